Context: an optimization exercise on an open-source flow, tuned for small area and a short achievable clock period. The choices shown serve that exercise and are no tape-out recipe. RTL that was checked went through simulation tests only; none was proved equivalent to the original. The runs stand in the order in which they began. Some may have run side by side, so a run need not build on the results above it, and the first need not be the original design. Some runs may be left out. An edit can pass the tests and still lose a function that they never use. Function not checked in runs 2 to 9, 33 and 34: the RTL went through the layout flow alone.

<file path="flow/design.v">
module echo_train_gen #(
  parameter int N_ECHO  = 5,
  parameter int DW      = 10,
  parameter int CNT_W   = 16,
  parameter int PERIOD  = 200,
  parameter int NOISE_W = 4
) (
  input  logic                          clk,
  input  logic                          reset,
  input  logic                          start,
  input  logic                          stop,
  input  logic                          mode,
  input  logic                          noise_en,
  input  logic [8*(N_ECHO+1)-1:0]       amp_i,
  input  logic [CNT_W*(N_ECHO+1)-1:0]   delay_i,
  output logic [DW-1:0]                 sum_o,
  output logic [7:0]                    start_o,
  output logic                          busy,
  output logic                          frame_o
);
  localparam int NP  = N_ECHO + 1;
  localparam int SW0 = (DW > 12) ? DW : 12;
  localparam int SW  = ((NOISE_W > SW0) ? NOISE_W : SW0) + 2;
  typedef enum logic {IDLE, RUN} state_t;
  state_t                  state_q, state_d;
  logic [CNT_W-1:0]        cnt_q, cnt_d;
  logic [8*NP-1:0]         amp_q, amp_d;
  logic [CNT_W*NP-1:0]     dly_q, dly_d;
  logic [15:0]             lfsr_q, lfsr_d;
  logic [DW-1:0]           sum_q, sum_d;
  logic [7:0]              st_q, st_d;
  logic                    frame_q, frame_d;
  logic                    last;
  logic [7:0]              pv [NP];
  logic [SW-1:0]           acc;
  logic [SW-1:0]           noise;
  function automatic logic [7:0] shape(input logic [3:0] i);
    case (i)
      4'd0:  shape = 8'd2;
      4'd1:  shape = 8'd5;
      4'd2:  shape = 8'd14;
      4'd3:  shape = 8'd35;
      4'd4:  shape = 8'd71;
      4'd5:  shape = 8'd124;
      4'd6:  shape = 8'd185;
      4'd7:  shape = 8'd235;
      4'd8:  shape = 8'd255;
      4'd9:  shape = 8'd235;
      4'd10: shape = 8'd185;
      4'd11: shape = 8'd124;
      4'd12: shape = 8'd71;
      4'd13: shape = 8'd35;
      4'd14: shape = 8'd14;
      default: shape = 8'd5;
    endcase
  endfunction
  function automatic logic [7:0] pulse_val(input logic [7:0] a, input logic [CNT_W-1:0] d,
                                           input logic [CNT_W-1:0] c);
    logic [CNT_W:0] cw, lo, hi, off;
    logic [15:0]    prod;
    cw   = {1'b0, c};
    lo   = {1'b0, d};
    hi   = lo + (CNT_W+1)'(15);
    off  = cw - lo;
    prod = {8'd0, a} * {8'd0, shape(4'(off))};
    pulse_val = (cw >= lo && cw <= hi) ? 8'(prod >> 8) : 8'd0;
  endfunction
  assign last = (cnt_q == CNT_W'(PERIOD - 1));
  always_comb begin
    state_d = state_q;
    cnt_d   = cnt_q;
    amp_d   = amp_q;
    dly_d   = dly_q;
    frame_d = 1'b0;
    case (state_q)
      IDLE: begin
        if (start && !stop) begin
          state_d = RUN;
          cnt_d   = '0;
          amp_d   = amp_i;
          dly_d   = delay_i;
        end
      end
      RUN: begin
        if (stop) begin
          state_d = IDLE;
          cnt_d   = '0;
        end else if (last) begin
          frame_d = 1'b1;
          cnt_d   = '0;
          if (mode) begin
            amp_d = amp_i;
            dly_d = delay_i;
          end else begin
            state_d = IDLE;
          end
        end else begin
          cnt_d = cnt_q + 1'b1;
        end
      end
    endcase
  end
  generate
    if (NOISE_W > 0) begin : g_noise
      assign noise = noise_en ? SW'(lfsr_q[NOISE_W-1:0]) : '0;
    end else begin : g_no_noise
      assign noise = '0;
    end
  endgenerate
  always_comb begin
    acc = '0;
    for (int k = 0; k < NP; k++) begin
      pv[k] = pulse_val(amp_q[8*k +: 8], dly_q[CNT_W*k +: CNT_W], cnt_q);
      acc   = acc + SW'(pv[k]);
    end
    acc = acc + noise;
  end
  always_comb begin
    sum_d = '0;
    st_d  = '0;
    if (state_q == RUN && !stop) begin
      sum_d = (acc > SW'((1 << DW) - 1)) ? '1 : acc[DW-1:0];
      st_d  = pv[0];
    end
  end
  assign lfsr_d = (state_q == RUN) ?
                  {lfsr_q[0] ^ lfsr_q[2] ^ lfsr_q[3] ^ lfsr_q[5], lfsr_q[15:1]} : lfsr_q;
  always_ff @(posedge clk or posedge reset) begin
    if (reset) begin
      state_q <= IDLE;
      cnt_q   <= '0;
      amp_q   <= '0;
      dly_q   <= '0;
      lfsr_q  <= 16'hACE1;
      sum_q   <= '0;
      st_q    <= '0;
      frame_q <= 1'b0;
    end else begin
      state_q <= state_d;
      cnt_q   <= cnt_d;
      amp_q   <= amp_d;
      dly_q   <= dly_d;
      lfsr_q  <= lfsr_d;
      sum_q   <= sum_d;
      st_q    <= st_d;
      frame_q <= frame_d;
    end
  end
  assign sum_o   = sum_q;
  assign start_o = st_q;
  assign frame_o = frame_q;
  assign busy    = (state_q == RUN);
endmodule
</file>
<file path="flow/run.sh">
#!/bin/bash
# synth_recipe.tcl (not shown) runs the flow's synth.tcl, then flattens the netlist and writes it again
# the make line also repeats each setting of config.mk as NAME=value (left out here)
make -C /OpenROAD-flow-scripts/flow DESIGN_CONFIG=/design/flow/config.mk WORK_HOME=/design/flow/orfs CLKGATE_MAP_FILE= SYNTH_SCRIPT=/design/flow/synth_recipe.tcl finish
</file>
<file path="flow/constraint.sdc">
create_clock -name core_clock -period 10.5 [get_ports {clk}]
set_input_delay 2.1000 -clock core_clock [delete_from_list [all_inputs] [get_ports {clk}]]
set_output_delay 2.1000 -clock core_clock [all_outputs]
set_load 0.01 [all_outputs]
</file>
<file path="flow/config.mk">
export PLATFORM = sky130hd
export DESIGN_NAME = echo_train_gen
export DESIGN_NICKNAME = echo_train_gen
export VERILOG_FILES = /design/flow/design.v
export SDC_FILE = /design/flow/constraint.sdc
export NUM_CORES = 4
export LEC_CHECK = 0
export CAP_MARGIN = 20
export CORE_MARGIN = 2
export CORE_UTILIZATION = 40
export SLEW_MARGIN = 20
</file>
==> summary.md, run 1 <==
| Metric | Value |
|---|---|
| Clk sinks | `slightly below 200` |
| Count of cell types in the netlist | `71` |
| Vias in the first global route | `21,826` |
| Port Buffer Count | `approximately 170` |
| Antenna violations before repair | `3` |
| CP dominant cell by count | `fa_1` |
| Outcome | `timing/DRC/antenna clean` |
| First-pass GRT wire length | `115,900 µm` |
| Top FF cell, synth | `dfrtp_1` |
| CP Max Fanout | `8` |
| DP Wirelength | `57,480 µm` |
| Post-synthesis mux area share | `0.03208` |
| Post-route ant nets | `0` |
| Multi-input combinational cell area | `21,410 µm²` |
| Yosys top cell area share | `0.1988` |
| Die height | `267.1 µm` |
| Gr usage total | `0.2053` |
| Largest net degree at the start of global routing | `roughly 110` |
| Min Tclk post-route | `~10,000 ps` |
| Adder-cell area share of the yosys netlist | `0.3796` |
| IO Pins | `170` |
| Synth warnings | `2` |
| FP Rows | `96` |
| Synth async-reset ratio | `1.000` |
| Main combinational cell family by area after synthesis | `adder cells` |
| Net count, final | `4,198` |
| Critical Setup Path Class | `reg2reg` |
| Via count | `21,938` |
| CP max-delay cell | `fa_1` |
| DR vias/cell | `just over 5` |
| Clk buf depth | `2` |
| Most common cell in the synthesized netlist | `ha_1` |
| H-tree levels | `4` |
| F_max | `99.72 MHz` |
| Synth Area per Inst | `8.886 µm²` |
| Crit path largest cell delay | `550 ps` |
| Reg area | `4917 µm²` |
| Most frequent cells after synthesis | `ha_1, inv_1, nand2_1` |
| Die outline area | `~71,000 µm²` |
| Max-cap violations | `0` |
| Final core utilization | `0.4684` |
| Tcrit/Tclk final | `0.9550` |
| Setup crit start kind | `register` |
| Clk root buf | `clkbuf_16` |
| Hold crit path type | `reg2reg` |
| Crit path capture type | `register` |
| DRC | `0` |
| Synth area leaders | `ha_1, fa_1, dfrtp_1, inv_1, and2_1` |
| Gate Count Post-Synth | `3,116` |
| Core ar. | `~69,000 µm²` |
| Simple-gate share of the synthesized area | `0.1917` |
| Gr ovfl total | `0` |
| Worst-Margin Slew | `about 950 ps` |
| Final-report hold violation count | `0` |
| Yosys top cell by area | `ha_1` |
| Wirelength per Cell | `16.46 µm` |
| Clock slew at reported path FFs | `80 ps` |
| Seq/Total Area, Yosys | `0.1775` |
| Compound-Gate Fraction of Synth Area | `0.1092` |
| Xor/xnor share of the synthesized area | `0.04650` |
| Netlist Area Pre-Place | `27,690 µm²` |
| WP data required | `10,840 ps` |
| CTS Buf Count | `17` |
| Final WL | `70,850 µm` |
| Initial core utilization | `0.4037` |
| Drt first pass iters | `5` |
| Gpl congestion | `0.8721` |
| # setup viols final | `0` |
| Hold_buf cts | `0` |
| #FFs+latches synth | `~200` |
| Layout area overhead | `16.02%` |
| TritonCTS clock tree | `built` |
| Slew margin rel. | `0.3693` |
| DR iter-0 viols | `1,010` |
| Ratio of cells with drive above 1 in the final layout | `0.08751` |
| Worst Skew | `17.16 ps` |
| Final slew viol count | `0` |
| Clock latency on the worst-skew pair | `approximately 500 ps` |
| Filler cells | `6,651` |
| Die Span X | `267.1 µm` |
| Worst path arrival time | `10,370 ps` |
| Min Hold Slack | `506.3 ps` |
| EDFF count, synth | `0` |
[placed cells by master, fill, tap and decap left out, types with 18 or more instances in the layout]
cell / n
ha_1: 432
inv_1: 420
nand2_1: 314
fa_1: 245
and2_1: 222
dfrtp_1: 186
o21ai_0: 176
clkdlybuf4s50_1: 169
nor2_1: 134
xnor2_1: 118
a21oi_1: 99
buf_4: 94
nor2b_1: 80
mux2_2: 66
a21o_1: 56
nor3_1: 53
nand3_1: 53
nand4_1: 41
nand2b_1: 29
o21a_1: 23
and3_1: 23
o211ai_1: 21
xor2_1: 20
o21ai_1: 18
[layer usage]
metal / up-vias / part of all wire / track usage / wire length (µm)
met3: 52 / 0.034 / 0.02666 / 2419
li1: 10907 / - / - / -
met5: - / 0.00018 / 0 / 13
met1: 10644 / 0.49 / 0.2887 / 34680
met4: 2 / 0.015 / 0.04601 / 1076
met2: 333 / 0.46 / 0.3362 / 32650
[cell families (layout without fill, tap and decap cells)]
family,after synthesis,count (layout)
other cells,0,2
mux,78,78
fa+ha+maj,690,690
compound gates,500,500
buf+inv,468,723
xor+xnor,147,147
flops,196,196
simple gates,1037,1037
[timing repair]
| action | 4_1_cts | 5_1_grt |
|---|---|---|
| cloned | 0 | 1 |
| pin swaps | 0 | 19 |
| gates resized for setup | 4 | 99 |
| setup buffers | 0 | 16 |
| setup endpoints to repair | 8 | 10 |
[final cells by class]
class	count	area share
inverters	425	0.05005
clock buffers	19	0.01379
well taps	931	0.03626
clock inverters	13	0.004479
repair buffers	266	0.07579
diodes	2	0.0001558
multi-input cells	2452	0.6664
flip-flops and latches	196	0.1531
[per-stage QoR]
step | instance area [µm²] | cells | TNS (ps) | worst slack (ps)
floorplan | 27690 | 3116 | 0 | 211.6
global placement | 31000 | 4253 | 0 | 12.22
detailed placement | 31000 | 4253 | -424.0 | -65.82
CTS | 31600 | 4285 | 0 | 34.44
global route | 32120 | 4302 | -302.7 | -54.06
finish | 32130 | 4304 | 0 | 472.3
[worst max-delay path, delay by kind of cell, from the launching register on]
family                     cells  cell delay [ps]
AOI/OAI and AO/OA             16             2690
xor gates and xnor gates       1              280
adders and majority gates     11             5010
buffers and inverters          9              920
DFF                            1              510
and+or+nand+nor                3              450
[worst paths after layout]
check	endpoint	from	slack, ps	cells past startpoint
worst max-delay path	sum_q[7]$_DFF_PP0_	cnt_q[1]$_DFFE_PP0P_	470	40
worst min-delay path	lfsr_q[8]$_DFFE_PP0P_	lfsr_q[9]$_DFFE_PP0P_	510	1
worst max register to register	sum_q[7]$_DFF_PP0_	cnt_q[1]$_DFFE_PP0P_	470	40
worst min register to register	lfsr_q[8]$_DFFE_PP0P_	lfsr_q[9]$_DFFE_PP0P_	510	1
max in group asynchronous	cnt_q[1]$_DFFE_PP0P_	reset	6980	3
min in group asynchronous	amp_q[28]$_DFFE_PP0P_	reset	2090	2
[sequential cells by signal, summed over array words and instances, names as in the netlist]
register  flops
state_q       1
frame_q       1
st_q          8
lfsr_q       16
dly_q        96
amp_q        48
sum_q        10
cnt_q        16
Power of run 1 is left out: the tool's default activity adds up to more than one toggle a clock period on the data nets, which glitch-free logic cannot reach.
==> inputs of run 2 (changes only) <==
==> flow/design.v (replaced) <==
module echo_train_gen #(
  parameter int N_ECHO  = 5,
  parameter int DW      = 10,
  parameter int CNT_W   = 16,
  parameter int PERIOD  = 200,
  parameter int NOISE_W = 4
) (
  input  logic                          clk,
  input  logic                          reset,
  input  logic                          start,
  input  logic                          stop,
  input  logic                          mode,
  input  logic                          noise_en,
  input  logic [8*(N_ECHO+1)-1:0]       amp_i,
  input  logic [CNT_W*(N_ECHO+1)-1:0]   delay_i,
  output logic [DW-1:0]                 sum_o,
  output logic [7:0]                    start_o,
  output logic                          busy,
  output logic                          frame_o
);
  localparam int NP = N_ECHO + 1;
  logic             run_q;
  logic [7:0]       cnt_q;
  logic [15:0]      lfsr_q;
  logic [DW-1:0]    sum_q;
  logic [7:0]       st_q;
  logic             frame_q;
  logic [7:0]       amp_q [NP];
  logic [8:0]       pos_q [NP];
  logic [7:0]       sb_q  [NP];
  logic [7:0]       h1_q  [NP];
  logic [7:0]       h2_q  [NP];
  logic             hc_q  [NP];
  logic [10:0]      y1_q, y2_q;
  logic [7:0]       p0_q;
  logic             last, latch, go;
  function automatic logic [7:0] shape4(input logic [3:0] i);
    case (i)
      4'd0:  shape4 = 8'd71;
      4'd1:  shape4 = 8'd124;
      4'd2:  shape4 = 8'd185;
      4'd3:  shape4 = 8'd235;
      4'd4:  shape4 = 8'd255;
      4'd5:  shape4 = 8'd235;
      4'd6:  shape4 = 8'd185;
      4'd7:  shape4 = 8'd124;
      4'd8:  shape4 = 8'd71;
      4'd9:  shape4 = 8'd35;
      4'd10: shape4 = 8'd14;
      4'd11: shape4 = 8'd5;
      4'd12: shape4 = 8'd2;
      4'd13: shape4 = 8'd5;
      4'd14: shape4 = 8'd14;
      default: shape4 = 8'd35;
    endcase
  endfunction
  assign last  = (cnt_q == 8'(PERIOD - 1));
  assign go    = run_q && !stop;
  assign latch = !stop && (run_q ? (last && mode) : start);
  logic [2:0] pv1_in [NP];    
  logic [8:0] pos_in [NP];
  logic [7:0] sb_in  [NP];    
  logic [5:0] b0_in;          
  always_comb begin
    for (int k = 0; k < NP; k++) begin
      logic [7:0]  a;
      logic [15:0] d;
      logic [10:0] a5;
      logic        hz;
      a  = amp_i[8*k +: 8];
      d  = delay_i[CNT_W*k +: CNT_W];
      a5 = 11'(a) + (11'(a) << 2);
      hz = (d[15:2] == 14'd0);
      b0_in[k]  = hz && d[1:0] == 2'd0 && a[7];
      pv1_in[k] = (hz && d[1:0] == 2'd1) ? {2'd0, a[7]} : (hz && d[1:0] == 2'd0) ? a5[10:8] : 3'd0;
      sb_in[k]  = !hz ? 8'd0 : (d[1:0] == 2'd0) ? 8'd14 : (d[1:0] == 2'd1) ? 8'd5 :
                  (d[1:0] == 2'd2) ? 8'd2 : 8'd0;
      pos_in[k] = (d[15:8] != 8'd0) ? 9'h100 : {1'b1, ~d[7:0]};
    end
  end
  logic [7:0] sb_d [NP];
  for (genvar k = 0; k < NP; k++) begin : g_shape
    logic [8:0] u;
    assign u = pos_q[k];
    assign sb_d[k] = ((u[8:4] == 5'd0 && u[3:0] <= 4'd11) || (u[8:2] == 7'h7F)) ? shape4(u[3:0]) : 8'd0;
  end
  logic [7:0] h1_d [NP];
  logic [7:0] h2_d [NP];
  logic       hc_d [NP];
  for (genvar k = 0; k < NP; k++) begin : g_mul
    etg_mul u_mul (.a(amp_q[k]), .s(sb_q[k]), .h1(h1_d[k]), .h2(h2_d[k]), .hc(hc_d[k]));
  end
  logic [10:0] y1_d, y2_d;
  etg_sum u_sum (
    .h1({h1_q[5], h1_q[4], h1_q[3], h1_q[2], h1_q[1], h1_q[0]}),
    .h2({h2_q[5], h2_q[4], h2_q[3], h2_q[2], h2_q[1], h2_q[0]}),
    .hc({hc_q[5], hc_q[4], hc_q[3], hc_q[2], hc_q[1], hc_q[0]}),
    .y1(y1_d), .y2(y2_d));
  logic [10:0] xs, xns;
  logic [DW-1:0] xsat, xnsat;
  assign xs    = y1_q + y2_q;
  assign xns   = y1_q + y2_q + 11'(lfsr_q[3:0]);
  assign xsat  = xs[10]  ? 10'd1023 : xs[9:0];
  assign xnsat = xns[10] ? 10'd1023 : xns[9:0];
  always_ff @(posedge clk or posedge reset) begin
    if (reset) begin
      run_q   <= 1'b0;
      lfsr_q  <= 16'hACE1;
      sum_q   <= '0;
      st_q    <= '0;
      frame_q <= 1'b0;
    end else begin
      run_q   <= run_q ? !(stop || (last && !mode)) : (start && !stop);
      if (run_q) lfsr_q <= {lfsr_q[0] ^ lfsr_q[2] ^ lfsr_q[3] ^ lfsr_q[5], lfsr_q[15:1]};
      sum_q   <= go ? (noise_en ? xnsat : xsat) : 10'd0;
      st_q    <= go ? p0_q : 8'd0;
      frame_q <= go && last;
    end
  end
  always_ff @(posedge clk) begin
    cnt_q <= (!go || last) ? 8'd0 : cnt_q + 8'd1;
    if (latch) begin
      y1_q <= 11'(b0_in[0]) + 11'(b0_in[1]) + 11'(b0_in[2]);
      y2_q <= 11'(b0_in[3]) + 11'(b0_in[4]) + 11'(b0_in[5]);
      p0_q <= {7'd0, b0_in[0]};
      for (int k = 0; k < NP; k++) begin
        amp_q[k] <= amp_i[8*k +: 8];
        pos_q[k] <= pos_in[k];
        sb_q[k]  <= sb_in[k];
        h1_q[k]  <= {5'd0, pv1_in[k]};
        h2_q[k]  <= 8'd0;
        hc_q[k]  <= 1'b0;
      end
    end else begin
      y1_q <= y1_d;
      y2_q <= y2_d;
      p0_q <= h1_q[0] + h2_q[0] + {7'd0, hc_q[0]};
      for (int k = 0; k < NP; k++) begin
        pos_q[k] <= pos_q[k] + 9'd1;
        sb_q[k]  <= sb_d[k];
        h1_q[k]  <= h1_d[k];
        h2_q[k]  <= h2_d[k];
        hc_q[k]  <= hc_d[k];
      end
    end
  end
  assign sum_o   = sum_q;
  assign start_o = st_q;
  assign frame_o = frame_q;
  assign busy    = run_q;
endmodule
module etg_mul (input logic [7:0] a, input logic [7:0] s, output logic [7:0] h1, output logic [7:0] h2, output logic hc);
  logic t1, t2, t3, t4, t5, t6, t7, t8, t9, t10, t11, t12, t13, t14, t15, t16;
  logic t17, t18, t19, t20, t21, t22, t23, t24, t25, t26, t27, t28, t29, t30, t31, t32;
  logic t33, t34, t35, t36, t37, t38, t39, t40, t41, t42, t43, t44, t45, t46, t47, t48;
  logic t49, t50, t51, t52, t53, t54, t55, t56, t57, t58, t59, t60, t61, t62, t63, t64;
  logic t65, t66, t67, t68, t69, t70, t71, t72, t73, t74, t75, t76, t77, t78, t79, t80;
  logic t81, t82, t83, t84;
  assign t1 = (a[0] & s[6]) ^ (a[1] & s[5]);
  assign t2 = (a[0] & s[6]) & (a[1] & s[5]);
  assign t3 = (a[0] & s[7]) ^ (a[1] & s[6]) ^ (a[2] & s[5]);
  assign t4 = ((a[0] & s[7]) & (a[1] & s[6])) | ((a[2] & s[5]) & ((a[0] & s[7]) ^ (a[1] & s[6])));
  assign t5 = (a[3] & s[4]) ^ (a[4] & s[3]);
  assign t6 = (a[3] & s[4]) & (a[4] & s[3]);
  assign t7 = (a[1] & s[7]) ^ (a[2] & s[6]) ^ (a[3] & s[5]);
  assign t8 = ((a[1] & s[7]) & (a[2] & s[6])) | ((a[3] & s[5]) & ((a[1] & s[7]) ^ (a[2] & s[6])));
  assign t9 = (a[4] & s[4]) ^ (a[5] & s[3]);
  assign t10 = (a[4] & s[4]) & (a[5] & s[3]);
  assign t11 = (a[2] & s[7]) ^ (a[3] & s[6]) ^ (a[4] & s[5]);
  assign t12 = ((a[2] & s[7]) & (a[3] & s[6])) | ((a[4] & s[5]) & ((a[2] & s[7]) ^ (a[3] & s[6])));
  assign t13 = (a[0] & s[4]) ^ (a[1] & s[3]);
  assign t14 = (a[0] & s[4]) & (a[1] & s[3]);
  assign t15 = (a[0] & s[5]) ^ (a[1] & s[4]) ^ (a[2] & s[3]);
  assign t16 = ((a[0] & s[5]) & (a[1] & s[4])) | ((a[2] & s[3]) & ((a[0] & s[5]) ^ (a[1] & s[4])));
  assign t17 = (a[3] & s[2]) ^ (a[4] & s[1]);
  assign t18 = (a[3] & s[2]) & (a[4] & s[1]);
  assign t19 = t1 ^ (a[2] & s[4]) ^ (a[3] & s[3]);
  assign t20 = (t1 & (a[2] & s[4])) | ((a[3] & s[3]) & (t1 ^ (a[2] & s[4])));
  assign t21 = (a[4] & s[2]) ^ (a[5] & s[1]) ^ (a[6] & s[0]);
  assign t22 = ((a[4] & s[2]) & (a[5] & s[1])) | ((a[6] & s[0]) & ((a[4] & s[2]) ^ (a[5] & s[1])));
  assign t23 = t2 ^ t3 ^ t5;
  assign t24 = (t2 & t3) | (t5 & (t2 ^ t3));
  assign t25 = (a[5] & s[2]) ^ (a[6] & s[1]) ^ (a[7] & s[0]);
  assign t26 = ((a[5] & s[2]) & (a[6] & s[1])) | ((a[7] & s[0]) & ((a[5] & s[2]) ^ (a[6] & s[1])));
  assign t27 = t4 ^ t6 ^ t7;
  assign t28 = (t4 & t6) | (t7 & (t4 ^ t6));
  assign t29 = t9 ^ (a[6] & s[2]) ^ (a[7] & s[1]);
  assign t30 = (t9 & (a[6] & s[2])) | ((a[7] & s[1]) & (t9 ^ (a[6] & s[2])));
  assign t31 = t8 ^ t10 ^ t11;
  assign t32 = (t8 & t10) | (t11 & (t8 ^ t10));
  assign t33 = (a[5] & s[4]) ^ (a[6] & s[3]) ^ (a[7] & s[2]);
  assign t34 = ((a[5] & s[4]) & (a[6] & s[3])) | ((a[7] & s[2]) & ((a[5] & s[4]) ^ (a[6] & s[3])));
  assign t35 = t12 ^ (a[3] & s[7]) ^ (a[4] & s[6]);
  assign t36 = (t12 & (a[3] & s[7])) | ((a[4] & s[6]) & (t12 ^ (a[3] & s[7])));
  assign t37 = (a[5] & s[5]) ^ (a[6] & s[4]) ^ (a[7] & s[3]);
  assign t38 = ((a[5] & s[5]) & (a[6] & s[4])) | ((a[7] & s[3]) & ((a[5] & s[5]) ^ (a[6] & s[4])));
  assign t39 = (a[4] & s[7]) ^ (a[5] & s[6]) ^ (a[6] & s[5]);
  assign t40 = ((a[4] & s[7]) & (a[5] & s[6])) | ((a[6] & s[5]) & ((a[4] & s[7]) ^ (a[5] & s[6])));
  assign t41 = (a[0] & s[3]) ^ (a[1] & s[2]);
  assign t42 = (a[0] & s[3]) & (a[1] & s[2]);
  assign t43 = t13 ^ (a[2] & s[2]) ^ (a[3] & s[1]);
  assign t44 = (t13 & (a[2] & s[2])) | ((a[3] & s[1]) & (t13 ^ (a[2] & s[2])));
  assign t45 = t14 ^ t15 ^ t17;
  assign t46 = (t14 & t15) | (t17 & (t14 ^ t15));
  assign t47 = t16 ^ t18 ^ t19;
  assign t48 = (t16 & t18) | (t19 & (t16 ^ t18));
  assign t49 = t20 ^ t22 ^ t23;
  assign t50 = (t20 & t22) | (t23 & (t20 ^ t22));
  assign t51 = t24 ^ t26 ^ t27;
  assign t52 = (t24 & t26) | (t27 & (t24 ^ t26));
  assign t53 = t28 ^ t30 ^ t31;
  assign t54 = (t28 & t30) | (t31 & (t28 ^ t30));
  assign t55 = t32 ^ t34 ^ t35;
  assign t56 = (t32 & t34) | (t35 & (t32 ^ t34));
  assign t57 = t36 ^ t38 ^ t39;
  assign t58 = (t36 & t38) | (t39 & (t36 ^ t38));
  assign t59 = t40 ^ (a[5] & s[7]) ^ (a[6] & s[6]);
  assign t60 = (t40 & (a[5] & s[7])) | ((a[6] & s[6]) & (t40 ^ (a[5] & s[7])));
  assign t61 = (a[0] & s[2]) ^ (a[1] & s[1]);
  assign t62 = (a[0] & s[2]) & (a[1] & s[1]);
  assign t63 = t41 ^ (a[2] & s[1]) ^ (a[3] & s[0]);
  assign t64 = (t41 & (a[2] & s[1])) | ((a[3] & s[0]) & (t41 ^ (a[2] & s[1])));
  assign t65 = t42 ^ t43 ^ (a[4] & s[0]);
  assign t66 = (t42 & t43) | ((a[4] & s[0]) & (t42 ^ t43));
  assign t67 = t44 ^ t45 ^ (a[5] & s[0]);
  assign t68 = (t44 & t45) | ((a[5] & s[0]) & (t44 ^ t45));
  assign t69 = t46 ^ t47 ^ t21;
  assign t70 = (t46 & t47) | (t21 & (t46 ^ t47));
  assign t71 = t48 ^ t49 ^ t25;
  assign t72 = (t48 & t49) | (t25 & (t48 ^ t49));
  assign t73 = t50 ^ t51 ^ t29;
  assign t74 = (t50 & t51) | (t29 & (t50 ^ t51));
  assign t75 = t52 ^ t53 ^ t33;
  assign t76 = (t52 & t53) | (t33 & (t52 ^ t53));
  assign t77 = t54 ^ t55 ^ t37;
  assign t78 = (t54 & t55) | (t37 & (t54 ^ t55));
  assign t79 = t56 ^ t57 ^ (a[7] & s[4]);
  assign t80 = (t56 & t57) | ((a[7] & s[4]) & (t56 ^ t57));
  assign t81 = t58 ^ t59 ^ (a[7] & s[5]);
  assign t82 = (t58 & t59) | ((a[7] & s[5]) & (t58 ^ t59));
  assign t83 = t60 ^ (a[6] & s[7]) ^ (a[7] & s[6]);
  assign t84 = (t60 & (a[6] & s[7])) | ((a[7] & s[6]) & (t60 ^ (a[6] & s[7])));
  logic [15:0] r1, r2;
  assign r1 = {1'b0, t84, t82, t80, t78, t76, t74, t72, t70, t68, t66, t64, t62, t61, (a[0] & s[1]), (a[0] & s[0])};
  assign r2 = {1'b0, (a[7] & s[7]), t83, t81, t79, t77, t75, t73, t71, t69, t67, t65, t63, (a[2] & s[0]), (a[1] & s[0]), 1'b0};
  logic [8:0] lo;
  assign lo = {1'b0, r1[7:0]} + {1'b0, r2[7:0]};
  assign hc = lo[8];
  assign h1 = r1[15:8];
  assign h2 = r2[15:8];
endmodule
module etg_sum (input logic [47:0] h1, input logic [47:0] h2, input logic [5:0] hc, output logic [10:0] y1, output logic [10:0] y2);
  logic t1, t2, t3, t4, t5, t6, t7, t8, t9, t10, t11, t12, t13, t14, t15, t16;
  logic t17, t18, t19, t20, t21, t22, t23, t24, t25, t26, t27, t28, t29, t30, t31, t32;
  logic t33, t34, t35, t36, t37, t38, t39, t40, t41, t42, t43, t44, t45, t46, t47, t48;
  logic t49, t50, t51, t52, t53, t54, t55, t56, t57, t58, t59, t60, t61, t62, t63, t64;
  logic t65, t66, t67, t68, t69, t70, t71, t72, t73, t74, t75, t76, t77, t78, t79, t80;
  logic t81, t82, t83, t84, t85, t86, t87, t88, t89, t90, t91, t92, t93, t94, t95, t96;
  logic t97, t98, t99, t100, t101, t102, t103, t104, t105, t106, t107, t108, t109, t110, t111, t112;
  logic t113, t114, t115, t116, t117, t118, t119, t120, t121, t122, t123, t124, t125, t126, t127, t128;
  logic t129, t130, t131, t132, t133, t134, t135, t136, t137, t138, t139, t140, t141, t142, t143, t144;
  logic t145, t146, t147, t148, t149, t150, t151, t152, t153, t154, t155, t156, t157, t158, t159, t160;
  logic t161, t162, t163, t164, t165, t166, t167, t168, t169, t170, t171, t172, t173, t174, t175, t176;
  logic t177, t178, t179, t180, t181, t182, t183, t184, t185, t186, t187, t188;
  assign t1 = h1[0] ^ h2[0] ^ hc[0];
  assign t2 = (h1[0] & h2[0]) | (hc[0] & (h1[0] ^ h2[0]));
  assign t3 = h1[8] ^ h2[8] ^ hc[1];
  assign t4 = (h1[8] & h2[8]) | (hc[1] & (h1[8] ^ h2[8]));
  assign t5 = h1[16] ^ h2[16];
  assign t6 = h1[16] & h2[16];
  assign t7 = h1[1] ^ h2[1] ^ h1[9];
  assign t8 = (h1[1] & h2[1]) | (h1[9] & (h1[1] ^ h2[1]));
  assign t9 = t1 ^ t3 ^ t5;
  assign t10 = (t1 & t3) | (t5 & (t1 ^ t3));
  assign t11 = hc[2] ^ h1[24] ^ h2[24];
  assign t12 = (hc[2] & h1[24]) | (h2[24] & (hc[2] ^ h1[24]));
  assign t13 = t2 ^ t4 ^ t6;
  assign t14 = (t2 & t4) | (t6 & (t2 ^ t4));
  assign t15 = t7 ^ h2[9] ^ h1[17];
  assign t16 = (t7 & h2[9]) | (h1[17] & (t7 ^ h2[9]));
  assign t17 = h2[17] ^ h1[25] ^ h2[25];
  assign t18 = (h2[17] & h1[25]) | (h2[25] & (h2[17] ^ h1[25]));
  assign t19 = t8 ^ h1[2] ^ h2[2];
  assign t20 = (t8 & h1[2]) | (h2[2] & (t8 ^ h1[2]));
  assign t21 = h1[10] ^ h2[10] ^ h1[18];
  assign t22 = (h1[10] & h2[10]) | (h1[18] & (h1[10] ^ h2[10]));
  assign t23 = h2[18] ^ h1[26] ^ h2[26];
  assign t24 = (h2[18] & h1[26]) | (h2[26] & (h2[18] ^ h1[26]));
  assign t25 = h1[34] ^ h2[34];
  assign t26 = h1[34] & h2[34];
  assign t27 = h1[3] ^ h2[3] ^ h1[11];
  assign t28 = (h1[3] & h2[3]) | (h1[11] & (h1[3] ^ h2[3]));
  assign t29 = h2[11] ^ h1[19] ^ h2[19];
  assign t30 = (h2[11] & h1[19]) | (h2[19] & (h2[11] ^ h1[19]));
  assign t31 = h1[27] ^ h2[27] ^ h1[35];
  assign t32 = (h1[27] & h2[27]) | (h1[35] & (h1[27] ^ h2[27]));
  assign t33 = h2[35] ^ h1[43];
  assign t34 = h2[35] & h1[43];
  assign t35 = h1[4] ^ h2[4] ^ h1[12];
  assign t36 = (h1[4] & h2[4]) | (h1[12] & (h1[4] ^ h2[4]));
  assign t37 = h2[12] ^ h1[20] ^ h2[20];
  assign t38 = (h2[12] & h1[20]) | (h2[20] & (h2[12] ^ h1[20]));
  assign t39 = h1[28] ^ h2[28] ^ h1[36];
  assign t40 = (h1[28] & h2[28]) | (h1[36] & (h1[28] ^ h2[28]));
  assign t41 = h2[36] ^ h1[44];
  assign t42 = h2[36] & h1[44];
  assign t43 = h1[5] ^ h2[5] ^ h1[13];
  assign t44 = (h1[5] & h2[5]) | (h1[13] & (h1[5] ^ h2[5]));
  assign t45 = h2[13] ^ h1[21] ^ h2[21];
  assign t46 = (h2[13] & h1[21]) | (h2[21] & (h2[13] ^ h1[21]));
  assign t47 = h1[29] ^ h2[29] ^ h1[37];
  assign t48 = (h1[29] & h2[29]) | (h1[37] & (h1[29] ^ h2[29]));
  assign t49 = h2[37] ^ h1[45];
  assign t50 = h2[37] & h1[45];
  assign t51 = h1[6] ^ h2[6] ^ h1[14];
  assign t52 = (h1[6] & h2[6]) | (h1[14] & (h1[6] ^ h2[6]));
  assign t53 = h2[14] ^ h1[22] ^ h2[22];
  assign t54 = (h2[14] & h1[22]) | (h2[22] & (h2[14] ^ h1[22]));
  assign t55 = h1[30] ^ h2[30] ^ h1[38];
  assign t56 = (h1[30] & h2[30]) | (h1[38] & (h1[30] ^ h2[30]));
  assign t57 = h2[38] ^ h1[46];
  assign t58 = h2[38] & h1[46];
  assign t59 = h1[7] ^ h2[7] ^ h1[15];
  assign t60 = (h1[7] & h2[7]) | (h1[15] & (h1[7] ^ h2[7]));
  assign t61 = h2[15] ^ h1[23] ^ h2[23];
  assign t62 = (h2[15] & h1[23]) | (h2[23] & (h2[15] ^ h1[23]));
  assign t63 = h1[31] ^ h2[31] ^ h1[39];
  assign t64 = (h1[31] & h2[31]) | (h1[39] & (h1[31] ^ h2[31]));
  assign t65 = h2[39] ^ h1[47];
  assign t66 = h2[39] & h1[47];
  assign t67 = t9 ^ t11 ^ hc[3];
  assign t68 = (t9 & t11) | (hc[3] & (t9 ^ t11));
  assign t69 = h1[32] ^ h2[32];
  assign t70 = h1[32] & h2[32];
  assign t71 = t10 ^ t12 ^ t13;
  assign t72 = (t10 & t12) | (t13 & (t10 ^ t12));
  assign t73 = t15 ^ t17 ^ h1[33];
  assign t74 = (t15 & t17) | (h1[33] & (t15 ^ t17));
  assign t75 = h2[33] ^ h1[41];
  assign t76 = h2[33] & h1[41];
  assign t77 = t14 ^ t16 ^ t18;
  assign t78 = (t14 & t16) | (t18 & (t14 ^ t16));
  assign t79 = t19 ^ t21 ^ t23;
  assign t80 = (t19 & t21) | (t23 & (t19 ^ t21));
  assign t81 = t25 ^ h1[42] ^ h2[42];
  assign t82 = (t25 & h1[42]) | (h2[42] & (t25 ^ h1[42]));
  assign t83 = t20 ^ t22 ^ t24;
  assign t84 = (t20 & t22) | (t24 & (t20 ^ t22));
  assign t85 = t26 ^ t27 ^ t29;
  assign t86 = (t26 & t27) | (t29 & (t26 ^ t27));
  assign t87 = t31 ^ t33 ^ h2[43];
  assign t88 = (t31 & t33) | (h2[43] & (t31 ^ t33));
  assign t89 = t28 ^ t30 ^ t32;
  assign t90 = (t28 & t30) | (t32 & (t28 ^ t30));
  assign t91 = t34 ^ t35 ^ t37;
  assign t92 = (t34 & t35) | (t37 & (t34 ^ t35));
  assign t93 = t39 ^ t41 ^ h2[44];
  assign t94 = (t39 & t41) | (h2[44] & (t39 ^ t41));
  assign t95 = t36 ^ t38 ^ t40;
  assign t96 = (t36 & t38) | (t40 & (t36 ^ t38));
  assign t97 = t42 ^ t43 ^ t45;
  assign t98 = (t42 & t43) | (t45 & (t42 ^ t43));
  assign t99 = t47 ^ t49 ^ h2[45];
  assign t100 = (t47 & t49) | (h2[45] & (t47 ^ t49));
  assign t101 = t44 ^ t46 ^ t48;
  assign t102 = (t44 & t46) | (t48 & (t44 ^ t46));
  assign t103 = t50 ^ t51 ^ t53;
  assign t104 = (t50 & t51) | (t53 & (t50 ^ t51));
  assign t105 = t55 ^ t57 ^ h2[46];
  assign t106 = (t55 & t57) | (h2[46] & (t55 ^ t57));
  assign t107 = t52 ^ t54 ^ t56;
  assign t108 = (t52 & t54) | (t56 & (t52 ^ t54));
  assign t109 = t58 ^ t59 ^ t61;
  assign t110 = (t58 & t59) | (t61 & (t58 ^ t59));
  assign t111 = t63 ^ t65 ^ h2[47];
  assign t112 = (t63 & t65) | (h2[47] & (t63 ^ t65));
  assign t113 = t60 ^ t62;
  assign t114 = t60 & t62;
  assign t115 = t67 ^ t69 ^ hc[4];
  assign t116 = (t67 & t69) | (hc[4] & (t67 ^ t69));
  assign t117 = t68 ^ t70 ^ t71;
  assign t118 = (t68 & t70) | (t71 & (t68 ^ t70));
  assign t119 = t73 ^ t75;
  assign t120 = t73 & t75;
  assign t121 = t72 ^ t74 ^ t76;
  assign t122 = (t72 & t74) | (t76 & (t72 ^ t74));
  assign t123 = t77 ^ t79 ^ t81;
  assign t124 = (t77 & t79) | (t81 & (t77 ^ t79));
  assign t125 = t78 ^ t80 ^ t82;
  assign t126 = (t78 & t80) | (t82 & (t78 ^ t80));
  assign t127 = t83 ^ t85 ^ t87;
  assign t128 = (t83 & t85) | (t87 & (t83 ^ t85));
  assign t129 = t84 ^ t86 ^ t88;
  assign t130 = (t84 & t86) | (t88 & (t84 ^ t86));
  assign t131 = t89 ^ t91 ^ t93;
  assign t132 = (t89 & t91) | (t93 & (t89 ^ t91));
  assign t133 = t90 ^ t92 ^ t94;
  assign t134 = (t90 & t92) | (t94 & (t90 ^ t92));
  assign t135 = t95 ^ t97 ^ t99;
  assign t136 = (t95 & t97) | (t99 & (t95 ^ t97));
  assign t137 = t96 ^ t98 ^ t100;
  assign t138 = (t96 & t98) | (t100 & (t96 ^ t98));
  assign t139 = t101 ^ t103 ^ t105;
  assign t140 = (t101 & t103) | (t105 & (t101 ^ t103));
  assign t141 = t102 ^ t104 ^ t106;
  assign t142 = (t102 & t104) | (t106 & (t102 ^ t104));
  assign t143 = t107 ^ t109 ^ t111;
  assign t144 = (t107 & t109) | (t111 & (t107 ^ t109));
  assign t145 = t108 ^ t110 ^ t112;
  assign t146 = (t108 & t110) | (t112 & (t108 ^ t110));
  assign t147 = t113 ^ t64 ^ t66;
  assign t148 = (t113 & t64) | (t66 & (t113 ^ t64));
  assign t149 = t115 ^ h1[40];
  assign t150 = t115 & h1[40];
  assign t151 = t116 ^ t117 ^ t119;
  assign t152 = (t116 & t117) | (t119 & (t116 ^ t117));
  assign t153 = t118 ^ t120 ^ t121;
  assign t154 = (t118 & t120) | (t121 & (t118 ^ t120));
  assign t155 = t122 ^ t124 ^ t125;
  assign t156 = (t122 & t124) | (t125 & (t122 ^ t124));
  assign t157 = t126 ^ t128 ^ t129;
  assign t158 = (t126 & t128) | (t129 & (t126 ^ t128));
  assign t159 = t130 ^ t132 ^ t133;
  assign t160 = (t130 & t132) | (t133 & (t130 ^ t132));
  assign t161 = t134 ^ t136 ^ t137;
  assign t162 = (t134 & t136) | (t137 & (t134 ^ t136));
  assign t163 = t138 ^ t140 ^ t141;
  assign t164 = (t138 & t140) | (t141 & (t138 ^ t140));
  assign t165 = t142 ^ t144 ^ t145;
  assign t166 = (t142 & t144) | (t145 & (t142 ^ t144));
  assign t167 = t146 ^ t148;
  assign t168 = t146 & t148;
  assign t169 = t149 ^ h2[40];
  assign t170 = t149 & h2[40];
  assign t171 = t150 ^ t151 ^ h2[41];
  assign t172 = (t150 & t151) | (h2[41] & (t150 ^ t151));
  assign t173 = t152 ^ t153 ^ t123;
  assign t174 = (t152 & t153) | (t123 & (t152 ^ t153));
  assign t175 = t154 ^ t155 ^ t127;
  assign t176 = (t154 & t155) | (t127 & (t154 ^ t155));
  assign t177 = t156 ^ t157 ^ t131;
  assign t178 = (t156 & t157) | (t131 & (t156 ^ t157));
  assign t179 = t158 ^ t159 ^ t135;
  assign t180 = (t158 & t159) | (t135 & (t158 ^ t159));
  assign t181 = t160 ^ t161 ^ t139;
  assign t182 = (t160 & t161) | (t139 & (t160 ^ t161));
  assign t183 = t162 ^ t163 ^ t143;
  assign t184 = (t162 & t163) | (t143 & (t162 ^ t163));
  assign t185 = t164 ^ t165 ^ t147;
  assign t186 = (t164 & t165) | (t147 & (t164 ^ t165));
  assign t187 = t166 ^ t167 ^ t114;
  assign t188 = (t166 & t167) | (t114 & (t166 ^ t167));
  logic [10:0] r1, r2;
  assign r1 = {t188, t186, t184, t182, t180, t178, t176, t174, t172, t170, t169};
  assign r2 = {t168, t187, t185, t183, t181, t179, t177, t175, t173, t171, hc[5]};
  assign y1 = r1;
  assign y2 = r2;
endmodule
--- a/flow/config.mk
+++ b/flow/config.mk
@@ -8,4 +8,5 @@
 export CAP_MARGIN = 20
 export CORE_MARGIN = 2
 export CORE_UTILIZATION = 40
+export SETUP_SLACK_MARGIN = 5
 export SLEW_MARGIN = 20
==> summary.md, run 2 <==
| Metric | Value |
|---|---|
| Final core utilization | `0.4717 (+0.003276)` |
| Gate Count Post-Synth | `2,541 (-18%)` |
| Reg with most FFs | `pos_q` |
| Netlist Area Pre-Place | `25,140 µm² (-9.2%)` |
| Multi-input combinational cell area | `15,610 µm² (-27%)` |
| Die Span X | `254.7 µm (-4.6%)` |
| Yosys top cell area share | `0.2269 (+0.02811)` |
| Count of cell types in the netlist | `78 (+9.9%)` |
| Drt first pass iters | `5 (unchanged)` |
| Worst Skew | `16.58 ps (-0.5856 ps)` |
| Highest Signal Layer | `met4` |
| Max reg flops | `54 (-44%)` |
| Regs by FF count | `pos_q: 54 flops, amp_q: 48 flops, sb_q: 48 flops` |
| Worst path arrival time | `5320 ps (-5050 ps)` |
| Top FF cell, synth | `dfxtp_1` |
| # resized after CTS | `0 (-4)` |
| Die outline area | `64,880 µm² (-9.1%)` |
| Clk buf depth | `3 (+1)` |
| Setup crit start kind | `input pin` |
| Critical register-to-register path startpoint | `run_q$_DFF_PP0_` |
| EDFF count, synth | `48 (+48)` |
| Gr ovfl total | `0 (unchanged)` |
| DRC | `0 (unchanged)` |
| F_max | `205.5 MHz (+110%)` |
| Most common cell in the synthesized netlist | `inv_1` |
| DR vias/cell | `4.850 (-4.8%)` |
| RSZ-0062 raised after global routing | `no` |
| Gpl congestion | `0.8248 (-5.4%)` |
| Die height | `254.7 µm (-4.6%)` |
| Vias in the first global route | `18,624 (-15%)` |
| Outcome | `timing/DRC/antenna clean` |
| Synth async-reset ratio | `0.1000 (-0.9000)` |
| Reg area | `7878 µm² (+60%)` |
| Max-cap violations | `0 (unchanged)` |
| Synth warnings | `24 (+22)` |
| Postcts setup bufs | `0 (unchanged)` |
| Min Tclk post-route | `4866 ps (-5162 ps)` |
| Most common cell after layout, fill and taps aside | `inv_1` |
| Synth area leaders | `fa_1, dfxtp_1, ha_1, and2_1, inv_1` |
| Worst-Margin Slew | `1125 ps (+178.7 ps)` |
| Clock slew at reported path FFs | `50 ps (-30 ps)` |
| Most frequent cells in the layout | `inv_1, nand2_1, fa_1` |
| Worst setup path startpoint | `mode` |
| Hold_buf cts | `0 (unchanged)` |
| Seq/Total Area, Yosys | `0.3133 (+0.1358)` |
| # setup viols final | `0 (unchanged)` |
| Critical Setup Path Class | `in2reg` |
| Port Buffer Count | `169 (unchanged)` |
| Yosys top cell by area | `fa_1` |
| Tcrit/Tclk final | `0.4634 (-0.4916)` |
| First-pass GRT wire length | `93,650 µm (-19%)` |
| Gr usage total | `0.1782 (-0.02719)` |
| H-tree levels | `2 (-2)` |
| Layout area overhead | `16.20%` |
| #FFs+latches synth | `360 (+84%)` |
| FP Rows | `91 (-5.2%)` |
| TNS Setup | `0 ps (unchanged)` |
| Clk root buf | `clkbuf_16` |
| Post-route ant nets | `0 (unchanged)` |
| Largest net degree at the start of global routing | `80 (-24%)` |
| CTS Buf Count | `42 (+25)` |
| Initial core utilization | `0.4059 (+0.002194)` |
| DR iter-0 viols | `862 (-15%)` |
| Via count | `17,393 (-21%)` |
| Clk sinks | `360 (+84%)` |
| CP Max Fanout | `59 (+51)` |
| Synth Area per Inst | `9.895 µm² (+11%)` |
| Most frequent cells after synthesis | `inv_1, nand2_1, fa_1` |
| TritonCTS clock tree | `built` |
| Metal1 wirelength | `25,200 µm (-27%)` |
| DP Wirelength | `43,550 µm (-24%)` |
| Met2 wire length | `26,260 µm (-20%)` |
| Final WL | `55,100 µm (-22%)` |
| Antenna violations before repair | `0 (-3)` |
| Ratio of cells with drive above 1 in the final layout | `0.05638 (-0.03113)` |
| Clock latency on the worst-skew pair | `570 ps (+60 ps)` |
| WP data required | `10,950 ps (+110 ps)` |
| Wirelength per Cell | `15.36 µm (-6.7%)` |
| Hold Path Origin | `shape4$func$/design/flow/design.v:85$6695.$result[6]$_DFF_P_` |
| Crit path capture type | `register` |
| Hold crit path type | `reg2reg` |
| Slew margin rel. | `0.2287 (-0.1406)` |
| Filler cells | `5,845 (-12%)` |
| Metal3 WL | `2250 µm (-7.0%)` |
| Net count, final | `3,340 (-20%)` |
| IO Pins | `170 (unchanged)` |
| Final slew viol count | `0 (unchanged)` |
| Core ar. | `61,940 µm² (-9.7%)` |
| Final-report hold violation count | `0 (unchanged)` |
| Ant diodes | `0 (-2)` |
[run 2: path summary, 6_finish.rpt]
path	end	cells after the start	slack (ps)
max in group asynchronous	lfsr_q[0]$_DFFE_PP1P_	3	8210
worst max-delay path	shape4$func$/design/flow/design.v:85$6695.$result[5]$_DFF_P_	9	5630
min in group asynchronous	st_q[2]$_DFF_PP0_	3	1950
worst max register to register	shape4$func$/design/flow/design.v:85$6695.$result[2]$_DFF_P_	9	6700
worst min-delay path	sb_q[3][6]$_SDFF_PP0_	1	420
worst min register to register	sb_q[3][6]$_SDFF_PP0_	1	420
[run 2: metrics by stage]
| step | std cells | instance area [µm²] | hold slack (ps) | setup WS [ps] |
|---|---|---|---|---|
| final | 3586 | 29220 | 424.3 | 5634 |
| after global routing | 3586 | 29220 | 441.2 | 5416 |
| after CTS | 3585 | 29200 | 427.7 | 5619 |
| after detailed placement | 3507 | 27740 | 414.8 | 5033 |
| after global placement | 3507 | 27740 | 411.0 | 5141 |
| after floorplan | 2541 | 25140 | 398.9 | 5450 |
[run 2: cell families (layout without fill, tap and decap cells)]
family / after synthesis / count (layout) / share of synthesized area
mux: 67 / 67 / 0.02822
fa+ha+maj: 475 / 475 / 0.3215
simple gates: 856 / 856 / 0.1738
compound gates: 270 / 270 / 0.07032
flops: 360 / 360 / 0.3133
xor+xnor: 74 / 74 / 0.02637
buf+inv: 439 / 647 / 0.06653
[run 2: cell type report]
type,instances,share of cell area
Clock inverter,19,0.008565
Timing Repair Buffer,177,0.05987
Sequential cell,360,0.2696
Tap cell,837,0.03585
Multi-Input combinational cell,1742,0.5343
Inverter,392,0.05045
Clock buffer,59,0.04128
[run 2: metal layers]
| metal | vias up | GRT usage |
|---|---|---|
| met3 | 96 | 0.02888 |
| met1 | 8498 | 0.2335 |
| li1 | 8500 | - |
| met4 | 0 | 0.05664 |
| met2 | 299 | 0.3009 |
| met5 | - | 0 |
[run 2: worst max-delay path: stages]
cell	delay (ps)
clkdlybuf4s50_1	490
nand4_1	120
a21o_4	440
inv_4	200
buf_4	570
o21ai_1	160
o21ai_1	530
mux2_2	410
mux2_2	250
Power of run 2 is not shown: the default activity estimate is doubtful for this run.
==> inputs of run 3 (changes only) <==
--- a/flow/design.v
+++ b/flow/design.v
@@ -33,30 +33,12 @@
   logic             hc_q  [NP];
   logic [10:0]      y1_q, y2_q;
   logic [7:0]       p0_q;
-  logic             last, latch, go;
-  function automatic logic [7:0] shape4(input logic [3:0] i);
-    case (i)
-      4'd0:  shape4 = 8'd71;
-      4'd1:  shape4 = 8'd124;
-      4'd2:  shape4 = 8'd185;
-      4'd3:  shape4 = 8'd235;
-      4'd4:  shape4 = 8'd255;
-      4'd5:  shape4 = 8'd235;
-      4'd6:  shape4 = 8'd185;
-      4'd7:  shape4 = 8'd124;
-      4'd8:  shape4 = 8'd71;
-      4'd9:  shape4 = 8'd35;
-      4'd10: shape4 = 8'd14;
-      4'd11: shape4 = 8'd5;
-      4'd12: shape4 = 8'd2;
-      4'd13: shape4 = 8'd5;
-      4'd14: shape4 = 8'd14;
-      default: shape4 = 8'd35;
-    endcase
-  endfunction
-  assign last  = (cnt_q == 8'(PERIOD - 1));
-  assign go    = run_q && !stop;
-  assign latch = !stop && (run_q ? (last && mode) : start);
+  logic             last, go;
+  logic             last_q;
+  logic ld;
+  assign last = last_q;
+  assign go   = run_q && !stop;
+  assign ld   = !run_q || last_q;
   logic [2:0] pv1_in [NP];    
   logic [8:0] pos_in [NP];
   logic [7:0] sb_in  [NP];    
@@ -82,7 +64,12 @@
   for (genvar k = 0; k < NP; k++) begin : g_shape
     logic [8:0] u;
     assign u = pos_q[k];
-    assign sb_d[k] = ((u[8:4] == 5'd0 && u[3:0] <= 4'd11) || (u[8:2] == 7'h7F)) ? shape4(u[3:0]) : 8'd0;
+    logic       win;
+    logic [7:0] s4;
+    assign win = (u[8:4] == 5'd0 && u[3:0] <= 4'd11) || (u[8:2] == 7'h7F);
+    localparam logic [127:0] SHAPE4 = 128'h230e0502050e23477cb9ebffebb97c47;
+    assign s4 = SHAPE4[8*u[3:0] +: 8];
+    assign sb_d[k] = win ? s4 : 8'd0;
   end
   logic [7:0] h1_d [NP];
   logic [7:0] h2_d [NP];
@@ -118,8 +105,9 @@
     end
   end
   always_ff @(posedge clk) begin
-    cnt_q <= (!go || last) ? 8'd0 : cnt_q + 8'd1;
-    if (latch) begin
+    cnt_q  <= ld ? 8'd0 : cnt_q + 8'd1;
+    last_q <= run_q && cnt_q == 8'(PERIOD - 2);
+    if (ld) begin
       y1_q <= 11'(b0_in[0]) + 11'(b0_in[1]) + 11'(b0_in[2]);
       y2_q <= 11'(b0_in[3]) + 11'(b0_in[4]) + 11'(b0_in[5]);
       p0_q <= {7'd0, b0_in[0]};
--- a/flow/config.mk
+++ b/flow/config.mk
@@ -7,6 +7,6 @@
 export LEC_CHECK = 0
 export CAP_MARGIN = 20
 export CORE_MARGIN = 2
-export CORE_UTILIZATION = 40
+export CORE_UTILIZATION = 60
 export SETUP_SLACK_MARGIN = 5
 export SLEW_MARGIN = 20
==> summary.md, run 3 <==
| Metric | Value |
|---|---|
| F_max | `230.1 MHz (+12%)` |
| Hold crit path type | `reg2reg` |
| Final WL | `51,250 µm (-7.0%)` |
| Synth warnings | `24 (unchanged)` |
| # resized after CTS | `0 (unchanged)` |
| Die outline area | `40,940 µm² (-37%)` |
| Hold path cells | `1 (unchanged)` |
| Critical Setup Path Class | `in2reg` |
| # setup viols final | `0 (unchanged)` |
| Reg2reg path depth | `10 (+1)` |
| WP depth | `7 (-2)` |
| Gr ovfl total | `0 (unchanged)` |
| Postcts setup bufs | `0 (unchanged)` |
| Bufs and invs on worst path | `1 (-2)` |
| Seq/Total Area, Yosys | `0.2939 (-0.01940)` |
| DP Wirelength | `40,230 µm (-7.6%)` |
| Post-route ant nets | `0 (unchanged)` |
| Max reg flops | `54 (unchanged)` |
| Die height | `202.3 µm (-21%)` |
| Most frequent cells after synthesis | `inv_1, nand2_1, fa_1` |
| CP max-delay cell | `nor4_1` |
| TNS Setup | `0 ps (unchanged)` |
| DR vias/cell | `5.373 (+11%)` |
| Largest net degree at the start of global routing | `86 (+7.5%)` |
| Synth async-reset ratio | `0.1150 (+0.01502)` |
| Final core utilization | `0.6984 (+0.2267)` |
| CP Max Fanout | `3 (-95%)` |
| Reg with most FFs | `pos_q` |
| Hold_buf cts | `0 (unchanged)` |
| Gr usage total | `0.2629 (+0.08474)` |
| EDFF count, synth | `48 (unchanged)` |
| Ratio of cells with drive above 1 in the final layout | `0.04796 (-0.008421)` |
| FP Rows | `72 (-21%)` |
| Net count, final | `3,208 (-4.0%)` |
| Yosys top cell by area | `fa_1` |
| #FFs+latches synth | `313 (-13%)` |
| Wirelength per Cell | `16.30 µm (+6.1%)` |
| Initial core utilization | `0.6093 (+0.2033)` |
| Max-cap violations | `0 (unchanged)` |
| Most common cell in the synthesized netlist | `inv_1` |
| Synth Area per Inst | `9.681 µm² (-2.2%)` |
| Worst Skew | `13.84 ps (-2.737 ps)` |
| Slew margin rel. | `0.3388 (+0.1102)` |
| Regs by FF count | `pos_q: 54 flops, amp_q: 48 flops, sb_q: 48 flops` |
| Clk sinks | `313 (-13%)` |
| Worst-Margin Slew | `991.8 ps (-133.1 ps)` |
| TritonCTS clock tree | `built` |
| Filler cells | `3,043 (-48%)` |
| WP data required | `10,940 ps (about the same)` |
| CP delay by family, top | `simple AND/OR/NAND/NOR gates` |
| Reg area | `6937 µm² (-12%)` |
| First-pass GRT wire length | `87,620 µm (-6.4%)` |
| Clk root buf | `clkbuf_16` |
| IO Pins | `170 (unchanged)` |
| DRC | `0 (unchanged)` |
| Netlist Area Pre-Place | `23,600 µm² (-6.1%)` |
| Most frequent cells in the layout | `inv_1, nand2_1, fa_1` |
| Synth area leaders | `fa_1, dfxtp_1, ha_1, inv_1, edfxtp_1` |
| Drt first pass iters | `5 (unchanged)` |
| Outcome | `timing/DRC/antenna clean` |
| DR iter-0 viols | `813 (-5.7%)` |
| Most common cell after layout, fill and taps aside | `inv_1` |
| Gpl congestion | `0.8881 (+7.7%)` |
| Clk buf depth | `3 (unchanged)` |
| Ant diodes | `0 (unchanged)` |
| Die Span X | `202.3 µm (-21%)` |
| Top FF cell, synth | `dfxtp_1` |
| Multi-input combinational cell area | `15,010 µm² (-3.9%)` |
| H-tree levels | `2 (unchanged)` |
| Tcrit/Tclk final | `0.4138 (-0.04960)` |
| Min Tclk post-route | `4345 ps (-520.8 ps)` |
| Vias in the first global route | `17,796 (-4.4%)` |
| Core ar. | `38,740 µm² (-37%)` |
| Yosys top cell area share | `0.2417 (+0.01482)` |
| Gate Count Post-Synth | `2,438 (-4.1%)` |
| Layout area overhead | `14.63%` |
| Port Buffer Count | `169 (unchanged)` |
| Crit path largest cell delay | `570 ps (about the same)` |
| Crit path cell chain | `clkdlybuf4s50_1 -> or4_1 -> or4_1 -> nor4_1 -> fa_1 -> nand2_1 -> nand2_1` |
| RSZ-0062 raised after global routing | `no` |
| CTS Buf Count | `36 (-14%)` |
| Count of cell types in the netlist | `69 (-12%)` |
| Crit path capture type | `register` |
| Final slew viol count | `0 (unchanged)` |
| Setup crit start kind | `input pin` |
| Worst path arrival time | `4790 ps (-530 ps)` |
| Via count | `16,899 (-2.8%)` |
| Clock latency on the worst-skew pair | `550 ps (-20 ps)` |
| Final-report hold violation count | `0 (unchanged)` |
| Antenna violations before repair | `1 (+1)` |
| Clock slew at reported path FFs | `60 ps (about the same)` |
## run 3: cell families (layout without fill, tap and decap cells)
logic type | Yosys count | in the layout | synth area share
AOI/OAI and AO/OA | 280 | 280 | 0.07623
adders and majority gates | 458 | 458 | 0.3335
DFF | 313 | 313 | 0.2939
buffers and inverters | 443 | 632 | 0.07046
and+or+nand+nor | 838 | 838 | 0.1817
muxes | 30 | 30 | 0.01575
xor gates and xnor gates | 76 | 76 | 0.02852
## run 3: path summary, 6_finish.rpt
kind                                         start                     to  slack (ps)
worst max-delay path                   delay_i[37]        y1_q[0]$_DFF_P_        6150
worst min-delay path            p0_q[2]$_SDFF_PN0_      st_q[2]$_DFF_PP0_         430
worst max register to register  h1_q[0][0]$_DFF_P_        y2_q[1]$_DFF_P_        6490
worst min register to register  p0_q[2]$_SDFF_PN0_      st_q[2]$_DFF_PP0_         430
max in group asynchronous                    reset  lfsr_q[0]$_DFFE_PP1P_        8200
min in group asynchronous                    reset      st_q[0]$_DFF_PP0_        1950
## run 3: cell type report
type                            instances  share of cell area
Clock buffer                           44             0.03741
Clock inverter                         21            0.008972
Inverter                              394             0.05485
Multi-Input combinational cell       1682              0.5548
Sequential cell                       313              0.2564
Tap cell                              518             0.02396
Timing Repair Buffer                  173             0.06364
## run 3: metal layers
layer / up-vias / routed length, µm / part of all wire / track usage
li1: 8149 / - / - / -
met5: - / 0 / 0 / 0
met2: 374 / 25100 / 0.49 / 0.4535
met3: 73 / 2359 / 0.046 / 0.03983
met1: 8303 / 22780 / 0.44 / 0.3503
met4: 0 / 1003 / 0.020 / 0.06230
## run 3: stage by stage
stage	cell area (µm²)	setup WS [ps]	std cells	hold WS [ps]
final	27050	6155	3145	434.3
after global routing	27050	6040	3145	453.8
after CTS	27050	6096	3145	437.2
after detailed placement	25800	5506	3080	424.1
after global placement	25800	5529	3080	417.9
after floorplan	23600	6423	2438	391.8
## run 3: worst register-to-register path: cells and delay by family, from the launching register on
| kind | cells | cell delay (ps) |
|---|---|---|
| buffers and inverters | 3 | 190 |
| DFF | 1 | 310 |
| AOI/OAI and AO/OA | 1 | 110 |
| adders and majority gates | 6 | 3240 |
Power of run 3 is not shown: the default activity estimate is doubtful for this run.
==> inputs of run 4 (changes only) <==
--- a/flow/config.mk
+++ b/flow/config.mk
@@ -7,6 +7,6 @@
 export LEC_CHECK = 0
 export CAP_MARGIN = 20
 export CORE_MARGIN = 2
-export CORE_UTILIZATION = 60
+export CORE_UTILIZATION = 40
 export SETUP_SLACK_MARGIN = 5
 export SLEW_MARGIN = 20
==> summary.md, run 4 <==
| Metric | Value |
|---|---|
| Top FF cell, synth | `dfxtp_1` |
| Clock slew at reported path FFs | `60 ps (about the same)` |
| Worst path arrival time | `4820 ps (+30 ps)` |
| Synth async-reset ratio | `0.1150 (unchanged)` |
| DR vias/cell | `4.927 (-8.3%)` |
| Worst-Margin Slew | `842.3 ps (-149.5 ps)` |
| Final WL | `52,710 µm (+2.9%)` |
| Initial core utilization | `0.4022 (-0.2071)` |
| Flop-to-flop setup slack | `6550 ps (+60 ps)` |
| Finished Cell Area | `27,420 µm² (+1.4%)` |
| Worst setup path startpoint | `delay_i[37]` |
| H-tree levels | `2 (unchanged)` |
| Via count | `16,781 (-0.70%)` |
| Max-cap violations | `0 (unchanged)` |
| CP Max Fanout | `3 (unchanged)` |
| Synth warnings | `24 (unchanged)` |
| Reg2reg path depth | `10 (unchanged)` |
| EDFF count, synth | `48 (unchanged)` |
| Slew margin rel. | `0.4385 (+0.09967)` |
| Synth Area per Inst | `9.681 µm² (unchanged)` |
| Reg with most FFs | `pos_q` |
| Netlist Area Pre-Place | `23,600 µm² (unchanged)` |
| Gr ovfl total | `0 (unchanged)` |
| Reg area | `6937 µm² (unchanged)` |
| Gr usage total | `0.1798 (-0.08308)` |
| Die outline area | `60,960 µm² (+49%)` |
| Die Span X | `246.9 µm (+22%)` |
| Max reg flops | `54 (unchanged)` |
| Setup crit start kind | `input pin` |
| TNS Setup | `0 ps (unchanged)` |
| DR iter-0 viols | `808 (-0.62%)` |
| Antenna violations before repair | `0 (-1)` |
| Worst reg2reg endpoint | `y2_q[1]$_DFF_P_` |
| Hold crit path type | `reg2reg` |
| #FFs+latches synth | `313 (unchanged)` |
| RSZ-0062 raised after global routing | `no` |
| Clk buf depth | `3 (unchanged)` |
| Seq/Total Area, Yosys | `0.2939 (unchanged)` |
| Tcrit/Tclk final | `0.4169 (+0.003089)` |
| FP Rows | `89 (+24%)` |
| Final core utilization | `0.4672 (-0.2312)` |
| Clock latency on the worst-skew pair | `560 ps (about the same)` |
| First-pass GRT wire length | `88,500 µm (+1.0%)` |
| Hold path cells | `1 (unchanged)` |
| Post-route ant nets | `0 (unchanged)` |
| Hold_buf cts | `0 (unchanged)` |
| Multi-input combinational cell area | `15,010 µm² (unchanged)` |
| Dpl cell area | `26,130 µm² (+1.3%)` |
| Layout area overhead | `16.18%` |
| Most common cell in the synthesized netlist | `inv_1` |
| Critical Setup Path Class | `in2reg` |
| Postcts setup bufs | `0 (unchanged)` |
| Port Buffer Count | `169 (unchanged)` |
| Ratio of cells with drive above 1 in the final layout | `0.04673 (-0.001231)` |
| Yosys top cell area share | `0.2417 (unchanged)` |
| Vias in the first global route | `17,634 (-0.91%)` |
| WP data required | `10,950 ps (about the same)` |
| Clk sinks | `313 (unchanged)` |
| DP Wirelength | `41,920 µm (+4.2%)` |
| Min Tclk post-route | `4378 ps (+32.43 ps)` |
| F_max | `228.4 MHz (-0.74%)` |
| Critical register-to-register path startpoint | `h1_q[0][0]$_DFF_P_` |
| IO Pins | `170 (unchanged)` |
| CTS Buf Count | `38 (+5.6%)` |
| Most frequent cells in the layout | `inv_1, nand2_1, fa_1` |
| Synth area leaders | `fa_1, dfxtp_1, ha_1, inv_1, edfxtp_1` |
| Worst Setup EP | `y1_q[0]$_DFF_P_` |
| Yosys top cell by area | `fa_1` |
| Regs by FF count | `pos_q: 54 flops, amp_q: 48 flops, sb_q: 48 flops` |
| Outcome | `timing/DRC/antenna clean` |
| Gate Count Post-Synth | `2,438 (unchanged)` |
| Final-report hold violation count | `0 (unchanged)` |
| Largest net degree at the start of global routing | `70 (-19%)` |
| Min Hold Slack | `453.0 ps (+18.69 ps)` |
| Count of cell types in the netlist | `69 (unchanged)` |
| Filler cells | `5,542 (+82%)` |
| Die height | `246.9 µm (+22%)` |
| TritonCTS clock tree | `built` |
| Net count, final | `3,211 (+0.094%)` |
| Gpl congestion | `0.8511 (-4.2%)` |
| Most common cell after layout, fill and taps aside | `inv_1` |
| Clk root buf | `clkbuf_16` |
| DRC | `0 (unchanged)` |
| # setup viols final | `0 (unchanged)` |
| Crit path capture type | `register` |
| Wirelength per Cell | `15.48 µm (-5.0%)` |
| # resized after CTS | `0 (unchanged)` |
| Most frequent cells after synthesis | `inv_1, nand2_1, fa_1` |
| Core ar. | `58,690 µm² (+51%)` |
| Worst Skew | `25.43 ps (+11.58 ps)` |
| Drt first pass iters | `7 (+2)` |
| Final slew viol count | `0 (unchanged)` |
## run 4: cell families (layout without fill, tap and decap cells)
logic type,count (synthesis),in the layout,share of synthesized area
AO/OA/AOI/OAI,280,280,0.07623
XOR/XNOR,76,76,0.02852
adder cells (fa/ha/maj),458,458,0.3335
flip-flops,313,313,0.2939
multiplexers,30,30,0.01575
buffers and inverters,443,637,0.07046
other,0,1,0
AND/OR/NAND/NOR,838,838,0.1817
## run 4: stage by stage
step | setup WS (ps) | std cells
after floorplan | 6423 | 2438
after global placement | 5530 | 3336
after detailed placement | 5512 | 3336
after CTS | 6100 | 3405
after global routing | 6015 | 3405
final | 6122 | 3406
## run 4: layer usage
layer,vias to the layer above,track usage,share of wire
met2,296,0.3095,0.49
met1,8254,0.2311,0.45
li1,8154,-,-
met5,-,0,0
met4,0,0.06308,0.029
met3,77,0.02442,0.037
## run 4: worst min path at each step
| stage | endpoint | slack, ps | start |
|---|---|---|---|
| final | cnt_q[0]$_SDFF_PN0_ | 450 | cnt_q[0]$_SDFF_PN0_ |
| after CTS | cnt_q[0]$_SDFF_PN0_ | 460 | cnt_q[0]$_SDFF_PN0_ |
| after floorplan | y2_q[0]$_DFF_P_ | 390 | hc_q[5]$_SDFF_PN0_ |
| after global routing | st_q[1]$_DFF_PP0_ | 470 | p0_q[1]$_SDFF_PN0_ |
| after global placement | cnt_q[0]$_SDFF_PN0_ | 440 | cnt_q[0]$_SDFF_PN0_ |
| after detailed placement | cnt_q[0]$_SDFF_PN0_ | 440 | cnt_q[0]$_SDFF_PN0_ |
## run 4: layout make-up
class,instances,share of cell area
antenna,1,0.00009126
clock buffer,54,0.04107
clock inverter,15,0.006023
inverter,394,0.05412
multi-input combinational,1682,0.5474
sequential,313,0.2530
tap,773,0.03527
timing repair buffer,174,0.06306
## run 4: critical path: stages
cell and delay [ps]:
clkdlybuf4s50_1 420, or4_1 500, or4_1 580, nor4_1 570
fa_1 530, nand2_1 70, nand2_1 50
Power of run 4 is not shown: the default activity estimate is doubtful for this run.
==> inputs of run 5 (changes only) <==
==> flow/flow/run.sh (new file) <==
#!/bin/bash
set -euo pipefail
MARGIN=${MARGIN:-7}
sed "s/SETUP_SLACK_MARGIN=[0-9.]*/SETUP_SLACK_MARGIN=$MARGIN/" standard.sh > standard_margin.sh
bash standard_margin.sh > standard.log 2>&1
==> flow/standard.sh (new file) <==
#!/bin/bash
# synth_recipe.tcl (not shown) runs the flow's synth.tcl, then flattens the netlist and writes it again
# the make line also repeats each setting of config.mk as NAME=value (left out here)
make -C /OpenROAD-flow-scripts/flow DESIGN_CONFIG=/design/flow/config.mk WORK_HOME=/design/flow/orfs CLKGATE_MAP_FILE= SYNTH_SCRIPT=/design/flow/synth_recipe.tcl "${@:-finish}"
removed: flow/run.sh
==> summary.md, run 5 <==
| Metric | Value |
|---|---|
| DP Wirelength | `40,980 µm (-2.3%)` |
| CP Max Fanout | `2 (-1)` |
| Via count | `16,930 (+0.89%)` |
| EDFF count, synth | `48 (unchanged)` |
| Clk root buf | `clkbuf_16` |
| #FFs+latches synth | `313 (unchanged)` |
| H-tree levels | `2 (unchanged)` |
| Gr ovfl total | `0 (unchanged)` |
| Port Buffer Count | `169 (unchanged)` |
| Bufs and invs on worst path | `1 (unchanged)` |
| Netlist Area Pre-Place | `23,600 µm² (unchanged)` |
| DRC | `0 (unchanged)` |
| DR vias/cell | `4.912 (-0.31%)` |
| Hold crit path type | `reg2reg` |
| Crit path largest cell delay | `510 ps (-70 ps)` |
| IO Pins | `170 (unchanged)` |
| Most frequent cells after synthesis | `inv_1, nand2_1, fa_1` |
| Worst path arrival time | `4180 ps (-640 ps)` |
| CP max-delay cell | `or4_4` |
| Synth warnings | `24 (unchanged)` |
| Clock slew at reported path FFs | `60 ps (about the same)` |
| Synth async-reset ratio | `0.1150 (unchanged)` |
| Top FF cell, synth | `dfxtp_1` |
| Worst setup path startpoint | `delay_i[37]` |
| Drt first pass iters | `5 (-2)` |
| Yosys top cell area share | `0.2417 (unchanged)` |
| Count of cell types in the netlist | `69 (unchanged)` |
| First-pass GRT wire length | `87,260 µm (-1.4%)` |
| Most common cell in the synthesized netlist | `inv_1` |
| Gate Count Post-Synth | `2,438 (unchanged)` |
| Max-cap violations | `0 (unchanged)` |
| Initial core utilization | `0.4022 (unchanged)` |
| Reg with most FFs | `pos_q` |
| # setup viols final | `0 (unchanged)` |
| Synth Area per Inst | `9.681 µm² (unchanged)` |
| FP Rows | `89 (unchanged)` |
| Final slew viol count | `0 (unchanged)` |
| Most frequent cells in the layout | `inv_1, nand2_1, fa_1` |
| Setup crit start kind | `input pin` |
| Largest net degree at the start of global routing | `76 (+8.6%)` |
| Final-report hold violation count | `0 (unchanged)` |
| CP delay by family, top | `simple AND/OR/NAND/NOR gates` |
| Critical Setup Path Class | `in2reg` |
| Max reg flops | `54 (unchanged)` |
| Core ar. | `58,690 µm² (unchanged)` |
| Crit path cell chain | `buf_6 -> or4_4 -> or4_4 -> nor4_4 -> fa_1 -> nand2_1 -> nand2_1` |
| Crit path capture type | `register` |
| Clock latency on the worst-skew pair | `550 ps (about the same)` |
| Die outline area | `60,960 µm² (unchanged)` |
| Ratio of cells with drive above 1 in the final layout | `0.1003 (+0.05353)` |
| WP data required | `10,950 ps (about the same)` |
| Seq/Total Area, Yosys | `0.2939 (unchanged)` |
| Post-route ant nets | `0 (unchanged)` |
| Final WL | `52,800 µm (+0.17%)` |
| Net count, final | `3,252 (+1.3%)` |
| Min Tclk post-route | `3733 ps (-645.2 ps)` |
| RSZ-0062 raised after global routing | `yes` |
| Clk buf depth | `3 (unchanged)` |
| F_max | `267.9 MHz (+17%)` |
| Yosys top cell by area | `fa_1` |
| DR iter-0 viols | `632 (-22%)` |
| CTS Buf Count | `38 (unchanged)` |
| Worst-Margin Slew | `806.8 ps (-35.42 ps)` |
| Synth area leaders | `fa_1, dfxtp_1, ha_1, inv_1, edfxtp_1` |
| Outcome | `timing/DRC/antenna clean` |
| Hold Path Origin | `p0_q[6]$_SDFF_PN0_` |
| Vias in the first global route | `17,774 (+0.79%)` |
| Worst Skew | `20.08 ps (-5.342 ps)` |
| Critical register-to-register path startpoint | `hc_q[0]$_SDFF_PN0_` |
| TNS Setup | `0 ps (unchanged)` |
| Regs by FF count | `pos_q: 54 flops, amp_q: 48 flops, sb_q: 48 flops` |
| Antenna violations before repair | `1 (+1)` |
| Die Span X | `246.9 µm (unchanged)` |
| Most common cell after layout, fill and taps aside | `inv_1` |
| TritonCTS clock tree | `built` |
| Tcrit/Tclk final | `0.3555 (-0.06145)` |
| Slew margin rel. | `0.4621 (+0.02362)` |
| Clk sinks | `313 (unchanged)` |
| Gpl congestion | `0.8411 (-1.2%)` |
| Wirelength per Cell | `15.32 µm (-1.0%)` |
| Die height | `246.9 µm (unchanged)` |
| Gr usage total | `0.1763 (-0.003515)` |
| Filler cells | `5,420 (-2.2%)` |
| Layout area overhead | `18.93%` |
==> run 5: cell types whose count changed in the layout (fill, tap and decap cells not counted), moves of 9 or more <==
| cell | before | now |
|---|---|---|
| fa_2 | 0 | 13 |
| clkbuf_2 | 0 | 12 |
| dlymetal6s2s_1 | 0 | 9 |
| dlygate4sd2_1 | 0 | 25 |
| buf_4 | 5 | 45 |
| clkdlybuf4s50_1 | 169 | 114 |
| dfxtp_2 | 0 | 14 |
| fa_1 | 285 | 272 |
| nor4_1 | 20 | 6 |
| dfxtp_1 | 229 | 214 |
==> run 5: cell type report <==
type	count	area (µm²)	area share
repair buffers	215	1972	0.07025
clock inverters	16	165.2	0.005884
well taps	773	967.2	0.03446
diodes	1	2.502	0.00008915
flip-flops and latches	313	6962	0.2480
inverters	394	1484	0.05287
clock buffers	53	1164	0.04146
multi-input cells	1682	15350	0.5470
==> run 5: worst reg2reg max path: cells and delay by family (launching register included) <==
family / cells / cell delay (ps)
buffers and inverters: 3 / 180
AOI/OAI and AO/OA: 1 / 160
DFF: 1 / 340
adders and majority gates: 6 / 2910
==> run 5: worst paths after layout <==
kind                       slack [ps]                endpoint  depth (start not counted)
setup reg to reg                 6850         y2_q[1]$_DFF_P_                         10
min in group asynchronous        1950  lfsr_q[14]$_DFFE_PP0P_                          3
max in group asynchronous        8220         run_q$_DFF_PP0_                          3
hold reg to reg                   440       st_q[6]$_DFF_PP0_                          1
setup / recovery                 6770         y1_q[0]$_DFF_P_                          7
hold / removal                    440       st_q[6]$_DFF_PP0_                          1
==> run 5: per-stage QoR <==
stage               area (µm²)  std cells  setup WS (ps)    util  hold WS, ps
global route             28070       3447           6701  0.4783        470.6
CTS                      27680       3418           6625  0.4717        446.7
finish                   28070       3447           6767  0.4783        444.3
detailed placement       26220       3336           5781  0.4468        433.2
floorplan                23690       2438           6558       -        398.9
global placement         26220       3336           5791  0.4468        429.4
==> run 5: routing by layer <==
metal  track usage  vias to the layer above  routed length (µm)
li1              -                     8241                   -
met1        0.2227                     8365               22950
met2        0.3174                      256               26960
met3       0.02116                       68                1848
met4       0.04642                        0                1048
met5             0                        -                   0
==> run 5: logic make-up after synthesis <==
family	share of synthesized area
flops	0.2939
compound gates	0.07623
buf+inv	0.07046
xor+xnor	0.02852
fa+ha+maj	0.3335
simple gates	0.1817
mux	0.01575
==> run 5: what timing repair did <==
action | CTS | global route
setup endpoints to repair | 49 | 37
endpoints found under the hold margin | 0 | 0
setup buffers | 13 | 28
resized for setup | 90 | 98
hold buffers | 0 | 0
pin swaps | 31 | 45
Power of run 5 is not shown: the default activity estimate is doubtful for this run.
==> inputs of run 6 (changes only) <==
--- a/flow/design.v
+++ b/flow/design.v
@@ -20,6 +20,8 @@
 );
   localparam int NP = N_ECHO + 1;
   logic             run_q;
+  logic             last_q;
+  logic             first_q;
   logic [7:0]       cnt_q;
   logic [15:0]      lfsr_q;
   logic [DW-1:0]    sum_q;
@@ -31,41 +33,17 @@
   logic [7:0]       h1_q  [NP];
   logic [7:0]       h2_q  [NP];
   logic             hc_q  [NP];
-  logic [10:0]      y1_q, y2_q;
+  logic [10:0]      y1_q, y2_q, y3_q;
   logic [7:0]       p0_q;
-  logic             last, go;
-  logic             last_q;
-  logic ld;
-  assign last = last_q;
-  assign go   = run_q && !stop;
-  assign ld   = !run_q || last_q;
-  logic [2:0] pv1_in [NP];    
-  logic [8:0] pos_in [NP];
-  logic [7:0] sb_in  [NP];    
-  logic [5:0] b0_in;          
-  always_comb begin
-    for (int k = 0; k < NP; k++) begin
-      logic [7:0]  a;
-      logic [15:0] d;
-      logic [10:0] a5;
-      logic        hz;
-      a  = amp_i[8*k +: 8];
-      d  = delay_i[CNT_W*k +: CNT_W];
-      a5 = 11'(a) + (11'(a) << 2);
-      hz = (d[15:2] == 14'd0);
-      b0_in[k]  = hz && d[1:0] == 2'd0 && a[7];
-      pv1_in[k] = (hz && d[1:0] == 2'd1) ? {2'd0, a[7]} : (hz && d[1:0] == 2'd0) ? a5[10:8] : 3'd0;
-      sb_in[k]  = !hz ? 8'd0 : (d[1:0] == 2'd0) ? 8'd14 : (d[1:0] == 2'd1) ? 8'd5 :
-                  (d[1:0] == 2'd2) ? 8'd2 : 8'd0;
-      pos_in[k] = (d[15:8] != 8'd0) ? 9'h100 : {1'b1, ~d[7:0]};
-    end
-  end
+  logic go, ld;
+  assign go = run_q && !stop;
+  assign ld = !run_q || last_q;
   logic [7:0] sb_d [NP];
   for (genvar k = 0; k < NP; k++) begin : g_shape
     logic [8:0] u;
-    assign u = pos_q[k];
     logic       win;
     logic [7:0] s4;
+    assign u = pos_q[k];
     assign win = (u[8:4] == 5'd0 && u[3:0] <= 4'd11) || (u[8:2] == 7'h7F);
     localparam logic [127:0] SHAPE4 = 128'h230e0502050e23477cb9ebffebb97c47;
     assign s4 = SHAPE4[8*u[3:0] +: 8];
@@ -77,18 +55,52 @@
   for (genvar k = 0; k < NP; k++) begin : g_mul
     etg_mul u_mul (.a(amp_q[k]), .s(sb_q[k]), .h1(h1_d[k]), .h2(h2_d[k]), .hc(hc_d[k]));
   end
-  logic [10:0] y1_d, y2_d;
+  logic [10:0] y1_d, y2_d, y3_d;
   etg_sum u_sum (
     .h1({h1_q[5], h1_q[4], h1_q[3], h1_q[2], h1_q[1], h1_q[0]}),
     .h2({h2_q[5], h2_q[4], h2_q[3], h2_q[2], h2_q[1], h2_q[0]}),
     .hc({hc_q[5], hc_q[4], hc_q[3], hc_q[2], hc_q[1], hc_q[0]}),
-    .y1(y1_d), .y2(y2_d));
-  logic [10:0] xs, xns;
+    .y1(y1_d), .y2(y2_d), .y3(y3_d));
+  logic       v0 [NP];    
+  logic       z0_q [NP];  
+  logic [2:0] v1 [NP];    
+  logic [3:0] v2 [NP];    
+  for (genvar k = 0; k < NP; k++) begin : g_early
+    logic [7:0]  a;
+    logic [10:0] a5;
+    logic [11:0] a14;
+    logic        d0, d1, d2;
+    assign a   = amp_q[k];
+    assign a5  = 11'(a) + {1'b0, a, 2'b00};
+    assign a14 = {a, 4'b0000} - {3'b000, a, 1'b0};
+    logic        hi1;
+    assign hi1 = &pos_q[k][8:2];
+    assign d0  = hi1 &&  pos_q[k][1] &&  pos_q[k][0];
+    assign d1  = hi1 &&  pos_q[k][1] && !pos_q[k][0];
+    assign d2  = hi1 && !pos_q[k][1] &&  pos_q[k][0];
+    assign v0[k] = z0_q[k] && a[7];
+    assign v1[k] = d1 ? {2'b00, a[7]} : d0 ? a5[10:8] : 3'd0;
+    assign v2[k] = d2 ? {3'b000, a[7]} : d1 ? {1'b0, a5[10:8]} : d0 ? a14[11:8] : 4'd0;
+  end
+  logic [2:0] x0;
+  logic [4:0] x0n;
+  logic s1, c1, s2, c2, s3, c3, s4, c4;
+  assign s1 = v0[0] ^ v0[1] ^ v0[2];
+  assign c1 = (v0[0] & v0[1]) | (v0[2] & (v0[0] ^ v0[1]));
+  assign s2 = v0[3] ^ v0[4] ^ v0[5];
+  assign c2 = (v0[3] & v0[4]) | (v0[5] & (v0[3] ^ v0[4]));
+  assign s3 = s1 ^ s2 ^ lfsr_q[0];
+  assign c3 = (s1 & s2) | (lfsr_q[0] & (s1 ^ s2));
+  assign s4 = c1 ^ c2 ^ lfsr_q[1];
+  assign c4 = (c1 & c2) | (lfsr_q[1] & (c1 ^ c2));
+  assign x0  = {1'b0, c1, s1} + {1'b0, c2, s2};
+  assign x0n = {1'b0, lfsr_q[3:2], s4, s3} + {1'b0, c4, c3, 1'b0};
+  logic [10:0]   xs, xns;
   logic [DW-1:0] xsat, xnsat;
-  assign xs    = y1_q + y2_q;
-  assign xns   = y1_q + y2_q + 11'(lfsr_q[3:0]);
-  assign xsat  = xs[10]  ? 10'd1023 : xs[9:0];
-  assign xnsat = xns[10] ? 10'd1023 : xns[9:0];
+  assign xs    = y1_q + y2_q + y3_q;
+  assign xns   = y1_q + y2_q + y3_q + 11'(lfsr_q[3:0]);
+  assign xsat  = first_q ? 10'(x0)  : xs[10]  ? 10'd1023 : xs[9:0];
+  assign xnsat = first_q ? 10'(x0n) : xns[10] ? 10'd1023 : xns[9:0];
   always_ff @(posedge clk or posedge reset) begin
     if (reset) begin
       run_q   <= 1'b0;
@@ -97,38 +109,46 @@
       st_q    <= '0;
       frame_q <= 1'b0;
     end else begin
-      run_q   <= run_q ? !(stop || (last && !mode)) : (start && !stop);
+      run_q   <= run_q ? !(stop || (last_q && !mode)) : (start && !stop);
       if (run_q) lfsr_q <= {lfsr_q[0] ^ lfsr_q[2] ^ lfsr_q[3] ^ lfsr_q[5], lfsr_q[15:1]};
       sum_q   <= go ? (noise_en ? xnsat : xsat) : 10'd0;
-      st_q    <= go ? p0_q : 8'd0;
-      frame_q <= go && last;
+      st_q    <= go ? (first_q ? {7'd0, v0[0]} : p0_q) : 8'd0;
+      frame_q <= go && last_q;
     end
   end
   always_ff @(posedge clk) begin
-    cnt_q  <= ld ? 8'd0 : cnt_q + 8'd1;
-    last_q <= run_q && cnt_q == 8'(PERIOD - 2);
-    if (ld) begin
-      y1_q <= 11'(b0_in[0]) + 11'(b0_in[1]) + 11'(b0_in[2]);
-      y2_q <= 11'(b0_in[3]) + 11'(b0_in[4]) + 11'(b0_in[5]);
-      p0_q <= {7'd0, b0_in[0]};
-      for (int k = 0; k < NP; k++) begin
+    cnt_q   <= ld ? 8'd0 : cnt_q + 8'd1;
+    last_q  <= run_q && cnt_q == 8'(PERIOD - 2);
+    first_q <= ld;
+    for (int k = 0; k < NP; k++) begin
+      if (ld) begin
         amp_q[k] <= amp_i[8*k +: 8];
-        pos_q[k] <= pos_in[k];
-        sb_q[k]  <= sb_in[k];
-        h1_q[k]  <= {5'd0, pv1_in[k]};
-        h2_q[k]  <= 8'd0;
-        hc_q[k]  <= 1'b0;
+        z0_q[k]  <= delay_i[CNT_W*k +: CNT_W] == 16'd0;
+        pos_q[k] <= (delay_i[CNT_W*k+8 +: 8] != 8'd0) ? 9'h100 : {1'b1, ~delay_i[CNT_W*k +: 8]};
+      end else begin
+        pos_q[k] <= pos_q[k] + 9'd1;
+      end
+      sb_q[k] <= sb_d[k];
+    end
+    if (first_q) begin
+      y1_q <= 11'(v1[0]) + 11'(v1[1]);
+      y2_q <= 11'(v1[2]) + 11'(v1[3]);
+      y3_q <= 11'(v1[4]) + 11'(v1[5]);
+      p0_q <= {5'd0, v1[0]};
+      for (int k = 0; k < NP; k++) begin
+        h1_q[k] <= {4'd0, v2[k]};
+        h2_q[k] <= 8'd0;
+        hc_q[k] <= 1'b0;
       end
     end else begin
       y1_q <= y1_d;
       y2_q <= y2_d;
+      y3_q <= y3_d;
       p0_q <= h1_q[0] + h2_q[0] + {7'd0, hc_q[0]};
       for (int k = 0; k < NP; k++) begin
-        pos_q[k] <= pos_q[k] + 9'd1;
-        sb_q[k]  <= sb_d[k];
-        h1_q[k]  <= h1_d[k];
-        h2_q[k]  <= h2_d[k];
-        hc_q[k]  <= hc_d[k];
+        h1_q[k] <= h1_d[k];
+        h2_q[k] <= h2_d[k];
+        hc_q[k] <= hc_d[k];
       end
     end
   end
@@ -228,8 +248,9 @@
   assign t82 = (t58 & t59) | ((a[7] & s[5]) & (t58 ^ t59));
   assign t83 = t60 ^ (a[6] & s[7]) ^ (a[7] & s[6]);
   assign t84 = (t60 & (a[6] & s[7])) | ((a[7] & s[6]) & (t60 ^ (a[6] & s[7])));
-  logic [15:0] r1, r2;
+  logic [15:0] r1;
   assign r1 = {1'b0, t84, t82, t80, t78, t76, t74, t72, t70, t68, t66, t64, t62, t61, (a[0] & s[1]), (a[0] & s[0])};
+  logic [15:0] r2;
   assign r2 = {1'b0, (a[7] & s[7]), t83, t81, t79, t77, t75, t73, t71, t69, t67, t65, t63, (a[2] & s[0]), (a[1] & s[0]), 1'b0};
   logic [8:0] lo;
   assign lo = {1'b0, r1[7:0]} + {1'b0, r2[7:0]};
@@ -237,7 +258,7 @@
   assign h1 = r1[15:8];
   assign h2 = r2[15:8];
 endmodule
-module etg_sum (input logic [47:0] h1, input logic [47:0] h2, input logic [5:0] hc, output logic [10:0] y1, output logic [10:0] y2);
+module etg_sum (input logic [47:0] h1, input logic [47:0] h2, input logic [5:0] hc, output logic [10:0] y1, output logic [10:0] y2, output logic [10:0] y3);
   logic t1, t2, t3, t4, t5, t6, t7, t8, t9, t10, t11, t12, t13, t14, t15, t16;
   logic t17, t18, t19, t20, t21, t22, t23, t24, t25, t26, t27, t28, t29, t30, t31, t32;
   logic t33, t34, t35, t36, t37, t38, t39, t40, t41, t42, t43, t44, t45, t46, t47, t48;
@@ -248,8 +269,7 @@
   logic t113, t114, t115, t116, t117, t118, t119, t120, t121, t122, t123, t124, t125, t126, t127, t128;
   logic t129, t130, t131, t132, t133, t134, t135, t136, t137, t138, t139, t140, t141, t142, t143, t144;
   logic t145, t146, t147, t148, t149, t150, t151, t152, t153, t154, t155, t156, t157, t158, t159, t160;
-  logic t161, t162, t163, t164, t165, t166, t167, t168, t169, t170, t171, t172, t173, t174, t175, t176;
-  logic t177, t178, t179, t180, t181, t182, t183, t184, t185, t186, t187, t188;
+  logic t161, t162, t163, t164, t165, t166, t167, t168;
   assign t1 = h1[0] ^ h2[0] ^ hc[0];
   assign t2 = (h1[0] & h2[0]) | (hc[0] & (h1[0] ^ h2[0]));
   assign t3 = h1[8] ^ h2[8] ^ hc[1];
@@ -418,29 +438,13 @@
   assign t166 = (t142 & t144) | (t145 & (t142 ^ t144));
   assign t167 = t146 ^ t148;
   assign t168 = t146 & t148;
-  assign t169 = t149 ^ h2[40];
-  assign t170 = t149 & h2[40];
-  assign t171 = t150 ^ t151 ^ h2[41];
-  assign t172 = (t150 & t151) | (h2[41] & (t150 ^ t151));
-  assign t173 = t152 ^ t153 ^ t123;
-  assign t174 = (t152 & t153) | (t123 & (t152 ^ t153));
-  assign t175 = t154 ^ t155 ^ t127;
-  assign t176 = (t154 & t155) | (t127 & (t154 ^ t155));
-  assign t177 = t156 ^ t157 ^ t131;
-  assign t178 = (t156 & t157) | (t131 & (t156 ^ t157));
-  assign t179 = t158 ^ t159 ^ t135;
-  assign t180 = (t158 & t159) | (t135 & (t158 ^ t159));
-  assign t181 = t160 ^ t161 ^ t139;
-  assign t182 = (t160 & t161) | (t139 & (t160 ^ t161));
-  assign t183 = t162 ^ t163 ^ t143;
-  assign t184 = (t162 & t163) | (t143 & (t162 ^ t163));
-  assign t185 = t164 ^ t165 ^ t147;
-  assign t186 = (t164 & t165) | (t147 & (t164 ^ t165));
-  assign t187 = t166 ^ t167 ^ t114;
-  assign t188 = (t166 & t167) | (t114 & (t166 ^ t167));
-  logic [10:0] r1, r2;
-  assign r1 = {t188, t186, t184, t182, t180, t178, t176, t174, t172, t170, t169};
-  assign r2 = {t168, t187, t185, t183, t181, t179, t177, t175, t173, t171, hc[5]};
+  logic [10:0] r1;
+  assign r1 = {t168, t166, t164, t162, t160, t158, t156, t154, t152, t150, t149};
+  logic [10:0] r2;
+  assign r2 = {1'b0, t167, t165, t163, t161, t159, t157, t155, t153, t151, h2[40]};
+  logic [10:0] r3;
+  assign r3 = {1'b0, t114, t147, t143, t139, t135, t131, t127, t123, h2[41], hc[5]};
   assign y1 = r1;
   assign y2 = r2;
+  assign y3 = r3;
 endmodule
==> summary.md, run 6 <==
| Metric | Value |
|---|---|
| Outcome | `timing/DRC/antenna clean` |
| Synth Area per Inst | `9.475 µm² (-2.1%)` |
| Via count | `18,957 (+12%)` |
| F_max | `290.7 MHz (+8.5%)` |
| Slew margin rel. | `0.4697 (+0.007611)` |
| First-pass GRT wire length | `100,300 µm (+15%)` |
| Most common cell after layout, fill and taps aside | `inv_1` |
| FP Rows | `93 (+4.5%)` |
| Top FF cell, synth | `dfxtp_1` |
| Seq/Total Area, Yosys | `0.2808 (-0.01309)` |
| Final WL | `60,770 µm (+15%)` |
| Filler cells | `6,074 (+12%)` |
| Worst path arrival time | `3880 ps (-300 ps)` |
| Wirelength per Cell | `15.91 µm (+3.8%)` |
| Synth area leaders | `fa_1, dfxtp_1, ha_1, edfxtp_1, inv_1` |
| Worst Skew | `18.43 ps (-1.652 ps)` |
| Final slew viol count | `0 (unchanged)` |
| Max-cap violations | `0 (unchanged)` |
| Crit path capture type | `register` |
| Drt first pass iters | `4 (-1)` |
| IO Pins | `170 (unchanged)` |
| Gr ovfl total | `0 (unchanged)` |
| DP Wirelength | `46,380 µm (+13%)` |
| Ant diodes | `0 (-1)` |
| Netlist Area Pre-Place | `25,910 µm² (+9.8%)` |
| Setup crit start kind | `register` |
| CP Max Fanout | `4 (+2)` |
| Tcrit/Tclk final | `0.3276 (-0.02788)` |
| Worst-Margin Slew | `795.4 ps (-11.42 ps)` |
| Most frequent cells after synthesis | `inv_1, fa_1, nand2_1` |
| Most common cell in the synthesized netlist | `inv_1` |
| Die outline area | `66,840 µm² (+9.6%)` |
| Synth warnings | `26 (+8.3%)` |
| Clk root buf | `clkbuf_16` |
| Regs by FF count | `pos_q: 54 flops, amp_q: 48 flops, sb_q: 48 flops` |
| Port Buffer Count | `169 (unchanged)` |
| Clock slew at reported path FFs | `60 ps (about the same)` |
| EDFF count, synth | `54 (+13%)` |
| Min Tclk post-route | `3440 ps (-292.7 ps)` |
| Antenna violations before repair | `1 (unchanged)` |
| Vias in the first global route | `19,913 (+12%)` |
| Yosys top cell by area | `fa_1` |
| TritonCTS clock tree | `built` |
| Final-report hold violation count | `0 (unchanged)` |
| Gpl congestion | `0.8490 (+0.94%)` |
| Final core utilization | `0.4759 (-0.002420)` |
| Clk buf depth | `3 (unchanged)` |
| Max reg flops | `54 (unchanged)` |
| Die Span X | `258.5 µm (+4.7%)` |
| WP data required | `10,940 ps (about the same)` |
| DR iter-0 viols | `940 (+49%)` |
| DR vias/cell | `4.963 (+1.0%)` |
| Yosys top cell area share | `0.2264 (-0.01539)` |
| Gate Count Post-Synth | `2,735 (+12%)` |
| Gr usage total | `0.1843 (+0.008005)` |
| CTS Buf Count | `39 (+2.6%)` |
| DRC | `0 (unchanged)` |
| Reg with most FFs | `pos_q` |
| Clk sinks | `327 (+4.5%)` |
| Largest net degree at the start of global routing | `68 (-11%)` |
| Initial core utilization | `0.4034 (+0.001270)` |
| Hold crit path type | `reg2reg` |
| Critical Setup Path Class | `reg2reg` |
| Layout area overhead | `17.95%` |
| Ratio of cells with drive above 1 in the final layout | `0.08904 (-0.01122)` |
| # setup viols final | `0 (unchanged)` |
| Net count, final | `3,590 (+10%)` |
| Hold path cells | `1 (unchanged)` |
| Most frequent cells in the layout | `inv_1, fa_1, nand2_1` |
| TNS Setup | `0 ps (unchanged)` |
| Reg2reg path depth | `11 (+1)` |
| Post-route ant nets | `0 (unchanged)` |
| Die height | `258.5 µm (+4.7%)` |
| Core ar. | `64,230 µm² (+9.5%)` |
| Synth async-reset ratio | `0.1101 (-0.004924)` |
| RSZ-0062 raised after global routing | `yes` |
| #FFs+latches synth | `327 (+4.5%)` |
| H-tree levels | `2 (unchanged)` |
| Count of cell types in the netlist | `76 (+10%)` |
| Clock latency on the worst-skew pair | `570 ps (+20 ps)` |
## run 6: changes by cell type in the layout (fill, tap and decap cells not counted), sizes merged, moves of 18 or more
cell / delta
a21oi: +34
buf: +27
clkdlybuf4s50: +34
ha: +40
inv: +18
nand2: -19
nand3: +19
nor2: +67
xnor2: +24
## run 6: kinds of logic after synthesis
logic type / Yosys count / synth area share
and+or+nand+nor: 950 / 0.1855
AOI/OAI and AO/OA: 327 / 0.08073
xor gates and xnor gates: 85 / 0.02974
muxes: 47 / 0.02216
buffers and inverters: 493 / 0.07189
DFF: 327 / 0.2808
adders and majority gates: 506 / 0.3292
## run 6: final cells by class
cell class	instances	area, µm²	area share
Clock inverter	17	151.4	0.004953
Multi-Input combinational cell	1915	17090	0.5590
Clock buffer	55	1190	0.03893
Timing Repair Buffer	246	2255	0.07376
Tap cell	855	1070	0.03500
Inverter	405	1523	0.04982
Sequential cell	327	7292	0.2386
## run 6: per-layer routing
layer / track usage / up-vias / wire, µm
li1: - / 9262 / -
met1: 0.2415 / 9345 / 27730
met2: 0.3234 / 284 / 29950
met3: 0.02523 / 66 / 1999
met4: 0.04078 / 0 / 1085
met5: 0 / - / 0
## run 6: stage by stage
step           worst slack, ps  cell area [µm²]  hold WS [ps]  instances
5_1_grt                   6926            30570         485.7       3820
3_5_place_dp              6513            28390         457.0       3677
2_1_floorplan             7014            25910         412.6       2735
3_3_place_gp              6533            28390         439.1       3677
4_1_cts                   7001            30060         470.7       3788
6_report                  7060            30570         462.0       3820
## run 6: what timing repair did
item,in CTS,in global routing
setup buffers,39,32
pin swaps,6,44
gates resized for setup,38,52
hold buffers,0,0
endpoints found under the setup margin,32,21
## run 6: path summary, 6_finish.rpt
check                                           start                endpoint  slack, ps
worst max register to register  amp_q[1][1]$_DFFE_PN_      hc_q[1]$_SDFF_PP0_       7060
worst max-delay path            amp_q[1][1]$_DFFE_PN_      hc_q[1]$_SDFF_PP0_       7060
min in group asynchronous                       reset  lfsr_q[12]$_DFFE_PP0P_       1940
worst min register to register    cnt_q[0]$_SDFF_PN0_     cnt_q[0]$_SDFF_PN0_        460
max in group asynchronous                       reset         run_q$_DFF_PP0_       8220
worst min-delay path              cnt_q[0]$_SDFF_PN0_     cnt_q[0]$_SDFF_PN0_        460
## run 6: critical path, cell delays in order, from the launching register on
cell and delay, ps:
edfxtp_1 440, buf_6 150, and2_4 130, fa_1 500
inv_1 50, fa_1 480, inv_2 40, fa_1 470
fa_1 490, ha_2 210, a2111oi_4 280, nor3_1 70
Power of run 6 is not shown: the default activity estimate is doubtful for this run.
==> inputs of run 7 (changes only) <==
==> flow/flow/run.sh (replaced) <==
#!/bin/bash
set -euo pipefail
MARGIN=${MARGIN:-7.5}
sed "s/SETUP_SLACK_MARGIN=[0-9.]*/SETUP_SLACK_MARGIN=$MARGIN/" standard.sh > standard_margin.sh
bash standard_margin.sh > standard.log 2>&1
==> summary.md, run 7 <==
| Metric | Value |
|---|---|
| Hold path cells | `1 (unchanged)` |
| Hold Path Origin | `p0_q[7]$_SDFF_PP0_` |
| Hold crit path type | `reg2reg` |
| CP dominant cell by count | `fa_1` |
| CTS Buf Count | `39 (unchanged)` |
| Main combinational cell family by area after synthesis | `adder cells` |
| Max-cap violations | `0 (unchanged)` |
| Seq/Total Area, Yosys | `0.2808 (unchanged)` |
| Final WL | `63,210 µm (+4.0%)` |
| Crit path capture type | `register` |
| DRC | `0 (unchanged)` |
| Worst reg2reg endpoint | `hc_q[1]$_SDFF_PP0_` |
| Regs by FF count | `pos_q: 54 flops, amp_q: 48 flops, sb_q: 48 flops` |
| Filler cells | `5,884 (-3.1%)` |
| CP max-delay cell | `fa_1` |
| DR vias/cell | `4.990 (+0.56%)` |
| Largest net degree at the start of global routing | `73 (+7.4%)` |
| TNS Setup | `0 ps (unchanged)` |
| Reg area | `7297 µm² (about the same)` |
| Final slew viol count | `0 (unchanged)` |
| Initial core utilization | `0.4034 (unchanged)` |
| Die outline area | `66,840 µm² (unchanged)` |
| # setup viols final | `0 (unchanged)` |
| Tcrit/Tclk final | `0.3243 (-0.003260)` |
| Most common cell in the synthesized netlist | `inv_1` |
| Xor/xnor share of the synthesized area | `0.02974 (unchanged)` |
| Synth area leaders | `fa_1, dfxtp_1, ha_1, edfxtp_1, inv_1` |
| Ant diodes | `0 (unchanged)` |
| Clk root buf | `clkbuf_16` |
| Antenna violations before repair | `0 (-1)` |
| Max reg flops | `54 (unchanged)` |
| Most frequent cells in the layout | `inv_1, nand2_1, fa_1` |
| Outcome | `timing/DRC/antenna clean` |
| H-tree levels | `2 (unchanged)` |
| Worst Skew | `18.82 ps (+0.3886 ps)` |
| CP delay by family, top | `adder cells` |
| RSZ-0062 raised after global routing | `yes` |
| Reg with most FFs | `pos_q` |
| Die height | `258.5 µm (unchanged)` |
| TritonCTS clock tree | `built` |
| Synth warnings | `26 (unchanged)` |
| Setup crit start kind | `register` |
| Slew margin rel. | `0.4447 (-0.02501)` |
| IO Pins | `170 (unchanged)` |
| #FFs+latches synth | `327 (unchanged)` |
| Worst path arrival time | `3820 ps (-60 ps)` |
| Count of cell types in the netlist | `76 (unchanged)` |
| Clock slew at reported path FFs | `60 ps (about the same)` |
| Most frequent cells after synthesis | `inv_1, fa_1, nand2_1` |
| Post-route ant nets | `0 (unchanged)` |
| Yosys top cell area share | `0.2264 (unchanged)` |
| Ratio of cells with drive above 1 in the final layout | `0.1749 (+0.08586)` |
| Net count, final | `3,661 (+2.0%)` |
| Clk sinks | `327 (unchanged)` |
| Worst-Margin Slew | `832.9 ps (+37.51 ps)` |
| Clk buf depth | `3 (unchanged)` |
| FP Rows | `93 (unchanged)` |
| Bufs and invs on worst path | `2 (-1)` |
| Post-Place Setup Slack | `6654 ps (+140.7 ps)` |
| Drt first pass iters | `5 (+1)` |
| Flop-to-flop setup slack | `7090 ps (+30 ps)` |
| Compound-Gate Fraction of Synth Area | `0.08073 (unchanged)` |
| Core ar. | `64,230 µm² (unchanged)` |
| Hold Path Sink | `st_q[7]$_DFF_PP0_` |
| Wirelength per Cell | `16.24 µm (+2.1%)` |
| Min Tclk post-route | `3406 ps (-34.23 ps)` |
| Top FF cell, synth | `dfxtp_1` |
| DP Wirelength | `46,710 µm (+0.73%)` |
| Layout area overhead | `22.58%` |
| EDFF count, synth | `54 (unchanged)` |
| Vias in the first global route | `20,573 (+3.3%)` |
| WP depth | `12 (+1)` |
| WP data required | `10,920 ps (-20 ps)` |
| Synth Area per Inst | `9.475 µm² (unchanged)` |
| Gate Count Post-Synth | `2,735 (unchanged)` |
| Gpl congestion | `0.8465 (-0.29%)` |
| Gr ovfl total | `0 (unchanged)` |
| F_max | `293.6 MHz (+1.0%)` |
| Reg2reg path depth | `12 (+1)` |
| Adder-cell area share of the yosys netlist | `0.3292 (unchanged)` |
| Critical register-to-register path startpoint | `amp_q[1][0]$_DFFE_PN_` |
| DR iter-0 viols | `860 (-8.5%)` |
| Multi-input combinational cell area | `17,790 µm² (+4.1%)` |
| Clock latency on the worst-skew pair | `560 ps (about the same)` |
| Crit path largest cell delay | `540 ps (+40 ps)` |
| Simple-gate share of the synthesized area | `0.1855 (unchanged)` |
| Port Buffer Count | `169 (unchanged)` |
| Critical Setup Path Class | `reg2reg` |
| Via count | `19,418 (+2.4%)` |
| Crit path cell chain | `and2_1 -> ha_4 -> fa_1 -> inv_1 -> fa_1 -> inv_1 -> fa_1 -> ha_4 -> nand2_1 -> nor2_1 -> a2111oi_4 -> nor3_2` |
| Final-report hold violation count | `0 (unchanged)` |
| Yosys top cell by area | `fa_1` |
| CP Max Fanout | `3 (-1)` |
| Netlist Area Pre-Place | `25,910 µm² (unchanged)` |
| First-pass GRT wire length | `102,900 µm (+2.6%)` |
| Gr usage total | `0.1895 (+0.005246)` |
| Most common cell after layout, fill and taps aside | `inv_1` |
| Die Span X | `258.5 µm (unchanged)` |
| Post-synthesis mux area share | `0.02216 (unchanged)` |
| Synth async-reset ratio | `0.1101 (unchanged)` |
| Setup WS post-layout | `7094 ps (+34.23 ps)` |
[run 7: layout make-up]
class	count	share of cell area
Sequential cell	327	0.2297
Tap cell	855	0.03368
Multi-Input combinational cell	1915	0.5600
Inverter	405	0.04802
Timing Repair Buffer	317	0.08883
Clock buffer	50	0.03435
Clock inverter	22	0.005436
[run 7: worst max path at each step]
stage                                     start            endpoint  slack (ps)
after global routing      amp_q[1][1]$_DFFE_PN_  hc_q[1]$_SDFF_PP0_        6980
final                     amp_q[1][0]$_DFFE_PN_  hc_q[1]$_SDFF_PP0_        7090
after global placement                 noise_en  sum_q[4]$_DFF_PP0_        6660
after floorplan           amp_q[2][1]$_DFFE_PN_  hc_q[2]$_SDFF_PP0_        7200
after CTS                 amp_q[1][0]$_DFFE_PN_  hc_q[1]$_SDFF_PP0_        7040
after detailed placement               noise_en  sum_q[4]$_DFF_PP0_        6650
[run 7: layer usage]
metal / wire length, µm / global-route usage
met2: 31350 / 0.3335
met4: 1810 / 0.06487
met3: 2413 / 0.02807
met5: 0 / 0
met1: 27630 / 0.2374
[run 7: cell families after synthesis]
logic type,Yosys count
adders and majority gates,506
buffers and inverters,493
xor gates and xnor gates,85
and+or+nand+nor,950
AOI/OAI and AO/OA,327
DFF,327
muxes,47
[run 7: worst reg2reg max path, cell delays in order, from the launching register on]
cell	delay [ps]
edfxtp_1	480
and2_1	230
ha_4	220
fa_1	480
inv_1	50
fa_1	480
inv_1	50
fa_1	540
ha_4	220
nand2_1	60
nor2_1	50
a2111oi_4	300
nor3_2	100
[run 7: through the flow]
stage / cells / utilization / cell area (µm²) / hold WS, ps
floorplan: 2735 / - / 26160 / 412.6
global placement: 3676 / 0.4445 / 28550 / 430.2
detailed placement: 3676 / 0.4445 / 28550 / 435.1
CTS: 3857 / 0.4832 / 31030 / 448.5
global route: 3891 / 0.4945 / 31760 / 456.9
finish: 3891 / 0.4945 / 31760 / 442.4
[run 7: repair_timing]
item                                    CTS  global route
setup buffers                           109            34
gates resized for setup                 201           133
hold buffers                              0             0
endpoints found under the setup margin  140           146
pin swaps                                72            77
Power of run 7 is not shown: the default activity estimate is doubtful for this run.
==> inputs of run 8 (changes only) <==
==> flow/flow/run.sh (replaced) <==
#!/bin/bash
set -euo pipefail
MARGIN=${MARGIN:-7}
PORTBUF=${PORTBUF:-sky130_fd_sc_hd__buf_1}
sed -e "s/SETUP_SLACK_MARGIN=[0-9.]*/SETUP_SLACK_MARGIN=$MARGIN/" \
    -e "s/\"\${@:-finish}\"/BUFFER_PORTS_ARGS='-buffer_cell $PORTBUF' \"\${@:-finish}\"/" \
    standard.sh > standard_flow.sh
bash standard_flow.sh > standard.log 2>&1
==> summary.md, run 8 <==
| Metric | Value |
|---|---|
| Outcome | `timing/DRC/antenna clean` |
| Tcrit/Tclk final | `0.3261 (+0.001792)` |
| Worst-Margin Slew | `817.2 ps (-15.77 ps)` |
| Reg2reg path depth | `8 (-4)` |
| First-pass GRT wire length | `100,200 µm (-2.6%)` |
| WP data required | `10,920 ps (about the same)` |
| Hold Path Origin | `p0_q[5]$_SDFF_PP0_` |
| Most common cell after layout, fill and taps aside | `inv_1` |
| EDFF count, synth | `54 (unchanged)` |
| Worst path arrival time | `3850 ps (+30 ps)` |
| Max-cap violations | `0 (unchanged)` |
| Hold_buf cts | `0 (unchanged)` |
| Clk sinks | `327 (unchanged)` |
| Clk root buf | `clkbuf_16` |
| Synth async-reset ratio | `0.1101 (unchanged)` |
| Reg with most FFs | `pos_q` |
| Top FF cell, synth | `dfxtp_1` |
| Ant diodes | `0 (unchanged)` |
| Final-report hold violation count | `0 (unchanged)` |
| Clock latency on the worst-skew pair | `570 ps (about the same)` |
| Setup crit start kind | `register` |
| Yosys top cell by area | `fa_1` |
| Antenna violations before repair | `0 (unchanged)` |
| Layout area overhead | `14.10%` |
| DRC | `0 (unchanged)` |
| Max reg flops | `54 (unchanged)` |
| Final WL | `60,570 µm (-4.2%)` |
| Slew margin rel. | `0.4552 (+0.01051)` |
| Worst reg2reg endpoint | `hc_q[5]$_SDFF_PP0_` |
| Wirelength per Cell | `15.82 µm (-2.6%)` |
| Core ar. | `64,230 µm² (unchanged)` |
| Hold crit path type | `reg2reg` |
| Min Tclk post-route | `3424 ps (+18.82 ps)` |
| Most frequent cells after synthesis | `inv_1, fa_1, nand2_1` |
| Clk buf depth | `3 (unchanged)` |
| Yosys top cell area share | `0.2264 (unchanged)` |
| Vias in the first global route | `19,827 (-3.6%)` |
| Die Span X | `258.5 µm (unchanged)` |
| IO Pins | `170 (unchanged)` |
| Gate Count Post-Synth | `2,735 (unchanged)` |
| Largest net degree at the start of global routing | `74 (+1.4%)` |
| DP Wirelength | `46,050 µm (-1.4%)` |
| Crit path capture type | `register` |
| #FFs+latches synth | `327 (unchanged)` |
| FP Rows | `93 (unchanged)` |
| Final slew viol count | `0 (unchanged)` |
| Post-route ant nets | `0 (unchanged)` |
| H-tree levels | `2 (unchanged)` |
| DR iter-0 viols | `894 (+4.0%)` |
| # setup viols final | `0 (unchanged)` |
| RSZ-0062 raised after global routing | `yes` |
| Ratio of cells with drive above 1 in the final layout | `0.08914 (-0.08577)` |
| Initial core utilization | `0.4034 (unchanged)` |
| Die height | `258.5 µm (unchanged)` |
| Synth area leaders | `fa_1, dfxtp_1, ha_1, edfxtp_1, inv_1` |
| Critical Setup Path Class | `reg2reg` |
| Synth warnings | `26 (unchanged)` |
| Hold path cells | `1 (unchanged)` |
| Hold Path Sink | `st_q[5]$_DFF_PP0_` |
| Filler cells | `6,179 (+5.0%)` |
| Synth Area per Inst | `9.475 µm² (unchanged)` |
| Gr usage total | `0.1835 (-0.006086)` |
| TritonCTS clock tree | `built` |
| TNS Setup | `0 ps (unchanged)` |
| Flop-to-flop setup slack | `7080 ps (-20 ps)` |
| DR vias/cell | `4.974 (-0.33%)` |
| Drt first pass iters | `5 (unchanged)` |
| CTS Buf Count | `40 (+2.6%)` |
| Via count | `19,041 (-1.9%)` |
| Regs by FF count | `pos_q: 54 flops, amp_q: 48 flops, sb_q: 48 flops` |
| CP Max Fanout | `6 (+3)` |
| Most common cell in the synthesized netlist | `inv_1` |
| Worst Skew | `17.54 ps (-1.279 ps)` |
| Gpl congestion | `0.8446 (-0.22%)` |
| Most frequent cells in the layout | `inv_1, fa_1, nand2_1` |
| Critical register-to-register path startpoint | `amp_q[5][1]$_DFFE_PN_` |
| Seq/Total Area, Yosys | `0.2808 (unchanged)` |
| Gr ovfl total | `0 (unchanged)` |
| Net count, final | `3,597 (-1.7%)` |
| Die outline area | `66,840 µm² (unchanged)` |
| Clock slew at reported path FFs | `60 ps (about the same)` |
| Port Buffer Count | `169 (unchanged)` |
| F_max | `292.0 MHz (-0.55%)` |
| Netlist Area Pre-Place | `25,910 µm² (unchanged)` |
| Count of cell types in the netlist | `76 (unchanged)` |
## run 8: how the worst max path moves through the flow
stage,startpoint,to,cells past startpoint
after floorplan,amp_q[0][2]$_DFFE_PN_,hc_q[0]$_SDFF_PP0_,11
after detailed placement,noise_en,sum_q[4]$_DFF_PP0_,6
final,amp_q[5][1]$_DFFE_PN_,hc_q[5]$_SDFF_PP0_,8
after CTS,run_q$_DFF_PP0_,busy,1
after global routing,amp_q[4][1]$_DFFE_PN_,hc_q[4]$_SDFF_PP0_,12
after global placement,noise_en,sum_q[4]$_DFF_PP0_,6
## run 8: worst max-delay path, cell delays in order (launching register included)
cell	delay, ps
edfxtp_1	460
and2_1	210
fa_1	470
fa_1	540
fa_1	440
fa_1	470
ha_1	240
a2111oi_2	360
nor3_1	80
## run 8: final cells by class
type | instances | area [µm²] | area share
Multi-Input combinational cell | 1915 | 17050 | 0.5767
Sequential cell | 327 | 7292 | 0.2466
Inverter | 405 | 1523 | 0.05150
Timing Repair Buffer | 252 | 1257 | 0.04253
Clock buffer | 51 | 1200 | 0.04058
Tap cell | 855 | 1070 | 0.03618
Clock inverter | 23 | 175.2 | 0.005924
## run 8: cells by family (layout without fill, tap and decap cells)
logic type,count (synthesis),after routing,synth area share
simple gates,950,950,0.1855
fa+ha+maj,506,506,0.3292
buf+inv,493,731,0.07189
compound gates,327,327,0.08073
flops,327,327,0.2808
xor+xnor,85,85,0.02974
mux,47,47,0.02216
## run 8: layer usage
metal / up-vias / wire length, µm / global-route usage / part of all wire
li1: 9265 / - / - / -
met1: 9376 / 27410 / 0.2422 / 0.45
met2: 327 / 29830 / 0.3171 / 0.49
met3: 73 / 2167 / 0.02318 / 0.036
met4: 0 / 1156 / 0.04961 / 0.019
met5: - / 0 / 0 / 0
## run 8: what timing repair did
item	4_1_cts	5_1_grt
setup buffers	27	50
resized for setup	12	47
setup endpoints to repair	7	21
pin swaps	1	22
## run 8: through the flow
| step | utilization | instance area, µm² | cells | setup slack, ps | hold WS (ps) |
|---|---|---|---|---|---|
| 6_report | 0.4603 | 29570 | 3828 | 7076 | 438.8 |
| 5_1_grt | 0.4603 | 29570 | 3828 | 6939 | 465.5 |
| 4_1_cts | 0.4506 | 28940 | 3778 | 7000 | 446.7 |
| 3_5_place_dp | 0.4255 | 27330 | 3677 | 6775 | 434.1 |
| 3_3_place_gp | 0.4255 | 27330 | 3677 | 6842 | 431.3 |
| 2_1_floorplan | - | 25910 | 2735 | 7014 | 412.6 |
Power of run 8 is not shown: the default activity estimate is doubtful for this run.
==> inputs of run 9 (changes only) <==
--- a/flow/config.mk
+++ b/flow/config.mk
@@ -7,6 +7,7 @@
 export LEC_CHECK = 0
 export CAP_MARGIN = 20
 export CORE_MARGIN = 2
-export CORE_UTILIZATION = 40
+export CORE_UTILIZATION = 50
+export CTS_BUF_LIST = sky130_fd_sc_hd__clkbuf_4 sky130_fd_sc_hd__clkbuf_8
 export SETUP_SLACK_MARGIN = 5
 export SLEW_MARGIN = 20
==> summary.md, run 9 <==
| Metric | Value |
|---|---|
| Gr usage total | `0.2270 (+0.04350)` |
| Ant diodes | `0 (unchanged)` |
| Top FF cell, synth | `dfxtp_1` |
| DR vias/cell | `5.146 (+3.5%)` |
| CP dominant cell by count | `fa_1` |
| CP max-delay cell | `fa_1` |
| #FFs+latches synth | `327 (unchanged)` |
| Die Span X | `231.7 µm (-10%)` |
| Ratio of cells with drive above 1 in the final layout | `0.09783 (+0.008694)` |
| Synth async-reset ratio | `0.1101 (unchanged)` |
| Setup crit start kind | `register` |
| Dpl cell area | `27,110 µm² (-0.80%)` |
| Min Tclk post-route | `3452 ps (+27.53 ps)` |
| Port Buffer Count | `169 (unchanged)` |
| Most common cell in the synthesized netlist | `inv_1` |
| TNS Setup | `0 ps (unchanged)` |
| Reg with most FFs | `pos_q` |
| Clock slew at reported path FFs | `60 ps (about the same)` |
| Outcome | `timing/DRC/antenna clean` |
| Highest Signal Layer | `met4` |
| Metal3 WL | `1996 µm (-7.9%)` |
| CTS Buf Count | `58 (+45%)` |
| Final slew viol count | `0 (unchanged)` |
| IO Pins | `170 (unchanged)` |
| Synth Area per Inst | `9.475 µm² (unchanged)` |
| Final WL | `59,300 µm (-2.1%)` |
| Metal1 wirelength | `26,970 µm (-1.6%)` |
| DP Wirelength | `44,790 µm (-2.7%)` |
| Gate Count Post-Synth | `2,735 (unchanged)` |
| RSZ-0062 raised after global routing | `yes` |
| Finished Cell Area | `29,240 µm² (-1.1%)` |
| Crit path largest cell delay | `490 ps (-50 ps)` |
| Most frequent cells in the layout | `inv_1, fa_1, nand2_1` |
| Crit path cell chain | `buf_6 -> and2_4 -> fa_1 -> inv_1 -> fa_1 -> inv_2 -> fa_1 -> fa_1 -> ha_2 -> a2111oi_4 -> nor3_2` |
| Max reg flops | `54 (unchanged)` |
| Final-report hold violation count | `0 (unchanged)` |
| Clock latency on the worst-skew pair | `650 ps (+80 ps)` |
| Reg area | `7291 µm² (about the same)` |
| Die outline area | `53,660 µm² (-20%)` |
| Worst setup path startpoint | `amp_q[1][0]$_DFFE_PN_` |
| Count of cell types in the netlist | `76 (unchanged)` |
| Multi-input combinational cell area | `17,030 µm² (-0.10%)` |
| H-tree levels | `2 (unchanged)` |
| Yosys top cell by area | `fa_1` |
| Hold crit path type | `reg2reg` |
| EDFF count, synth | `54 (unchanged)` |
| Clk sinks | `327 (unchanged)` |
| Gr ovfl total | `0 (unchanged)` |
| Hold_buf cts | `0 (unchanged)` |
| Vias in the first global route | `19,486 (-1.7%)` |
| Via count | `18,912 (-0.68%)` |
| Tcrit/Tclk final | `0.3288 (+0.002622)` |
| Flop-to-flop setup slack | `7050 ps (-30 ps)` |
| First-pass GRT wire length | `97,810 µm (-2.4%)` |
| Post-route ant nets | `0 (unchanged)` |
| DR iter-0 viols | `955 (+6.8%)` |
| TritonCTS clock tree | `built` |
| Drt first pass iters | `5 (unchanged)` |
| Net count, final | `3,604 (+0.19%)` |
| Most frequent cells after synthesis | `inv_1, fa_1, nand2_1` |
| Core ar. | `51,300 µm² (-20%)` |
| Seq/Total Area, Yosys | `0.2808 (unchanged)` |
| Clk buf depth | `3 (unchanged)` |
| Synth warnings | `26 (unchanged)` |
| Antenna violations before repair | `0 (unchanged)` |
| Critical register-to-register path startpoint | `amp_q[1][0]$_DFFE_PN_` |
| FP Rows | `83 (-11%)` |
| Synth area leaders | `fa_1, dfxtp_1, ha_1, edfxtp_1, inv_1` |
| Filler cells | `4,621 (-25%)` |
| Met2 wire length | `28,700 µm (-3.8%)` |
| Layout area overhead | `12.83%` |
| # setup viols final | `0 (unchanged)` |
| DRC | `0 (unchanged)` |
| WP data required | `11,000 ps (+80 ps)` |
| Gpl congestion | `0.8695 (+2.9%)` |
| Clk root buf | `clkbuf_8` |
| Initial core utilization | `0.5051 (+0.1017)` |
| Die height | `231.7 µm (-10%)` |
| Worst Skew | `25.56 ps (+8.021 ps)` |
| Most common cell after layout, fill and taps aside | `inv_1` |
| Worst path arrival time | `3950 ps (+100 ps)` |
| Wirelength per Cell | `16.14 µm (+2.0%)` |
| Worst-Margin Slew | `848.7 ps (+31.55 ps)` |
| Slew margin rel. | `0.4290 (-0.02625)` |
| Regs by FF count | `pos_q: 54 flops, amp_q: 48 flops, sb_q: 48 flops` |
| CP Max Fanout | `3 (-3)` |
| Largest net degree at the start of global routing | `85 (+15%)` |
| Max-cap violations | `0 (unchanged)` |
| Reg2reg path depth | `11 (+3)` |
| Critical Setup Path Class | `reg2reg` |
| F_max | `289.7 MHz (-0.80%)` |
| Worst reg2reg endpoint | `hc_q[1]$_SDFF_PP0_` |
| Netlist Area Pre-Place | `25,910 µm² (unchanged)` |
| Yosys top cell area share | `0.2264 (unchanged)` |
| Worst Setup EP | `hc_q[1]$_SDFF_PP0_` |
| Crit path capture type | `register` |
[run 9: cell types whose count changed in the layout (fill, tap and decap cells not counted), moves of 3 or more]
| cell | change |
|---|---|
| clkbuf_8 | +71 |
| clkbuf_16 | -46 |
| buf_4 | -15 |
| clkbuf_4 | +12 |
| clkinv_2 | +5 |
| ha_2 | +4 |
| inv_6 | -4 |
| bufinv_16 | +3 |
| ha_4 | -3 |
| inv_4 | -3 |
[run 9: final cells by class]
type | instances | area share
well taps | 680 | 0.02910
flip-flops and latches | 327 | 0.2493
repair buffers | 241 | 0.04176
clock inverters | 21 | 0.007232
clock buffers | 86 | 0.03791
inverters | 405 | 0.05208
multi-input cells | 1915 | 0.5826
[run 9: logic make-up (layout without fill, tap and decap cells)]
kind of cell | after synthesis | after routing | synth area share
adder cells (fa/ha/maj) | 506 | 506 | 0.3292
AO/OA/AOI/OAI | 327 | 327 | 0.08073
XOR/XNOR | 85 | 85 | 0.02974
buffers and inverters | 493 | 753 | 0.07189
flip-flops | 327 | 327 | 0.2808
multiplexers | 47 | 47 | 0.02216
AND/OR/NAND/NOR | 950 | 950 | 0.1855
[run 9: through the flow]
stage,instances,setup WS (ps),util,hold WS [ps]
2_1_floorplan,2735,7014,-,412.6
3_3_place_gp,3502,6865,0.5285,425.2
3_5_place_dp,3502,6798,0.5285,427.7
4_1_cts,3639,6992,0.5597,440.5
5_1_grt,3675,6910,0.5699,466.1
6_report,3675,7048,0.5699,443.0
[run 9: critical path, delay by kind of cell (launching register included)]
family                   cells  cell delay (ps)
adder cells (fa/ha/maj)      5             2140
AND/OR/NAND/NOR              2              190
buffers and inverters        3              240
AO/OA/AOI/OAI                1              320
flip-flops                   1              440
[run 9: worst min path at each step]
| stage | cells after the start | slack (ps) | startpoint | to |
|---|---|---|---|---|
| final | 1 | 440 | p0_q[2]$_DFF_P_ | st_q[2]$_DFF_PP0_ |
| after global routing | 1 | 470 | p0_q[3]$_SDFF_PP0_ | st_q[3]$_DFF_PP0_ |
| after floorplan | 1 | 410 | p0_q[1]$_DFF_P_ | st_q[1]$_DFF_PP0_ |
| after detailed placement | 1 | 430 | p0_q[2]$_DFF_P_ | st_q[2]$_DFF_PP0_ |
| after CTS | 1 | 440 | p0_q[6]$_SDFF_PP0_ | st_q[6]$_DFF_PP0_ |
| after global placement | 1 | 430 | p0_q[1]$_DFF_P_ | st_q[1]$_DFF_PP0_ |
[run 9: metal layers]
metal,vias to the layer above,global-route usage
li1,9291,-
met1,9235,0.2976
met2,292,0.3888
met3,94,0.03396
met4,0,0.06731
met5,-,0
[run 9: repair_timing]
action | 4_1_cts | 5_1_grt
setup buffers | 29 | 36
gates resized for setup | 10 | 56
gates cloned | 1 | 0
setup endpoints to repair | 7 | 18
pin swaps | 1 | 23
endpoints found under the hold margin | 0 | 0
Power of run 9 is not shown: the default activity estimate is doubtful for this run.
==> inputs of run 10 (changes only) <==
--- a/flow/design.v
+++ b/flow/design.v
@@ -61,26 +61,37 @@
     .h2({h2_q[5], h2_q[4], h2_q[3], h2_q[2], h2_q[1], h2_q[0]}),
     .hc({hc_q[5], hc_q[4], hc_q[3], hc_q[2], hc_q[1], hc_q[0]}),
     .y1(y1_d), .y2(y2_d), .y3(y3_d));
-  logic       v0 [NP];    
+  logic       v0   [NP];
   logic       z0_q [NP];  
-  logic [2:0] v1 [NP];    
-  logic [3:0] v2 [NP];    
   for (genvar k = 0; k < NP; k++) begin : g_early
-    logic [7:0]  a;
-    logic [10:0] a5;
-    logic [11:0] a14;
-    logic        d0, d1, d2;
-    assign a   = amp_q[k];
-    assign a5  = 11'(a) + {1'b0, a, 2'b00};
-    assign a14 = {a, 4'b0000} - {3'b000, a, 1'b0};
-    logic        hi1;
-    assign hi1 = &pos_q[k][8:2];
-    assign d0  = hi1 &&  pos_q[k][1] &&  pos_q[k][0];
-    assign d1  = hi1 &&  pos_q[k][1] && !pos_q[k][0];
-    assign d2  = hi1 && !pos_q[k][1] &&  pos_q[k][0];
-    assign v0[k] = z0_q[k] && a[7];
-    assign v1[k] = d1 ? {2'b00, a[7]} : d0 ? a5[10:8] : 3'd0;
-    assign v2[k] = d2 ? {3'b000, a[7]} : d1 ? {1'b0, a5[10:8]} : d0 ? a14[11:8] : 4'd0;
+    assign v0[k] = z0_q[k] && amp_q[k][7];
+  end
+  logic [7:0] sb_in [NP];    
+  logic [1:0] h1_in [NP];    
+  logic       h2_in [NP];
+  logic       hc_in [NP];
+  logic       z0_in [NP];
+  logic [8:0] pos_in [NP];
+  always_comb begin
+    for (int k = 0; k < NP; k++) begin
+      logic [7:0]  a;
+      logic [15:0] d;
+      logic        hz, d0, d1, d2;
+      logic [8:0]  lo5;
+      a  = amp_i[8*k +: 8];
+      d  = delay_i[CNT_W*k +: CNT_W];
+      hz = d[15:2] == 14'd0;
+      d0 = hz && d[1:0] == 2'd0;
+      d1 = hz && d[1:0] == 2'd1;
+      d2 = hz && d[1:0] == 2'd2;
+      lo5 = {1'b0, a[5:0], 2'b00} + {1'b0, a};
+      z0_in[k]  = d0;
+      sb_in[k]  = d0 ? 8'd14 : d1 ? 8'd5 : d2 ? 8'd2 : 8'd0;
+      h1_in[k]  = d0 ? a[7:6] : 2'd0;
+      h2_in[k]  = d1 && a[7];
+      hc_in[k]  = d0 && lo5[8];
+      pos_in[k] = (d[15:8] != 8'd0) ? 9'h100 : {1'b1, ~d[7:0]};
+    end
   end
   logic [2:0] x0;
   logic [4:0] x0n;
@@ -123,34 +134,24 @@
     for (int k = 0; k < NP; k++) begin
       if (ld) begin
         amp_q[k] <= amp_i[8*k +: 8];
-        z0_q[k]  <= delay_i[CNT_W*k +: CNT_W] == 16'd0;
-        pos_q[k] <= (delay_i[CNT_W*k+8 +: 8] != 8'd0) ? 9'h100 : {1'b1, ~delay_i[CNT_W*k +: 8]};
+        z0_q[k]  <= z0_in[k];
+        pos_q[k] <= pos_in[k];
+        sb_q[k]  <= sb_in[k];
+        h1_q[k]  <= {6'd0, h1_in[k]};
+        h2_q[k]  <= {7'd0, h2_in[k]};
+        hc_q[k]  <= hc_in[k];
       end else begin
         pos_q[k] <= pos_q[k] + 9'd1;
-      end
-      sb_q[k] <= sb_d[k];
-    end
-    if (first_q) begin
-      y1_q <= 11'(v1[0]) + 11'(v1[1]);
-      y2_q <= 11'(v1[2]) + 11'(v1[3]);
-      y3_q <= 11'(v1[4]) + 11'(v1[5]);
-      p0_q <= {5'd0, v1[0]};
-      for (int k = 0; k < NP; k++) begin
-        h1_q[k] <= {4'd0, v2[k]};
-        h2_q[k] <= 8'd0;
-        hc_q[k] <= 1'b0;
-      end
-    end else begin
-      y1_q <= y1_d;
-      y2_q <= y2_d;
-      y3_q <= y3_d;
-      p0_q <= h1_q[0] + h2_q[0] + {7'd0, hc_q[0]};
-      for (int k = 0; k < NP; k++) begin
-        h1_q[k] <= h1_d[k];
-        h2_q[k] <= h2_d[k];
-        hc_q[k] <= hc_d[k];
+        sb_q[k]  <= sb_d[k];
+        h1_q[k]  <= h1_d[k];
+        h2_q[k]  <= h2_d[k];
+        hc_q[k]  <= hc_d[k];
       end
     end
+    y1_q <= y1_d;
+    y2_q <= y2_d;
+    y3_q <= y3_d;
+    p0_q <= h1_q[0] + h2_q[0] + {7'd0, hc_q[0]};
   end
   assign sum_o   = sum_q;
   assign start_o = st_q;
--- a/flow/config.mk
+++ b/flow/config.mk
@@ -7,7 +7,6 @@
 export LEC_CHECK = 0
 export CAP_MARGIN = 20
 export CORE_MARGIN = 2
-export CORE_UTILIZATION = 50
-export CTS_BUF_LIST = sky130_fd_sc_hd__clkbuf_4 sky130_fd_sc_hd__clkbuf_8
+export CORE_UTILIZATION = 40
 export SETUP_SLACK_MARGIN = 5
 export SLEW_MARGIN = 20
==> summary.md, run 10 <==
| Metric | Value |
|---|---|
| Most common cell after layout, fill and taps aside | `inv_1` |
| Finished Cell Area | `26,990 µm² (-7.7%)` |
| Final-report hold violation count | `0 (unchanged)` |
| Die outline area | `61,350 µm² (+14%)` |
| Synth async-reset ratio | `0.1101 (unchanged)` |
| Worst Skew | `24.33 ps (-1.235 ps)` |
| Largest net degree at the start of global routing | `86 (+1.2%)` |
| Initial core utilization | `0.4032 (-0.1019)` |
| WP data required | `10,940 ps (-60 ps)` |
| F_max | `293.3 MHz (+1.2%)` |
| Vias in the first global route | `17,455 (-10%)` |
| EDFF count, synth | `54 (unchanged)` |
| Final WL | `53,680 µm (-9.5%)` |
| IO Pins | `170 (unchanged)` |
| Reg2reg path depth | `10 (-1)` |
| Wirelength per Cell | `15.98 µm (-0.99%)` |
| Highest Signal Layer | `met4` |
| Clk root buf | `clkbuf_16` |
| Clock slew at reported path FFs | `60 ps (about the same)` |
| Metal1 wirelength | `24,170 µm (-10%)` |
| Most frequent cells after synthesis | `inv_1, fa_1, and2_1` |
| Crit path cell chain | `and2_4 -> fa_1 -> inv_1 -> fa_1 -> fa_1 -> inv_1 -> fa_1 -> ha_1 -> a21oi_2 -> o22ai_1` |
| Clock latency on the worst-skew pair | `580 ps (-70 ps)` |
| Multi-input combinational cell area | `15,150 µm² (-11%)` |
| Synth Area per Inst | `10.09 µm² (+6.5%)` |
| #FFs+latches synth | `327 (unchanged)` |
| Gr usage total | `0.1812 (-0.04572)` |
| Min Hold Slack | `326.4 ps (-116.7 ps)` |
| Final slew viol count | `0 (unchanged)` |
| DRC | `0 (unchanged)` |
| CP dominant cell by count | `fa_1` |
| Metal3 WL | `1739 µm (-13%)` |
| Clk buf depth | `3 (unchanged)` |
| Antenna violations before repair | `0 (unchanged)` |
| # setup viols final | `0 (unchanged)` |
| H-tree levels | `2 (unchanged)` |
| Most frequent cells in the layout | `inv_1, fa_1, and2_1` |
| Top FF cell, synth | `dfxtp_1` |
| TNS Setup | `0 ps (unchanged)` |
| Most common cell in the synthesized netlist | `inv_1` |
| Die height | `247.7 µm (+6.9%)` |
| DP Wirelength | `41,500 µm (-7.3%)` |
| FP Rows | `89 (+7.2%)` |
| Core ar. | `58,910 µm² (+15%)` |
| Hold_buf cts | `0 (unchanged)` |
| Post-route ant nets | `0 (unchanged)` |
| Met2 wire length | `26,560 µm (-7.5%)` |
| Slew margin rel. | `0.4822 (+0.05324)` |
| Gate Count Post-Synth | `2,355 (-14%)` |
| Outcome | `timing/DRC/antenna clean` |
| Synth area leaders | `fa_1, dfxtp_1, ha_1, and2_1, edfxtp_1` |
| Crit path largest cell delay | `500 ps (about the same)` |
| DR vias/cell | `4.919 (-4.4%)` |
| Layout area overhead | `13.63%` |
| TritonCTS clock tree | `built` |
| Critical Setup Path Class | `reg2reg` |
| Yosys top cell by area | `fa_1` |
| Seq/Total Area, Yosys | `0.3064 (+0.02555)` |
| Die Span X | `247.7 µm (+6.9%)` |
| Clk sinks | `327 (unchanged)` |
| Max reg flops | `54 (unchanged)` |
| Dpl cell area | `25,220 µm² (-7.0%)` |
| Reg area | `7282 µm² (-0.12%)` |
| Max-cap violations | `0 (unchanged)` |
| Gr ovfl total | `0 (unchanged)` |
| Setup crit start kind | `register` |
| Netlist Area Pre-Place | `23,750 µm² (-8.3%)` |
| CP Max Fanout | `7 (+4)` |
| DR iter-0 viols | `671 (-30%)` |
| RSZ-0062 raised after global routing | `yes` |
| Tcrit/Tclk final | `0.3247 (-0.004060)` |
| Net count, final | `3,170 (-12%)` |
| Via count | `16,528 (-13%)` |
| Yosys top cell area share | `0.2444 (+0.01806)` |
| Port Buffer Count | `169 (unchanged)` |
| Hold path cells | `0 (-1)` |
| Min Tclk post-route | `3409 ps (-42.63 ps)` |
| Worst path arrival time | `3850 ps (-100 ps)` |
| Hold crit path type | `reg2reg` |
| Drt first pass iters | `5 (unchanged)` |
| Synth warnings | `34 (+31%)` |
| CP max-delay cell | `fa_1` |
| CTS Buf Count | `39 (-33%)` |
| Regs by FF count | `pos_q: 54 flops, amp_q: 48 flops, sb_q: 48 flops` |
| Filler cells | `5,516 (+19%)` |
| Count of cell types in the netlist | `70 (-7.9%)` |
| First-pass GRT wire length | `89,290 µm (-8.7%)` |
| Gpl congestion | `0.8333 (-4.2%)` |
| Crit path capture type | `register` |
| Worst-Margin Slew | `776.7 ps (-72.04 ps)` |
| Ratio of cells with drive above 1 in the final layout | `0.07654 (-0.02129)` |
| Ant diodes | `0 (unchanged)` |
| Reg with most FFs | `pos_q` |
-- run 10: changes by cell type after synthesis, sizes merged, moves of 21 or more --
cell    previous run  this run
and2             233       286
ha               213       174
clkbuf            75        46
inv              404       346
nand2            268       201
a21oi             92        50
nor3              44        23
nor2             179       100
xnor2             51        25
-- run 10: path summary, 6_finish.rpt --
| check | startpoint | endpoint | slack, ps |
|---|---|---|---|
| max | amp_q[3][1]$_DFFE_PN_ | hc_q[3]$_DFF_P_ | 7090 |
| min | h2_q[5][1]$_SDFF_PN0_ | y3_q[1]$_DFF_P_ | 330 |
| max reg2reg | amp_q[3][1]$_DFFE_PN_ | hc_q[3]$_DFF_P_ | 7090 |
| min reg2reg | h2_q[5][1]$_SDFF_PN0_ | y3_q[1]$_DFF_P_ | 330 |
| max in group asynchronous | reset | run_q$_DFF_PP0_ | 8530 |
| min in group asynchronous | reset | st_q[6]$_DFF_PP0_ | 1600 |
-- run 10: layout make-up --
class	count	area share
well taps	773	0.03583
clock buffers	53	0.04274
repair buffers	211	0.03560
flip-flops and latches	327	0.2698
multi-input cells	1631	0.5614
clock inverters	19	0.005934
inverters	346	0.04872
-- run 10: timing repair --
item,CTS,global route
gates resized for setup,11,36
pin swaps,2,35
setup buffers,8,29
endpoints found under the setup margin,29,21
cloned,0,0
-- run 10: per-layer routing --
layer | vias to the layer above | GRT usage
met5 | - | 0
met4 | 0 | 0.05160
met3 | 66 | 0.02217
met2 | 257 | 0.3116
met1 | 8186 | 0.2402
li1 | 8019 | -
-- run 10: through the flow --
stage / utilization / setup slack (ps) / cells
global placement: 0.4281 / 6565 / 3251
detailed placement: 0.4281 / 6513 / 3251
finish: 0.4582 / 7091 / 3360
CTS: 0.4520 / 7002 / 3331
floorplan: - / 7015 / 2355
global route: 0.4582 / 6970 / 3360
-- run 10: logic make-up (layout without fill, tap and decap cells) --
kind of cell               Yosys count  in the layout  synth area share
and+or+nand+nor                    786            786            0.1742
adders and majority gates          464            464            0.3361
buffers and inverters              397            629           0.06311
DFF                                327            327            0.3064
AOI/OAI and AO/OA                  286            286           0.07959
xor gates and xnor gates            66             66           0.02497
muxes                               29             29           0.01570
-- run 10: critical path: cells and delay by family, from the launching register on --
kind	cells	cell delay, ps
compound gates	2	210
fa+ha+maj	5	2270
buf+inv	2	100
flops	1	490
simple gates	1	210
Power of run 10 is not shown: the default activity estimate is doubtful for this run.
==> inputs of run 11 (changes only) <==
==> flow/flow/run.sh (replaced) <==
#!/bin/bash
set -euo pipefail
MARGIN=${MARGIN:-6.5}
PORTBUF=${PORTBUF:-sky130_fd_sc_hd__buf_1}
sed -e "s/SETUP_SLACK_MARGIN=[0-9.]*/SETUP_SLACK_MARGIN=$MARGIN/" \
    -e "s/\"\${@:-finish}\"/BUFFER_PORTS_ARGS='-buffer_cell $PORTBUF' \"\${@:-finish}\"/" \
    standard.sh > standard_flow.sh
bash standard_flow.sh > standard.log 2>&1
==> summary.md, run 11 <==
| Metric | Value |
|---|---|
| Hold crit path type | `reg2reg` |
| IO Pins | `170 (unchanged)` |
| Seq/Total Area, Yosys | `0.3064 (unchanged)` |
| Top FF cell, synth | `dfxtp_1` |
| Synth area leaders | `fa_1, dfxtp_1, ha_1, and2_1, edfxtp_1` |
| Net count, final | `3,133 (-1.2%)` |
| Clk root buf | `clkbuf_16` |
| Critical Setup Path Class | `reg2out` |
| CTS Buf Count | `39 (unchanged)` |
| CP Max Fanout | `24 (+17)` |
| Slew margin rel. | `0.4040 (-0.07827)` |
| Hold Path Sink | `y3_q[1]$_DFF_P_` |
| Die outline area | `61,350 µm² (unchanged)` |
| Most frequent cells after synthesis | `inv_1, fa_1, and2_1` |
| Most frequent cells in the layout | `inv_1, fa_1, and2_1` |
| Yosys top cell by area | `fa_1` |
| Gr usage total | `0.1774 (-0.003809)` |
| Port Buffer Count | `169 (unchanged)` |
| EDFF count, synth | `54 (unchanged)` |
| Synth Area per Inst | `10.09 µm² (unchanged)` |
| Yosys top cell area share | `0.2444 (unchanged)` |
| Final core utilization | `0.4497 (-0.008453)` |
| Clk sinks | `327 (unchanged)` |
| F_max | `266.1 MHz (-9.3%)` |
| CP max-delay cell | `dfrtp_1` |
| Layout area overhead | `11.54%` |
| Drt first pass iters | `5 (unchanged)` |
| H-tree levels | `2 (unchanged)` |
| Ant diodes | `0 (unchanged)` |
| Max-cap violations | `0 (unchanged)` |
| Initial core utilization | `0.4032 (unchanged)` |
| Final WL | `51,920 µm (-3.3%)` |
| Final slew viol count | `0 (unchanged)` |
| Synth warnings | `34 (unchanged)` |
| Hold path cells | `0 (unchanged)` |
| DRC | `0 (unchanged)` |
| Final-report hold violation count | `0 (unchanged)` |
| Via count | `16,360 (-1.0%)` |
| Postcts setup bufs | `0 (-8)` |
| Netlist Area Pre-Place | `23,750 µm² (unchanged)` |
| Worst-Margin Slew | `894.1 ps (+117.4 ps)` |
| Gate Count Post-Synth | `2,355 (unchanged)` |
| Hold Path Origin | `h2_q[5][1]$_SDFF_PN0_` |
| Crit path capture type | `output pin` |
| Clock latency on the worst-skew pair | `560 ps (-20 ps)` |
| Outcome | `timing/DRC/antenna clean` |
| Gr ovfl total | `0 (unchanged)` |
| Most common cell in the synthesized netlist | `inv_1` |
| Post-Place Setup Slack | `6355 ps (-158.2 ps)` |
| Max reg flops | `54 (unchanged)` |
| Bufs and invs on worst path | `1 (-1)` |
| Reg2reg path depth | `9 (-1)` |
| TritonCTS clock tree | `built` |
| Reg with most FFs | `pos_q` |
| CP delay by family, top | `flip-flops` |
| Critical register-to-register path startpoint | `run_q$_DFF_PP0_` |
| Setup WS post-layout | `6742 ps (-348.6 ps)` |
| Crit path cell chain | `buf_1` |
| Min Tclk post-route | `3758 ps (+348.6 ps)` |
| Die Span X | `247.7 µm (unchanged)` |
| Worst reg2reg endpoint | `h1_q[3][0]$_DFF_P_` |
| DR iter-0 viols | `717 (+6.9%)` |
| DP Wirelength | `41,180 µm (-0.77%)` |
| Clock slew at reported path FFs | `60 ps (about the same)` |
| Synth async-reset ratio | `0.1101 (unchanged)` |
| Most common cell after layout, fill and taps aside | `inv_1` |
| Setup crit start kind | `register` |
| Ratio of cells with drive above 1 in the final layout | `0.04941 (-0.02712)` |
| Antenna violations before repair | `0 (unchanged)` |
| Filler cells | `5,505 (-0.20%)` |
| Clk buf depth | `3 (unchanged)` |
| Largest net degree at the start of global routing | `87 (+1.2%)` |
| Die height | `247.7 µm (unchanged)` |
| FP Rows | `89 (unchanged)` |
| Tcrit/Tclk final | `0.3579 (+0.03320)` |
| TNS Setup | `0 ps (unchanged)` |
| # setup viols final | `0 (unchanged)` |
| Vias in the first global route | `17,296 (-0.91%)` |
| Regs by FF count | `pos_q: 54 flops, amp_q: 48 flops, sb_q: 48 flops` |
| Wirelength per Cell | `15.62 µm (-2.2%)` |
| Worst path arrival time | `1660 ps (-2190 ps)` |
| Crit path largest cell delay | `840 ps (+340 ps)` |
| #FFs+latches synth | `327 (unchanged)` |
| Core ar. | `58,910 µm² (unchanged)` |
| DR vias/cell | `4.923 (about the same)` |
| First-pass GRT wire length | `87,850 µm (-1.6%)` |
| WP data required | `8400 ps (-2540 ps)` |
| Post-route ant nets | `0 (unchanged)` |
| RSZ-0062 raised after global routing | `no` |
| Count of cell types in the netlist | `70 (unchanged)` |
| Worst Skew | `25.45 ps (+1.126 ps)` |
| Gpl congestion | `0.8540 (+2.5%)` |
| Flop-to-flop setup slack | `6820 ps (-270 ps)` |
## run 11: cell counts after synthesis
Identical to the previous run, type by type.
## run 11: worst max-delay path by stage
stage	start	to	slack, ps	cells after the start
4_1_cts	run_q$_DFF_PP0_	h1_q[3][0]$_DFF_P_	6520	9
2_1_floorplan	delay_i[93]	h1_q[5][0]$_DFF_P_	6980	5
6_report	run_q$_DFF_PP0_	busy	6740	1
3_5_place_dp	run_q$_DFF_PP0_	h1_q[3][0]$_DFF_P_	6360	9
5_1_grt	run_q$_DFF_PP0_	h1_q[3][1]$_DFF_P_	6530	9
3_3_place_gp	run_q$_DFF_PP0_	h1_q[3][0]$_DFF_P_	6420	9
## run 11: cells by family (layout without fill, tap and decap cells)
| logic type | count (synthesis) | count (layout) | share of synthesized area |
|---|---|---|---|
| DFF | 327 | 327 | 0.3064 |
| and+or+nand+nor | 786 | 786 | 0.1742 |
| muxes | 29 | 29 | 0.01570 |
| buffers and inverters | 397 | 592 | 0.06311 |
| xor gates and xnor gates | 66 | 66 | 0.02497 |
| AOI/OAI and AO/OA | 286 | 286 | 0.07959 |
| adders and majority gates | 464 | 464 | 0.3361 |
## run 11: layer usage
metal / GRT usage / vias up / part of all wire
li1: - / 7950 / -
met1: 0.2386 / 8057 / 0.46
met2: 0.3014 / 285 / 0.49
met3: 0.02617 / 68 / 0.036
met4: 0.04209 / 0 / 0.019
met5: 0 / - / 0
## run 11: layout make-up
type | count | area, µm² | share of cell area
tap | 773 | 967.2 | 0.03651
sequential | 327 | 7277 | 0.2747
multi-input combinational | 1631 | 14980 | 0.5656
inverter | 346 | 1306 | 0.04931
timing repair buffer | 174 | 679.4 | 0.02564
clock inverter | 23 | 234.0 | 0.008832
clock buffer | 49 | 1045 | 0.03944
## run 11: metrics by stage
step,cell area [µm²],hold WS [ps],instances
after floorplan,23750,309.6,2355
after global placement,25200,313.7,3251
after detailed placement,25200,316.7,3251
after CTS,26490,337.6,3323
after global routing,26490,356.3,3323
final,26490,334.9,3323
## run 11: repair_timing
action                     in CTS  in global routing
hold buffers                    0                  0
setup endpoints to repair       4                  5
resized for setup               1                  2
Power of run 11 is not shown: the default activity estimate is doubtful for this run.
==> inputs of run 12 (changes only) <==
--- a/flow/design.v
+++ b/flow/design.v
@@ -28,7 +28,7 @@
   logic [7:0]       st_q;
   logic             frame_q;
   logic [7:0]       amp_q [NP];
-  logic [8:0]       pos_q [NP];
+  logic [7:0]       pos_q [NP];
   logic [7:0]       sb_q  [NP];
   logic [7:0]       h1_q  [NP];
   logic [7:0]       h2_q  [NP];
@@ -40,11 +40,11 @@
   assign ld = !run_q || last_q;
   logic [7:0] sb_d [NP];
   for (genvar k = 0; k < NP; k++) begin : g_shape
-    logic [8:0] u;
+    logic [7:0] u;
     logic       win;
     logic [7:0] s4;
     assign u = pos_q[k];
-    assign win = (u[8:4] == 5'd0 && u[3:0] <= 4'd11) || (u[8:2] == 7'h7F);
+    assign win = (u[7:4] == 4'd0 && u[3:0] <= 4'd11) || (u[7:2] == 6'h3F);
     localparam logic [127:0] SHAPE4 = 128'h230e0502050e23477cb9ebffebb97c47;
     assign s4 = SHAPE4[8*u[3:0] +: 8];
     assign sb_d[k] = win ? s4 : 8'd0;
@@ -71,7 +71,7 @@
   logic       h2_in [NP];
   logic       hc_in [NP];
   logic       z0_in [NP];
-  logic [8:0] pos_in [NP];
+  logic [7:0] pos_in [NP];
   always_comb begin
     for (int k = 0; k < NP; k++) begin
       logic [7:0]  a;
@@ -90,7 +90,7 @@
       h1_in[k]  = d0 ? a[7:6] : 2'd0;
       h2_in[k]  = d1 && a[7];
       hc_in[k]  = d0 && lo5[8];
-      pos_in[k] = (d[15:8] != 8'd0) ? 9'h100 : {1'b1, ~d[7:0]};
+      pos_in[k] = (d[15:8] != 8'd0 || d[7:0] >= 8'(PERIOD)) ? 8'd13 : ~d[7:0];
     end
   end
   logic [2:0] x0;
@@ -141,7 +141,7 @@
         h2_q[k]  <= {7'd0, h2_in[k]};
         hc_q[k]  <= hc_in[k];
       end else begin
-        pos_q[k] <= pos_q[k] + 9'd1;
+        pos_q[k] <= pos_q[k] + 8'd1;
         sb_q[k]  <= sb_d[k];
         h1_q[k]  <= h1_d[k];
         h2_q[k]  <= h2_d[k];
==> summary.md, run 12 <==
| Metric | Value |
|---|---|
| Outcome | `timing/DRC/antenna clean` |
| Initial core utilization | `0.4056 (+0.002349)` |
| CTS Buf Count | `38 (-2.6%)` |
| Crit path cell chain | `buf_1` |
| TNS Setup | `0 ps (unchanged)` |
| Post-route ant nets | `0 (unchanged)` |
| Tcrit/Tclk final | `0.3589 (+0.0009971)` |
| Postcts setup bufs | `0 (unchanged)` |
| Crit path largest cell delay | `890 ps (+50 ps)` |
| EDFF count, synth | `54 (unchanged)` |
| Slew margin rel. | `0.4368 (+0.03281)` |
| Count of cell types in the netlist | `78 (+11%)` |
| Clk root buf | `clkbuf_16` |
| Die Span X | `246.3 µm (-0.55%)` |
| Gr ovfl total | `0 (unchanged)` |
| Seq/Total Area, Yosys | `0.3047 (-0.001670)` |
| Ant diodes | `0 (unchanged)` |
| Net count, final | `3,092 (-1.3%)` |
| Die outline area | `60,680 µm² (-1.1%)` |
| Regs by FF count | `amp_q: 48 flops, pos_q: 48 flops, sb_q: 48 flops` |
| WP data required | `8400 ps (about the same)` |
| DR vias/cell | `4.939 (+0.32%)` |
| Clk buf depth | `3 (unchanged)` |
| # resized after CTS | `0 (-1)` |
| DP Wirelength | `40,180 µm (-2.4%)` |
| Vias in the first global route | `17,131 (-0.95%)` |
| Worst-Margin Slew | `844.9 ps (-49.22 ps)` |
| Synth area leaders | `fa_1, dfxtp_1, ha_1, and2_1, edfxtp_1` |
| Most common cell in the synthesized netlist | `inv_1` |
| Setup crit start kind | `register` |
| Synth warnings | `34 (unchanged)` |
| DRC | `0 (unchanged)` |
| Clock slew at reported path FFs | `60 ps (about the same)` |
| Final WL | `50,920 µm (-1.9%)` |
| Antenna violations before repair | `0 (unchanged)` |
| Worst path arrival time | `1670 ps (about the same)` |
| Synth Area per Inst | `10.16 µm² (+0.68%)` |
| Via count | `16,165 (-1.2%)` |
| # setup viols final | `0 (unchanged)` |
| Netlist Area Pre-Place | `23,490 µm² (-1.1%)` |
| Bufs and invs on worst path | `1 (unchanged)` |
| TritonCTS clock tree | `built` |
| CP delay by family, top | `flip-flops` |
| IO Pins | `170 (unchanged)` |
| DR iter-0 viols | `846 (+18%)` |
| Hold crit path type | `reg2reg` |
| Gpl congestion | `0.8375 (-1.9%)` |
| #FFs+latches synth | `321 (-1.8%)` |
| Hold Path Origin | `h2_q[5][1]$_SDFF_PN0_` |
| Min Tclk post-route | `3768 ps (+10.47 ps)` |
| Critical Setup Path Class | `reg2out` |
| Most frequent cells in the layout | `inv_1, fa_1, and2_1` |
| Core ar. | `57,920 µm² (-1.7%)` |
| FP Rows | `88 (-1.1%)` |
| Most common cell after layout, fill and taps aside | `inv_1` |
| Layout area overhead | `11.72%` |
| Clock latency on the worst-skew pair | `570 ps (about the same)` |
| Wirelength per Cell | `15.56 µm (-0.43%)` |
| First-pass GRT wire length | `86,320 µm (-1.7%)` |
| Yosys top cell area share | `0.2472 (+0.002747)` |
| H-tree levels | `2 (unchanged)` |
| Yosys top cell by area | `fa_1` |
| Final-report hold violation count | `0 (unchanged)` |
| Worst Skew | `32.10 ps (+6.650 ps)` |
| Port Buffer Count | `169 (unchanged)` |
| Largest net degree at the start of global routing | `61 (-30%)` |
| Most frequent cells after synthesis | `inv_1, fa_1, and2_1` |
| RSZ-0062 raised after global routing | `no` |
| Final slew viol count | `0 (unchanged)` |
| Synth async-reset ratio | `0.1121 (+0.002058)` |
| CP max-delay cell | `dfrtp_1` |
| CP Max Fanout | `24 (unchanged)` |
| Critical register-to-register path startpoint | `y1_q[1]$_DFF_P_` |
| Gr usage total | `0.1745 (-0.002907)` |
| Top FF cell, synth | `dfxtp_1` |
| Crit path capture type | `output pin` |
| Drt first pass iters | `5 (unchanged)` |
| Hold_buf cts | `0 (unchanged)` |
| Worst setup path startpoint | `run_q$_DFF_PP0_` |
| Gate Count Post-Synth | `2,313 (-1.8%)` |
| Max-cap violations | `0 (unchanged)` |
| Ratio of cells with drive above 1 in the final layout | `0.04785 (-0.001565)` |
| Clk sinks | `321 (-1.8%)` |
| Die height | `246.3 µm (-0.55%)` |
| F_max | `265.4 MHz (-0.28%)` |
==> run 12: cell types whose count changed after synthesis, moves of 8 or more <==
cell      delta
a22oi_1     +17
clkbuf_1     -8
nand2_1     -10
nand3_1      +8
nand4_1      -8
nor2b_1     -11
o31ai_1     -12
xnor2_1     +10
xor2_1      -19
==> run 12: per-stage QoR <==
| step | area (µm²) | instances | hold slack (ps) | setup slack [ps] | util |
|---|---|---|---|---|---|
| floorplan | 23490 | 2313 | 309.6 | 6753 | - |
| global placement | 24920 | 3203 | 320.5 | 6565 | 0.4303 |
| detailed placement | 24920 | 3203 | 337.0 | 6526 | 0.4303 |
| CTS | 26240 | 3273 | 351.9 | 6653 | 0.4531 |
| global route | 26240 | 3273 | 357.8 | 6598 | 0.4531 |
| finish | 26240 | 3273 | 342.9 | 6732 | 0.4531 |
==> run 12: worst paths after layout <==
kind	slack [ps]	cells past startpoint	end
setup / recovery	6730	1	busy
hold / removal	340	0	y3_q[1]$_DFF_P_
setup reg to reg	6830	14	sum_q[0]$_DFF_PP0_
hold reg to reg	340	0	y3_q[1]$_DFF_P_
max in group asynchronous	8550	3	lfsr_q[10]$_DFFE_PP1P_
min in group asynchronous	1610	3	st_q[2]$_DFF_PP0_
==> run 12: cell families after synthesis <==
kind of cell,after synthesis,share of synthesized area
and+or+nand+nor,756,0.1692
adders and majority gates,464,0.3398
buffers and inverters,393,0.06382
DFF,321,0.3047
AOI/OAI and AO/OA,298,0.08544
xor gates and xnor gates,57,0.02285
muxes,24,0.01417
==> run 12: final cells by class <==
type,instances,area [µm²]
fillers,5570,31670
multi-input cells,1599,14840
flip-flops and latches,321,7157
inverters,344,1294
clock buffers,52,1140
well taps,765,957.2
repair buffers,174,671.9
clock inverters,18,182.7
==> run 12: per-layer routing <==
metal	track usage	vias to the layer above	part of all wire
met5	0	-	0
met3	0.02527	57	0.036
met1	0.2384	8020	0.46
li1	-	7834	-
met2	0.2943	254	0.48
met4	0.03685	0	0.016
Power of run 12 is not shown: the default activity estimate is doubtful for this run.
==> inputs of run 13 (changes only) <==
==> flow/flow/run.sh (replaced) <==
#!/bin/bash
set -euo pipefail
MARGIN=${MARGIN:-7}
PORTBUF=${PORTBUF:-sky130_fd_sc_hd__buf_1}
sed -e "s/SETUP_SLACK_MARGIN=[0-9.]*/SETUP_SLACK_MARGIN=$MARGIN/" \
    -e "s/\"\${@:-finish}\"/BUFFER_PORTS_ARGS='-buffer_cell $PORTBUF' \"\${@:-finish}\"/" \
    standard.sh > standard_flow.sh
bash standard_flow.sh > standard.log 2>&1
--- a/flow/config.mk
+++ b/flow/config.mk
@@ -5,6 +5,7 @@
 export SDC_FILE = /design/flow/constraint.sdc
 export NUM_CORES = 4
 export LEC_CHECK = 0
+export ABC_AREA = 1
 export CAP_MARGIN = 20
 export CORE_MARGIN = 2
 export CORE_UTILIZATION = 40
==> summary.md, run 13 <==
| Metric | Value |
|---|---|
| Outcome | `timing/DRC/antenna clean` |
| Most common cell in the synthesized netlist | `inv_1` |
| DRC | `0 (unchanged)` |
| Reg2reg path depth | `14 (unchanged)` |
| Core ar. | `60,360 µm² (+4.2%)` |
| Synth Area per Inst | `8.328 µm² (-18%)` |
| Hold_buf cts | `0 (unchanged)` |
| Gpl congestion | `0.8688 (+3.7%)` |
| RSZ-0062 raised after global routing | `yes` |
| First-pass GRT wire length | `91,090 µm (+5.5%)` |
| Clock latency on the worst-skew pair | `580 ps (about the same)` |
| Flop-to-flop setup slack | `7010 ps (+180 ps)` |
| CTS Buf Count | `40 (+5.3%)` |
| Crit path cell chain | `nand2_1 -> inv_1 -> fa_1 -> inv_1 -> fa_1 -> fa_1 -> inv_1 -> fa_1 -> ha_4 -> nand2_2 -> nor2_1 -> o21ai_0 -> o211ai_1 -> a22o_1` |
| Die Span X | `251.0 µm (+1.9%)` |
| Hold Path Origin | `h2_q[5][1]$_SDFF_PN0_` |
| Slew margin rel. | `0.3904 (-0.04641)` |
| Worst path arrival time | `3960 ps (+2290 ps)` |
| Most frequent cells in the layout | `inv_1, nand2_1, fa_1` |
| Die height | `251.0 µm (+1.9%)` |
| Critical register-to-register path startpoint | `amp_q[2][2]$_DFFE_PN_` |
| TNS Setup | `0 ps (unchanged)` |
| Worst setup path startpoint | `amp_q[2][2]$_DFFE_PN_` |
| Initial core utilization | `0.4044 (-0.001175)` |
| Worst-Margin Slew | `914.5 ps (+69.61 ps)` |
| H-tree levels | `2 (unchanged)` |
| Worst reg2reg endpoint | `hc_q[2]$_DFF_P_` |
| Max-cap violations | `0 (unchanged)` |
| Netlist Area Pre-Place | `24,410 µm² (+3.9%)` |
| Most frequent cells after synthesis | `inv_1, nand2_1, fa_1` |
| Net count, final | `3,676 (+19%)` |
| F_max | `286.5 MHz (+8.0%)` |
| Clk sinks | `321 (unchanged)` |
| Most common cell after layout, fill and taps aside | `inv_1` |
| CP delay by family, top | `adder cells` |
| IO Pins | `170 (unchanged)` |
| Bufs and invs on worst path | `3 (+2)` |
| DP Wirelength | `42,560 µm (+5.9%)` |
| Post-route ant nets | `0 (unchanged)` |
| Clock slew at reported path FFs | `60 ps (about the same)` |
| Layout area overhead | `11.62% (about the same)` |
| DR iter-0 viols | `842 (-0.47%)` |
| Ant diodes | `0 (unchanged)` |
| Via count | `17,965 (+11%)` |
| Setup crit start kind | `register` |
| CP Max Fanout | `8 (-67%)` |
| Critical Setup Path Class | `reg2reg` |
| Gate Count Post-Synth | `2,931 (+27%)` |
| Hold crit path type | `reg2reg` |
| Yosys top cell area share | `0.2379 (-0.009312)` |
| Clk buf depth | `3 (unchanged)` |
| EDFF count, synth | `54 (unchanged)` |
| Synth warnings | `34 (unchanged)` |
| Top FF cell, synth | `dfxtp_1` |
| Crit path largest cell delay | `530 ps (-360 ps)` |
| Wirelength per Cell | `13.96 µm (-10%)` |
| DR vias/cell | `4.635 (-6.2%)` |
| Hold path cells | `0 (unchanged)` |
| Min Tclk post-route | `3491 ps (-277.6 ps)` |
| Largest net degree at the start of global routing | `110 (+80%)` |
| Tcrit/Tclk final | `0.3325 (-0.02644)` |
| Antenna violations before repair | `0 (unchanged)` |
| FP Rows | `90 (+2.3%)` |
| Port Buffer Count | `169 (unchanged)` |
| Regs by FF count | `amp_q: 48 flops, pos_q: 48 flops, sb_q: 48 flops` |
| Synth area leaders | `fa_1, dfxtp_1, inv_1, ha_1, nand2_1` |
| Die outline area | `63,010 µm² (+3.9%)` |
| WP data required | `10,970 ps (+2570 ps)` |
| CP dominant cell by count | `fa_1` |
| Clk root buf | `clkbuf_16` |
| Gr usage total | `0.1781 (+0.003575)` |
| Synth async-reset ratio | `0.1121 (unchanged)` |
| Min Hold Slack | `325.3 ps (-17.65 ps)` |
| Crit path capture type | `register` |
| Worst Skew | `14.08 ps (-18.02 ps)` |
| Final slew viol count | `0 (unchanged)` |
| Vias in the first global route | `17,993 (+5.0%)` |
| CP max-delay cell | `fa_1` |
| Count of cell types in the netlist | `56 (-28%)` |
| #FFs+latches synth | `321 (unchanged)` |
| TritonCTS clock tree | `built` |
| Final WL | `54,130 µm (+6.3%)` |
| Gr ovfl total | `0 (unchanged)` |
| Yosys top cell by area | `fa_1` |
| Final-report hold violation count | `0 (unchanged)` |
| # setup viols final | `0 (unchanged)` |
| Hold Path Sink | `y3_q[1]$_DFF_P_` |
| Seq/Total Area, Yosys | `0.2932 (-0.01148)` |
| Ratio of cells with drive above 1 in the final layout | `0.05785 (+0.01001)` |
| Drt first pass iters | `5 (unchanged)` |
==> run 13: changes by cell type in the layout (fill, tap and decap cells not counted), moves of 14 or more <==
cell	change
inv_1	+405
nand2_1	+379
o21ai_0	+32
xnor2_1	-31
a21oi_1	+43
nand2b_1	-26
o32ai_1	+18
nand4_1	+16
and2_1	-281
or3_1	-24
nor2_1	+103
mux2_2	-14
buf_4	+26
==> run 13: worst max path at each step <==
| stage | to | depth (start not counted) | slack, ps |
|---|---|---|---|
| 2_1_floorplan | hc_q[1]$_DFF_P_ | 14 | 7040 |
| 3_3_place_gp | hc_q[2]$_DFF_P_ | 14 | 6890 |
| 3_5_place_dp | hc_q[2]$_DFF_P_ | 14 | 6850 |
| 4_1_cts | hc_q[2]$_DFF_P_ | 14 | 6910 |
| 5_1_grt | hc_q[2]$_DFF_P_ | 14 | 6870 |
| 6_report | hc_q[2]$_DFF_P_ | 14 | 7010 |
==> run 13: cell type report <==
type	count	area (µm²)
clock inverters	22	203.9
inverters	756	2844
well taps	782	978.4
multi-input cells	1743	14050
fillers	6063	33110
repair buffers	200	867.1
flip-flops and latches	321	7164
clock buffers	52	1137
==> run 13: stage by stage <==
| step | setup WS [ps] | util | area, µm² | std cells |
|---|---|---|---|---|
| 2_1_floorplan | 7040 | - | 24410 | 2931 |
| 3_3_place_gp | 6895 | 0.4246 | 25630 | 3775 |
| 3_5_place_dp | 6854 | 0.4246 | 25630 | 3775 |
| 4_1_cts | 6913 | 0.4481 | 27040 | 3859 |
| 5_1_grt | 6869 | 0.4514 | 27240 | 3876 |
| 6_report | 7009 | 0.4514 | 27240 | 3876 |
==> run 13: per-layer routing <==
| metal | vias up | track usage | wire length, µm |
|---|---|---|---|
| met5 | - | 0 | 0 |
| met4 | 0 | 0.04728 | 1010 |
| met3 | 64 | 0.02744 | 2517 |
| met2 | 298 | 0.3009 | 25630 |
| met1 | 8508 | 0.2384 | 24970 |
| li1 | 9095 | - | - |
==> run 13: timing repair <==
action / 4_1_cts / 5_1_grt
endpoints found under the setup margin: 5 / 13
resized for setup: 2 / 21
setup buffers: 10 / 17
pin swaps: 2 / 35
==> run 13: kinds of logic (layout without fill, tap and decap cells) <==
group | Yosys count | in the layout | share of synthesized area
and+or+nand+nor | 934 | 934 | 0.1593
AOI/OAI and AO/OA | 328 | 328 | 0.08038
buffers and inverters | 867 | 1030 | 0.1339
adders and majority gates | 464 | 464 | 0.3270
xor gates and xnor gates | 17 | 17 | 0.006100
DFF | 321 | 321 | 0.2932
Power of run 13 is not shown: the default activity estimate is doubtful for this run.
==> inputs of run 14 (changes only) <==
--- a/flow/config.mk
+++ b/flow/config.mk
@@ -5,9 +5,10 @@
 export SDC_FILE = /design/flow/constraint.sdc
 export NUM_CORES = 4
 export LEC_CHECK = 0
-export ABC_AREA = 1
 export CAP_MARGIN = 20
 export CORE_MARGIN = 2
 export CORE_UTILIZATION = 40
+export CTS_BUF_LIST = sky130_fd_sc_hd__clkbuf_8
+export CTS_CLUSTER_SIZE = 30
 export SETUP_SLACK_MARGIN = 5
 export SLEW_MARGIN = 20
==> summary.md, run 14 <==
| Metric | Value |
|---|---|
| Clk sinks | `321 (unchanged)` |
| Xor/xnor share of the synthesized area | `0.02285 (+0.01675)` |
| Worst-Margin Slew | `902.6 ps (-11.89 ps)` |
| Worst setup path startpoint | `amp_q[0][0]$_DFFE_PN_` |
| Ratio of cells with drive above 1 in the final layout | `0.08304 (+0.02519)` |
| Crit path largest cell delay | `530 ps (about the same)` |
| Final slew viol count | `0 (unchanged)` |
| Via count | `16,522 (-8.0%)` |
| Yosys top cell area share | `0.2472 (+0.009312)` |
| Main combinational cell family by area after synthesis | `adder cells` |
| Yosys top cell by area | `fa_1` |
| Final WL | `52,230 µm (-3.5%)` |
| Crit path capture type | `register` |
| Post-route ant nets | `0 (unchanged)` |
| Critical register-to-register path startpoint | `amp_q[0][0]$_DFFE_PN_` |
| CTS Buf Count | `57 (+43%)` |
| FP Rows | `88 (-2.2%)` |
| # setup viols final | `0 (unchanged)` |
| Final-report hold violation count | `0 (unchanged)` |
| Hold_buf cts | `0 (unchanged)` |
| Core ar. | `57,920 µm² (-4.0%)` |
| Seq/Total Area, Yosys | `0.3047 (+0.01148)` |
| CP max-delay cell | `fa_1` |
| Clk buf depth | `3 (unchanged)` |
| Flop-to-flop setup slack | `7080 ps (+70 ps)` |
| Wirelength per Cell | `15.68 µm (+12%)` |
| Netlist Area Pre-Place | `23,490 µm² (-3.8%)` |
| DR vias/cell | `4.960 (+7.0%)` |
| Hold Path Sink | `y3_q[1]$_DFF_P_` |
| Post-synthesis mux area share | `0.01417 (+0.01417)` |
| Vias in the first global route | `17,347 (-3.6%)` |
| Initial core utilization | `0.4056 (+0.001175)` |
| Multi-input combinational cell area | `15,050 µm² (+7.1%)` |
| TNS Setup | `0 ps (unchanged)` |
| Die outline area | `60,680 µm² (-3.7%)` |
| Count of cell types in the netlist | `78 (+39%)` |
| Compound-Gate Fraction of Synth Area | `0.08544 (+0.005065)` |
| Most frequent cells in the layout | `inv_1, fa_1, and2_1` |
| Setup crit start kind | `register` |
| H-tree levels | `2 (unchanged)` |
| TritonCTS clock tree | `built` |
| CP Max Fanout | `7 (-1)` |
| First-pass GRT wire length | `86,300 µm (-5.3%)` |
| Top FF cell, synth | `dfxtp_1` |
| Most frequent cells after synthesis | `inv_1, fa_1, and2_1` |
| Reg area | `7162 µm² (about the same)` |
| Die height | `246.3 µm (-1.9%)` |
| Hold crit path type | `reg2reg` |
| Filler cells | `5,536 (-8.7%)` |
| Simple-gate share of the synthesized area | `0.1692 (+0.009860)` |
| Drt first pass iters | `5 (unchanged)` |
| F_max | `292.2 MHz (+2.0%)` |
| Clock slew at reported path FFs | `60 ps (about the same)` |
| Synth warnings | `34 (unchanged)` |
| DR iter-0 viols | `807 (-4.2%)` |
| Synth async-reset ratio | `0.1121 (unchanged)` |
| Critical Setup Path Class | `reg2reg` |
| Adder-cell area share of the yosys netlist | `0.3398 (+0.01280)` |
| Largest net degree at the start of global routing | `77 (-30%)` |
| Reg2reg path depth | `10 (-4)` |
| Port Buffer Count | `169 (unchanged)` |
| Worst path arrival time | `3920 ps (-40 ps)` |
| Net count, final | `3,132 (-15%)` |
| Most common cell after layout, fill and taps aside | `inv_1` |
| DRC | `0 (unchanged)` |
| Gr ovfl total | `0 (unchanged)` |
| Most common cell in the synthesized netlist | `inv_1` |
| Gr usage total | `0.1761 (-0.001949)` |
| WP data required | `11,000 ps (+30 ps)` |
| Outcome | `timing/DRC/antenna clean` |
| Clk root buf | `clkbuf_8` |
| EDFF count, synth | `54 (unchanged)` |
| Max-cap violations | `0 (unchanged)` |
| Hold path cells | `0 (unchanged)` |
| Setup WS post-layout | `7078 ps (+69.00 ps)` |
| Crit path cell chain | `and2_4 -> fa_1 -> inv_1 -> fa_1 -> fa_1 -> inv_1 -> fa_1 -> ha_1 -> a21oi_2 -> o22ai_1` |
| IO Pins | `170 (unchanged)` |
| Worst Skew | `38.12 ps (+24.04 ps)` |
| Die Span X | `246.3 µm (-1.9%)` |
| CP dominant cell by count | `fa_1` |
| Regs by FF count | `amp_q: 48 flops, pos_q: 48 flops, sb_q: 48 flops` |
| Hold Path Origin | `h2_q[5][1]$_SDFF_PN0_` |
| Final core utilization | `0.4595 (+0.008082)` |
| Synth Area per Inst | `10.16 µm² (+22%)` |
| Min Tclk post-route | `3422 ps (-69.00 ps)` |
| Antenna violations before repair | `1 (+1)` |
| Worst reg2reg endpoint | `hc_q[0]$_DFF_P_` |
| Gpl congestion | `0.8690 (about the same)` |
| Tcrit/Tclk final | `0.3259 (-0.006571)` |
| Slew margin rel. | `0.3983 (+0.007929)` |
| Layout area overhead | `13.29%` |
| RSZ-0062 raised after global routing | `yes` |
| Synth area leaders | `fa_1, dfxtp_1, ha_1, and2_1, edfxtp_1` |
| Clock latency on the worst-skew pair | `670 ps (+90 ps)` |
| Gate Count Post-Synth | `2,313 (-21%)` |
| Post-Place Setup Slack | `6573 ps (-281.0 ps)` |
| #FFs+latches synth | `321 (unchanged)` |
| DP Wirelength | `40,390 µm (-5.1%)` |
==> run 14: per-stage QoR <==
step | instance area [µm²] | hold WS (ps) | cells
after detailed placement | 24970 | 328.9 | 3202
after global placement | 24970 | 329.4 | 3202
after global routing | 26610 | 339.6 | 3331
final | 26610 | 337.5 | 3331
after floorplan | 23540 | 309.6 | 2313
after CTS | 26370 | 338.6 | 3315
==> run 14: worst max path at each step <==
stage	to	slack, ps	cells past startpoint
after floorplan	h1_q[5][0]$_DFF_P_	6780	6
final	hc_q[0]$_DFF_P_	7080	10
after global routing	sum_q[9]$_DFF_PP0_	6930	15
after detailed placement	h1_q[2][1]$_DFF_P_	6570	8
after CTS	sum_q[9]$_DFF_PP0_	6990	15
after global placement	h1_q[5][1]$_DFF_P_	6600	8
==> run 14: timing repair <==
| action | CTS | global route |
|---|---|---|
| endpoints found under the hold margin | 0 | 0 |
| endpoints found under the setup margin | 11 | 15 |
| pin swaps | 3 | 21 |
| resized for setup | 13 | 31 |
| setup buffers | 7 | 15 |
==> run 14: final cells by class <==
class / count / area share
Timing Repair Buffer: 195 / 0.03146
Antenna cell: 1 / 0.00009404
Multi-Input combinational cell: 1599 / 0.5655
Clock buffer: 68 / 0.03517
Clock inverter: 38 / 0.01397
Tap cell: 765 / 0.03597
Sequential cell: 321 / 0.2691
Inverter: 344 / 0.04871
==> run 14: layer usage <==
metal | vias up | track usage | routed length (µm)
li1 | 7933 | - | -
met1 | 8199 | 0.2296 | 23360
met2 | 308 | 0.3030 | 25730
met3 | 82 | 0.02919 | 2082
met4 | 0 | 0.04642 | 1053
met5 | - | 0 | 0
==> run 14: worst max-delay path, delay by kind of cell, from the launching register on <==
| kind | cells | cell delay (ps) |
|---|---|---|
| compound gates | 2 | 200 |
| fa+ha+maj | 5 | 2280 |
| buf+inv | 2 | 100 |
| flops | 1 | 480 |
| simple gates | 1 | 210 |
==> run 14: cell families after synthesis <==
| logic type | Yosys count |
|---|---|
| AOI/OAI and AO/OA | 298 |
| xor gates and xnor gates | 57 |
| adders and majority gates | 464 |
| buffers and inverters | 393 |
| DFF | 321 |
| muxes | 24 |
| and+or+nand+nor | 756 |
Power of run 14 is not shown: the default activity estimate is doubtful for this run.
==> inputs of run 15 (changes only) <==
==> flow/flow/run.sh (replaced) <==
#!/bin/bash
set -euo pipefail
MARGIN=${MARGIN:-7.5}
PORTBUF=${PORTBUF:-sky130_fd_sc_hd__buf_1}
sed -e "s/SETUP_SLACK_MARGIN=[0-9.]*/SETUP_SLACK_MARGIN=$MARGIN/" \
    -e "s/\"\${@:-finish}\"/BUFFER_PORTS_ARGS='-buffer_cell $PORTBUF' \"\${@:-finish}\"/" \
    standard.sh > standard_flow.sh
bash standard_flow.sh > standard.log 2>&1
--- a/flow/config.mk
+++ b/flow/config.mk
@@ -8,7 +8,5 @@
 export CAP_MARGIN = 20
 export CORE_MARGIN = 2
 export CORE_UTILIZATION = 40
-export CTS_BUF_LIST = sky130_fd_sc_hd__clkbuf_8
-export CTS_CLUSTER_SIZE = 30
 export SETUP_SLACK_MARGIN = 5
 export SLEW_MARGIN = 20
==> summary.md, run 15 <==
| Metric | Value |
|---|---|
| Outcome | `timing/DRC/antenna clean` |
| Final-report hold violation count | `0 (unchanged)` |
| First-pass GRT wire length | `89,300 µm (+3.5%)` |
| Min Tclk post-route | `3409 ps (-12.98 ps)` |
| H-tree levels | `2 (unchanged)` |
| Ratio of cells with drive above 1 in the final layout | `0.1634 (+0.08033)` |
| Most frequent cells in the layout | `inv_1, and2_1, fa_1` |
| TritonCTS clock tree | `built` |
| Hold crit path type | `reg2reg` |
| DR iter-0 viols | `741 (-8.2%)` |
| Port Buffer Count | `169 (unchanged)` |
| Worst path arrival time | `3830 ps (-90 ps)` |
| Wirelength per Cell | `15.97 µm (+1.9%)` |
| Initial core utilization | `0.4056 (unchanged)` |
| Clock latency on the worst-skew pair | `570 ps (-100 ps)` |
| Slew margin rel. | `0.4236 (+0.02534)` |
| FP Rows | `88 (unchanged)` |
| Inst Count DP | `3,203 (+0.031%)` |
| Top FF cell, synth | `dfxtp_1` |
| Largest net degree at the start of global routing | `77 (unchanged)` |
| Max-cap violations | `0 (unchanged)` |
| Net count, final | `3,167 (+1.1%)` |
| Synth warnings | `34 (unchanged)` |
| # setup viols final | `0 (unchanged)` |
| Ant diodes | `0 (-1)` |
| Setup crit start kind | `register` |
| Gr ovfl total | `0 (unchanged)` |
| Antenna violations before repair | `0 (-1)` |
| Vias in the first global route | `17,561 (+1.2%)` |
| Synth async-reset ratio | `0.1121 (unchanged)` |
| Crit path capture type | `register` |
| Worst-Margin Slew | `864.6 ps (-38.00 ps)` |
| Final slew viol count | `0 (unchanged)` |
| Netlist Area Pre-Place | `23,490 µm² (unchanged)` |
| Gate Count Post-Synth | `2,313 (unchanged)` |
| Drt first pass iters | `5 (unchanged)` |
| Clk root buf | `clkbuf_16` |
| DRC | `0 (unchanged)` |
| Clk buf depth | `3 (unchanged)` |
| Synth area leaders | `fa_1, dfxtp_1, ha_1, and2_1, edfxtp_1` |
| F_max | `293.4 MHz (+0.38%)` |
| CTS Buf Count | `38 (-33%)` |
| Seq/Total Area, Yosys | `0.3047 (unchanged)` |
| Critical Setup Path Class | `reg2reg` |
| Clock slew at reported path FFs | `60 ps (about the same)` |
| Via count | `16,682 (+0.97%)` |
| Yosys top cell by area | `fa_1` |
| Clk sinks | `321 (unchanged)` |
| Worst Skew | `25.71 ps (-12.41 ps)` |
| Regs by FF count | `amp_q: 48 flops, pos_q: 48 flops, sb_q: 48 flops` |
| Synth Area per Inst | `10.16 µm² (unchanged)` |
| DR vias/cell | `4.983 (+0.46%)` |
| Gr usage total | `0.1819 (+0.005752)` |
| EDFF count, synth | `54 (unchanged)` |
| Die height | `246.3 µm (unchanged)` |
| IO Pins | `170 (unchanged)` |
| Die outline area | `60,680 µm² (unchanged)` |
| Count of cell types in the netlist | `78 (unchanged)` |
| Most common cell in the synthesized netlist | `inv_1` |
| WP data required | `10,920 ps (-80 ps)` |
| CP Max Fanout | `3 (-4)` |
| #FFs+latches synth | `321 (unchanged)` |
| Finished Layout Cells | `3,348 (+0.51%)` |
| Gpl congestion | `0.8522 (-1.9%)` |
| Final core utilization | `0.4828 (+0.02340)` |
| Core ar. | `57,920 µm² (unchanged)` |
| TNS Setup | `0 ps (unchanged)` |
| Yosys top cell area share | `0.2472 (unchanged)` |
| Die Span X | `246.3 µm (unchanged)` |
| Layout area overhead | `19.05%` |
| Final WL | `53,470 µm (+2.4%)` |
| Most common cell after layout, fill and taps aside | `inv_1` |
| Post-route ant nets | `0 (unchanged)` |
| Tcrit/Tclk final | `0.3246 (-0.001236)` |
| Most frequent cells after synthesis | `inv_1, fa_1, and2_1` |
| DP Wirelength | `40,940 µm (+1.4%)` |
| RSZ-0062 raised after global routing | `yes` |
-- run 15: cell types whose count changed in the layout (fill, tap and decap cells not counted), sizes merged --
cell	change
bufinv	-4
clkinv	-3
buf	+38
inv	-10
clkinvlp	-3
diode	-1
-- run 15: cell families (layout without fill, tap and decap cells) --
| family | Yosys count | after routing | synth area share |
|---|---|---|---|
| xor+xnor | 57 | 57 | 0.02285 |
| compound gates | 298 | 298 | 0.08544 |
| fa+ha+maj | 464 | 464 | 0.3398 |
| mux | 24 | 24 | 0.01417 |
| flops | 321 | 321 | 0.3047 |
| buf+inv | 393 | 663 | 0.06382 |
| simple gates | 756 | 756 | 0.1692 |
-- run 15: worst max-delay path: stages, from the launching register on --
cell	delay (ps)
edfxtp_1	450
and2_1	190
fa_1	530
inv_1	50
fa_1	470
fa_1	510
inv_1	60
fa_1	460
ha_1	300
a21oi_2	180
o22ai_1	90
-- run 15: metal layers --
metal | wire length [µm] | track usage | part of all wire
met2 | 26900 | 0.3161 | 0.50
met1 | 23280 | 0.2347 | 0.44
met4 | 1294 | 0.05209 | 0.024
met3 | 2002 | 0.02712 | 0.037
met5 | 0 | 0 | 0
-- run 15: path summary, 6_finish.rpt --
| path | slack, ps | cells after the start | startpoint | end |
|---|---|---|---|---|
| worst max-delay path | 7090 | 10 | amp_q[5][0]$_DFFE_PN_ | hc_q[5]$_DFF_P_ |
| worst min-delay path | 330 | 0 | h2_q[5][1]$_SDFF_PN0_ | y3_q[1]$_DFF_P_ |
| worst max register to register | 7090 | 10 | amp_q[5][0]$_DFFE_PN_ | hc_q[5]$_DFF_P_ |
| worst min register to register | 330 | 0 | h2_q[5][1]$_SDFF_PN0_ | y3_q[1]$_DFF_P_ |
| max in group asynchronous | 8520 | 3 | reset | run_q$_DFF_PP0_ |
| min in group asynchronous | 1600 | 3 | reset | st_q[3]$_DFF_PP0_ |
-- run 15: area by class of cell --
type / instances / area (µm²)
clock buffer: 52 / 1129
clock inverter: 18 / 203.9
fill: 5348 / 29950
inverter: 344 / 1294
multi-input combinational: 1599 / 15830
sequential: 321 / 7174
tap: 765 / 957.2
timing repair buffer: 249 / 1373
-- run 15: what timing repair did --
action                                 4_1_cts  5_1_grt
pin swaps                                   63       70
endpoints found under the hold margin        0        0
gates resized for setup                    103      135
setup endpoints to repair                  143      125
hold buffers                                 0        0
setup buffers                               50       25
-- run 15: per-stage QoR --
stage                     hold slack [ps]  setup slack [ps]  cell area (µm²)
after CTS                           330.0              7068            27370
final                               327.2              7091            27960
after global placement              315.2              6591            25340
after global routing                342.2              7012            27960
after detailed placement            315.8              6551            25340
after floorplan                     309.6              6776            23920
Power of run 15 is not shown: the default activity estimate is doubtful for this run.
==> inputs of run 16 (changes only) <==
==> flow/flow/run.sh (replaced) <==
#!/bin/bash
set -euo pipefail
MARGIN=${MARGIN:-7}
PORTBUF=${PORTBUF:-sky130_fd_sc_hd__buf_1}
sed -e "s/SETUP_SLACK_MARGIN=[0-9.]*/SETUP_SLACK_MARGIN=$MARGIN/" \
    -e "s/\"\${@:-finish}\"/BUFFER_PORTS_ARGS='-buffer_cell $PORTBUF' \"\${@:-finish}\"/" \
    standard.sh > standard_flow.sh
bash standard_flow.sh > standard.log 2>&1
--- a/flow/config.mk
+++ b/flow/config.mk
@@ -7,6 +7,6 @@
 export LEC_CHECK = 0
 export CAP_MARGIN = 20
 export CORE_MARGIN = 2
-export CORE_UTILIZATION = 40
+export CORE_UTILIZATION = 60
 export SETUP_SLACK_MARGIN = 5
 export SLEW_MARGIN = 20
==> summary.md, run 16 <==
| Metric | Value |
|---|---|
| Regs by FF count | `amp_q: 48 flops, pos_q: 48 flops, sb_q: 48 flops` |
| DRC | `0 (unchanged)` |
| Final WL | `50,960 µm (-4.7%)` |
| Gr usage total | `0.2645 (+0.08260)` |
| TNS Setup | `0 ps (unchanged)` |
| Vias in the first global route | `17,464 (-0.55%)` |
| Initial core utilization | `0.6078 (+0.2022)` |
| Gpl congestion | `0.8946 (+5.0%)` |
| FP Rows | `72 (-18%)` |
| Most frequent cells after synthesis | `inv_1, fa_1, and2_1` |
| Die outline area | `40,750 µm² (-33%)` |
| Crit path capture type | `register` |
| Net count, final | `3,115 (-1.6%)` |
| Slew margin rel. | `0.3873 (-0.03637)` |
| WP data required | `10,910 ps (about the same)` |
| Ant diodes | `0 (unchanged)` |
| #FFs+latches synth | `321 (unchanged)` |
| Gate Count Post-Synth | `2,313 (unchanged)` |
| H-tree levels | `2 (unchanged)` |
| Largest net degree at the start of global routing | `108 (+40%)` |
| Yosys top cell area share | `0.2472 (unchanged)` |
| Clk sinks | `321 (unchanged)` |
| Antenna violations before repair | `1 (+1)` |
| Outcome | `timing/DRC/antenna clean` |
| EDFF count, synth | `54 (unchanged)` |
| Worst setup path startpoint | `amp_q[5][0]$_DFFE_PN_` |
| Max-cap violations | `0 (unchanged)` |
| Crit path largest cell delay | `530 ps (about the same)` |
| Via count | `16,594 (-0.53%)` |
| Gr ovfl total | `0 (unchanged)` |
| Die Span X | `201.9 µm (-18%)` |
| # setup viols final | `0 (unchanged)` |
| Top FF cell, synth | `dfxtp_1` |
| CP Max Fanout | `7 (+4)` |
| Clock slew at reported path FFs | `60 ps (about the same)` |
| Synth async-reset ratio | `0.1121 (unchanged)` |
| Ratio of cells with drive above 1 in the final layout | `0.07631 (-0.08706)` |
| Synth area leaders | `fa_1, dfxtp_1, ha_1, and2_1, edfxtp_1` |
| IO Pins | `170 (unchanged)` |
| Worst Setup EP | `hc_q[5]$_DFF_P_` |
| Final-report hold violation count | `0 (unchanged)` |
| Metal1 wirelength | `22,890 µm (-1.7%)` |
| Final slew viol count | `0 (unchanged)` |
| Layout area overhead | `11.84%` |
| Clock latency on the worst-skew pair | `570 ps (about the same)` |
| Clk root buf | `clkbuf_16` |
| Wirelength per Cell | `16.72 µm (+4.7%)` |
| Seq/Total Area, Yosys | `0.3047 (unchanged)` |
| Port Buffer Count | `169 (unchanged)` |
| Reg2reg path depth | `10 (unchanged)` |
| Critical register-to-register path startpoint | `amp_q[5][0]$_DFFE_PN_` |
| Flop-to-flop setup slack | `7070 ps (-20 ps)` |
| Most common cell in the synthesized netlist | `inv_1` |
| Met2 wire length | `24,550 µm (-8.7%)` |
| Tcrit/Tclk final | `0.3267 (+0.002016)` |
| Worst-Margin Slew | `919.1 ps (+54.56 ps)` |
| CP delay by family, top | `adder cells` |
| CP max-delay cell | `fa_1` |
| RSZ-0062 raised after global routing | `yes` |
| Drt first pass iters | `5 (unchanged)` |
| DP Wirelength | `38,880 µm (-5.0%)` |
| Netlist Area Pre-Place | `23,490 µm² (unchanged)` |
| WP depth | `10 (unchanged)` |
| Min Hold Slack | `331.3 ps (+4.075 ps)` |
| Crit path cell chain | `and2_4 -> fa_1 -> inv_1 -> fa_1 -> fa_1 -> inv_2 -> fa_1 -> ha_1 -> a21oi_2 -> o22ai_1` |
| Highest Signal Layer | `met4` |
| Hold crit path type | `reg2reg` |
| Most common cell after layout, fill and taps aside | `inv_1` |
| First-pass GRT wire length | `86,860 µm (-2.7%)` |
| Hold_buf cts | `0 (unchanged)` |
| Post-route ant nets | `0 (unchanged)` |
| Die height | `201.9 µm (-18%)` |
| Clk buf depth | `3 (unchanged)` |
| CP dominant cell by count | `fa_1` |
| Min Tclk post-route | `3430 ps (+21.17 ps)` |
| Worst reg2reg endpoint | `hc_q[5]$_DFF_P_` |
| DR iter-0 viols | `797 (+7.6%)` |
| Core ar. | `38,650 µm² (-33%)` |
| Worst path arrival time | `3840 ps (about the same)` |
| Final core utilization | `0.6797 (+0.1969)` |
| Setup crit start kind | `register` |
| Count of cell types in the netlist | `78 (unchanged)` |
| Synth warnings | `34 (unchanged)` |
| Worst Skew | `26.21 ps (+0.4989 ps)` |
| F_max | `291.5 MHz (-0.62%)` |
| CTS Buf Count | `37 (-2.6%)` |
| TritonCTS clock tree | `built` |
| Metal3 WL | `2124 µm (+6.1%)` |
| Synth Area per Inst | `10.16 µm² (unchanged)` |
| Yosys top cell by area | `fa_1` |
| Critical Setup Path Class | `reg2reg` |
| Most frequent cells in the layout | `inv_1, fa_1, and2_1` |
| Bufs and invs on worst path | `2 (unchanged)` |
| DR vias/cell | `5.446 (+9.3%)` |
## run 16: cell counts after synthesis
Identical to the previous run, type by type.
## run 16: cell families (layout without fill, tap and decap cells)
group / after synthesis / after routing / share of synthesized area
AOI/OAI and AO/OA: 298 / 298 / 0.08544
xor gates and xnor gates: 57 / 57 / 0.02285
adders and majority gates: 464 / 464 / 0.3398
buffers and inverters: 393 / 609 / 0.06382
DFF: 321 / 321 / 0.3047
muxes: 24 / 24 / 0.01417
and+or+nand+nor: 756 / 756 / 0.1692
## run 16: final cells by class
cell class / count / area [µm²]
clock buffers: 51 / 1071
fillers: 3086 / 12380
inverters: 344 / 1296
clock inverters: 16 / 190.2
well taps: 518 / 648.1
repair buffers: 198 / 855.8
flip-flops and latches: 321 / 7166
multi-input cells: 1599 / 15040
## run 16: per-stage QoR
stage	instances	setup WS [ps]	instance area, µm²
2_1_floorplan	2313	6776	23540
4_1_cts	3032	7007	26040
3_5_place_dp	2955	6560	24660
3_3_place_gp	2955	6604	24660
6_report	3047	7070	26270
5_1_grt	3047	6950	26270
## run 16: how the worst min path moves through the flow
| stage | cells after the start | startpoint | to |
|---|---|---|---|
| 6_report | 0 | h2_q[5][1]$_SDFF_PN0_ | y3_q[1]$_DFF_P_ |
| 5_1_grt | 0 | h2_q[5][1]$_SDFF_PN0_ | y3_q[1]$_DFF_P_ |
| 4_1_cts | 0 | h2_q[5][1]$_SDFF_PN0_ | y3_q[1]$_DFF_P_ |
| 3_5_place_dp | 0 | h2_q[5][1]$_SDFF_PN0_ | y3_q[1]$_DFF_P_ |
| 3_3_place_gp | 0 | h2_q[5][1]$_SDFF_PN0_ | y3_q[1]$_DFF_P_ |
| 2_1_floorplan | 0 | h2_q[5][0]$_DFF_P_ | y2_q[0]$_DFF_P_ |
## run 16: repair_timing
action	4_1_cts	5_1_grt
setup endpoints to repair	12	15
setup buffers	10	15
pin swaps	3	36
hold endpoints to repair	0	0
resized for setup	13	37
## run 16: routing by layer
| metal | vias to the layer above | global-route usage |
|---|---|---|
| li1 | 7889 | - |
| met1 | 8274 | 0.3586 |
| met2 | 347 | 0.4422 |
| met3 | 84 | 0.03354 |
| met4 | 0 | 0.08981 |
| met5 | - | 0 |
Power of run 16 is not shown: the default activity estimate is doubtful for this run.
==> inputs of run 17 (changes only) <==
--- a/flow/config.mk
+++ b/flow/config.mk
@@ -7,6 +7,6 @@
 export LEC_CHECK = 0
 export CAP_MARGIN = 20
 export CORE_MARGIN = 2
-export CORE_UTILIZATION = 60
+export CORE_UTILIZATION = 40
 export SETUP_SLACK_MARGIN = 5
 export SLEW_MARGIN = 20
==> summary.md, run 17 <==
| Metric | Value |
|---|---|
| Gate Count Post-Synth | `2,313 (unchanged)` |
| FP Rows | `88 (+22%)` |
| WP data required | `10,910 ps (about the same)` |
| Core ar. | `57,920 µm² (+50%)` |
| Synth async-reset ratio | `0.1121 (unchanged)` |
| Worst-Margin Slew | `905.1 ps (-14.07 ps)` |
| Ratio of cells with drive above 1 in the final layout | `0.07273 (-0.003587)` |
| Worst reg2reg endpoint | `hc_q[0]$_DFF_P_` |
| #FFs+latches synth | `321 (unchanged)` |
| Clk sinks | `321 (unchanged)` |
| Yosys top cell by area | `fa_1` |
| F_max | `292.1 MHz (+0.19%)` |
| Final WL | `51,660 µm (+1.4%)` |
| Top FF cell, synth | `dfxtp_1` |
| Most common cell in the synthesized netlist | `inv_1` |
| Final-report hold violation count | `0 (unchanged)` |
| Antenna violations before repair | `0 (-1)` |
| TritonCTS clock tree | `built` |
| Post-Place Setup Slack | `6573 ps (+12.69 ps)` |
| Clock latency on the worst-skew pair | `570 ps (about the same)` |
| Wirelength per Cell | `15.68 µm (-6.2%)` |
| Flop-to-flop setup slack | `7080 ps (about the same)` |
| EDFF count, synth | `54 (unchanged)` |
| Max-cap violations | `0 (unchanged)` |
| DR iter-0 viols | `760 (-4.6%)` |
| Setup crit start kind | `register` |
| Post-synthesis mux area share | `0.01417 (unchanged)` |
| M2 GR Usage | `0.2999 (-0.1423)` |
| Post-route ant nets | `0 (unchanged)` |
| Initial core utilization | `0.4056 (-0.2022)` |
| Outcome | `timing/DRC/antenna clean` |
| DRC | `0 (unchanged)` |
| Critical Setup Path Class | `reg2reg` |
| Synth Area per Inst | `10.16 µm² (unchanged)` |
| Adder-cell area share of the yosys netlist | `0.3398 (unchanged)` |
| Count of cell types in the netlist | `78 (unchanged)` |
| Most used routing layer | `met2` |
| Netlist Area Pre-Place | `23,490 µm² (unchanged)` |
| Worst setup path startpoint | `amp_q[0][0]$_DFFE_PN_` |
| Die Span X | `246.3 µm (+22%)` |
| Most common cell after layout, fill and taps aside | `inv_1` |
| CTS Buf Count | `39 (+5.4%)` |
| Worst Skew | `27.56 ps (+1.352 ps)` |
| Setup WS post-layout | `7077 ps (+6.670 ps)` |
| Seq/Total Area, Yosys | `0.3047 (unchanged)` |
| Die height | `246.3 µm (+22%)` |
| Hold_buf cts | `0 (unchanged)` |
| Clock slew at reported path FFs | `60 ps (about the same)` |
| Hold crit path type | `reg2reg` |
| Via count | `16,344 (-1.5%)` |
| Min Hold Slack | `336.0 ps (+4.710 ps)` |
| Critical register-to-register path startpoint | `amp_q[0][0]$_DFFE_PN_` |
| Most frequent cells after synthesis | `inv_1, fa_1, and2_1` |
| Final slew viol count | `0 (unchanged)` |
| Hold Path Sink | `y3_q[1]$_DFF_P_` |
| Ant diodes | `0 (unchanged)` |
| DR vias/cell | `4.960 (-8.9%)` |
| H-tree levels | `2 (unchanged)` |
| Regs by FF count | `amp_q: 48 flops, pos_q: 48 flops, sb_q: 48 flops` |
| Most frequent cells in the layout | `inv_1, fa_1, and2_1` |
| Xor/xnor share of the synthesized area | `0.02285 (unchanged)` |
| Reg2reg path depth | `10 (unchanged)` |
| Port Buffer Count | `169 (unchanged)` |
| DP Wirelength | `40,390 µm (+3.9%)` |
| Layout area overhead | `13.05%` |
| Slew margin rel. | `0.3966 (+0.009378)` |
| First-pass GRT wire length | `85,660 µm (-1.4%)` |
| Crit path capture type | `register` |
| IO Pins | `170 (unchanged)` |
| Worst path arrival time | `3830 ps (about the same)` |
| Clk root buf | `clkbuf_16` |
| Largest net degree at the start of global routing | `77 (-29%)` |
| Compound-Gate Fraction of Synth Area | `0.08544 (unchanged)` |
| Main combinational cell family by area after synthesis | `adder cells` |
| Gr usage total | `0.1748 (-0.08965)` |
| Gpl congestion | `0.8690 (-2.9%)` |
| Tcrit/Tclk final | `0.3260 (-0.0006352)` |
| Die outline area | `60,680 µm² (+49%)` |
| # setup viols final | `0 (unchanged)` |
| Routing usage on met1 | `0.2288 (-0.1298)` |
| CP Max Fanout | `7 (unchanged)` |
| GR Util met3 | `0.02810 (-0.005433)` |
| Yosys top cell area share | `0.2472 (unchanged)` |
| Drt first pass iters | `4 (-1)` |
| Hold Path Origin | `h2_q[5][1]$_SDFF_PN0_` |
| TNS Setup | `0 ps (unchanged)` |
| Min Tclk post-route | `3423 ps (-6.670 ps)` |
| Gr ovfl total | `0 (unchanged)` |
| Net count, final | `3,113 (-0.064%)` |
| Synth warnings | `34 (unchanged)` |
| Clk buf depth | `3 (unchanged)` |
| Simple-gate share of the synthesized area | `0.1692 (unchanged)` |
| Hold path cells | `0 (unchanged)` |
| Synth area leaders | `fa_1, dfxtp_1, ha_1, and2_1, edfxtp_1` |
| RSZ-0062 raised after global routing | `yes` |
| Vias in the first global route | `17,163 (-1.7%)` |
==> run 17: worst max path at each step <==
| stage | cells after the start | slack, ps | endpoint |
|---|---|---|---|
| final | 10 | 7080 | hc_q[0]$_DFF_P_ |
| after floorplan | 6 | 6780 | h1_q[5][0]$_DFF_P_ |
| after detailed placement | 8 | 6570 | h1_q[2][1]$_DFF_P_ |
| after CTS | 10 | 7010 | hc_q[0]$_DFF_P_ |
| after global placement | 8 | 6600 | h1_q[5][1]$_DFF_P_ |
| after global routing | 15 | 6970 | sum_q[9]$_DFF_PP0_ |
==> run 17: cell type report <==
type,count,area [µm²]
fillers,5495,31360
multi-input cells,1599,15050
flip-flops and latches,321,7162
inverters,344,1296
clock buffers,53,1090
well taps,765,957.2
repair buffers,194,825.8
clock inverters,19,170.2
==> run 17: through the flow <==
stage / instances / cell area, µm² / utilization
detailed placement: 3202 / 24970 / 0.4311
CTS: 3282 / 26330 / 0.4546
global route: 3295 / 26550 / 0.4585
floorplan: 2313 / 23540 / -
global placement: 3202 / 24970 / 0.4311
finish: 3295 / 26550 / 0.4585
==> run 17: kinds of logic (layout without fill, tap and decap cells) <==
| logic type | after synthesis | count (layout) |
|---|---|---|
| buffers and inverters | 393 | 610 |
| AO/OA/AOI/OAI | 298 | 298 |
| XOR/XNOR | 57 | 57 |
| AND/OR/NAND/NOR | 756 | 756 |
| multiplexers | 24 | 24 |
| flip-flops | 321 | 321 |
| adder cells (fa/ha/maj) | 464 | 464 |
==> run 17: worst max-delay path, stage by stage, from the launching register on <==
cell      delay [ps]
edfxtp_1         490
and2_4           220
fa_1             530
inv_1             50
fa_1             480
fa_1             500
inv_1             50
fa_1             470
ha_1             290
a21oi_2          120
o22ai_1           80
==> run 17: timing repair <==
action                                  CTS  global route
pin swaps                                 3            24
endpoints found under the hold margin     0             0
setup buffers                             8            13
endpoints found under the setup margin   11            15
resized for setup                        13            29
==> run 17: layer usage <==
metal / vias up / routed length, µm
met5: - / 0
met4: 0 / 1049
met3: 71 / 2002
met2: 279 / 25340
met1: 8113 / 23270
li1: 7881 / -
Power of run 17 is not shown: the default activity estimate is doubtful for this run.
--- run 18: outline of the changes from run 17 ---
flow/design.v: 451 -> 405 lines; modules unchanged: 0
  echo_train_gen: edited, 160 -> 163 lines
  etg_mul: edited, 101 -> 103 lines
  etg_sum: edited, 190 -> 139 lines, shown in part
==> module echo_train_gen, changes in run 18 <==
@@ -20,6 +20,7 @@
 );
   localparam int NP = N_ECHO + 1;
   logic             run_q;
+  logic             busy_q;    
   logic             last_q;
   logic             first_q;
   logic [7:0]       cnt_q;
@@ -115,12 +116,14 @@
   always_ff @(posedge clk or posedge reset) begin
     if (reset) begin
       run_q   <= 1'b0;
+      busy_q  <= 1'b0;
       lfsr_q  <= 16'hACE1;
       sum_q   <= '0;
       st_q    <= '0;
       frame_q <= 1'b0;
     end else begin
       run_q   <= run_q ? !(stop || (last_q && !mode)) : (start && !stop);
+      busy_q  <= busy_q ? !(stop || (last_q && !mode)) : (start && !stop);
       if (run_q) lfsr_q <= {lfsr_q[0] ^ lfsr_q[2] ^ lfsr_q[3] ^ lfsr_q[5], lfsr_q[15:1]};
       sum_q   <= go ? (noise_en ? xnsat : xsat) : 10'd0;
       st_q    <= go ? (first_q ? {7'd0, v0[0]} : p0_q) : 8'd0;
@@ -156,5 +159,5 @@
   assign sum_o   = sum_q;
   assign start_o = st_q;
   assign frame_o = frame_q;
-  assign busy    = run_q;
+  assign busy    = busy_q;
 endmodule
==> module etg_mul, changes in run 18 <==
@@ -94,8 +94,10 @@
   logic [15:0] r2;
   assign r2 = {1'b0, (a[7] & s[7]), t83, t81, t79, t77, t75, t73, t71, t69, t67, t65, t63, (a[2] & s[0]), (a[1] & s[0]), 1'b0};
   logic [8:0] lo;
-  assign lo = {1'b0, r1[7:0]} + {1'b0, r2[7:0]};
-  assign hc = lo[8];
-  assign h1 = r1[15:8];
-  assign h2 = r2[15:8];
+  logic [3:0] top;
+  assign lo  = {1'b0, r1[7:0]} + {1'b0, r2[7:0]};
+  assign top = r1[15:12] + r2[15:12];
+  assign hc  = lo[8];
+  assign h1  = {top, r1[11:8]};
+  assign h2  = {4'd0, r2[11:8]};
 endmodule
==> module etg_sum as of run 18, first 30 of 139 lines <==
module etg_sum (input logic [47:0] h1, input logic [47:0] h2, input logic [5:0] hc, output logic [10:0] y1, output logic [10:0] y2, output logic [10:0] y3);
  logic t1, t2, t3, t4, t5, t6, t7, t8, t9, t10, t11, t12, t13, t14, t15, t16;
  logic t17, t18, t19, t20, t21, t22, t23, t24, t25, t26, t27, t28, t29, t30, t31, t32;
  logic t33, t34, t35, t36, t37, t38, t39, t40, t41, t42, t43, t44, t45, t46, t47, t48;
  logic t49, t50, t51, t52, t53, t54, t55, t56, t57, t58, t59, t60, t61, t62, t63, t64;
  logic t65, t66, t67, t68, t69, t70, t71, t72, t73, t74, t75, t76, t77, t78, t79, t80;
  logic t81, t82, t83, t84, t85, t86, t87, t88, t89, t90, t91, t92, t93, t94, t95, t96;
  logic t97, t98, t99, t100, t101, t102, t103, t104, t105, t106, t107, t108, t109, t110, t111, t112;
  logic t113, t114, t115, t116, t117, t118, t119, t120;
  assign t1 = h1[0] ^ h2[0] ^ hc[0];
  assign t2 = (h1[0] & h2[0]) | (hc[0] & (h1[0] ^ h2[0]));
  assign t3 = h1[8] ^ h2[8] ^ hc[1];
  assign t4 = (h1[8] & h2[8]) | (hc[1] & (h1[8] ^ h2[8]));
  assign t5 = h1[16] ^ h2[16];
  assign t6 = h1[16] & h2[16];
  assign t7 = h1[1] ^ h2[1] ^ h1[9];
  assign t8 = (h1[1] & h2[1]) | (h1[9] & (h1[1] ^ h2[1]));
  assign t9 = t1 ^ t3 ^ t5;
  assign t10 = (t1 & t3) | (t5 & (t1 ^ t3));
  assign t11 = hc[2] ^ h1[24] ^ h2[24];
  assign t12 = (hc[2] & h1[24]) | (h2[24] & (hc[2] ^ h1[24]));
  assign t13 = t2 ^ t4 ^ t6;
  assign t14 = (t2 & t4) | (t6 & (t2 ^ t4));
  assign t15 = t7 ^ h2[9] ^ h1[17];
  assign t16 = (t7 & h2[9]) | (h1[17] & (t7 ^ h2[9]));
  assign t17 = h2[17] ^ h1[25] ^ h2[25];
  assign t18 = (h2[17] & h1[25]) | (h2[25] & (h2[17] ^ h1[25]));
  assign t19 = t8 ^ h1[2] ^ h2[2];
  assign t20 = (t8 & h1[2]) | (h2[2] & (t8 ^ h1[2]));
  assign t21 = h1[10] ^ h2[10] ^ h1[18];
--- a/flow/config.mk
+++ b/flow/config.mk
@@ -8,5 +8,7 @@
 export CAP_MARGIN = 20
 export CORE_MARGIN = 2
 export CORE_UTILIZATION = 40
+export CTS_CLUSTER_DIAMETER = 100
+export CTS_CLUSTER_SIZE = 20
 export SETUP_SLACK_MARGIN = 5
 export SLEW_MARGIN = 20
==> summary.md, run 18 <==
| Metric | Value |
|---|---|
| Main combinational cell family by area after synthesis | `adder cells` |
| Clk buf depth | `3 (unchanged)` |
| Gpl congestion | `0.8350 (-3.9%)` |
| Gr usage total | `0.1749 (about the same)` |
| Adder-cell area share of the yosys netlist | `0.3422 (+0.002340)` |
| TritonCTS clock tree | `built` |
| Hold path cells | `0 (unchanged)` |
| Post-synthesis mux area share | `0.01440 (+0.0002353)` |
| Tcrit/Tclk final | `0.3291 (+0.003027)` |
| CTS Buf Count | `22 (-44%)` |
| Most frequent cells in the layout | `inv_1, fa_1, nand2_1` |
| WP data required | `10,920 ps (about the same)` |
| Largest net degree at the start of global routing | `60 (-22%)` |
| Drt first pass iters | `4 (unchanged)` |
| Hold_buf cts | `0 (unchanged)` |
| Seq/Total Area, Yosys | `0.2968 (-0.007851)` |
| Net count, final | `3,160 (+1.5%)` |
| Wirelength per Cell | `15.57 µm (-0.68%)` |
| Port Buffer Count | `169 (unchanged)` |
| DP Wirelength | `40,710 µm (+0.79%)` |
| Gate Count Post-Synth | `2,356 (+1.9%)` |
| Top FF cell, synth | `dfxtp_1` |
| Crit path capture type | `register` |
| Core ar. | `57,810 µm² (-0.19%)` |
| Clk root buf | `clkbuf_16` |
| Worst Skew | `23.90 ps (-3.659 ps)` |
| Clock latency on the worst-skew pair | `560 ps (about the same)` |
| Clk sinks | `311 (-3.1%)` |
| CP Max Fanout | `7 (unchanged)` |
| EDFF count, synth | `54 (unchanged)` |
| # setup viols final | `0 (unchanged)` |
| Worst-Margin Slew | `803.0 ps (-102.0 ps)` |
| Gr ovfl total | `0 (unchanged)` |
| Die outline area | `60,580 µm² (-0.15%)` |
| Max-cap violations | `0 (unchanged)` |
| Flop-to-flop setup slack | `7040 ps (-30 ps)` |
| Reg area | `6963 µm² (-2.8%)` |
| Hold crit path type | `reg2reg` |
| DR vias/cell | `4.952 (-0.16%)` |
| Ratio of cells with drive above 1 in the final layout | `0.07361 (+0.0008828)` |
| DR iter-0 viols | `783 (+3.0%)` |
| Simple-gate share of the synthesized area | `0.1657 (-0.003526)` |
| DRC | `0 (unchanged)` |
| F_max | `289.4 MHz (-0.92%)` |
| Yosys top cell by area | `fa_1` |
| Multi-input combinational cell area | `15,150 µm² (+0.66%)` |
| Most common cell in the synthesized netlist | `inv_1` |
| Hold Path Origin | `h2_q[5][1]$_SDFF_PN0_` |
| Final-report hold violation count | `0 (unchanged)` |
| Ant diodes | `0 (unchanged)` |
| Count of cell types in the netlist | `75 (-3.8%)` |
| Slew margin rel. | `0.4647 (+0.06803)` |
| TNS Setup | `0 ps (unchanged)` |
| Worst path arrival time | `3870 ps (+40 ps)` |
| RSZ-0062 raised after global routing | `yes` |
| Final slew viol count | `0 (unchanged)` |
| FP Rows | `88 (unchanged)` |
| Filler cells | `5,473 (-0.40%)` |
| IO Pins | `170 (unchanged)` |
| #FFs+latches synth | `311 (-3.1%)` |
| Via count | `16,437 (+0.57%)` |
| Most common cell after layout, fill and taps aside | `inv_1` |
| Hold Path Sink | `y3_q[1]$_DFF_P_` |
| Vias in the first global route | `17,197 (+0.20%)` |
| Synth area leaders | `fa_1, dfxtp_1, ha_1, edfxtp_1, and2_1` |
| Critical register-to-register path startpoint | `amp_q[1][1]$_DFFE_PN_` |
| Compound-Gate Fraction of Synth Area | `0.08691 (+0.001466)` |
| Antenna violations before repair | `1 (+1)` |
| Worst setup path startpoint | `amp_q[1][1]$_DFFE_PN_` |
| Yosys top cell area share | `0.2424 (-0.004739)` |
| Post-route ant nets | `0 (unchanged)` |
| Synth async-reset ratio | `0.1190 (+0.006822)` |
| Synth Area per Inst | `9.954 µm² (-2.0%)` |
| Min Tclk post-route | `3455 ps (+31.78 ps)` |
| Initial core utilization | `0.4057 (about the same)` |
| Setup crit start kind | `register` |
| Worst reg2reg endpoint | `hc_q[1]$_DFF_P_` |
| First-pass GRT wire length | `86,820 µm (+1.4%)` |
| Final WL | `51,680 µm (about the same)` |
| Clock slew at reported path FFs | `80 ps (+20 ps)` |
| Most frequent cells after synthesis | `inv_1, fa_1, and2_1` |
| Outcome | `timing/DRC/antenna clean` |
| Die Span X | `246.1 µm (about the same)` |
| Critical Setup Path Class | `reg2reg` |
| Netlist Area Pre-Place | `23,450 µm² (-0.15%)` |
| Die height | `246.1 µm (about the same)` |
| Xor/xnor share of the synthesized area | `0.02646 (+0.003610)` |
| Synth warnings | `34 (unchanged)` |
| Layout area overhead | `11.32%` |
| Reg2reg path depth | `10 (unchanged)` |
| H-tree levels | `1 (-1)` |
## run 18: changes by cell type after synthesis, sizes merged, moves of 7 or more
cell / previous run / this run
dfxtp: 231 / 220
nor2: 97 / 71
xnor2: 35 / 43
ha: 174 / 187
nor2b: 12 / 19
inv: 342 / 369
o22ai: 22 / 30
and2: 283 / 255
nand2: 191 / 247
a21o: 11 / 21
or4: 4 / 11
## run 18: worst max-delay path by stage
stage | cells after the start | end | slack, ps
global route | 13 | hc_q[1]$_DFF_P_ | 6920
CTS | 9 | h1_q[1][6]$_SDFF_PN0_ | 6990
detailed placement | 6 | hc_q[1]$_DFF_P_ | 6660
global placement | 6 | hc_q[1]$_DFF_P_ | 6680
finish | 10 | hc_q[1]$_DFF_P_ | 7040
floorplan | 5 | hc_q[1]$_DFF_P_ | 6820
## run 18: cells by family after synthesis
logic type | after synthesis
AOI/OAI and AO/OA | 305
xor gates and xnor gates | 70
adders and majority gates | 471
buffers and inverters | 419
DFF | 311
muxes | 27
and+or+nand+nor | 753
## run 18: critical path, cell delays in order (launching register included)
cell      delay, ps
edfxtp_1        500
and2_1          200
fa_1            500
inv_1            60
fa_1            470
fa_1            490
inv_1            50
fa_1            460
ha_1            320
a21oi_2         180
o22ai_1          90
## run 18: area by class of cell
class,count,area share
Clock inverter,8,0.004170
Sequential cell,311,0.2667
Tap cell,765,0.03666
Clock buffer,31,0.02320
Multi-Input combinational cell,1626,0.5804
Inverter,370,0.05329
Timing Repair Buffer,208,0.03551
## run 18: metrics by stage
stage / util / area [µm²] / hold WS, ps / setup WS [ps] / std cells
2_1_floorplan: - / 23530 / 309.6 / 6819 / 2356
3_3_place_gp: 0.4321 / 24980 / 325.5 / 6685 / 3246
3_5_place_dp: 0.4321 / 24980 / 324.8 / 6661 / 3246
4_1_cts: 0.4474 / 25860 / 343.9 / 6989 / 3305
5_1_grt: 0.4516 / 26110 / 355.2 / 6921 / 3319
6_report: 0.4516 / 26110 / 338.1 / 7045 / 3319
## run 18: layer usage
metal	up-vias	GRT usage	routed length [µm]
li1	7980	-	-
met1	8135	0.2301	22930
met2	272	0.3035	25620
met3	50	0.02353	2166
met4	0	0.04260	964
met5	-	0	0
## run 18: repair_timing
item | 4_1_cts | 5_1_grt
resized for setup | 8 | 42
endpoints found under the setup margin | 15 | 25
endpoints found under the hold margin | 0 | 0
pin swaps | 2 | 25
setup buffers | 20 | 14
Power of run 18 is not shown: the default activity estimate is doubtful for this run.
==> inputs of run 19 (changes only) <==
--- a/flow/config.mk
+++ b/flow/config.mk
@@ -8,7 +8,5 @@
 export CAP_MARGIN = 20
 export CORE_MARGIN = 2
 export CORE_UTILIZATION = 40
-export CTS_CLUSTER_DIAMETER = 100
-export CTS_CLUSTER_SIZE = 20
 export SETUP_SLACK_MARGIN = 5
 export SLEW_MARGIN = 20
==> summary.md, run 19 <==
| Metric | Value |
|---|---|
| WP data required | `10,910 ps (about the same)` |
| Die Span X | `246.1 µm (unchanged)` |
| TNS Setup | `0 ps (unchanged)` |
| Port Buffer Count | `169 (unchanged)` |
| DP Wirelength | `40,710 µm (unchanged)` |
| Max-cap violations | `0 (unchanged)` |
| Flop-to-flop setup slack | `7060 ps (about the same)` |
| Crit path capture type | `register` |
| Gate Count Post-Synth | `2,356 (unchanged)` |
| Via count | `16,600 (+0.99%)` |
| Dpl cell area | `24,980 µm² (unchanged)` |
| DR iter-0 viols | `734 (-6.3%)` |
| Most frequent cells after synthesis | `inv_1, fa_1, and2_1` |
| Initial core utilization | `0.4057 (unchanged)` |
| Hold Path Origin | `h2_q[5][1]$_SDFF_PN0_` |
| DR vias/cell | `4.952 (about the same)` |
| Worst path arrival time | `3850 ps (-20 ps)` |
| Clk sinks | `311 (unchanged)` |
| Clock slew at reported path FFs | `60 ps (-20 ps)` |
| First-pass GRT wire length | `87,620 µm (+0.93%)` |
| Bufs and invs on worst path | `2 (unchanged)` |
| Gpl congestion | `0.8350 (unchanged)` |
| Vias in the first global route | `17,345 (+0.86%)` |
| Most common cell after layout, fill and taps aside | `inv_1` |
| Filler cells | `5,407 (-1.2%)` |
| Crit path largest cell delay | `530 ps (+30 ps)` |
| RSZ-0062 raised after global routing | `yes` |
| Netlist Area Pre-Place | `23,450 µm² (unchanged)` |
| Post-route ant nets | `0 (unchanged)` |
| Yosys top cell by area | `fa_1` |
| Ant diodes | `0 (unchanged)` |
| Setup WS post-layout | `7057 ps (+12.34 ps)` |
| CP delay by family, top | `adder cells` |
| Ratio of cells with drive above 1 in the final layout | `0.08620 (+0.01259)` |
| Post-Place Setup Slack | `6661 ps (unchanged)` |
| CP dominant cell by count | `fa_1` |
| Drt first pass iters | `5 (+1)` |
| Tcrit/Tclk final | `0.3279 (-0.001175)` |
| Core ar. | `57,810 µm² (unchanged)` |
| Hold Path Sink | `y3_q[1]$_DFF_P_` |
| TritonCTS clock tree | `built` |
| Hold crit path type | `reg2reg` |
| Gr ovfl total | `0 (unchanged)` |
| Reg area | `6964 µm² (about the same)` |
| Yosys top cell area share | `0.2424 (unchanged)` |
| Final WL | `52,190 µm (+0.99%)` |
| Multi-input combinational cell area | `15,160 µm² (about the same)` |
| Reg2reg path depth | `10 (unchanged)` |
| CTS Buf Count | `38 (+73%)` |
| Die outline area | `60,580 µm² (unchanged)` |
| Critical register-to-register path startpoint | `amp_q[1][0]$_DFFE_PN_` |
| Top FF cell, synth | `dfxtp_1` |
| CP Max Fanout | `6 (-1)` |
| Setup crit start kind | `register` |
| Crit path cell chain | `and2_4 -> fa_1 -> inv_1 -> fa_1 -> fa_1 -> inv_1 -> fa_1 -> ha_1 -> a21oi_2 -> o22ai_1` |
| Gr usage total | `0.1778 (+0.002914)` |
| Slew margin rel. | `0.4628 (-0.001897)` |
| Largest net degree at the start of global routing | `60 (unchanged)` |
| Layout area overhead | `14.06%` |
| Wirelength per Cell | `15.57 µm (about the same)` |
| Final-report hold violation count | `0 (unchanged)` |
| CP max-delay cell | `fa_1` |
| Clk buf depth | `3 (unchanged)` |
| Min Tclk post-route | `3443 ps (-12.34 ps)` |
| Critical Setup Path Class | `reg2reg` |
| Synth area leaders | `fa_1, dfxtp_1, ha_1, edfxtp_1, and2_1` |
| Final slew viol count | `0 (unchanged)` |
| Outcome | `timing/DRC/antenna clean` |
| Worst Skew | `18.90 ps (-5.006 ps)` |
| Most common cell in the synthesized netlist | `inv_1` |
| Synth async-reset ratio | `0.1190 (unchanged)` |
| # setup viols final | `0 (unchanged)` |
| FP Rows | `88 (unchanged)` |
| EDFF count, synth | `54 (unchanged)` |
| Seq/Total Area, Yosys | `0.2968 (unchanged)` |
| IO Pins | `170 (unchanged)` |
| DRC | `0 (unchanged)` |
| Count of cell types in the netlist | `75 (unchanged)` |
| Antenna violations before repair | `1 (unchanged)` |
| #FFs+latches synth | `311 (unchanged)` |
| Finished Cell Area | `26,750 µm² (+2.5%)` |
| Clock latency on the worst-skew pair | `550 ps (about the same)` |
| Worst-Margin Slew | `805.9 ps (+2.846 ps)` |
| Clk root buf | `clkbuf_16` |
| Die height | `246.1 µm (unchanged)` |
| Synth Area per Inst | `9.954 µm² (unchanged)` |
| Worst reg2reg endpoint | `hc_q[1]$_DFF_P_` |
| F_max | `290.5 MHz (+0.36%)` |
| Most frequent cells in the layout | `inv_1, fa_1, nand2_1` |
| Synth warnings | `34 (unchanged)` |
| Hold path cells | `0 (unchanged)` |
| WP depth | `10 (unchanged)` |
| Net count, final | `3,178 (+0.57%)` |
| H-tree levels | `2 (+1)` |
## run 19: cell count changes in the layout (fill, tap and decap cells not counted), sizes merged
cell	before	now
clkinv	3	5
clkbuf	31	58
bufinv	1	2
clkinvlp	0	3
buf	208	210
inv	374	372
## run 19: per-layer routing
metal / GRT usage / vias up / wire length (µm)
li1: - / 8050 / -
met1: 0.2309 / 8200 / 22980
met2: 0.3050 / 296 / 25940
met3: 0.03214 / 54 / 2307
met4: 0.04528 / 0 / 964
met5: 0 / - / 0
## run 19: area by class of cell
cell class	instances	area share
Tap cell	765	0.03578
Clock inverter	12	0.004865
Clock buffer	58	0.04500
Sequential cell	311	0.2603
Multi-Input combinational cell	1626	0.5668
Inverter	370	0.05201
Timing Repair Buffer	210	0.03522
## run 19: logic make-up after synthesis
group | Yosys count | synth area share
simple gates | 753 | 0.1657
fa+ha+maj | 471 | 0.3422
buf+inv | 419 | 0.06754
flops | 311 | 0.2968
compound gates | 305 | 0.08691
xor+xnor | 70 | 0.02646
mux | 27 | 0.01440
## run 19: worst max path at each step
stage | slack [ps] | startpoint | end
2_1_floorplan | 6820 | delay_i[21] | hc_q[1]$_DFF_P_
3_3_place_gp | 6680 | delay_i[21] | hc_q[1]$_DFF_P_
3_5_place_dp | 6660 | delay_i[21] | hc_q[1]$_DFF_P_
4_1_cts | 7000 | amp_q[1][2]$_DFFE_PN_ | h1_q[1][6]$_SDFF_PN0_
5_1_grt | 6960 | amp_q[3][0]$_DFFE_PN_ | hc_q[3]$_DFF_P_
6_report | 7060 | amp_q[1][0]$_DFFE_PN_ | hc_q[1]$_DFF_P_
## run 19: what timing repair did
item                                    in CTS  in global routing
hold buffers                                 0                  0
gates cloned                                 0                  0
resized for setup                            8                 45
endpoints found under the setup margin      16                 26
hold endpoints to repair                     0                  0
pin swaps                                    1                 34
setup buffers                               19                 17
## run 19: stage by stage
step,instances,utilization,hold slack (ps)
2_1_floorplan,2356,-,309.6
3_3_place_gp,3246,0.4321,325.5
3_5_place_dp,3246,0.4321,324.8
4_1_cts,3335,0.4579,337.7
5_1_grt,3352,0.4627,350.7
6_report,3352,0.4627,333.2
Power of run 19 is not shown: the default activity estimate is doubtful for this run.
==> inputs of run 20 (changes only) <==
--- a/flow/config.mk
+++ b/flow/config.mk
@@ -8,5 +8,7 @@
 export CAP_MARGIN = 20
 export CORE_MARGIN = 2
 export CORE_UTILIZATION = 40
+export CTS_CLUSTER_DIAMETER = 80
+export CTS_CLUSTER_SIZE = 40
 export SETUP_SLACK_MARGIN = 5
 export SLEW_MARGIN = 20
==> summary.md, run 20 <==
| Metric | Value |
|---|---|
| # setup viols final | `0 (unchanged)` |
| Worst path arrival time | `3910 ps (+60 ps)` |
| RSZ-0062 raised after global routing | `yes` |
| DR iter-0 viols | `746 (+1.6%)` |
| Crit path largest cell delay | `560 ps (+30 ps)` |
| Filler cells | `5,431 (+0.44%)` |
| DP Wirelength | `40,710 µm (unchanged)` |
| Outcome | `timing/DRC/antenna clean` |
| Clk buf depth | `3 (unchanged)` |
| #FFs+latches synth | `311 (unchanged)` |
| Tcrit/Tclk final | `0.3296 (+0.001738)` |
| Wirelength per Cell | `15.59 µm (+0.12%)` |
| Reg area | `6963 µm² (about the same)` |
| Vias in the first global route | `17,244 (-0.58%)` |
| Initial core utilization | `0.4057 (unchanged)` |
| TNS Setup | `0 ps (unchanged)` |
| Hold crit path type | `reg2reg` |
| Die Span X | `246.1 µm (unchanged)` |
| FP Rows | `88 (unchanged)` |
| Synth area leaders | `fa_1, dfxtp_1, ha_1, edfxtp_1, and2_1` |
| Critical Setup Path Class | `reg2reg` |
| Gpl congestion | `0.8350 (unchanged)` |
| Synth async-reset ratio | `0.1190 (unchanged)` |
| Clk root buf | `clkbuf_16` |
| First-pass GRT wire length | `87,050 µm (-0.65%)` |
| Gate Count Post-Synth | `2,356 (unchanged)` |
| Final WL | `51,840 µm (-0.68%)` |
| Worst-Margin Slew | `805.7 ps (-0.1876 ps)` |
| Worst Skew | `41.47 ps (+22.57 ps)` |
| Largest net degree at the start of global routing | `60 (unchanged)` |
| Net count, final | `3,163 (-0.47%)` |
| Setup crit start kind | `register` |
| Die outline area | `60,580 µm² (unchanged)` |
| Ant diodes | `0 (unchanged)` |
| Finished Layout Cells | `3,325 (-0.81%)` |
| Dpl cell area | `24,980 µm² (unchanged)` |
| Most frequent cells after synthesis | `inv_1, fa_1, and2_1` |
| Most used routing layer | `met2` |
| Port Buffer Count | `169 (unchanged)` |
| Crit path cell chain | `inv_1 -> fa_1 -> inv_1 -> ha_2 -> inv_2 -> fa_2 -> inv_2 -> ha_4 -> a21o_1 -> a21oi_2 -> nor3_2 -> and4bb_2 -> o32a_1 -> o211a_1` |
| Clock slew at reported path FFs | `90 ps (+30 ps)` |
| Netlist Area Pre-Place | `23,450 µm² (unchanged)` |
| Via count | `16,515 (-0.51%)` |
| Core ar. | `57,810 µm² (unchanged)` |
| Drt first pass iters | `7 (+2)` |
| Seq/Total Area, Yosys | `0.2968 (unchanged)` |
| CP max-delay cell | `fa_2` |
| Synth Area per Inst | `9.954 µm² (unchanged)` |
| CP Max Fanout | `5 (-1)` |
| F_max | `288.9 MHz (-0.53%)` |
| Count of cell types in the netlist | `75 (unchanged)` |
| Crit path capture type | `register` |
| DRC | `0 (unchanged)` |
| Slew margin rel. | `0.4629 (about the same)` |
| Yosys top cell by area | `fa_1` |
| Post-route ant nets | `0 (unchanged)` |
| TritonCTS clock tree | `built` |
| Inst Count DP | `3,246 (unchanged)` |
| Routing usage on met1 | `0.2310 (about the same)` |
| Reg2reg path depth | `14 (+4)` |
| Most common cell after layout, fill and taps aside | `inv_1` |
| Clk sinks | `311 (unchanged)` |
| EDFF count, synth | `54 (unchanged)` |
| Die height | `246.1 µm (unchanged)` |
| Multi-input combinational cell area | `15,180 µm² (+0.11%)` |
| WP data required | `10,950 ps (+40 ps)` |
| H-tree levels | `1 (-1)` |
| Clock latency on the worst-skew pair | `590 ps (+40 ps)` |
| Most frequent cells in the layout | `inv_1, fa_1, nand2_1` |
| Most common cell in the synthesized netlist | `inv_1` |
| Synth warnings | `34 (unchanged)` |
| Final-report hold violation count | `0 (unchanged)` |
| Max-cap violations | `0 (unchanged)` |
| IO Pins | `170 (unchanged)` |
| DR vias/cell | `4.967 (+0.30%)` |
| Ratio of cells with drive above 1 in the final layout | `0.08203 (-0.004169)` |
| Top FF cell, synth | `dfxtp_1` |
| Yosys top cell area share | `0.2424 (unchanged)` |
| Hold_buf cts | `0 (unchanged)` |
| Final core utilization | `0.4560 (-0.006732)` |
| CTS Buf Count | `24 (-37%)` |
| Antenna violations before repair | `1 (unchanged)` |
| Finished Cell Area | `26,360 µm² (-1.5%)` |
| Final slew viol count | `0 (unchanged)` |
| Hold path cells | `0 (unchanged)` |
| Layout area overhead | `12.40%` |
| Gr usage total | `0.1751 (-0.002663)` |
| M2 GR Usage | `0.3034 (-0.001652)` |
| Min Tclk post-route | `3461 ps (+18.25 ps)` |
| Gr ovfl total | `0 (unchanged)` |
| GR Util met3 | `0.02418 (-0.007952)` |
run 20: cell count changes in the layout (fill, tap and decap cells not counted), sizes merged:
cell | before | now
clkinvlp | 3 | 0
bufinv | 2 | 0
inv | 372 | 379
buf | 210 | 209
clkbuf | 58 | 30
run 20: cell families after synthesis:
logic type                 count (synthesis)  synth area share
and+or+nand+nor                          753            0.1657
muxes                                     27           0.01440
AOI/OAI and AO/OA                        305           0.08691
buffers and inverters                    419           0.06754
xor gates and xnor gates                  70           0.02646
adders and majority gates                471            0.3422
DFF                                      311            0.2968
run 20: layout make-up:
class / count / share of cell area
timing repair buffer: 209 / 0.03560
multi-input combinational: 1626 / 0.5758
clock buffer: 30 / 0.02725
sequential: 311 / 0.2641
clock inverter: 14 / 0.008164
inverter: 370 / 0.05278
tap: 765 / 0.03631
run 20: per-layer routing:
| layer | vias to the layer above | wire [µm] |
|---|---|---|
| met5 | - | 0 |
| met1 | 8185 | 22930 |
| met4 | 0 | 960 |
| li1 | 8002 | - |
| met3 | 51 | 2195 |
| met2 | 277 | 25750 |
run 20: worst max-delay path: cells and delay by family (launching register included):
kind	cells	cell delay (ps)
buf+inv	4	220
flops	1	320
simple gates	2	380
compound gates	4	970
fa+ha+maj	4	1440
run 20: final timing paths:
kind	startpoint	end	slack [ps]
min in group asynchronous	reset	st_q[7]$_DFF_PP0_	1590
hold reg to reg	h2_q[5][1]$_SDFF_PN0_	y3_q[1]$_DFF_P_	340
hold / removal	h2_q[5][1]$_SDFF_PN0_	y3_q[1]$_DFF_P_	340
setup reg to reg	y1_q[1]$_DFF_P_	sum_q[4]$_DFF_PP0_	7040
setup / recovery	y1_q[1]$_DFF_P_	sum_q[4]$_DFF_PP0_	7040
max in group asynchronous	reset	lfsr_q[15]$_DFFE_PP1P_	8550
run 20: per-stage QoR:
| stage | hold slack (ps) | setup WS, ps |
|---|---|---|
| CTS | 347.2 | 6948 |
| detailed placement | 324.8 | 6661 |
| global route | 357.5 | 6941 |
| floorplan | 309.6 | 6819 |
| finish | 343.1 | 7039 |
| global placement | 325.5 | 6685 |
run 20: repair_timing:
item,CTS,global route
resized for setup,9,51
setup endpoints to repair,16,24
setup buffers,18,17
cloned,0,0
pin swaps,1,37
Power of run 20 is not shown: the default activity estimate is doubtful for this run.
==> inputs of run 21 (changes only) <==
==> flow/flow/run.sh (replaced) <==
#!/bin/bash
set -euo pipefail
MARGIN=${MARGIN:-7.2}
PORTBUF=${PORTBUF:-sky130_fd_sc_hd__buf_1}
sed -e "s/SETUP_SLACK_MARGIN=[0-9.]*/SETUP_SLACK_MARGIN=$MARGIN/" \
    -e "s/\"\${@:-finish}\"/BUFFER_PORTS_ARGS='-buffer_cell $PORTBUF' \"\${@:-finish}\"/" \
    standard.sh > standard_flow.sh
bash standard_flow.sh > standard.log 2>&1
--- a/flow/config.mk
+++ b/flow/config.mk
@@ -8,7 +8,7 @@
 export CAP_MARGIN = 20
 export CORE_MARGIN = 2
 export CORE_UTILIZATION = 40
-export CTS_CLUSTER_DIAMETER = 80
-export CTS_CLUSTER_SIZE = 40
+export CTS_CLUSTER_DIAMETER = 100
+export CTS_CLUSTER_SIZE = 30
 export SETUP_SLACK_MARGIN = 5
 export SLEW_MARGIN = 20
==> summary.md, run 21 <==
| Metric | Value |
|---|---|
| Seq/Total Area, Yosys | `0.2968 (unchanged)` |
| CTS Buf Count | `17 (-29%)` |
| WP data required | `10,930 ps (-20 ps)` |
| Critical Setup Path Class | `reg2reg` |
| Crit path capture type | `register` |
| Final WL | `51,690 µm (-0.28%)` |
| Synth area leaders | `fa_1, dfxtp_1, ha_1, edfxtp_1, and2_1` |
| Hold crit path type | `reg2reg` |
| # setup viols final | `0 (unchanged)` |
| Gate Count Post-Synth | `2,356 (unchanged)` |
| Synth Area per Inst | `9.954 µm² (unchanged)` |
| H-tree levels | `1 (unchanged)` |
| Hold path cells | `0 (unchanged)` |
| Slew margin rel. | `0.5594 (+0.09647)` |
| Gr usage total | `0.1751 (about the same)` |
| TritonCTS clock tree | `built` |
| Clk buf depth | `3 (unchanged)` |
| Reg2reg path depth | `10 (-4)` |
| Hold Path Sink | `y3_q[1]$_DFF_P_` |
| Yosys top cell area share | `0.2424 (unchanged)` |
| Count of cell types in the netlist | `75 (unchanged)` |
| Final-report hold violation count | `0 (unchanged)` |
| Core ar. | `57,810 µm² (unchanged)` |
| Outcome | `timing/DRC/antenna clean` |
| Clk root buf | `clkbuf_16` |
| #FFs+latches synth | `311 (unchanged)` |
| Setup crit start kind | `register` |
| Final slew viol count | `0 (unchanged)` |
| Min Hold Slack | `343.4 ps (+0.3650 ps)` |
| Most common cell after layout, fill and taps aside | `inv_1` |
| Clock slew at reported path FFs | `110 ps (+20 ps)` |
| Gpl congestion | `0.8585 (+2.8%)` |
| Clock latency on the worst-skew pair | `560 ps (-30 ps)` |
| Post-route ant nets | `0 (unchanged)` |
| IO Pins | `170 (unchanged)` |
| Drt first pass iters | `5 (-2)` |
| Hold Path Origin | `h2_q[5][1]$_SDFF_PN0_` |
| Ratio of cells with drive above 1 in the final layout | `0.1173 (+0.03532)` |
| Worst-Margin Slew | `661.0 ps (-144.7 ps)` |
| Synth warnings | `34 (unchanged)` |
| DR vias/cell | `4.954 (-0.25%)` |
| Yosys top cell by area | `fa_1` |
| Antenna violations before repair | `1 (unchanged)` |
| Port Buffer Count | `169 (unchanged)` |
| Tcrit/Tclk final | `0.3244 (-0.005212)` |
| Netlist Area Pre-Place | `23,450 µm² (unchanged)` |
| Vias in the first global route | `17,344 (+0.58%)` |
| Top FF cell, synth | `dfxtp_1` |
| TNS Setup | `0 ps (unchanged)` |
| Most frequent cells after synthesis | `inv_1, fa_1, and2_1` |
| RSZ-0062 raised after global routing | `yes` |
| EDFF count, synth | `54 (unchanged)` |
| First-pass GRT wire length | `86,790 µm (-0.30%)` |
| Net count, final | `3,175 (+0.38%)` |
| DP Wirelength | `40,340 µm (-0.90%)` |
| Finished Layout Cells | `3,332 (+0.21%)` |
| Min Tclk post-route | `3406 ps (-54.73 ps)` |
| Wirelength per Cell | `15.51 µm (-0.49%)` |
| Flop-to-flop setup slack | `7090 ps (+50 ps)` |
| Die height | `246.1 µm (unchanged)` |
| Worst path arrival time | `3840 ps (-70 ps)` |
| Critical register-to-register path startpoint | `amp_q[3][1]$_DFFE_PN_` |
| Die outline area | `60,580 µm² (unchanged)` |
| Hold_buf cts | `0 (unchanged)` |
| Final core utilization | `0.4590 (+0.002966)` |
| F_max | `293.6 MHz (+1.6%)` |
| CP Max Fanout | `6 (+1)` |
| Layout area overhead | `13.13%` |
| Worst reg2reg endpoint | `hc_q[3]$_DFF_P_` |
| Initial core utilization | `0.4057 (unchanged)` |
| Inst Count DP | `3,246 (unchanged)` |
| Synth async-reset ratio | `0.1190 (unchanged)` |
| Most common cell in the synthesized netlist | `inv_1` |
| Worst Skew | `26.84 ps (-14.62 ps)` |
| DRC | `0 (unchanged)` |
| Most frequent cells in the layout | `inv_1, fa_1, nand2_1` |
| Clk sinks | `311 (unchanged)` |
| Gr ovfl total | `0 (unchanged)` |
| DR iter-0 viols | `704 (-5.6%)` |
| Die Span X | `246.1 µm (unchanged)` |
| Largest net degree at the start of global routing | `59 (-1.7%)` |
| FP Rows | `88 (unchanged)` |
| Via count | `16,508 (-0.042%)` |
| Max-cap violations | `0 (unchanged)` |
[run 21: cell counts after synthesis]
Identical to the previous run, type by type.
[run 21: worst max path at each step]
stage / startpoint / end / slack [ps] / cells after the start
after floorplan: delay_i[21] / hc_q[1]$_DFF_P_ / 6820 / 5
after global placement: delay_i[36] / h1_q[2][1]$_DFF_P_ / 6680 / 7
after detailed placement: delay_i[36] / h1_q[2][1]$_DFF_P_ / 6650 / 7
after CTS: amp_q[3][1]$_DFFE_PN_ / hc_q[3]$_DFF_P_ / 7090 / 10
after global routing: amp_q[0][1]$_DFFE_PN_ / hc_q[0]$_DFF_P_ / 6930 / 12
final: amp_q[3][1]$_DFFE_PN_ / hc_q[3]$_DFF_P_ / 7090 / 10
[run 21: timing repair]
| item | 4_1_cts | 5_1_grt |
|---|---|---|
| setup buffers | 40 | 14 |
| setup endpoints to repair | 50 | 46 |
| pin swaps | 60 | 65 |
| resized for setup | 58 | 97 |
[run 21: cell type report]
class / instances / area [µm²]
Fill cell: 5398 / 31270
Multi-Input combinational cell: 1626 / 15520
Sequential cell: 311 / 6979
Inverter: 370 / 1396
Timing Repair Buffer: 228 / 1111
Tap cell: 765 / 957.2
Clock buffer: 20 / 436.7
Clock inverter: 10 / 127.6
Antenna cell: 2 / 5.005
[run 21: worst max-delay path, stage by stage (launching register included)]
cell and delay [ps]:
edfxtp_1 500, and2_4 210, fa_1 500, inv_1 50, fa_1 480, fa_1 490, inv_1 50, fa_1 440
ha_1 300, a21oi_2 180, o22ai_1 90
[run 21: cell families after synthesis]
kind of cell | after synthesis | share of synthesized area
AO/OA/AOI/OAI | 305 | 0.08691
XOR/XNOR | 70 | 0.02646
adder cells (fa/ha/maj) | 471 | 0.3422
buffers and inverters | 419 | 0.06754
flip-flops | 311 | 0.2968
multiplexers | 27 | 0.01440
AND/OR/NAND/NOR | 753 | 0.1657
[run 21: stage by stage]
| step | instance area [µm²] | setup slack [ps] |
|---|---|---|
| 2_1_floorplan | 23630 | 6819 |
| 3_3_place_gp | 25080 | 6684 |
| 3_5_place_dp | 25080 | 6647 |
| 4_1_cts | 26110 | 7087 |
| 5_1_grt | 26530 | 6933 |
| 6_report | 26530 | 7094 |
[run 21: metal layers]
| layer | up-vias | GRT usage | wire [µm] |
|---|---|---|---|
| li1 | 8012 | - | - |
| met1 | 8198 | 0.2302 | 23240 |
| met2 | 244 | 0.3087 | 25730 |
| met3 | 54 | 0.01928 | 1597 |
| met4 | 0 | 0.03975 | 1123 |
| met5 | - | 0 | 0 |
Power of run 21 is not shown: the default activity estimate is doubtful for this run.
==> inputs of run 22 (changes only) <==
==> flow/flow/run.sh (replaced) <==
#!/bin/bash
set -euo pipefail
MARGIN=${MARGIN:-6.8}
PORTBUF=${PORTBUF:-sky130_fd_sc_hd__buf_1}
sed -e "s/SETUP_SLACK_MARGIN=[0-9.]*/SETUP_SLACK_MARGIN=$MARGIN/" \
    -e "s/\"\${@:-finish}\"/BUFFER_PORTS_ARGS='-buffer_cell $PORTBUF' \"\${@:-finish}\"/" \
    standard.sh > standard_flow.sh
bash standard_flow.sh > standard.log 2>&1
==> summary.md, run 22 <==
| Metric | Value |
|---|---|
| Wirelength per Cell | `15.36 µm (-1.0%)` |
| Outcome | `timing/DRC/antenna clean` |
| Gr ovfl total | `0 (unchanged)` |
| Drt first pass iters | `5 (unchanged)` |
| Via count | `16,331 (-1.1%)` |
| Worst setup path startpoint | `amp_q[1][4]$_DFFE_PN_` |
| Flop-to-flop setup slack | `6900 ps (-190 ps)` |
| Final-report hold violation count | `0 (unchanged)` |
| Most frequent cells after synthesis | `inv_1, fa_1, and2_1` |
| Netlist Area Pre-Place | `23,450 µm² (unchanged)` |
| DR vias/cell | `4.973 (+0.37%)` |
| Crit path capture type | `register` |
| Most common cell after layout, fill and taps aside | `inv_1` |
| Most frequent cells in the layout | `inv_1, fa_1, and2_1` |
| Slew margin rel. | `0.5387 (-0.02062)` |
| Hold Path Sink | `y3_q[1]$_DFF_P_` |
| FP Rows | `88 (unchanged)` |
| First-pass GRT wire length | `85,710 µm (-1.2%)` |
| Most common cell in the synthesized netlist | `inv_1` |
| Gr usage total | `0.1729 (-0.002228)` |
| Seq/Total Area, Yosys | `0.2968 (unchanged)` |
| Ratio of cells with drive above 1 in the final layout | `0.03930 (-0.07805)` |
| EDFF count, synth | `54 (unchanged)` |
| Largest net degree at the start of global routing | `55 (-6.8%)` |
| Hold Path Origin | `h2_q[5][1]$_SDFF_PN0_` |
| # setup viols final | `0 (unchanged)` |
| Count of cell types in the netlist | `75 (unchanged)` |
| Synth area leaders | `fa_1, dfxtp_1, ha_1, edfxtp_1, and2_1` |
| Post-route ant nets | `0 (unchanged)` |
| Clk sinks | `311 (unchanged)` |
| Setup crit start kind | `register` |
| Yosys top cell by area | `fa_1` |
| Main combinational cell family by area after synthesis | `adder cells` |
| Reg2reg path depth | `9 (-1)` |
| Clock slew at reported path FFs | `110 ps (about the same)` |
| Final slew viol count | `0 (unchanged)` |
| TritonCTS clock tree | `built` |
| Hold crit path type | `reg2reg` |
| Hold path cells | `0 (unchanged)` |
| Clock latency on the worst-skew pair | `550 ps (about the same)` |
| Worst-Margin Slew | `685.6 ps (+24.61 ps)` |
| DR iter-0 viols | `759 (+7.8%)` |
| Tcrit/Tclk final | `0.3427 (+0.01827)` |
| Die height | `246.1 µm (unchanged)` |
| Min Tclk post-route | `3598 ps (+191.8 ps)` |
| H-tree levels | `1 (unchanged)` |
| Post-Place Setup Slack | `6556 ps (-91.39 ps)` |
| #FFs+latches synth | `311 (unchanged)` |
| Die Span X | `246.1 µm (unchanged)` |
| Yosys top cell area share | `0.2424 (unchanged)` |
| Net count, final | `3,128 (-1.5%)` |
| DRC | `0 (unchanged)` |
| Ant diodes | `0 (-2)` |
| Compound-Gate Fraction of Synth Area | `0.08691 (unchanged)` |
| Critical Setup Path Class | `reg2reg` |
| Setup WS post-layout | `6902 ps (-191.8 ps)` |
| Worst reg2reg endpoint | `h1_q[1][6]$_SDFF_PN0_` |
| Clk root buf | `clkbuf_16` |
| Final WL | `50,430 µm (-2.4%)` |
| Simple-gate share of the synthesized area | `0.1657 (unchanged)` |
| Vias in the first global route | `17,226 (-0.68%)` |
| Gate Count Post-Synth | `2,356 (unchanged)` |
| Clk buf depth | `3 (unchanged)` |
| Filler cells | `5,546 (+2.7%)` |
| Post-synthesis mux area share | `0.01440 (unchanged)` |
| Port Buffer Count | `169 (unchanged)` |
| Die outline area | `60,580 µm² (unchanged)` |
| RSZ-0062 raised after global routing | `yes` |
| Core ar. | `57,810 µm² (unchanged)` |
| Gpl congestion | `0.8127 (-5.3%)` |
| CP Max Fanout | `8 (+2)` |
| DP Wirelength | `40,540 µm (+0.50%)` |
| Synth async-reset ratio | `0.1190 (unchanged)` |
| Max-cap violations | `0 (unchanged)` |
| Initial core utilization | `0.4057 (unchanged)` |
| TNS Setup | `0 ps (unchanged)` |
| CTS Buf Count | `18 (+1)` |
| Adder-cell area share of the yosys netlist | `0.3422 (unchanged)` |
| Worst path arrival time | `4010 ps (+170 ps)` |
| Layout area overhead | `9.176%` |
| Xor/xnor share of the synthesized area | `0.02646 (unchanged)` |
| Worst Skew | `26.44 ps (-0.4043 ps)` |
| Synth warnings | `34 (unchanged)` |
| Critical register-to-register path startpoint | `amp_q[1][4]$_DFFE_PN_` |
| Synth Area per Inst | `9.954 µm² (unchanged)` |
| IO Pins | `170 (unchanged)` |
| WP data required | `10,910 ps (-20 ps)` |
| Antenna violations before repair | `1 (unchanged)` |
| Top FF cell, synth | `dfxtp_1` |
| F_max | `277.9 MHz (-5.3%)` |
-- run 22: per-stage QoR --
step                hold WS (ps)  utilization  cell area [µm²]  std cells
finish                     346.1       0.4429            25600       3284
global route               356.2       0.4429            25600       3284
CTS                        351.0       0.4421            25560       3279
detailed placement         326.2       0.4308            24900       3247
global placement           318.8       0.4308            24900       3247
floorplan                  309.6            -            23450       2356
-- run 22: how the worst max path moves through the flow --
stage                                  endpoint  slack [ps]  cells past startpoint
after floorplan                 hc_q[3]$_DFF_P_        6800                      5
after global placement       h1_q[0][1]$_DFF_P_        6570                      7
after detailed placement     h1_q[4][1]$_DFF_P_        6560                      7
after CTS                    sum_q[4]$_DFF_PP0_        6870                     14
after global routing         sum_q[8]$_DFF_PP0_        6730                     14
final                     h1_q[1][6]$_SDFF_PN0_        6900                      9
-- run 22: repair_timing --
action / in CTS / in global routing
setup endpoints to repair: 0 / 11
hold buffers: 0 / 0
setup buffers: 0 / 5
resized for setup: 0 / 3
-- run 22: area by class of cell --
| cell class | count | area, µm² | share of cell area |
|---|---|---|---|
| Inverter | 370 | 1391 | 0.05434 |
| Tap cell | 765 | 957.2 | 0.03738 |
| Timing Repair Buffer | 180 | 716.9 | 0.02800 |
| Clock buffer | 21 | 483.0 | 0.01886 |
| Clock inverter | 11 | 170.2 | 0.006646 |
| Multi-Input combinational cell | 1626 | 14920 | 0.5829 |
| Sequential cell | 311 | 6962 | 0.2719 |
-- run 22: logic make-up (layout without fill, tap and decap cells) --
logic type | count (synthesis) | count (layout)
AND/OR/NAND/NOR | 753 | 753
multiplexers | 27 | 27
flip-flops | 311 | 311
AO/OA/AOI/OAI | 305 | 305
buffers and inverters | 419 | 582
XOR/XNOR | 70 | 70
adder cells (fa/ha/maj) | 471 | 471
-- run 22: worst max-delay path, stage by stage, from the launching register on --
cell      delay [ps]
edfxtp_1         550
and2_1           240
fa_1             450
fa_1             410
fa_1             460
fa_1             430
ha_1             220
fa_1             380
xnor2_1          240
nor2_1            80
-- run 22: per-layer routing --
metal | vias up | wire [µm] | GRT usage
li1 | 7926 | - | -
met1 | 8061 | 22950 | 0.2334
met2 | 296 | 24830 | 0.3001
met3 | 48 | 1910 | 0.01928
met4 | 0 | 737 | 0.03369
met5 | - | 0 | 0
Power of run 22 is not shown: the default activity estimate is doubtful for this run.
==> inputs of run 23 (changes only) <==
==> flow/flow/run.sh (replaced) <==
#!/bin/bash
set -euo pipefail
MARGIN=${MARGIN:-7}
PORTBUF=${PORTBUF:-sky130_fd_sc_hd__buf_1}
sed -e "s/SETUP_SLACK_MARGIN=[0-9.]*/SETUP_SLACK_MARGIN=$MARGIN/" \
    -e "s/\"\${@:-finish}\"/BUFFER_PORTS_ARGS='-buffer_cell $PORTBUF' \"\${@:-finish}\"/" \
    standard.sh > standard_flow.sh
bash standard_flow.sh > standard.log 2>&1
==> summary.md, run 23 <==
| Metric | Value |
|---|---|
| Outcome | `timing/DRC/antenna clean` |
| Metal1 wirelength | `22,920 µm (-0.16%)` |
| Clk buf depth | `3 (unchanged)` |
| Gate Count Post-Synth | `2,356 (unchanged)` |
| DP Wirelength | `40,710 µm (+0.41%)` |
| Tcrit/Tclk final | `0.3284 (-0.01426)` |
| # setup viols final | `0 (unchanged)` |
| Top FF cell, synth | `dfxtp_1` |
| Post-route ant nets | `0 (unchanged)` |
| Die outline area | `60,580 µm² (unchanged)` |
| Ant diodes | `0 (unchanged)` |
| FP Rows | `88 (unchanged)` |
| CP Max Fanout | `5 (-3)` |
| Gr ovfl total | `0 (unchanged)` |
| Crit path largest cell delay | `540 ps (about the same)` |
| CP delay by family, top | `adder cells` |
| Antenna violations before repair | `1 (unchanged)` |
| Initial core utilization | `0.4057 (unchanged)` |
| F_max | `290.0 MHz (+4.3%)` |
| Most common cell after layout, fill and taps aside | `inv_1` |
| Max-cap violations | `0 (unchanged)` |
| DR vias/cell | `4.969 (about the same)` |
| DR iter-0 viols | `737 (-2.9%)` |
| #FFs+latches synth | `311 (unchanged)` |
| Seq/Total Area, Yosys | `0.2968 (unchanged)` |
| Yosys top cell area share | `0.2424 (unchanged)` |
| Worst setup path startpoint | `y1_q[1]$_DFF_P_` |
| DRC | `0 (unchanged)` |
| EDFF count, synth | `54 (unchanged)` |
| Gr usage total | `0.1742 (+0.001297)` |
| Clock slew at reported path FFs | `110 ps (about the same)` |
| Reg area | `6963 µm² (about the same)` |
| Final core utilization | `0.4504 (+0.007446)` |
| Multi-input combinational cell area | `15,170 µm² (+1.6%)` |
| CTS Buf Count | `18 (unchanged)` |
| Crit path capture type | `register` |
| Die height | `246.1 µm (unchanged)` |
| Clock latency on the worst-skew pair | `550 ps (about the same)` |
| Hold crit path type | `reg2reg` |
| Min Tclk post-route | `3448 ps (-149.7 ps)` |
| Worst Skew | `15.84 ps (-10.60 ps)` |
| Final slew viol count | `0 (unchanged)` |
| TritonCTS clock tree | `built` |
| Largest net degree at the start of global routing | `60 (+9.1%)` |
| Port Buffer Count | `169 (unchanged)` |
| Yosys top cell by area | `fa_1` |
| Most frequent cells after synthesis | `inv_1, fa_1, and2_1` |
| CP max-delay cell | `fa_2` |
| Setup crit start kind | `register` |
| Via count | `16,443 (+0.69%)` |
| Highest Signal Layer | `met4` |
| Clk sinks | `311 (unchanged)` |
| Worst path arrival time | `3900 ps (-110 ps)` |
| Most frequent cells in the layout | `inv_1, fa_1, nand2_1` |
| Metal3 WL | `2021 µm (+5.8%)` |
| RSZ-0062 raised after global routing | `yes` |
| Core ar. | `57,810 µm² (unchanged)` |
| Die Span X | `246.1 µm (unchanged)` |
| Crit path cell chain | `inv_1 -> fa_1 -> inv_1 -> ha_2 -> inv_1 -> fa_2 -> inv_1 -> ha_4 -> a21o_1 -> a21oi_2 -> nor3_1 -> and4bb_2 -> o32a_1 -> o211a_1` |
| Hold Path Origin | `h2_q[5][1]$_SDFF_PN0_` |
| Ratio of cells with drive above 1 in the final layout | `0.07429 (+0.03499)` |
| Final WL | `51,560 µm (+2.2%)` |
| Hold_buf cts | `0 (unchanged)` |
| Finished Cell Area | `26,040 µm² (+1.7%)` |
| Wirelength per Cell | `15.58 µm (+1.5%)` |
| IO Pins | `170 (unchanged)` |
| Bufs and invs on worst path | `4 (+4)` |
| Synth async-reset ratio | `0.1190 (unchanged)` |
| Synth warnings | `34 (unchanged)` |
| Gpl congestion | `0.8350 (+2.7%)` |
| Filler cells | `5,479 (-1.2%)` |
| Synth area leaders | `fa_1, dfxtp_1, ha_1, edfxtp_1, and2_1` |
| Worst-Margin Slew | `795.1 ps (+109.5 ps)` |
| Netlist Area Pre-Place | `23,450 µm² (unchanged)` |
| WP data required | `10,950 ps (+40 ps)` |
| Final-report hold violation count | `0 (unchanged)` |
| Net count, final | `3,153 (+0.80%)` |
| Critical register-to-register path startpoint | `y1_q[1]$_DFF_P_` |
| Synth Area per Inst | `9.954 µm² (unchanged)` |
| Critical Setup Path Class | `reg2reg` |
| Layout area overhead | `11.01%` |
| Dpl cell area | `24,980 µm² (+0.29%)` |
| TNS Setup | `0 ps (unchanged)` |
| Drt first pass iters | `4 (-1)` |
| Count of cell types in the netlist | `75 (unchanged)` |
| Clk root buf | `clkbuf_16` |
| Met2 wire length | `25,630 µm (+3.2%)` |
| Most common cell in the synthesized netlist | `inv_1` |
| Slew margin rel. | `0.4699 (-0.06879)` |
| Vias in the first global route | `17,202 (-0.14%)` |
| CP dominant cell by count | `inv_1` |
| First-pass GRT wire length | `86,580 µm (+1.0%)` |
| H-tree levels | `1 (unchanged)` |
[run 23: final cells by class]
class	instances	area share
inverter	370	0.05344
tap	765	0.03676
clock buffer	21	0.01894
sequential	311	0.2674
clock inverter	11	0.006151
timing repair buffer	205	0.03475
multi-input combinational	1626	0.5825
[run 23: worst reg2reg max path: cells and delay by family (launching register included)]
kind / cells / cell delay (ps)
buffers and inverters: 4 / 260
flip-flops: 1 / 320
adder cells (fa/ha/maj): 4 / 1430
AND/OR/NAND/NOR: 2 / 380
AO/OA/AOI/OAI: 4 / 980
[run 23: what timing repair did]
| action | CTS | global route |
|---|---|---|
| endpoints found under the setup margin | 15 | 25 |
| cloned | 0 | 0 |
| setup buffers | 18 | 13 |
| pin swaps | 1 | 33 |
| resized for setup | 9 | 45 |
[run 23: cell families after synthesis]
logic type,Yosys count,synth area share
AO/OA/AOI/OAI,305,0.08691
XOR/XNOR,70,0.02646
buffers and inverters,419,0.06754
AND/OR/NAND/NOR,753,0.1657
multiplexers,27,0.01440
adder cells (fa/ha/maj),471,0.3422
flip-flops,311,0.2968
[run 23: path summary, 6_finish.rpt]
kind                                    endpoint  cells after the start  slack, ps
max                           sum_q[4]$_DFF_PP0_                     14       7050
min                              y3_q[1]$_DFF_P_                      0        350
max reg2reg                   sum_q[4]$_DFF_PP0_                     14       7050
min reg2reg                      y3_q[1]$_DFF_P_                      0        350
max in group asynchronous  lfsr_q[0]$_DFFE_PP1P_                      3       8540
min in group asynchronous  lfsr_q[9]$_DFFE_PP0P_                      3       1600
[run 23: layer usage]
layer | global-route usage | vias to the layer above
li1 | - | 7976
met1 | 0.2283 | 8150
met2 | 0.3041 | 268
met3 | 0.02429 | 49
met4 | 0.03957 | 0
met5 | 0 | -
[run 23: per-stage QoR]
| step | worst slack (ps) | hold WS (ps) | std cells |
|---|---|---|---|
| 2_1_floorplan | 6819 | 309.6 | 2356 |
| 3_3_place_gp | 6685 | 325.5 | 3246 |
| 3_5_place_dp | 6661 | 324.8 | 3246 |
| 4_1_cts | 6981 | 350.2 | 3296 |
| 5_1_grt | 6950 | 360.4 | 3309 |
| 6_report | 7052 | 345.9 | 3309 |
Power of run 23 is not shown: the default activity estimate is doubtful for this run.
==> inputs of run 24 (changes only) <==
--- a/flow/config.mk
+++ b/flow/config.mk
@@ -10,5 +10,6 @@
 export CORE_UTILIZATION = 40
 export CTS_CLUSTER_DIAMETER = 100
 export CTS_CLUSTER_SIZE = 30
+export GPL_TIMING_DRIVEN = 0
 export SETUP_SLACK_MARGIN = 5
 export SLEW_MARGIN = 20
==> summary.md, run 24 <==
| Metric | Value |
|---|---|
| Port Buffer Count | `169 (unchanged)` |
| Antenna violations before repair | `0 (-1)` |
| Hold crit path type | `reg2reg` |
| CTS Buf Count | `18 (unchanged)` |
| Worst-Margin Slew | `944.1 ps (+149.0 ps)` |
| CP max-delay cell | `edfxtp_1` |
| Clock slew at reported path FFs | `110 ps (about the same)` |
| DP Wirelength | `45,020 µm (+11%)` |
| Slew margin rel. | `0.3706 (-0.09931)` |
| Min Hold Slack | `328.7 ps (-17.24 ps)` |
| Crit path cell chain | `and2_4 -> fa_1 -> inv_1 -> fa_1 -> fa_1 -> inv_1 -> fa_1 -> ha_1 -> a21oi_1 -> o22ai_1` |
| Wirelength per Cell | `16.96 µm (+8.8%)` |
| Yosys top cell area share | `0.2424 (unchanged)` |
| Ratio of cells with drive above 1 in the final layout | `0.08128 (+0.006986)` |
| Hold path cells | `0 (unchanged)` |
| Worst Skew | `25.63 ps (+9.783 ps)` |
| Count of cell types in the netlist | `75 (unchanged)` |
| Clock latency on the worst-skew pair | `550 ps (about the same)` |
| #FFs+latches synth | `311 (unchanged)` |
| Min Tclk post-route | `3472 ps (+23.57 ps)` |
| Core ar. | `57,810 µm² (unchanged)` |
| TNS Setup | `0 ps (unchanged)` |
| Most common cell in the synthesized netlist | `inv_1` |
| Crit path largest cell delay | `530 ps (about the same)` |
| TritonCTS clock tree | `built` |
| Synth async-reset ratio | `0.1190 (unchanged)` |
| Die Span X | `246.1 µm (unchanged)` |
| Gpl congestion | `0.8656 (+3.7%)` |
| Drt first pass iters | `5 (+1)` |
| Via count | `16,941 (+3.0%)` |
| RSZ-0062 raised after global routing | `yes` |
| Final-report hold violation count | `0 (unchanged)` |
| Post-route ant nets | `0 (unchanged)` |
| Clk sinks | `311 (unchanged)` |
| # setup viols final | `0 (unchanged)` |
| Setup WS post-layout | `7028 ps (-23.57 ps)` |
| Filler cells | `5,522 (+0.78%)` |
| EDFF count, synth | `54 (unchanged)` |
| FP Rows | `88 (unchanged)` |
| Net count, final | `3,206 (+1.7%)` |
| DR vias/cell | `5.039 (+1.4%)` |
| Worst path arrival time | `3870 ps (-30 ps)` |
| Synth area leaders | `fa_1, dfxtp_1, ha_1, edfxtp_1, and2_1` |
| Final WL | `57,010 µm (+11%)` |
| Reg2reg path depth | `10 (-4)` |
| Hold_buf cts | `0 (unchanged)` |
| Post-Place Setup Slack | `6191 ps (-469.4 ps)` |
| H-tree levels | `1 (unchanged)` |
| WP data required | `10,900 ps (-50 ps)` |
| CP Max Fanout | `8 (+3)` |
| Most common cell after layout, fill and taps aside | `inv_1` |
| Synth warnings | `34 (unchanged)` |
| Setup crit start kind | `register` |
| Clk root buf | `clkbuf_16` |
| Largest net degree at the start of global routing | `41 (-32%)` |
| Gate Count Post-Synth | `2,356 (unchanged)` |
| Synth Area per Inst | `9.954 µm² (unchanged)` |
| WP depth | `10 (-4)` |
| F_max | `288.0 MHz (-0.68%)` |
| Tcrit/Tclk final | `0.3307 (+0.002245)` |
| Top FF cell, synth | `dfxtp_1` |
| Dpl cell area | `25,170 µm² (+0.79%)` |
| DRC | `0 (unchanged)` |
| Initial core utilization | `0.4057 (unchanged)` |
| Final slew viol count | `0 (unchanged)` |
| Layout area overhead | `12.47%` |
| Bufs and invs on worst path | `2 (-2)` |
| Gr usage total | `0.1926 (+0.01837)` |
| Finished Cell Area | `26,380 µm² (+1.3%)` |
| Die outline area | `60,580 µm² (unchanged)` |
| CP delay by family, top | `adder cells` |
| CP dominant cell by count | `fa_1` |
| Die height | `246.1 µm (unchanged)` |
| Max-cap violations | `0 (unchanged)` |
| Most frequent cells in the layout | `inv_1, fa_1, nand2_1` |
| Outcome | `timing/DRC/antenna clean` |
| Crit path capture type | `register` |
| Yosys top cell by area | `fa_1` |
| Most frequent cells after synthesis | `inv_1, fa_1, and2_1` |
| DR iter-0 viols | `864 (+17%)` |
| Netlist Area Pre-Place | `23,450 µm² (unchanged)` |
| Clk buf depth | `3 (unchanged)` |
| First-pass GRT wire length | `92,690 µm (+7.1%)` |
| Seq/Total Area, Yosys | `0.2968 (unchanged)` |
| IO Pins | `170 (unchanged)` |
| Gr ovfl total | `0 (unchanged)` |
| Vias in the first global route | `17,609 (+2.4%)` |
| Critical Setup Path Class | `reg2reg` |
run 24: cell families (layout without fill, tap and decap cells):
kind of cell               Yosys count  in the layout  synth area share
muxes                               27             27           0.01440
and+or+nand+nor                    753            753            0.1657
other                                0              1                 0
AOI/OAI and AO/OA                  305            305           0.08691
buffers and inverters              419            659           0.06754
adders and majority gates          471            471            0.3422
xor gates and xnor gates            70             70           0.02646
DFF                                311            311            0.2968
run 24: worst register-to-register path, delay by kind of cell (launching register included):
family          cells  cell delay (ps)
buf+inv             2              100
simple gates        1              220
compound gates      2              260
flops               1              530
fa+ha+maj           5             2230
run 24: area by class of cell:
type                    count  area [µm²]  area share
diodes                      1       2.502  0.00009487
repair buffers            209       962.2     0.03648
multi-input cells        1626       15200      0.5762
plain buffers              49       229.0    0.008680
clock inverters            10       158.9    0.006024
well taps                 765       957.2     0.03629
clock buffers              21       514.2     0.01950
inverters                 370        1389     0.05265
flip-flops and latches    311        6967      0.2641
run 24: final timing paths:
path,from,end,slack [ps]
min in group asynchronous,reset,busy_q$_DFF_PP0_,1630
worst min-delay path,h2_q[5][1]$_SDFF_PN0_,y3_q[1]$_DFF_P_,330
worst max register to register,amp_q[2][2]$_DFFE_PN_,hc_q[2]$_DFF_P_,7030
worst max-delay path,amp_q[2][2]$_DFFE_PN_,hc_q[2]$_DFF_P_,7030
worst min register to register,h2_q[5][1]$_SDFF_PN0_,y3_q[1]$_DFF_P_,330
max in group asynchronous,reset,lfsr_q[2]$_DFFE_PP0P_,8410
run 24: routing by layer:
metal	global-route usage	vias to the layer above	wire, µm
li1	-	8071	-
met1	0.2508	8471	25070
met2	0.3379	322	28180
met3	0.01819	77	2130
met4	0.05811	0	1630
met5	0	-	0
run 24: timing repair:
action / CTS / global route
setup buffers: 25 / 13
pin swaps: 4 / 22
setup endpoints to repair: 67 / 25
gates resized for setup: 24 / 51
run 24: per-stage QoR:
step / std cells / utilization
global route: 3361 / 0.4563
floorplan: 2356 / -
detailed placement: 3292 / 0.4355
global placement: 3290 / 0.4346
CTS: 3348 / 0.4520
finish: 3362 / 0.4563
Power of run 24 is not shown: the default activity estimate is doubtful for this run.
==> inputs of run 25 (changes only) <==
--- a/flow/config.mk
+++ b/flow/config.mk
@@ -10,6 +10,6 @@
 export CORE_UTILIZATION = 40
 export CTS_CLUSTER_DIAMETER = 100
 export CTS_CLUSTER_SIZE = 30
-export GPL_TIMING_DRIVEN = 0
+export PLACE_DENSITY = 0.8
 export SETUP_SLACK_MARGIN = 5
 export SLEW_MARGIN = 20
==> summary.md, run 25 <==
| Metric | Value |
|---|---|
| Outcome | `timing/DRC/antenna clean` |
| Synth async-reset ratio | `0.1190 (unchanged)` |
| Clock latency on the worst-skew pair | `560 ps (about the same)` |
| DR vias/cell | `5.055 (+0.32%)` |
| Synth area leaders | `fa_1, dfxtp_1, ha_1, edfxtp_1, and2_1` |
| #FFs+latches synth | `311 (unchanged)` |
| Count of cell types in the netlist | `75 (unchanged)` |
| Worst path arrival time | `3930 ps (+60 ps)` |
| Gr ovfl total | `0 (unchanged)` |
| Die Span X | `246.1 µm (unchanged)` |
| WP data required | `11,000 ps (+100 ps)` |
| # setup viols final | `0 (unchanged)` |
| Highest Signal Layer | `met5` |
| Yosys top cell by area | `fa_1` |
| DP Wirelength | `39,420 µm (-12%)` |
| First-pass GRT wire length | `83,320 µm (-10%)` |
| Metal3 WL | `2797 µm (+31%)` |
| Slew margin rel. | `0.5572 (+0.1866)` |
| Setup crit start kind | `register` |
| Layout area overhead | `11.67%` |
| Seq/Total Area, Yosys | `0.2968 (unchanged)` |
| FP Rows | `88 (unchanged)` |
| Inst Count DP | `3,247 (-1.4%)` |
| Largest net degree at the start of global routing | `61 (+49%)` |
| IO Pins | `170 (unchanged)` |
| Crit path capture type | `register` |
| Max-cap violations | `0 (unchanged)` |
| Min Tclk post-route | `3424 ps (-47.66 ps)` |
| Wirelength per Cell | `15.19 µm (-10%)` |
| Final slew viol count | `0 (unchanged)` |
| Filler cells | `5,315 (-3.7%)` |
| Tcrit/Tclk final | `0.3261 (-0.004539)` |
| Netlist Area Pre-Place | `23,450 µm² (unchanged)` |
| Gpl congestion | `0.8544 (-1.3%)` |
| Synth warnings | `34 (unchanged)` |
| EDFF count, synth | `54 (unchanged)` |
| Drt first pass iters | `6 (+1)` |
| TritonCTS clock tree | `built` |
| Initial core utilization | `0.4057 (unchanged)` |
| CP Max Fanout | `7 (-1)` |
| Die outline area | `60,580 µm² (unchanged)` |
| Die height | `246.1 µm (unchanged)` |
| Metal1 wirelength | `21,330 µm (-15%)` |
| Most frequent cells in the layout | `inv_1, fa_1, nand2_1` |
| Yosys top cell area share | `0.2424 (unchanged)` |
| Hold crit path type | `reg2reg` |
| TNS Setup | `0 ps (unchanged)` |
| Vias in the first global route | `16,954 (-3.7%)` |
| Worst-Margin Slew | `664.2 ps (-279.9 ps)` |
| Final WL | `50,500 µm (-11%)` |
| Post-route ant nets | `0 (unchanged)` |
| Gr usage total | `0.1687 (-0.02392)` |
| H-tree levels | `1 (unchanged)` |
| Met2 wire length | `24,750 µm (-12%)` |
| Ratio of cells with drive above 1 in the final layout | `0.07852 (-0.002763)` |
| Top FF cell, synth | `dfxtp_1` |
| RSZ-0062 raised after global routing | `yes` |
| Core ar. | `57,810 µm² (unchanged)` |
| Ant diodes | `0 (-1)` |
| Most common cell in the synthesized netlist | `inv_1` |
| Reg area | `6965 µm² (about the same)` |
| Net count, final | `3,169 (-1.2%)` |
| Clk root buf | `clkbuf_16` |
| Most frequent cells after synthesis | `inv_1, fa_1, and2_1` |
| F_max | `292.0 MHz (+1.4%)` |
| Clk buf depth | `3 (unchanged)` |
| Antenna violations before repair | `2 (+2)` |
| Final-report hold violation count | `0 (unchanged)` |
| Clk sinks | `311 (unchanged)` |
| CTS Buf Count | `18 (unchanged)` |
| Via count | `16,809 (-0.78%)` |
| Finished Layout Cells | `3,325 (-1.1%)` |
| DRC | `0 (unchanged)` |
| Critical Setup Path Class | `reg2reg` |
| DR iter-0 viols | `935 (+8.2%)` |
| Multi-input combinational cell area | `15,180 µm² (-0.12%)` |
| Gate Count Post-Synth | `2,356 (unchanged)` |
| Worst Skew | `34.97 ps (+9.340 ps)` |
| Clock slew at reported path FFs | `110 ps (about the same)` |
| Port Buffer Count | `169 (unchanged)` |
| Synth Area per Inst | `9.954 µm² (unchanged)` |
| Most common cell after layout, fill and taps aside | `inv_1` |
run 25: cell families after synthesis:
family | Yosys count | share of synthesized area
buffers and inverters | 419 | 0.06754
DFF | 311 | 0.2968
adders and majority gates | 471 | 0.3422
muxes | 27 | 0.01440
and+or+nand+nor | 753 | 0.1657
AOI/OAI and AO/OA | 305 | 0.08691
xor gates and xnor gates | 70 | 0.02646
run 25: path summary, 6_finish.rpt:
path                                        from               endpoint  slack, ps  cells after the start
max                        amp_q[0][4]$_DFFE_PN_  h1_q[0][5]$_SDFF_PN0_       7080                      8
min                        h2_q[5][1]$_SDFF_PN0_        y3_q[1]$_DFF_P_        340                      0
max reg2reg                amp_q[0][4]$_DFFE_PN_  h1_q[0][5]$_SDFF_PN0_       7080                      8
min reg2reg                h2_q[5][1]$_SDFF_PN0_        y3_q[1]$_DFF_P_        340                      0
max in group asynchronous                  reset  lfsr_q[7]$_DFFE_PP1P_       8530                      3
min in group asynchronous                  reset      frame_q$_DFF_PP0_       1610                      3
run 25: area by class of cell:
cell class,count,area share
inverters,370,0.05313
well taps,765,0.03655
flip-flops and latches,311,0.2660
clock inverters,10,0.006689
repair buffers,221,0.03942
clock buffers,22,0.01858
multi-input cells,1626,0.5797
run 25: per-layer routing:
layer	up-vias	global-route usage
met5	-	0
met1	8323	0.2147
li1	7998	-
met3	86	0.02549
met4	2	0.05847
met2	400	0.2911
run 25: worst max-delay path: stages (launching register included):
cell	delay (ps)
edfxtp_1	520
and2_4	230
fa_1	520
fa_2	430
fa_2	410
fa_1	450
ha_2	200
fa_2	510
and2_1	110
run 25: per-stage QoR:
stage,instance area [µm²],utilization,setup slack [ps],hold WS [ps]
after floorplan,23530,-,6819,309.6
after global placement,24980,0.4322,6690,313.2
after detailed placement,24980,0.4322,6679,316.4
after CTS,25790,0.4462,6990,341.5
after global routing,26190,0.4531,6914,362.9
final,26190,0.4531,7076,338.9
run 25: repair_timing:
action,in CTS,in global routing
hold buffers,0,0
setup endpoints to repair,15,26
pin swaps,1,35
setup buffers,18,28
gates resized for setup,4,49
Power of run 25 is not shown: the default activity estimate is doubtful for this run.
==> inputs of run 26 (changes only) <==
--- a/flow/config.mk
+++ b/flow/config.mk
@@ -5,11 +5,10 @@
 export SDC_FILE = /design/flow/constraint.sdc
 export NUM_CORES = 4
 export LEC_CHECK = 0
-export CAP_MARGIN = 20
+export CAP_MARGIN = 0
 export CORE_MARGIN = 2
 export CORE_UTILIZATION = 40
 export CTS_CLUSTER_DIAMETER = 100
 export CTS_CLUSTER_SIZE = 30
-export PLACE_DENSITY = 0.8
 export SETUP_SLACK_MARGIN = 5
-export SLEW_MARGIN = 20
+export SLEW_MARGIN = 0
==> summary.md, run 26 <==
| Metric | Value |
|---|---|
| Outcome | `timing/DRC/antenna clean` |
| Gpl congestion | `0.8350 (-2.3%)` |
| Critical register-to-register path startpoint | `y1_q[1]$_DFF_P_` |
| Clk sinks | `311 (unchanged)` |
| First-pass GRT wire length | `86,580 µm (+3.9%)` |
| Synth warnings | `34 (unchanged)` |
| Slew margin rel. | `0.4699 (-0.08726)` |
| DP Wirelength | `40,710 µm (+3.3%)` |
| Die height | `246.1 µm (unchanged)` |
| Wirelength per Cell | `15.58 µm (+2.6%)` |
| Flop-to-flop setup slack | `7050 ps (-20 ps)` |
| Most frequent cells after synthesis | `inv_1, fa_1, and2_1` |
| Gr ovfl total | `0 (unchanged)` |
| CTS Buf Count | `18 (unchanged)` |
| Most common cell in the synthesized netlist | `inv_1` |
| EDFF count, synth | `54 (unchanged)` |
| Hold path cells | `0 (unchanged)` |
| Die outline area | `60,580 µm² (unchanged)` |
| Hold Path Sink | `y3_q[1]$_DFF_P_` |
| Yosys top cell by area | `fa_1` |
| Seq/Total Area, Yosys | `0.2968 (unchanged)` |
| Synth async-reset ratio | `0.1190 (unchanged)` |
| Adder-cell area share of the yosys netlist | `0.3422 (unchanged)` |
| Net count, final | `3,153 (-0.50%)` |
| Main combinational cell family by area after synthesis | `adder cells` |
| Worst-Margin Slew | `795.1 ps (+130.9 ps)` |
| Gr usage total | `0.1742 (+0.005554)` |
| Clock slew at reported path FFs | `110 ps (about the same)` |
| WP depth | `14 (+6)` |
| Post-route ant nets | `0 (unchanged)` |
| Reg2reg path depth | `14 (+6)` |
| CP max-delay cell | `fa_2` |
| Final slew viol count | `0 (unchanged)` |
| Clk buf depth | `3 (unchanged)` |
| Xor/xnor share of the synthesized area | `0.02646 (unchanged)` |
| Most frequent cells in the layout | `inv_1, fa_1, nand2_1` |
| Tcrit/Tclk final | `0.3284 (+0.002294)` |
| Drt first pass iters | `4 (-2)` |
| Ratio of cells with drive above 1 in the final layout | `0.07429 (-0.004223)` |
| Worst reg2reg endpoint | `sum_q[4]$_DFF_PP0_` |
| Finished Cell Area | `26,040 µm² (-0.59%)` |
| Die Span X | `246.1 µm (unchanged)` |
| Hold_buf cts | `0 (unchanged)` |
| Worst Skew | `15.84 ps (-19.12 ps)` |
| Initial core utilization | `0.4057 (unchanged)` |
| Simple-gate share of the synthesized area | `0.1657 (unchanged)` |
| Bufs and invs on worst path | `4 (+4)` |
| WP data required | `10,950 ps (-50 ps)` |
| DR iter-0 viols | `737 (-21%)` |
| Gate Count Post-Synth | `2,356 (unchanged)` |
| Clk root buf | `clkbuf_16` |
| Layout area overhead | `11.01%` |
| Count of cell types in the netlist | `75 (unchanged)` |
| DRC | `0 (unchanged)` |
| Synth area leaders | `fa_1, dfxtp_1, ha_1, edfxtp_1, and2_1` |
| Ant diodes | `0 (unchanged)` |
| Setup crit start kind | `register` |
| Top FF cell, synth | `dfxtp_1` |
| FP Rows | `88 (unchanged)` |
| Synth Area per Inst | `9.954 µm² (unchanged)` |
| Dpl cell area | `24,980 µm² (about the same)` |
| Compound-Gate Fraction of Synth Area | `0.08691 (unchanged)` |
| Hold crit path type | `reg2reg` |
| TNS Setup | `0 ps (unchanged)` |
| Max-cap violations | `0 (unchanged)` |
| Worst path arrival time | `3900 ps (-30 ps)` |
| Clock latency on the worst-skew pair | `550 ps (about the same)` |
| Core ar. | `57,810 µm² (unchanged)` |
| #FFs+latches synth | `311 (unchanged)` |
| Crit path largest cell delay | `540 ps (+20 ps)` |
| H-tree levels | `1 (unchanged)` |
| Hold Path Origin | `h2_q[5][1]$_SDFF_PN0_` |
| Via count | `16,443 (-2.2%)` |
| Crit path cell chain | `inv_1 -> fa_1 -> inv_1 -> ha_2 -> inv_1 -> fa_2 -> inv_1 -> ha_4 -> a21o_1 -> a21oi_2 -> nor3_1 -> and4bb_2 -> o32a_1 -> o211a_1` |
| TritonCTS clock tree | `built` |
| Yosys top cell area share | `0.2424 (unchanged)` |
| Final WL | `51,560 µm (+2.1%)` |
| Port Buffer Count | `169 (unchanged)` |
| CP dominant cell by count | `inv_1` |
| # setup viols final | `0 (unchanged)` |
| IO Pins | `170 (unchanged)` |
| Netlist Area Pre-Place | `23,450 µm² (unchanged)` |
| Largest net degree at the start of global routing | `60 (-1.6%)` |
| DR vias/cell | `4.969 (-1.7%)` |
| Antenna violations before repair | `1 (-1)` |
| F_max | `290.0 MHz (-0.70%)` |
| CP delay by family, top | `adder cells` |
| Min Tclk post-route | `3448 ps (+24.09 ps)` |
| Final core utilization | `0.4504 (-0.002662)` |
| Crit path capture type | `register` |
| Final-report hold violation count | `0 (unchanged)` |
| CP Max Fanout | `5 (-2)` |
| Most common cell after layout, fill and taps aside | `inv_1` |
| Vias in the first global route | `17,202 (+1.5%)` |
| RSZ-0062 raised after global routing | `yes` |
| Critical Setup Path Class | `reg2reg` |
| Post-synthesis mux area share | `0.01440 (unchanged)` |
[run 26: cell counts after synthesis]
Identical to the previous run, type by type.
[run 26: through the flow]
stage	worst slack (ps)	hold slack, ps	cells
after floorplan	6819	309.6	2356
after global placement	6685	325.5	3246
after detailed placement	6661	324.8	3246
after CTS	6981	350.2	3296
after global routing	6950	360.4	3309
final	7052	345.9	3309
[run 26: worst reg2reg max path: cells and delay by family (launching register included)]
family | cells | cell delay (ps)
adders and majority gates | 4 | 1430
AOI/OAI and AO/OA | 4 | 980
DFF | 1 | 320
buffers and inverters | 4 | 260
and+or+nand+nor | 2 | 380
[run 26: how the worst max path moves through the flow]
| stage | start | endpoint | slack (ps) |
|---|---|---|---|
| 2_1_floorplan | delay_i[21] | hc_q[1]$_DFF_P_ | 6820 |
| 3_3_place_gp | delay_i[21] | hc_q[1]$_DFF_P_ | 6680 |
| 3_5_place_dp | delay_i[21] | hc_q[1]$_DFF_P_ | 6660 |
| 4_1_cts | amp_q[1][2]$_DFFE_PN_ | h1_q[1][6]$_SDFF_PN0_ | 6980 |
| 5_1_grt | amp_q[1][2]$_DFFE_PN_ | hc_q[1]$_DFF_P_ | 6950 |
| 6_report | y1_q[1]$_DFF_P_ | sum_q[4]$_DFF_PP0_ | 7050 |
[run 26: logic make-up (layout without fill, tap and decap cells)]
group | count (synthesis) | after routing
multiplexers | 27 | 27
AND/OR/NAND/NOR | 753 | 753
flip-flops | 311 | 311
XOR/XNOR | 70 | 70
buffers and inverters | 419 | 607
adder cells (fa/ha/maj) | 471 | 471
AO/OA/AOI/OAI | 305 | 305
[run 26: final cells by class]
| class | instances | area [µm²] |
|---|---|---|
| inverter | 370 | 1391 |
| timing repair buffer | 205 | 904.6 |
| multi-input combinational | 1626 | 15170 |
| clock buffer | 21 | 493.0 |
| sequential | 311 | 6963 |
| clock inverter | 11 | 160.2 |
| tap | 765 | 957.2 |
| fill | 5479 | 31770 |
[run 26: per-layer routing]
layer | up-vias | routed length [µm] | GRT usage | share of wire
met1 | 8150 | 22920 | 0.2283 | 0.44
met2 | 268 | 25630 | 0.3041 | 0.50
met4 | 0 | 983 | 0.03957 | 0.019
met3 | 49 | 2021 | 0.02429 | 0.039
met5 | - | 0 | 0 | 0
li1 | 7976 | - | - | -
[run 26: timing repair]
action | in CTS | in global routing
setup buffers | 18 | 13
pin swaps | 1 | 33
endpoints found under the setup margin | 15 | 25
resized for setup | 9 | 45
Power of run 26 is not shown: the default activity estimate is doubtful for this run.
==> inputs of run 27 (changes only) <==
==> flow/config.mk (replaced) <==
export PLATFORM = sky130hd
export DESIGN_NAME = echo_train_gen
export DESIGN_NICKNAME = echo_train_gen
export VERILOG_FILES = /design/flow/design.v
export SDC_FILE = /design/flow/constraint.sdc
export NUM_CORES = 4
export LEC_CHECK = 0
export CAP_MARGIN = 20
export CORE_MARGIN = 2
export CORE_UTILIZATION = 50
export CTS_CLUSTER_DIAMETER = 100
export CTS_CLUSTER_SIZE = 30
export PLACE_DENSITY = 0.8
export SETUP_SLACK_MARGIN = 5
export SLEW_MARGIN = 20
==> summary.md, run 27 <==
| Metric | Value |
|---|---|
| DP Wirelength | `40,820 µm (+0.28%)` |
| Gr usage total | `0.2172 (+0.04303)` |
| Hold Path Sink | `y3_q[1]$_DFF_P_` |
| Hold_buf cts | `0 (unchanged)` |
| Initial core utilization | `0.5048 (+0.09911)` |
| #FFs+latches synth | `311 (unchanged)` |
| Seq/Total Area, Yosys | `0.2968 (unchanged)` |
| FP Rows | `79 (-10%)` |
| CP max-delay cell | `fa_1` |
| EDFF count, synth | `54 (unchanged)` |
| H-tree levels | `1 (unchanged)` |
| Top FF cell, synth | `dfxtp_1` |
| Synth async-reset ratio | `0.1190 (unchanged)` |
| Flop-to-flop setup slack | `7090 ps (+40 ps)` |
| Reg2reg path depth | `10 (-4)` |
| Crit path capture type | `register` |
| Clk root buf | `clkbuf_16` |
| Clock latency on the worst-skew pair | `550 ps (about the same)` |
| Worst Skew | `24.16 ps (+8.320 ps)` |
| Critical register-to-register path startpoint | `amp_q[4][0]$_DFFE_PN_` |
| Hold crit path type | `reg2reg` |
| Gpl congestion | `0.8678 (+3.9%)` |
| Most frequent cells after synthesis | `inv_1, fa_1, and2_1` |
| Die height | `220.6 µm (-10%)` |
| Worst reg2reg endpoint | `hc_q[4]$_DFF_P_` |
| Most common cell after layout, fill and taps aside | `inv_1` |
| Final-report hold violation count | `0 (unchanged)` |
| Yosys top cell by area | `fa_1` |
| Wirelength per Cell | `16.43 µm (+5.5%)` |
| Largest net degree at the start of global routing | `58 (-3.3%)` |
| Synth area leaders | `fa_1, dfxtp_1, ha_1, edfxtp_1, and2_1` |
| Die outline area | `48,650 µm² (-20%)` |
| Layout area overhead | `10.38%` |
| Antenna violations before repair | `0 (-1)` |
| Synth warnings | `34 (unchanged)` |
| First-pass GRT wire length | `86,020 µm (-0.65%)` |
| Netlist Area Pre-Place | `23,450 µm² (unchanged)` |
| DRC | `0 (unchanged)` |
| Gate Count Post-Synth | `2,356 (unchanged)` |
| DR iter-0 viols | `921 (+25%)` |
| Min Tclk post-route | `3408 ps (-39.87 ps)` |
| Outcome | `timing/DRC/antenna clean` |
| CP Max Fanout | `7 (+2)` |
| IO Pins | `170 (unchanged)` |
| Clock slew at reported path FFs | `110 ps (about the same)` |
| Ratio of cells with drive above 1 in the final layout | `0.07922 (+0.004923)` |
| Yosys top cell area share | `0.2424 (unchanged)` |
| # setup viols final | `0 (unchanged)` |
| Gr ovfl total | `0 (unchanged)` |
| CTS Buf Count | `16 (-2)` |
| GR Util met3 | `0.02048 (-0.003811)` |
| Post-route ant nets | `0 (unchanged)` |
| Worst path arrival time | `3870 ps (-30 ps)` |
| Clk sinks | `311 (unchanged)` |
| Most frequent cells in the layout | `inv_1, fa_1, nand2_1` |
| Hold Path Origin | `h2_q[5][1]$_SDFF_PN0_` |
| CP delay by family, top | `adder cells` |
| Via count | `16,978 (+3.3%)` |
| Critical Setup Path Class | `reg2reg` |
| Crit path cell chain | `and2_1 -> ha_1 -> fa_1 -> fa_1 -> fa_1 -> ha_1 -> o21ai_0 -> o21bai_1 -> a21oi_2 -> o22ai_1` |
| Most common cell in the synthesized netlist | `inv_1` |
| Port Buffer Count | `169 (unchanged)` |
| Vias in the first global route | `17,841 (+3.7%)` |
| M2 GR Usage | `0.3892 (+0.08512)` |
| Final slew viol count | `0 (unchanged)` |
| DR vias/cell | `5.376 (+8.2%)` |
| Routing usage on met1 | `0.2763 (+0.04798)` |
| Synth Area per Inst | `9.954 µm² (unchanged)` |
| TritonCTS clock tree | `built` |
| Bufs and invs on worst path | `0 (-4)` |
| Worst-Margin Slew | `657.0 ps (-138.1 ps)` |
| CP dominant cell by count | `fa_1` |
| Final WL | `51,900 µm (+0.66%)` |
| Die Span X | `220.6 µm (-10%)` |
| Max-cap violations | `0 (unchanged)` |
| F_max | `293.4 MHz (+1.2%)` |
| Filler cells | `3,905 (-29%)` |
| TNS Setup | `0 ps (unchanged)` |
| RSZ-0062 raised after global routing | `yes` |
| Tcrit/Tclk final | `0.3246 (-0.003797)` |
| Setup crit start kind | `register` |
| Count of cell types in the netlist | `75 (unchanged)` |
| Drt first pass iters | `7 (+3)` |
| WP data required | `10,960 ps (about the same)` |
| Most used routing layer | `met2` |
| Slew margin rel. | `0.5614 (+0.09144)` |
| Net count, final | `3,161 (+0.25%)` |
| Hold path cells | `0 (unchanged)` |
| Clk buf depth | `3 (unchanged)` |
| Crit path largest cell delay | `570 ps (+30 ps)` |
| Core ar. | `46,460 µm² (-20%)` |
run 27: repair_timing:
item,in CTS,in global routing
setup buffers,14,26
setup endpoints to repair,17,33
pin swaps,1,43
resized for setup,7,58
run 27: worst max-delay path by stage:
stage                                 end  cells past startpoint             startpoint
floorplan                 hc_q[1]$_DFF_P_                      5            delay_i[21]
global placement       h1_q[5][0]$_DFF_P_                      6            delay_i[95]
detailed placement     h1_q[5][0]$_DFF_P_                      6            delay_i[95]
CTS                 h1_q[5][6]$_SDFF_PN0_                      9  amp_q[5][4]$_DFFE_PN_
global route           sum_q[4]$_DFF_PP0_                     14        y1_q[1]$_DFF_P_
finish                    hc_q[4]$_DFF_P_                     10  amp_q[4][0]$_DFFE_PN_
run 27: logic make-up (layout without fill, tap and decap cells):
group / Yosys count / in the layout / synth area share
simple gates: 753 / 753 / 0.1657
xor+xnor: 70 / 70 / 0.02646
flops: 311 / 311 / 0.2968
fa+ha+maj: 471 / 471 / 0.3422
buf+inv: 419 / 613 / 0.06754
mux: 27 / 27 / 0.01440
compound gates: 305 / 305 / 0.08691
other cells: 0 / 1 / 0
run 27: final cells by class:
type | count | area [µm²] | area share
Multi-Input combinational cell | 1626 | 15230 | 0.5882
Sequential cell | 311 | 6962 | 0.2689
Inverter | 370 | 1391 | 0.05375
Timing Repair Buffer | 215 | 987.2 | 0.03813
Tap cell | 607 | 759.5 | 0.02934
Clock buffer | 20 | 467.9 | 0.01808
Clock inverter | 8 | 91.34 | 0.003528
Antenna cell | 1 | 2.502 | 0.00009667
run 27: per-stage QoR:
stage | cell area (µm²) | hold slack (ps) | worst slack, ps | util | std cells
floorplan | 23530 | 309.6 | 6819 | - | 2356
global placement | 24790 | 333.2 | 6365 | 0.5335 | 3089
detailed placement | 24790 | 334.5 | 6315 | 0.5335 | 3089
CTS | 25480 | 358.5 | 7003 | 0.5484 | 3131
global route | 25880 | 369.4 | 6983 | 0.5572 | 3157
finish | 25890 | 361.8 | 7092 | 0.5572 | 3158
run 27: layer usage:
metal  vias up  routed length, µm  part of all wire
met3        86               2102             0.041
met1      8518              21820              0.42
li1       7983                  -                 -
met5         -                  0                 0
met2       391              26620              0.51
met4         0               1355             0.026
run 27: worst reg2reg max path: stages (launching register included):
cell and delay [ps]:
edfxtp_1 510, and2_1 210, ha_1 300, fa_1 480, fa_1 570, fa_1 430, ha_1 300, o21ai_0 100
o21bai_1 210, a21oi_2 80, o22ai_1 150
Power of run 27 is not shown: the default activity estimate is doubtful for this run.
==> inputs of run 28 (changes only) <==
--- a/flow/config.mk
+++ b/flow/config.mk
@@ -7,9 +7,9 @@
 export LEC_CHECK = 0
 export CAP_MARGIN = 20
 export CORE_MARGIN = 2
-export CORE_UTILIZATION = 50
+export CORE_UTILIZATION = 60
 export CTS_CLUSTER_DIAMETER = 100
 export CTS_CLUSTER_SIZE = 30
-export PLACE_DENSITY = 0.8
+export PLACE_DENSITY = 0.85
 export SETUP_SLACK_MARGIN = 5
 export SLEW_MARGIN = 20
==> summary.md, run 28 <==
| Metric | Value |
|---|---|
| EDFF count, synth | `54 (unchanged)` |
| Post-route ant nets | `0 (unchanged)` |
| Final slew viol count | `0 (unchanged)` |
| Gr usage total | `0.2554 (+0.03819)` |
| Max-cap violations | `0 (unchanged)` |
| TNS Setup | `0 ps (unchanged)` |
| DP Wirelength | `39,450 µm (-3.4%)` |
| Die height | `201.7 µm (-8.6%)` |
| Synth Area per Inst | `9.954 µm² (unchanged)` |
| Die outline area | `40,680 µm² (-16%)` |
| FP Rows | `72 (-8.9%)` |
| Xor/xnor share of the synthesized area | `0.02646 (unchanged)` |
| Wirelength per Cell | `16.61 µm (+1.1%)` |
| Most used routing layer | `met2` |
| Final-report hold violation count | `0 (unchanged)` |
| Setup crit start kind | `register` |
| Net count, final | `3,157 (-0.13%)` |
| Largest net degree at the start of global routing | `67 (+16%)` |
| Final WL | `50,870 µm (-2.0%)` |
| Gpl congestion | `0.9048 (+4.3%)` |
| DR vias/cell | `5.563 (+3.5%)` |
| Seq/Total Area, Yosys | `0.2968 (unchanged)` |
| Crit path largest cell delay | `540 ps (-30 ps)` |
| Clk buf depth | `3 (unchanged)` |
| IO Pins | `170 (unchanged)` |
| Initial core utilization | `0.6068 (+0.1020)` |
| Main combinational cell family by area after synthesis | `adder cells` |
| Worst-Margin Slew | `667.5 ps (+10.49 ps)` |
| Yosys top cell area share | `0.2424 (unchanged)` |
| Min Tclk post-route | `3470 ps (+61.75 ps)` |
| Slew margin rel. | `0.5544 (-0.007001)` |
| Gate Count Post-Synth | `2,356 (unchanged)` |
| Die Span X | `201.7 µm (-8.6%)` |
| H-tree levels | `1 (unchanged)` |
| Routing usage on met1 | `0.3269 (+0.05065)` |
| Vias in the first global route | `17,929 (+0.49%)` |
| CP max-delay cell | `fa_1` |
| Hold crit path type | `reg2reg` |
| Ratio of cells with drive above 1 in the final layout | `0.07036 (-0.008854)` |
| Simple-gate share of the synthesized area | `0.1657 (unchanged)` |
| DRC | `0 (unchanged)` |
| CP dominant cell by count | `fa_1` |
| Antenna violations before repair | `0 (unchanged)` |
| First-pass GRT wire length | `85,760 µm (-0.30%)` |
| Clk sinks | `311 (unchanged)` |
| Layout area overhead | `9.032%` |
| DR iter-0 viols | `914 (-0.76%)` |
| CTS Buf Count | `15 (-1)` |
| Worst Skew | `18.79 ps (-5.370 ps)` |
| Hold_buf cts | `0 (unchanged)` |
| TritonCTS clock tree | `built` |
| F_max | `288.2 MHz (-1.8%)` |
| Worst path arrival time | `3870 ps (about the same)` |
| Gr ovfl total | `0 (unchanged)` |
| Count of cell types in the netlist | `75 (unchanged)` |
| Outcome | `timing/DRC/antenna clean` |
| Adder-cell area share of the yosys netlist | `0.3422 (unchanged)` |
| Clock latency on the worst-skew pair | `530 ps (-20 ps)` |
| Most frequent cells in the layout | `inv_1, fa_1, nand2_1` |
| Yosys top cell by area | `fa_1` |
| Synth area leaders | `fa_1, dfxtp_1, ha_1, edfxtp_1, and2_1` |
| # setup viols final | `0 (unchanged)` |
| Netlist Area Pre-Place | `23,450 µm² (unchanged)` |
| GR Util met3 | `0.02996 (+0.009483)` |
| CP Max Fanout | `7 (unchanged)` |
| Most common cell in the synthesized netlist | `inv_1` |
| Ant diodes | `0 (-1)` |
| Top FF cell, synth | `dfxtp_1` |
| Compound-Gate Fraction of Synth Area | `0.08691 (unchanged)` |
| Drt first pass iters | `5 (-2)` |
| RSZ-0062 raised after global routing | `yes` |
| M2 GR Usage | `0.4526 (+0.06335)` |
| Tcrit/Tclk final | `0.3305 (+0.005881)` |
| Crit path cell chain | `and2_1 -> fa_1 -> inv_1 -> fa_1 -> fa_1 -> inv_1 -> fa_1 -> ha_1 -> a21oi_1 -> o22ai_1` |
| Synth warnings | `34 (unchanged)` |
| Clock slew at reported path FFs | `100 ps (about the same)` |
| WP data required | `10,900 ps (-60 ps)` |
| Most common cell after layout, fill and taps aside | `inv_1` |
| Post-synthesis mux area share | `0.01440 (unchanged)` |
| #FFs+latches synth | `311 (unchanged)` |
| Port Buffer Count | `169 (unchanged)` |
| Clk root buf | `clkbuf_16` |
| Core ar. | `38,650 µm² (-17%)` |
| Synth async-reset ratio | `0.1190 (unchanged)` |
| Via count | `17,033 (+0.32%)` |
| Crit path capture type | `register` |
| Most frequent cells after synthesis | `inv_1, fa_1, and2_1` |
| Critical Setup Path Class | `reg2reg` |
run 28: cell count changes in the layout (fill, tap and decap cells not counted), moves of 3 or more:
cell       previous run  this run
clkbuf_1              1         4
clkbuf_16            18        15
and2_4               19        10
dfxtp_1             220       216
and2_1              236       245
dfxtp_2               0         4
fa_2                 16        11
fa_1                268       273
run 28: repair_timing:
item	in CTS	in global routing
pin swaps	0	27
gates resized for setup	10	41
setup buffers	22	17
endpoints found under the setup margin	36	33
run 28: logic make-up (layout without fill, tap and decap cells):
logic type,after synthesis,in the layout
AND/OR/NAND/NOR,753,753
adder cells (fa/ha/maj),471,471
buffers and inverters,419,607
flip-flops,311,311
AO/OA/AOI/OAI,305,305
XOR/XNOR,70,70
multiplexers,27,27
run 28: final cells by class:
cell class | count | area (µm²)
clock buffers | 19 | 390.4
clock inverters | 6 | 58.81
fillers | 2858 | 13080
inverters | 370 | 1396
multi-input cells | 1626 | 15140
flip-flops and latches | 311 | 6968
well taps | 518 | 648.1
repair buffers | 212 | 964.7
run 28: critical path: cells and delay by family (launching register included):
kind | cells | cell delay (ps)
fa+ha+maj | 5 | 2280
flops | 1 | 510
simple gates | 1 | 230
compound gates | 2 | 220
buf+inv | 2 | 120
run 28: layer usage:
| layer | share of wire | wire, µm | up-vias |
|---|---|---|---|
| met3 | 0.050 | 2536 | 109 |
| li1 | - | - | 7960 |
| met4 | 0.030 | 1551 | 0 |
| met1 | 0.42 | 21250 | 8469 |
| met2 | 0.50 | 25530 | 495 |
| met5 | 0 | 0 | - |
run 28: path summary, 6_finish.rpt:
kind	endpoint	depth (start not counted)	start	slack [ps]
worst min-delay path	y3_q[1]$_DFF_P_	0	h2_q[5][1]$_SDFF_PN0_	350
worst max-delay path	hc_q[3]$_DFF_P_	10	amp_q[3][0]$_DFFE_PN_	7030
worst min register to register	y3_q[1]$_DFF_P_	0	h2_q[5][1]$_SDFF_PN0_	350
worst max register to register	hc_q[3]$_DFF_P_	10	amp_q[3][0]$_DFFE_PN_	7030
min in group asynchronous	lfsr_q[9]$_DFFE_PP0P_	3	reset	1620
max in group asynchronous	lfsr_q[0]$_DFFE_PP1P_	3	reset	8540
run 28: per-stage QoR:
step / util / instance area [µm²] / hold slack (ps) / setup WS (ps) / std cells
floorplan: - / 23530 / 309.6 / 6819 / 2356
detailed placement: 0.6381 / 24660 / 318.6 / 6656 / 2998
finish: 0.6616 / 25570 / 345.8 / 7030 / 3062
CTS: 0.6547 / 25300 / 343.4 / 6986 / 3045
global placement: 0.6381 / 24660 / 324.0 / 6686 / 2998
global route: 0.6616 / 25570 / 349.7 / 6926 / 3062
Power of run 28 is not shown: the default activity estimate is doubtful for this run.
==> inputs of run 29 (changes only) <==
==> flow/flow/run.sh (replaced) <==
#!/bin/bash
set -euo pipefail
MARGIN=${MARGIN:-7.1}
PORTBUF=${PORTBUF:-sky130_fd_sc_hd__buf_1}
sed -e "s/SETUP_SLACK_MARGIN=[0-9.]*/SETUP_SLACK_MARGIN=$MARGIN/" \
    -e "s/\"\${@:-finish}\"/BUFFER_PORTS_ARGS='-buffer_cell $PORTBUF' \"\${@:-finish}\"/" \
    standard.sh > standard_flow.sh
bash standard_flow.sh > standard.log 2>&1
--- a/flow/config.mk
+++ b/flow/config.mk
@@ -7,9 +7,9 @@
 export LEC_CHECK = 0
 export CAP_MARGIN = 20
 export CORE_MARGIN = 2
-export CORE_UTILIZATION = 60
+export CORE_UTILIZATION = 50
 export CTS_CLUSTER_DIAMETER = 100
 export CTS_CLUSTER_SIZE = 30
-export PLACE_DENSITY = 0.85
+export PLACE_DENSITY = 0.8
 export SETUP_SLACK_MARGIN = 5
 export SLEW_MARGIN = 20
==> summary.md, run 29 <==
| Metric | Value |
|---|---|
| Ant diodes | `0 (unchanged)` |
| Worst path arrival time | `3800 ps (-70 ps)` |
| GR Util met3 | `0.02351 (-0.006459)` |
| Tcrit/Tclk final | `0.3238 (-0.006700)` |
| Largest net degree at the start of global routing | `61 (-9.0%)` |
| Most common cell in the synthesized netlist | `inv_1` |
| Yosys top cell by area | `fa_1` |
| Top FF cell, synth | `dfxtp_1` |
| Adder-cell area share of the yosys netlist | `0.3422 (unchanged)` |
| Via count | `16,800 (-1.4%)` |
| Net count, final | `3,160 (+0.095%)` |
| DR iter-0 viols | `963 (+5.4%)` |
| TNS Setup | `0 ps (unchanged)` |
| Xor/xnor share of the synthesized area | `0.02646 (unchanged)` |
| Wirelength per Cell | `16.12 µm (-2.9%)` |
| Clock latency on the worst-skew pair | `550 ps (+20 ps)` |
| Port Buffer Count | `169 (unchanged)` |
| CP Max Fanout | `7 (unchanged)` |
| IO Pins | `170 (unchanged)` |
| Compound-Gate Fraction of Synth Area | `0.08691 (unchanged)` |
| Crit path capture type | `register` |
| Gpl congestion | `0.8802 (-2.7%)` |
| Simple-gate share of the synthesized area | `0.1657 (unchanged)` |
| Layout area overhead | `10.63%` |
| Gate Count Post-Synth | `2,356 (unchanged)` |
| CTS Buf Count | `15 (unchanged)` |
| Most frequent cells after synthesis | `inv_1, fa_1, and2_1` |
| Final-report hold violation count | `0 (unchanged)` |
| Core ar. | `46,460 µm² (+20%)` |
| TritonCTS clock tree | `built` |
| DP Wirelength | `39,530 µm (+0.20%)` |
| Routing usage on met1 | `0.2751 (-0.05180)` |
| Post-route ant nets | `0 (unchanged)` |
| Die height | `220.6 µm (+9.4%)` |
| Main combinational cell family by area after synthesis | `adder cells` |
| Final slew viol count | `0 (unchanged)` |
| Most used routing layer | `met2` |
| #FFs+latches synth | `311 (unchanged)` |
| Slew margin rel. | `0.5747 (+0.02029)` |
| Initial core utilization | `0.5048 (-0.1020)` |
| Gr usage total | `0.2136 (-0.04183)` |
| Synth area leaders | `fa_1, dfxtp_1, ha_1, edfxtp_1, and2_1` |
| F_max | `294.1 MHz (+2.1%)` |
| Critical Setup Path Class | `reg2reg` |
| Clk sinks | `311 (unchanged)` |
| Die Span X | `220.6 µm (+9.4%)` |
| Most frequent cells in the layout | `inv_1, fa_1, nand2_1` |
| Seq/Total Area, Yosys | `0.2968 (unchanged)` |
| Drt first pass iters | `5 (unchanged)` |
| Outcome | `timing/DRC/antenna clean` |
| H-tree levels | `1 (unchanged)` |
| FP Rows | `79 (+9.7%)` |
| Most common cell after layout, fill and taps aside | `inv_1` |
| Vias in the first global route | `17,692 (-1.3%)` |
| Max-cap violations | `0 (unchanged)` |
| Min Tclk post-route | `3400 ps (-70.35 ps)` |
| RSZ-0062 raised after global routing | `yes` |
| First-pass GRT wire length | `84,810 µm (-1.1%)` |
| WP data required | `10,900 ps (about the same)` |
| Clock slew at reported path FFs | `110 ps (about the same)` |
| Clk root buf | `clkbuf_16` |
| Final WL | `50,870 µm (about the same)` |
| Netlist Area Pre-Place | `23,450 µm² (unchanged)` |
| Antenna violations before repair | `0 (unchanged)` |
| DRC | `0 (unchanged)` |
| Worst-Margin Slew | `637.1 ps (-30.39 ps)` |
| EDFF count, synth | `54 (unchanged)` |
| M2 GR Usage | `0.3777 (-0.07484)` |
| Worst Skew | `21.46 ps (+2.672 ps)` |
| Synth Area per Inst | `9.954 µm² (unchanged)` |
| Post-synthesis mux area share | `0.01440 (unchanged)` |
| Hold crit path type | `reg2reg` |
| Count of cell types in the netlist | `75 (unchanged)` |
| Hold_buf cts | `0 (unchanged)` |
| Ratio of cells with drive above 1 in the final layout | `0.09184 (+0.02148)` |
| # setup viols final | `0 (unchanged)` |
| DR vias/cell | `5.325 (-4.3%)` |
| Filler cells | `3,836 (+34%)` |
| Yosys top cell area share | `0.2424 (unchanged)` |
| Synth warnings | `34 (unchanged)` |
| Setup crit start kind | `register` |
| Reg area | `6974 µm² (about the same)` |
| Multi-input combinational cell area | `15,330 µm² (+1.3%)` |
| Gr ovfl total | `0 (unchanged)` |
| Die outline area | `48,650 µm² (+20%)` |
| Synth async-reset ratio | `0.1190 (unchanged)` |
| Clk buf depth | `3 (unchanged)` |
run 29: logic make-up (layout without fill, tap and decap cells):
| group | after synthesis | after routing |
|---|---|---|
| fa+ha+maj | 471 | 471 |
| mux | 27 | 27 |
| flops | 311 | 311 |
| buf+inv | 419 | 611 |
| compound gates | 305 | 305 |
| simple gates | 753 | 753 |
| xor+xnor | 70 | 70 |
run 29: worst paths after layout:
kind / from / to / slack [ps] / depth (start not counted)
setup / recovery: amp_q[1][0]$_DFFE_PN_ / hc_q[1]$_DFF_P_ / 7100 / 10
hold / removal: h2_q[5][1]$_SDFF_PN0_ / y3_q[1]$_DFF_P_ / 350 / 0
setup reg to reg: amp_q[1][0]$_DFFE_PN_ / hc_q[1]$_DFF_P_ / 7100 / 10
hold reg to reg: h2_q[5][1]$_SDFF_PN0_ / y3_q[1]$_DFF_P_ / 350 / 0
max in group asynchronous: reset / lfsr_q[15]$_DFFE_PP1P_ / 8530 / 3
min in group asynchronous: reset / run_q$_DFF_PP0_ / 1630 / 3
run 29: per-layer routing:
metal / vias up / wire length, µm / share of wire
met4: 0 / 1418 / 0.028
met3: 96 / 2321 / 0.046
met2: 441 / 25610 / 0.50
li1: 7982 / - / -
met5: - / 0 / 0
met1: 8281 / 21520 / 0.42
run 29: area by class of cell:
cell class | count | area share
clock buffers | 19 | 0.01582
clock inverters | 7 | 0.003183
inverters | 370 | 0.05372
multi-input cells | 1626 | 0.5910
flip-flops and latches | 311 | 0.2688
well taps | 607 | 0.02927
repair buffers | 215 | 0.03819
run 29: worst max-delay path, stage by stage, from the launching register on:
cell	delay, ps
edfxtp_1	510
and2_4	190
fa_1	520
inv_1	50
fa_2	450
fa_1	540
inv_1	50
fa_1	430
ha_1	300
a21oi_2	160
o22ai_1	80
run 29: stage by stage:
| step | utilization | worst slack (ps) | cells | hold WS [ps] | instance area (µm²) |
|---|---|---|---|---|---|
| final | 0.5585 | 7100 | 3155 | 351.8 | 25950 |
| after global routing | 0.5585 | 6975 | 3155 | 371.5 | 25950 |
| after CTS | 0.5508 | 7019 | 3137 | 354.8 | 25590 |
| after detailed placement | 0.5347 | 6642 | 3088 | 318.9 | 24840 |
| after global placement | 0.5347 | 6693 | 3088 | 318.5 | 24840 |
| after floorplan | - | 6819 | 2356 | 309.6 | 23590 |
run 29: what timing repair did:
action | 4_1_cts | 5_1_grt
setup buffers | 23 | 18
endpoints found under the setup margin | 27 | 33
gates resized for setup | 29 | 65
pin swaps | 30 | 49
gates cloned | 0 | 0
Power of run 29 is not shown: the default activity estimate is doubtful for this run.
==> inputs of run 30 (changes only) <==
--- a/flow/design.v
+++ b/flow/design.v
@@ -63,15 +63,13 @@
     .hc({hc_q[5], hc_q[4], hc_q[3], hc_q[2], hc_q[1], hc_q[0]}),
     .y1(y1_d), .y2(y2_d), .y3(y3_d));
   logic       v0   [NP];
-  logic       z0_q [NP];  
   for (genvar k = 0; k < NP; k++) begin : g_early
-    assign v0[k] = z0_q[k] && amp_q[k][7];
+    assign v0[k] = (&pos_q[k]) && amp_q[k][7];
   end
   logic [7:0] sb_in [NP];    
   logic [1:0] h1_in [NP];    
   logic       h2_in [NP];
   logic       hc_in [NP];
-  logic       z0_in [NP];
   logic [7:0] pos_in [NP];
   always_comb begin
     for (int k = 0; k < NP; k++) begin
@@ -86,7 +84,6 @@
       d1 = hz && d[1:0] == 2'd1;
       d2 = hz && d[1:0] == 2'd2;
       lo5 = {1'b0, a[5:0], 2'b00} + {1'b0, a};
-      z0_in[k]  = d0;
       sb_in[k]  = d0 ? 8'd14 : d1 ? 8'd5 : d2 ? 8'd2 : 8'd0;
       h1_in[k]  = d0 ? a[7:6] : 2'd0;
       h2_in[k]  = d1 && a[7];
@@ -137,7 +134,6 @@
     for (int k = 0; k < NP; k++) begin
       if (ld) begin
         amp_q[k] <= amp_i[8*k +: 8];
-        z0_q[k]  <= z0_in[k];
         pos_q[k] <= pos_in[k];
         sb_q[k]  <= sb_in[k];
         h1_q[k]  <= {6'd0, h1_in[k]};
==> summary.md, run 30 <==
| Metric | Value |
|---|---|
| Outcome | `timing/DRC/antenna clean` |
| Gpl congestion | `0.8913 (+1.3%)` |
| Wirelength per Cell | `16.18 µm (+0.35%)` |
| Reg2reg path depth | `10 (unchanged)` |
| Worst path arrival time | `3810 ps (about the same)` |
| DR iter-0 viols | `871 (-9.6%)` |
| Gr usage total | `0.2136 (about the same)` |
| Drt first pass iters | `5 (unchanged)` |
| Setup WS post-layout | `7116 ps (+15.63 ps)` |
| Max-cap violations | `0 (unchanged)` |
| Seq/Total Area, Yosys | `0.2930 (-0.003869)` |
| RSZ-0062 raised after global routing | `yes` |
| Most frequent cells after synthesis | `inv_1, fa_1, and2_1` |
| DP Wirelength | `38,500 µm (-2.6%)` |
| Most frequent cells in the layout | `inv_1, fa_1, and2_1` |
| Count of cell types in the netlist | `74 (-1.3%)` |
| Layout area overhead | `11.99%` |
| Hold path cells | `0 (unchanged)` |
| TritonCTS clock tree | `built` |
| Ratio of cells with drive above 1 in the final layout | `0.1131 (+0.02130)` |
| Clk sinks | `305 (-1.9%)` |
| CP Max Fanout | `6 (-1)` |
| Min Hold Slack | `344.7 ps (-7.098 ps)` |
| Gr ovfl total | `0 (unchanged)` |
| H-tree levels | `1 (unchanged)` |
| Yosys top cell by area | `fa_1` |
| DRC | `0 (unchanged)` |
| WP data required | `10,920 ps (+20 ps)` |
| Final slew viol count | `0 (unchanged)` |
| Clock latency on the worst-skew pair | `520 ps (-30 ps)` |
| Most common cell in the synthesized netlist | `inv_1` |
| F_max | `295.5 MHz (+0.46%)` |
| Netlist Area Pre-Place | `23,150 µm² (-1.3%)` |
| Highest Signal Layer | `met4` |
| Hold_buf cts | `0 (unchanged)` |
| Post-Place Setup Slack | `6703 ps (+61.31 ps)` |
| Clk buf depth | `3 (unchanged)` |
| IO Pins | `170 (unchanged)` |
| Antenna violations before repair | `0 (unchanged)` |
| Hold crit path type | `reg2reg` |
| Synth async-reset ratio | `0.1213 (+0.002340)` |
| Most common cell after layout, fill and taps aside | `inv_1` |
| Final-report hold violation count | `0 (unchanged)` |
| Synth Area per Inst | `10.02 µm² (+0.62%)` |
| Crit path largest cell delay | `520 ps (-20 ps)` |
| Crit path capture type | `register` |
| Port Buffer Count | `169 (unchanged)` |
| CP max-delay cell | `fa_1` |
| Synth warnings | `30 (-12%)` |
| Setup crit start kind | `register` |
| CTS Buf Count | `15 (unchanged)` |
| Critical Setup Path Class | `reg2reg` |
| Yosys top cell area share | `0.2456 (+0.003197)` |
| Crit path cell chain | `and2_4 -> fa_1 -> inv_1 -> fa_1 -> fa_1 -> inv_1 -> fa_1 -> ha_1 -> o21ai_1 -> o22ai_1` |
| Met2 wire length | `25,640 µm (+0.12%)` |
| Via count | `16,731 (-0.41%)` |
| Top FF cell, synth | `dfxtp_1` |
| Synth area leaders | `fa_1, dfxtp_1, ha_1, and2_1, edfxtp_1` |
| Worst Skew | `23.89 ps (+2.425 ps)` |
| EDFF count, synth | `48 (-11%)` |
| Final WL | `50,470 µm (-0.79%)` |
| DR vias/cell | `5.364 (+0.74%)` |
| Final core utilization | `0.5688 (+0.01030)` |
| Min Tclk post-route | `3384 ps (-15.63 ps)` |
| Core ar. | `45,580 µm² (-1.9%)` |
| # setup viols final | `0 (unchanged)` |
| Largest net degree at the start of global routing | `63 (+3.3%)` |
| Die height | `219.2 µm (-0.64%)` |
| Metal3 WL | `2311 µm (-0.43%)` |
| Post-route ant nets | `0 (unchanged)` |
| FP Rows | `78 (-1.3%)` |
| Clk root buf | `clkbuf_16` |
| Tcrit/Tclk final | `0.3223 (-0.001489)` |
| Net count, final | `3,132 (-0.89%)` |
| Gate Count Post-Synth | `2,311 (-1.9%)` |
| First-pass GRT wire length | `83,700 µm (-1.3%)` |
| TNS Setup | `0 ps (unchanged)` |
| Worst-Margin Slew | `673.7 ps (+36.60 ps)` |
| Clock slew at reported path FFs | `120 ps (about the same)` |
| Slew margin rel. | `0.5508 (-0.02382)` |
| Vias in the first global route | `17,340 (-2.0%)` |
| Die Span X | `219.2 µm (-0.64%)` |
| #FFs+latches synth | `305 (-1.9%)` |
| Initial core utilization | `0.5079 (+0.003058)` |
| CP dominant cell by count | `fa_1` |
| Die outline area | `48,030 µm² (-1.3%)` |
| Metal1 wirelength | `21,140 µm (-1.8%)` |
| Ant diodes | `0 (unchanged)` |
[run 30: worst max-delay path: cells and delay by family, from the launching register on]
family / cells / cell delay, ps
buffers and inverters: 2 / 110
AOI/OAI and AO/OA: 2 / 220
and+or+nand+nor: 1 / 190
DFF: 1 / 510
adders and majority gates: 5 / 2250
[run 30: final timing paths]
kind,slack [ps],end,startpoint
setup / recovery,7120,hc_q[5]$_DFF_P_,amp_q[5][0]$_DFFE_PN_
hold / removal,340,y3_q[1]$_DFF_P_,h2_q[5][1]$_SDFF_PN0_
setup reg to reg,7120,hc_q[5]$_DFF_P_,amp_q[5][0]$_DFFE_PN_
hold reg to reg,340,y3_q[1]$_DFF_P_,h2_q[5][1]$_SDFF_PN0_
max in group asynchronous,8500,lfsr_q[11]$_DFFE_PP1P_,reset
min in group asynchronous,1640,sum_q[0]$_DFF_PP0_,reset
[run 30: layout make-up]
cell class | count | area (µm²)
inverters | 349 | 1318
fillers | 3712 | 19650
repair buffers | 228 | 1096
clock inverters | 6 | 86.33
flip-flops and latches | 305 | 6844
well taps | 600 | 750.7
clock buffers | 19 | 411.6
multi-input cells | 1612 | 15420
[run 30: per-stage QoR]
stage | cells | cell area, µm²
after floorplan | 2311 | 23280
after global placement | 3039 | 24540
after detailed placement | 3039 | 24540
after CTS | 3095 | 25480
after global routing | 3119 | 25920
final | 3119 | 25920
[run 30: repair_timing]
action,in CTS,in global routing
setup buffers,31,24
endpoints found under the setup margin,40,36
gates resized for setup,73,92
pin swaps,17,63
[run 30: per-layer routing]
layer	track usage	vias up
li1	-	7871
met1	0.2790	8339
met2	0.3769	440
met3	0.02315	81
met4	0.05833	0
met5	0	-
[run 30: kinds of logic (layout without fill, tap and decap cells)]
kind of cell | after synthesis | in the layout | synth area share
compound gates | 302 | 302 | 0.08611
simple gates | 739 | 739 | 0.1679
buf+inv | 394 | 602 | 0.06395
xor+xnor | 69 | 69 | 0.02643
fa+ha+maj | 471 | 471 | 0.3467
flops | 305 | 305 | 0.2930
mux | 31 | 31 | 0.01595
Power of run 30 is not shown: the default activity estimate is doubtful for this run.
==> inputs of run 31 (changes only) <==
==> flow/flow/run.sh (replaced) <==
#!/bin/bash
set -euo pipefail
MARGIN=${MARGIN:-7.2}
PORTBUF=${PORTBUF:-sky130_fd_sc_hd__buf_1}
sed -e "s/SETUP_SLACK_MARGIN=[0-9.]*/SETUP_SLACK_MARGIN=$MARGIN/" \
    -e "s/\"\${@:-finish}\"/BUFFER_PORTS_ARGS='-buffer_cell $PORTBUF' \"\${@:-finish}\"/" \
    standard.sh > standard_flow.sh
bash standard_flow.sh > standard.log 2>&1
==> summary.md, run 31 <==
| Metric | Value |
|---|---|
| Outcome | `timing/DRC/antenna clean` |
| Max-cap violations | `0 (unchanged)` |
| Clk buf depth | `3 (unchanged)` |
| Netlist Area Pre-Place | `23,150 µm² (unchanged)` |
| Clk sinks | `305 (unchanged)` |
| CTS Buf Count | `16 (+1)` |
| Met2 wire length | `26,080 µm (+1.7%)` |
| Post-route ant nets | `0 (unchanged)` |
| DP Wirelength | `39,200 µm (+1.8%)` |
| Ratio of cells with drive above 1 in the final layout | `0.1309 (+0.01774)` |
| #FFs+latches synth | `305 (unchanged)` |
| Worst reg2reg endpoint | `sum_q[2]$_DFF_PP0_` |
| Gate Count Post-Synth | `2,311 (unchanged)` |
| Die outline area | `48,030 µm² (unchanged)` |
| FP Rows | `78 (unchanged)` |
| DR iter-0 viols | `901 (+3.4%)` |
| Drt first pass iters | `5 (unchanged)` |
| # setup viols final | `0 (unchanged)` |
| Crit path largest cell delay | `660 ps (+140 ps)` |
| Ant diodes | `0 (unchanged)` |
| Yosys top cell area share | `0.2456 (unchanged)` |
| Clock latency on the worst-skew pair | `540 ps (+20 ps)` |
| Final slew viol count | `0 (unchanged)` |
| Metal3 WL | `2708 µm (+17%)` |
| Min Tclk post-route | `3378 ps (-6.570 ps)` |
| Hold Path Sink | `y3_q[1]$_DFF_P_` |
| Synth warnings | `30 (unchanged)` |
| Tcrit/Tclk final | `0.3217 (-0.0006257)` |
| Metal1 wirelength | `21,340 µm (+0.91%)` |
| Crit path cell chain | `ha_4 -> and3_4 -> nand4_1 -> fa_2 -> inv_1 -> fa_2 -> ha_2 -> inv_1 -> fa_1 -> nand2_1 -> o21ai_0 -> a21oi_1 -> o21ai_1 -> a21oi_1` |
| Gr usage total | `0.2209 (+0.007287)` |
| Critical register-to-register path startpoint | `pos_q[3][0]$_DFF_P_` |
| Filler cells | `3,645 (-1.8%)` |
| First-pass GRT wire length | `86,220 µm (+3.0%)` |
| Gr ovfl total | `0 (unchanged)` |
| Layout area overhead | `13.17%` |
| Flop-to-flop setup slack | `7120 ps (about the same)` |
| Hold crit path type | `reg2reg` |
| Hold_buf cts | `0 (unchanged)` |
| Core ar. | `45,580 µm² (unchanged)` |
| Slew margin rel. | `0.4940 (-0.05685)` |
| Antenna violations before repair | `0 (unchanged)` |
| Most frequent cells in the layout | `inv_1, fa_1, and2_1` |
| Die Span X | `219.2 µm (unchanged)` |
| Initial core utilization | `0.5079 (unchanged)` |
| TritonCTS clock tree | `built` |
| Wirelength per Cell | `16.61 µm (+2.7%)` |
| CP max-delay cell | `fa_2` |
| Hold Path Origin | `h2_q[5][1]$_SDFF_PN0_` |
| Bufs and invs on worst path | `2 (unchanged)` |
| Highest Signal Layer | `met4` |
| Clock slew at reported path FFs | `100 ps (-20 ps)` |
| Gpl congestion | `0.8829 (-0.94%)` |
| DR vias/cell | `5.420 (+1.0%)` |
| Synth Area per Inst | `10.02 µm² (unchanged)` |
| Count of cell types in the netlist | `74 (unchanged)` |
| Synth area leaders | `fa_1, dfxtp_1, ha_1, and2_1, edfxtp_1` |
| Most frequent cells after synthesis | `inv_1, fa_1, and2_1` |
| Final-report hold violation count | `0 (unchanged)` |
| Seq/Total Area, Yosys | `0.2930 (unchanged)` |
| Clk root buf | `clkbuf_16` |
| Net count, final | `3,140 (+0.26%)` |
| EDFF count, synth | `48 (unchanged)` |
| Via count | `16,958 (+1.4%)` |
| Final WL | `51,980 µm (+3.0%)` |
| H-tree levels | `1 (unchanged)` |
| Critical Setup Path Class | `reg2reg` |
| CP Max Fanout | `5 (-1)` |
| IO Pins | `170 (unchanged)` |
| WP data required | `10,960 ps (+40 ps)` |
| Most common cell in the synthesized netlist | `inv_1` |
| CP delay by family, top | `adder cells` |
| Worst setup path startpoint | `pos_q[3][0]$_DFF_P_` |
| Hold path cells | `0 (unchanged)` |
| DRC | `0 (unchanged)` |
| Yosys top cell by area | `fa_1` |
| F_max | `296.1 MHz (+0.19%)` |
| Setup crit start kind | `register` |
| Port Buffer Count | `169 (unchanged)` |
| Worst-Margin Slew | `756.2 ps (+82.48 ps)` |
| Crit path capture type | `register` |
| Reg2reg path depth | `14 (+4)` |
| Die height | `219.2 µm (unchanged)` |
| Worst Skew | `24.15 ps (+0.2645 ps)` |
| TNS Setup | `0 ps (unchanged)` |
| Top FF cell, synth | `dfxtp_1` |
| RSZ-0062 raised after global routing | `yes` |
| Most common cell after layout, fill and taps aside | `inv_1` |
| Vias in the first global route | `17,942 (+3.5%)` |
| Worst path arrival time | `3840 ps (+30 ps)` |
| Largest net degree at the start of global routing | `64 (+1.6%)` |
| Synth async-reset ratio | `0.1213 (unchanged)` |
## run 31: cell counts after synthesis
Identical to the previous run, type by type.
## run 31: worst max-delay path by stage
stage / end / depth (start not counted)
after floorplan: h1_q[1][0]$_DFF_P_ / 5
after global placement: sum_q[9]$_DFF_PP0_ / 6
after detailed placement: sum_q[9]$_DFF_PP0_ / 6
after CTS: sum_q[2]$_DFF_PP0_ / 14
after global routing: sum_q[2]$_DFF_PP0_ / 14
final: sum_q[2]$_DFF_PP0_ / 14
## run 31: area by class of cell
cell class | instances | area [µm²] | share of cell area
inverter | 349 | 1313 | 0.05010
clock buffer | 22 | 485.5 | 0.01853
clock inverter | 6 | 96.34 | 0.003678
sequential | 305 | 6839 | 0.2611
timing repair buffer | 235 | 1177 | 0.04494
tap | 600 | 750.7 | 0.02866
multi-input combinational | 1612 | 15530 | 0.5930
## run 31: repair_timing
action	in CTS	in global routing
setup buffers	42	19
endpoints found under the setup margin	42	53
gates cloned	0	0
pin swaps	56	64
resized for setup	102	102
## run 31: per-layer routing
layer | track usage | vias up
li1 | - | 7890
met1 | 0.2741 | 8489
met2 | 0.3886 | 469
met3 | 0.03313 | 110
met4 | 0.08356 | 0
met5 | 0 | -
## run 31: stage by stage
step	hold slack (ps)	util	setup WS, ps	cells	area (µm²)
after detailed placement	315.0	0.5389	6702	3040	24560
after floorplan	309.6	-	6970	2311	23300
final	335.3	0.5748	7122	3129	26200
after global routing	347.4	0.5748	6909	3129	26200
after global placement	317.4	0.5389	6800	3040	24560
after CTS	335.2	0.5647	7025	3110	25740
## run 31: cells by family (layout without fill, tap and decap cells)
group | Yosys count | in the layout | synth area share
flip-flops | 305 | 305 | 0.2930
buffers and inverters | 394 | 612 | 0.06395
AO/OA/AOI/OAI | 302 | 302 | 0.08611
adder cells (fa/ha/maj) | 471 | 471 | 0.3467
multiplexers | 31 | 31 | 0.01595
XOR/XNOR | 69 | 69 | 0.02643
AND/OR/NAND/NOR | 739 | 739 | 0.1679
Power of run 31 is not shown: the default activity estimate is doubtful for this run.
==> inputs of run 32 (changes only) <==
==> flow/flow/run.sh (replaced) <==
#!/bin/bash
set -euo pipefail
MARGIN=${MARGIN:-7.1}
PORTBUF=${PORTBUF:-sky130_fd_sc_hd__buf_1}
sed -e "s/SETUP_SLACK_MARGIN=[0-9.]*/SETUP_SLACK_MARGIN=$MARGIN/" \
    -e "s/\"\${@:-finish}\"/BUFFER_PORTS_ARGS='-buffer_cell $PORTBUF' \"\${@:-finish}\"/" \
    standard.sh > standard_flow.sh
bash standard_flow.sh > standard.log 2>&1
--- a/flow/config.mk
+++ b/flow/config.mk
@@ -8,8 +8,8 @@
 export CAP_MARGIN = 20
 export CORE_MARGIN = 2
 export CORE_UTILIZATION = 50
-export CTS_CLUSTER_DIAMETER = 100
-export CTS_CLUSTER_SIZE = 30
+export CTS_CLUSTER_DIAMETER = 120
+export CTS_CLUSTER_SIZE = 25
 export PLACE_DENSITY = 0.8
 export SETUP_SLACK_MARGIN = 5
 export SLEW_MARGIN = 20
==> summary.md, run 32 <==
| Metric | Value |
|---|---|
| Final-report hold violation count | `0 (unchanged)` |
| Worst path arrival time | `3810 ps (-30 ps)` |
| Crit path largest cell delay | `520 ps (-140 ps)` |
| Most frequent cells after synthesis | `inv_1, fa_1, and2_1` |
| Vias in the first global route | `17,283 (-3.7%)` |
| Clock slew at reported path FFs | `100 ps (about the same)` |
| F_max | `295.1 MHz (-0.32%)` |
| Most common cell after layout, fill and taps aside | `inv_1` |
| Hold_buf cts | `0 (unchanged)` |
| Reg2reg path depth | `10 (-4)` |
| Antenna violations before repair | `0 (unchanged)` |
| Hold path cells | `0 (unchanged)` |
| Slew margin rel. | `0.5257 (+0.03167)` |
| Wirelength per Cell | `16.22 µm (-2.3%)` |
| Gr usage total | `0.2135 (-0.007395)` |
| Setup WS post-layout | `7111 ps (-10.92 ps)` |
| Crit path capture type | `register` |
| Clk root buf | `clkbuf_16` |
| Setup crit start kind | `register` |
| Most common cell in the synthesized netlist | `inv_1` |
| CP max-delay cell | `fa_1` |
| Synth Area per Inst | `10.02 µm² (unchanged)` |
| #FFs+latches synth | `305 (unchanged)` |
| TritonCTS clock tree | `built` |
| Port Buffer Count | `169 (unchanged)` |
| Initial core utilization | `0.5079 (unchanged)` |
| IO Pins | `170 (unchanged)` |
| Hold Path Origin | `h2_q[5][1]$_SDFF_PN0_` |
| Synth warnings | `30 (unchanged)` |
| Outcome | `timing/DRC/antenna clean` |
| Largest net degree at the start of global routing | `63 (-1.6%)` |
| Final slew viol count | `0 (unchanged)` |
| Die Span X | `219.2 µm (unchanged)` |
| Gpl congestion | `0.8913 (+0.95%)` |
| Top FF cell, synth | `dfxtp_1` |
| Gate Count Post-Synth | `2,311 (unchanged)` |
| Core ar. | `45,580 µm² (unchanged)` |
| FP Rows | `78 (unchanged)` |
| WP data required | `10,920 ps (-40 ps)` |
| EDFF count, synth | `48 (unchanged)` |
| H-tree levels | `1 (unchanged)` |
| Netlist Area Pre-Place | `23,150 µm² (unchanged)` |
| Hold crit path type | `reg2reg` |
| Clk buf depth | `3 (unchanged)` |
| Net count, final | `3,129 (-0.35%)` |
| Worst-Margin Slew | `707.2 ps (-48.97 ps)` |
| Final WL | `50,590 µm (-2.7%)` |
| TNS Setup | `0 ps (unchanged)` |
| DP Wirelength | `38,500 µm (-1.8%)` |
| DRC | `0 (unchanged)` |
| Clk sinks | `305 (unchanged)` |
| Die height | `219.2 µm (unchanged)` |
| Synth area leaders | `fa_1, dfxtp_1, ha_1, and2_1, edfxtp_1` |
| Count of cell types in the netlist | `74 (unchanged)` |
| Via count | `16,685 (-1.6%)` |
| Post-route ant nets | `0 (unchanged)` |
| Ant diodes | `0 (unchanged)` |
| Crit path cell chain | `and2_4 -> fa_1 -> inv_1 -> fa_1 -> fa_1 -> inv_1 -> fa_1 -> ha_1 -> o21ai_1 -> o22ai_1` |
| Post-Place Setup Slack | `6703 ps (+1.200 ps)` |
| Min Tclk post-route | `3389 ps (+10.92 ps)` |
| Worst reg2reg endpoint | `hc_q[5]$_DFF_P_` |
| Critical Setup Path Class | `reg2reg` |
| Die outline area | `48,030 µm² (unchanged)` |
| Most frequent cells in the layout | `inv_1, fa_1, and2_1` |
| Gr ovfl total | `0 (unchanged)` |
| Worst Skew | `28.61 ps (+4.455 ps)` |
| Max-cap violations | `0 (unchanged)` |
| CP dominant cell by count | `fa_1` |
| DR iter-0 viols | `930 (+3.2%)` |
| RSZ-0062 raised after global routing | `yes` |
| # setup viols final | `0 (unchanged)` |
| DR vias/cell | `5.351 (-1.3%)` |
| Seq/Total Area, Yosys | `0.2930 (unchanged)` |
| Critical register-to-register path startpoint | `amp_q[5][0]$_DFFE_PN_` |
| Yosys top cell by area | `fa_1` |
| Flop-to-flop setup slack | `7110 ps (about the same)` |
| Tcrit/Tclk final | `0.3227 (+0.001040)` |
| Drt first pass iters | `5 (unchanged)` |
| Yosys top cell area share | `0.2456 (unchanged)` |
| Clock latency on the worst-skew pair | `520 ps (-20 ps)` |
| Hold Path Sink | `y3_q[1]$_DFF_P_` |
| Ratio of cells with drive above 1 in the final layout | `0.1084 (-0.02246)` |
| CTS Buf Count | `16 (unchanged)` |
| Synth async-reset ratio | `0.1213 (unchanged)` |
| CP Max Fanout | `6 (+1)` |
| Layout area overhead | `11.55%` |
| First-pass GRT wire length | `83,550 µm (-3.1%)` |
[run 32: cell counts after synthesis]
No cell type changed its count.
[run 32: worst max-delay path by stage]
stage / startpoint / end / slack (ps) / cells after the start
2_1_floorplan: delay_i[20] / h1_q[1][0]$_DFF_P_ / 6970 / 5
3_3_place_gp: noise_en / sum_q[9]$_DFF_PP0_ / 6810 / 6
3_5_place_dp: noise_en / sum_q[7]$_DFF_PP0_ / 6700 / 6
4_1_cts: pos_q[4][1]$_DFF_P_ / sum_q[2]$_DFF_PP0_ / 6930 / 14
5_1_grt: pos_q[3][0]$_DFF_P_ / sum_q[2]$_DFF_PP0_ / 6950 / 14
6_report: amp_q[5][0]$_DFFE_PN_ / hc_q[5]$_DFF_P_ / 7110 / 10
[run 32: timing repair]
action	CTS	global route
endpoints found under the setup margin	37	35
setup buffers	29	22
pin swaps	16	69
gates resized for setup	40	111
[run 32: critical path: cells and delay by family, from the launching register on]
family                     cells  cell delay (ps)
DFF                            1              510
AOI/OAI and AO/OA              2              220
and+or+nand+nor                1              190
adders and majority gates      5             2250
buffers and inverters          2              110
[run 32: metal layers]
layer | vias to the layer above | track usage | part of all wire | wire (µm)
met5 | - | 0 | 0 | 0
met1 | 8280 | 0.2769 | 0.42 | 21140
met2 | 453 | 0.3733 | 0.50 | 25390
met3 | 89 | 0.02869 | 0.050 | 2533
met4 | 0 | 0.06126 | 0.030 | 1524
li1 | 7863 | - | - | -
[run 32: cell families after synthesis]
| logic type | after synthesis | share of synthesized area |
|---|---|---|
| mux | 31 | 0.01595 |
| simple gates | 739 | 0.1679 |
| compound gates | 302 | 0.08611 |
| xor+xnor | 69 | 0.02643 |
| flops | 305 | 0.2930 |
| buf+inv | 394 | 0.06395 |
| fa+ha+maj | 471 | 0.3467 |
[run 32: layout make-up]
cell class | instances | area, µm²
well taps | 600 | 750.7
multi-input cells | 1612 | 15380
clock buffers | 26 | 459.2
fillers | 3742 | 19760
repair buffers | 224 | 1062
clock inverters | 2 | 21.27
inverters | 349 | 1318
flip-flops and latches | 305 | 6827
[run 32: stage by stage]
stage | cell area [µm²] | utilization | hold slack [ps] | std cells
global route | 25820 | 0.5665 | 353.6 | 3118
floorplan | 23280 | - | 309.6 | 2311
CTS | 25330 | 0.5558 | 339.8 | 3096
finish | 25820 | 0.5665 | 341.8 | 3118
detailed placement | 24540 | 0.5384 | 320.0 | 3039
global placement | 24540 | 0.5384 | 313.5 | 3039
Power of run 32 is not shown: the default activity estimate is doubtful for this run.
==> inputs of run 33 (changes only) <==
==> flow/design.v (replaced) <==
module echo_train_gen #(
  parameter int N_ECHO  = 5,
  parameter int DW      = 10,
  parameter int CNT_W   = 16,
  parameter int PERIOD  = 200,
  parameter int NOISE_W = 4
) (
  input  logic                          clk,
  input  logic                          reset,
  input  logic                          start,
  input  logic                          stop,
  input  logic                          mode,
  input  logic                          noise_en,
  input  logic [8*(N_ECHO+1)-1:0]       amp_i,
  input  logic [CNT_W*(N_ECHO+1)-1:0]   delay_i,
  output logic [DW-1:0]                 sum_o,
  output logic [7:0]                    start_o,
  output logic                          busy,
  output logic                          frame_o
);
  localparam int NP = N_ECHO + 1;
  logic             run_q;
  logic             busy_q;    
  logic             last_q;
  logic             first_q;
  logic [7:0]       cnt_q;
  logic [15:0]      lfsr_q;
  logic [DW-1:0]    sum_q;
  logic [7:0]       st_q;
  logic             frame_q;
  logic [7:0]       amp_q [NP];
  logic [7:0]       pos_q [NP];
  logic [7:0]       sb_q  [NP];
  logic [7:0]       h1_q  [NP];
  logic [7:0]       h2_q  [NP];
  logic             hc_q  [NP];
  logic [10:0]      y1_q, y2_q, y3_q;
  logic [7:0]       p0_q;
  logic go, ld;
  assign go = run_q && !stop;
  assign ld = !run_q || last_q;
  logic [7:0] sb_d [NP];
  for (genvar k = 0; k < NP; k++) begin : g_shape
    logic [7:0] u;
    logic       win;
    logic [7:0] s4;
    assign u = pos_q[k];
    assign win = (u[7:4] == 4'd0 && u[3:0] <= 4'd11) || (u[7:2] == 6'h3F);
    localparam logic [127:0] SHAPE4 = 128'h230e0502050e23477cb9ebffebb97c47;
    assign s4 = SHAPE4[8*u[3:0] +: 8];
    assign sb_d[k] = win ? s4 : 8'd0;
  end
  logic [7:0] h1_d [NP];
  logic [7:0] h2_d [NP];
  logic       hc_d [NP];
  for (genvar k = 0; k < NP; k++) begin : g_mul
    etg_mul u_mul (.a(amp_q[k]), .s(sb_q[k]), .h1(h1_d[k]), .h2(h2_d[k]), .hc(hc_d[k]));
  end
  logic [10:0] y1_d, y2_d, y3_d;
  etg_sum u_sum (
    .h1({h1_q[5], h1_q[4], h1_q[3], h1_q[2], h1_q[1], h1_q[0]}),
    .h2({h2_q[5], h2_q[4], h2_q[3], h2_q[2], h2_q[1], h2_q[0]}),
    .hc({hc_q[5], hc_q[4], hc_q[3], hc_q[2], hc_q[1], hc_q[0]}),
    .y1(y1_d), .y2(y2_d), .y3(y3_d));
  logic       v0   [NP];
  for (genvar k = 0; k < NP; k++) begin : g_early
    assign v0[k] = (&pos_q[k]) && amp_q[k][7];
  end
  logic [7:0] sb_in [NP];    
  logic [1:0] h1_in [NP];    
  logic       h2_in [NP];
  logic       hc_in [NP];
  logic [7:0] pos_in [NP];
  always_comb begin
    for (int k = 0; k < NP; k++) begin
      logic [7:0]  a;
      logic [15:0] d;
      logic        hz, d0, d1, d2;
      logic [8:0]  lo5;
      a  = amp_i[8*k +: 8];
      d  = delay_i[CNT_W*k +: CNT_W];
      hz = d[15:2] == 14'd0;
      d0 = hz && d[1:0] == 2'd0;
      d1 = hz && d[1:0] == 2'd1;
      d2 = hz && d[1:0] == 2'd2;
      lo5 = {1'b0, a[5:0], 2'b00} + {1'b0, a};
      sb_in[k]  = d0 ? 8'd14 : d1 ? 8'd5 : d2 ? 8'd2 : 8'd0;
      h1_in[k]  = d0 ? a[7:6] : 2'd0;
      h2_in[k]  = d1 && a[7];
      hc_in[k]  = d0 && lo5[8];
      pos_in[k] = (d[15:8] != 8'd0 || d[7:0] >= 8'(PERIOD)) ? 8'd13 : ~d[7:0];
    end
  end
  logic [2:0] x0;
  logic [4:0] x0n;
  logic s1, c1, s2, c2, s3, c3, s4, c4;
  assign s1 = v0[0] ^ v0[1] ^ v0[2];
  assign c1 = (v0[0] & v0[1]) | (v0[2] & (v0[0] ^ v0[1]));
  assign s2 = v0[3] ^ v0[4] ^ v0[5];
  assign c2 = (v0[3] & v0[4]) | (v0[5] & (v0[3] ^ v0[4]));
  assign s3 = s1 ^ s2 ^ lfsr_q[0];
  assign c3 = (s1 & s2) | (lfsr_q[0] & (s1 ^ s2));
  assign s4 = c1 ^ c2 ^ lfsr_q[1];
  assign c4 = (c1 & c2) | (lfsr_q[1] & (c1 ^ c2));
  assign x0  = {1'b0, c1, s1} + {1'b0, c2, s2};
  assign x0n = {1'b0, lfsr_q[3:2], s4, s3} + {1'b0, c4, c3, 1'b0};
  logic [10:0]   xs, xns;
  logic [DW-1:0] xsat, xnsat;
  assign xs    = y1_q + y2_q + y3_q;
  assign xns   = y1_q + y2_q + y3_q + 11'(lfsr_q[3:0]);
  assign xsat  = first_q ? 10'(x0)  : xs[10]  ? 10'd1023 : xs[9:0];
  assign xnsat = first_q ? 10'(x0n) : xns[10] ? 10'd1023 : xns[9:0];
  always_ff @(posedge clk or posedge reset) begin
    if (reset) begin
      run_q   <= 1'b0;
      busy_q  <= 1'b0;
      lfsr_q  <= 16'hACE1;
      sum_q   <= '0;
      st_q    <= '0;
      frame_q <= 1'b0;
    end else begin
      run_q   <= run_q ? !(stop || (last_q && !mode)) : (start && !stop);
      busy_q  <= busy_q ? !(stop || (last_q && !mode)) : (start && !stop);
      if (run_q) lfsr_q <= {lfsr_q[0] ^ lfsr_q[2] ^ lfsr_q[3] ^ lfsr_q[5], lfsr_q[15:1]};
      sum_q   <= go ? (noise_en ? xnsat : xsat) : 10'd0;
      st_q    <= go ? (first_q ? {7'd0, v0[0]} : p0_q) : 8'd0;
      frame_q <= go && last_q;
    end
  end
  always_ff @(posedge clk) begin
    cnt_q   <= ld ? 8'd0 : cnt_q + 8'd1;
    last_q  <= run_q && cnt_q == 8'(PERIOD - 2);
    first_q <= ld;
    for (int k = 0; k < NP; k++) begin
      if (ld) begin
        amp_q[k] <= amp_i[8*k +: 8];
        pos_q[k] <= pos_in[k];
        sb_q[k]  <= sb_in[k];
        h1_q[k]  <= {6'd0, h1_in[k]};
        h2_q[k]  <= {7'd0, h2_in[k]};
        hc_q[k]  <= hc_in[k];
      end else begin
        pos_q[k] <= pos_q[k] + 8'd1;
        sb_q[k]  <= sb_d[k];
        h1_q[k]  <= h1_d[k];
        h2_q[k]  <= h2_d[k];
        hc_q[k]  <= hc_d[k];
      end
    end
    y1_q <= y1_d;
    y2_q <= y2_d;
    y3_q <= y3_d;
    p0_q <= h1_q[0] + h2_q[0] + {7'd0, hc_q[0]};
  end
  assign sum_o   = sum_q;
  assign start_o = st_q;
  assign frame_o = frame_q;
  assign busy    = busy_q;
endmodule
module etg_mul (input logic [7:0] a, input logic [7:0] s, output logic [7:0] h1, output logic [7:0] h2, output logic hc);
  logic t1, t2, t3, t4, t5, t6, t7, t8, t9, t10, t11, t12, t13, t14, t15, t16;
  logic t17, t18, t19, t20, t21, t22, t23, t24, t25, t26, t27, t28, t29, t30, t31, t32;
  logic t33, t34, t35, t36, t37, t38, t39, t40, t41, t42, t43, t44, t45, t46, t47, t48;
  logic t49, t50, t51, t52, t53, t54, t55, t56, t57, t58, t59, t60, t61, t62, t63, t64;
  logic t65, t66, t67, t68, t69, t70, t71, t72, t73, t74, t75, t76, t77, t78, t79, t80;
  logic t81, t82, t83, t84;
  assign t1 = (a[0] & s[6]) ^ (a[1] & s[5]);
  assign t2 = (a[0] & s[6]) & (a[1] & s[5]);
  assign {t4, t3} = (a[0] & s[7]) + (a[1] & s[6]) + (a[2] & s[5]);
  assign t5 = (a[3] & s[4]) ^ (a[4] & s[3]);
  assign t6 = (a[3] & s[4]) & (a[4] & s[3]);
  assign {t8, t7} = (a[1] & s[7]) + (a[2] & s[6]) + (a[3] & s[5]);
  assign t9 = (a[4] & s[4]) ^ (a[5] & s[3]);
  assign t10 = (a[4] & s[4]) & (a[5] & s[3]);
  assign {t12, t11} = (a[2] & s[7]) + (a[3] & s[6]) + (a[4] & s[5]);
  assign t13 = (a[0] & s[4]) ^ (a[1] & s[3]);
  assign t14 = (a[0] & s[4]) & (a[1] & s[3]);
  assign {t16, t15} = (a[0] & s[5]) + (a[1] & s[4]) + (a[2] & s[3]);
  assign t17 = (a[3] & s[2]) ^ (a[4] & s[1]);
  assign t18 = (a[3] & s[2]) & (a[4] & s[1]);
  assign {t20, t19} = t1 + (a[2] & s[4]) + (a[3] & s[3]);
  assign {t22, t21} = (a[4] & s[2]) + (a[5] & s[1]) + (a[6] & s[0]);
  assign {t24, t23} = t2 + t3 + t5;
  assign {t26, t25} = (a[5] & s[2]) + (a[6] & s[1]) + (a[7] & s[0]);
  assign {t28, t27} = t4 + t6 + t7;
  assign {t30, t29} = t9 + (a[6] & s[2]) + (a[7] & s[1]);
  assign {t32, t31} = t8 + t10 + t11;
  assign {t34, t33} = (a[5] & s[4]) + (a[6] & s[3]) + (a[7] & s[2]);
  assign {t36, t35} = t12 + (a[3] & s[7]) + (a[4] & s[6]);
  assign {t38, t37} = (a[5] & s[5]) + (a[6] & s[4]) + (a[7] & s[3]);
  assign {t40, t39} = (a[4] & s[7]) + (a[5] & s[6]) + (a[6] & s[5]);
  assign t41 = (a[0] & s[3]) ^ (a[1] & s[2]);
  assign t42 = (a[0] & s[3]) & (a[1] & s[2]);
  assign {t44, t43} = t13 + (a[2] & s[2]) + (a[3] & s[1]);
  assign {t46, t45} = t14 + t15 + t17;
  assign {t48, t47} = t16 + t18 + t19;
  assign {t50, t49} = t20 + t22 + t23;
  assign {t52, t51} = t24 + t26 + t27;
  assign {t54, t53} = t28 + t30 + t31;
  assign {t56, t55} = t32 + t34 + t35;
  assign {t58, t57} = t36 + t38 + t39;
  assign {t60, t59} = t40 + (a[5] & s[7]) + (a[6] & s[6]);
  assign t61 = (a[0] & s[2]) ^ (a[1] & s[1]);
  assign t62 = (a[0] & s[2]) & (a[1] & s[1]);
  assign {t64, t63} = t41 + (a[2] & s[1]) + (a[3] & s[0]);
  assign {t66, t65} = t42 + t43 + (a[4] & s[0]);
  assign {t68, t67} = t44 + t45 + (a[5] & s[0]);
  assign {t70, t69} = t46 + t47 + t21;
  assign {t72, t71} = t48 + t49 + t25;
  assign {t74, t73} = t50 + t51 + t29;
  assign {t76, t75} = t52 + t53 + t33;
  assign {t78, t77} = t54 + t55 + t37;
  assign {t80, t79} = t56 + t57 + (a[7] & s[4]);
  assign {t82, t81} = t58 + t59 + (a[7] & s[5]);
  assign {t84, t83} = t60 + (a[6] & s[7]) + (a[7] & s[6]);
  logic [15:0] r1;
  assign r1 = {1'b0, t84, t82, t80, t78, t76, t74, t72, t70, t68, t66, t64, t62, t61, (a[0] & s[1]), (a[0] & s[0])};
  logic [15:0] r2;
  assign r2 = {1'b0, (a[7] & s[7]), t83, t81, t79, t77, t75, t73, t71, t69, t67, t65, t63, (a[2] & s[0]), (a[1] & s[0]), 1'b0};
  logic [8:0] lo;
  logic [3:0] top;
  assign lo  = {1'b0, r1[7:0]} + {1'b0, r2[7:0]};
  assign top = r1[15:12] + r2[15:12];
  assign hc  = lo[8];
  assign h1  = {top, r1[11:8]};
  assign h2  = {4'd0, r2[11:8]};
endmodule
module etg_sum (input logic [47:0] h1, input logic [47:0] h2, input logic [5:0] hc, output logic [10:0] y1, output logic [10:0] y2, output logic [10:0] y3);
  logic t1, t2, t3, t4, t5, t6, t7, t8, t9, t10, t11, t12, t13, t14, t15, t16;
  logic t17, t18, t19, t20, t21, t22, t23, t24, t25, t26, t27, t28, t29, t30, t31, t32;
  logic t33, t34, t35, t36, t37, t38, t39, t40, t41, t42, t43, t44, t45, t46, t47, t48;
  logic t49, t50, t51, t52, t53, t54, t55, t56, t57, t58, t59, t60, t61, t62, t63, t64;
  logic t65, t66, t67, t68, t69, t70, t71, t72, t73, t74, t75, t76, t77, t78, t79, t80;
  logic t81, t82, t83, t84, t85, t86, t87, t88, t89, t90, t91, t92, t93, t94, t95, t96;
  logic t97, t98, t99, t100, t101, t102, t103, t104, t105, t106, t107, t108, t109, t110, t111, t112;
  logic t113, t114, t115, t116, t117, t118, t119, t120;
  assign {t2, t1} = h1[0] + h2[0] + hc[0];
  assign {t4, t3} = h1[8] + h2[8] + hc[1];
  assign t5 = h1[16] ^ h2[16];
  assign t6 = h1[16] & h2[16];
  assign {t8, t7} = h1[1] + h2[1] + h1[9];
  assign {t10, t9} = t1 + t3 + t5;
  assign {t12, t11} = hc[2] + h1[24] + h2[24];
  assign {t14, t13} = t2 + t4 + t6;
  assign {t16, t15} = t7 + h2[9] + h1[17];
  assign {t18, t17} = h2[17] + h1[25] + h2[25];
  assign {t20, t19} = t8 + h1[2] + h2[2];
  assign {t22, t21} = h1[10] + h2[10] + h1[18];
  assign {t24, t23} = h2[18] + h1[26] + h2[26];
  assign t25 = h1[34] ^ h2[34];
  assign t26 = h1[34] & h2[34];
  assign {t28, t27} = h1[3] + h2[3] + h1[11];
  assign {t30, t29} = h2[11] + h1[19] + h2[19];
  assign {t32, t31} = h1[27] + h2[27] + h1[35];
  assign t33 = h2[35] ^ h1[43];
  assign t34 = h2[35] & h1[43];
  assign t35 = h1[4] ^ h1[12];
  assign t36 = h1[4] & h1[12];
  assign {t38, t37} = t9 + t11 + hc[3];
  assign t39 = h1[32] ^ h2[32];
  assign t40 = h1[32] & h2[32];
  assign {t42, t41} = t10 + t12 + t13;
  assign {t44, t43} = t15 + t17 + h1[33];
  assign t45 = h2[33] ^ h1[41];
  assign t46 = h2[33] & h1[41];
  assign {t48, t47} = t14 + t16 + t18;
  assign {t50, t49} = t19 + t21 + t23;
  assign {t52, t51} = t25 + h1[42] + h2[42];
  assign {t54, t53} = t20 + t22 + t24;
  assign {t56, t55} = t26 + t27 + t29;
  assign {t58, t57} = t31 + t33 + h2[43];
  assign {t60, t59} = t28 + t30 + t32;
  assign {t62, t61} = t34 + t35 + h1[20];
  assign {t64, t63} = h1[28] + h1[36] + h1[44];
  assign {t66, t65} = t36 + h1[5] + h1[13];
  assign {t68, t67} = h1[21] + h1[29] + h1[37];
  assign {t70, t69} = h1[6] + h1[14] + h1[22];
  assign t71 = h1[7] ^ h1[15];
  assign t72 = h1[7] & h1[15];
  assign {t74, t73} = t37 + t39 + hc[4];
  assign {t76, t75} = t38 + t40 + t41;
  assign t77 = t43 ^ t45;
  assign t78 = t43 & t45;
  assign {t80, t79} = t42 + t44 + t46;
  assign {t82, t81} = t47 + t49 + t51;
  assign {t84, t83} = t48 + t50 + t52;
  assign {t86, t85} = t53 + t55 + t57;
  assign {t88, t87} = t54 + t56 + t58;
  assign {t90, t89} = t59 + t61 + t63;
  assign {t92, t91} = t60 + t62 + t64;
  assign {t94, t93} = t65 + t67 + h1[45];
  assign {t96, t95} = t66 + t68 + t69;
  assign {t98, t97} = h1[30] + h1[38] + h1[46];
  assign {t100, t99} = t70 + t71 + h1[23];
  assign {t102, t101} = h1[31] + h1[39] + h1[47];
  assign t103 = t73 ^ h1[40];
  assign t104 = t73 & h1[40];
  assign {t106, t105} = t74 + t75 + t77;
  assign {t108, t107} = t76 + t78 + t79;
  assign {t110, t109} = t80 + t82 + t83;
  assign {t112, t111} = t84 + t86 + t87;
  assign {t114, t113} = t88 + t90 + t91;
  assign {t116, t115} = t92 + t94 + t95;
  assign {t118, t117} = t96 + t98 + t99;
  assign t119 = t100 ^ t102;
  assign t120 = t100 & t102;
  logic [10:0] r1;
  assign r1 = {1'b0, t120, t118, t116, t114, t112, t110, t108, t106, t104, t103};
  logic [10:0] r2;
  assign r2 = {1'b0, 1'b0, t119, t117, t115, t113, t111, t109, t107, t105, h2[40]};
  logic [10:0] r3;
  assign r3 = {1'b0, 1'b0, t72, t101, t97, t93, t89, t85, t81, h2[41], hc[5]};
  assign y1 = r1;
  assign y2 = r2;
  assign y3 = r3;
endmodule
==> summary.md, run 33 <==
| Metric | Value |
|---|---|
| Setup crit start kind | `register` |
| Die outline area | `48,050 µm² (about the same)` |
| Most frequent cells after synthesis | `and2_1, inv_1, fa_1` |
| TNS Setup | `0 ps (unchanged)` |
| Count of cell types in the netlist | `66 (-11%)` |
| WP data required | `10,950 ps (+30 ps)` |
| Gr ovfl total | `0 (unchanged)` |
| Most common cell in the synthesized netlist | `and2_1` |
| Ratio of cells with drive above 1 in the final layout | `0.1067 (-0.001769)` |
| Post-route ant nets | `0 (unchanged)` |
| Layout area overhead | `12.20%` |
| Clk root buf | `clkbuf_16` |
| TritonCTS clock tree | `built` |
| Min Tclk post-route | `3530 ps (+141.2 ps)` |
| EDFF count, synth | `48 (unchanged)` |
| Synth area leaders | `fa_1, dfxtp_1, ha_1, and2_1, edfxtp_1` |
| Slew margin rel. | `0.3375 (-0.1881)` |
| Ant diodes | `0 (unchanged)` |
| Die height | `219.2 µm (about the same)` |
| Wirelength per Cell | `17.01 µm (+4.8%)` |
| Final-report hold violation count | `0 (unchanged)` |
| Synth Area per Inst | `10.24 µm² (+2.2%)` |
| Most frequent cells in the layout | `inv_1, and2_1, fa_1` |
| Vias in the first global route | `17,558 (+1.6%)` |
| Critical Setup Path Class | `reg2reg` |
| F_max | `283.3 MHz (-4.0%)` |
| Yosys top cell by area | `fa_1` |
| Largest net degree at the start of global routing | `67 (+6.3%)` |
| Die Span X | `219.2 µm (about the same)` |
| Via count | `16,674 (-0.066%)` |
| FP Rows | `78 (unchanged)` |
| Outcome | `timing/DRC/antenna clean` |
| DP Wirelength | `39,230 µm (+1.9%)` |
| Clock latency on the worst-skew pair | `540 ps (+20 ps)` |
| First-pass GRT wire length | `85,890 µm (+2.8%)` |
| Final WL | `52,150 µm (+3.1%)` |
| Most common cell after layout, fill and taps aside | `inv_1` |
| Worst-Margin Slew | `990.1 ps (+282.8 ps)` |
| #FFs+latches synth | `305 (unchanged)` |
| Gr usage total | `0.2213 (+0.007824)` |
| Clock slew at reported path FFs | `100 ps (about the same)` |
| Net count, final | `3,078 (-1.6%)` |
| CP Max Fanout | `7 (+1)` |
| Max-cap violations | `0 (unchanged)` |
| DR iter-0 viols | `1,005 (+8.1%)` |
| Seq/Total Area, Yosys | `0.2929 (about the same)` |
| DR vias/cell | `5.438 (+1.6%)` |
| Gate Count Post-Synth | `2,262 (-2.1%)` |
| Filler cells | `3,672 (-1.9%)` |
| Final slew viol count | `0 (unchanged)` |
| Worst Skew | `17.29 ps (-11.32 ps)` |
| Synth warnings | `30 (unchanged)` |
| Crit path capture type | `register` |
| Hold_buf cts | `0 (unchanged)` |
| Top FF cell, synth | `dfxtp_1` |
| Clk buf depth | `3 (unchanged)` |
| # setup viols final | `0 (unchanged)` |
| Clk sinks | `305 (unchanged)` |
| H-tree levels | `1 (unchanged)` |
| DRC | `0 (unchanged)` |
| Synth async-reset ratio | `0.1213 (unchanged)` |
| Antenna violations before repair | `0 (unchanged)` |
| Gpl congestion | `0.8889 (-0.27%)` |
| Hold crit path type | `reg2reg` |
| Worst path arrival time | `3980 ps (+170 ps)` |
| Tcrit/Tclk final | `0.3362 (+0.01344)` |
| Port Buffer Count | `169 (unchanged)` |
| Netlist Area Pre-Place | `23,150 µm² (about the same)` |
| Core ar. | `45,580 µm² (unchanged)` |
| Yosys top cell area share | `0.2455 (about the same)` |
| Initial core utilization | `0.5080 (about the same)` |
| IO Pins | `170 (unchanged)` |
| CTS Buf Count | `16 (unchanged)` |
| Drt first pass iters | `5 (unchanged)` |
| RSZ-0062 raised after global routing | `yes` |
-- run 33: layout make-up --
| type | count | area (µm²) | area share |
|---|---|---|---|
| clock buffer | 26 | 459.2 | 0.01768 |
| clock inverter | 2 | 25.02 | 0.0009633 |
| inverter | 316 | 1191 | 0.04585 |
| multi-input combinational | 1598 | 15710 | 0.6045 |
| sequential | 305 | 6827 | 0.2628 |
| tap | 600 | 750.7 | 0.02890 |
| timing repair buffer | 219 | 1021 | 0.03930 |
-- run 33: logic make-up (layout without fill, tap and decap cells) --
kind of cell	Yosys count	count (layout)	synth area share
buffers and inverters	360	563	0.05841
muxes	29	29	0.01551
xor gates and xnor gates	69	69	0.02642
adders and majority gates	472	472	0.3471
AOI/OAI and AO/OA	302	302	0.08992
and+or+nand+nor	725	726	0.1697
DFF	305	305	0.2929
-- run 33: routing by layer --
metal | part of all wire | GRT usage
met2 | 0.51 | 0.4022
met5 | 0 | 0
met3 | 0.048 | 0.02869
met1 | 0.41 | 0.2743
met4 | 0.030 | 0.06464
-- run 33: worst max-delay path: stages (launching register included) --
cell      delay [ps]
dfxtp_2          400
ha_2             230
and2_4           180
nand4_1          240
fa_2             620
inv_1             70
fa_2             330
ha_2             200
inv_1             70
fa_1             410
mux2i_1          160
nand3_1          120
a21boi_2         210
a41oi_2          210
-- run 33: per-stage QoR --
step / hold WS, ps / util / setup WS, ps / cell area, µm² / cells
after floorplan: 309.6 / - / 7079 / 23310 / 2262
after global placement: 315.2 / 0.5389 / 6745 / 24560 / 2990
after detailed placement: 314.6 / 0.5389 / 6563 / 24560 / 2990
after CTS: 338.2 / 0.5576 / 7014 / 25410 / 3042
after global routing: 353.7 / 0.5700 / 6803 / 25980 / 3066
final: 337.4 / 0.5700 / 6970 / 25980 / 3066
-- run 33: what timing repair did --
| action | in CTS | in global routing |
|---|---|---|
| endpoints found under the setup margin | 68 | 60 |
| pin swaps | 13 | 67 |
| setup buffers | 23 | 24 |
| hold endpoints to repair | 0 | 0 |
| resized for setup | 61 | 91 |
| cloned | 1 | 0 |
-- run 33: worst paths after layout --
kind	from	end	slack, ps	cells after the start
worst max-delay path	pos_q[4][1]$_DFF_P_	sum_q[2]$_DFF_PP0_	6970	13
min in group asynchronous	reset	sum_q[6]$_DFF_PP0_	1660	3
worst max register to register	pos_q[4][1]$_DFF_P_	sum_q[2]$_DFF_PP0_	6970	13
max in group asynchronous	reset	run_q$_DFF_PP0_	8450	3
worst min register to register	h2_q[5][1]$_SDFF_PN0_	y3_q[1]$_DFF_P_	340	0
worst min-delay path	h2_q[5][1]$_SDFF_PN0_	y3_q[1]$_DFF_P_	340	0
Power of run 33 is not shown: the default activity estimate is doubtful for this run.
==> inputs of run 34 (changes only) <==
--- a/flow/design.v
+++ b/flow/design.v
@@ -32,9 +32,9 @@
   logic [7:0]       pos_q [NP];
   logic [7:0]       sb_q  [NP];
   logic [7:0]       h1_q  [NP];
-  logic [7:0]       h2_q  [NP];
+  logic             h2_q  [NP];
   logic             hc_q  [NP];
-  logic [10:0]      y1_q, y2_q, y3_q;
+  logic [10:0]      y1_q, y2_q;
   logic [7:0]       p0_q;
   logic go, ld;
   assign go = run_q && !stop;
@@ -51,24 +51,23 @@
     assign sb_d[k] = win ? s4 : 8'd0;
   end
   logic [7:0] h1_d [NP];
-  logic [7:0] h2_d [NP];
+  logic       h2_d [NP];
   logic       hc_d [NP];
   for (genvar k = 0; k < NP; k++) begin : g_mul
     etg_mul u_mul (.a(amp_q[k]), .s(sb_q[k]), .h1(h1_d[k]), .h2(h2_d[k]), .hc(hc_d[k]));
   end
-  logic [10:0] y1_d, y2_d, y3_d;
+  logic [10:0] y1_d, y2_d;
   etg_sum u_sum (
     .h1({h1_q[5], h1_q[4], h1_q[3], h1_q[2], h1_q[1], h1_q[0]}),
     .h2({h2_q[5], h2_q[4], h2_q[3], h2_q[2], h2_q[1], h2_q[0]}),
     .hc({hc_q[5], hc_q[4], hc_q[3], hc_q[2], hc_q[1], hc_q[0]}),
-    .y1(y1_d), .y2(y2_d), .y3(y3_d));
+    .y1(y1_d), .y2(y2_d));
   logic       v0   [NP];
   for (genvar k = 0; k < NP; k++) begin : g_early
     assign v0[k] = (&pos_q[k]) && amp_q[k][7];
   end
   logic [7:0] sb_in [NP];    
   logic [1:0] h1_in [NP];    
-  logic       h2_in [NP];
   logic       hc_in [NP];
   logic [7:0] pos_in [NP];
   always_comb begin
@@ -85,8 +84,7 @@
       d2 = hz && d[1:0] == 2'd2;
       lo5 = {1'b0, a[5:0], 2'b00} + {1'b0, a};
       sb_in[k]  = d0 ? 8'd14 : d1 ? 8'd5 : d2 ? 8'd2 : 8'd0;
-      h1_in[k]  = d0 ? a[7:6] : 2'd0;
-      h2_in[k]  = d1 && a[7];
+      h1_in[k]  = d0 ? a[7:6] : {1'b0, d1 && a[7]};
       hc_in[k]  = d0 && lo5[8];
       pos_in[k] = (d[15:8] != 8'd0 || d[7:0] >= 8'(PERIOD)) ? 8'd13 : ~d[7:0];
     end
@@ -106,8 +104,8 @@
   assign x0n = {1'b0, lfsr_q[3:2], s4, s3} + {1'b0, c4, c3, 1'b0};
   logic [10:0]   xs, xns;
   logic [DW-1:0] xsat, xnsat;
-  assign xs    = y1_q + y2_q + y3_q;
-  assign xns   = y1_q + y2_q + y3_q + 11'(lfsr_q[3:0]);
+  assign xs    = y1_q + y2_q;
+  assign xns   = y1_q + y2_q + 11'(lfsr_q[3:0]);
   assign xsat  = first_q ? 10'(x0)  : xs[10]  ? 10'd1023 : xs[9:0];
   assign xnsat = first_q ? 10'(x0n) : xns[10] ? 10'd1023 : xns[9:0];
   always_ff @(posedge clk or posedge reset) begin
@@ -137,7 +135,7 @@
         pos_q[k] <= pos_in[k];
         sb_q[k]  <= sb_in[k];
         h1_q[k]  <= {6'd0, h1_in[k]};
-        h2_q[k]  <= {7'd0, h2_in[k]};
+        h2_q[k]  <= 1'b0;
         hc_q[k]  <= hc_in[k];
       end else begin
         pos_q[k] <= pos_q[k] + 8'd1;
@@ -149,15 +147,14 @@
     end
     y1_q <= y1_d;
     y2_q <= y2_d;
-    y3_q <= y3_d;
-    p0_q <= h1_q[0] + h2_q[0] + {7'd0, hc_q[0]};
+    p0_q <= h1_q[0] + {3'd0, h2_q[0], 3'd0, hc_q[0]};
   end
   assign sum_o   = sum_q;
   assign start_o = st_q;
   assign frame_o = frame_q;
   assign busy    = busy_q;
 endmodule
-module etg_mul (input logic [7:0] a, input logic [7:0] s, output logic [7:0] h1, output logic [7:0] h2, output logic hc);
+module etg_mul (input logic [7:0] a, input logic [7:0] s, output logic [7:0] h1, output logic h2, output logic hc);
   logic t1, t2, t3, t4, t5, t6, t7, t8, t9, t10, t11, t12, t13, t14, t15, t16;
   logic t17, t18, t19, t20, t21, t22, t23, t24, t25, t26, t27, t28, t29, t30, t31, t32;
   logic t33, t34, t35, t36, t37, t38, t39, t40, t41, t42, t43, t44, t45, t46, t47, t48;
@@ -218,99 +215,85 @@
   logic [15:0] r2;
   assign r2 = {1'b0, (a[7] & s[7]), t83, t81, t79, t77, t75, t73, t71, t69, t67, t65, t63, (a[2] & s[0]), (a[1] & s[0]), 1'b0};
   logic [8:0] lo;
+  logic [4:0] mid;
   logic [3:0] top;
   assign lo  = {1'b0, r1[7:0]} + {1'b0, r2[7:0]};
+  assign mid = {1'b0, r1[11:8]} + {1'b0, r2[11:8]};
   assign top = r1[15:12] + r2[15:12];
   assign hc  = lo[8];
-  assign h1  = {top, r1[11:8]};
-  assign h2  = {4'd0, r2[11:8]};
+  assign h2  = mid[4];
+  assign h1  = {top, mid[3:0]};
 endmodule
-module etg_sum (input logic [47:0] h1, input logic [47:0] h2, input logic [5:0] hc, output logic [10:0] y1, output logic [10:0] y2, output logic [10:0] y3);
+module etg_sum (input logic [47:0] h1, input logic [5:0] h2, input logic [5:0] hc, output logic [10:0] y1, output logic [10:0] y2);
   logic t1, t2, t3, t4, t5, t6, t7, t8, t9, t10, t11, t12, t13, t14, t15, t16;
   logic t17, t18, t19, t20, t21, t22, t23, t24, t25, t26, t27, t28, t29, t30, t31, t32;
   logic t33, t34, t35, t36, t37, t38, t39, t40, t41, t42, t43, t44, t45, t46, t47, t48;
   logic t49, t50, t51, t52, t53, t54, t55, t56, t57, t58, t59, t60, t61, t62, t63, t64;
   logic t65, t66, t67, t68, t69, t70, t71, t72, t73, t74, t75, t76, t77, t78, t79, t80;
   logic t81, t82, t83, t84, t85, t86, t87, t88, t89, t90, t91, t92, t93, t94, t95, t96;
-  logic t97, t98, t99, t100, t101, t102, t103, t104, t105, t106, t107, t108, t109, t110, t111, t112;
-  logic t113, t114, t115, t116, t117, t118, t119, t120;
-  assign {t2, t1} = h1[0] + h2[0] + hc[0];
-  assign {t4, t3} = h1[8] + h2[8] + hc[1];
-  assign t5 = h1[16] ^ h2[16];
-  assign t6 = h1[16] & h2[16];
-  assign {t8, t7} = h1[1] + h2[1] + h1[9];
-  assign {t10, t9} = t1 + t3 + t5;
-  assign {t12, t11} = hc[2] + h1[24] + h2[24];
-  assign {t14, t13} = t2 + t4 + t6;
-  assign {t16, t15} = t7 + h2[9] + h1[17];
-  assign {t18, t17} = h2[17] + h1[25] + h2[25];
-  assign {t20, t19} = t8 + h1[2] + h2[2];
-  assign {t22, t21} = h1[10] + h2[10] + h1[18];
-  assign {t24, t23} = h2[18] + h1[26] + h2[26];
-  assign t25 = h1[34] ^ h2[34];
-  assign t26 = h1[34] & h2[34];
-  assign {t28, t27} = h1[3] + h2[3] + h1[11];
-  assign {t30, t29} = h2[11] + h1[19] + h2[19];
-  assign {t32, t31} = h1[27] + h2[27] + h1[35];
-  assign t33 = h2[35] ^ h1[43];
-  assign t34 = h2[35] & h1[43];
-  assign t35 = h1[4] ^ h1[12];
-  assign t36 = h1[4] & h1[12];
-  assign {t38, t37} = t9 + t11 + hc[3];
-  assign t39 = h1[32] ^ h2[32];
-  assign t40 = h1[32] & h2[32];
-  assign {t42, t41} = t10 + t12 + t13;
-  assign {t44, t43} = t15 + t17 + h1[33];
-  assign t45 = h2[33] ^ h1[41];
-  assign t46 = h2[33] & h1[41];
-  assign {t48, t47} = t14 + t16 + t18;
-  assign {t50, t49} = t19 + t21 + t23;
-  assign {t52, t51} = t25 + h1[42] + h2[42];
-  assign {t54, t53} = t20 + t22 + t24;
-  assign {t56, t55} = t26 + t27 + t29;
-  assign {t58, t57} = t31 + t33 + h2[43];
-  assign {t60, t59} = t28 + t30 + t32;
-  assign {t62, t61} = t34 + t35 + h1[20];
-  assign {t64, t63} = h1[28] + h1[36] + h1[44];
-  assign {t66, t65} = t36 + h1[5] + h1[13];
-  assign {t68, t67} = h1[21] + h1[29] + h1[37];
-  assign {t70, t69} = h1[6] + h1[14] + h1[22];
-  assign t71 = h1[7] ^ h1[15];
-  assign t72 = h1[7] & h1[15];
-  assign {t74, t73} = t37 + t39 + hc[4];
-  assign {t76, t75} = t38 + t40 + t41;
-  assign t77 = t43 ^ t45;
-  assign t78 = t43 & t45;
-  assign {t80, t79} = t42 + t44 + t46;
-  assign {t82, t81} = t47 + t49 + t51;
-  assign {t84, t83} = t48 + t50 + t52;
-  assign {t86, t85} = t53 + t55 + t57;
-  assign {t88, t87} = t54 + t56 + t58;
-  assign {t90, t89} = t59 + t61 + t63;
-  assign {t92, t91} = t60 + t62 + t64;
-  assign {t94, t93} = t65 + t67 + h1[45];
-  assign {t96, t95} = t66 + t68 + t69;
-  assign {t98, t97} = h1[30] + h1[38] + h1[46];
-  assign {t100, t99} = t70 + t71 + h1[23];
-  assign {t102, t101} = h1[31] + h1[39] + h1[47];
-  assign t103 = t73 ^ h1[40];
-  assign t104 = t73 & h1[40];
-  assign {t106, t105} = t74 + t75 + t77;
-  assign {t108, t107} = t76 + t78 + t79;
-  assign {t110, t109} = t80 + t82 + t83;
-  assign {t112, t111} = t84 + t86 + t87;
-  assign {t114, t113} = t88 + t90 + t91;
-  assign {t116, t115} = t92 + t94 + t95;
-  assign {t118, t117} = t96 + t98 + t99;
-  assign t119 = t100 ^ t102;
-  assign t120 = t100 & t102;
+  logic t97, t98;
+  assign {t2, t1} = h1[0] + hc[0] + h1[8];
+  assign t3 = hc[1] ^ h1[16];
+  assign t4 = hc[1] & h1[16];
+  assign {t6, t5} = h1[4] + h2[0] + h1[12];
+  assign t7 = h2[1] ^ h1[20];
+  assign t8 = h2[1] & h1[20];
+  assign {t10, t9} = t1 + t3 + hc[2];
+  assign t11 = h1[24] ^ hc[3];
+  assign t12 = h1[24] & hc[3];
+  assign {t14, t13} = t2 + t4 + h1[1];
+  assign {t16, t15} = h1[9] + h1[17] + h1[25];
+  assign {t18, t17} = h1[2] + h1[10] + h1[18];
+  assign t19 = h1[3] ^ h1[11];
+  assign t20 = h1[3] & h1[11];
+  assign {t22, t21} = t5 + t7 + h2[2];
+  assign {t24, t23} = h1[28] + h2[3] + h1[36];
+  assign {t26, t25} = t6 + t8 + h1[5];
+  assign {t28, t27} = h1[13] + h1[21] + h1[29];
+  assign {t30, t29} = h1[6] + h1[14] + h1[22];
+  assign t31 = h1[7] ^ h1[15];
+  assign t32 = h1[7] & h1[15];
+  assign {t34, t33} = t9 + t11 + h1[32];
+  assign {t36, t35} = t10 + t12 + t13;
+  assign t37 = t15 ^ h1[33];
+  assign t38 = t15 & h1[33];
+  assign {t40, t39} = t14 + t16 + t17;
+  assign {t42, t41} = h1[26] + h1[34] + h1[42];
+  assign {t44, t43} = t18 + t19 + h1[19];
+  assign {t46, t45} = h1[27] + h1[35] + h1[43];
+  assign {t48, t47} = t20 + t21 + t23;
+  assign {t50, t49} = h2[4] + h1[44] + h2[5];
+  assign {t52, t51} = t22 + t24 + t25;
+  assign {t54, t53} = t27 + h1[37] + h1[45];
+  assign {t56, t55} = t26 + t28 + t29;
+  assign {t58, t57} = h1[30] + h1[38] + h1[46];
+  assign {t60, t59} = t30 + t31 + h1[23];
+  assign {t62, t61} = h1[31] + h1[39] + h1[47];
+  assign t63 = t33 ^ hc[4];
+  assign t64 = t33 & hc[4];
+  assign {t66, t65} = t34 + t35 + t37;
+  assign {t68, t67} = t36 + t38 + t39;
+  assign {t70, t69} = t40 + t42 + t43;
+  assign {t72, t71} = t44 + t46 + t47;
+  assign {t74, t73} = t48 + t50 + t51;
+  assign {t76, t75} = t52 + t54 + t55;
+  assign {t78, t77} = t56 + t58 + t59;
+  assign t79 = t60 ^ t62;
+  assign t80 = t60 & t62;
+  assign t81 = t63 ^ h1[40];
+  assign t82 = t63 & h1[40];
+  assign {t84, t83} = t64 + t65 + h1[41];
+  assign {t86, t85} = t66 + t67 + t41;
+  assign {t88, t87} = t68 + t69 + t45;
+  assign {t90, t89} = t70 + t71 + t49;
+  assign {t92, t91} = t72 + t73 + t53;
+  assign {t94, t93} = t74 + t75 + t57;
+  assign {t96, t95} = t76 + t77 + t61;
+  assign {t98, t97} = t78 + t79 + t32;
   logic [10:0] r1;
-  assign r1 = {1'b0, t120, t118, t116, t114, t112, t110, t108, t106, t104, t103};
+  assign r1 = {1'b0, t98, t96, t94, t92, t90, t88, t86, t84, t82, t81};
   logic [10:0] r2;
-  assign r2 = {1'b0, 1'b0, t119, t117, t115, t113, t111, t109, t107, t105, h2[40]};
-  logic [10:0] r3;
-  assign r3 = {1'b0, 1'b0, t72, t101, t97, t93, t89, t85, t81, h2[41], hc[5]};
+  assign r2 = {1'b0, t80, t97, t95, t93, t91, t89, t87, t85, t83, hc[5]};
   assign y1 = r1;
   assign y2 = r2;
-  assign y3 = r3;
 endmodule
==> summary.md, run 34 <==
| Metric | Value |
|---|---|
| Outcome | `timing/DRC/antenna clean` |
| DRC | `0 (unchanged)` |
| Reg2reg path depth | `12 (-1)` |
| Slew margin rel. | `0.5242 (+0.1867)` |
| Final-report hold violation count | `0 (unchanged)` |
| Setup crit start kind | `register` |
| Via count | `16,988 (+1.9%)` |
| Tcrit/Tclk final | `0.3598 (+0.02364)` |
| IO Pins | `170 (unchanged)` |
| CTS Buf Count | `15 (-1)` |
| Vias in the first global route | `17,795 (+1.3%)` |
| Worst path arrival time | `4170 ps (+190 ps)` |
| Worst Skew | `18.24 ps (+0.9547 ps)` |
| F_max | `264.7 MHz (-6.6%)` |
| TNS Setup | `0 ps (unchanged)` |
| Hold path cells | `0 (unchanged)` |
| Final slew viol count | `0 (unchanged)` |
| DR vias/cell | `5.374 (-1.2%)` |
| CP max-delay cell | `fa_2` |
| Clk buf depth | `3 (unchanged)` |
| Crit path capture type | `register` |
| Post-route ant nets | `0 (unchanged)` |
| Filler cells | `3,742 (+1.9%)` |
| RSZ-0062 raised after global routing | `yes` |
| Hold Path Origin | `hc_q[5]$_DFF_P_` |
| FP Rows | `78 (unchanged)` |
| Hold_buf cts | `0 (unchanged)` |
| #FFs+latches synth | `279 (-8.5%)` |
| Clock slew at reported path FFs | `100 ps (about the same)` |
| Clk sinks | `279 (-8.5%)` |
| Gr usage total | `0.2175 (-0.003769)` |
| Port Buffer Count | `169 (unchanged)` |
| Wirelength per Cell | `16.44 µm (-3.4%)` |
| Worst setup path startpoint | `amp_q[3][2]$_DFFE_PN_` |
| Initial core utilization | `0.5065 (-0.001537)` |
| Min Tclk post-route | `3778 ps (+248.2 ps)` |
| Clock latency on the worst-skew pair | `510 ps (-30 ps)` |
| Die height | `218.4 µm (-0.36%)` |
| Largest net degree at the start of global routing | `68 (+1.5%)` |
| WP data required | `10,900 ps (-50 ps)` |
| Worst-Margin Slew | `712.2 ps (-277.9 ps)` |
| Seq/Total Area, Yosys | `0.2724 (-0.02049)` |
| Gate Count Post-Synth | `2,344 (+3.6%)` |
| Ratio of cells with drive above 1 in the final layout | `0.1398 (+0.03319)` |
| Die outline area | `47,700 µm² (-0.71%)` |
| Critical Setup Path Class | `reg2reg` |
| Synth async-reset ratio | `0.1326 (+0.01131)` |
| Synth Area per Inst | `9.806 µm² (-4.2%)` |
| Most frequent cells in the layout | `inv_1, and2_1, fa_1` |
| Synth warnings | `28 (-6.7%)` |
| Net count, final | `3,186 (+3.5%)` |
| Most common cell after layout, fill and taps aside | `inv_1` |
| Antenna violations before repair | `1 (+1)` |
| Synth area leaders | `fa_1, dfxtp_1, ha_1, and2_1, inv_1` |
| First-pass GRT wire length | `84,930 µm (-1.1%)` |
| Most frequent cells after synthesis | `inv_1, fa_1, and2_1` |
| Core ar. | `45,380 µm² (-0.43%)` |
| Yosys top cell area share | `0.2352 (-0.01039)` |
| DR iter-0 viols | `830 (-17%)` |
| # setup viols final | `0 (unchanged)` |
| Die Span X | `218.4 µm (-0.36%)` |
| Yosys top cell by area | `fa_1` |
| Final WL | `51,950 µm (-0.38%)` |
| Layout area overhead | `12.86%` |
| TritonCTS clock tree | `built` |
| Drt first pass iters | `5 (unchanged)` |
| Count of cell types in the netlist | `68 (+3.0%)` |
| Most common cell in the synthesized netlist | `inv_1` |
| Max-cap violations | `0 (unchanged)` |
| Netlist Area Pre-Place | `22,990 µm² (-0.73%)` |
| Hold crit path type | `reg2reg` |
| Crit path cell chain | `and2_1 -> fa_1 -> fa_2 -> inv_1 -> fa_1 -> fa_1 -> inv_1 -> ha_1 -> a21o_1 -> a21oi_2 -> xor2_1 -> nor2_1` |
| Crit path largest cell delay | `540 ps (-80 ps)` |
| CP dominant cell by count | `fa_1` |
| Critical register-to-register path startpoint | `amp_q[3][2]$_DFFE_PN_` |
| H-tree levels | `1 (unchanged)` |
| DP Wirelength | `39,940 µm (+1.8%)` |
| Top FF cell, synth | `dfxtp_1` |
| Gr ovfl total | `0 (unchanged)` |
| EDFF count, synth | `48 (unchanged)` |
| CP Max Fanout | `4 (-3)` |
| Clk root buf | `clkbuf_16` |
| Gpl congestion | `0.9330 (+5.0%)` |
==> run 34: cell types whose count changed after synthesis, moves of 10 or more <==
| cell | before | now |
|---|---|---|
| a22o_1 | 12 | 2 |
| inv_1 | 315 | 393 |
| o21ai_0 | 48 | 71 |
| xor2_1 | 26 | 39 |
| nand2_1 | 151 | 188 |
| dfxtp_1 | 220 | 194 |
| ha_1 | 188 | 214 |
| and2_1 | 316 | 264 |
| o32ai_1 | 0 | 10 |
| xnor2_1 | 42 | 32 |
| fa_1 | 284 | 270 |
| clkbuf_1 | 35 | 46 |
==> run 34: timing repair <==
action	in CTS	in global routing
setup endpoints to repair	50	56
setup buffers	39	31
resized for setup	100	101
pin swaps	63	83
==> run 34: path summary, 6_finish.rpt <==
check                                    endpoint  slack, ps
setup / recovery            h1_q[3][3]$_SDFF_PN0_       6720
hold / removal                    y2_q[0]$_DFF_P_        420
setup reg to reg            h1_q[3][3]$_SDFF_PN0_       6720
hold reg to reg                   y2_q[0]$_DFF_P_        420
max in group asynchronous  lfsr_q[10]$_DFFE_PP1P_       8480
min in group asynchronous   lfsr_q[9]$_DFFE_PP0P_       1660
==> run 34: area by class of cell <==
cell class / instances / area (µm²) / area share
flip-flops and latches: 279 / 6340 / 0.2444
well taps: 600 / 750.7 / 0.02894
diodes: 1 / 2.502 / 0.00009646
multi-input cells: 1621 / 15690 / 0.6049
clock inverters: 2 / 20.02 / 0.0007717
repair buffers: 242 / 1226 / 0.04727
inverters: 393 / 1483 / 0.05716
clock buffers: 23 / 426.7 / 0.01645
==> run 34: cell families after synthesis <==
family,count (synthesis),share of synthesized area
flip-flops,279,0.2724
adder cells (fa/ha/maj),484,0.3516
AO/OA/AOI/OAI,316,0.09047
buffers and inverters,444,0.07294
XOR/XNOR,75,0.03037
multiplexers,33,0.01807
AND/OR/NAND/NOR,713,0.1641
==> run 34: through the flow <==
| stage | hold WS, ps | instance area, µm² | setup WS [ps] | instances | utilization |
|---|---|---|---|---|---|
| after floorplan | 309.6 | 23160 | 6916 | 2344 | - |
| after global placement | 388.0 | 24370 | 6707 | 3065 | 0.5370 |
| after detailed placement | 383.1 | 24370 | 6604 | 3065 | 0.5370 |
| after CTS | 421.4 | 25390 | 6765 | 3129 | 0.5595 |
| after global routing | 421.6 | 25940 | 6629 | 3161 | 0.5716 |
| final | 424.9 | 25940 | 6722 | 3161 | 0.5716 |
==> run 34: layer usage <==
metal  global-route usage  up-vias  wire length (µm)  part of all wire
met1               0.2642     8430             21360              0.41
met3              0.02784       97              2356             0.045
met4              0.07256        0              1617             0.031
li1                     -     7994                 -                 -
met2               0.3965      467             26620              0.51
met5                    0        -                 0                 0
==> run 34: critical path, delay by kind of cell, from the launching register on <==
family	cells	cell delay, ps
fa+ha+maj	5	2230
flops	1	500
compound gates	2	380
simple gates	2	280
xor+xnor	1	180
buf+inv	2	100
Power of run 34 is not shown: the default activity estimate is doubtful for this run.
==> inputs of run 35 (changes only) <==
==> flow/design.v: back to that of run 30 <==
--- a/flow/config.mk
+++ b/flow/config.mk
@@ -7,9 +7,9 @@
 export LEC_CHECK = 0
 export CAP_MARGIN = 20
 export CORE_MARGIN = 2
-export CORE_UTILIZATION = 50
+export CORE_UTILIZATION = 45
 export CTS_CLUSTER_DIAMETER = 120
 export CTS_CLUSTER_SIZE = 25
-export PLACE_DENSITY = 0.8
+export PLACE_DENSITY = 0.75
 export SETUP_SLACK_MARGIN = 5
 export SLEW_MARGIN = 20
==> summary.md, run 35 <==
| Metric | Value |
|---|---|
| Clk buf depth | `3 (unchanged)` |
| Top FF cell, synth | `dfxtp_1` |
| Die outline area | `53,270 µm² (+12%)` |
| Multi-input combinational cell area | `15,390 µm² (-1.9%)` |
| TritonCTS clock tree | `built` |
| CTS Buf Count | `17 (+2)` |
| Reg area | `6828 µm² (+7.7%)` |
| Antenna violations before repair | `1 (unchanged)` |
| Dpl cell area | `24,640 µm² (+1.1%)` |
| H-tree levels | `1 (unchanged)` |
| DR iter-0 viols | `838 (+0.96%)` |
| Count of cell types in the netlist | `74 (+8.8%)` |
| Port Buffer Count | `169 (unchanged)` |
| Gate Count Post-Synth | `2,311 (-1.4%)` |
| Worst path arrival time | `3860 ps (-310 ps)` |
| Slew margin rel. | `0.5182 (-0.005962)` |
| DP Wirelength | `38,890 µm (-2.6%)` |
| Initial core utilization | `0.4530 (-0.05348)` |
| F_max | `292.8 MHz (+11%)` |
| Worst Skew | `24.26 ps (+6.024 ps)` |
| Final WL | `50,480 µm (-2.8%)` |
| Most frequent cells in the layout | `inv_1, fa_1, and2_1` |
| First-pass GRT wire length | `83,630 µm (-1.5%)` |
| Clock latency on the worst-skew pair | `530 ps (+20 ps)` |
| Clk sinks | `305 (+9.3%)` |
| Via count | `16,395 (-3.5%)` |
| Flop-to-flop setup slack | `7080 ps (+360 ps)` |
| Outcome | `timing/DRC/antenna clean` |
| FP Rows | `83 (+6.4%)` |
| TNS Setup | `0 ps (unchanged)` |
| Critical Setup Path Class | `reg2reg` |
| Wirelength per Cell | `15.82 µm (-3.8%)` |
| Filler cells | `4,545 (+21%)` |
| Net count, final | `3,121 (-2.0%)` |
| #FFs+latches synth | `305 (+9.3%)` |
| Finished Cell Area | `25,880 µm² (-0.23%)` |
| Crit path largest cell delay | `530 ps (about the same)` |
| Most frequent cells after synthesis | `inv_1, fa_1, and2_1` |
| Setup crit start kind | `register` |
| Synth async-reset ratio | `0.1213 (-0.01131)` |
| Min Tclk post-route | `3415 ps (-362.6 ps)` |
| Hold Path Origin | `h2_q[5][1]$_SDFF_PN0_` |
| Clock slew at reported path FFs | `100 ps (about the same)` |
| Synth warnings | `30 (+7.1%)` |
| Yosys top cell area share | `0.2456 (+0.01047)` |
| CP max-delay cell | `fa_2` |
| Critical register-to-register path startpoint | `y2_q[1]$_DFF_P_` |
| WP data required | `10,940 ps (+40 ps)` |
| Crit path cell chain | `inv_1 -> fa_1 -> inv_1 -> ha_2 -> inv_2 -> fa_2 -> inv_2 -> ha_4 -> a21o_1 -> a21o_1 -> nand4b_4 -> nor4_4 -> mux2_4 -> a221oi_2` |
| Die Span X | `230.8 µm (+5.7%)` |
| Yosys top cell by area | `fa_1` |
| Post-route ant nets | `0 (unchanged)` |
| Layout area overhead | `11.82%` |
| Tcrit/Tclk final | `0.3253 (-0.03454)` |
| RSZ-0062 raised after global routing | `yes` |
| Most common cell after layout, fill and taps aside | `inv_1` |
| Gpl congestion | `0.8899 (-4.6%)` |
| Worst-Margin Slew | `722.7 ps (+10.45 ps)` |
| Clk root buf | `clkbuf_16` |
| Setup WS post-layout | `7085 ps (+362.6 ps)` |
| Die height | `230.8 µm (+5.7%)` |
| EDFF count, synth | `48 (unchanged)` |
| Drt first pass iters | `5 (unchanged)` |
| Core ar. | `51,090 µm² (+13%)` |
| Worst setup path startpoint | `y2_q[1]$_DFF_P_` |
| Most common cell in the synthesized netlist | `inv_1` |
| Ratio of cells with drive above 1 in the final layout | `0.1036 (-0.03626)` |
| Gr ovfl total | `0 (unchanged)` |
| Gr usage total | `0.1926 (-0.02490)` |
| Hold crit path type | `reg2reg` |
| DRC | `0 (unchanged)` |
| Seq/Total Area, Yosys | `0.2930 (+0.02059)` |
| IO Pins | `170 (unchanged)` |
| Post-Place Setup Slack | `6652 ps (+48.00 ps)` |
| CP Max Fanout | `4 (unchanged)` |
| Final slew viol count | `0 (unchanged)` |
| Netlist Area Pre-Place | `23,150 µm² (+0.70%)` |
| Vias in the first global route | `16,962 (-4.7%)` |
| Synth Area per Inst | `10.02 µm² (+2.1%)` |
| Final-report hold violation count | `0 (unchanged)` |
| Crit path capture type | `register` |
| Largest net degree at the start of global routing | `66 (-2.9%)` |
| Synth area leaders | `fa_1, dfxtp_1, ha_1, and2_1, edfxtp_1` |
| DR vias/cell | `5.138 (-4.4%)` |
| # setup viols final | `0 (unchanged)` |
| Max-cap violations | `0 (unchanged)` |
run 35: final timing paths:
| check | endpoint | cells past startpoint |
|---|---|---|
| worst max-delay path | sum_q[6]$_DFF_PP0_ | 14 |
| max in group asynchronous | lfsr_q[11]$_DFFE_PP1P_ | 3 |
| min in group asynchronous | sum_q[7]$_DFF_PP0_ | 3 |
| worst max register to register | sum_q[6]$_DFF_PP0_ | 14 |
| worst min-delay path | y3_q[1]$_DFF_P_ | 0 |
| worst min register to register | y3_q[1]$_DFF_P_ | 0 |
run 35: cell families after synthesis:
logic type,Yosys count,share of synthesized area
AOI/OAI and AO/OA,302,0.08611
xor gates and xnor gates,69,0.02643
adders and majority gates,471,0.3467
buffers and inverters,394,0.06395
DFF,305,0.2930
muxes,31,0.01595
and+or+nand+nor,739,0.1679
run 35: layout make-up:
| type | instances | area share |
|---|---|---|
| diodes | 1 | 0.00009668 |
| clock buffers | 26 | 0.01774 |
| clock inverters | 3 | 0.001885 |
| inverters | 349 | 0.05090 |
| multi-input cells | 1612 | 0.5947 |
| flip-flops and latches | 305 | 0.2638 |
| well taps | 680 | 0.03287 |
| repair buffers | 215 | 0.03800 |
run 35: timing repair:
action                                  in CTS  in global routing
hold endpoints to repair                     0                  0
pin swaps                                   20                 59
hold buffers                                 0                  0
setup buffers                               32                 10
gates resized for setup                     51                 96
endpoints found under the setup margin      41                 39
run 35: through the flow:
| step | cells | hold WS [ps] | utilization |
|---|---|---|---|
| final | 3191 | 338.2 | 0.5066 |
| after global routing | 3190 | 345.2 | 0.5065 |
| after CTS | 3180 | 343.0 | 0.4994 |
| after detailed placement | 3119 | 313.6 | 0.4822 |
| after global placement | 3119 | 316.8 | 0.4822 |
| after floorplan | 2311 | 309.6 | - |
run 35: metal layers:
metal | vias to the layer above | track usage | part of all wire
met2 | 371 | 0.3354 | 0.50
li1 | 7864 | - | -
met1 | 8069 | 0.2446 | 0.42
met5 | - | 0 | 0
met4 | 0 | 0.07440 | 0.034
met3 | 91 | 0.02297 | 0.044
run 35: critical path, delay by kind of cell, from the launching register on:
| kind | cells | cell delay [ps] |
|---|---|---|
| compound gates | 3 | 520 |
| fa+ha+maj | 4 | 1450 |
| buf+inv | 4 | 220 |
| flops | 1 | 340 |
| mux | 1 | 350 |
| simple gates | 2 | 430 |
Power of run 35 is not shown: the default activity estimate is doubtful for this run.
==> inputs of run 36 (changes only) <==
==> flow/flow/run.sh (replaced) <==
#!/bin/bash
set -euo pipefail
MARGIN=${MARGIN:-7.0}
PORTBUF=${PORTBUF:-sky130_fd_sc_hd__buf_1}
sed -e "s/SETUP_SLACK_MARGIN=[0-9.]*/SETUP_SLACK_MARGIN=$MARGIN/" \
    -e "s/\"\${@:-finish}\"/BUFFER_PORTS_ARGS='-buffer_cell $PORTBUF' \"\${@:-finish}\"/" \
    standard.sh > standard_flow.sh
bash standard_flow.sh > standard.log 2>&1
--- a/flow/config.mk
+++ b/flow/config.mk
@@ -7,9 +7,9 @@
 export LEC_CHECK = 0
 export CAP_MARGIN = 20
 export CORE_MARGIN = 2
-export CORE_UTILIZATION = 45
+export CORE_UTILIZATION = 50
 export CTS_CLUSTER_DIAMETER = 120
 export CTS_CLUSTER_SIZE = 25
-export PLACE_DENSITY = 0.75
+export PLACE_DENSITY = 0.8
 export SETUP_SLACK_MARGIN = 5
 export SLEW_MARGIN = 20
==> summary.md, run 36 <==
| Metric | Value |
|---|---|
| Synth area leaders | `fa_1, dfxtp_1, ha_1, and2_1, edfxtp_1` |
| Antenna violations before repair | `0 (-1)` |
| WP data required | `10,950 ps (about the same)` |
| H-tree levels | `1 (unchanged)` |
| Critical Setup Path Class | `reg2reg` |
| DRC | `0 (unchanged)` |
| Hold crit path type | `reg2reg` |
| Most common cell after layout, fill and taps aside | `inv_1` |
| Top FF cell, synth | `dfxtp_1` |
| Clk sinks | `305 (unchanged)` |
| Worst Skew | `15.65 ps (-8.616 ps)` |
| Setup crit start kind | `register` |
| Post-Place Setup Slack | `6718 ps (+66.67 ps)` |
| Port Buffer Count | `169 (unchanged)` |
| Initial core utilization | `0.5079 (+0.05485)` |
| Final slew viol count | `0 (unchanged)` |
| Die height | `219.2 µm (-5.0%)` |
| Die Span X | `219.2 µm (-5.0%)` |
| EDFF count, synth | `48 (unchanged)` |
| Core ar. | `45,580 µm² (-11%)` |
| Net count, final | `3,118 (-0.096%)` |
| Most frequent cells after synthesis | `inv_1, fa_1, and2_1` |
| Inst Count DP | `3,039 (-2.6%)` |
| Ratio of cells with drive above 1 in the final layout | `0.08297 (-0.02062)` |
| Yosys top cell area share | `0.2456 (unchanged)` |
| Final WL | `49,760 µm (-1.4%)` |
| Clk buf depth | `3 (unchanged)` |
| Synth async-reset ratio | `0.1213 (unchanged)` |
| RSZ-0062 raised after global routing | `yes` |
| Gate Count Post-Synth | `2,311 (unchanged)` |
| Final core utilization | `0.5599 (+0.05331)` |
| Setup WS post-layout | `7071 ps (-14.00 ps)` |
| Min Tclk post-route | `3429 ps (+14.00 ps)` |
| Yosys top cell by area | `fa_1` |
| #FFs+latches synth | `305 (unchanged)` |
| DP Wirelength | `38,740 µm (-0.41%)` |
| F_max | `291.6 MHz (-0.41%)` |
| Netlist Area Pre-Place | `23,150 µm² (unchanged)` |
| Via count | `16,571 (+1.1%)` |
| Finished Layout Cells | `3,107 (-2.6%)` |
| Gr usage total | `0.2099 (+0.01728)` |
| # setup viols final | `0 (unchanged)` |
| Most common cell in the synthesized netlist | `inv_1` |
| Vias in the first global route | `17,044 (+0.48%)` |
| Max-cap violations | `0 (unchanged)` |
| TNS Setup | `0 ps (unchanged)` |
| Outcome | `timing/DRC/antenna clean` |
| CP Max Fanout | `5 (+1)` |
| Clk root buf | `clkbuf_16` |
| IO Pins | `170 (unchanged)` |
| Drt first pass iters | `5 (unchanged)` |
| Slew margin rel. | `0.5414 (+0.02317)` |
| FP Rows | `78 (-6.0%)` |
| CTS Buf Count | `16 (-1)` |
| Wirelength per Cell | `16.02 µm (+1.3%)` |
| Post-route ant nets | `0 (unchanged)` |
| Clock slew at reported path FFs | `100 ps (about the same)` |
| Worst-Margin Slew | `687.9 ps (-34.76 ps)` |
| Die outline area | `48,030 µm² (-9.8%)` |
| Final-report hold violation count | `0 (unchanged)` |
| Synth warnings | `30 (unchanged)` |
| Seq/Total Area, Yosys | `0.2930 (unchanged)` |
| Gpl congestion | `0.8819 (-0.90%)` |
| Gr ovfl total | `0 (unchanged)` |
| Ant diodes | `0 (-1)` |
| Largest net degree at the start of global routing | `63 (-4.5%)` |
| Tcrit/Tclk final | `0.3266 (+0.001333)` |
| TritonCTS clock tree | `built` |
| Count of cell types in the netlist | `74 (unchanged)` |
| Synth Area per Inst | `10.02 µm² (unchanged)` |
| Crit path capture type | `register` |
| Worst path arrival time | `3880 ps (+20 ps)` |
| Hold_buf cts | `0 (unchanged)` |
| Most frequent cells in the layout | `inv_1, fa_1, and2_1` |
| Clock latency on the worst-skew pair | `540 ps (about the same)` |
| DR vias/cell | `5.333 (+3.8%)` |
| DR iter-0 viols | `781 (-6.8%)` |
| First-pass GRT wire length | `82,030 µm (-1.9%)` |
| Layout area overhead | `10.24%` |
## run 36: per-stage QoR
stage          area, µm²  hold slack (ps)
3_5_place_dp       24440            325.7
2_1_floorplan      23190            309.6
3_3_place_gp       24440            315.0
4_1_cts            25090            348.4
6_report           25520            340.1
5_1_grt            25520            348.5
## run 36: worst max-delay path, cell delays in order, from the launching register on
cell and delay [ps]:
edfxtp_1 510, and2_4 210, fa_1 530, inv_1 50, fa_1 490, fa_1 530
inv_1 50, fa_1 480, ha_4 290, o21ai_2 50, o22ai_1 180
## run 36: final timing paths
kind	slack [ps]	start	to	cells after the start
worst max register to register	7070	amp_q[4][2]$_DFFE_PN_	hc_q[4]$_DFF_P_	10
worst min-delay path	340	h2_q[5][1]$_SDFF_PN0_	y3_q[1]$_DFF_P_	0
min in group asynchronous	1630	reset	sum_q[5]$_DFF_PP0_	3
worst max-delay path	7070	amp_q[4][2]$_DFFE_PN_	hc_q[4]$_DFF_P_	10
max in group asynchronous	8520	reset	lfsr_q[7]$_DFFE_PP1P_	3
worst min register to register	340	h2_q[5][1]$_SDFF_PN0_	y3_q[1]$_DFF_P_	0
## run 36: area by class of cell
cell class | instances | area (µm²)
Fill cell | 3781 | 20060
Multi-Input combinational cell | 1612 | 15160
Sequential cell | 305 | 6817
Inverter | 349 | 1315
Timing Repair Buffer | 213 | 984.7
Tap cell | 600 | 750.7
Clock buffer | 26 | 462.9
Clock inverter | 2 | 22.52
## run 36: repair_timing
action | CTS | global route
resized for setup | 25 | 77
setup buffers | 14 | 26
pin swaps | 5 | 45
endpoints found under the setup margin | 22 | 33
## run 36: cells by family (layout without fill, tap and decap cells)
kind of cell	after synthesis	after routing	share of synthesized area
adder cells (fa/ha/maj)	471	471	0.3467
AND/OR/NAND/NOR	739	739	0.1679
AO/OA/AOI/OAI	302	302	0.08611
XOR/XNOR	69	69	0.02643
buffers and inverters	394	590	0.06395
multiplexers	31	31	0.01595
flip-flops	305	305	0.2930
## run 36: routing by layer
layer | vias up | share of wire | GRT usage
met5 | - | 0 | 0
met4 | 0 | 0.029 | 0.06779
met3 | 89 | 0.052 | 0.02924
met2 | 446 | 0.50 | 0.3670
met1 | 8209 | 0.42 | 0.2687
li1 | 7827 | - | -
Power of run 36 is not shown: the default activity estimate is doubtful for this run.
==> inputs of run 37 (changes only) <==
--- a/flow/flow/run.sh
+++ b/flow/flow/run.sh
@@ -5,4 +5,8 @@
 sed -e "s/SETUP_SLACK_MARGIN=[0-9.]*/SETUP_SLACK_MARGIN=$MARGIN/" \
     -e "s/\"\${@:-finish}\"/BUFFER_PORTS_ARGS='-buffer_cell $PORTBUF' \"\${@:-finish}\"/" \
     standard.sh > standard_flow.sh
+RES="$PWD/orfs/results/sky130hd/echo_train_gen/base"
+bash standard_flow.sh "$RES/1_2_yosys.v" > synth.log 2>&1
+cp "$RES/1_2_yosys.v" "$RES/1_2_yosys_standard.v"
+python3 flow/polarity.py "$RES/1_2_yosys_standard.v" "$RES/1_2_yosys.v" > polarity.log 2>&1
 bash standard_flow.sh > standard.log 2>&1
==> flow/flow/polarity.py (new file) <==
#!/usr/bin/env python3
"""Rebalance signal polarity around full-adder cells in a mapped netlist.

A full adder is self-dual: with all three inputs inverted, both outputs come
out inverted. Synthesis leaves many inverters between adder cells. This pass
chooses, per full adder, whether it works on true or inverted signals so that
fewer inverters are needed, then rebuilds the inverters (one per signal whose
other polarity is needed). Every other cell, every register and every port
keeps exactly the connections' logic values it had.

usage: polarity.py IN.v OUT.v
"""
import re, sys, collections

src = open(sys.argv[1]).read()
OUT_PINS = {"X", "Y", "Q", "Q_N", "SUM", "COUT", "HI", "LO"}
inst_re = re.compile(r"^(\s*)(sky130_fd_sc_hd__\w+)\s+(\S+)\s*\((.*?)\);\n", re.S | re.M)
pin_re = re.compile(r"\.(\w+)\(([^()]*)\)")

cells = []          # [name, type, {pin: net}, span]
for m in inst_re.finditer(src):
    pins = {p: n.strip() for p, n in pin_re.findall(m.group(4))}
    cells.append([m.group(3), m.group(2), pins, m.span()])

mod = re.search(r"module\s+\w+\s*\((.*?)\);", src, re.S)
port_names = [p.strip() for p in mod.group(1).split(",")]
out_decl = re.findall(r"^\s*output\s+(\[\d+:\d+\]\s+)?(\S+);", src, re.M)
outputs = set()
for rng, name in out_decl:
    if rng:
        hi, lo = map(int, re.findall(r"\d+", rng))
        for i in range(lo, hi + 1):
            outputs.add(f"{name}[{i}]")
    else:
        outputs.add(name)

def is_const(n):
    return bool(re.fullmatch(r"1'h[01]|1'b[01]", n))

drv = {}
for c in cells:
    for p, n in c[2].items():
        if p in OUT_PINS and n:
            assert n not in drv, n
            drv[n] = (c, p)

def is_inv(c):
    return c[1].startswith("sky130_fd_sc_hd__inv_")

# removable inverters: plain inverters whose output is not a port
removable = [c for c in cells if is_inv(c) and c[2]["Y"] not in outputs]
rem_set = set(id(c) for c in removable)

lit_cache = {}
def lit(n):
    """(signal, polarity) carried by net n; inverter chains collapse."""
    if is_const(n):
        return ("CONST", int(n[-1]))
    if n in lit_cache:
        return lit_cache[n]
    d = drv.get(n)
    if d and id(d[0]) in rem_set:
        s, q = lit(d[0][2]["A"])
        r = (s, q ^ 1) if s != "CONST" else ("CONST", q ^ 1)
    else:
        r = (n, 0)
    lit_cache[n] = r
    return r

fas = [c for c in cells if c[1].startswith("sky130_fd_sc_hd__fa_")]
fa_of_sig = {}      # signal net -> fa cell (outputs)
for f in fas:
    for p in ("SUM", "COUT"):
        n = f[2].get(p)
        if n:
            fa_of_sig[n] = f
flippable = {id(f): True for f in fas}
for n in outputs:
    if n in fa_of_sig:
        flippable[id(fa_of_sig[n])] = False

# consumers: (cell, pin, original literal)
consumers = []
for c in cells:
    if id(c) in rem_set:
        continue
    for p, n in c[2].items():
        if p in OUT_PINS or not n:
            continue
        consumers.append((c, p, lit(n)))
port_cons = []
for n in outputs:
    # an output port whose net is driven by a removable inverter is not possible
    # (those are kept); otherwise the port net is its driver's net: no change
    pass

phi = {id(f): 0 for f in fas}
def avail(s):
    f = fa_of_sig.get(s)
    return phi[id(f)] if f is not None else 0

cons_by_sig = collections.defaultdict(list)
for k, (c, p, (s, q)) in enumerate(consumers):
    if s != "CONST":
        cons_by_sig[s].append(k)
fa_inputs = collections.defaultdict(list)   # fa id -> consumer indices
for k, (c, p, l) in enumerate(consumers):
    if c[1].startswith("sky130_fd_sc_hd__fa_"):
        fa_inputs[id(c)].append(k)

def need(k):
    c, p, (s, q) = consumers[k]
    if c[1].startswith("sky130_fd_sc_hd__fa_"):
        return q ^ phi[id(c)]
    return q

def sig_cost(s):
    a = avail(s)
    return int(any(need(k) != a for k in cons_by_sig[s]))

def local_sigs(f):
    ss = set()
    for p in ("SUM", "COUT"):
        if f[2].get(p):
            ss.add(f[2][p])
    for k in fa_inputs[id(f)]:
        s = consumers[k][2][0]
        if s != "CONST":
            ss.add(s)
    return ss

all_sigs = set(cons_by_sig)
before = sum(sig_cost(s) for s in all_sigs)
changed = True
passes = 0
while changed and passes < 50:
    changed = False
    passes += 1
    for f in fas:
        if not flippable[id(f)]:
            continue
        ss = local_sigs(f)
        c0 = sum(sig_cost(s) for s in ss)
        phi[id(f)] ^= 1
        c1 = sum(sig_cost(s) for s in ss)
        if c1 < c0:
            changed = True
        else:
            phi[id(f)] ^= 1
after = sum(sig_cost(s) for s in all_sigs)
sys.stderr.write(f"polarity: {len(removable)} removable inverters, "
                 f"{before} needed before, {after} after, {sum(phi.values())} adders flipped\n")

# rebuild
inv_net = {}
new_wires, new_cells = [], []
def inverted(s):
    if s not in inv_net:
        k = len(inv_net)
        y = f"_pol_n{k}_"
        inv_net[s] = y
        new_wires.append(f"  wire {y};\n")
        sp = " " if s.startswith(chr(92)) else ""
        new_cells.append(f"  sky130_fd_sc_hd__inv_1 _pol_i{k}_ (\n    .A({s}{sp}),\n    .Y({y})\n  );\n")
    return inv_net[s]

for k, (c, p, (s, q)) in enumerate(consumers):
    r = need(k)
    if s == "CONST":
        c[2][p] = f"1'h{r}"
    elif r == avail(s):
        c[2][p] = s
    else:
        c[2][p] = inverted(s)

out = []
pos = 0
end = src.rindex("endmodule")
for c in cells:
    a, b = c[3]
    out.append(src[pos:a])
    pos = b
    if id(c) in rem_set:
        continue
    indent = re.match(r"\s*", src[a:b]).group(0)
    pins = ",\n".join(f"{indent}  .{p}({n}{' ' if n.startswith(chr(92)) else ''})" for p, n in c[2].items())
    out.append(f"{indent}{c[1]} {c[0]} (\n{pins}\n{indent});\n")
tail = src[pos:end]
out.append(tail)
out.append("".join(new_wires))
out.append("".join(new_cells))
out.append(src[end:])
open(sys.argv[2], "w").write("".join(out))
==> summary.md, run 37 <==
| Metric | Value |
|---|---|
| TritonCTS clock tree | `built` |
| IO Pins | `170 (unchanged)` |
| Inst Count DP | `2,851 (-6.2%)` |
| Finished Layout Cells | `2,912 (-6.3%)` |
| Gr ovfl total | `0 (unchanged)` |
| Die height | `216.0 µm (-1.4%)` |
| Clk sinks | `305 (unchanged)` |
| Wirelength per Cell | `16.86 µm (+5.3%)` |
| Crit path capture type | `register` |
| CP dominant cell by count | `fa_2` |
| Die outline area | `46,650 µm² (-2.9%)` |
| Antenna violations before repair | `2 (+2)` |
| Worst Skew | `29.06 ps (+13.41 ps)` |
| Max-cap violations | `0 (unchanged)` |
| Critical Setup Path Class | `reg2reg` |
| Crit path cell chain | `buf_4 -> and2_4 -> fa_2 -> fa_2 -> fa_2 -> fa_1 -> ha_1 -> fa_1 -> xnor2_1 -> nor2_1` |
| CTS Buf Count | `16 (unchanged)` |
| Via count | `15,835 (-4.4%)` |
| Filler cells | `3,721 (-1.6%)` |
| Most common cell after layout, fill and taps aside | `fa_1` |
| Clock slew at reported path FFs | `100 ps (about the same)` |
| First-pass GRT wire length | `82,210 µm (+0.22%)` |
| Min Tclk post-route | `3418 ps (-11.53 ps)` |
| Ratio of cells with drive above 1 in the final layout | `0.08190 (-0.001071)` |
| Port Buffer Count | `169 (unchanged)` |
| Clk root buf | `clkbuf_16` |
| Final slew viol count | `0 (unchanged)` |
| Slew margin rel. | `0.4533 (-0.08810)` |
| Clock latency on the worst-skew pair | `530 ps (about the same)` |
| H-tree levels | `1 (unchanged)` |
| Netlist Area Pre-Place | `22,470 µm² (-2.9%)` |
| RSZ-0062 raised after global routing | `yes` |
| WP data required | `10,890 ps (-60 ps)` |
| Clk buf depth | `3 (unchanged)` |
| Worst-Margin Slew | `820.0 ps (+132.1 ps)` |
| DRC | `0 (unchanged)` |
| Gr usage total | `0.2147 (+0.004749)` |
| Gate Count Post-Synth | `2,131 (-7.8%)` |
| Net count, final | `2,932 (-6.0%)` |
| Post-route ant nets | `0 (unchanged)` |
| Hold crit path type | `reg2reg` |
| Initial core utilization | `0.5071 (-0.0008208)` |
| Core ar. | `44,320 µm² (-2.8%)` |
| Ant diodes | `0 (unchanged)` |
| FP Rows | `77 (-1.3%)` |
| Outcome | `timing/DRC/antenna clean` |
| Synth Area per Inst | `10.55 µm² (+5.3%)` |
| Gpl congestion | `0.8876 (+0.65%)` |
| F_max | `292.6 MHz (+0.34%)` |
| Largest net degree at the start of global routing | `62 (-1.6%)` |
| Layout area overhead | `10.13% (about the same)` |
| DR iter-0 viols | `977 (+25%)` |
| Synth warnings | `30 (unchanged)` |
| TNS Setup | `0 ps (unchanged)` |
| Die Span X | `216.0 µm (-1.4%)` |
| Worst path arrival time | `3810 ps (-70 ps)` |
| Setup crit start kind | `register` |
| Final-report hold violation count | `0 (unchanged)` |
| Vias in the first global route | `16,786 (-1.5%)` |
| # setup viols final | `0 (unchanged)` |
| DR vias/cell | `5.438 (+2.0%)` |
| Crit path largest cell delay | `490 ps (-40 ps)` |
| CP max-delay cell | `fa_1` |
| Tcrit/Tclk final | `0.3255 (-0.001098)` |
| Drt first pass iters | `7 (+2)` |
| CP Max Fanout | `2 (-3)` |
| Most frequent cells in the layout | `fa_1, and2_1, nand2_1` |
| Final WL | `49,090 µm (-1.4%)` |
| DP Wirelength | `37,990 µm (-1.9%)` |
## run 37: worst paths after layout
kind / startpoint / end / slack (ps) / depth (start not counted)
setup / recovery: amp_q[3][2]$_DFFE_PN_ / h1_q[3][6]$_SDFF_PN0_ / 7080 / 10
hold / removal: h2_q[5][1]$_SDFF_PN0_ / y3_q[1]$_DFF_P_ / 330 / 0
setup reg to reg: amp_q[3][2]$_DFFE_PN_ / h1_q[3][6]$_SDFF_PN0_ / 7080 / 10
hold reg to reg: h2_q[5][1]$_SDFF_PN0_ / y3_q[1]$_DFF_P_ / 330 / 0
max in group asynchronous: reset / lfsr_q[11]$_DFFE_PP1P_ / 8430 / 3
min in group asynchronous: reset / sum_q[8]$_DFF_PP0_ / 1660 / 3
## run 37: worst max-delay path, delay by kind of cell (launching register included)
family,cells,cell delay (ps)
fa+ha+maj,6,2360
flops,1,400
simple gates,2,200
xor+xnor,1,170
buf+inv,1,160
## run 37: cell type report
class	instances	area [µm²]	share of cell area
multi-input combinational	1612	15140	0.6117
timing repair buffer	207	927.1	0.03746
tap	592	740.7	0.02993
inverter	169	639.4	0.02583
sequential	305	6823	0.2757
clock inverter	2	25.02	0.001011
clock buffer	25	455.4	0.01840
## run 37: what timing repair did
action                                  in CTS  in global routing
pin swaps                                    2                 14
cloned                                       0                  0
gates resized for setup                     17                 72
setup buffers                               14                 20
hold buffers                                 0                  0
endpoints found under the setup margin      11                 41
## run 37: metal layers
layer  global-route usage  vias up  wire length (µm)
li1                     -     7454                 -
met1               0.2726     7927             20580
met2               0.3749      369             24520
met3              0.03707       81              2490
met4              0.06530        4              1480
met5                    0        -                27
## run 37: per-stage QoR
step                        util  setup WS [ps]  hold slack (ps)  cell area [µm²]
after floorplan                -           6970            309.6            22510
after global placement    0.5361           6761            314.8            23760
after detailed placement  0.5361           6689            315.0            23760
after CTS                 0.5500           6957            337.3            24370
after global routing      0.5584           6965            344.4            24750
final                     0.5584           7082            334.6            24750
Power of run 37 is not shown: the default activity estimate is doubtful for this run.
==> inputs of run 38 (changes only) <==
--- a/flow/flow/run.sh
+++ b/flow/flow/run.sh
@@ -1,6 +1,6 @@
 #!/bin/bash
 set -euo pipefail
-MARGIN=${MARGIN:-7.0}
+MARGIN=${MARGIN:-7.2}
 PORTBUF=${PORTBUF:-sky130_fd_sc_hd__buf_1}
 sed -e "s/SETUP_SLACK_MARGIN=[0-9.]*/SETUP_SLACK_MARGIN=$MARGIN/" \
     -e "s/\"\${@:-finish}\"/BUFFER_PORTS_ARGS='-buffer_cell $PORTBUF' \"\${@:-finish}\"/" \
==> summary.md, run 38 <==
| Metric | Value |
|---|---|
| Bufs and invs on worst path | `2 (+1)` |
| Critical Setup Path Class | `reg2reg` |
| Hold_buf cts | `0 (unchanged)` |
| Worst Skew | `24.13 ps (-4.931 ps)` |
| Largest net degree at the start of global routing | `70 (+13%)` |
| Most common cell after layout, fill and taps aside | `fa_1` |
| DP Wirelength | `38,330 µm (+0.89%)` |
| Die Span X | `216.0 µm (unchanged)` |
| Wirelength per Cell | `17.23 µm (+2.2%)` |
| First-pass GRT wire length | `83,730 µm (+1.9%)` |
| Inst Count DP | `2,851 (unchanged)` |
| Hold path cells | `0 (unchanged)` |
| IO Pins | `170 (unchanged)` |
| TritonCTS clock tree | `built` |
| Reg2reg path depth | `14 (+4)` |
| CP max-delay cell | `fa_2` |
| Min Tclk post-route | `3332 ps (-85.74 ps)` |
| Clk sinks | `305 (unchanged)` |
| Vias in the first global route | `16,722 (-0.38%)` |
| DR iter-0 viols | `802 (-18%)` |
| Worst reg2reg endpoint | `sum_q[2]$_DFF_PP0_` |
| Slew margin rel. | `0.5370 (+0.08374)` |
| Via count | `15,923 (+0.56%)` |
| Hold Path Origin | `h2_q[5][1]$_SDFF_PN0_` |
| Worst-Margin Slew | `675.1 ps (-144.9 ps)` |
| FP Rows | `77 (unchanged)` |
| Synth Area per Inst | `10.55 µm² (unchanged)` |
| Ant diodes | `0 (unchanged)` |
| Crit path capture type | `register` |
| TNS Setup | `0 ps (unchanged)` |
| F_max | `300.1 MHz (+2.6%)` |
| Clk root buf | `clkbuf_16` |
| Die outline area | `46,650 µm² (unchanged)` |
| Worst path arrival time | `3800 ps (about the same)` |
| Setup WS post-layout | `7168 ps (+85.74 ps)` |
| Crit path largest cell delay | `710 ps (+220 ps)` |
| Drt first pass iters | `5 (-2)` |
| Finished Layout Cells | `2,928 (+0.55%)` |
| CTS Buf Count | `16 (unchanged)` |
| Filler cells | `3,688 (-0.89%)` |
| Clk buf depth | `3 (unchanged)` |
| H-tree levels | `1 (unchanged)` |
| Hold crit path type | `reg2reg` |
| Hold Path Sink | `y3_q[1]$_DFF_P_` |
| Final-report hold violation count | `0 (unchanged)` |
| Clock slew at reported path FFs | `110 ps (about the same)` |
| CP delay by family, top | `adder cells` |
| Ratio of cells with drive above 1 in the final layout | `0.1280 (+0.04610)` |
| # setup viols final | `0 (unchanged)` |
| Core ar. | `44,320 µm² (unchanged)` |
| Min Hold Slack | `325.6 ps (-9.048 ps)` |
| Most frequent cells in the layout | `fa_1, and2_1, nand2_1` |
| Gr ovfl total | `0 (unchanged)` |
| Gate Count Post-Synth | `2,131 (unchanged)` |
| Clock latency on the worst-skew pair | `540 ps (about the same)` |
| DRC | `0 (unchanged)` |
| Netlist Area Pre-Place | `22,470 µm² (unchanged)` |
| Outcome | `timing/DRC/antenna clean` |
| Post-Place Setup Slack | `6698 ps (+8.220 ps)` |
| Setup crit start kind | `register` |
| DR vias/cell | `5.438 (about the same)` |
| Flop-to-flop setup slack | `7170 ps (+90 ps)` |
| Antenna violations before repair | `1 (-1)` |
| Initial core utilization | `0.5071 (unchanged)` |
| Final WL | `50,460 µm (+2.8%)` |
| Layout area overhead | `12.72%` |
| Critical register-to-register path startpoint | `pos_q[3][0]$_DFF_P_` |
| Port Buffer Count | `169 (unchanged)` |
| Final slew viol count | `0 (unchanged)` |
| Die height | `216.0 µm (unchanged)` |
| Gr usage total | `0.2185 (+0.003802)` |
| CP Max Fanout | `3 (+1)` |
| Tcrit/Tclk final | `0.3173 (-0.008166)` |
| RSZ-0062 raised after global routing | `yes` |
| Gpl congestion | `0.8800 (-0.86%)` |
| Synth warnings | `30 (unchanged)` |
| Net count, final | `2,947 (+0.51%)` |
| Crit path cell chain | `ha_4 -> and3_4 -> nand4_1 -> fa_2 -> inv_2 -> fa_2 -> ha_4 -> inv_2 -> fa_1 -> nand2_1 -> o21ai_1 -> a21oi_1 -> o21ai_1 -> a21oi_1` |
| WP data required | `10,970 ps (+80 ps)` |
| Post-route ant nets | `0 (unchanged)` |
| Max-cap violations | `0 (unchanged)` |
## run 38: metrics by stage
step | utilization | instance area [µm²]
2_1_floorplan | - | 22640
5_1_grt | 0.5715 | 25330
3_3_place_gp | 0.5389 | 23880
6_report | 0.5715 | 25330
4_1_cts | 0.5621 | 24910
3_5_place_dp | 0.5389 | 23880
## run 38: metal layers
| layer | vias up | wire length, µm | global-route usage |
|---|---|---|---|
| met5 | - | 0 | 0 |
| met4 | 0 | 1416 | 0.06667 |
| met3 | 85 | 2492 | 0.03326 |
| met2 | 370 | 25510 | 0.3854 |
| met1 | 7967 | 21050 | 0.2769 |
| li1 | 7501 | - | - |
## run 38: worst max path at each step
stage	startpoint	to	slack [ps]	cells past startpoint
after detailed placement	noise_en	sum_q[7]$_DFF_PP0_	6700	6
after CTS	amp_q[2][2]$_DFFE_PN_	hc_q[2]$_DFF_P_	7150	9
final	pos_q[3][0]$_DFF_P_	sum_q[2]$_DFF_PP0_	7170	14
after floorplan	delay_i[20]	h1_q[1][0]$_DFF_P_	6970	5
after global placement	delay_i[20]	h1_q[1][1]$_DFF_P_	6800	7
after global routing	amp_q[1][2]$_DFFE_PN_	hc_q[1]$_DFF_P_	7070	8
## run 38: layout make-up
type	count	area, µm²	share of cell area
multi-input combinational	1612	15560	0.6144
sequential	305	6847	0.2703
timing repair buffer	222	1054	0.04159
tap	592	740.7	0.02924
inverter	169	646.9	0.02554
clock buffer	25	455.4	0.01798
clock inverter	3	23.77	0.0009385
## run 38: timing repair
action	4_1_cts	5_1_grt
setup buffers	33	16
setup endpoints to repair	60	44
gates resized for setup	98	82
hold endpoints to repair	0	0
pin swaps	53	64
Power of run 38 is not shown: the default activity estimate is doubtful for this run.
==> inputs of run 39 (changes only) <==
--- a/flow/flow/run.sh
+++ b/flow/flow/run.sh
@@ -1,6 +1,6 @@
 #!/bin/bash
 set -euo pipefail
-MARGIN=${MARGIN:-7.2}
+MARGIN=${MARGIN:-7.0}
 PORTBUF=${PORTBUF:-sky130_fd_sc_hd__buf_1}
 sed -e "s/SETUP_SLACK_MARGIN=[0-9.]*/SETUP_SLACK_MARGIN=$MARGIN/" \
     -e "s/\"\${@:-finish}\"/BUFFER_PORTS_ARGS='-buffer_cell $PORTBUF' \"\${@:-finish}\"/" \
==> flow/flow/polarity.py (replaced) <==
#!/usr/bin/env python3
"""Rebalance signal polarity in a mapped netlist around full-adder cells.

A full adder is self-dual: with all three inputs inverted, both outputs come
out inverted. Some simple gates have a twin computing the inverted function
(AND2/NAND2, OR2/NOR2, XOR2/XNOR2, AND3/NAND3, OR3/NOR3). This pass chooses,
for each full adder and each such gate, whether it delivers its signal true or
inverted, so that fewer inverters and smaller gates are needed, then rebuilds
the inverters (one per signal whose other polarity is still needed).
Registers, ports and all other cells keep the logic values on their pins.

The choice is made by a greedy pass followed by simulated annealing (fixed
seed, so the result is reproducible).

usage: polarity.py IN.v OUT.v
"""
import re, sys, collections

LIB = "/OpenROAD-flow-scripts/flow/platforms/sky130hd/lib/sky130_fd_sc_hd__tt_025C_1v80.lib"
P = "sky130_fd_sc_hd__"
src = open(sys.argv[1]).read()
lib = open(LIB).read()
AREA = {}
for m in re.finditer(r'cell\s*\(\s*"?(\w+)"?\s*\)', lib):
    a = re.search(r"area\s*:\s*([\d.]+)", lib[m.end():m.end() + 3000])
    if a:
        AREA[m.group(1)] = float(a.group(1))

# twin cells: (type, output pin) <-> (type, output pin)
TWIN = {}
def pair(a, ao, b, bo):
    if P + a in AREA and P + b in AREA:
        TWIN[P + a] = (P + b, ao, bo)
        TWIN[P + b] = (P + a, bo, ao)
for a, b in (("and2_1", "nand2_1"), ("and2_2", "nand2_2"), ("and2_4", "nand2_4"),
             ("or2_1", "nor2_1"), ("or2_2", "nor2_2"), ("or2_4", "nor2_4"),
             ("and3_1", "nand3_1"), ("and3_2", "nand3_2"), ("and3_4", "nand3_4"),
             ("or3_1", "nor3_1"), ("or3_2", "nor3_2"), ("or3_4", "nor3_4")):
    pair(a, "X", b, "Y")
for a, b in (("xor2_1", "xnor2_1"), ("xor2_2", "xnor2_2"), ("xor2_4", "xnor2_4")):
    pair(a, "X", b, "Y")
# one-way mappings for sizes without a twin of the same size
for a, b in (("and2_0", "nand2_1"), ("or2_0", "nor2_1"), ("nand2_8", "and2_4"), ("nor2_8", "or2_4")):
    if P + a in AREA and P + b in AREA:
        ao = "X" if a.startswith(("and", "or")) else "Y"
        bo = "X" if b.startswith(("and", "or")) else "Y"
        TWIN[P + a] = (P + b, ao, bo)

OUT_PINS = {"X", "Y", "Q", "Q_N", "SUM", "COUT", "HI", "LO"}
inst_re = re.compile(r"^(\s*)(sky130_fd_sc_hd__\w+)\s+(\S+)\s*\((.*?)\);\n", re.S | re.M)
pin_re = re.compile(r"\.(\w+)\(([^()]*)\)")

cells = []          # [name, type, {pin: net}, span]
for m in inst_re.finditer(src):
    pins = {p: n.strip() for p, n in pin_re.findall(m.group(4))}
    cells.append([m.group(3), m.group(2), pins, m.span()])

outputs = set()
for rng, name in re.findall(r"^\s*output\s+(\[\d+:\d+\]\s+)?(\S+);", src, re.M):
    if rng:
        hi, lo = map(int, re.findall(r"\d+", rng))
        outputs.update(f"{name}[{i}]" for i in range(lo, hi + 1))
    else:
        outputs.add(name)

def is_const(n):
    return bool(re.fullmatch(r"1'h[01]|1'b[01]", n))

drv = {}
for c in cells:
    for p, n in c[2].items():
        if p in OUT_PINS and n:
            assert n not in drv, n
            drv[n] = (c, p)

def is_inv(c):
    return c[1].startswith(P + "inv_")
removable = [c for c in cells if is_inv(c) and c[2]["Y"] not in outputs]
rem = set(id(c) for c in removable)

lit_cache = {}
def lit(n):
    if is_const(n):
        return ("CONST", int(n[-1]))
    if n in lit_cache:
        return lit_cache[n]
    d = drv.get(n)
    if d and id(d[0]) in rem:
        s, q = lit(d[0][2]["A"])
        r = (s, q ^ 1) if s != "CONST" else ("CONST", q ^ 1)
    else:
        r = (n, 0)
    lit_cache[n] = r
    return r

def is_fa(c):
    return c[1].startswith(P + "fa_")
def outpin(c):
    return [p for p in c[2] if p in OUT_PINS and c[2][p]]

flex = [c for c in cells if id(c) not in rem and (is_fa(c) or c[1] in TWIN)]
flex_of_sig = {}
for c in flex:
    for p in outpin(c):
        flex_of_sig[c[2][p]] = c
ok = {id(c): not any(c[2][p] in outputs for p in outpin(c)) for c in flex}
phi = {id(c): 0 for c in flex}

consumers = []
for c in cells:
    if id(c) in rem:
        continue
    for p, n in c[2].items():
        if p in OUT_PINS or not n:
            continue
        consumers.append((c, p, lit(n)))

def avail(s):
    c = flex_of_sig.get(s)
    return phi[id(c)] if c is not None else 0

cons_by_sig = collections.defaultdict(list)
ins_of = collections.defaultdict(list)
for k, (c, p, (s, q)) in enumerate(consumers):
    if s != "CONST":
        cons_by_sig[s].append(k)
    if is_fa(c):
        ins_of[id(c)].append(k)

def need(k):
    c, p, (s, q) = consumers[k]
    return q ^ phi[id(c)] if is_fa(c) else q

INV_A = AREA[P + "inv_1"]
def sig_cost(s):
    a = avail(s)
    return INV_A * int(any(need(k) != a for k in cons_by_sig[s]))
def cell_cost(c):
    if is_fa(c) or not phi[id(c)]:
        return 0.0
    return AREA[TWIN[c[1]][0]] - AREA[c[1]]
def local(c):
    ss = set(c[2][p] for p in outpin(c))
    for k in ins_of[id(c)]:
        s = consumers[k][2][0]
        if s != "CONST":
            ss.add(s)
    return ss

all_sigs = set(cons_by_sig)
def total():
    return sum(sig_cost(s) for s in all_sigs) + sum(cell_cost(c) for c in flex)
before = total()
changed, passes = True, 0
while changed and passes < 50:
    changed = False
    passes += 1
    for c in flex:
        if not ok[id(c)]:
            continue
        ss = local(c)
        c0 = sum(sig_cost(s) for s in ss) + cell_cost(c)
        phi[id(c)] ^= 1
        c1 = sum(sig_cost(s) for s in ss) + cell_cost(c)
        if c1 < c0 - 1e-9:
            changed = True
        else:
            phi[id(c)] ^= 1
import random, math
rng = random.Random(1)
cand = [c for c in flex if ok[id(c)]]
cur = total()
best, best_phi = cur, dict(phi)
T0, T1, N = 6.0, 0.05, int(__import__('os').environ.get('SA_ITERS', '3000000'))
for it in range(N):
    T = T0 * (T1 / T0) ** (it / N)
    c = rng.choice(cand)
    ss = local(c)
    c0 = sum(sig_cost(x) for x in ss) + cell_cost(c)
    phi[id(c)] ^= 1
    c1 = sum(sig_cost(x) for x in ss) + cell_cost(c)
    d = c1 - c0
    if d <= 0 or rng.random() < math.exp(-d / T):
        cur += d
        if cur < best - 1e-9:
            best, best_phi = cur, dict(phi)
    else:
        phi[id(c)] ^= 1
phi.update(best_phi)
after = total()
nflip_fa = sum(phi[id(c)] for c in flex if is_fa(c))
nflip_g = sum(phi[id(c)] for c in flex if not is_fa(c))
sys.stderr.write(f"polarity: {len(removable)} inverters removable; cost {before:.1f} -> {after:.1f} um2; "
                 f"{nflip_fa} adders and {nflip_g} gates flipped\n")

inv_net, new_wires, new_cells = {}, [], []
def esc(n):
    return n + (" " if n.startswith("\\") else "")
def inverted(s):
    if s not in inv_net:
        k = len(inv_net)
        y = f"_pol_n{k}_"
        inv_net[s] = y
        new_wires.append(f"  wire {y};\n")
        new_cells.append(f"  {P}inv_1 _pol_i{k}_ (\n    .A({esc(s)}),\n    .Y({y})\n  );\n")
    return inv_net[s]

for k, (c, p, (s, q)) in enumerate(consumers):
    r = need(k)
    if s == "CONST":
        c[2][p] = f"1'h{r}"
    elif r == avail(s):
        c[2][p] = s
    else:
        c[2][p] = inverted(s)
for c in flex:
    if not is_fa(c) and phi[id(c)]:
        t2, po, po2 = TWIN[c[1]]
        net = c[2].pop(po)
        c[1] = t2
        c[2][po2] = net

out, pos = [], 0
end = src.rindex("endmodule")
for c in cells:
    a, b = c[3]
    out.append(src[pos:a])
    pos = b
    if id(c) in rem:
        continue
    indent = re.match(r"\s*", src[a:b]).group(0)
    pins = ",\n".join(f"{indent}  .{p}({esc(n)})" for p, n in c[2].items())
    out.append(f"{indent}{c[1]} {c[0]} (\n{pins}\n{indent});\n")
out.append(src[pos:end])
out.append("".join(new_wires))
out.append("".join(new_cells))
out.append(src[end:])
open(sys.argv[2], "w").write("".join(out))
==> summary.md, run 39 <==
| Metric | Value |
|---|---|
| Outcome | `timing/DRC/antenna clean` |
| Die outline area | `46,340 µm² (-0.67%)` |
| Final-report hold violation count | `0 (unchanged)` |
| TritonCTS clock tree | `built` |
| Hold crit path type | `reg2reg` |
| Clock slew at reported path FFs | `100 ps (about the same)` |
| Critical Setup Path Class | `reg2reg` |
| Clk sinks | `305 (unchanged)` |
| Most common cell after layout, fill and taps aside | `fa_1` |
| Worst setup path startpoint | `pos_q[4][2]$_DFF_P_` |
| RSZ-0062 raised after global routing | `yes` |
| Worst path arrival time | `3830 ps (+30 ps)` |
| Initial core utilization | `0.5058 (-0.001302)` |
| Min Hold Slack | `335.9 ps (+10.28 ps)` |
| F_max | `294.9 MHz (-1.8%)` |
| Synth Area per Inst | `10.66 µm² (+1.1%)` |
| IO Pins | `170 (unchanged)` |
| Die Span X | `215.3 µm (-0.34%)` |
| TNS Setup | `0 ps (unchanged)` |
| Netlist Area Pre-Place | `22,320 µm² (-0.69%)` |
| Worst Skew | `15.71 ps (-8.419 ps)` |
| Dpl cell area | `23,600 µm² (-1.2%)` |
| Most frequent cells in the layout | `fa_1, and2_1, nand2_1` |
| Worst reg2reg endpoint | `sum_q[2]$_DFF_PP0_` |
| First-pass GRT wire length | `82,900 µm (-1.0%)` |
| WP data required | `10,940 ps (-30 ps)` |
| Crit path largest cell delay | `630 ps (-80 ps)` |
| H-tree levels | `1 (unchanged)` |
| CP Max Fanout | `14 (+11)` |
| Core ar. | `44,120 µm² (-0.43%)` |
| Final WL | `49,190 µm (-2.5%)` |
| Crit path cell chain | `and3_4 -> nand4_1 -> fa_2 -> inv_1 -> fa_2 -> ha_2 -> fa_1 -> inv_1 -> nand2_1 -> o21ai_0 -> a21oi_1 -> o21ai_0 -> a21oi_1` |
| Max-cap violations | `0 (unchanged)` |
| Wirelength per Cell | `17.10 µm (-0.75%)` |
| Clk buf depth | `3 (unchanged)` |
| Tcrit/Tclk final | `0.3230 (+0.005656)` |
| DRC | `0 (unchanged)` |
| Vias in the first global route | `16,765 (+0.26%)` |
| Gpl congestion | `0.8842 (+0.48%)` |
| Hold path cells | `0 (unchanged)` |
| Port Buffer Count | `169 (unchanged)` |
| DP Wirelength | `38,180 µm (-0.41%)` |
| Setup crit start kind | `register` |
| Setup WS post-layout | `7109 ps (-59.39 ps)` |
| Drt first pass iters | `5 (unchanged)` |
| Via count | `15,796 (-0.80%)` |
| Slew margin rel. | `0.4636 (-0.07343)` |
| Crit path capture type | `register` |
| Gr usage total | `0.2171 (-0.001307)` |
| Post-route ant nets | `0 (unchanged)` |
| Gate Count Post-Synth | `2,093 (-1.8%)` |
| # setup viols final | `0 (unchanged)` |
| Layout area overhead | `10.36%` |
| Post-Place Setup Slack | `6567 ps (-130.7 ps)` |
| Bufs and invs on worst path | `2 (unchanged)` |
| Clk root buf | `clkbuf_16` |
| DR iter-0 viols | `857 (+6.9%)` |
| Flop-to-flop setup slack | `7110 ps (-60 ps)` |
| Worst-Margin Slew | `804.6 ps (+129.5 ps)` |
| Die height | `215.3 µm (-0.34%)` |
| DR vias/cell | `5.492 (+1.0%)` |
| FP Rows | `77 (unchanged)` |
| Worst Setup EP | `sum_q[2]$_DFF_PP0_` |
| CP delay by family, top | `adder cells` |
| Reg2reg path depth | `13 (-1)` |
| Synth warnings | `30 (unchanged)` |
| Critical register-to-register path startpoint | `pos_q[4][2]$_DFF_P_` |
| Gr ovfl total | `0 (unchanged)` |
| Min Tclk post-route | `3391 ps (+59.39 ps)` |
| Final slew viol count | `0 (unchanged)` |
| Finished Cell Area | `24,630 µm² (-2.8%)` |
| Ratio of cells with drive above 1 in the final layout | `0.08892 (-0.03908)` |
| Net count, final | `2,894 (-1.8%)` |
| CTS Buf Count | `16 (unchanged)` |
| CP max-delay cell | `fa_2` |
| WP depth | `13 (-1)` |
| Clock latency on the worst-skew pair | `520 ps (-20 ps)` |
| Largest net degree at the start of global routing | `77 (+10%)` |
| Antenna violations before repair | `1 (unchanged)` |
run 39: changes by cell type in the layout (fill, tap and decap cells not counted), moves of 11 or more:
| cell | delta |
|---|---|
| inv_1 | -36 |
| fa_1 | +24 |
| fa_2 | -24 |
| and2_4 | -13 |
| o21ai_0 | +11 |
| o21ai_1 | -11 |
run 39: cell type report:
type / instances / area [µm²]
Clock inverter: 3 / 26.28
Multi-Input combinational cell: 1612 / 15110
Fill cell: 3756 / 19500
Tap cell: 592 / 740.7
Inverter: 131 / 504.2
Clock buffer: 25 / 465.4
Timing Repair Buffer: 207 / 923.4
Sequential cell: 305 / 6853
Antenna cell: 1 / 2.502
run 39: worst min path at each step:
stage	slack, ps	start	to
after floorplan	310	h2_q[5][0]$_DFF_P_	y2_q[0]$_DFF_P_
after global placement	310	h2_q[5][1]$_SDFF_PN0_	y3_q[1]$_DFF_P_
after detailed placement	310	h2_q[5][1]$_SDFF_PN0_	y3_q[1]$_DFF_P_
after CTS	340	h2_q[5][1]$_SDFF_PN0_	y3_q[1]$_DFF_P_
after global routing	340	h2_q[5][1]$_SDFF_PN0_	y3_q[1]$_DFF_P_
final	340	h2_q[5][1]$_SDFF_PN0_	y3_q[1]$_DFF_P_
run 39: timing repair:
action	in CTS	in global routing
gates resized for setup	39	64
hold endpoints to repair	0	0
endpoints found under the setup margin	30	35
setup buffers	16	18
pin swaps	5	21
hold buffers	0	0
run 39: stage by stage:
step                        util  instances
after floorplan                -       2093
after global placement    0.5349       2813
after detailed placement  0.5349       2813
after CTS                 0.5507       2857
after global routing      0.5581       2875
final                     0.5582       2876
run 39: layer usage:
metal  up-vias  track usage  routed length [µm]
met5         -            0                   0
met4         0      0.07632                1595
met3        87      0.03199                2320
met2       385       0.3777               24470
met1      7932       0.2764               20800
li1       7392            -                   -
Power of run 39 is not shown: the default activity estimate is doubtful for this run.
==> inputs of run 40 (changes only) <==
--- a/flow/flow/run.sh
+++ b/flow/flow/run.sh
@@ -1,6 +1,6 @@
 #!/bin/bash
 set -euo pipefail
-MARGIN=${MARGIN:-7.0}
+MARGIN=${MARGIN:-7.2}
 PORTBUF=${PORTBUF:-sky130_fd_sc_hd__buf_1}
 sed -e "s/SETUP_SLACK_MARGIN=[0-9.]*/SETUP_SLACK_MARGIN=$MARGIN/" \
     -e "s/\"\${@:-finish}\"/BUFFER_PORTS_ARGS='-buffer_cell $PORTBUF' \"\${@:-finish}\"/" \
==> summary.md, run 40 <==
| Metric | Value |
|---|---|
| Outcome | `timing/DRC/antenna clean` |
| Min Tclk post-route | `3298 ps (-93.38 ps)` |
| Wirelength per Cell | `17.11 µm (about the same)` |
| Critical Setup Path Class | `reg2reg` |
| Antenna violations before repair | `0 (-1)` |
| Gate Count Post-Synth | `2,093 (unchanged)` |
| M2 GR Usage | `0.3737 (-0.004086)` |
| Drt first pass iters | `5 (unchanged)` |
| Clock slew at reported path FFs | `100 ps (about the same)` |
| Gr usage total | `0.2150 (-0.002172)` |
| H-tree levels | `1 (unchanged)` |
| WP data required | `10,910 ps (-30 ps)` |
| Clk buf depth | `3 (unchanged)` |
| Filler cells | `3,681 (-2.0%)` |
| Setup crit start kind | `register` |
| Final WL | `49,390 µm (+0.40%)` |
| Layout area overhead | `12.58%` |
| CP delay by family, top | `adder cells` |
| Vias in the first global route | `16,614 (-0.90%)` |
| Worst Setup EP | `hc_q[2]$_DFF_P_` |
| Most frequent cells in the layout | `fa_1, and2_1, nand2_1` |
| Slew margin rel. | `0.5597 (+0.09612)` |
| CP Max Fanout | `3 (-11)` |
| WP depth | `10 (-3)` |
| Worst reg2reg endpoint | `hc_q[2]$_DFF_P_` |
| Critical register-to-register path startpoint | `amp_q[2][2]$_DFFE_PN_` |
| Die outline area | `46,340 µm² (unchanged)` |
| Final-report hold violation count | `0 (unchanged)` |
| IO Pins | `170 (unchanged)` |
| DR vias/cell | `5.502 (+0.18%)` |
| Reg2reg path depth | `10 (-3)` |
| Die height | `215.3 µm (unchanged)` |
| Synth warnings | `30 (unchanged)` |
| Clk root buf | `clkbuf_16` |
| Tcrit/Tclk final | `0.3141 (-0.008893)` |
| Routing usage on met1 | `0.2781 (+0.001673)` |
| Port Buffer Count | `169 (unchanged)` |
| Die Span X | `215.3 µm (unchanged)` |
| Most used routing layer | `met2` |
| CP max-delay cell | `fa_1` |
| GR Util met3 | `0.02831 (-0.003680)` |
| Initial core utilization | `0.5058 (unchanged)` |
| Final slew viol count | `0 (unchanged)` |
| Ant diodes | `0 (-1)` |
| Most common cell after layout, fill and taps aside | `fa_1` |
| Hold Path Origin | `h2_q[5][1]$_SDFF_PN0_` |
| Bufs and invs on worst path | `2 (unchanged)` |
| Via count | `15,880 (+0.53%)` |
| Net count, final | `2,905 (+0.38%)` |
| TritonCTS clock tree | `built` |
| Worst Skew | `15.71 ps (-0.005000 ps)` |
| CTS Buf Count | `16 (unchanged)` |
| FP Rows | `77 (unchanged)` |
| Max-cap violations | `0 (unchanged)` |
| TNS Setup | `0 ps (unchanged)` |
| Gpl congestion | `0.8761 (-0.92%)` |
| Crit path capture type | `register` |
| Inst Count DP | `2,813 (unchanged)` |
| Synth Area per Inst | `10.66 µm² (unchanged)` |
| Ratio of cells with drive above 1 in the final layout | `0.1316 (+0.04273)` |
| Post-route ant nets | `0 (unchanged)` |
| Clk sinks | `305 (unchanged)` |
| DP Wirelength | `37,490 µm (-1.8%)` |
| Crit path cell chain | `buf_4 -> nand2_1 -> fa_1 -> fa_1 -> fa_1 -> inv_1 -> fa_1 -> ha_2 -> o21ai_1 -> o22ai_1` |
| First-pass GRT wire length | `81,930 µm (-1.2%)` |
| CP dominant cell by count | `fa_1` |
| Gr ovfl total | `0 (unchanged)` |
| Worst path arrival time | `3710 ps (-120 ps)` |
| Netlist Area Pre-Place | `22,320 µm² (unchanged)` |
| Crit path largest cell delay | `510 ps (-120 ps)` |
| Largest net degree at the start of global routing | `62 (-19%)` |
| DR iter-0 viols | `1,051 (+23%)` |
| Worst-Margin Slew | `658.0 ps (-146.6 ps)` |
| RSZ-0062 raised after global routing | `yes` |
| DRC | `0 (unchanged)` |
| Clock latency on the worst-skew pair | `530 ps (about the same)` |
| Flop-to-flop setup slack | `7200 ps (+90 ps)` |
| Finished Layout Cells | `2,886 (+0.35%)` |
| Worst setup path startpoint | `amp_q[2][2]$_DFFE_PN_` |
| Core ar. | `44,120 µm² (unchanged)` |
| Hold crit path type | `reg2reg` |
| # setup viols final | `0 (unchanged)` |
| F_max | `303.2 MHz (+2.8%)` |
-- run 40: how the worst min path moves through the flow --
stage / end / slack (ps) / cells after the start
final: y3_q[1]$_DFF_P_ / 340 / 0
after global routing: y3_q[1]$_DFF_P_ / 360 / 0
after floorplan: y2_q[0]$_DFF_P_ / 310 / 0
after detailed placement: y3_q[1]$_DFF_P_ / 320 / 0
after global placement: y3_q[1]$_DFF_P_ / 320 / 0
after CTS: y3_q[1]$_DFF_P_ / 340 / 0
-- run 40: routing by layer --
metal / routed length [µm] / up-vias
li1: - / 7412
met3: 2327 / 83
met1: 20810 / 7988
met2: 24730 / 397
met5: 0 / -
met4: 1532 / 0
-- run 40: area by class of cell --
class / instances / area [µm²] / area share
clock buffer: 26 / 459.2 / 0.01828
clock inverter: 2 / 25.02 / 0.0009961
inverter: 131 / 499.2 / 0.01987
multi-input combinational: 1612 / 15510 / 0.6174
sequential: 305 / 6862 / 0.2731
tap: 592 / 740.7 / 0.02948
timing repair buffer: 218 / 1027 / 0.04089
-- run 40: repair_timing --
action                                  CTS  global route
cloned                                    0             0
hold buffers                              0             0
setup buffers                            34            11
endpoints found under the setup margin   90            62
pin swaps                                38            56
resized for setup                       122            68
-- run 40: metrics by stage --
stage	hold WS, ps	area (µm²)	util	setup slack [ps]
3_3_place_gp	317.9	23730	0.5378	6770
2_1_floorplan	309.6	22490	-	6970
3_5_place_dp	315.7	23730	0.5378	6589
6_report	337.7	25120	0.5694	7202
4_1_cts	339.2	24810	0.5623	7161
5_1_grt	355.7	25120	0.5694	7089
Power of run 40 is not shown: the default activity estimate is doubtful for this run.
==> inputs of run 41 (changes only) <==
--- a/flow/flow/run.sh
+++ b/flow/flow/run.sh
@@ -1,6 +1,6 @@
 #!/bin/bash
 set -euo pipefail
-MARGIN=${MARGIN:-7.2}
+MARGIN=${MARGIN:-7.4}
 PORTBUF=${PORTBUF:-sky130_fd_sc_hd__buf_1}
 sed -e "s/SETUP_SLACK_MARGIN=[0-9.]*/SETUP_SLACK_MARGIN=$MARGIN/" \
     -e "s/\"\${@:-finish}\"/BUFFER_PORTS_ARGS='-buffer_cell $PORTBUF' \"\${@:-finish}\"/" \
==> summary.md, run 41 <==
| Metric | Value |
|---|---|
| CTS Buf Count | `16 (unchanged)` |
| Clk buf depth | `3 (unchanged)` |
| Ant diodes | `0 (unchanged)` |
| Largest net degree at the start of global routing | `53 (-15%)` |
| Slew margin rel. | `0.5238 (-0.03596)` |
| Clk sinks | `305 (unchanged)` |
| Dpl cell area | `23,860 µm² (+0.54%)` |
| Hold_buf cts | `0 (unchanged)` |
| Worst-Margin Slew | `711.7 ps (+53.75 ps)` |
| Min Tclk post-route | `3299 ps (+0.8400 ps)` |
| Setup WS post-layout | `7201 ps (-0.8400 ps)` |
| Vias in the first global route | `17,278 (+4.0%)` |
| Multi-input combinational cell area | `15,860 µm² (+2.3%)` |
| IO Pins | `170 (unchanged)` |
| Reg area | `6872 µm² (+0.15%)` |
| Tcrit/Tclk final | `0.3142 (about the same)` |
| Drt first pass iters | `5 (unchanged)` |
| Critical register-to-register path startpoint | `pos_q[3][1]$_DFF_P_` |
| Hold Path Origin | `h2_q[5][1]$_SDFF_PN0_` |
| Die height | `215.3 µm (unchanged)` |
| Via count | `16,255 (+2.4%)` |
| H-tree levels | `1 (unchanged)` |
| Clk root buf | `clkbuf_16` |
| Wirelength per Cell | `17.77 µm (+3.9%)` |
| TNS Setup | `0 ps (unchanged)` |
| DR vias/cell | `5.518 (+0.28%)` |
| Gr usage total | `0.2259 (+0.01096)` |
| Metal3 WL | `2661 µm (+14%)` |
| RSZ-0062 raised after global routing | `yes` |
| Clock latency on the worst-skew pair | `530 ps (about the same)` |
| Crit path capture type | `register` |
| Die outline area | `46,340 µm² (unchanged)` |
| Synth warnings | `30 (unchanged)` |
| Setup crit start kind | `register` |
| Highest Signal Layer | `met4` |
| Antenna violations before repair | `0 (unchanged)` |
| Met2 wire length | `26,720 µm (+8.1%)` |
| DRC | `0 (unchanged)` |
| Synth Area per Inst | `10.66 µm² (unchanged)` |
| Finished Cell Area | `26,070 µm² (+3.8%)` |
| CP Max Fanout | `2 (-1)` |
| Gr ovfl total | `0 (unchanged)` |
| Post-route ant nets | `0 (unchanged)` |
| Final WL | `52,360 µm (+6.0%)` |
| Most frequent cells in the layout | `and2_1, fa_1, nand2_1` |
| TritonCTS clock tree | `built` |
| Ratio of cells with drive above 1 in the final layout | `0.1886 (+0.05697)` |
| Clock slew at reported path FFs | `90 ps (about the same)` |
| FP Rows | `77 (unchanged)` |
| Core ar. | `44,120 µm² (unchanged)` |
| Filler cells | `3,563 (-3.2%)` |
| Outcome | `timing/DRC/antenna clean` |
| DP Wirelength | `38,740 µm (+3.3%)` |
| Critical Setup Path Class | `reg2reg` |
| Final slew viol count | `0 (unchanged)` |
| # setup viols final | `0 (unchanged)` |
| Gate Count Post-Synth | `2,093 (unchanged)` |
| Netlist Area Pre-Place | `22,320 µm² (unchanged)` |
| Worst path arrival time | `3760 ps (+50 ps)` |
| DR iter-0 viols | `930 (-12%)` |
| F_max | `303.1 MHz (about the same)` |
| Die Span X | `215.3 µm (unchanged)` |
| Port Buffer Count | `169 (unchanged)` |
| Net count, final | `2,965 (+2.1%)` |
| First-pass GRT wire length | `85,730 µm (+4.6%)` |
| WP data required | `10,960 ps (+50 ps)` |
| Worst Skew | `18.33 ps (+2.620 ps)` |
| Gpl congestion | `0.9031 (+3.1%)` |
| Hold crit path type | `reg2reg` |
| Initial core utilization | `0.5058 (unchanged)` |
| Min Hold Slack | `343.9 ps (+6.235 ps)` |
| Metal1 wirelength | `21,610 µm (+3.9%)` |
| Layout area overhead | `16.80%` |
| Most common cell after layout, fill and taps aside | `and2_1` |
| Worst setup path startpoint | `pos_q[3][1]$_DFF_P_` |
| Final-report hold violation count | `0 (unchanged)` |
| Post-Place Setup Slack | `6624 ps (+35.36 ps)` |
| Max-cap violations | `0 (unchanged)` |
## run 41: cell type report
class                      count  share of cell area
clock inverter                 3           0.0009120
inverter                     131             0.01915
tap                          592             0.02842
sequential                   305              0.2636
multi-input combinational   1612              0.6085
clock buffer                  25             0.01747
timing repair buffer         278             0.06197
## run 41: routing by layer
layer | track usage | vias up
met3 | 0.02774 | 79
met4 | 0.07356 | 0
met2 | 0.3989 | 459
met5 | 0 | -
met1 | 0.2886 | 8178
li1 | - | 7539
## run 41: worst paths after layout
check | cells past startpoint | endpoint | slack (ps)
setup / recovery | 14 | sum_q[2]$_DFF_PP0_ | 7200
hold / removal | 0 | y3_q[1]$_DFF_P_ | 340
setup reg to reg | 14 | sum_q[2]$_DFF_PP0_ | 7200
hold reg to reg | 0 | y3_q[1]$_DFF_P_ | 340
max in group asynchronous | 3 | run_q$_DFF_PP0_ | 8450
min in group asynchronous | 3 | sum_q[9]$_DFF_PP0_ | 1640
## run 41: worst max-delay path: stages, from the launching register on
cell and delay, ps:
dfxtp_4 370, ha_4 130, and3_4 180, nand4_1 280, fa_2 660, inv_2 50, fa_2 380, ha_4 180
fa_2 510, inv_1 40, nand2_1 50, o21ai_1 70, a21oi_1 150, o21ai_1 70, a21oi_1 110
## run 41: stage by stage
stage          cells    util
2_1_floorplan   2093       -
3_3_place_gp    2814  0.5407
3_5_place_dp    2814  0.5407
4_1_cts         2896  0.5734
5_1_grt         2946  0.5907
6_report        2946  0.5907
## run 41: what timing repair did
item | in CTS | in global routing
pin swaps | 125 | 91
setup buffers | 54 | 50
endpoints found under the setup margin | 106 | 77
resized for setup | 176 | 108
cloned | 0 | 0
Power of run 41 is not shown: the default activity estimate is doubtful for this run.
==> inputs of run 42 (changes only) <==
--- a/flow/flow/run.sh
+++ b/flow/flow/run.sh
@@ -1,6 +1,6 @@
 #!/bin/bash
 set -euo pipefail
-MARGIN=${MARGIN:-7.4}
+MARGIN=${MARGIN:-7.3}
 PORTBUF=${PORTBUF:-sky130_fd_sc_hd__buf_1}
 sed -e "s/SETUP_SLACK_MARGIN=[0-9.]*/SETUP_SLACK_MARGIN=$MARGIN/" \
     -e "s/\"\${@:-finish}\"/BUFFER_PORTS_ARGS='-buffer_cell $PORTBUF' \"\${@:-finish}\"/" \
==> summary.md, run 42 <==
| Metric | Value |
|---|---|
| Outcome | `timing/DRC/antenna clean` |
| Vias in the first global route | `16,991 (-1.7%)` |
| Inst Count DP | `2,812 (-0.071%)` |
| Net count, final | `2,922 (-1.5%)` |
| Netlist Area Pre-Place | `22,320 µm² (unchanged)` |
| DR iter-0 viols | `837 (-10%)` |
| Ant diodes | `0 (unchanged)` |
| DRC | `0 (unchanged)` |
| Layout area overhead | `14.32%` |
| FP Rows | `77 (unchanged)` |
| Most frequent cells in the layout | `and2_1, fa_1, nand2_1` |
| Slew margin rel. | `0.4344 (-0.08941)` |
| CP dominant cell by count | `fa_1` |
| Critical Setup Path Class | `reg2reg` |
| CTS Buf Count | `16 (unchanged)` |
| Die outline area | `46,340 µm² (unchanged)` |
| IO Pins | `170 (unchanged)` |
| Most common cell after layout, fill and taps aside | `and2_1` |
| H-tree levels | `1 (unchanged)` |
| Clock latency on the worst-skew pair | `530 ps (about the same)` |
| Ratio of cells with drive above 1 in the final layout | `0.1540 (-0.03457)` |
| F_max | `304.8 MHz (+0.56%)` |
| Wirelength per Cell | `17.24 µm (-3.0%)` |
| Drt first pass iters | `5 (unchanged)` |
| Die height | `215.3 µm (unchanged)` |
| Crit path capture type | `register` |
| Port Buffer Count | `169 (unchanged)` |
| Setup WS post-layout | `7219 ps (+18.25 ps)` |
| Via count | `15,893 (-2.2%)` |
| Max-cap violations | `0 (unchanged)` |
| Hold crit path type | `reg2reg` |
| TritonCTS clock tree | `built` |
| DP Wirelength | `37,860 µm (-2.3%)` |
| Post-route ant nets | `0 (unchanged)` |
| First-pass GRT wire length | `83,570 µm (-2.5%)` |
| TNS Setup | `0 ps (unchanged)` |
| Final slew viol count | `0 (unchanged)` |
| Die Span X | `215.3 µm (unchanged)` |
| Gate Count Post-Synth | `2,093 (unchanged)` |
| Worst-Margin Slew | `847.2 ps (+135.5 ps)` |
| Setup crit start kind | `register` |
| Gr usage total | `0.2198 (-0.006109)` |
| # setup viols final | `0 (unchanged)` |
| Post-Place Setup Slack | `6637 ps (+13.19 ps)` |
| Final-report hold violation count | `0 (unchanged)` |
| Clk root buf | `clkbuf_16` |
| Gpl congestion | `0.8660 (-4.1%)` |
| Synth warnings | `30 (unchanged)` |
| Antenna violations before repair | `1 (+1)` |
| Tcrit/Tclk final | `0.3124 (-0.001738)` |
| Gr ovfl total | `0 (unchanged)` |
| Crit path cell chain | `and2_4 -> fa_1 -> fa_1 -> fa_1 -> fa_1 -> ha_4 -> o21ai_1 -> o22ai_1` |
| CP max-delay cell | `fa_1` |
| Largest net degree at the start of global routing | `70 (+32%)` |
| Finished Layout Cells | `2,903 (-1.5%)` |
| WP data required | `10,960 ps (about the same)` |
| Core ar. | `44,120 µm² (unchanged)` |
| DR vias/cell | `5.475 (-0.78%)` |
| Min Tclk post-route | `3281 ps (-18.25 ps)` |
| Worst path arrival time | `3740 ps (-20 ps)` |
| Clk buf depth | `3 (unchanged)` |
| Flop-to-flop setup slack | `7220 ps (+20 ps)` |
| Crit path largest cell delay | `540 ps (-120 ps)` |
| Final WL | `50,060 µm (-4.4%)` |
| Clk sinks | `305 (unchanged)` |
| Initial core utilization | `0.5058 (unchanged)` |
| Synth Area per Inst | `10.66 µm² (unchanged)` |
| CP Max Fanout | `6 (+4)` |
| RSZ-0062 raised after global routing | `yes` |
| Worst Skew | `21.28 ps (+2.955 ps)` |
| Clock slew at reported path FFs | `100 ps (about the same)` |
-- run 42: worst max-delay path: cells and delay by family (launching register included) --
family          cells  cell delay (ps)
flops               1              510
simple gates        1              190
fa+ha+maj           5             2270
compound gates      2              230
-- run 42: stage by stage --
step	hold WS, ps	utilization	instance area [µm²]
CTS	358.2	0.5681	25070
finish	356.3	0.5782	25510
detailed placement	336.5	0.5385	23760
global placement	315.1	0.5385	23760
floorplan	309.6	-	22520
global route	357.1	0.5782	25510
-- run 42: metal layers --
layer  track usage  routed length [µm]  up-vias
met4       0.07172                1576        0
met3       0.03510                2675       83
met5             0                   0        -
li1              -                   -     7454
met2        0.3878               25390      439
met1        0.2756               20410     7917
-- run 42: final cells by class --
cell class	count	area, µm²
multi-input cells	1612	15720
fillers	3621	18610
inverters	131	510.5
clock inverters	2	22.52
flip-flops and latches	305	6858
repair buffers	235	1202
clock buffers	26	459.2
well taps	592	740.7
-- run 42: what timing repair did --
action,in CTS,in global routing
setup buffers,48,15
setup endpoints to repair,79,59
gates resized for setup,153,85
pin swaps,107,80
hold buffers,0,0
-- run 42: final timing paths --
kind,from,end,cells after the start
worst max-delay path,amp_q[4][1]$_DFFE_PN_,hc_q[4]$_DFF_P_,8
worst min-delay path,h2_q[5][1]$_SDFF_PN0_,y3_q[1]$_DFF_P_,0
worst max register to register,amp_q[4][1]$_DFFE_PN_,hc_q[4]$_DFF_P_,8
worst min register to register,h2_q[5][1]$_SDFF_PN0_,y3_q[1]$_DFF_P_,0
max in group asynchronous,reset,run_q$_DFF_PP0_,2
min in group asynchronous,reset,sum_q[8]$_DFF_PP0_,2
Power of run 42 is not shown: the default activity estimate is doubtful for this run.
==> inputs of run 43 (changes only) <==
--- a/flow/flow/run.sh
+++ b/flow/flow/run.sh
@@ -1,6 +1,6 @@
 #!/bin/bash
 set -euo pipefail
-MARGIN=${MARGIN:-7.3}
+MARGIN=${MARGIN:-7.2}
 PORTBUF=${PORTBUF:-sky130_fd_sc_hd__buf_1}
 sed -e "s/SETUP_SLACK_MARGIN=[0-9.]*/SETUP_SLACK_MARGIN=$MARGIN/" \
     -e "s/\"\${@:-finish}\"/BUFFER_PORTS_ARGS='-buffer_cell $PORTBUF' \"\${@:-finish}\"/" \
--- a/flow/flow/polarity.py
+++ b/flow/flow/polarity.py
@@ -6,7 +6,9 @@
 (AND2/NAND2, OR2/NOR2, XOR2/XNOR2, AND3/NAND3, OR3/NOR3). This pass chooses,
 for each full adder and each such gate, whether it delivers its signal true or
 inverted, so that fewer inverters and smaller gates are needed, then rebuilds
-the inverters (one per signal whose other polarity is still needed).
+the inverters (one per signal whose other polarity is still needed). A half
+adder whose sum or carry is better delivered inverted is split into
+XOR2/XNOR2 and AND2/NAND2.
 Registers, ports and all other cells keep the logic values on their pins.
 
 The choice is made by a greedy pass followed by simulated annealing (fixed
@@ -95,6 +97,8 @@
 
 def is_fa(c):
     return c[1].startswith(P + "fa_")
+def is_ha(c):
+    return c[1].startswith(P + "ha_")
 def outpin(c):
     return [p for p in c[2] if p in OUT_PINS and c[2][p]]
 
@@ -105,6 +109,24 @@
         flex_of_sig[c[2][p]] = c
 ok = {id(c): not any(c[2][p] in outputs for p in outpin(c)) for c in flex}
 phi = {id(c): 0 for c in flex}
+# half adders: each output may come out inverted, by replacing the cell with
+# XOR2/XNOR2 and AND2/NAND2 (keyed per output pin)
+has = [c for c in cells if is_ha(c)]
+ha_pol = {}                    # (id(cell), pin) -> polarity
+ha_of_sig = {}
+for c in has:
+    for p in ("SUM", "COUT"):
+        ha_pol[(id(c), p)] = 0
+        if c[2].get(p):
+            ha_of_sig[c[2][p]] = (c, p)
+ha_ok = {id(c): not any(c[2].get(p) in outputs for p in ("SUM", "COUT")) for c in has}
+A_XOR, A_AND, A_NAND = AREA[P + "xor2_1"], AREA[P + "and2_1"], AREA[P + "nand2_1"]
+A_HA = {c[1]: AREA[c[1]] for c in has}
+def ha_cost(c):
+    ps, pc = ha_pol[(id(c), "SUM")], ha_pol[(id(c), "COUT")]
+    if not ps and not pc:
+        return A_HA[c[1]]
+    return A_XOR + (A_NAND if pc else A_AND)
 
 consumers = []
 for c in cells:
@@ -117,7 +139,12 @@
 
 def avail(s):
     c = flex_of_sig.get(s)
-    return phi[id(c)] if c is not None else 0
+    if c is not None:
+        return phi[id(c)]
+    h = ha_of_sig.get(s)
+    if h is not None:
+        return ha_pol[(id(h[0]), h[1])]
+    return 0
 
 cons_by_sig = collections.defaultdict(list)
 ins_of = collections.defaultdict(list)
@@ -149,7 +176,8 @@
 
 all_sigs = set(cons_by_sig)
 def total():
-    return sum(sig_cost(s) for s in all_sigs) + sum(cell_cost(c) for c in flex)
+    return (sum(sig_cost(s) for s in all_sigs) + sum(cell_cost(c) for c in flex)
+            + sum(ha_cost(c) for c in has))
 before = total()
 changed, passes = True, 0
 while changed and passes < 50:
@@ -169,11 +197,26 @@
 import random, math
 rng = random.Random(1)
 cand = [c for c in flex if ok[id(c)]]
+ha_cand = [(c, p) for c in has if ha_ok[id(c)] for p in ("SUM", "COUT") if c[2].get(p)]
 cur = total()
-best, best_phi = cur, dict(phi)
+best, best_phi, best_ha = cur, dict(phi), dict(ha_pol)
 T0, T1, N = 6.0, 0.05, int(__import__('os').environ.get('SA_ITERS', '3000000'))
 for it in range(N):
     T = T0 * (T1 / T0) ** (it / N)
+    if ha_cand and rng.random() < len(ha_cand) / (len(ha_cand) + len(cand)):
+        c, p = rng.choice(ha_cand)
+        sg = c[2][p]
+        c0 = sig_cost(sg) + ha_cost(c)
+        ha_pol[(id(c), p)] ^= 1
+        c1 = sig_cost(sg) + ha_cost(c)
+        d = c1 - c0
+        if d <= 0 or rng.random() < math.exp(-d / T):
+            cur += d
+            if cur < best - 1e-9:
+                best, best_phi, best_ha = cur, dict(phi), dict(ha_pol)
+        else:
+            ha_pol[(id(c), p)] ^= 1
+        continue
     c = rng.choice(cand)
     ss = local(c)
     c0 = sum(sig_cost(x) for x in ss) + cell_cost(c)
@@ -183,15 +226,17 @@
     if d <= 0 or rng.random() < math.exp(-d / T):
         cur += d
         if cur < best - 1e-9:
-            best, best_phi = cur, dict(phi)
+            best, best_phi, best_ha = cur, dict(phi), dict(ha_pol)
     else:
         phi[id(c)] ^= 1
 phi.update(best_phi)
+ha_pol.update(best_ha)
 after = total()
 nflip_fa = sum(phi[id(c)] for c in flex if is_fa(c))
 nflip_g = sum(phi[id(c)] for c in flex if not is_fa(c))
+nha = sum(1 for c in has if ha_pol[(id(c), "SUM")] or ha_pol[(id(c), "COUT")])
 sys.stderr.write(f"polarity: {len(removable)} inverters removable; cost {before:.1f} -> {after:.1f} um2; "
-                 f"{nflip_fa} adders and {nflip_g} gates flipped\n")
+                 f"{nflip_fa} adders and {nflip_g} gates flipped, {nha} half adders split\n")
 
 inv_net, new_wires, new_cells = {}, [], []
 def esc(n):
@@ -220,6 +265,20 @@
         c[1] = t2
         c[2][po2] = net
 
+split_cells = []
+for k, c in enumerate(has):
+    ps, pc = ha_pol[(id(c), "SUM")], ha_pol[(id(c), "COUT")]
+    if not ps and not pc:
+        continue
+    a, b = c[2]["A"], c[2]["B"]
+    rem.add(id(c))
+    if c[2].get("SUM"):
+        t, op = (P + "xnor2_1", "Y") if ps else (P + "xor2_1", "X")
+        split_cells.append(f"  {t} _polha{k}s_ (\n    .A({esc(a)}),\n    .B({esc(b)}),\n    .{op}({esc(c[2]['SUM'])})\n  );\n")
+    if c[2].get("COUT"):
+        t, op = (P + "nand2_1", "Y") if pc else (P + "and2_1", "X")
+        split_cells.append(f"  {t} _polha{k}c_ (\n    .A({esc(a)}),\n    .B({esc(b)}),\n    .{op}({esc(c[2]['COUT'])})\n  );\n")
+new_cells.extend(split_cells)
 out, pos = [], 0
 end = src.rindex("endmodule")
 for c in cells:
==> summary.md, run 43 <==
| Metric | Value |
|---|---|
| Metal1 wirelength | `20,630 µm (+1.1%)` |
| Crit path capture type | `register` |
| Vias in the first global route | `16,907 (-0.49%)` |
| WP data required | `10,960 ps (about the same)` |
| Hold Path Origin | `h2_q[5][1]$_SDFF_PN0_` |
| CP delay by family, top | `adder cells` |
| Final core utilization | `0.5690 (-0.009227)` |
| RSZ-0062 raised after global routing | `yes` |
| Worst Skew | `26.61 ps (+5.328 ps)` |
| Crit path largest cell delay | `600 ps (+60 ps)` |
| Most frequent cells in the layout | `nand2_1, fa_1, dfxtp_1` |
| Core ar. | `43,930 µm² (-0.44%)` |
| Ratio of cells with drive above 1 in the final layout | `0.1307 (-0.02335)` |
| Port Buffer Count | `169 (unchanged)` |
| Gate Count Post-Synth | `2,111 (+0.86%)` |
| Slew margin rel. | `0.5040 (+0.06968)` |
| CTS Buf Count | `17 (+1)` |
| Clk root buf | `clkbuf_16` |
| Worst setup path startpoint | `amp_q[2][2]$_DFFE_PN_` |
| DP Wirelength | `37,370 µm (-1.3%)` |
| Inst Count DP | `2,831 (+0.68%)` |
| Largest net degree at the start of global routing | `70 (unchanged)` |
| H-tree levels | `1 (unchanged)` |
| First-pass GRT wire length | `82,840 µm (-0.87%)` |
| Initial core utilization | `0.5027 (-0.003079)` |
| CP dominant cell by count | `fa_1` |
| Clock slew at reported path FFs | `110 ps (about the same)` |
| Net count, final | `2,907 (-0.51%)` |
| Antenna violations before repair | `1 (unchanged)` |
| Met2 wire length | `25,000 µm (-1.6%)` |
| Die height | `214.2 µm (-0.51%)` |
| Setup crit start kind | `register` |
| Min Tclk post-route | `3324 ps (+43.48 ps)` |
| Critical Setup Path Class | `reg2reg` |
| Die Span X | `214.2 µm (-0.51%)` |
| F_max | `300.8 MHz (-1.3%)` |
| DR iter-0 viols | `988 (+18%)` |
| DR vias/cell | `5.516 (+0.76%)` |
| # setup viols final | `0 (unchanged)` |
| Gr ovfl total | `0 (unchanged)` |
| Clk buf depth | `3 (unchanged)` |
| Critical register-to-register path startpoint | `amp_q[2][2]$_DFFE_PN_` |
| Most common cell after layout, fill and taps aside | `nand2_1` |
| Highest Signal Layer | `met4` |
| Gpl congestion | `0.8812 (+1.8%)` |
| Clk sinks | `305 (unchanged)` |
| Metal3 WL | `2988 µm (+12%)` |
| Synth warnings | `30 (unchanged)` |
| Final WL | `50,010 µm (about the same)` |
| CP max-delay cell | `fa_1` |
| Layout area overhead | `13.19%` |
| CP Max Fanout | `3 (-3)` |
| Crit path cell chain | `buf_6 -> nand2_4 -> fa_1 -> fa_1 -> fa_1 -> fa_1 -> inv_2 -> ha_4 -> o21ai_2 -> o22ai_1` |
| Wirelength per Cell | `17.13 µm (-0.64%)` |
| Outcome | `timing/DRC/antenna clean` |
| Netlist Area Pre-Place | `22,080 µm² (-1.0%)` |
| Finished Layout Cells | `2,919 (+0.55%)` |
| Die outline area | `45,860 µm² (-1.0%)` |
| Bufs and invs on worst path | `2 (+2)` |
| Worst path arrival time | `3780 ps (+40 ps)` |
| Tcrit/Tclk final | `0.3166 (+0.004141)` |
| Hold crit path type | `reg2reg` |
| Drt first pass iters | `7 (+2)` |
| TNS Setup | `0 ps (unchanged)` |
| IO Pins | `170 (unchanged)` |
| Synth Area per Inst | `10.46 µm² (-1.9%)` |
| FP Rows | `77 (unchanged)` |
| Post-route ant nets | `0 (unchanged)` |
| TritonCTS clock tree | `built` |
| Max-cap violations | `0 (unchanged)` |
| Clock latency on the worst-skew pair | `540 ps (about the same)` |
| Final slew viol count | `0 (unchanged)` |
| DRC | `0 (unchanged)` |
| Via count | `16,102 (+1.3%)` |
| Worst-Margin Slew | `741.2 ps (-106.0 ps)` |
| Final-report hold violation count | `0 (unchanged)` |
| Gr usage total | `0.2188 (-0.001025)` |
## run 43: changes by cell type in the layout (fill, tap and decap cells not counted), moves of 6 or more
cell	change
a21oi_2	-6
ha_4	-8
xnor2_1	+24
inv_2	-6
buf_1	+8
fa_1	+6
o21ai_0	+6
fa_2	-6
ha_1	-24
a21oi_1	+6
nand2_1	+101
and2_1	-67
## run 43: repair_timing
action                                  CTS  global route
endpoints found under the setup margin   57            33
gates resized for setup                  96            85
pin swaps                                42            68
hold endpoints to repair                  0             0
setup buffers                            35            23
hold buffers                              0             0
## run 43: per-stage QoR
step | setup slack (ps) | instance area (µm²) | hold slack, ps
floorplan | 6970 | 22250 | 309.6
global placement | 6789 | 23500 | 312.1
detailed placement | 6689 | 23500 | 315.4
CTS | 7119 | 24540 | 337.6
global route | 7084 | 24990 | 337.8
finish | 7176 | 25000 | 332.4
## run 43: worst paths after layout
check	end	slack [ps]	depth (start not counted)
max	hc_q[2]$_DFF_P_	7180	10
min	y3_q[1]$_DFF_P_	330	0
min in group asynchronous	sum_q[7]$_DFF_PP0_	1640	3
max in group asynchronous	run_q$_DFF_PP0_	8450	3
min reg2reg	y3_q[1]$_DFF_P_	330	0
max reg2reg	hc_q[2]$_DFF_P_	7180	10
## run 43: routing by layer
metal | global-route usage | vias up
met5 | 0 | -
met4 | 0.07083 | 0
met3 | 0.03589 | 89
met2 | 0.3833 | 483
met1 | 0.2768 | 8044
li1 | - | 7486
## run 43: layout make-up
cell class                 instances  area, µm²
clock buffer                      25      455.4
inverter                         121      466.7
sequential                       305       6854
tap                              592      740.7
antenna                            1      2.502
timing repair buffer             231       1131
fill                            3664      18940
multi-input combinational       1640      15290
clock inverter                     4      53.80
Power of run 43 is not shown: the default activity estimate is doubtful for this run.
==> inputs of run 44 (changes only) <==
--- a/flow/flow/run.sh
+++ b/flow/flow/run.sh
@@ -3,7 +3,7 @@
 MARGIN=${MARGIN:-7.2}
 PORTBUF=${PORTBUF:-sky130_fd_sc_hd__buf_1}
 sed -e "s/SETUP_SLACK_MARGIN=[0-9.]*/SETUP_SLACK_MARGIN=$MARGIN/" \
-    -e "s/\"\${@:-finish}\"/BUFFER_PORTS_ARGS='-buffer_cell $PORTBUF' \"\${@:-finish}\"/" \
+    -e "s/\"\${@:-finish}\"/BUFFER_PORTS_ARGS='-buffer_cell $PORTBUF' REMOVE_ABC_BUFFERS=1 \"\${@:-finish}\"/" \
     standard.sh > standard_flow.sh
 RES="$PWD/orfs/results/sky130hd/echo_train_gen/base"
 bash standard_flow.sh "$RES/1_2_yosys.v" > synth.log 2>&1
==> flow/flow/polarity.py: back to that of run 39 <==
==> summary.md, run 44 <==
| Metric | Value |
|---|---|
| Outcome | `timing/DRC/antenna clean` |
| Drt first pass iters | `8 (+1)` |
| Clk root buf | `clkbuf_16` |
| Synth Area per Inst | `10.66 µm² (+1.9%)` |
| # setup viols final | `0 (unchanged)` |
| Port Buffer Count | `169 (unchanged)` |
| Clock slew at reported path FFs | `100 ps (about the same)` |
| Hold_buf cts | `0 (unchanged)` |
| TNS Setup | `0 ps (unchanged)` |
| Filler cells | `3,663 (-0.027%)` |
| First-pass GRT wire length | `82,170 µm (-0.82%)` |
| IO Pins | `170 (unchanged)` |
| Gr usage total | `0.2163 (-0.002457)` |
| F_max | `296.7 MHz (-1.4%)` |
| Final core utilization | `0.5732 (+0.004236)` |
| Die outline area | `46,340 µm² (+1.0%)` |
| Crit path capture type | `register` |
| Post-Place Setup Slack | `6550 ps (-139.6 ps)` |
| Min Tclk post-route | `3371 ps (+46.66 ps)` |
| Initial core utilization | `0.5058 (+0.003079)` |
| Clk sinks | `305 (unchanged)` |
| CP Max Fanout | `3 (unchanged)` |
| Die Span X | `215.3 µm (+0.52%)` |
| DR iter-0 viols | `903 (-8.6%)` |
| H-tree levels | `1 (unchanged)` |
| DR vias/cell | `5.511 (about the same)` |
| Gr ovfl total | `0 (unchanged)` |
| Setup WS post-layout | `7129 ps (-46.66 ps)` |
| Core ar. | `44,120 µm² (+0.44%)` |
| Setup crit start kind | `register` |
| Worst-Margin Slew | `707.6 ps (-33.57 ps)` |
| Ant diodes | `0 (-1)` |
| Critical Setup Path Class | `reg2reg` |
| Slew margin rel. | `0.5283 (+0.02421)` |
| Post-route ant nets | `0 (unchanged)` |
| Worst Skew | `31.68 ps (+5.072 ps)` |
| Clk buf depth | `3 (unchanged)` |
| Synth warnings | `30 (unchanged)` |
| Worst path arrival time | `3830 ps (+50 ps)` |
| FP Rows | `77 (unchanged)` |
| Wirelength per Cell | `17.23 µm (+0.59%)` |
| Ratio of cells with drive above 1 in the final layout | `0.1366 (+0.005864)` |
| DRC | `0 (unchanged)` |
| RSZ-0062 raised after global routing | `yes` |
| Final WL | `50,080 µm (+0.14%)` |
| Most frequent cells in the layout | `and2_1, fa_1, nand2_1` |
| DP Wirelength | `37,800 µm (+1.1%)` |
| Via count | `16,015 (-0.54%)` |
| Gpl congestion | `0.8671 (-1.6%)` |
| Largest net degree at the start of global routing | `50 (-29%)` |
| Most common cell after layout, fill and taps aside | `and2_1` |
| Max-cap violations | `0 (unchanged)` |
| Netlist Area Pre-Place | `22,320 µm² (+1.1%)` |
| TritonCTS clock tree | `built` |
| Final slew viol count | `0 (unchanged)` |
| Final-report hold violation count | `0 (unchanged)` |
| Vias in the first global route | `16,645 (-1.5%)` |
| Antenna violations before repair | `0 (-1)` |
| Hold crit path type | `reg2reg` |
| Die height | `215.3 µm (+0.52%)` |
| Clock latency on the worst-skew pair | `530 ps (about the same)` |
| Net count, final | `2,925 (+0.62%)` |
| Gate Count Post-Synth | `2,093 (-0.85%)` |
| Layout area overhead | `13.34%` |
| CTS Buf Count | `16 (-1)` |
| WP data required | `10,960 ps (about the same)` |
| Tcrit/Tclk final | `0.3210 (+0.004444)` |
-- run 44: metal layers --
metal | share of wire | track usage
met1 | 0.41 | 0.2757
met2 | 0.50 | 0.3800
met3 | 0.055 | 0.02987
met4 | 0.035 | 0.07057
met5 | 0 | 0
-- run 44: worst paths after layout --
path / slack, ps / end / cells past startpoint / from
worst max-delay path: 7130 / sum_q[2]$_DFF_PP0_ / 14 / pos_q[3][1]$_DFF_P_
worst min-delay path: 340 / y3_q[1]$_DFF_P_ / 0 / h2_q[5][1]$_SDFF_PN0_
worst max register to register: 7130 / sum_q[2]$_DFF_PP0_ / 14 / pos_q[3][1]$_DFF_P_
worst min register to register: 340 / y3_q[1]$_DFF_P_ / 0 / h2_q[5][1]$_SDFF_PN0_
max in group asynchronous: 8480 / lfsr_q[5]$_DFFE_PP1P_ / 3 / reset
min in group asynchronous: 1640 / sum_q[7]$_DFF_PP0_ / 3 / reset
-- run 44: final cells by class --
type / instances / area [µm²] / area share
clock inverter: 2 / 22.52 / 0.0008904
clock buffer: 26 / 469.2 / 0.01855
sequential: 305 / 6864 / 0.2714
inverter: 131 / 504.2 / 0.01994
timing repair buffer: 238 / 1205 / 0.04764
tap: 592 / 740.7 / 0.02929
multi-input combinational: 1612 / 15490 / 0.6123
-- run 44: metrics by stage --
stage | hold WS (ps) | cells | cell area (µm²)
final | 336.4 | 2906 | 25290
after floorplan | 309.6 | 2048 | 22150
after detailed placement | 315.0 | 2815 | 23580
after global placement | 314.5 | 2815 | 23580
after CTS | 338.7 | 2876 | 24720
after global routing | 356.0 | 2906 | 25290
-- run 44: what timing repair did --
item | in CTS | in global routing
gates resized for setup | 137 | 94
pin swaps | 36 | 85
endpoints found under the setup margin | 71 | 45
setup buffers | 33 | 30
-- run 44: worst max-delay path, stage by stage (launching register included) --
cell and delay, ps:
dfxtp_4 380, ha_4 140, and3_4 200, nand4_1 320
fa_2 690, inv_2 50, fa_2 380, ha_4 170
fa_1 470, inv_1 30, nand2_1 50, o21ai_1 70
a21oi_1 150, o21ai_1 80, a21oi_1 110
Power of run 44 is not shown: the default activity estimate is doubtful for this run.

-- separate check: timing with driven ports --
Ports are ideal in the flow. The routed layouts listed here were re-timed in OpenROAD.
Step 1, drivers: a clkbuf_16 drives clk and a buf_2 each remaining input, both assumed.
Step 2 times the ports against the registers' clock, not the clock port: input delays grow and output delays shrink by t, the midpoint of the rising clock arrivals with the driver on.
Three values: no drivers, after step 1, after step 2; two values: the first two.
| run | shift t [ns] | slack for setup (ns) | slew at the worst register clock pin (ns) | worst data-port slew with drivers (ns) |
|---|---|---|---|---|
| run 1 | 0.554 | 0.472 / 0.472 / 0.472 | 0.09 / 0.09 | 0.07 |
| run 2 | 0.626 | 5.634 / 5.670 / 5.044 | 0.06 / 0.06 | 0.05 |
| run 3 | 0.607 | 6.155 / 6.183 / 5.576 | 0.06 / 0.06 | 0.05 |
| run 4 | 0.611 | 6.122 / 6.159 / 5.548 | 0.07 / 0.07 | 0.05 |
| run 5 | 0.602 | 6.767 / 6.790 / 6.188 | 0.06 / 0.06 | 0.07 |
| run 6 | 0.619 | 7.060 / 7.029 / 6.755 | 0.06 / 0.06 | 0.05 |
| run 7 | 0.617 | 7.094 / 7.094 / 6.898 | 0.06 / 0.06 | 0.04 |
| run 8 | 0.624 | 7.076 / 7.044 / 6.699 | 0.06 / 0.06 | 0.05 |
| run 9 | 0.692 | 7.048 / 7.041 / 6.738 | 0.07 / 0.07 | 0.04 |
| run 10 | 0.621 | 7.091 / 7.047 / 6.678 | 0.06 / 0.06 | 0.04 |
| run 11 | 0.611 | 6.742 / 6.682 / 6.565 | 0.06 / 0.06 | 0.05 |
| run 12 | 0.609 | 6.732 / 6.673 / 6.516 | 0.07 / 0.07 | 0.06 |
| run 13 | 0.633 | 7.009 / 7.009 / 6.913 | 0.07 / 0.07 | 0.05 |
| run 14 | 0.703 | 7.078 / 7.073 / 6.572 | 0.07 / 0.07 | 0.06 |
| run 15 | 0.609 | 7.091 / 7.091 / 6.601 | 0.07 / 0.07 | 0.07 |
| run 16 | 0.613 | 7.070 / 7.042 / 6.545 | 0.07 / 0.07 | 0.04 |
| run 17 | 0.613 | 7.077 / 7.046 / 6.567 | 0.06 / 0.06 | 0.06 |
| run 18 | 0.603 | 7.045 / 7.045 / 6.668 | 0.09 / 0.09 | 0.05 |
| run 19 | 0.598 | 7.057 / 7.057 / 6.664 | 0.07 / 0.07 | 0.05 |
| run 20 | 0.621 | 7.039 / 7.039 / 6.648 | 0.10 / 0.10 | 0.05 |
| run 21 | 0.596 | 7.094 / 7.094 / 6.678 | 0.11 / 0.11 | 0.08 |
| run 22 | 0.596 | 6.902 / 6.902 / 6.547 | 0.11 / 0.11 | 0.06 |
| run 23 | 0.597 | 7.052 / 7.052 / 6.664 | 0.11 / 0.11 | 0.05 |
| run 24 | 0.599 | 7.028 / 7.028 / 6.566 | 0.11 / 0.11 | 0.05 |
| run 25 | 0.601 | 7.076 / 7.076 / 6.678 | 0.11 / 0.11 | 0.07 |
| run 26 | 0.597 | 7.052 / 7.052 / 6.664 | 0.11 / 0.11 | 0.05 |
| run 27 | 0.593 | 7.092 / 7.092 / 6.615 | 0.12 / 0.12 | 0.06 |
| run 28 | 0.581 | 7.030 / 7.030 / 6.655 | 0.11 / 0.11 | 0.04 |
| run 29 | 0.585 | 7.100 / 7.100 / 6.616 | 0.12 / 0.12 | 0.06 |
| run 30 | 0.569 | 7.116 / 7.116 / 6.640 | 0.12 / 0.12 | 0.05 |
| run 31 | 0.591 | 7.122 / 7.122 / 6.763 | 0.12 / 0.12 | 0.04 |
| run 32 | 0.566 | 7.111 / 7.111 / 6.614 | 0.11 / 0.11 | 0.05 |
| run 33 | 0.583 | 6.970 / 6.970 / 6.579 | 0.11 / 0.11 | 0.08 |
| run 34 | 0.559 | 6.722 / 6.722 / 6.689 | 0.11 / 0.11 | 0.08 |
| run 35 | 0.577 | 7.085 / 7.085 / 6.775 | 0.10 / 0.10 | 0.05 |
| run 36 | 0.581 | 7.071 / 7.071 / 6.676 | 0.11 / 0.11 | 0.05 |
| run 37 | 0.575 | 7.082 / 7.082 / 6.669 | 0.11 / 0.11 | 0.06 |
| run 38 | 0.583 | 7.168 / 7.168 / 6.763 | 0.11 / 0.11 | 0.05 |
| run 39 | 0.566 | 7.109 / 7.108 / 6.655 | 0.10 / 0.10 | 0.06 |
| run 40 | 0.573 | 7.202 / 7.202 / 6.737 | 0.11 / 0.11 | 0.04 |
| run 41 | 0.583 | 7.201 / 7.201 / 6.764 | 0.11 / 0.11 | 0.06 |
| run 42 | 0.578 | 7.219 / 7.200 / 6.789 | 0.10 / 0.10 | 0.05 |
| run 43 | 0.587 | 7.176 / 7.176 / 6.767 | 0.11 / 0.11 | 0.06 |
| run 44 | 0.572 | 7.129 / 7.129 / 6.732 | 0.10 / 0.10 | 0.04 |
After both steps every run listed still meets setup and hold. For run 2, which loses most, drivers alone change the setup slack by +0.036 ns; drivers and shift together by -0.590 ns.
